Source: an optimization exercise on an open RTL-to-GDS flow (aim: small area, a short achievable clock period and few clock cycles per item). Production flows keep margins and buffers that such runs may drop. At most, simulation tests tie the RTL to the original design; equivalence was not proved. Order is by start time. A run may have started before the one above it ended, and the first run may already hold edits. Not every run is shown, and edits may drop behaviour that the tests do not exercise. The RTL of runs 2 to 6, 9 to 18, 20, 21, 26 to 28, 31, 33, 35, 36, 39 to 41, 44, 45, 51, 53, 55 to 58, 60, 63 to 66 and 75 was laid out without a check of its function.

`flow/constraint.sdc`:
```
create_clock -name core_clock -period 4.0 [get_ports {clock_i}]
set_input_delay 0.8000 -clock core_clock [delete_from_list [all_inputs] [get_ports {clock_i}]]
set_output_delay 0.8000 -clock core_clock [all_outputs]
set_load 0.01 [all_outputs]
```
`flow/run.sh`:
```
#!/bin/bash
# synth_recipe.tcl (not shown) runs the flow's synth.tcl, then flattens the netlist and writes it again
# the make line also repeats each setting of config.mk as NAME=value (left out here)
make -C /OpenROAD-flow-scripts/flow DESIGN_CONFIG=/design/flow/config.mk WORK_HOME=/design/flow/orfs CLKGATE_MAP_FILE= SYNTH_SCRIPT=/design/flow/synth_recipe.tcl finish
```
`flow/config.mk`:
```
export PLATFORM = sky130hd
export DESIGN_NAME = icache_top
export DESIGN_NICKNAME = icache_top
export VERILOG_FILES = /design/flow/design.v
export SDC_FILE = /design/flow/constraint.sdc
export NUM_CORES = 4
export LEC_CHECK = 0
export CAP_MARGIN = 20
export CORE_MARGIN = 2
export CORE_UTILIZATION = 40
export SLEW_MARGIN = 20
```
`flow/design.v`:
```
package icache_pkg;
	localparam int OFFSET_W = 4;
	localparam int INDEX_W  = 4;
	localparam int ADDR_W   = 32;
	localparam int TAG_W    = ADDR_W - INDEX_W - OFFSET_W;
	typedef logic [ADDR_W-1:0]   addr_t;
	typedef logic [TAG_W-1:0]    tag_t;
	typedef logic [INDEX_W-1:0]  index_t;
	typedef logic [OFFSET_W-1:0] offset_t;
	typedef logic [31:0]         word_t;
	typedef struct packed {
		tag_t    tag;
		index_t  index;
		offset_t offset;
	} fetch_addr_t;
	typedef struct packed {
		logic valid;
		tag_t tag;
	} tag_entry_t;
	typedef enum logic [1:0] {
		REFILL_IDLE,
		REFILL_REQUEST,
		REFILL_COLLECT,
		REFILL_COMMIT
	} refill_state_t;
endpackage
module icache_tag_ram #(
	parameter int TAG_W   = 24,
	parameter int INDEX_W = 4
) (
	input  logic                   clock_i,
	input  logic                   rst_n_i,
	input  icache_pkg::index_t     rd_index_i,
	output icache_pkg::tag_entry_t rd_entry_o,
	input  logic                   wr_i,
	input  icache_pkg::index_t     wr_index_i,
	input  icache_pkg::tag_entry_t wr_entry_i
);
	localparam int LINES = 2**INDEX_W;
	logic [TAG_W-1:0] tag_mem [LINES];
	logic [LINES-1:0] valid_q;
	logic [TAG_W-1:0] rd_tag_q;
	logic             rd_valid_q;
	always_ff @(posedge clock_i)
	begin
		if (wr_i)
		begin
			tag_mem[wr_index_i] <= wr_entry_i.tag;
		end
		rd_tag_q <= tag_mem[rd_index_i];
	end
	always_ff @(posedge clock_i or negedge rst_n_i)
	begin
		if (!rst_n_i)
		begin
			valid_q    <= '0;
			rd_valid_q <= 1'b0;
		end
		else
		begin
			if (wr_i)
			begin
				valid_q[wr_index_i] <= wr_entry_i.valid;
			end
			rd_valid_q <= valid_q[rd_index_i];
		end
	end
	assign rd_entry_o = {rd_valid_q, rd_tag_q};
endmodule
module icache_data_ram #(
	parameter int INDEX_W  = 4,
	parameter int OFFSET_W = 4
) (
	input  logic                  clock_i,
	input  icache_pkg::index_t    rd_index_i,
	input  logic [OFFSET_W-3:0]   rd_word_i,
	output icache_pkg::word_t     rd_data_o,
	input  logic                  wr_i,
	input  icache_pkg::index_t    wr_index_i,
	input  logic [OFFSET_W-3:0]   wr_word_i,
	input  icache_pkg::word_t     wr_data_i
);
	localparam int ADDR_BITS = INDEX_W + OFFSET_W - 2;
	localparam int DEPTH     = 2**ADDR_BITS;
	icache_pkg::word_t mem [DEPTH];
	logic [ADDR_BITS-1:0] rd_addr;
	logic [ADDR_BITS-1:0] wr_addr;
	assign rd_addr = {rd_index_i, rd_word_i};
	assign wr_addr = {wr_index_i, wr_word_i};
	always_ff @(posedge clock_i)
	begin
		if (wr_i)
		begin
			mem[wr_addr] <= wr_data_i;
		end
		rd_data_o <= mem[rd_addr];
	end
endmodule
module icache_lookup (
	input  logic                    clock_i,
	input  logic                    rst_n_i,
	input  logic                    fetch_i,
	input  icache_pkg::addr_t       fetch_addr_i,
	input  logic                    clear_i,
	input  logic                    miss_i,
	output logic                    s1_valid_o,
	output icache_pkg::fetch_addr_t s1_addr_o,
	output icache_pkg::index_t      tag_rd_index_o
);
	icache_pkg::fetch_addr_t split;
	logic                    accept;
	assign split = icache_pkg::fetch_addr_t'(fetch_addr_i);
	assign tag_rd_index_o = split.index;
	assign accept = fetch_i && !miss_i;
	always_ff @(posedge clock_i or negedge rst_n_i)
	begin
		if (!rst_n_i)
		begin
			s1_valid_o <= 1'b0;
		end
		else if (clear_i)
		begin
			s1_valid_o <= 1'b0;
		end
		else
		begin
			s1_valid_o <= accept;
		end
	end
	always_ff @(posedge clock_i)
	begin
		if (accept)
		begin
			s1_addr_o <= split;
		end
	end
endmodule
module icache_hit_check (
	input  logic                    clock_i,
	input  logic                    rst_n_i,
	input  logic                    s1_valid_i,
	input  icache_pkg::fetch_addr_t s1_addr_i,
	input  icache_pkg::tag_entry_t  entry_i,
	input  logic                    clear_i,
	input  logic                    resolved_i,
	output logic                    s2_valid_o,
	output icache_pkg::fetch_addr_t s2_addr_o,
	output logic                    miss_o,
	output icache_pkg::fetch_addr_t miss_addr_o
);
	logic hit;
	logic new_miss;
	assign hit = entry_i.valid && (entry_i.tag == s1_addr_i.tag);
	assign new_miss = s1_valid_i && !hit && !miss_o;
	always_ff @(posedge clock_i or negedge rst_n_i)
	begin
		if (!rst_n_i)
		begin
			s2_valid_o <= 1'b0;
			miss_o     <= 1'b0;
		end
		else if (clear_i)
		begin
			s2_valid_o <= 1'b0;
			if (resolved_i)
			begin
				miss_o <= 1'b0;
			end
		end
		else
		begin
			s2_valid_o <= s1_valid_i && hit;
			if (new_miss)
			begin
				miss_o <= 1'b1;
			end
		end
	end
	always_ff @(posedge clock_i)
	begin
		if (s1_valid_i && hit)
		begin
			s2_addr_o <= s1_addr_i;
		end
		if (new_miss)
		begin
			miss_addr_o <= s1_addr_i;
		end
	end
endmodule
module icache_refill #(
	parameter int OFFSET_W = 4
) (
	input  logic                    clock_i,
	input  logic                    rst_n_i,
	input  logic                    miss_i,
	input  icache_pkg::fetch_addr_t miss_addr_i,
	input  logic                    mem_rvalid_i,
	input  icache_pkg::word_t       mem_rdata_i,
	output logic                    mem_req_o,
	output icache_pkg::addr_t       mem_line_addr_o,
	output logic                    data_wr_o,
	output icache_pkg::index_t      data_wr_index_o,
	output logic [OFFSET_W-3:0]     data_wr_word_o,
	output icache_pkg::word_t       data_wr_data_o,
	output logic                    tag_wr_o,
	output icache_pkg::index_t      tag_wr_index_o,
	output icache_pkg::tag_entry_t  tag_wr_entry_o,
	output logic                    resolved_o
);
	localparam int WORD_W = OFFSET_W - 2;
	localparam int WORDS  = 2**WORD_W;
	icache_pkg::refill_state_t state_q;
	icache_pkg::refill_state_t state_d;
	logic [WORD_W-1:0]       word_cnt_q;
	icache_pkg::fetch_addr_t line_q;
	logic                    start;
	logic                    last_word;
	assign start     = (state_q == icache_pkg::REFILL_IDLE) && miss_i && !resolved_o;
	assign last_word = word_cnt_q == WORD_W'(WORDS - 1);
	always_comb
	begin
		state_d = state_q;
		case (state_q)
			icache_pkg::REFILL_IDLE:
			begin
				if (start)
				begin
					state_d = icache_pkg::REFILL_REQUEST;
				end
			end
			icache_pkg::REFILL_REQUEST:
			begin
				state_d = icache_pkg::REFILL_COLLECT;
			end
			icache_pkg::REFILL_COLLECT:
			begin
				if (mem_rvalid_i && last_word)
				begin
					state_d = icache_pkg::REFILL_COMMIT;
				end
			end
			default:
			begin
				state_d = icache_pkg::REFILL_IDLE;
			end
		endcase
	end
	always_ff @(posedge clock_i or negedge rst_n_i)
	begin
		if (!rst_n_i)
		begin
			state_q    <= icache_pkg::REFILL_IDLE;
			word_cnt_q <= '0;
			resolved_o <= 1'b0;
		end
		else
		begin
			state_q    <= state_d;
			resolved_o <= state_q == icache_pkg::REFILL_COMMIT;
			if (state_q == icache_pkg::REFILL_REQUEST)
			begin
				word_cnt_q <= '0;
			end
			else if (data_wr_o)
			begin
				word_cnt_q <= word_cnt_q + 1'b1;
			end
		end
	end
	always_ff @(posedge clock_i)
	begin
		if (start)
		begin
			line_q <= miss_addr_i;
		end
	end
	assign mem_req_o       = state_q == icache_pkg::REFILL_REQUEST;
	assign mem_line_addr_o = {line_q.tag, line_q.index, {OFFSET_W{1'b0}}};
	assign data_wr_o       = (state_q == icache_pkg::REFILL_COLLECT) && mem_rvalid_i;
	assign data_wr_index_o = line_q.index;
	assign data_wr_word_o  = word_cnt_q;
	assign data_wr_data_o  = mem_rdata_i;
	assign tag_wr_o       = state_q == icache_pkg::REFILL_COMMIT;
	assign tag_wr_index_o = line_q.index;
	assign tag_wr_entry_o = {1'b1, line_q.tag};
endmodule
module icache_data_read #(
	parameter int OFFSET_W = 4
) (
	input  logic                    clock_i,
	input  logic                    rst_n_i,
	input  logic                    s2_valid_i,
	input  icache_pkg::fetch_addr_t s2_addr_i,
	input  icache_pkg::word_t       rd_data_i,
	input  logic                    clear_i,
	output icache_pkg::index_t      rd_index_o,
	output logic [OFFSET_W-3:0]     rd_word_o,
	output logic                    instr_valid_o,
	output icache_pkg::word_t       instr_o,
	output icache_pkg::addr_t       instr_addr_o
);
	icache_pkg::fetch_addr_t s3_addr_q;
	assign rd_index_o = s2_addr_i.index;
	assign rd_word_o  = s2_addr_i.offset[OFFSET_W-1:2];
	always_ff @(posedge clock_i or negedge rst_n_i)
	begin
		if (!rst_n_i)
		begin
			instr_valid_o <= 1'b0;
		end
		else if (clear_i)
		begin
			instr_valid_o <= 1'b0;
		end
		else
		begin
			instr_valid_o <= s2_valid_i;
		end
	end
	always_ff @(posedge clock_i)
	begin
		if (s2_valid_i)
		begin
			s3_addr_q <= s2_addr_i;
		end
	end
	assign instr_o = rd_data_i;
	assign instr_addr_o = {s3_addr_q.tag, s3_addr_q.index,
		s3_addr_q.offset[OFFSET_W-1:2], 2'b00};
endmodule
module icache_top #(
	parameter int OFFSET_W = icache_pkg::OFFSET_W,
	parameter int INDEX_W  = icache_pkg::INDEX_W,
	parameter int TAG_W    = icache_pkg::ADDR_W - INDEX_W - OFFSET_W
) (
	input  logic                  clock_i,
	input  logic                  rst_n_i,
	input  logic                  fetch_i,
	input  icache_pkg::addr_t     fetch_addr_i,
	input  logic                  flush_i,
	output logic                  instr_valid_o,
	output icache_pkg::word_t     instr_o,
	output icache_pkg::addr_t     instr_addr_o,
	output logic                  miss_o,
	output logic                  mem_req_o,
	output icache_pkg::addr_t     mem_line_addr_o,
	input  logic                  mem_rvalid_i,
	input  icache_pkg::word_t     mem_rdata_i
);
	logic                    s1_valid;
	icache_pkg::fetch_addr_t s1_addr;
	icache_pkg::index_t      tag_rd_index;
	icache_pkg::tag_entry_t  tag_rd_entry;
	logic                    s2_valid;
	icache_pkg::fetch_addr_t s2_addr;
	icache_pkg::fetch_addr_t miss_addr;
	icache_pkg::index_t      data_rd_index;
	logic [OFFSET_W-3:0]     data_rd_word;
	icache_pkg::word_t       data_rd_data;
	logic                    data_wr;
	icache_pkg::index_t      data_wr_index;
	logic [OFFSET_W-3:0]     data_wr_word;
	icache_pkg::word_t       data_wr_data;
	logic                    tag_wr;
	icache_pkg::index_t      tag_wr_index;
	icache_pkg::tag_entry_t  tag_wr_entry;
	logic                    resolved;
	logic                    clear;
	assign clear = flush_i || resolved;
	icache_lookup i_lookup (
		.clock_i        (clock_i),
		.rst_n_i        (rst_n_i),
		.fetch_i        (fetch_i),
		.fetch_addr_i   (fetch_addr_i),
		.clear_i        (clear),
		.miss_i         (miss_o),
		.s1_valid_o     (s1_valid),
		.s1_addr_o      (s1_addr),
		.tag_rd_index_o (tag_rd_index)
	);
	icache_hit_check i_hit_check (
		.clock_i     (clock_i),
		.rst_n_i     (rst_n_i),
		.s1_valid_i  (s1_valid),
		.s1_addr_i   (s1_addr),
		.entry_i     (tag_rd_entry),
		.clear_i     (clear),
		.resolved_i  (resolved),
		.s2_valid_o  (s2_valid),
		.s2_addr_o   (s2_addr),
		.miss_o      (miss_o),
		.miss_addr_o (miss_addr)
	);
	icache_data_read #(.OFFSET_W(OFFSET_W)) i_data_read (
		.clock_i       (clock_i),
		.rst_n_i       (rst_n_i),
		.s2_valid_i    (s2_valid),
		.s2_addr_i     (s2_addr),
		.rd_data_i     (data_rd_data),
		.clear_i       (clear),
		.rd_index_o    (data_rd_index),
		.rd_word_o     (data_rd_word),
		.instr_valid_o (instr_valid_o),
		.instr_o       (instr_o),
		.instr_addr_o  (instr_addr_o)
	);
	icache_tag_ram #(.TAG_W(TAG_W), .INDEX_W(INDEX_W)) i_tag_ram (
		.clock_i    (clock_i),
		.rst_n_i    (rst_n_i),
		.rd_index_i (tag_rd_index),
		.rd_entry_o (tag_rd_entry),
		.wr_i       (tag_wr),
		.wr_index_i (tag_wr_index),
		.wr_entry_i (tag_wr_entry)
	);
	icache_data_ram #(.INDEX_W(INDEX_W), .OFFSET_W(OFFSET_W)) i_data_ram (
		.clock_i    (clock_i),
		.rd_index_i (data_rd_index),
		.rd_word_i  (data_rd_word),
		.rd_data_o  (data_rd_data),
		.wr_i       (data_wr),
		.wr_index_i (data_wr_index),
		.wr_word_i  (data_wr_word),
		.wr_data_i  (data_wr_data)
	);
	icache_refill #(.OFFSET_W(OFFSET_W)) i_refill (
		.clock_i         (clock_i),
		.rst_n_i         (rst_n_i),
		.miss_i          (miss_o),
		.miss_addr_i     (miss_addr),
		.mem_rvalid_i    (mem_rvalid_i),
		.mem_rdata_i     (mem_rdata_i),
		.mem_req_o       (mem_req_o),
		.mem_line_addr_o (mem_line_addr_o),
		.data_wr_o       (data_wr),
		.data_wr_index_o (data_wr_index),
		.data_wr_word_o  (data_wr_word),
		.data_wr_data_o  (data_wr_data),
		.tag_wr_o        (tag_wr),
		.tag_wr_index_o  (tag_wr_index),
		.tag_wr_entry_o  (tag_wr_entry),
		.resolved_o      (resolved)
	);
endmodule
```
==> reports/results.ini, run 1 <==
[cts]
cts_setup_buffers = 0
cts-root-buf = clkbuf_16
cts_buffers = 289
path_clk_slew_ps = 60
cts_resized = 0
tritoncts = done
holdBufCountCts = 0
htreeDepth = 5
clockBufferDepth = 4
clock-sinks = 2660
clkLatencyLatePin_ps = 950

[sta]
finalHoldViolCount = 0
fin_tns_setup_ps = 0
worst_pin_slew_ps = 1070
finalSetupViolCount = 0
max_freq_ghz = 0.311
rsz0062_at_grt = false
post-route-min-period_ps = 3210
slew_violations = 0
period_share = 0.803
slew-limit-headroom = 0.286
layout_setup_ws_ps = 787
final.setup_skew_ps = 78.3

[worst_setup_path]
path_max_fanout = 17
cp_data_arrival_time_ps = 2410
required_ps = 3200
cp-start-kind = flop
cp.depth = 1
cp_slowest_stage_delay_ps = 800
cp-end-kind = output port
worstSetupPathType = reg2out
crit_chain = clkdlybuf4s50_1
cpLargestDelayFamily = flip-flops
rr_worst_depth = 6
critPathBufInv = 1
cp_slowest_cell = edfxtp_1

[yosys]
synth_cells = 4277
avgSynthCellArea_um2 = 23.4
netlist_top_cells_area = edfxtp_1 (77%), mux4_2 (13%), mux2i_1 (1.3%)
ys_ff_latch = 2660
yosys.area.top_type_share = 0.773
yosysWarnings = 6
async_flop_share = 0.00977
synth-seq-area-share = 0.791
synth-edff-count = 2578
netlist_area_um2 = 100000
synth_flop_cell = edfxtp_1
yosys.area.top_type = edfxtp_1
ys_types = 62

[placement]
routabilityCongestion = 0.775
io_buffers = 159
pre_cts_ws_ps = 525
dp_hpwl_um = 141000
placed_area_um2 = 108000

[drt]
drcViolationCount = 0
via_count = 47000
via_per_inst = 5.67
dr.pass1.iters = 5
ant_nets = 0
wire_per_inst_um = 30.1
drt_iter0_drc = 5273
finalWirelength_um = 249000

[floorplan]
die_w_um = 504
rows = 183
design.die.area_um2 = 254000
die_h_um = 504
initial_utilization = 0.403
core_um2 = 249000
ioPinCount = 168

[final_layout]
area_growth_pct = 16.5
final_cell_mix = edfxtp_1 (2578), mux4_2 (591), clkbuf_16 (297), buf_4 (193), mux2i_1 (127)
fin_area_um2 = 117000
drive_above_1_share = 0.278
layout_commonest_cell = edfxtp_1
nNetsFinal = 4832
fillCellCount = 20300

[global_route]
antenna_found_initial = 9
grt_pass1_vias = 48300
track_usage = 0.194
grt_pass1_wl_um = 356000
grt_max_degree = 65
grt_overflow = 0

[min_path]
hold_path.class = in2async

[job]
drv_cap = 0

[outcome]
status = no timing/DRC/antenna violations

## cell families after synthesis
group,synth area share
adder cells (fa/ha/maj),0.00137
AND/OR/NAND/NOR,0.0130
flip-flops,0.791
other,0.0000375
AO/OA/AOI/OAI,0.0233
buffers and inverters,0.0152
XOR/XNOR,0.00227
multiplexers,0.154
## stage by stage
stage	cells	hold slack [ps]	util
2_1_floorplan	4282	400	-
3_3_place_gp	7790	400	0.433
3_5_place_dp	7791	405	0.433
4_1_cts	8292	188	0.469
5_1_grt	8295	240	0.469
6_report	8297	240	0.469
## worst register-to-register path: cells and delay by family (launching register included)
family,cells,cell delay (ps)
buffers and inverters,2,810
and+or+nand+nor,2,950
AOI/OAI and AO/OA,2,350
DFF,1,890
## registers in the layout, indices dropped and copies added, names as in the netlist, 24 cells and up
signal                   count
i_hit_check.miss_addr_o     28
i_lookup.s1_addr_o          30
i_hit_check.s2_addr_o       30
i_data_ram.rd_data_o        32
i_data_read.s3_addr_q       30
i_tag_ram.tag_mem          384
i_data_ram.mem            2048
i_tag_ram.rd_tag_q          24
i_refill.line_q             28
## layer usage
layer / up-vias / wire length [µm] / GRT usage
li1: 19200 / - / -
met1: 25700 / 105000 / 0.272
met2: 1742 / 122000 / 0.317
met3: 349 / 16700 / 0.0334
met4: 0 / 5410 / 0.0489
met5: - / 0 / 0
## path summary, 6_finish.rpt
check | from | end | slack (ps)
min | rst_n_i | i_hit_check.miss_o | 240
min reg2reg | i_hit_check.miss_addr_o[15] | i_refill.line_q[15] | 410
min in group core_clock | fetch_addr_i[4] | i_lookup.s1_addr_o[4] | 350
max in group asynchronous | rst_n_i | i_tag_ram.valid_q[0] | 3440
max reg2reg | i_hit_check.s2_addr_o[7] | i_data_ram.rd_data_o[22] | 850
max | i_refill.line_q[17] | mem_line_addr_o[17] | 790
## layout make-up
type,instances,area (µm²),share of cell area
diodes,5,12.5,0.000107
clock buffers,388,7920,0.0679
clock inverters,113,890,0.00763
inverters,11,41.3,0.000354
multi-input cells,1384,20100,0.172
flip-flops and latches,2660,79200,0.679
well taps,3330,4170,0.0357
repair buffers,406,4320,0.0371
## synth_stat cells (8+ instances only)
cell	instances
edfxtp_1	2578
mux4_2	591
mux2i_1	127
nor2_1	96
clkbuf_1	67
buf_2	66
nand2_1	66
a221oi_1	59
dfxtp_1	56
a22o_1	46
buf_4	44
a21oi_1	43
buf_6	30
nor2b_1	30
nand3_1	29
mux2_2	27
dfrtp_1	26
o22ai_1	26
xor2_1	22
mux4_1	20
o221ai_1	20
o21ai_0	14
nor4_1	13
nand2b_1	12
a211o_1	11
ha_1	11
inv_1	11
a21o_1	10
a221oi_2	10
a31oi_1	10
nor3_1	8
Testbench counts, summed over its fixed seeds: cycles 65,473, items 32,000.
Power of run 1 is not shown: the default activity estimate is doubtful for this run.
==> run 2: changes to the inputs <==
==> flow/design.v (replaced) <==
package icache_pkg;
	localparam int OFFSET_W = 4;
	localparam int INDEX_W  = 4;
	localparam int ADDR_W   = 32;
	localparam int TAG_W    = ADDR_W - INDEX_W - OFFSET_W;
	typedef logic [ADDR_W-1:0]   addr_t;
	typedef logic [TAG_W-1:0]    tag_t;
	typedef logic [INDEX_W-1:0]  index_t;
	typedef logic [OFFSET_W-1:0] offset_t;
	typedef logic [31:0]         word_t;
	typedef struct packed {
		tag_t    tag;
		index_t  index;
		offset_t offset;
	} fetch_addr_t;
	typedef struct packed {
		logic valid;
		tag_t tag;
	} tag_entry_t;
	typedef enum logic [1:0] {
		REFILL_IDLE,
		REFILL_REQUEST,
		REFILL_COLLECT,
		REFILL_COMMIT
	} refill_state_t;
endpackage
module icache_top #(
	parameter int OFFSET_W = icache_pkg::OFFSET_W,
	parameter int INDEX_W  = icache_pkg::INDEX_W,
	parameter int TAG_W    = icache_pkg::ADDR_W - INDEX_W - OFFSET_W
) (
	input  logic                  clock_i,
	input  logic                  rst_n_i,
	input  logic                  fetch_i,
	input  icache_pkg::addr_t     fetch_addr_i,
	input  logic                  flush_i,
	output logic                  instr_valid_o,
	output icache_pkg::word_t     instr_o,
	output icache_pkg::addr_t     instr_addr_o,
	output logic                  miss_o,
	output logic                  mem_req_o,
	output icache_pkg::addr_t     mem_line_addr_o,
	input  logic                  mem_rvalid_i,
	input  icache_pkg::word_t     mem_rdata_i
);
	localparam int CAP = 31;
	localparam int LOW = 4;
	logic [4:0]  n_q;      
	logic        busy_q;   
	logic        lm_q;     
	logic        miss_q;
	logic [29:0] h_q;      
	logic [1:0]  wc_q;     
	logic        acc;
	logic        seq;
	logic        start;
	logic        good;
	logic        bad;
	logic        ready;
	logic        deliver;
	logic        endw;
	logic        wrap;
	logic        req;
	logic        lost;
	logic [4:0]  n_d;
	logic [29:0] sa;
	logic [29:0] sb;
	logic [29:0] sk;
	logic [29:0] cr;
	logic [29:0] co;
	assign sa = h_q;
	assign sb = {25'd0, n_q};
	assign sk = fetch_addr_i[31:2];
	assign cr = sa ^ sb ^ sk;
	assign co = (sa & sb) | (sa & cr) | (sb & cr);
	assign seq = (cr == {co[28:0], 1'b0});
	assign acc   = fetch_i && !miss_q && !flush_i;
	assign start = acc && (n_q == '0);
	assign good  = acc && ((n_q == '0) || seq);
	assign bad   = acc && (n_q != '0) && !seq;
	assign ready   = busy_q && lm_q && (n_q != '0) && (h_q[1:0] == wc_q);
	assign deliver = mem_rvalid_i && ready;
	assign endw    = mem_rvalid_i && (wc_q == 2'd3);
	assign wrap    = &h_q[LOW+1:2];
	assign req  = (!busy_q && (n_q != '0))
		|| (endw && (lm_q ? (deliver && (n_q > 5'd1) && !wrap) : (n_q != '0)));
	assign lost = endw && lm_q && (n_q != '0) && !deliver;
	assign n_d = (flush_i || lost) ? '0 : n_q + 5'(good) - 5'(deliver);
	assign mem_req_o       = req;
	assign mem_line_addr_o = {h_q[29:LOW+2], h_q[LOW+1:2] + LOW'(lm_q), 4'b0000};
	assign instr_valid_o   = deliver;
	assign instr_o         = mem_rdata_i;
	assign instr_addr_o    = {h_q, 2'b00};
	assign miss_o          = miss_q;
	always_ff @(posedge clock_i or negedge rst_n_i)
	begin
		if (!rst_n_i)
		begin
			n_q    <= '0;
			busy_q <= 1'b0;
			lm_q   <= 1'b0;
			miss_q <= 1'b0;
		end
		else
		begin
			n_q <= n_d;
			if (req)
			begin
				busy_q <= 1'b1;
			end
			else if (endw)
			begin
				busy_q <= 1'b0;
			end
			if (start)
			begin
				lm_q <= 1'b0;
			end
			else if (req)
			begin
				lm_q <= 1'b1;
			end
			else if (endw)
			begin
				lm_q <= 1'b0;
			end
			if (flush_i)
			begin
				miss_q <= 1'b0;
			end
			else if (miss_q)
			begin
				miss_q <= n_d != '0;
			end
			else
			begin
				miss_q <= bad || lost || (n_d >= 5'(CAP));
			end
		end
	end
	always_ff @(posedge clock_i)
	begin
		if (start)
		begin
			h_q <= fetch_addr_i[31:2];
		end
		else if (deliver)
		begin
			h_q <= h_q + 30'd1;
		end
		if (req)
		begin
			wc_q <= '0;
		end
		else if (mem_rvalid_i)
		begin
			wc_q <= wc_q + 2'd1;
		end
	end
endmodule
--- a/flow/config.mk
+++ b/flow/config.mk
@@ -7,2 +7,3 @@
 export LEC_CHECK = 0
+export ABC_CLOCK_PERIOD_IN_PS = 2000
 export CAP_MARGIN = 20
@@ -10,2 +11,3 @@
 export CORE_UTILIZATION = 40
+export SETUP_SLACK_MARGIN = 1.9
 export SLEW_MARGIN = 20
==> reports/results.ini, run 2 <==
[cts]
htreeDepth = 2  ; -3
cts_buffers = 5  ; -98%
clock-sinks = 40  ; -98%
clkLatencyLatePin_ps = 300  ; -650 ps
tritoncts = done

[worst_setup_path]
cp_slowest_stage_delay_ps = 330  ; -470 ps
required_ps = 4190  ; +990 ps
cpLargestDelayFamily = simple AND/OR/NAND/NOR gates
crit_chain = clkdlybuf4s15_2 -> inv_1 -> ha_1 -> xor2_1 -> nand4_1 -> nor4_2 -> nand3_2 -> nand2_1 -> nand2_1 -> ha_1 -> inv_2 -> ha_4 -> fa_2 -> buf_4 -> xor2_2 -> nor4_1 -> nor3_1 -> a221oi_1
worstSetupPathType = in2reg
cp_data_arrival_time_ps = 3910  ; +1500 ps

[floorplan]
n_tap_cell = 111  ; -97%
rows = 35  ; -81%
design.die.area_um2 = 10200  ; -96%
ioPinCount = 168  ; unchanged
die_w_um = 101  ; -80%

[global_route]
use_met2 = 0.358  ; +0.0403
grt_use_met3 = 0.0380  ; +0.00460
grt_pass1_wl_um = 15900  ; -96%
track_usage = 0.198  ; +0.00334
top_usage_layer = met2

[yosys]
yosys.area.top_type = edfxtp_1
yosys.area.top_type_share = 0.238  ; -0.535
synth-seq-area-share = 0.302  ; -0.489
synth_flop_cell = edfxtp_1
synth_cells = 418  ; -90%
yosysMostFrequentCell = buf_4
yosysWarnings = 1  ; -5

[final_layout]
largest_register_ff_count = 30  ; -99%
layout_commonest_cell = buf_4
largest_class = multi-input gates
clock_buffers = 6  ; -98%
clk_share = 0.0134  ; -0.0621
drive_above_1_share = 0.355  ; +0.0768
multi_input_area_share = 0.418  ; +0.246
antenna_cells = 0  ; -5
top_register = h_q
seq_cell_count = 40  ; -98%
num-nonclk-buffers = 188  ; -54%
nNetsFinal = 663  ; -86%

[drt]
wl_met1_um = 4560  ; -96%
wl_met3_um = 656  ; -96%
drcViolationCount = 0  ; unchanged
via_per_inst = 5.03  ; -11%

[min_path]
hold_path.class = reg2reg

[outcome]
status = no timing/DRC/antenna violations

[sta]
finalSetupViolCount = 0  ; unchanged
post-route-min-period_ps = 3720  ; +504 ps

[job]
drv_cap = 0  ; unchanged

==> run 2: cell count changes after synthesis, sizes merged, moves of 46 or more <==
cell    delta
mux4     -611
a221oi    -68
nor2      -55
edfxtp  -2548
a22o      -46
clkbuf    -63
buf       -96
mux2i    -126
dfxtp     -54
==> run 2: worst paths after layout <==
| check | slack (ps) | start | end |
|---|---|---|---|
| max in group asynchronous | 2890 | rst_n_i | n_q[4] |
| worst min-delay path | 550 | miss_q | miss_q |
| min in group asynchronous | 800 | rst_n_i | n_q[0] |
| worst max register to register | 390 | n_q[4] | miss_q |
| worst min register to register | 550 | miss_q | miss_q |
| worst max-delay path | 280 | fetch_addr_i[18] | miss_q |
==> run 2: cell families (layout without fill, tap and decap cells) <==
group | count (synthesis) | count (layout) | share of synthesized area
and+or+nand+nor | 122 | 122 | 0.165
buffers and inverters | 105 | 232 | 0.166
xor gates and xnor gates | 66 | 66 | 0.153
adders and majority gates | 42 | 42 | 0.151
AOI/OAI and AO/OA | 40 | 42 | 0.0569
DFF | 40 | 40 | 0.302
muxes | 2 | 2 | 0.00563
other | 1 | 6 | 0.000992
==> run 2: timing repair <==
action | 4_1_cts | 5_1_grt
hold buffers | 0 | 0
setup endpoints to repair | 125 | 128
setup buffers | 22 | 55
pin swaps | 53 | 24
gates cloned | 3 | 1
gates resized for setup | 139 | 90
Power of run 2 is not shown: the default activity estimate is doubtful for this run.
==> run 3: changes to the inputs <==
==> flow/flow/run.sh (new file) <==
#!/bin/bash
# own flow: the standard layout, with port buffers of a plain buffer cell
set -o pipefail
cp standard.sh standard.sh.txt 2>/dev/null
cp config.mk config.mk.txt
export BUFFER_PORTS_ARGS="-buffer_cell sky130_fd_sc_hd__buf_2"
bash standard.sh > standard.log 2>&1
==> flow/standard.sh (new file) <==
#!/bin/bash
# synth_recipe.tcl (not shown) runs the flow's synth.tcl, then flattens the netlist and writes it again
# the make line also repeats each setting of config.mk as NAME=value (left out here)
make -C /OpenROAD-flow-scripts/flow DESIGN_CONFIG=/design/flow/config.mk WORK_HOME=/design/flow/orfs CLKGATE_MAP_FILE= SYNTH_SCRIPT=/design/flow/synth_recipe.tcl "${@:-finish}"
--- a/flow/config.mk
+++ b/flow/config.mk
@@ -7,3 +7,2 @@
 export LEC_CHECK = 0
-export ABC_CLOCK_PERIOD_IN_PS = 2000
 export CAP_MARGIN = 20
@@ -11,3 +10,2 @@
 export CORE_UTILIZATION = 40
-export SETUP_SLACK_MARGIN = 1.9
 export SLEW_MARGIN = 20
removed: flow/run.sh
==> reports/results.ini, run 3 <==
[outcome]
status = no timing/DRC/antenna violations

[job]
drv_cap = 0  ; unchanged

[min_path]
hold_path.class = in2async

[yosys]
synth-seq-area-share = 0.302  ; unchanged
yosysMostFrequentCell = buf_4
yosys.area.top_type = edfxtp_1
synth_cells = 418  ; unchanged
netlist_top_cells_area = edfxtp_1 (24%), buf_4 (12%), ha_1 (12%)
synthAdderAreaFrac = 0.151  ; unchanged
ys_ff_latch = 40
yosysWarnings = 1  ; unchanged
synthMuxAreaShare = 0.00563  ; unchanged
synth_comb_area_leader = buffers and inverters
synth-xor-area-share = 0.153  ; unchanged
ys_types = 43
yosys.area.top_type_share = 0.238  ; unchanged
synth_flop_cell = edfxtp_1
synth_compound_area_frac = 0.0569  ; unchanged
synthSimpleGateAreaFrac = 0.165  ; unchanged

[cts]
htreeDepth = 2  ; unchanged
clockBufferDepth = 2
tritoncts = done
clock-sinks = 40  ; unchanged
cts_buffers = 5  ; unchanged
clkLatencyLatePin_ps = 300  ; about the same

[placement]
dp_hpwl_um = 6600
placed_area_um2 = 4050
io_buffers = 95

[final_layout]
drive_above_1_share = 0.301  ; -0.0540
largest_register_ff_count = 30  ; unchanged
multi_input_area_share = 0.494  ; +0.0753
layout_commonest_cell = buf_2
nNetsFinal = 585  ; -12%
seq_cell_count = 40  ; unchanged
multi_input_gates = 278
area_growth_pct = 12.1
multi_input_area_um2 = 2090
top_register = h_q
antenna_cells = 0  ; unchanged
clock_buffers = 5  ; -1
largest_class = multi-input gates
clk_share = 0.0251  ; +0.0116
inverters_excl_clock = 37
num-nonclk-buffers = 112  ; -40%

[sta]
post-route-min-period_ps = 3890  ; +177 ps
finalHoldViolCount = 0
finalSetupViolCount = 0  ; unchanged
slew-limit-headroom = 0.330
period_share = 0.974
worst_pin_slew_ps = 1010

[floorplan]
die_w_um = 101  ; unchanged
rows = 35  ; unchanged
initial_utilization = 0.411
core_um2 = 9200
n_tap_cell = 111  ; unchanged
design.die.area_um2 = 10200  ; unchanged
ioPinCount = 168  ; unchanged

[global_route]
grt_pass1_vias = 2694
grt_pass1_wl_um = 12900  ; -19%
track_usage = 0.159  ; -0.0384
antenna_found_initial = 0

[worst_setup_path]
worstSetupPathType = in2reg
required_ps = 4180  ; about the same
cp_data_arrival_time_ps = 4080  ; +170 ps

[drt]
wl_met1_um = 3630  ; -20%
ant_nets = 0
top_layer_used = met4
via_per_inst = 4.91  ; -2.4%
dr.pass1.iters = 4
drcViolationCount = 0  ; unchanged
wl_met3_um = 481  ; -27%

## run 3: cell counts after synthesis
Identical to the previous run, type by type.
## run 3: what timing repair did
action,CTS,global route
hold endpoints to repair,0,0
pin swaps,1,17
setup buffers,0,1
endpoints found under the setup margin,1,1
hold buffers,0,0
resized for setup,0,17
## run 3: critical path, cell delays in order
cell and delay (ps):
buf_8 80, inv_4 30, fa_1 510, xor2_1 150
nand4_1 100, nor4_2 290, nand3_1 160, nand2_1 90
nand2_1 50, ha_1 300, inv_2 40, ha_4 150
fa_2 360, nand2b_1 110, a21oi_2 80, xor2_2 190
nor4_2 220, nor3_1 90, a221oi_1 270
## run 3: worst paths after layout
kind	from	depth (start not counted)	end	slack, ps
max	fetch_addr_i[3]	19	miss_q	110
min	rst_n_i	1	n_q[1]	350
max reg2reg	h_q[1]	17	miss_q	250
min reg2reg	busy_q	1	busy_q	520
max in group asynchronous	rst_n_i	1	lm_q	3480
min in group core_clock	busy_q	1	busy_q	520
## run 3: metrics by stage
step | setup TNS (ps) | setup WS, ps | instances
final | 0 | 105 | 586
after global routing | -92.3 | -92.3 | 586
after floorplan | 0 | 122 | 423
after CTS | 0 | 11.5 | 585
after global placement | -244 | -244 | 577
after detailed placement | -385 | -385 | 577
## run 3: per-layer routing
layer  vias to the layer above  GRT usage
met5                         -          0
met4                         0     0.0291
met3                         6     0.0269
li1                       1437          -
met2                        92      0.283
met1                      1345      0.206
Power of run 3 is not shown: the default activity estimate is doubtful for this run.
==> run 4: changes to the inputs <==
==> flow/design.v (replaced) <==
package icache_pkg;
	localparam int OFFSET_W = 4;
	localparam int INDEX_W  = 4;
	localparam int ADDR_W   = 32;
	localparam int TAG_W    = ADDR_W - INDEX_W - OFFSET_W;
	typedef logic [ADDR_W-1:0]   addr_t;
	typedef logic [TAG_W-1:0]    tag_t;
	typedef logic [INDEX_W-1:0]  index_t;
	typedef logic [OFFSET_W-1:0] offset_t;
	typedef logic [31:0]         word_t;
	typedef struct packed {
		tag_t    tag;
		index_t  index;
		offset_t offset;
	} fetch_addr_t;
	typedef struct packed {
		logic valid;
		tag_t tag;
	} tag_entry_t;
	typedef enum logic [1:0] {
		REFILL_IDLE,
		REFILL_REQUEST,
		REFILL_COLLECT,
		REFILL_COMMIT
	} refill_state_t;
endpackage
module icache_top #(
	parameter int OFFSET_W = icache_pkg::OFFSET_W,
	parameter int INDEX_W  = icache_pkg::INDEX_W,
	parameter int TAG_W    = icache_pkg::ADDR_W - INDEX_W - OFFSET_W
) (
	input  logic                  clock_i,
	input  logic                  rst_n_i,
	input  logic                  fetch_i,
	input  icache_pkg::addr_t     fetch_addr_i,
	input  logic                  flush_i,
	output logic                  instr_valid_o,
	output icache_pkg::word_t     instr_o,
	output icache_pkg::addr_t     instr_addr_o,
	output logic                  miss_o,
	output logic                  mem_req_o,
	output icache_pkg::addr_t     mem_line_addr_o,
	input  logic                  mem_rvalid_i,
	input  icache_pkg::word_t     mem_rdata_i
);
	localparam int CAP = 31;
	localparam int LOW = 4;
	logic [4:0]     n_q;      
	logic           busy_q;   
	logic           lm_q;     
	logic           miss_q;
	logic           rdy_q;    
	logic           ireq_q;   
	logic           ereq_q;   
	logic [29:0]    h_q;      
	logic [1:0]     wc_q;     
	logic [LOW-1:0] ml_q;     
	logic           acc;
	logic           seq;
	logic           nz;
	logic           start;
	logic           good;
	logic           bad;
	logic           deliver;
	logic           endw;
	logic           req;
	logic           lost;
	logic           clr;
	logic [29:0]    sa;
	logic [29:0]    sb;
	logic [29:0]    sk;
	logic [29:0]    cr;
	logic [29:0]    co;
	logic [4:0]     n_d;
	logic           busy_d;
	logic           lm_d;
	logic           miss_d;
	logic [29:0]    h_d;
	logic [1:0]     wc_d;
	logic           nz_d;
	logic           rdy_d;
	assign sa = h_q;
	assign sb = {25'd0, n_q};
	assign sk = fetch_addr_i[31:2];
	assign cr = sa ^ sb ^ sk;
	assign co = (sa & sb) | (sa & cr) | (sb & cr);
	assign seq = (cr == {co[28:0], 1'b0});
	assign nz    = n_q != '0;
	assign acc   = fetch_i && !miss_q && !flush_i;
	assign start = acc && !nz;
	assign good  = acc && (!nz || seq);
	assign bad   = acc && nz && !seq;
	assign deliver = mem_rvalid_i && rdy_q;
	assign endw    = mem_rvalid_i && (wc_q == 2'd3);
	assign req     = ireq_q || (mem_rvalid_i && ereq_q);
	assign lost    = endw && lm_q && nz && !rdy_q;
	assign clr     = flush_i || lost;
	always_comb
	begin
		n_d = n_q;
		if (clr)
		begin
			n_d = '0;
		end
		else if (good && !deliver)
		begin
			n_d = n_q + 5'd1;
		end
		else if (deliver && !good)
		begin
			n_d = n_q - 5'd1;
		end
	end
	assign busy_d = req || (busy_q && !endw);
	assign lm_d   = !start && (req || (lm_q && !endw));
	assign h_d    = start ? fetch_addr_i[31:2] : (deliver ? h_q + 30'd1 : h_q);
	assign wc_d   = req ? 2'd0 : (mem_rvalid_i ? wc_q + 2'd1 : wc_q);
	assign nz_d   = n_d != '0;
	assign rdy_d  = busy_d && lm_d && nz_d && (h_d[1:0] == wc_d);
	always_comb
	begin
		if (flush_i)
		begin
			miss_d = 1'b0;
		end
		else if (miss_q)
		begin
			miss_d = nz_d;
		end
		else
		begin
			miss_d = bad || lost || (n_d >= 5'(CAP));
		end
	end
	assign mem_req_o       = req;
	assign mem_line_addr_o = {h_q[29:LOW+2], ml_q, 4'b0000};
	assign instr_valid_o   = deliver;
	assign instr_o         = mem_rdata_i;
	assign instr_addr_o    = {h_q, 2'b00};
	assign miss_o          = miss_q;
	always_ff @(posedge clock_i or negedge rst_n_i)
	begin
		if (!rst_n_i)
		begin
			n_q    <= '0;
			busy_q <= 1'b0;
			lm_q   <= 1'b0;
			miss_q <= 1'b0;
			rdy_q  <= 1'b0;
			ireq_q <= 1'b0;
			ereq_q <= 1'b0;
		end
		else
		begin
			n_q    <= n_d;
			busy_q <= busy_d;
			lm_q   <= lm_d;
			miss_q <= miss_d;
			rdy_q  <= rdy_d;
			ireq_q <= !busy_d && nz_d;
			ereq_q <= busy_d && (wc_d == 2'd3) && (lm_d
				? (rdy_d && (n_d > 5'd1) && !(&h_d[LOW+1:2]))
				: nz_d);
		end
	end
	always_ff @(posedge clock_i)
	begin
		h_q  <= h_d;
		wc_q <= wc_d;
		ml_q <= h_d[LOW+1:2] + LOW'(lm_d);
	end
endmodule
==> reports/results.ini, run 4 <==
[outcome]
status = no timing/DRC/antenna violations

[final_layout]
nNetsFinal = 585  ; unchanged
fin_cells = 615  ; +4.9%
antenna_cells = 0  ; unchanged
drive_above_1_share = 0.228  ; -0.0728
largest_register_ff_count = 30  ; unchanged
top_register = h_q
final-seq-area_um2 = 1240
area_growth_pct = 6.31
layout_commonest_cell = buf_2
multi_input_area_um2 = 2100  ; +0.36%

[global_route]
antenna_found_initial = 0  ; unchanged
use_met2 = 0.295  ; +0.0124
top_usage_layer = met2
grt_pass1_vias = 3033  ; +13%
grtUsageMet1 = 0.218  ; +0.0121
track_usage = 0.170  ; +0.0106
grt_pass1_wl_um = 15100  ; +17%
grt_use_met3 = 0.0327  ; +0.00581

[yosys]
ys_ff_latch = 47  ; +18%
yosysWarnings = 1  ; unchanged
yosysMostFrequentCell = buf_4
synth-seq-area-share = 0.310  ; +0.00832
yosys.area.top_type = edfxtp_1
synth_cells = 446  ; +6.7%
synth_flop_cell = edfxtp_1
ys_types = 49  ; +14%
yosys.area.top_type_share = 0.181  ; -0.0575

[drt]
dr.pass1.iters = 4  ; unchanged
top_layer_used = met4
wl_met3_um = 523  ; +8.7%
via_per_inst = 5.09  ; +3.5%
dr_wl_met2_um = 4430
drcViolationCount = 0  ; unchanged
ant_nets = 0  ; unchanged
wl_met1_um = 4330  ; +19%

[job]
drv_cap = 0  ; unchanged

[min_path]
hold_path.class = in2async

[cts]
cts_setup_buffers = 0  ; unchanged
tritoncts = done
clockBufferDepth = 2  ; unchanged
cts_resized = 0  ; unchanged
clkLatencyLatePin_ps = 300  ; about the same
holdBufCountCts = 0  ; unchanged
cts-root-buf = clkbuf_8
htreeDepth = 2  ; unchanged
clock-sinks = 47  ; +18%
cts_buffers = 5  ; unchanged

[floorplan]
ioPinCount = 168  ; unchanged
rows = 36  ; +2.9%
initial_utilization = 0.410  ; -0.00143
die_w_um = 104  ; +2.6%
core_um2 = 9730  ; +5.8%
design.die.area_um2 = 10800  ; +5.2%

[placement]
dp_hpwl_um = 7350  ; +11%
placed_area_um2 = 4160  ; +2.6%
io_buffers = 95  ; unchanged
routabilityCongestion = 0.840
pre_cts_ws_ps = 101  ; +487 ps
dp.cells = 607  ; +5.2%

[worst_setup_path]
worstSetupPathType = in2reg
cp_data_arrival_time_ps = 3830  ; -250 ps
required_ps = 4210  ; +30 ps

[sta]
worst_pin_slew_ps = 882  ; -124 ps
period_share = 0.905  ; -0.0686
layout_setup_ws_ps = 380  ; +274 ps
finalSetupViolCount = 0  ; unchanged
finalHoldViolCount = 0  ; unchanged
fin_tns_setup_ps = 0  ; unchanged
slew-limit-headroom = 0.411  ; +0.0812
post-route-min-period_ps = 3620  ; -274 ps

-- run 4: cell count changes after synthesis, moves of 7 or more --
cell,before,now
a21oi_1,27,9
dfxtp_1,2,12
nor2_1,39,25
o22ai_1,0,26
or3_1,0,7
-- run 4: path summary, 6_finish.rpt --
path | start | to | slack [ps] | cells after the start
setup reg to reg | n_q[0] | miss_q | 570 | 10
min in group core_clock | ireq_q | busy_q | 520 | 2
setup / recovery | fetch_addr_i[4] | miss_q | 380 | 12
max in group asynchronous | rst_n_i | lm_q | 3430 | 1
hold / removal | rst_n_i | miss_q | 360 | 1
hold reg to reg | ireq_q | busy_q | 520 | 2
-- run 4: logic make-up after synthesis --
kind of cell             count (synthesis)  share of synthesized area
XOR/XNOR                                59                      0.130
AO/OA/AOI/OAI                           57                     0.0913
adder cells (fa/ha/maj)                 35                      0.119
other                                    1                   0.000941
multiplexers                             5                     0.0160
flip-flops                              47                      0.310
buffers and inverters                  115                      0.168
AND/OR/NAND/NOR                        127                      0.165
-- run 4: area by class of cell --
class,instances,share of cell area
flip-flops and latches,47,0.292
clock buffers,8,0.0189
inverters,38,0.0337
well taps,133,0.0393
multi-input cells,289,0.495
repair buffers,100,0.121
-- run 4: critical path: stages --
cell,delay [ps]
buf_2,100
inv_1,50
fa_1,500
a22o_1,220
or4_1,420
nor4_2,200
and4bb_1,280
mux2i_1,380
mux2i_4,340
nand4_1,110
or3_1,330
o211ai_1,100
Power of run 4 is not shown: the default activity estimate is doubtful for this run.
==> run 5: changes to the inputs <==
--- a/flow/config.mk
+++ b/flow/config.mk
@@ -10,2 +10,3 @@
 export CORE_UTILIZATION = 40
+export SETUP_SLACK_MARGIN = 2.0
 export SLEW_MARGIN = 20
==> reports/results.ini, run 5 <==
[worst_setup_path]
cp_slowest_stage_delay_ps = 510  ; about the same
rr_worst_depth = 10  ; unchanged
crit_chain = buf_8 -> inv_8 -> fa_1 -> a22o_1 -> or4_4 -> nor4_4 -> and4bb_2 -> mux2i_4 -> mux2i_4 -> nand4_1 -> or3_1 -> o211ai_1
required_ps = 4230  ; +20 ps
rr_startpoint = n_q[2]
r2r_end = miss_q

[cts]
clock-sinks = 47  ; unchanged
cts-root-buf = clkbuf_8
clkLatencyLatePin_ps = 300  ; about the same
clockBufferDepth = 2  ; unchanged
cts_buffers = 5  ; unchanged
htreeDepth = 2  ; unchanged
tritoncts = done

[final_layout]
final-seq-area_um2 = 1240  ; +0.40%
multi_input_area_um2 = 2470  ; +18%
drive_above_1_share = 0.374  ; +0.145
area_growth_pct = 26.6
largest_class = multi-input gates
bufAreaShareNonClock = 0.184  ; +0.0629
num-nonclk-buffers = 134  ; +34%
multi_input_area_share = 0.489  ; -0.00608
top_register = h_q
largest_register_ff_count = 30  ; unchanged
nNetsFinal = 625  ; +6.8%
seq_cell_count = 47  ; unchanged
clock_buffers = 7  ; -1
inverters_excl_clock = 38  ; unchanged

[floorplan]
design.die.area_um2 = 10800  ; unchanged
core_um2 = 9730  ; unchanged
ioPinCount = 168  ; unchanged
rows = 36  ; unchanged
initial_utilization = 0.410  ; unchanged

[global_route]
grt_pass1_vias = 3463  ; +14%

[job]
drv_cap = 0  ; unchanged

[sta]
layout_setup_ws_ps = 566  ; +186 ps
post-route-min-period_ps = 3430  ; -186 ps
fin_tns_setup_ps = 0  ; unchanged

[outcome]
status = no timing/DRC/antenna violations

[yosys]
yosysMostFrequentCell = buf_4
synth-seq-area-share = 0.310  ; unchanged
ys_ff_latch = 47  ; unchanged
synth_flop_cell = edfxtp_1
ys_types = 49  ; unchanged
synth_cells = 446  ; unchanged

[drt]
ant_nets = 0  ; unchanged
via_per_inst = 5.35  ; +5.1%
drcViolationCount = 0  ; unchanged

[placement]
pre_cts_ws_ps = 55.0  ; -46.4 ps
routabilityCongestion = 0.876  ; +4.3%

## run 5: cell counts after synthesis
No cell type changed its count.
## run 5: per-layer routing
metal / global-route usage / part of all wire
met1: 0.248 / 0.42
met5: 0 / 0
met2: 0.357 / 0.49
met3: 0.0403 / 0.068
met4: 0.0801 / 0.021
## run 5: worst max-delay path by stage
stage	cells past startpoint	to	slack [ps]	start
2_1_floorplan	12	miss_q	490	fetch_addr_i[4]
3_3_place_gp	13	miss_q	90	fetch_addr_i[4]
3_5_place_dp	13	ereq_q	50	fetch_addr_i[4]
4_1_cts	12	miss_q	550	fetch_addr_i[4]
5_1_grt	13	miss_q	470	fetch_addr_i[4]
6_report	12	miss_q	570	fetch_addr_i[4]
## run 5: metrics by stage
stage | instance area [µm²] | instances
finish | 5050 | 655
global route | 5050 | 655
CTS | 4940 | 645
detailed placement | 4280 | 606
global placement | 4280 | 606
floorplan | 4190 | 451
## run 5: logic make-up after synthesis
kind of cell	Yosys count	synth area share
AO/OA/AOI/OAI	57	0.0913
XOR/XNOR	59	0.130
adder cells (fa/ha/maj)	35	0.119
buffers and inverters	115	0.168
flip-flops	47	0.310
multiplexers	5	0.0160
other	1	0.000941
AND/OR/NAND/NOR	127	0.165
## run 5: repair_timing
action                                  CTS  global route
cloned                                    8             0
pin swaps                                15            13
gates resized for setup                  56            11
endpoints found under the setup margin   68            64
setup buffers                            23            10
Power of run 5 is not shown: the default activity estimate is doubtful for this run.
==> run 6: changes to the inputs <==
--- a/flow/config.mk
+++ b/flow/config.mk
@@ -7,2 +7,3 @@
 export LEC_CHECK = 0
+export ABC_CLOCK_PERIOD_IN_PS = 1500
 export CAP_MARGIN = 20
==> reports/results.ini, run 6 <==
[worst_setup_path]
rr_startpoint = n_q[2]
cp.depth = 12  ; unchanged
required_ps = 4230  ; about the same
crit_chain = buf_8 -> inv_8 -> fa_1 -> a22o_1 -> or4_4 -> nor4_4 -> and4bb_2 -> mux2i_4 -> mux2i_4 -> nand4_1 -> or3_1 -> o211ai_1
crit_start = fetch_addr_i[4]
cp_slowest_stage_delay_ps = 510  ; about the same
endpoint = miss_q
rr_worst_depth = 10  ; unchanged
critPathBufInv = 2
r2r_end = miss_q

[sta]
layout_setup_ws_ps = 566  ; unchanged
fin_tns_setup_ps = 0  ; unchanged
post-route-min-period_ps = 3430  ; unchanged

[floorplan]
die_w_um = 104
rows = 36  ; unchanged
initial_utilization = 0.410  ; unchanged
design.die.area_um2 = 10800  ; unchanged
ioPinCount = 168  ; unchanged
core_um2 = 9730  ; unchanged

[final_layout]
nNetsFinal = 625  ; unchanged
drive_above_1_share = 0.374  ; unchanged
fin_area_um2 = 5050  ; unchanged
top_register = h_q
largest_register_ff_count = 30  ; unchanged
area_growth_pct = 26.6  ; unchanged

[drt]
finalWirelength_um = 11100
drcViolationCount = 0  ; unchanged
ant_nets = 0  ; unchanged

[placement]
placed_area_um2 = 4280  ; unchanged
routabilityCongestion = 0.876  ; unchanged
pre_cts_ws_ps = 55.0  ; unchanged

[yosys]
ys_types = 49  ; unchanged
synth_flop_cell = edfxtp_1
synth-seq-area-share = 0.310  ; unchanged
synth_cells = 446  ; unchanged
netlist_top_cells_area = edfxtp_1 (18%), buf_4 (12%), ha_1 (9.4%)
ys_ff_latch = 47  ; unchanged

[cts]
clock-sinks = 47  ; unchanged
htreeDepth = 2  ; unchanged
clkLatencyLatePin_ps = 300  ; about the same
cts-root-buf = clkbuf_8
tritoncts = done

[global_route]
grt_pass1_wl_um = 17700
top_usage_layer = met2
grt_pass1_vias = 3463  ; unchanged
grtUsageMet1 = 0.248  ; unchanged
grt_use_met3 = 0.0403  ; unchanged
use_met2 = 0.357  ; unchanged

[outcome]
status = no timing/DRC/antenna violations

-- run 6: cell families after synthesis --
group                      after synthesis  synth area share
and+or+nand+nor                        127             0.165
buffers and inverters                  115             0.168
xor gates and xnor gates                59             0.130
AOI/OAI and AO/OA                       57            0.0913
DFF                                     47             0.310
adders and majority gates               35             0.119
muxes                                    5            0.0160
other                                    1          0.000941
-- run 6: final cells by class --
cell class	instances	area (µm²)	share of cell area
Clock buffer	7	76.3	0.0151
Multi-Input combinational cell	295	2470	0.489
Sequential cell	47	1240	0.246
Inverter	38	160	0.0317
Tap cell	133	166	0.0330
Timing Repair Buffer	134	928	0.184
Clock inverter	1	5.00	0.000992
-- run 6: worst reg2reg max path, cell delays in order (launching register included) --
cell,delay (ps)
dfrtp_2,550
fa_1,520
a22o_1,220
or4_4,430
nor4_4,150
and4bb_2,350
mux2i_4,300
mux2i_4,270
nand4_1,100
or3_1,330
o211ai_1,90
-- run 6: layer usage --
layer  vias up  wire length [µm]
li1       1645                 -
met1      1677              4670
met2       158              5460
met3        22               761
met4         0               237
met5         -                 0
-- run 6: per-stage QoR --
stage,util,instances
after floorplan,-,451
after global placement,0.440,606
after detailed placement,0.440,606
after CTS,0.507,645
after global routing,0.519,655
final,0.519,655
-- run 6: repair_timing --
action	CTS	global route
resized for setup	56	11
endpoints found under the hold margin	0	0
cloned	8	0
setup endpoints to repair	68	64
setup buffers	23	10
pin swaps	15	13
Power of run 6 is not shown: the default activity estimate is doubtful for this run.
==> run 7: changes to the inputs <==
--- a/flow/design.v
+++ b/flow/design.v
@@ -57,8 +57,6 @@
 	logic [LOW-1:0] ml_q;     
-	logic           acc;
 	logic           seq;
 	logic           nz;
+	logic           acc;
 	logic           start;
-	logic           good;
-	logic           bad;
 	logic           deliver;
@@ -73,21 +71,38 @@
 	logic [29:0]    co;
-	logic [4:0]     n_d;
+	logic [29:0]    h_inc;
+	logic [4:0]     n_inc;
+	logic [4:0]     n_dec;
 	logic           busy_d;
 	logic           lm_d;
-	logic           miss_d;
 	logic [29:0]    h_d;
 	logic [1:0]     wc_d;
-	logic           nz_d;
-	logic           rdy_d;
-	assign sa = h_q;
-	assign sb = {25'd0, n_q};
-	assign sk = fetch_addr_i[31:2];
-	assign cr = sa ^ sb ^ sk;
-	assign co = (sa & sb) | (sa & cr) | (sb & cr);
-	assign seq = (cr == {co[28:0], 1'b0});
-	assign nz    = n_q != '0;
-	assign acc   = fetch_i && !miss_q && !flush_i;
-	assign start = acc && !nz;
-	assign good  = acc && (!nz || seq);
-	assign bad   = acc && nz && !seq;
+	logic           m_d;
+	logic [4:0]     n_d    [2];
+	logic           nz_d   [2];
+	logic           rdy_d  [2];
+	logic           miss_d [2];
+	logic           ireq_d [2];
+	logic           ereq_d [2];
+	assign sa  = h_q;
+	assign sb  = {25'd0, n_q};
+	assign sk  = fetch_addr_i[31:2];
+	assign cr  = sa ^ sb ^ sk;
+	assign co  = (sa & sb) | (sa & cr) | (sb & cr);
+	assign seq = cr == {co[28:0], 1'b0};
+	for (genvar g = 0; g < 30; g++)
+	begin : g_inc
+		if (g == 0)
+		begin : g_lsb
+			assign h_inc[g] = !h_q[0];
+		end
+		else
+		begin : g_bit
+			assign h_inc[g] = h_q[g] ^ (&h_q[g-1:0]);
+		end
+	end
+	assign n_inc = n_q + 5'd1;
+	assign n_dec = n_q - 5'd1;
+	assign nz      = n_q != '0;
+	assign acc     = fetch_i && !miss_q && !flush_i;
+	assign start   = acc && !nz;
 	assign deliver = mem_rvalid_i && rdy_q;
@@ -97,38 +112,37 @@
 	assign clr     = flush_i || lost;
-	always_comb
-	begin
-		n_d = n_q;
-		if (clr)
-		begin
-			n_d = '0;
-		end
-		else if (good && !deliver)
-		begin
-			n_d = n_q + 5'd1;
-		end
-		else if (deliver && !good)
-		begin
-			n_d = n_q - 5'd1;
-		end
-	end
 	assign busy_d = req || (busy_q && !endw);
 	assign lm_d   = !start && (req || (lm_q && !endw));
-	assign h_d    = start ? fetch_addr_i[31:2] : (deliver ? h_q + 30'd1 : h_q);
+	assign h_d    = start ? fetch_addr_i[31:2] : (deliver ? h_inc : h_q);
 	assign wc_d   = req ? 2'd0 : (mem_rvalid_i ? wc_q + 2'd1 : wc_q);
-	assign nz_d   = n_d != '0;
-	assign rdy_d  = busy_d && lm_d && nz_d && (h_d[1:0] == wc_d);
-	always_comb
-	begin
-		if (flush_i)
+	assign m_d    = h_d[1:0] == wc_d;
+	for (genvar s = 0; s < 2; s++)
+	begin : g_seq
+		logic good;
+		logic bad;
+		assign good = acc && (!nz || (s == 1));
+		assign bad  = acc && nz && (s == 0);
+		always_comb
 		begin
-			miss_d = 1'b0;
+			n_d[s] = n_q;
+			if (clr)
+			begin
+				n_d[s] = '0;
+			end
+			else if (good && !deliver)
+			begin
+				n_d[s] = n_inc;
+			end
+			else if (deliver && !good)
+			begin
+				n_d[s] = n_dec;
+			end
 		end
-		else if (miss_q)
-		begin
-			miss_d = nz_d;
-		end
-		else
-		begin
-			miss_d = bad || lost || (n_d >= 5'(CAP));
-		end
+		assign nz_d[s]  = n_d[s] != '0;
+		assign rdy_d[s] = busy_d && lm_d && nz_d[s] && m_d;
+		assign miss_d[s] = !flush_i && (miss_q ? nz_d[s]
+			: (bad || lost || (n_d[s] >= 5'(CAP))));
+		assign ireq_d[s] = !busy_d && nz_d[s];
+		assign ereq_d[s] = busy_d && (wc_d == 2'd3) && (lm_d
+			? (rdy_d[s] && (n_d[s] > 5'd1) && !(&h_d[LOW+1:2]))
+			: nz_d[s]);
 	end
@@ -154,11 +168,9 @@
 		begin
-			n_q    <= n_d;
+			n_q    <= seq ? n_d[1]    : n_d[0];
+			miss_q <= seq ? miss_d[1] : miss_d[0];
+			rdy_q  <= seq ? rdy_d[1]  : rdy_d[0];
+			ireq_q <= seq ? ireq_d[1] : ireq_d[0];
+			ereq_q <= seq ? ereq_d[1] : ereq_d[0];
 			busy_q <= busy_d;
 			lm_q   <= lm_d;
-			miss_q <= miss_d;
-			rdy_q  <= rdy_d;
-			ireq_q <= !busy_d && nz_d;
-			ereq_q <= busy_d && (wc_d == 2'd3) && (lm_d
-				? (rdy_d && (n_d > 5'd1) && !(&h_d[LOW+1:2]))
-				: nz_d);
 		end
--- a/flow/config.mk
+++ b/flow/config.mk
@@ -7,3 +7,2 @@
 export LEC_CHECK = 0
-export ABC_CLOCK_PERIOD_IN_PS = 1500
 export CAP_MARGIN = 20
==> reports/results.ini, run 7 <==
[yosys]
synth-seq-area-share = 0.298  ; -0.0120
synth_flop_cell = edfxtp_1
synth_cells = 467  ; +4.7%
ys_types = 56  ; +14%
ys_ff_latch = 47  ; unchanged
yosysMostFrequentCell = buf_4
netlist_top_cells_area = edfxtp_1 (17%), buf_4 (11%), ha_1 (10%)
synth-edff-count = 24

[worst_setup_path]
crit_top_cell = nor4_2
cp_data_arrival_time_ps = 3070
cp_slowest_stage_delay_ps = 380  ; -130 ps
worstSetupPathType = in2reg
crit_chain = buf_2 -> inv_1 -> ha_1 -> xor2_1 -> nand4_1 -> nor4_2 -> nand3_1 -> buf_6 -> nor4b_4 -> a311o_1 -> nor4_2
cp-start-kind = primary input
required_ps = 4230  ; about the same
cp-end-kind = flop
critPathBufInv = 3  ; +1
path_max_fanout = 4

[sta]
slew_violations = 0
layout_setup_ws_ps = 1160  ; +592 ps
slew-limit-headroom = 0.639
fin_tns_setup_ps = 0  ; unchanged
finalHoldViolCount = 0
post-route-min-period_ps = 2840  ; -592 ps
worst_pin_slew_ps = 539

[floorplan]
initial_utilization = 0.407  ; -0.00260
design.die.area_um2 = 11200  ; +3.9%
die_w_um = 106  ; +1.9%
core_um2 = 10200  ; +4.7%
ioPinCount = 168  ; unchanged
rows = 37  ; +2.8%

[drt]
dr_wl_met2_um = 6160  ; +13%
via_count = 3688
top_layer_used = met4
finalWirelength_um = 12300  ; +11%
drcViolationCount = 0  ; unchanged
ant_nets = 0  ; unchanged
wl_met3_um = 708  ; -7.0%
wl_met1_um = 4990  ; +6.8%

[final_layout]
top_register = h_q
area_growth_pct = 39.0
drive_above_1_share = 0.478  ; +0.104
final-seq-area_um2 = 1240  ; +0.20%
antenna_cells = 0
nNetsFinal = 676  ; +8.2%
fin_area_um2 = 5770  ; +14%
layout_commonest_cell = buf_2
multi_input_area_um2 = 2800  ; +13%
largest_register_ff_count = 30  ; unchanged

[cts]
holdBufCountCts = 0
clock-sinks = 47  ; unchanged
cts-root-buf = clkbuf_8
tritoncts = done
clkLatencyLatePin_ps = 320  ; +20 ps
htreeDepth = 2  ; unchanged
clockBufferDepth = 2
cts_buffers = 5

[placement]
pre_cts_ws_ps = 733  ; +678 ps
io_buffers = 95
routabilityCongestion = 0.921  ; +5.1%
dp_hpwl_um = 7450
placed_area_um2 = 4470  ; +4.3%

[global_route]
grt_pass1_wl_um = 18700  ; +5.2%
use_met2 = 0.363  ; +0.00553
grtUsageMet1 = 0.256  ; +0.00835
top_usage_layer = met2
grt_use_met3 = 0.0427  ; +0.00239
grt_pass1_vias = 3723  ; +7.5%
antenna_found_initial = 0

[job]
drv_cap = 0

[outcome]
status = no timing/DRC/antenna violations

[run 7: metrics by stage]
step / hold slack [ps] / instances / util
global route: 346 / 705 / 0.566
finish: 345 / 705 / 0.566
floorplan: 432 / 472 / -
CTS: 347 / 686 / 0.518
detailed placement: 461 / 632 / 0.438
global placement: 465 / 632 / 0.438
[run 7: logic make-up (layout without fill, tap and decap cells)]
logic type      Yosys count  count (layout)  synth area share
compound gates           66              66            0.0963
flops                    47              47             0.298
fa+ha+maj                40              40             0.129
other cells               1               6          0.000904
buf+inv                 112             209             0.160
xor+xnor                 65              65             0.137
simple gates            128             128             0.159
mux                       8               8            0.0196
[run 7: worst paths after layout]
kind                            slack (ps)  depth (start not counted)      end             start
worst max-delay path                  1160                         11    rdy_q  fetch_addr_i[30]
worst min-delay path                   350                          1   busy_q           rst_n_i
worst max register to register        1180                          9    rdy_q            n_q[3]
worst min register to register         480                          1  wc_q[0]            ireq_q
max in group asynchronous             3410                          1   n_q[4]           rst_n_i
min in group core_clock                480                          1  wc_q[0]            ireq_q
[run 7: timing repair]
action,4_1_cts,5_1_grt
cloned,5,0
gates resized for setup,79,71
pin swaps,19,12
setup buffers,41,19
endpoints found under the setup margin,70,70
[run 7: cell type report]
cell class,count,share of cell area
inverter,37,0.0280
sequential,47,0.216
tap,136,0.0295
multi-input combinational,313,0.486
clock buffer,5,0.0119
timing repair buffer,164,0.226
clock inverter,3,0.00304
Testbench counts for the RTL of run 7, summed over its fixed seeds: cycles 71,895, items 32,000.
Power of run 7 is not shown: the default activity estimate is doubtful for this run.
==> run 8: changes to the inputs <==
--- a/flow/config.mk
+++ b/flow/config.mk
@@ -7,2 +7,3 @@
 export LEC_CHECK = 0
+export ABC_CLOCK_PERIOD_IN_PS = 1000
 export CAP_MARGIN = 20
@@ -10,3 +11,2 @@
 export CORE_UTILIZATION = 40
-export SETUP_SLACK_MARGIN = 2.0
 export SLEW_MARGIN = 20
==> reports/results.ini, run 8 <==
[outcome]
status = no timing/DRC/antenna violations

[yosys]
ys_types = 56  ; unchanged
netlist_area_um2 = 4150
synth-seq-area-share = 0.298  ; unchanged
synth_flop_cell = edfxtp_1
avgSynthCellArea_um2 = 8.88
synthAdderAreaFrac = 0.129  ; unchanged
yosysMostFrequentCell = buf_4
synthSimpleGateAreaFrac = 0.159  ; unchanged
synth-edff-count = 24  ; unchanged
ys_ff_latch = 47  ; unchanged
netlist_top_cells_area = edfxtp_1 (17%), buf_4 (11%), ha_1 (10%)
synth_comb_area_leader = buffers and inverters
synth_compound_area_frac = 0.0963  ; unchanged
synth_cells = 467  ; unchanged
synthMuxAreaShare = 0.0196  ; unchanged
synth-xor-area-share = 0.137  ; unchanged

[sta]
slew_violations = 0  ; unchanged
finalHoldViolCount = 0  ; unchanged
worst_pin_slew_ps = 602  ; +63.1 ps
hold_slack_ps = 354  ; +9.01 ps
post-route-min-period_ps = 3220  ; +373 ps
slew-limit-headroom = 0.595  ; -0.0436
fin_tns_setup_ps = 0  ; unchanged

[global_route]
grt_pass1_vias = 3117  ; -16%
grt_pass1_wl_um = 15300  ; -18%
antenna_found_initial = 0  ; unchanged

[floorplan]
initial_utilization = 0.407  ; unchanged
design.die.area_um2 = 11200  ; unchanged
ioPinCount = 168  ; unchanged
core_um2 = 10200  ; unchanged
rows = 37  ; unchanged
die_w_um = 106  ; unchanged

[cts]
holdBufCountCts = 0  ; unchanged
cts_buffers = 5  ; unchanged
cts_setup_buffers = 0  ; -100%
cts-root-buf = clkbuf_8
clockBufferDepth = 2  ; unchanged
clkLatencyLatePin_ps = 310  ; about the same
tritoncts = done
htreeDepth = 2  ; unchanged
cts_resized = 0  ; -100%
clock-sinks = 47  ; unchanged

[final_layout]
final_core_util = 0.438  ; -0.128
largest_register_ff_count = 30  ; unchanged
layout_commonest_cell = buf_2
nNetsFinal = 615  ; -9.0%
fin_cells = 644  ; -8.7%
area_growth_pct = 7.54
drive_above_1_share = 0.234  ; -0.244
top_register = h_q
fin_area_um2 = 4460  ; -23%
antenna_cells = 0  ; unchanged

[worst_setup_path]
cp_data_arrival_time_ps = 3440  ; +370 ps
cp-end-kind = flop
cp-start-kind = flop
path_max_fanout = 8  ; +4
worstSetupPathType = reg2reg
required_ps = 4220  ; about the same

[placement]
dp_hpwl_um = 7590  ; +1.9%
placed_area_um2 = 4350  ; -2.6%
io_buffers = 95  ; unchanged
dp.cells = 636  ; +0.63%
routabilityCongestion = 0.889  ; -3.5%
pre_cts_ws_ps = 653  ; -79.4 ps

[drt]
ant_nets = 0  ; unchanged
via_count = 3299  ; -11%
finalWirelength_um = 9680  ; -21%
drcViolationCount = 0  ; unchanged

[min_path]
hold_path.class = in2async

[job]
drv_cap = 0  ; unchanged

run 8: area by class of cell:
cell class | count | area (µm²) | share of cell area
multi-input combinational | 313 | 2270 | 0.509
sequential | 47 | 1240 | 0.277
timing repair buffer | 103 | 536 | 0.120
tap | 136 | 170 | 0.0382
inverter | 37 | 139 | 0.0311
clock buffer | 6 | 93.8 | 0.0210
clock inverter | 2 | 15.0 | 0.00337
run 8: routing by layer:
layer	global-route usage	wire length [µm]	vias to the layer above
li1	-	-	1606
met1	0.229	4320	1565
met2	0.283	4620	111
met3	0.0260	554	17
met4	0.0592	184	0
met5	0	0	-
run 8: final timing paths:
path,from,endpoint,slack [ps],depth (start not counted)
worst max-delay path,n_q[1],rdy_q,780,9
worst min-delay path,rst_n_i,lm_q,350,1
worst max register to register,n_q[1],rdy_q,780,9
worst min register to register,ireq_q,wc_q[0],480,1
max in group asynchronous,rst_n_i,n_q[4],3420,1
min in group core_clock,ireq_q,wc_q[0],480,1
run 8: critical path, stage by stage, from the launching register on:
cell      delay [ps]
dfrtp_1          490
inv_1            120
ha_1             260
or4b_1           660
o21ai_2          220
nand2_1           70
a311oi_1         520
nor4b_1          100
a311o_1          410
nor4_2           280
Power of run 8 is not shown: the default activity estimate is doubtful for this run.
==> run 9: changes to the inputs <==
--- a/flow/design.v
+++ b/flow/design.v
@@ -57,2 +57,4 @@
 	logic [LOW-1:0] ml_q;     
+	logic [4:0]     el_q;     
+	logic           c_q;      
 	logic           seq;
@@ -66,7 +68,8 @@
 	logic           clr;
-	logic [29:0]    sa;
-	logic [29:0]    sb;
-	logic [29:0]    sk;
-	logic [29:0]    cr;
-	logic [29:0]    co;
+	logic [24:0]    pm;
+	logic [24:0]    hh_inc;
+	logic           eq_lo;
+	logic           eq0;
+	logic           eq1;
+	logic           dh;
 	logic [29:0]    h_inc;
@@ -85,13 +88,9 @@
 	logic           ereq_d [2];
-	assign sa  = h_q;
-	assign sb  = {25'd0, n_q};
-	assign sk  = fetch_addr_i[31:2];
-	assign cr  = sa ^ sb ^ sk;
-	assign co  = (sa & sb) | (sa & cr) | (sb & cr);
-	assign seq = cr == {co[28:0], 1'b0};
-	for (genvar g = 0; g < 30; g++)
-	begin : g_inc
+	logic [4:0]     el_d   [2];
+	logic           c_d    [2];
+	for (genvar g = 0; g < 25; g++)
+	begin : g_pm
 		if (g == 0)
 		begin : g_lsb
-			assign h_inc[g] = !h_q[0];
+			assign pm[g] = 1'b1;
 		end
@@ -99,5 +98,11 @@
 		begin : g_bit
-			assign h_inc[g] = h_q[g] ^ (&h_q[g-1:0]);
+			assign pm[g] = &h_q[g+4:5];
 		end
 	end
+	assign hh_inc = h_q[29:5] ^ pm;
+	assign h_inc  = {h_q[29:5] ^ (pm & {25{&h_q[4:0]}}), h_q[4:0] + 5'd1};
+	assign eq_lo = fetch_addr_i[6:2] == el_q;
+	assign eq0   = fetch_addr_i[31:7] == h_q[29:5];
+	assign eq1   = fetch_addr_i[31:7] == hh_inc;
+	assign seq   = eq_lo && (c_q ? eq1 : eq0);
 	assign n_inc = n_q + 5'd1;
@@ -112,2 +117,3 @@
 	assign clr     = flush_i || lost;
+	assign dh      = deliver && (&h_q[4:0]);
 	assign busy_d = req || (busy_q && !endw);
@@ -121,4 +127,8 @@
 		logic bad;
+		logic ge;
 		assign good = acc && (!nz || (s == 1));
 		assign bad  = acc && nz && (s == 0);
+		assign ge   = acc && nz && (s == 1);
+		assign el_d[s] = start ? fetch_addr_i[6:2] + 5'd1 : (ge ? el_q + 5'd1 : el_q);
+		assign c_d[s]  = start ? (&fetch_addr_i[6:2]) : ((ge && (&el_q)) || (c_q && !dh));
 		always_comb
@@ -182,2 +192,4 @@
 		ml_q <= h_d[LOW+1:2] + LOW'(lm_d);
+		el_q <= seq ? el_d[1] : el_d[0];
+		c_q  <= seq ? c_d[1]  : c_d[0];
 	end
--- a/flow/config.mk
+++ b/flow/config.mk
@@ -11,2 +11,3 @@
 export CORE_UTILIZATION = 40
+export SETUP_SLACK_MARGIN = 1.0
 export SLEW_MARGIN = 20
==> reports/results.ini, run 9 <==
[drt]
drcViolationCount = 0  ; unchanged
ant_nets = 0  ; unchanged
finalWirelength_um = 12200  ; +27%
via_count = 4062  ; +23%

[final_layout]
drive_above_1_share = 0.303  ; +0.0691
largest_register_ff_count = 30  ; unchanged
nNetsFinal = 685  ; +11%
layout_commonest_cell = buf_2

[floorplan]
core_um2 = 11000  ; +7.8%
rows = 38  ; +2.7%
die_w_um = 111  ; +4.6%
design.die.area_um2 = 12200  ; +9.4%
initial_utilization = 0.414  ; +0.00732

[sta]
worst_pin_slew_ps = 630  ; +28.1 ps
slew_violations = 0  ; unchanged
post-route-min-period_ps = 3330  ; +110 ps
fin_tns_setup_ps = 0  ; unchanged
finalHoldViolCount = 0  ; unchanged

[global_route]
grtUsageMet1 = 0.245  ; +0.0163
use_met2 = 0.325  ; +0.0418
grt_pass1_wl_um = 19700  ; +29%
antenna_found_initial = 1  ; +1
grt_pass1_vias = 4048  ; +30%
top_usage_layer = met2

[yosys]
synth-edff-count = 29  ; +21%
ys_types = 69  ; +23%
ys_ff_latch = 53  ; +13%
synth-seq-area-share = 0.309  ; +0.0108
netlist_area_um2 = 4550  ; +9.8%

[outcome]
status = no timing/DRC/antenna violations

[worst_setup_path]
cp_slowest_stage_delay_ps = 530  ; -130 ps
endpoint = miss_q
path_max_fanout = 7  ; -1
cp_data_arrival_time_ps = 3520  ; +80 ps
cp-start-kind = flop
worstSetupPathType = reg2reg
r2r_end = miss_q
cp.depth = 12  ; +3
cpLargestDelayFamily = simple AND/OR/NAND/NOR gates
rr_startpoint = h_q[18]
rr_worst_depth = 12  ; +3
crit_top_cell = nor4_4

[cts]
clockBufferDepth = 2  ; unchanged
holdBufCountCts = 0  ; unchanged
cts-root-buf = clkbuf_16

[placement]
routabilityCongestion = 0.849  ; -4.4%
io_buffers = 95  ; unchanged
dp_hpwl_um = 8800  ; +16%

[job]
drv_cap = 0  ; unchanged

## run 9: through the flow
stage | hold WS, ps | std cells | instance area (µm²) | worst slack, ps | utilization
3_3_place_gp | 494 | 701 | 4840 | 570 | 0.441
4_1_cts | 361 | 724 | 5160 | 685 | 0.470
5_1_grt | 371 | 740 | 5400 | 533 | 0.491
3_5_place_dp | 494 | 701 | 4840 | 516 | 0.441
6_report | 351 | 740 | 5400 | 674 | 0.491
2_1_floorplan | 459 | 537 | 4660 | 778 | -
## run 9: final cells by class
type	instances	area [µm²]	share of cell area
multi-input combinational	389	2770	0.513
sequential	53	1410	0.261
timing repair buffer	139	851	0.158
tap	140	175	0.0325
clock buffer	5	125	0.0232
inverter	11	41.3	0.00765
clock inverter	3	26.3	0.00487
## run 9: kinds of logic (layout without fill, tap and decap cells)
kind of cell,count (synthesis),count (layout),synth area share
AND/OR/NAND/NOR,195,195,0.223
flip-flops,53,53,0.309
multiplexers,15,15,0.0338
XOR/XNOR,71,71,0.137
AO/OA/AOI/OAI,85,85,0.119
other,1,6,0.000824
buffers and inverters,95,158,0.131
adder cells (fa/ha/maj),17,17,0.0467
## run 9: per-layer routing
metal | vias up | wire [µm] | share of wire
li1 | 1951 | - | -
met1 | 1943 | 5350 | 0.44
met2 | 137 | 5950 | 0.49
met3 | 29 | 676 | 0.055
met4 | 2 | 260 | 0.021
met5 | - | 13 | 0.0011
Power of run 9 is not shown: the default activity estimate is doubtful for this run.
==> run 10: changes to the inputs <==
--- a/flow/config.mk
+++ b/flow/config.mk
@@ -11,3 +11,3 @@
 export CORE_UTILIZATION = 40
-export SETUP_SLACK_MARGIN = 1.0
+export SETUP_SLACK_MARGIN = 1.8
 export SLEW_MARGIN = 20
==> reports/results.ini, run 10 <==
[global_route]
top_usage_layer = met2
antenna_found_initial = 1  ; unchanged
grtUsageMet1 = 0.241  ; -0.00443
use_met2 = 0.353  ; +0.0286
grt_pass1_wl_um = 19900  ; +1.2%

[yosys]
synth_comb_area_leader = simple AND/OR/NAND/NOR gates
synthMuxAreaShare = 0.0338  ; unchanged
synthAdderAreaFrac = 0.0467  ; unchanged
ys_types = 69  ; unchanged
ys_ff_latch = 53  ; unchanged
synth-seq-area-share = 0.309  ; unchanged
netlist_area_um2 = 4550  ; unchanged
synth-xor-area-share = 0.137  ; unchanged
synth-edff-count = 29  ; unchanged

[worst_setup_path]
path_max_fanout = 3  ; -4
rr_startpoint = h_q[6]
cpLargestDelayFamily = simple AND/OR/NAND/NOR gates
cp-start-kind = flop
worstSetupPathType = reg2reg
cp_data_arrival_time_ps = 3430  ; -90 ps
cp_slowest_stage_delay_ps = 430  ; -100 ps
endpoint = miss_q
r2r_end = miss_q
rr_worst_depth = 12  ; unchanged

[final_layout]
largest_register_ff_count = 30  ; unchanged
layout_commonest_cell = buf_2
drive_above_1_share = 0.357  ; +0.0533

[drt]
drcViolationCount = 0  ; unchanged
dr_wl_met2_um = 6360  ; +6.9%
ant_nets = 0  ; unchanged
via_count = 4090  ; +0.69%
finalWirelength_um = 12700  ; +3.9%
wl_met1_um = 5480  ; +2.5%
top_layer_used = met4

[placement]
routabilityCongestion = 0.840  ; -1.1%
dp_hpwl_um = 8690  ; -1.2%
io_buffers = 95  ; unchanged

[sta]
worst_pin_slew_ps = 713  ; +82.2 ps
post-route-min-period_ps = 3240  ; -83.6 ps
slew_violations = 0  ; unchanged

[job]
drv_cap = 0  ; unchanged

[floorplan]
die_w_um = 111  ; unchanged
initial_utilization = 0.414  ; unchanged
rows = 38  ; unchanged
core_um2 = 11000  ; unchanged
design.die.area_um2 = 12200  ; unchanged

[cts]
cts-root-buf = clkbuf_16
clockBufferDepth = 2  ; unchanged

[outcome]
status = no timing/DRC/antenna violations

## run 10: metrics by stage
step,hold WS (ps),setup slack (ps),instances,instance area (µm²)
5_1_grt,379,646,754,5700
4_1_cts,366,693,744,5550
6_report,361,758,755,5710
3_3_place_gp,486,579,699,4930
3_5_place_dp,498,504,699,4930
2_1_floorplan,459,778,537,4790
## run 10: worst reg2reg max path, delay by kind of cell, from the launching register on
family | cells | cell delay [ps]
compound gates | 3 | 960
fa+ha+maj | 2 | 530
xor+xnor | 1 | 150
simple gates | 6 | 1070
flops | 1 | 430
## run 10: cells by family after synthesis
logic type               after synthesis
other                                  1
buffers and inverters                 95
adder cells (fa/ha/maj)               17
multiplexers                          15
flip-flops                            53
AND/OR/NAND/NOR                      195
AO/OA/AOI/OAI                         85
XOR/XNOR                              71
## run 10: timing repair
action                     4_1_cts  5_1_grt
gates resized for setup         37       20
setup endpoints to repair       50       40
pin swaps                       19        6
gates cloned                     1        0
setup buffers                   36       10
## run 10: final cells by class
class | count | area, µm² | area share
Antenna cell | 1 | 2.50 | 0.000439
Tap cell | 140 | 175 | 0.0307
Clock buffer | 5 | 125 | 0.0219
Timing Repair Buffer | 153 | 1010 | 0.177
Clock inverter | 3 | 23.8 | 0.00417
Sequential cell | 53 | 1420 | 0.249
Multi-Input combinational cell | 389 | 2900 | 0.508
Inverter | 11 | 48.8 | 0.00855
Power of run 10 is not shown: the default activity estimate is doubtful for this run.
==> run 11: changes to the inputs <==
--- a/flow/design.v
+++ b/flow/design.v
@@ -81,3 +81,2 @@
 	logic [1:0]     wc_d;
-	logic           m_d;
 	logic [4:0]     n_d    [2];
@@ -122,3 +121,31 @@
 	assign wc_d   = req ? 2'd0 : (mem_rvalid_i ? wc_q + 2'd1 : wc_q);
-	assign m_d    = h_d[1:0] == wc_d;
+	logic n_ge2;
+	logic n_ge3;
+	logic n_eq30;
+	logic m_d;
+	logic wrap_d;
+	assign n_ge2  = n_q > 5'd1;
+	assign n_ge3  = n_q > 5'd2;
+	assign n_eq30 = n_q == 5'(CAP - 1);
+	always_comb
+	begin
+		if (deliver)
+		begin
+			m_d = 1'b1;
+		end
+		else if (req)
+		begin
+			m_d = h_q[1:0] == 2'd0;
+		end
+		else if (mem_rvalid_i)
+		begin
+			m_d = h_q[1:0] == wc_q + 2'd1;
+		end
+		else
+		begin
+			m_d = h_q[1:0] == wc_q;
+		end
+	end
+	assign wrap_d = start ? (&fetch_addr_i[LOW+3:4])
+		: (deliver ? (&h_inc[LOW+1:2]) : (&h_q[LOW+1:2]));
 	for (genvar s = 0; s < 2; s++)
@@ -128,2 +155,3 @@
 		logic ge;
+		logic gt1_d;
 		assign good = acc && (!nz || (s == 1));
@@ -149,9 +177,10 @@
 		end
-		assign nz_d[s]  = n_d[s] != '0;
+		assign nz_d[s] = !clr && (good || (deliver ? n_ge2 : nz));
+		assign gt1_d   = !clr && (good ? (deliver ? n_ge2 : nz) : (deliver ? n_ge3 : n_ge2));
 		assign rdy_d[s] = busy_d && lm_d && nz_d[s] && m_d;
 		assign miss_d[s] = !flush_i && (miss_q ? nz_d[s]
-			: (bad || lost || (n_d[s] >= 5'(CAP))));
+			: (bad || lost || (!clr && good && !deliver && n_eq30)));
 		assign ireq_d[s] = !busy_d && nz_d[s];
 		assign ereq_d[s] = busy_d && (wc_d == 2'd3) && (lm_d
-			? (rdy_d[s] && (n_d[s] > 5'd1) && !(&h_d[LOW+1:2]))
+			? (rdy_d[s] && gt1_d && !wrap_d)
 			: nz_d[s]);
--- a/flow/config.mk
+++ b/flow/config.mk
@@ -11,3 +11,3 @@
 export CORE_UTILIZATION = 40
-export SETUP_SLACK_MARGIN = 1.8
+export SETUP_SLACK_MARGIN = 1.0
 export SLEW_MARGIN = 20
==> reports/results.ini, run 11 <==
[global_route]
grt_max_degree = 24
grt_pass1_vias = 3762
grt_overflow = 0
grt_pass1_wl_um = 18400  ; -7.7%
antenna_found_initial = 0  ; -1

[final_layout]
final_core_util = 0.470
fin_cells = 735  ; -2.6%
fin_area_um2 = 5370  ; -5.9%
final_cell_mix = buf_2 (95), nand2_1 (65), xor2_1 (35), buf_4 (35), xnor2_1 (34)
layout_commonest_cell = buf_2
drive_above_1_share = 0.319  ; -0.0374
largest_register_ff_count = 30  ; unchanged
antenna_cells = 0  ; -1

[floorplan]
die_h_um = 112
initial_utilization = 0.409  ; -0.00561
design.die.area_um2 = 12600  ; +2.5%
rows = 39  ; +2.6%
die_w_um = 112  ; +1.2%
core_um2 = 11400  ; +4.0%

[yosys]
synthMuxAreaShare = 0.0295  ; -0.00433
avgSynthCellArea_um2 = 8.84
synth_cells = 528
synth-xor-area-share = 0.129  ; -0.00716
netlist_area_um2 = 4670  ; +2.6%
synth-seq-area-share = 0.306  ; -0.00341
synthSimpleGateAreaFrac = 0.218
synth_compound_area_frac = 0.116
async_flop_share = 0.208
ys_types = 66  ; -4.3%
synth-edff-count = 31  ; +6.9%
synthAdderAreaFrac = 0.0643  ; +0.0176
synth_commonest_cells = nand2_1 (65), buf_4 (64), xor2_1 (35)
synth_comb_area_leader = simple AND/OR/NAND/NOR gates
ys_ff_latch = 53  ; unchanged

[cts]
cts-root-buf = clkbuf_16
cts_buffers = 5
cts_resized = 15  ; -59%
clockBufferDepth = 2  ; unchanged
cts_setup_buffers = 18  ; -50%
path_clk_slew_ps = 80
holdBufCountCts = 0

[worst_setup_path]
rr_startpoint = h_q[12]
worstSetupPathType = reg2reg
r2r_end = n_q[2]
path_max_fanout = 9  ; +6
endpoint = n_q[2]
rr_worst_depth = 10  ; -2
cp-start-kind = flop
cp_data_arrival_time_ps = 3380  ; -50 ps
required_ps = 4170
ff2ff_setup_slack_ps = 790

[sta]
finalHoldViolCount = 0
period_share = 0.803
slew_violations = 0  ; unchanged
post-route-min-period_ps = 3210  ; -31.9 ps
rsz0062_at_grt = true
worst_pin_slew_ps = 669  ; -43.8 ps
fin_tns_setup_ps = 0

[drt]
via_per_inst = 5.34
via_count = 3927  ; -4.0%
finalWirelength_um = 11300  ; -11%
ant_nets = 0  ; unchanged
drcViolationCount = 0  ; unchanged

[outcome]
status = no timing/DRC/antenna violations

[min_path]
hold_path.class = in2async

[placement]
dp_hpwl_um = 8060  ; -7.2%
io_buffers = 95  ; unchanged
placed_area_um2 = 4870  ; -1.3%
dp.cells = 701  ; +0.29%
routabilityCongestion = 0.807  ; -4.0%

[job]
drv_cap = 0  ; unchanged

==> run 11: cell count changes after synthesis, sizes merged, moves of 3 or more <==
cell    change
nor3b       +4
and4bb      +3
nor2        -5
xor2        +8
nand3       +8
xnor2      -10
or2         +5
nand2       -7
nor3        -7
a31oi       -3
nor4        -5
ha          +7
==> run 11: critical path, cell delays in order (launching register included) <==
cell	delay, ps
edfxtp_1	490
nand4_4	220
or4_4	610
or3_1	390
o2111a_2	150
a211oi_4	290
buf_12	160
nand2_8	70
mux2_4	340
a221oi_2	250
nand3_2	100
==> run 11: layer usage <==
metal / track usage / share of wire
met1: 0.235 / 0.46
met2: 0.294 / 0.47
met3: 0.0297 / 0.047
met4: 0.0675 / 0.027
met5: 0 / 0
==> run 11: per-stage QoR <==
stage	worst slack (ps)	hold WS [ps]
finish	790	360
global route	629	373
CTS	816	364
detailed placement	462	502
global placement	480	494
floorplan	804	479
==> run 11: final cells by class <==
type,instances,area (µm²),area share
Multi-Input combinational cell,387,2790,0.520
Clock buffer,5,125,0.0233
Clock inverter,3,23.8,0.00443
Tap cell,143,179,0.0333
Inverter,12,45.0,0.00839
Timing Repair Buffer,132,778,0.145
Sequential cell,53,1430,0.266
Power of run 11 is not shown: the default activity estimate is doubtful for this run.
==> run 12: changes to the inputs <==
--- a/flow/design.v
+++ b/flow/design.v
@@ -26,2 +26,41 @@
 endpackage
+module icache_lookup #(
+	parameter int W = 1
+) (
+	input  logic         sel_i,
+	input  logic [W-1:0] a_i,
+	input  logic [W-1:0] b_i,
+	output logic [W-1:0] y_o
+);
+	assign y_o = sel_i ? b_i : a_i;
+endmodule
+module icache_hit_check (
+	input  logic [29:0] addr_i,
+	input  logic [29:0] head_i,
+	input  logic [4:0]  end_lo_i,
+	input  logic        carry_i,
+	output logic        seq_o
+);
+	logic [24:0] pm;
+	logic [24:0] hh_inc;
+	logic        eq_lo;
+	logic        eq0;
+	logic        eq1;
+	for (genvar g = 0; g < 25; g++)
+	begin : g_pm
+		if (g == 0)
+		begin : g_lsb
+			assign pm[g] = 1'b1;
+		end
+		else
+		begin : g_bit
+			assign pm[g] = &head_i[g+4:5];
+		end
+	end
+	assign hh_inc = head_i[29:5] ^ pm;
+	assign eq_lo = addr_i[4:0] == end_lo_i;
+	assign eq0   = addr_i[29:5] == head_i[29:5];
+	assign eq1   = addr_i[29:5] == hh_inc;
+	assign seq_o = eq_lo && (carry_i ? eq1 : eq0);
+endmodule
 module icache_top #(
@@ -69,6 +108,2 @@
 	logic [24:0]    pm;
-	logic [24:0]    hh_inc;
-	logic           eq_lo;
-	logic           eq0;
-	logic           eq1;
 	logic           dh;
@@ -89,2 +124,9 @@
 	logic           c_d    [2];
+	icache_hit_check i_seq (
+		.addr_i   (fetch_addr_i[31:2]),
+		.head_i   (h_q),
+		.end_lo_i (el_q),
+		.carry_i  (c_q),
+		.seq_o    (seq)
+	);
 	for (genvar g = 0; g < 25; g++)
@@ -100,8 +142,3 @@
 	end
-	assign hh_inc = h_q[29:5] ^ pm;
 	assign h_inc  = {h_q[29:5] ^ (pm & {25{&h_q[4:0]}}), h_q[4:0] + 5'd1};
-	assign eq_lo = fetch_addr_i[6:2] == el_q;
-	assign eq0   = fetch_addr_i[31:7] == h_q[29:5];
-	assign eq1   = fetch_addr_i[31:7] == hh_inc;
-	assign seq   = eq_lo && (c_q ? eq1 : eq0);
 	assign n_inc = n_q + 5'd1;
@@ -187,2 +224,16 @@
 	end
+	logic [8:0] ctl_pick;
+	logic [5:0] end_pick;
+	icache_lookup #(.W(9)) i_pick_ctl (
+		.sel_i (seq),
+		.a_i   ({n_d[0], miss_d[0], rdy_d[0], ireq_d[0], ereq_d[0]}),
+		.b_i   ({n_d[1], miss_d[1], rdy_d[1], ireq_d[1], ereq_d[1]}),
+		.y_o   (ctl_pick)
+	);
+	icache_lookup #(.W(6)) i_pick_end (
+		.sel_i (seq),
+		.a_i   ({el_d[0], c_d[0]}),
+		.b_i   ({el_d[1], c_d[1]}),
+		.y_o   (end_pick)
+	);
 	assign mem_req_o       = req;
@@ -207,7 +258,3 @@
 		begin
-			n_q    <= seq ? n_d[1]    : n_d[0];
-			miss_q <= seq ? miss_d[1] : miss_d[0];
-			rdy_q  <= seq ? rdy_d[1]  : rdy_d[0];
-			ireq_q <= seq ? ireq_d[1] : ireq_d[0];
-			ereq_q <= seq ? ereq_d[1] : ereq_d[0];
+			{n_q, miss_q, rdy_q, ireq_q, ereq_q} <= ctl_pick;
 			busy_q <= busy_d;
@@ -221,4 +268,3 @@
 		ml_q <= h_d[LOW+1:2] + LOW'(lm_d);
-		el_q <= seq ? el_d[1] : el_d[0];
-		c_q  <= seq ? c_d[1]  : c_d[0];
+		{el_q, c_q} <= end_pick;
 	end
--- a/flow/config.mk
+++ b/flow/config.mk
@@ -13 +13,3 @@
 export SLEW_MARGIN = 20
+export SYNTH_HIERARCHICAL = 1
+export SYNTH_MINIMUM_KEEP_SIZE = 0
==> reports/results.ini, run 12 <==
[yosys]
synth-xor-area-share = 0.116  ; -0.0133
synthMuxAreaShare = 0.0576  ; +0.0281
synth-edff-count = 26  ; -16%
ys_types = 70  ; +6.1%
synthAdderAreaFrac = 0.0513  ; -0.0131
synth_comb_area_leader = simple AND/OR/NAND/NOR gates
synth_cells = 603  ; +14%
synth_compound_area_frac = 0.142  ; +0.0258

[cts]
cts_buffers = 5  ; unchanged
cts-root-buf = clkbuf_16
path_clk_slew_ps = 80  ; about the same

[final_layout]
seq_area_frac = 0.243  ; -0.0233
largest_register_ff_count = 30  ; unchanged
inverters_excl_clock = 16  ; +4
largest_class = multi-input gates
clock_buffers = 7  ; +2
multi_input_area_share = 0.554  ; +0.0341
num-nonclk-buffers = 125  ; -5.3%
final-seq-area_um2 = 1380  ; -3.3%
clk_share = 0.0264  ; -0.00134
antenna_cells = 0  ; unchanged

[worst_setup_path]
cp-start-kind = flop
cp_slowest_stage_delay_ps = 360  ; -250 ps
rr_startpoint = h_q[6]
ff2ff_setup_slack_ps = 1000  ; +210 ps
cp_data_arrival_time_ps = 3180  ; -200 ps
r2r_end = n_q[3]
required_ps = 4180  ; about the same
endpoint = n_q[3]

[floorplan]
initial_utilization = 0.408  ; -0.000967
design.die.area_um2 = 13700  ; +9.5%
die_w_um = 117  ; +4.6%
n_tap_cell = 172  ; +20%
core_um2 = 12600  ; +10%

[sta]
post-route-min-period_ps = 3000  ; -213 ps
fin_tns_setup_ps = 0  ; unchanged
worst_pin_slew_ps = 806  ; +137 ps
finalHoldViolCount = 0  ; unchanged
slew_violations = 0  ; unchanged

[global_route]
grt_overflow = 0  ; unchanged
grt_pass1_vias = 4170  ; +11%
grt_max_degree = 25  ; +4.2%

[drt]
via_per_inst = 5.44  ; +1.8%
wl_met1_um = 6000  ; +15%
drcViolationCount = 0  ; unchanged
top_layer_used = met4
wl_met3_um = 802  ; +50%

[outcome]
status = no timing/DRC/antenna violations

[placement]
io_buffers = 95  ; unchanged

-- run 12: cell families after synthesis --
kind of cell / after synthesis
AO/OA/AOI/OAI: 110
AND/OR/NAND/NOR: 227
adder cells (fa/ha/maj): 21
multiplexers: 22
XOR/XNOR: 68
buffers and inverters: 101
other: 1
flip-flops: 53
-- run 12: critical path: cells and delay by family, from the launching register on --
family          cells  cell delay, ps
simple gates        5            1110
fa+ha+maj           2             500
mux                 2             430
flops               1             360
compound gates      2             300
buf+inv             1             160
-- run 12: per-stage QoR --
stage | hold slack, ps | area (µm²) | util | setup slack [ps] | std cells
after floorplan | 438 | 5140 | - | 1120 | 608
after global placement | 489 | 5310 | 0.422 | 639 | 800
after detailed placement | 491 | 5310 | 0.422 | 660 | 800
after CTS | 378 | 5610 | 0.446 | 1010 | 821
after global routing | 382 | 5690 | 0.453 | 759 | 828
final | 374 | 5690 | 0.453 | 1000 | 828
-- run 12: per-layer routing --
metal,up-vias,GRT usage
met4,0,0.0518
met1,2146,0.249
li1,2196,-
met3,16,0.0345
met5,-,0
met2,146,0.353
-- run 12: timing repair --
item,CTS,global route
cloned,1,0
gates resized for setup,13,4
setup buffers,12,7
setup endpoints to repair,15,15
pin swaps,2,2
-- run 12: Yosys stat by module (local to each module, per instance), excerpt --
module            flip-flops and latches  area, µm²
icache_hit_check                       0        960
icache_top                            53       3920
Power of run 12 is not shown: the default activity estimate is doubtful for this run.
==> run 13: changes to the inputs <==
--- a/flow/design.v
+++ b/flow/design.v
@@ -26,41 +26,2 @@
 endpackage
-module icache_lookup #(
-	parameter int W = 1
-) (
-	input  logic         sel_i,
-	input  logic [W-1:0] a_i,
-	input  logic [W-1:0] b_i,
-	output logic [W-1:0] y_o
-);
-	assign y_o = sel_i ? b_i : a_i;
-endmodule
-module icache_hit_check (
-	input  logic [29:0] addr_i,
-	input  logic [29:0] head_i,
-	input  logic [4:0]  end_lo_i,
-	input  logic        carry_i,
-	output logic        seq_o
-);
-	logic [24:0] pm;
-	logic [24:0] hh_inc;
-	logic        eq_lo;
-	logic        eq0;
-	logic        eq1;
-	for (genvar g = 0; g < 25; g++)
-	begin : g_pm
-		if (g == 0)
-		begin : g_lsb
-			assign pm[g] = 1'b1;
-		end
-		else
-		begin : g_bit
-			assign pm[g] = &head_i[g+4:5];
-		end
-	end
-	assign hh_inc = head_i[29:5] ^ pm;
-	assign eq_lo = addr_i[4:0] == end_lo_i;
-	assign eq0   = addr_i[29:5] == head_i[29:5];
-	assign eq1   = addr_i[29:5] == hh_inc;
-	assign seq_o = eq_lo && (carry_i ? eq1 : eq0);
-endmodule
 module icache_top #(
@@ -96,4 +57,2 @@
 	logic [LOW-1:0] ml_q;     
-	logic [4:0]     el_q;     
-	logic           c_q;      
 	logic           seq;
@@ -108,3 +67,7 @@
 	logic [24:0]    pm;
-	logic           dh;
+	logic [29:0]    sa;
+	logic [29:0]    sb;
+	logic [29:0]    sk;
+	logic [29:0]    cr;
+	logic [29:0]    co;
 	logic [29:0]    h_inc;
@@ -122,11 +85,2 @@
 	logic           ereq_d [2];
-	logic [4:0]     el_d   [2];
-	logic           c_d    [2];
-	icache_hit_check i_seq (
-		.addr_i   (fetch_addr_i[31:2]),
-		.head_i   (h_q),
-		.end_lo_i (el_q),
-		.carry_i  (c_q),
-		.seq_o    (seq)
-	);
 	for (genvar g = 0; g < 25; g++)
@@ -143,2 +97,8 @@
 	assign h_inc  = {h_q[29:5] ^ (pm & {25{&h_q[4:0]}}), h_q[4:0] + 5'd1};
+	assign sa  = h_q;
+	assign sb  = {25'd0, n_q};
+	assign sk  = fetch_addr_i[31:2];
+	assign cr  = sa ^ sb ^ sk;
+	assign co  = (sa & sb) | (sa & cr) | (sb & cr);
+	assign seq = cr == {co[28:0], 1'b0};
 	assign n_inc = n_q + 5'd1;
@@ -153,3 +113,2 @@
 	assign clr     = flush_i || lost;
-	assign dh      = deliver && (&h_q[4:0]);
 	assign busy_d = req || (busy_q && !endw);
@@ -191,3 +150,2 @@
 		logic bad;
-		logic ge;
 		logic gt1_d;
@@ -195,5 +153,2 @@
 		assign bad  = acc && nz && (s == 0);
-		assign ge   = acc && nz && (s == 1);
-		assign el_d[s] = start ? fetch_addr_i[6:2] + 5'd1 : (ge ? el_q + 5'd1 : el_q);
-		assign c_d[s]  = start ? (&fetch_addr_i[6:2]) : ((ge && (&el_q)) || (c_q && !dh));
 		always_comb
@@ -224,16 +179,2 @@
 	end
-	logic [8:0] ctl_pick;
-	logic [5:0] end_pick;
-	icache_lookup #(.W(9)) i_pick_ctl (
-		.sel_i (seq),
-		.a_i   ({n_d[0], miss_d[0], rdy_d[0], ireq_d[0], ereq_d[0]}),
-		.b_i   ({n_d[1], miss_d[1], rdy_d[1], ireq_d[1], ereq_d[1]}),
-		.y_o   (ctl_pick)
-	);
-	icache_lookup #(.W(6)) i_pick_end (
-		.sel_i (seq),
-		.a_i   ({el_d[0], c_d[0]}),
-		.b_i   ({el_d[1], c_d[1]}),
-		.y_o   (end_pick)
-	);
 	assign mem_req_o       = req;
@@ -258,3 +199,7 @@
 		begin
-			{n_q, miss_q, rdy_q, ireq_q, ereq_q} <= ctl_pick;
+			n_q    <= seq ? n_d[1]    : n_d[0];
+			miss_q <= seq ? miss_d[1] : miss_d[0];
+			rdy_q  <= seq ? rdy_d[1]  : rdy_d[0];
+			ireq_q <= seq ? ireq_d[1] : ireq_d[0];
+			ereq_q <= seq ? ereq_d[1] : ereq_d[0];
 			busy_q <= busy_d;
@@ -268,3 +213,2 @@
 		ml_q <= h_d[LOW+1:2] + LOW'(lm_d);
-		{el_q, c_q} <= end_pick;
 	end
--- a/flow/config.mk
+++ b/flow/config.mk
@@ -13,3 +13 @@
 export SLEW_MARGIN = 20
-export SYNTH_HIERARCHICAL = 1
-export SYNTH_MINIMUM_KEEP_SIZE = 0
==> reports/results.ini, run 13 <==
[floorplan]
ioPinCount = 168
rows = 37
design.die.area_um2 = 11600  ; -16%
die_w_um = 108  ; -8.1%
initial_utilization = 0.414  ; +0.00659
core_um2 = 10400  ; -17%

[outcome]
status = no timing/DRC/antenna violations

[drt]
finalWirelength_um = 9930
via_per_inst = 5.28  ; -3.0%
drcViolationCount = 0  ; unchanged
drt_iter0_drc = 186

[yosys]
yosys.area.top_type_share = 0.182
ys_types = 63  ; -10%
synthSimpleGateAreaFrac = 0.167
synthMuxAreaShare = 0.0116  ; -0.0460
synth_cells = 462  ; -23%
synthAdderAreaFrac = 0.137  ; +0.0856
synth_flop_cell = edfxtp_1
synth-edff-count = 26  ; unchanged
synth-seq-area-share = 0.292
synth-xor-area-share = 0.139  ; +0.0233
synth_compound_area_frac = 0.0952  ; -0.0466
async_flop_share = 0.234
yosys.area.top_type = edfxtp_1
ys_ff_latch = 47
synth_comb_area_leader = simple AND/OR/NAND/NOR gates

[worst_setup_path]
endpoint = n_q[3]
cp_data_arrival_time_ps = 3390  ; +210 ps
ff2ff_setup_slack_ps = 890  ; -110 ps
cp.depth = 10  ; -2
cp_slowest_cell = or4_4
path_max_fanout = 5
cpLargestDelayFamily = simple AND/OR/NAND/NOR gates
cp-end-kind = flop
cp-start-kind = primary input
r2r_end = n_q[3]
required_ps = 4230  ; +50 ps
crit_chain = buf_8 -> inv_8 -> fa_1 -> xor2_2 -> nand4_1 -> or4_4 -> or3_4 -> nor4b_4 -> o31a_1 -> mux2i_1
cp_slowest_stage_delay_ps = 580  ; +220 ps
rr_startpoint = n_q[3]
critPathBufInv = 2  ; +1

[placement]
io_buffers = 95  ; unchanged
pre_cts_ws_ps = 315  ; -345 ps
dp_hpwl_um = 7570

[cts]
cts_setup_buffers = 5  ; -7
clkLatencyLatePin_ps = 300
tritoncts = done
cts-root-buf = clkbuf_8
cts_resized = 12  ; -1
path_clk_slew_ps = 90  ; about the same
cts_buffers = 5  ; unchanged

[sta]
fin_tns_setup_ps = 0  ; unchanged
finalHoldViolCount = 0  ; unchanged
worst_pin_slew_ps = 592  ; -214 ps
post-route-min-period_ps = 3160  ; +162 ps
slew-limit-headroom = 0.604
rsz0062_at_grt = true
slew_violations = 0  ; unchanged
layout_setup_ws_ps = 841  ; -162 ps

[final_layout]
largest_register_ff_count = 30  ; unchanged
fillCellCount = 1020
nNetsFinal = 623
drive_above_1_share = 0.301
area_growth_pct = 11.9
antenna_cells = 0  ; unchanged
layout_commonest_cell = buf_2
top_register = h_q

[global_route]
grt_pass1_vias = 3313  ; -21%
grt_overflow = 0  ; unchanged
grt_max_degree = 29  ; +16%
track_usage = 0.176

-- run 13: cell type report --
class	count	area (µm²)	area share
Multi-Input combinational cell	308	2540	0.528
Sequential cell	47	1260	0.262
Timing Repair Buffer	108	589	0.123
Tap cell	136	170	0.0354
Inverter	40	158	0.0328
Clock buffer	7	86.3	0.0180
Clock inverter	1	5.00	0.00104
-- run 13: layer usage --
metal | global-route usage | vias to the layer above | routed length [µm]
met1 | 0.242 | 1616 | 4550
met3 | 0.0206 | 26 | 587
met5 | 0 | - | 0
met2 | 0.280 | 127 | 4580
met4 | 0.0751 | 0 | 215
li1 | - | 1645 | -
-- run 13: metrics by stage --
step | instances | cell area (µm²) | utilization | hold slack, ps
floorplan | 467 | 4350 | - | 496
global placement | 630 | 4510 | 0.435 | 487
detailed placement | 630 | 4510 | 0.435 | 485
CTS | 644 | 4700 | 0.454 | 356
global route | 647 | 4810 | 0.464 | 362
finish | 647 | 4810 | 0.464 | 348
-- run 13: how the worst min path moves through the flow --
stage | start | to | slack (ps) | cells after the start
2_1_floorplan | rst_n_i | busy_q | 500 | 0
4_1_cts | rst_n_i | busy_q | 360 | 1
3_3_place_gp | miss_q | miss_q | 490 | 1
5_1_grt | rst_n_i | ireq_q | 360 | 1
6_report | rst_n_i | busy_q | 350 | 1
3_5_place_dp | miss_q | miss_q | 490 | 1
Power of run 13 is not shown: the default activity estimate is doubtful for this run.
==> run 14: changes to the inputs <==
--- a/flow/design.v
+++ b/flow/design.v
@@ -57,2 +57,3 @@
 	logic [LOW-1:0] ml_q;     
+	logic [29:0]    e_q;      
 	logic           seq;
@@ -67,7 +68,3 @@
 	logic [24:0]    pm;
-	logic [29:0]    sa;
-	logic [29:0]    sb;
-	logic [29:0]    sk;
-	logic [29:0]    cr;
-	logic [29:0]    co;
+	logic [29:0]    f_inc;
 	logic [29:0]    h_inc;
@@ -85,2 +82,3 @@
 	logic           ereq_d [2];
+	logic [29:0]    e_d    [2];
 	for (genvar g = 0; g < 25; g++)
@@ -97,8 +95,14 @@
 	assign h_inc  = {h_q[29:5] ^ (pm & {25{&h_q[4:0]}}), h_q[4:0] + 5'd1};
-	assign sa  = h_q;
-	assign sb  = {25'd0, n_q};
-	assign sk  = fetch_addr_i[31:2];
-	assign cr  = sa ^ sb ^ sk;
-	assign co  = (sa & sb) | (sa & cr) | (sb & cr);
-	assign seq = cr == {co[28:0], 1'b0};
+	for (genvar g = 0; g < 30; g++)
+	begin : g_finc
+		if (g == 0)
+		begin : g_lsb
+			assign f_inc[g] = !fetch_addr_i[2];
+		end
+		else
+		begin : g_bit
+			assign f_inc[g] = fetch_addr_i[g+2] ^ (&fetch_addr_i[g+1:2]);
+		end
+	end
+	assign seq = fetch_addr_i[31:2] == e_q;
 	assign n_inc = n_q + 5'd1;
@@ -153,2 +157,3 @@
 		assign bad  = acc && nz && (s == 0);
+		assign e_d[s] = good ? f_inc : e_q;
 		always_comb
@@ -213,2 +218,3 @@
 		ml_q <= h_d[LOW+1:2] + LOW'(lm_d);
+		e_q  <= seq ? e_d[1] : e_d[0];
 	end
==> reports/results.ini, run 14 <==
[yosys]
synth-seq-area-share = 0.421  ; +0.129
yosys.area.top_type_share = 0.328  ; +0.146
yosys.area.top_type = edfxtp_1
synth_flop_cell = edfxtp_1
ys_ff_latch = 77  ; +64%
synth-edff-count = 56  ; +120%
async_flop_share = 0.143  ; -0.0912

[final_layout]
multi_input_area_um2 = 2420  ; -4.8%
fillCellCount = 1196  ; +17%
area_growth_pct = 10.3
bufAreaShareNonClock = 0.0908  ; -0.0318
layout_commonest_cell = buf_2
multi_input_area_share = 0.428  ; -0.101
seq_area_frac = 0.382  ; +0.120
num-nonclk-buffers = 100  ; -7.4%
inverters_excl_clock = 17  ; -57%
clock_buffers = 11  ; +4
drive_above_1_share = 0.237  ; -0.0642

[drt]
drcViolationCount = 0  ; unchanged
drt_iter0_drc = 259  ; +39%
wl_met3_um = 597  ; +1.7%
finalWirelength_um = 11200  ; +13%

[floorplan]
die_w_um = 117  ; +8.9%
core_um2 = 12600  ; +21%
rows = 41  ; +11%
initial_utilization = 0.408  ; -0.00659
ioPinCount = 168  ; unchanged

[sta]
finalHoldViolCount = 0  ; unchanged
worst_pin_slew_ps = 737  ; +144 ps
rsz0062_at_grt = false
post-route-min-period_ps = 2810  ; -344 ps
slew-limit-headroom = 0.508  ; -0.0961
fin_tns_setup_ps = 0  ; unchanged

[placement]
dp_hpwl_um = 8330  ; +10%

[cts]
clkLatencyLatePin_ps = 340  ; +40 ps
path_clk_slew_ps = 60  ; -30 ps
cts_setup_buffers = 0  ; -5
cts_resized = 3  ; -9
cts-root-buf = clkbuf_16
cts_buffers = 9  ; +4

[global_route]
grt_max_degree = 34  ; +17%
grt_pass1_vias = 3601  ; +8.7%

[outcome]
status = no timing/DRC/antenna violations

[worst_setup_path]
cp.depth = 10  ; unchanged
cp_data_arrival_time_ps = 2890  ; -500 ps
cp-end-kind = flop
cpLargestDelayFamily = simple AND/OR/NAND/NOR gates
crit_chain = ha_1 -> and3_1 -> ha_1 -> and4_2 -> and4_4 -> nand3_2 -> or3_4 -> nor2_1 -> xnor2_1 -> o21ai_1
cp_slowest_cell = or3_4

[run 14: changes by cell type in the layout (fill, tap and decap cells not counted), moves of 9 or more]
cell | before | now
clkbuf_16 | 0 | 9
o22ai_1 | 20 | 4
edfxtp_1 | 26 | 56
o21ai_0 | 7 | 21
xnor2_1 | 22 | 33
ha_1 | 37 | 20
inv_1 | 38 | 16
nand2_1 | 27 | 59
xor2_1 | 37 | 54
[run 14: kinds of logic after synthesis]
family          share of synthesized area
other cells                      0.000732
compound gates                     0.0727
simple gates                        0.179
mux                                0.0127
fa+ha+maj                          0.0488
flops                               0.421
xor+xnor                            0.149
buf+inv                             0.117
[run 14: stage by stage]
step                worst slack (ps)  hold slack, ps  area (µm²)  utilization  cells
floorplan                       1110             489        5160            -    525
finish                          1190             313        5650        0.450    737
global placement                 903             480        5340        0.425    720
CTS                             1030             312        5630        0.448    736
global route                     997             332        5650        0.450    737
detailed placement               871             481        5340        0.425    720
[run 14: worst paths after layout]
path                          from  slack, ps       to
max                         h_q[0]       1190  h_q[29]
min                        rst_n_i        310   miss_q
max reg2reg                 h_q[0]       1190  h_q[29]
min reg2reg                 miss_q        490   miss_q
max in group asynchronous  rst_n_i       3480   n_q[2]
min in group core_clock     miss_q        490   miss_q
[run 14: metal layers]
metal  global-route usage  vias to the layer above
met2                0.282                      123
met3               0.0350                       23
met4               0.0800                        0
met1                0.222                     1739
li1                     -                     1833
met5                    0                        -
Power of run 14 is not shown: the default activity estimate is doubtful for this run.
==> run 15: changes to the inputs <==
--- a/flow/flow/run.sh
+++ b/flow/flow/run.sh
@@ -6,2 +6,3 @@
 export BUFFER_PORTS_ARGS="-buffer_cell sky130_fd_sc_hd__buf_2"
+export ADDER_MAP_FILE=
 bash standard.sh > standard.log 2>&1
==> reports/results.ini, run 15 <==
[outcome]
status = no timing/DRC/antenna violations

[drt]
drcViolationCount = 0  ; unchanged
wire_per_inst_um = 15.8
wl_met3_um = 767  ; +28%
via_per_inst = 5.12
finalWirelength_um = 11600  ; +3.7%
top_layer_used = met4
drt_iter0_drc = 189  ; -27%

[final_layout]
layout_commonest_cell = buf_2
fillCellCount = 1227  ; +2.6%
clock_buffers = 15  ; +4
antenna_cells = 1
inverters_excl_clock = 13  ; -4
seq_area_frac = 0.386  ; +0.00427
num-nonclk-buffers = 101  ; +1.0%
area_growth_pct = 10.3  ; about the same
drive_above_1_share = 0.242  ; +0.00526
multi_input_area_share = 0.420  ; -0.00797
bufAreaShareNonClock = 0.0931  ; +0.00236
nNetsFinal = 625
multi_input_area_um2 = 2350  ; -2.9%

[cts]
clkLatencyLatePin_ps = 340  ; about the same
cts_buffers = 9  ; unchanged
path_clk_slew_ps = 60  ; about the same
htreeDepth = 3
cts-root-buf = clkbuf_16
cts_resized = 0  ; -3
cts_setup_buffers = 0  ; unchanged
clockBufferDepth = 2

[worst_setup_path]
path_max_fanout = 19
cpLargestDelayFamily = simple AND/OR/NAND/NOR gates
worstSetupPathType = in2reg
critPathBufInv = 2
cp_data_arrival_time_ps = 3050  ; +160 ps
cp-end-kind = flop
required_ps = 4200
cp_slowest_cell = nor4_4
crit_chain = buf_2 -> xnor2_1 -> nand4_1 -> nor4_4 -> a21oi_2 -> nor2_4 -> buf_4 -> o32ai_1 -> a2111oi_2

[global_route]
grt_overflow = 0
top_usage_layer = met2
use_met2 = 0.284  ; +0.00135
grt_max_degree = 21  ; -38%
antenna_found_initial = 1
grt_pass1_vias = 3559  ; -1.2%
grt_use_met3 = 0.0592  ; +0.0241
grtUsageMet1 = 0.219  ; -0.00373

[yosys]
netlist_top_cells_area = edfxtp_1 (33%), xnor2_1 (13%), buf_4 (9.5%)
ys_ff_latch = 77  ; unchanged
async_flop_share = 0.143  ; unchanged
synth_commonest_cells = xnor2_1 (73), nand2_1 (68), buf_4 (64)
yosys.area.top_type_share = 0.332  ; +0.00381
synth-seq-area-share = 0.426  ; +0.00488
yosys.area.top_type = edfxtp_1
synth_flop_cell = edfxtp_1
synth-edff-count = 56  ; unchanged

[sta]
worst_pin_slew_ps = 728  ; -8.46 ps
slew-limit-headroom = 0.502  ; -0.00573
slew_violations = 0
post-route-min-period_ps = 2850  ; +31.5 ps
finalSetupViolCount = 0
finalHoldViolCount = 0  ; unchanged
fin_tns_setup_ps = 0  ; unchanged
rsz0062_at_grt = false

[placement]
routabilityCongestion = 0.915
dp_hpwl_um = 8600  ; +3.3%

[floorplan]
design.die.area_um2 = 13600
core_um2 = 12500  ; -0.41%
ioPinCount = 168  ; unchanged
die_w_um = 117  ; -0.55%
rows = 41  ; unchanged
initial_utilization = 0.405  ; -0.00303

==> run 15: final timing paths <==
check / start / endpoint / slack [ps] / depth (start not counted)
worst max-delay path: fetch_addr_i[26] / ereq_q / 1150 / 9
worst min-delay path: rst_n_i / lm_q / 320 / 1
worst max register to register: n_q[0] / h_q[7] / 1250 / 5
worst min register to register: busy_q / busy_q / 530 / 1
max in group asynchronous: rst_n_i / n_q[1] / 3460 / 1
min in group core_clock: busy_q / busy_q / 530 / 1
==> run 15: kinds of logic (layout without fill, tap and decap cells) <==
kind of cell / after synthesis / count (layout) / synth area share
other: 1 / 7 / 0.000740
multiplexers: 6 / 6 / 0.0123
buffers and inverters: 94 / 130 / 0.119
AO/OA/AOI/OAI: 69 / 69 / 0.0879
XOR/XNOR: 96 / 96 / 0.166
flip-flops: 77 / 77 / 0.426
AND/OR/NAND/NOR: 177 / 177 / 0.189
==> run 15: stage by stage <==
stage | hold WS (ps) | area [µm²] | setup WS (ps) | utilization | std cells
3_3_place_gp | 500 | 5290 | 868 | 0.422 | 717
2_1_floorplan | 485 | 5100 | 1040 | - | 525
6_report | 323 | 5590 | 1150 | 0.447 | 734
3_5_place_dp | 508 | 5290 | 766 | 0.422 | 717
4_1_cts | 318 | 5580 | 1120 | 0.446 | 733
5_1_grt | 327 | 5590 | 1010 | 0.446 | 733
Power of run 15 is not shown: the default activity estimate is doubtful for this run.
==> run 16: changes to the inputs <==
--- a/flow/config.mk
+++ b/flow/config.mk
@@ -11,3 +11,3 @@
 export CORE_UTILIZATION = 40
-export SETUP_SLACK_MARGIN = 1.0
+export SETUP_SLACK_MARGIN = 1.5
 export SLEW_MARGIN = 20
==> reports/results.ini, run 16 <==
[outcome]
status = no timing/DRC/antenna violations

[drt]
drt_iter0_drc = 216  ; +14%
wl_met3_um = 724  ; -5.6%
via_per_inst = 5.07  ; -0.97%
drcViolationCount = 0  ; unchanged

[placement]
pre_cts_ws_ps = 967  ; +201 ps
placed_area_um2 = 5300  ; +0.24%
dp.cells = 716  ; -0.14%
routabilityCongestion = 0.877  ; -4.2%

[yosys]
yosys.area.top_type = edfxtp_1
synth-seq-area-share = 0.426  ; unchanged
netlist_top_cells_area = edfxtp_1 (33%), xnor2_1 (13%), buf_4 (9.5%)
synth_compound_area_frac = 0.0879  ; unchanged
synthMuxAreaShare = 0.0123  ; unchanged
synth_comb_area_leader = simple AND/OR/NAND/NOR gates
synth_commonest_cells = xnor2_1 (73), nand2_1 (68), buf_4 (64)
ys_ff_latch = 77  ; unchanged
synth-xor-area-share = 0.166  ; unchanged

[global_route]
use_met2 = 0.278  ; -0.00543
grt_use_met3 = 0.0446  ; -0.0145
grt_pass1_vias = 3436  ; -3.5%
grtUsageMet1 = 0.227  ; +0.00841
grt_max_degree = 30  ; +43%
antenna_found_initial = 0  ; -1

[sta]
rsz0062_at_grt = true
fin_tns_setup_ps = 0  ; unchanged
worst_pin_slew_ps = 638  ; -90.5 ps
slew_violations = 0  ; unchanged
finalHoldViolCount = 0  ; unchanged
slew-limit-headroom = 0.574  ; +0.0718
layout_setup_ws_ps = 1530  ; +371 ps

[cts]
clkLatencyLatePin_ps = 330  ; about the same
htreeDepth = 3  ; unchanged
path_clk_slew_ps = 60  ; about the same
cts-root-buf = clkbuf_16
clockBufferDepth = 2  ; unchanged

[final_layout]
final_core_util = 0.457  ; +0.0109
nNetsFinal = 633  ; +1.3%
fin_cells = 741  ; +0.95%
antenna_cells = 0  ; -1

[worst_setup_path]
ff2ff_setup_slack_ps = 1610  ; +360 ps
rr_worst_depth = 7  ; +2
cp_data_arrival_time_ps = 1670  ; -1380 ps
required_ps = 3200  ; -1000 ps
cp-end-kind = output port

[floorplan]
initial_utilization = 0.405  ; unchanged
design.die.area_um2 = 13600  ; unchanged
core_um2 = 12500  ; unchanged
ioPinCount = 168  ; unchanged

==> run 16: changes by cell type in the layout (fill, tap and decap cells not counted), sizes merged <==
| cell | delta |
|---|---|
| clkinv | +2 |
| diode | -1 |
| bufinv | -1 |
| buf | +7 |
==> run 16: how the worst max path moves through the flow <==
stage,start,endpoint,slack [ps],depth (start not counted)
floorplan,fetch_addr_i[2],ereq_q,1180,8
global route,fetch_addr_i[24],n_q[3],1460,9
CTS,fetch_addr_i[14],ereq_q,1510,10
finish,mem_rvalid_i,instr_valid_o,1530,4
detailed placement,fetch_addr_i[14],ereq_q,970,9
global placement,fetch_addr_i[14],ereq_q,960,9
==> run 16: cells by family after synthesis <==
kind of cell    count (synthesis)
other cells                     1
flops                          77
mux                             6
buf+inv                        94
compound gates                 69
xor+xnor                       96
simple gates                  177
==> run 16: worst max-delay path: cells and delay by family <==
kind	cells	cell delay [ps]
buf+inv	3	790
simple gates	1	80
==> run 16: layout make-up <==
type / instances / area [µm²]
Clock buffer: 14 / 254
Clock inverter: 2 / 8.76
Fill cell: 1217 / 6790
Inverter: 13 / 48.8
Multi-Input combinational cell: 354 / 2440
Sequential cell: 77 / 2160
Tap cell: 172 / 215
Timing Repair Buffer: 109 / 603
==> run 16: timing repair <==
action,CTS,global route
pin swaps,5,3
setup buffers,5,4
setup endpoints to repair,52,50
gates resized for setup,9,14
Power of run 16 is not shown: the default activity estimate is doubtful for this run.
==> run 17: changes to the inputs <==
--- a/flow/config.mk
+++ b/flow/config.mk
@@ -11,3 +11,3 @@
 export CORE_UTILIZATION = 40
-export SETUP_SLACK_MARGIN = 1.5
+export SETUP_SLACK_MARGIN = 2.0
 export SLEW_MARGIN = 20
==> reports/results.ini, run 17 <==
[outcome]
status = no timing/DRC/antenna violations

[yosys]
synth_commonest_cells = xnor2_1 (73), nand2_1 (68), buf_4 (64)
synth-edff-count = 56
ys_ff_latch = 77  ; unchanged
yosysMostFrequentCell = xnor2_1
netlist_top_cells_area = edfxtp_1 (33%), xnor2_1 (13%), buf_4 (9.5%)
yosys.area.top_type_share = 0.332
netlist_area_um2 = 5070
yosysWarnings = 8
yosys.area.top_type = edfxtp_1
synth-seq-area-share = 0.426  ; unchanged
synth_cells = 520

[global_route]
use_met2 = 0.334  ; +0.0554
antenna_found_initial = 0  ; unchanged
grtUsageMet1 = 0.253  ; +0.0258
grt_pass1_vias = 3928  ; +14%
grt_overflow = 0
grt_max_degree = 27  ; -10%
grt_use_met3 = 0.0400  ; -0.00467

[placement]
pre_cts_ws_ps = 966  ; -1.70 ps
routabilityCongestion = 0.874  ; -0.36%
dp_hpwl_um = 8430

[final_layout]
drive_above_1_share = 0.494
nNetsFinal = 708  ; +12%
antenna_cells = 0  ; unchanged
layout_commonest_cell = buf_2
area_growth_pct = 45.3

[cts]
clockBufferDepth = 2  ; unchanged
clkLatencyLatePin_ps = 340  ; about the same
path_clk_slew_ps = 60  ; about the same
htreeDepth = 3  ; unchanged
tritoncts = done
cts_resized = 123  ; +114
cts-root-buf = clkbuf_16
holdBufCountCts = 0
cts_setup_buffers = 45  ; +40

[sta]
post-route-min-period_ps = 2320
layout_setup_ws_ps = 1680  ; +153 ps
fin_tns_setup_ps = 0  ; unchanged
finalHoldViolCount = 0  ; unchanged
final.setup_skew_ps = 7.46
rsz0062_at_grt = true
slew-limit-headroom = 0.647  ; +0.0735
finalSetupViolCount = 0
slew_violations = 0  ; unchanged
worst_pin_slew_ps = 529  ; -109 ps

[drt]
finalWirelength_um = 14000
drcViolationCount = 0  ; unchanged
drt_iter0_drc = 295  ; +37%
via_per_inst = 5.16  ; +1.7%
wl_met1_um = 5750
wire_per_inst_um = 17.1
wl_met3_um = 840  ; +16%
top_layer_used = met4

[worst_setup_path]
crit_top_cell = buf_6
crit_chain = buf_6 -> xnor2_2 -> nand4_1 -> nor4_4 -> buf_4 -> a21oi_4 -> nor2_4 -> buf_6 -> buf_12 -> buf_16
cpLargestDelayFamily = buffers and inverters
path_max_fanout = 8
required_ps = 4060  ; +860 ps
cp-end-kind = flop
critPathBufInv = 5  ; +2
worstSetupPathType = in2reg
cp_slowest_stage_delay_ps = 300
cp_data_arrival_time_ps = 2380  ; +710 ps

[floorplan]
initial_utilization = 0.405  ; unchanged
ioPinCount = 168  ; unchanged
rows = 41
core_um2 = 12500  ; unchanged
die_h_um = 117
design.die.area_um2 = 13600  ; unchanged

[job]
drv_cap = 0

run 17: cell counts after synthesis:
No cell type changed its count.
run 17: worst paths after layout:
kind	from	endpoint	slack, ps	cells after the start
worst max-delay path	fetch_addr_i[10]	e_q[7]	1680	10
worst min-delay path	rst_n_i	busy_q	320	1
worst max register to register	e_q[6]	e_q[7]	1770	9
worst min register to register	busy_q	busy_q	540	1
max in group asynchronous	rst_n_i	n_q[2]	3450	1
min in group core_clock	busy_q	busy_q	540	1
run 17: stage by stage:
stage          area, µm²  hold WS [ps]  std cells   util
2_1_floorplan       5290           485        525      -
3_3_place_gp        5380           511        713  0.430
3_5_place_dp        5380           524        713  0.430
4_1_cts             6710           317        778  0.536
5_1_grt             7360           328        816  0.588
6_report            7360           322        816  0.588
run 17: kinds of logic after synthesis:
group / Yosys count / synth area share
xor+xnor: 96 / 0.166
flops: 77 / 0.426
mux: 6 / 0.0123
other cells: 1 / 0.000740
buf+inv: 94 / 0.119
simple gates: 177 / 0.189
compound gates: 69 / 0.0879
run 17: area by class of cell:
class / instances / area, µm²
sequential: 77 / 2170
multi-input combinational: 355 / 3070
inverter: 13 / 61.3
timing repair buffer: 183 / 1530
fill: 1008 / 5160
clock buffer: 13 / 270
tap: 172 / 215
clock inverter: 3 / 42.5
Power of run 17 is not shown: the default activity estimate is doubtful for this run.
==> run 18: changes to the inputs <==
--- a/flow/design.v
+++ b/flow/design.v
@@ -26,2 +26,19 @@
 endpackage
+module icache_lookup #(
+	parameter int W = 1
+) (
+	input  logic         sel_i,
+	input  logic [W-1:0] a_i,
+	input  logic [W-1:0] b_i,
+	output logic [W-1:0] y_o
+);
+	assign y_o = sel_i ? b_i : a_i;
+endmodule
+module icache_hit_check (
+	input  logic [29:0] addr_i,
+	input  logic [29:0] expect_i,
+	output logic        seq_o
+);
+	assign seq_o = addr_i == expect_i;
+endmodule
 module icache_top #(
@@ -82,3 +99,3 @@
 	logic           ereq_d [2];
-	logic [29:0]    e_d    [2];
+	logic [29:0]    e_d;
 	for (genvar g = 0; g < 25; g++)
@@ -106,3 +123,7 @@
 	end
-	assign seq = fetch_addr_i[31:2] == e_q;
+	icache_hit_check i_seq (
+		.addr_i   (fetch_addr_i[31:2]),
+		.expect_i (e_q),
+		.seq_o    (seq)
+	);
 	assign n_inc = n_q + 5'd1;
@@ -150,2 +171,3 @@
 		: (deliver ? (&h_inc[LOW+1:2]) : (&h_q[LOW+1:2]));
+	assign e_d = acc ? f_inc : e_q;
 	for (genvar s = 0; s < 2; s++)
@@ -157,3 +179,2 @@
 		assign bad  = acc && nz && (s == 0);
-		assign e_d[s] = good ? f_inc : e_q;
 		always_comb
@@ -184,2 +205,9 @@
 	end
+	logic [8:0] ctl_pick;
+	icache_lookup #(.W(9)) i_pick_ctl (
+		.sel_i (seq),
+		.a_i   ({n_d[0], miss_d[0], rdy_d[0], ireq_d[0], ereq_d[0]}),
+		.b_i   ({n_d[1], miss_d[1], rdy_d[1], ireq_d[1], ereq_d[1]}),
+		.y_o   (ctl_pick)
+	);
 	assign mem_req_o       = req;
@@ -204,7 +232,3 @@
 		begin
-			n_q    <= seq ? n_d[1]    : n_d[0];
-			miss_q <= seq ? miss_d[1] : miss_d[0];
-			rdy_q  <= seq ? rdy_d[1]  : rdy_d[0];
-			ireq_q <= seq ? ireq_d[1] : ireq_d[0];
-			ereq_q <= seq ? ereq_d[1] : ereq_d[0];
+			{n_q, miss_q, rdy_q, ireq_q, ereq_q} <= ctl_pick;
 			busy_q <= busy_d;
@@ -218,3 +242,3 @@
 		ml_q <= h_d[LOW+1:2] + LOW'(lm_d);
-		e_q  <= seq ? e_d[1] : e_d[0];
+		e_q  <= e_d;
 	end
--- a/flow/flow/run.sh
+++ b/flow/flow/run.sh
@@ -6,3 +6,2 @@
 export BUFFER_PORTS_ARGS="-buffer_cell sky130_fd_sc_hd__buf_2"
-export ADDER_MAP_FILE=
 bash standard.sh > standard.log 2>&1
--- a/flow/config.mk
+++ b/flow/config.mk
@@ -11,3 +11,5 @@
 export CORE_UTILIZATION = 40
-export SETUP_SLACK_MARGIN = 2.0
+export SETUP_SLACK_MARGIN = 1.5
 export SLEW_MARGIN = 20
+export SYNTH_HIERARCHICAL = 1
+export SYNTH_MINIMUM_KEEP_SIZE = 0
==> reports/results.ini, run 18 <==
[global_route]
grt_use_met3 = 0.0478  ; +0.00782
grtUsageMet1 = 0.213  ; -0.0397
grt_pass1_vias = 3871  ; -1.5%
use_met2 = 0.298  ; -0.0360
grt_max_degree = 40  ; +48%
grt_overflow = 0  ; unchanged

[floorplan]
core_um2 = 12700  ; +1.2%
ioPinCount = 168  ; unchanged
rows = 41  ; unchanged
initial_utilization = 0.412  ; +0.00703
design.die.area_um2 = 14000  ; +2.9%
die_h_um = 118  ; +1.4%

[cts]
htreeDepth = 3  ; unchanged
tritoncts = done
path_clk_slew_ps = 60  ; about the same
clockBufferDepth = 2  ; unchanged
clkLatencyLatePin_ps = 340  ; about the same
holdBufCountCts = 0  ; unchanged
cts-root-buf = clkbuf_16

[worst_setup_path]
cp-end-kind = flop
ff2ff_setup_slack_ps = 1580  ; -190 ps
endpoint = ereq_q
required_ps = 4280  ; +220 ps
r2r_end = h_q[28]
rr_worst_depth = 10  ; +1
rr_startpoint = h_q[0]
worstSetupPathType = in2reg

[sta]
post-route-min-period_ps = 2440  ; +120 ps
hold_slack_ps = 335  ; +13.3 ps
layout_setup_ws_ps = 1560  ; -120 ps
final.setup_skew_ps = 9.48  ; +2.02 ps
slew_violations = 0  ; unchanged
finalHoldViolCount = 0  ; unchanged
finalSetupViolCount = 0  ; unchanged

[yosys]
synth-seq-area-share = 0.413  ; -0.0123
yosysWarnings = 13  ; +5
yosys.area.top_type = edfxtp_1
synthMuxAreaShare = 0.0340  ; +0.0217
synth_compound_area_frac = 0.0705  ; -0.0174
synth_commonest_cells = nand2_1 (63), buf_4 (62), edfxtp_1 (56)
synth-xor-area-share = 0.154  ; -0.0115
yosys.area.top_type_share = 0.322  ; -0.00963
avgSynthCellArea_um2 = 9.87
synth_cells = 529  ; +1.7%
synth-edff-count = 56  ; unchanged
synth_comb_area_leader = simple AND/OR/NAND/NOR gates
yosysMostFrequentCell = nand2_1
synthSimpleGateAreaFrac = 0.172  ; -0.0167
netlist_top_cells_area = edfxtp_1 (32%), buf_4 (8.9%), xor2_1 (7.9%)

[drt]
wire_per_inst_um = 16.1  ; -6.0%
dr_wl_met2_um = 6110
via_per_inst = 5.17  ; +0.27%
wl_met3_um = 605  ; -28%
drt_iter0_drc = 239  ; -19%
wl_met1_um = 5400  ; -6.1%
drcViolationCount = 0  ; unchanged
top_layer_used = met4
dr.pass1.iters = 4

[final_layout]
fin_cells = 767  ; -6.0%
drive_above_1_share = 0.299  ; -0.195
fin_area_um2 = 6060  ; -18%
nNetsFinal = 676  ; -4.5%
layout_commonest_cell = buf_2
fillCellCount = 1206  ; +20%
antenna_cells = 0  ; unchanged
final_core_util = 0.479  ; -0.109

[placement]
pre_cts_ws_ps = 1010  ; +47.7 ps
dp_hpwl_um = 8530  ; +1.2%
placed_area_um2 = 5450  ; +1.3%

[outcome]
status = no timing/DRC/antenna violations

[job]
drv_cap = 0  ; unchanged

## run 18: cell types whose count changed in the layout (fill, tap and decap cells not counted), sizes merged, moves of 4 or more
cell | before | now
buf | 182 | 121
ha | 0 | 17
mux2 | 2 | 11
nand2 | 69 | 65
nand3 | 23 | 33
nand4 | 15 | 11
nor2 | 21 | 32
nor3 | 15 | 11
o21ai | 27 | 23
xnor2 | 73 | 45
xor2 | 23 | 47
## run 18: what timing repair did
item                       CTS  global route
setup buffers                4            17
setup endpoints to repair   49            47
pin swaps                    2             7
resized for setup           11            30
cloned                       1             1
## run 18: critical path: stages
cell and delay (ps):
buf_12 110, nand2_8 80, clkinv_8 60, or3_1 360, o311a_1 150, mux2_4 280
or4_4 480, a211oi_2 230, mux2_4 170
## run 18: Yosys stat by module (local to each module, per instance), a selection
module,cell area (µm²),times used
icache_top,4740,1
icache_hit_check,330,1
## run 18: layout make-up
type | count | area [µm²] | area share
repair buffers | 122 | 722 | 0.119
clock buffers | 10 | 229 | 0.0378
multi-input cells | 369 | 2620 | 0.432
inverters | 11 | 53.8 | 0.00887
clock inverters | 6 | 63.8 | 0.0105
flip-flops and latches | 77 | 2160 | 0.356
well taps | 172 | 215 | 0.0355
Power of run 18 is not shown: the default activity estimate is doubtful for this run.
==> run 19: changes to the inputs <==
==> flow/design.v: back to that of run 7 <==
--- a/flow/config.mk
+++ b/flow/config.mk
@@ -11,5 +11,3 @@
 export CORE_UTILIZATION = 40
-export SETUP_SLACK_MARGIN = 1.5
+export SETUP_SLACK_MARGIN = 1.0
 export SLEW_MARGIN = 20
-export SYNTH_HIERARCHICAL = 1
-export SYNTH_MINIMUM_KEEP_SIZE = 0
==> reports/results.ini, run 19 <==
[placement]
dp_hpwl_um = 7520  ; -12%
pre_cts_ws_ps = 654  ; -359 ps

[worst_setup_path]
cp-end-kind = flop
crit_top_cell = a311o_1
r2r_end = rdy_q
rr_worst_depth = 9  ; -1
required_ps = 4230  ; -50 ps
cp.depth = 9  ; unchanged
endpoint = rdy_q
cp_slowest_cell = or4b_4
cp_slowest_stage_delay_ps = 550  ; +70 ps
cpLargestDelayFamily = compound AO/OA/AOI/OAI gates
ff2ff_setup_slack_ps = 1150  ; -430 ps

[cts]
clockBufferDepth = 2  ; unchanged
path_clk_slew_ps = 110  ; +50 ps
tritoncts = done
cts-root-buf = clkbuf_8
clkLatencyLatePin_ps = 320  ; -20 ps
htreeDepth = 2  ; -1

[floorplan]
initial_utilization = 0.407  ; -0.00474
design.die.area_um2 = 11200  ; -20%
core_um2 = 10200  ; -20%

[yosys]
yosysWarnings = 7  ; -6
synth-seq-area-share = 0.298  ; -0.115
synth_commonest_cells = buf_4 (62), nand2_1 (52), xor2_1 (46)
yosys.area.top_type = edfxtp_1
yosys.area.top_type_share = 0.174  ; -0.148
avgSynthCellArea_um2 = 8.88  ; -10%

[drt]
via_per_inst = 5.04  ; -2.4%
wire_per_inst_um = 15.0  ; -6.7%
dr.pass1.iters = 4  ; unchanged
drt_iter0_drc = 158  ; -34%

[final_layout]
fillCellCount = 1015  ; -16%
final_core_util = 0.450  ; -0.0283
multi_input_area_um2 = 2310  ; -12%
drive_above_1_share = 0.270  ; -0.0289
nNetsFinal = 625  ; -7.5%
antenna_cells = 0  ; unchanged
fin_cells = 654  ; -15%
final-seq-area_um2 = 1240  ; -43%

[sta]
final.setup_skew_ps = 10.0  ; +0.537 ps
slew_violations = 0  ; unchanged
hold_slack_ps = 346  ; +10.2 ps
finalHoldViolCount = 0  ; unchanged
finalSetupViolCount = 0  ; unchanged
post-route-min-period_ps = 2850  ; +408 ps

[outcome]
status = no timing/DRC/antenna violations

[job]
drv_cap = 0  ; unchanged

[global_route]
grt_overflow = 0  ; unchanged

## run 19: cell count changes after synthesis, sizes merged, moves of 10 or more
cell    delta
nand2     -12
nor2      -20
ha        +17
o21ai     +12
xnor2     -26
inv       +25
edfxtp    -32
mux2      -10
nand3     -16
## run 19: cell families (layout without fill, tap and decap cells)
group,count (synthesis),count (layout),synth area share
fa+ha+maj,40,40,0.129
xor+xnor,65,65,0.137
compound gates,66,66,0.0963
other cells,1,6,0.000904
simple gates,128,128,0.159
mux,8,8,0.0196
flops,47,47,0.298
buf+inv,112,158,0.160
## run 19: per-layer routing
| layer | GRT usage | up-vias | wire, µm | part of all wire |
|---|---|---|---|---|
| li1 | - | 1632 | - | - |
| met1 | 0.233 | 1543 | 4500 | 0.46 |
| met2 | 0.296 | 114 | 4670 | 0.48 |
| met3 | 0.0353 | 10 | 554 | 0.056 |
| met4 | 0.0385 | 0 | 96 | 0.0098 |
| met5 | 0 | - | 0 | 0 |
## run 19: what timing repair did
item,4_1_cts,5_1_grt
setup buffers,3,7
pin swaps,1,3
setup endpoints to repair,4,4
resized for setup,5,7
## run 19: layout make-up
cell class | count | area share
clock buffers | 5 | 0.0150
clock inverters | 3 | 0.00627
inverters | 37 | 0.0311
multi-input cells | 313 | 0.505
flip-flops and latches | 47 | 0.270
well taps | 136 | 0.0371
repair buffers | 113 | 0.136
Testbench counts for the RTL of run 19, summed over its fixed seeds: cycles 71,895, items 32,000.
Power of run 19 is not shown: the default activity estimate is doubtful for this run.
==> run 20: changes to the inputs <==
--- a/flow/design.v
+++ b/flow/design.v
@@ -26,2 +26,19 @@
 endpackage
+module icache_lookup #(
+	parameter int W = 1
+) (
+	input  logic         sel_i,
+	input  logic [W-1:0] a_i,
+	input  logic [W-1:0] b_i,
+	output logic [W-1:0] y_o
+);
+	assign y_o = sel_i ? b_i : a_i;
+endmodule
+module icache_hit_check (
+	input  logic [29:0] addr_i,
+	input  logic [29:0] expect_i,
+	output logic        seq_o
+);
+	assign seq_o = addr_i == expect_i;
+endmodule
 module icache_top #(
@@ -57,2 +74,3 @@
 	logic [LOW-1:0] ml_q;     
+	logic [29:0]    e_q;      
 	logic           seq;
@@ -66,7 +84,4 @@
 	logic           clr;
-	logic [29:0]    sa;
-	logic [29:0]    sb;
-	logic [29:0]    sk;
-	logic [29:0]    cr;
-	logic [29:0]    co;
+	logic [24:0]    pm;
+	logic [29:0]    f_inc;
 	logic [29:0]    h_inc;
@@ -78,3 +93,2 @@
 	logic [1:0]     wc_d;
-	logic           m_d;
 	logic [4:0]     n_d    [2];
@@ -85,13 +99,8 @@
 	logic           ereq_d [2];
-	assign sa  = h_q;
-	assign sb  = {25'd0, n_q};
-	assign sk  = fetch_addr_i[31:2];
-	assign cr  = sa ^ sb ^ sk;
-	assign co  = (sa & sb) | (sa & cr) | (sb & cr);
-	assign seq = cr == {co[28:0], 1'b0};
-	for (genvar g = 0; g < 30; g++)
-	begin : g_inc
+	logic [29:0]    e_d;
+	for (genvar g = 0; g < 25; g++)
+	begin : g_pm
 		if (g == 0)
 		begin : g_lsb
-			assign h_inc[g] = !h_q[0];
+			assign pm[g] = 1'b1;
 		end
@@ -99,5 +108,22 @@
 		begin : g_bit
-			assign h_inc[g] = h_q[g] ^ (&h_q[g-1:0]);
-		end
-	end
+			assign pm[g] = &h_q[g+4:5];
+		end
+	end
+	assign h_inc  = {h_q[29:5] ^ (pm & {25{&h_q[4:0]}}), h_q[4:0] + 5'd1};
+	for (genvar g = 0; g < 30; g++)
+	begin : g_finc
+		if (g == 0)
+		begin : g_lsb
+			assign f_inc[g] = !fetch_addr_i[2];
+		end
+		else
+		begin : g_bit
+			assign f_inc[g] = fetch_addr_i[g+2] ^ (&fetch_addr_i[g+1:2]);
+		end
+	end
+	icache_hit_check i_seq (
+		.addr_i   (fetch_addr_i[31:2]),
+		.expect_i (e_q),
+		.seq_o    (seq)
+	);
 	assign n_inc = n_q + 5'd1;
@@ -116,3 +142,32 @@
 	assign wc_d   = req ? 2'd0 : (mem_rvalid_i ? wc_q + 2'd1 : wc_q);
-	assign m_d    = h_d[1:0] == wc_d;
+	logic n_ge2;
+	logic n_ge3;
+	logic n_eq30;
+	logic m_d;
+	logic wrap_d;
+	assign n_ge2  = n_q > 5'd1;
+	assign n_ge3  = n_q > 5'd2;
+	assign n_eq30 = n_q == 5'(CAP - 1);
+	always_comb
+	begin
+		if (deliver)
+		begin
+			m_d = 1'b1;
+		end
+		else if (req)
+		begin
+			m_d = h_q[1:0] == 2'd0;
+		end
+		else if (mem_rvalid_i)
+		begin
+			m_d = h_q[1:0] == wc_q + 2'd1;
+		end
+		else
+		begin
+			m_d = h_q[1:0] == wc_q;
+		end
+	end
+	assign wrap_d = start ? (&fetch_addr_i[LOW+3:4])
+		: (deliver ? (&h_inc[LOW+1:2]) : (&h_q[LOW+1:2]));
+	assign e_d = f_inc;
 	for (genvar s = 0; s < 2; s++)
@@ -121,2 +176,3 @@
 		logic bad;
+		logic gt1_d;
 		assign good = acc && (!nz || (s == 1));
@@ -139,11 +195,19 @@
 		end
-		assign nz_d[s]  = n_d[s] != '0;
+		assign nz_d[s] = !clr && (good || (deliver ? n_ge2 : nz));
+		assign gt1_d   = !clr && (good ? (deliver ? n_ge2 : nz) : (deliver ? n_ge3 : n_ge2));
 		assign rdy_d[s] = busy_d && lm_d && nz_d[s] && m_d;
 		assign miss_d[s] = !flush_i && (miss_q ? nz_d[s]
-			: (bad || lost || (n_d[s] >= 5'(CAP))));
+			: (bad || lost || (!clr && good && !deliver && n_eq30)));
 		assign ireq_d[s] = !busy_d && nz_d[s];
 		assign ereq_d[s] = busy_d && (wc_d == 2'd3) && (lm_d
-			? (rdy_d[s] && (n_d[s] > 5'd1) && !(&h_d[LOW+1:2]))
+			? (rdy_d[s] && gt1_d && !wrap_d)
 			: nz_d[s]);
 	end
+	logic [8:0] ctl_pick;
+	icache_lookup #(.W(9)) i_pick_ctl (
+		.sel_i (seq),
+		.a_i   ({n_d[0], miss_d[0], rdy_d[0], ireq_d[0], ereq_d[0]}),
+		.b_i   ({n_d[1], miss_d[1], rdy_d[1], ireq_d[1], ereq_d[1]}),
+		.y_o   (ctl_pick)
+	);
 	assign mem_req_o       = req;
@@ -168,7 +232,3 @@
 		begin
-			n_q    <= seq ? n_d[1]    : n_d[0];
-			miss_q <= seq ? miss_d[1] : miss_d[0];
-			rdy_q  <= seq ? rdy_d[1]  : rdy_d[0];
-			ireq_q <= seq ? ireq_d[1] : ireq_d[0];
-			ereq_q <= seq ? ereq_d[1] : ereq_d[0];
+			{n_q, miss_q, rdy_q, ireq_q, ereq_q} <= ctl_pick;
 			busy_q <= busy_d;
@@ -182,2 +242,3 @@
 		ml_q <= h_d[LOW+1:2] + LOW'(lm_d);
+		e_q  <= e_d;
 	end
--- a/flow/config.mk
+++ b/flow/config.mk
@@ -11,3 +11,5 @@
 export CORE_UTILIZATION = 40
-export SETUP_SLACK_MARGIN = 1.0
+export SETUP_SLACK_MARGIN = 1.5
 export SLEW_MARGIN = 20
+export SYNTH_HIERARCHICAL = 1
+export SYNTH_MINIMUM_KEEP_SIZE = 0
==> reports/results.ini, run 20 <==
[outcome]
status = no timing/DRC/antenna violations

[worst_setup_path]
required_ps = 4280  ; +50 ps
cp-end-kind = flop
cp_slowest_cell = or4b_4
cpLargestDelayFamily = simple AND/OR/NAND/NOR gates
cp_slowest_stage_delay_ps = 490  ; -60 ps

[global_route]
grt_overflow = 0  ; unchanged

[final_layout]
multi_input_area_um2 = 2580  ; +11%
final-seq-area_um2 = 1860  ; +50%
inverters_excl_clock = 14  ; -62%
clk_share = 0.0533  ; +0.0320
seq_area_frac = 0.326  ; +0.0560
fin_cells = 738  ; +13%
multi_input_gates = 362  ; +16%
num-nonclk-buffers = 122  ; +8.0%
antenna_cells = 0  ; unchanged
bufAreaShareNonClock = 0.125  ; -0.0106
fillCellCount = 1152  ; +13%
multi_input_area_share = 0.452  ; -0.0522
largest_class = multi-input gates

[sta]
finalHoldViolCount = 0  ; unchanged
final.setup_skew_ps = 8.03  ; -1.99 ps
hold_slack_ps = 343  ; -3.01 ps
slew_violations = 0  ; unchanged
finalSetupViolCount = 0  ; unchanged

[yosys]
yosysWarnings = 13  ; +6
avgSynthCellArea_um2 = 9.35  ; +5.3%
synth_compound_area_frac = 0.0822  ; -0.0141
synthAdderAreaFrac = 0.0433  ; -0.0859
synthMuxAreaShare = 0.0422  ; +0.0226
synth-xor-area-share = 0.164  ; +0.0266
yosys.area.top_type_share = 0.163  ; -0.0110
synth_comb_area_leader = simple AND/OR/NAND/NOR gates
synth-seq-area-share = 0.378  ; +0.0795
synthSimpleGateAreaFrac = 0.167  ; +0.00795

[floorplan]
design.die.area_um2 = 13200  ; +18%
initial_utilization = 0.409  ; +0.00225
n_tap_cell = 147  ; +8.1%

[drt]
drt_iter0_drc = 207  ; +31%
dr.pass1.iters = 5  ; +1
via_per_inst = 5.23  ; +3.6%
wire_per_inst_um = 15.5  ; +3.2%

[cts]
clockBufferDepth = 2  ; unchanged
path_clk_slew_ps = 60  ; -50 ps
htreeDepth = 3  ; +1
cts_resized = 14  ; +9
cts-root-buf = clkbuf_16

[job]
drv_cap = 0  ; unchanged

[placement]
pre_cts_ws_ps = 1020  ; +364 ps

-- run 20: cell types whose count changed after synthesis, sizes merged, moves of 8 or more --
| cell | previous run | this run |
|---|---|---|
| nor2 | 12 | 26 |
| mux2 | 1 | 11 |
| xnor2 | 19 | 40 |
| nor3 | 4 | 12 |
| dfxtp | 12 | 40 |
| inv | 36 | 14 |
| buf | 65 | 73 |
| ha | 34 | 17 |
-- run 20: per-layer routing --
metal | vias to the layer above | GRT usage | wire (µm)
met5 | - | 0 | 0
met2 | 139 | 0.285 | 5250
met1 | 1817 | 0.220 | 5240
met4 | 0 | 0.0699 | 267
met3 | 36 | 0.0443 | 677
li1 | 1866 | - | -
-- run 20: through the flow --
step | cell area [µm²] | utilization
after floorplan | 4980 | -
after global placement | 5110 | 0.425
after detailed placement | 5110 | 0.425
after CTS | 5580 | 0.465
after global routing | 5700 | 0.475
final | 5700 | 0.475
-- run 20: path summary, 6_finish.rpt --
path	cells after the start	endpoint	slack (ps)	start
max in group asynchronous	1	n_q[1]	3410	rst_n_i
setup / recovery	9	ereq_q	1540	n_q[1]
hold / removal	1	ereq_q	340	rst_n_i
min in group core_clock	1	wc_q[0]	540	ireq_q
hold reg to reg	1	wc_q[0]	540	ireq_q
setup reg to reg	9	ereq_q	1540	n_q[1]
Power of run 20 is not shown: the default activity estimate is doubtful for this run.
==> run 21: changes to the inputs <==
--- a/flow/design.v
+++ b/flow/design.v
@@ -62,5 +62,6 @@
 );
-	localparam int CAP = 31;
+	localparam int CAP = 15;
+	localparam int NW  = $clog2(CAP + 1);
 	localparam int LOW = 4;
-	logic [4:0]     n_q;      
+	logic [NW-1:0]  n_q;      
 	logic           busy_q;   
@@ -87,4 +88,4 @@
 	logic [29:0]    h_inc;
-	logic [4:0]     n_inc;
-	logic [4:0]     n_dec;
+	logic [NW-1:0]  n_inc;
+	logic [NW-1:0]  n_dec;
 	logic           busy_d;
@@ -93,3 +94,3 @@
 	logic [1:0]     wc_d;
-	logic [4:0]     n_d    [2];
+	logic [NW-1:0]  n_d    [2];
 	logic           nz_d   [2];
@@ -128,4 +129,4 @@
 	);
-	assign n_inc = n_q + 5'd1;
-	assign n_dec = n_q - 5'd1;
+	assign n_inc = n_q + NW'(1);
+	assign n_dec = n_q - NW'(1);
 	assign nz      = n_q != '0;
@@ -147,5 +148,5 @@
 	logic wrap_d;
-	assign n_ge2  = n_q > 5'd1;
-	assign n_ge3  = n_q > 5'd2;
-	assign n_eq30 = n_q == 5'(CAP - 1);
+	assign n_ge2  = n_q > NW'(1);
+	assign n_ge3  = n_q > NW'(2);
+	assign n_eq30 = n_q == NW'(CAP - 1);
 	always_comb
@@ -205,4 +206,4 @@
 	end
-	logic [8:0] ctl_pick;
-	icache_lookup #(.W(9)) i_pick_ctl (
+	logic [NW+3:0] ctl_pick;
+	icache_lookup #(.W(NW + 4)) i_pick_ctl (
 		.sel_i (seq),
==> reports/results.ini, run 21 <==
[outcome]
status = no timing/DRC/antenna violations

[worst_setup_path]
cp_slowest_stage_delay_ps = 810  ; +320 ps
required_ps = 3960  ; -320 ps
rr_worst_depth = 4  ; -5
cp_slowest_cell = o21ai_2
cp.depth = 3  ; -6
r2r_end = h_q[1]
crit_start = flush_i
rr_startpoint = n_q[1]
ff2ff_setup_slack_ps = 1610  ; +70 ps
crit_chain = buf_2 -> or3b_2 -> o21ai_2
endpoint = h_q[1]
critPathBufInv = 1
cpLargestDelayFamily = compound AO/OA/AOI/OAI gates
cp-end-kind = flop

[final_layout]
largest_class = multi-input gates
final_cell_mix = buf_2 (95), xor2_1 (54), nand2_1 (52), dfxtp_1 (40), xnor2_1 (37)
multi_input_area_um2 = 2600  ; +0.68%
num-nonclk-buffers = 113  ; -7.4%
seq_cell_count = 76
antenna_cells = 1  ; +1
final-seq-area_um2 = 1830  ; -1.3%
clock_buffers = 12
clk_share = 0.0547  ; +0.00139
seq_area_frac = 0.327  ; +0.00129
inverters_excl_clock = 13  ; -1
multi_input_gates = 366  ; +1.1%
multi_input_area_share = 0.463  ; +0.0111
final_core_util = 0.469  ; -0.00628
bufAreaShareNonClock = 0.112  ; -0.0134
fillCellCount = 1149  ; -0.26%

[sta]
worst_pin_slew_ps = 919
max_freq_ghz = 0.405
period_share = 0.617
fin_tns_setup_ps = 0
post-route-min-period_ps = 2470
hold_slack_ps = 329  ; -13.4 ps
rsz0062_at_grt = false
finalSetupViolCount = 0  ; unchanged
final.setup_skew_ps = 11.2  ; +3.14 ps
finalHoldViolCount = 0  ; unchanged
slew_violations = 0  ; unchanged

[cts]
path_clk_slew_ps = 60  ; about the same
holdBufCountCts = 0
htreeDepth = 3  ; unchanged
cts-root-buf = clkbuf_16
clockBufferDepth = 2  ; unchanged

[global_route]
track_usage = 0.180
grt_overflow = 0  ; unchanged
grt_max_degree = 20
antenna_found_initial = 1

[yosys]
synth_cells = 526
yosys.area.top_type = dfxtp_1
synth_flop_cell = dfxtp_1
avgSynthCellArea_um2 = 9.31  ; -0.38%
yosysWarnings = 13  ; unchanged
synth-seq-area-share = 0.374  ; -0.00366
yosys.area.top_type_share = 0.163  ; +0.000624

[floorplan]
ioPinCount = 168
die_w_um = 115
initial_utilization = 0.410  ; about the same
die_h_um = 115
n_tap_cell = 147  ; unchanged
design.die.area_um2 = 13100  ; -0.37%

[min_path]
hold_path.class = in2async

[job]
drv_cap = 0  ; unchanged

[drt]
via_per_inst = 5.28  ; +1.1%
dr.pass1.iters = 4  ; -1
wire_per_inst_um = 16.1  ; +3.9%
drt_iter0_drc = 222  ; +7.2%
finalWirelength_um = 11800

## run 21: routing by layer
metal | GRT usage | vias to the layer above | share of wire
met2 | 0.297 | 142 | 0.47
li1 | - | 1866 | -
met4 | 0.0650 | 0 | 0.021
met1 | 0.225 | 1837 | 0.45
met5 | 0 | - | 0
met3 | 0.0519 | 23 | 0.061
## run 21: kinds of logic (layout without fill, tap and decap cells)
logic type,after synthesis,in the layout,synth area share
AO/OA/AOI/OAI,65,67,0.0802
XOR/XNOR,91,91,0.163
adder cells (fa/ha/maj),16,16,0.0409
buffers and inverters,91,142,0.123
flip-flops,76,76,0.374
multiplexers,12,12,0.0330
other,1,7,0.000766
AND/OR/NAND/NOR,174,174,0.186
## run 21: through the flow
stage / std cells / setup WS (ps) / area, µm²
finish: 732 / 1530 / 5600
global route: 731 / 1510 / 5600
CTS: 727 / 1490 / 5520
detailed placement: 699 / 677 / 5070
global placement: 699 / 678 / 5070
floorplan: 531 / 1510 / 4940
## run 21: modules after synthesis, one instance, submodules excluded, a selection
module | cells | cell area (µm²) | flops+latches | copies in the design
icache_hit_check | 40 | 330 | 0 | 1
icache_top | 477 | 4440 | 76 | 1
## run 21: repair_timing
item | CTS | global route
pin swaps | 4 | 2
hold endpoints to repair | 0 | 0
gates cloned | 2 | 0
setup buffers | 10 | 4
setup endpoints to repair | 61 | 39
gates resized for setup | 8 | 12
Power of run 21 is not shown: the default activity estimate is doubtful for this run.
==> run 22: changes to the inputs <==
--- a/flow/design.v
+++ b/flow/design.v
@@ -36,8 +36,17 @@
 endmodule
-module icache_hit_check (
-	input  logic [29:0] addr_i,
-	input  logic [29:0] expect_i,
-	output logic        seq_o
+module icache_hit_check #(
+	parameter int NW = 5
+) (
+	input  logic [29:0]   addr_i,
+	input  logic [29:0]   head_i,
+	input  logic [NW-1:0] count_i,
+	output logic          seq_o
 );
-	assign seq_o = addr_i == expect_i;
+	logic [29:0] b;
+	logic [29:0] cr;
+	logic [29:0] co;
+	assign b     = {{(30-NW){1'b0}}, count_i};
+	assign cr    = head_i ^ b ^ addr_i;
+	assign co    = (head_i & b) | (head_i & cr) | (b & cr);
+	assign seq_o = cr == {co[28:0], 1'b0};
 endmodule
@@ -62,6 +71,5 @@
 );
-	localparam int CAP = 15;
-	localparam int NW  = $clog2(CAP + 1);
+	localparam int CAP = 31;
 	localparam int LOW = 4;
-	logic [NW-1:0]  n_q;      
+	logic [4:0]     n_q;      
 	logic           busy_q;   
@@ -75,3 +83,2 @@
 	logic [LOW-1:0] ml_q;     
-	logic [29:0]    e_q;      
 	logic           seq;
@@ -86,6 +93,5 @@
 	logic [24:0]    pm;
-	logic [29:0]    f_inc;
 	logic [29:0]    h_inc;
-	logic [NW-1:0]  n_inc;
-	logic [NW-1:0]  n_dec;
+	logic [4:0]     n_inc;
+	logic [4:0]     n_dec;
 	logic           busy_d;
@@ -94,3 +100,3 @@
 	logic [1:0]     wc_d;
-	logic [NW-1:0]  n_d    [2];
+	logic [4:0]     n_d    [2];
 	logic           nz_d   [2];
@@ -100,3 +106,2 @@
 	logic           ereq_d [2];
-	logic [29:0]    e_d;
 	for (genvar g = 0; g < 25; g++)
@@ -113,20 +118,10 @@
 	assign h_inc  = {h_q[29:5] ^ (pm & {25{&h_q[4:0]}}), h_q[4:0] + 5'd1};
-	for (genvar g = 0; g < 30; g++)
-	begin : g_finc
-		if (g == 0)
-		begin : g_lsb
-			assign f_inc[g] = !fetch_addr_i[2];
-		end
-		else
-		begin : g_bit
-			assign f_inc[g] = fetch_addr_i[g+2] ^ (&fetch_addr_i[g+1:2]);
-		end
-	end
-	icache_hit_check i_seq (
-		.addr_i   (fetch_addr_i[31:2]),
-		.expect_i (e_q),
-		.seq_o    (seq)
+	icache_hit_check #(.NW(5)) i_seq (
+		.addr_i  (fetch_addr_i[31:2]),
+		.head_i  (h_q),
+		.count_i (n_q),
+		.seq_o   (seq)
 	);
-	assign n_inc = n_q + NW'(1);
-	assign n_dec = n_q - NW'(1);
+	assign n_inc = n_q + 5'd1;
+	assign n_dec = n_q - 5'd1;
 	assign nz      = n_q != '0;
@@ -148,5 +143,5 @@
 	logic wrap_d;
-	assign n_ge2  = n_q > NW'(1);
-	assign n_ge3  = n_q > NW'(2);
-	assign n_eq30 = n_q == NW'(CAP - 1);
+	assign n_ge2  = n_q > 5'd1;
+	assign n_ge3  = n_q > 5'd2;
+	assign n_eq30 = n_q == 5'(CAP - 1);
 	always_comb
@@ -172,3 +167,2 @@
 		: (deliver ? (&h_inc[LOW+1:2]) : (&h_q[LOW+1:2]));
-	assign e_d = f_inc;
 	for (genvar s = 0; s < 2; s++)
@@ -206,4 +200,4 @@
 	end
-	logic [NW+3:0] ctl_pick;
-	icache_lookup #(.W(NW + 4)) i_pick_ctl (
+	logic [8:0] ctl_pick;
+	icache_lookup #(.W(9)) i_pick_ctl (
 		.sel_i (seq),
@@ -243,3 +237,2 @@
 		ml_q <= h_d[LOW+1:2] + LOW'(lm_d);
-		e_q  <= e_d;
 	end
--- a/flow/flow/run.sh
+++ b/flow/flow/run.sh
@@ -6,2 +6,3 @@
 export BUFFER_PORTS_ARGS="-buffer_cell sky130_fd_sc_hd__buf_2"
+export ADDER_MAP_FILE=
 bash standard.sh > standard.log 2>&1
==> reports/results.ini, run 22 <==
[floorplan]
initial_utilization = 0.411  ; +0.00103
design.die.area_um2 = 12000  ; -8.8%
ioPinCount = 168  ; unchanged
rows = 38
die_h_um = 109  ; -4.5%
die_w_um = 109  ; -4.5%

[final_layout]
fin_cells = 714  ; -2.5%
fin_area_um2 = 4790  ; -14%
final-seq-area_um2 = 1260  ; -31%
fillCellCount = 1109  ; -3.5%
antenna_cells = 0  ; -1
drive_above_1_share = 0.270
nNetsFinal = 642
final_core_util = 0.442  ; -0.0265
final_cell_mix = buf_2 (94), xnor2_1 (47), nand2_1 (46), nor2_1 (30), o21ai_0 (28)
multi_input_area_um2 = 2610  ; +0.43%

[drt]
drt_iter0_drc = 163  ; -27%
dr.pass1.iters = 4  ; unchanged
finalWirelength_um = 10900  ; -7.7%
via_per_inst = 5.30  ; +0.22%
wire_per_inst_um = 15.2  ; -5.4%

[placement]
routabilityCongestion = 0.818
dp_hpwl_um = 8040
dp.cells = 698  ; -0.14%
pre_cts_ws_ps = 991  ; +315 ps
placed_area_um2 = 4570  ; -9.9%

[yosys]
synth_comb_area_leader = simple AND/OR/NAND/NOR gates
yosysWarnings = 13  ; unchanged
synth_flop_cell = edfxtp_1
synth_compound_area_frac = 0.123  ; +0.0432
synthMuxAreaShare = 0.0371  ; +0.00416
yosys.area.top_type = edfxtp_1
yosys.area.top_type_share = 0.175  ; +0.0120
async_flop_share = 0.234
synth_cells = 537  ; +2.1%
synth-edff-count = 26
synth-seq-area-share = 0.282  ; -0.0917
synthAdderAreaFrac = 0.00675  ; -0.0341
synthSimpleGateAreaFrac = 0.260  ; +0.0744
synth-xor-area-share = 0.138  ; -0.0250
avgSynthCellArea_um2 = 8.29  ; -11%

[worst_setup_path]
cp-start-kind = primary input
cp-end-kind = flop
worstSetupPathType = in2reg
rr_worst_depth = 8  ; +4
required_ps = 4190  ; +230 ps

[sta]
max_freq_ghz = 0.386  ; -4.7%
finalSetupViolCount = 0  ; unchanged
rsz0062_at_grt = true
fin_tns_setup_ps = 0  ; unchanged
layout_setup_ws_ps = 1410  ; -121 ps
final.setup_skew_ps = 13.2  ; +2.06 ps
hold_slack_ps = 364  ; +34.6 ps
period_share = 0.647  ; +0.0303
finalHoldViolCount = 0  ; unchanged
worst_pin_slew_ps = 663  ; -255 ps
post-route-min-period_ps = 2590  ; +121 ps
slew_violations = 0  ; unchanged

[cts]
holdBufCountCts = 0  ; unchanged
clockBufferDepth = 2  ; unchanged
htreeDepth = 2  ; -1
clock-sinks = 47
cts-root-buf = clkbuf_8
path_clk_slew_ps = 90  ; +30 ps

[global_route]
grt_max_degree = 27  ; +35%
track_usage = 0.179  ; -0.00101
grt_overflow = 0  ; unchanged
antenna_found_initial = 0  ; -1

[outcome]
status = no timing/DRC/antenna violations

[min_path]
hold_path.class = in2async

[job]
drv_cap = 0  ; unchanged

-- run 22: routing by layer --
| metal | vias up | track usage | share of wire |
|---|---|---|---|
| li1 | 1860 | - | - |
| met1 | 1783 | 0.236 | 0.46 |
| met2 | 115 | 0.307 | 0.48 |
| met3 | 23 | 0.0243 | 0.044 |
| met4 | 0 | 0.0497 | 0.017 |
| met5 | - | 0 | 0 |
-- run 22: worst paths after layout --
kind | startpoint | end | slack [ps]
setup reg to reg | h_q[12] | n_q[3] | 1480
max in group asynchronous | rst_n_i | n_q[2] | 3380
hold reg to reg | ireq_q | wc_q[0] | 520
min in group core_clock | ireq_q | wc_q[0] | 520
hold / removal | rst_n_i | n_q[4] | 360
setup / recovery | fetch_addr_i[7] | n_q[3] | 1410
-- run 22: timing repair --
item	4_1_cts	5_1_grt
endpoints found under the setup margin	12	52
setup buffers	0	7
resized for setup	7	17
gates cloned	0	1
-- run 22: cell type report --
cell class,count,area share
multi-input combinational,388,0.544
inverter,24,0.0188
clock buffer,7,0.0159
timing repair buffer,107,0.121
sequential,47,0.262
clock inverter,1,0.00104
tap,140,0.0366
-- run 22: worst max-delay path, cell delays in order --
cell and delay, ps:
buf_6 100, and2b_1 230, o22ai_2 90, or4b_1 460
nor3_1 140, nand4_1 150, nor4_4 290, buf_6 210
mux2_4 310
Testbench counts for the RTL of run 22, summed over its fixed seeds: cycles 71,895, items 32,000.
Power of run 22 is not shown: the default activity estimate is doubtful for this run.
==> run 23: changes to the inputs <==
--- a/flow/config.mk
+++ b/flow/config.mk
@@ -7,3 +7,2 @@
 export LEC_CHECK = 0
-export ABC_CLOCK_PERIOD_IN_PS = 1000
 export CAP_MARGIN = 20
@@ -11,3 +10,3 @@
 export CORE_UTILIZATION = 40
-export SETUP_SLACK_MARGIN = 1.5
+export SETUP_SLACK_MARGIN = 1.2
 export SLEW_MARGIN = 20
==> reports/results.ini, run 23 <==
[outcome]
status = no timing/DRC/antenna violations

[global_route]
grt_overflow = 0  ; unchanged
track_usage = 0.181  ; +0.00152
grt_max_degree = 27  ; unchanged

[final_layout]
multi_input_area_share = 0.540  ; -0.00454
drive_above_1_share = 0.246  ; -0.0240
num-nonclk-buffers = 102  ; -4.7%
final-seq-area_um2 = 1260  ; -0.10%
fillCellCount = 1099  ; -0.90%
nNetsFinal = 637  ; -0.78%
seq_cell_count = 47  ; unchanged
multi_input_area_um2 = 2550  ; -2.2%
clock_buffers = 6  ; -1
final_cell_mix = buf_2 (95), xnor2_1 (49), nand2_1 (48), nor2_1 (31), o21ai_0 (28)
fin_cells = 709  ; -0.70%
multi_input_gates = 388  ; unchanged
clk_share = 0.0249  ; +0.00792
bufAreaShareNonClock = 0.113  ; -0.00836
antenna_cells = 0  ; unchanged
seq_area_frac = 0.266  ; +0.00342
largest_class = multi-input gates
final_core_util = 0.436  ; -0.00612
inverters_excl_clock = 24  ; unchanged

[job]
drv_cap = 0  ; unchanged

[placement]
io_buffers = 95
dp.cells = 700  ; +0.29%

[worst_setup_path]
cp-start-kind = primary input
rr_startpoint = n_q[2]
required_ps = 4200  ; about the same
worstSetupPathType = in2reg
crit_start = fetch_addr_i[7]
cp-end-kind = flop

[cts]
holdBufCountCts = 0  ; unchanged
clock-sinks = 47  ; unchanged
htreeDepth = 2  ; unchanged
cts_setup_buffers = 0  ; unchanged
path_clk_slew_ps = 100  ; about the same
cts-root-buf = clkbuf_8
clockBufferDepth = 2  ; unchanged
cts_resized = 0  ; -7

[floorplan]
n_tap_cell = 140  ; unchanged
ioPinCount = 168  ; unchanged
initial_utilization = 0.411  ; unchanged
rows = 38  ; unchanged
die_h_um = 109  ; unchanged
design.die.area_um2 = 12000  ; unchanged

[sta]
finalHoldViolCount = 0  ; unchanged
slew_violations = 0  ; unchanged
worst_pin_slew_ps = 894  ; +230 ps
fin_tns_setup_ps = 0  ; unchanged
post-route-min-period_ps = 2670  ; +77.8 ps
max_freq_ghz = 0.375  ; -2.9%
final.setup_skew_ps = 8.18  ; -5.05 ps
period_share = 0.666  ; +0.0195
rsz0062_at_grt = false

[yosys]
yosys.area.top_type_share = 0.175  ; unchanged
async_flop_share = 0.234  ; unchanged
synth_flop_cell = edfxtp_1
synth-edff-count = 26  ; unchanged
yosys.area.top_type = edfxtp_1
synth-seq-area-share = 0.282  ; unchanged
yosysWarnings = 13  ; unchanged
synth_cells = 537  ; unchanged
avgSynthCellArea_um2 = 8.29  ; unchanged

[min_path]
hold_path.class = in2async

[drt]
wire_per_inst_um = 15.3  ; +0.47%
drt_iter0_drc = 157  ; -3.7%
finalWirelength_um = 10800  ; -0.23%
dr.pass1.iters = 5  ; +1
via_count = 3736
via_per_inst = 5.27  ; -0.49%

run 23: per-layer routing:
metal,vias to the layer above,global-route usage,part of all wire
li1,1850,-,-
met1,1745,0.237,0.44
met2,125,0.309,0.49
met3,16,0.0302,0.061
met4,0,0.0461,0.011
met5,-,0,0
run 23: cell families after synthesis:
logic type                 count (synthesis)  share of synthesized area
AOI/OAI and AO/OA                         96                      0.123
xor gates and xnor gates                  70                      0.138
adders and majority gates                  3                    0.00675
buffers and inverters                    107                      0.152
DFF                                       47                      0.282
muxes                                     12                     0.0371
other                                      1                   0.000843
and+or+nand+nor                          201                      0.260
run 23: path summary, 6_finish.rpt:
check                           endpoint  slack [ps]  depth (start not counted)
worst min-delay path                lm_q         350                          1
worst min register to register   wc_q[0]         520                          1
worst max register to register    ereq_q        1400                          8
worst max-delay path              ereq_q        1330                          9
min in group core_clock          wc_q[0]         520                          1
max in group asynchronous         n_q[1]        3420                          1
run 23: stage by stage:
step,hold slack (ps),instance area (µm²),setup slack (ps)
2_1_floorplan,450,4470,1300
3_3_place_gp,485,4580,977
3_5_place_dp,504,4580,924
4_1_cts,351,4700,1230
5_1_grt,359,4730,1230
6_report,354,4730,1330
run 23: worst max-delay path: stages:
cell	delay [ps]
buf_2	110
and2b_1	210
o22ai_1	100
or4b_1	470
nor3_1	200
nand4_1	190
nor4_4	250
buf_4	230
mux2_4	300
Power of run 23 is not shown: the default activity estimate is doubtful for this run.
==> run 24: changes to the inputs <==
--- a/flow/config.mk
+++ b/flow/config.mk
@@ -10,3 +10,3 @@
 export CORE_UTILIZATION = 40
-export SETUP_SLACK_MARGIN = 1.2
+export SETUP_SLACK_MARGIN = 1.8
 export SLEW_MARGIN = 20
==> reports/results.ini, run 24 <==
[final_layout]
multi_input_area_um2 = 2650  ; +4.0%
drive_above_1_share = 0.299  ; +0.0533
final_cell_mix = buf_2 (93), xnor2_1 (47), nand2_1 (46), nor2_1 (29), o21ai_0 (28)
antenna_cells = 0  ; unchanged
final-seq-area_um2 = 1260  ; +0.10%
fin_cells = 728  ; +2.7%
final_core_util = 0.457  ; +0.0209
fin_area_um2 = 4950  ; +4.8%
fillCellCount = 1077  ; -2.0%

[placement]
placed_area_um2 = 4570  ; -0.16%
pre_cts_ws_ps = 910  ; -13.4 ps
io_buffers = 95  ; unchanged
dp_hpwl_um = 8170
dp.cells = 698  ; -0.29%

[global_route]
top_usage_layer = met2
grt_max_degree = 27  ; unchanged
antenna_found_initial = 0
grt_use_met3 = 0.0279  ; -0.00237
grt_overflow = 0  ; unchanged
grtUsageMet1 = 0.228  ; -0.00930
track_usage = 0.182  ; +0.000987
grt_pass1_vias = 3615

[drt]
finalWirelength_um = 11300  ; +3.8%
top_layer_used = met4
via_per_inst = 5.33  ; +1.2%
dr_wl_met2_um = 5510  ; +4.6%
wire_per_inst_um = 15.5  ; +1.0%
via_count = 3882  ; +3.9%
dr.pass1.iters = 4  ; -1
wl_met1_um = 4840  ; +0.98%
wl_met3_um = 667  ; +0.30%

[sta]
post-route-min-period_ps = 2520  ; -147 ps
hold_slack_ps = 361  ; +7.40 ps
max_freq_ghz = 0.397  ; +5.8%
fin_tns_setup_ps = 0  ; unchanged
layout_setup_ws_ps = 1480  ; +147 ps
worst_pin_slew_ps = 492  ; -401 ps
final.setup_skew_ps = 10.3  ; +2.09 ps

[yosys]
synth-seq-area-share = 0.282  ; unchanged
synth-edff-count = 26  ; unchanged
async_flop_share = 0.234  ; unchanged
yosys.area.top_type = edfxtp_1
ys_ff_latch = 47
yosysWarnings = 13  ; unchanged
yosys.area.top_type_share = 0.175  ; unchanged
synth_cells = 537  ; unchanged
avgSynthCellArea_um2 = 8.29  ; unchanged
synth_flop_cell = edfxtp_1

[cts]
clock-sinks = 47  ; unchanged
clockBufferDepth = 2  ; unchanged
cts-root-buf = clkbuf_8
htreeDepth = 2  ; unchanged
path_clk_slew_ps = 90  ; about the same
tritoncts = done

[floorplan]
initial_utilization = 0.411  ; unchanged
ioPinCount = 168  ; unchanged
rows = 38  ; unchanged
die_h_um = 109  ; unchanged
design.die.area_um2 = 12000  ; unchanged

[outcome]
status = no timing/DRC/antenna violations

[worst_setup_path]
required_ps = 4200  ; about the same
path_max_fanout = 5
ff2ff_setup_slack_ps = 1550  ; +150 ps
crit_start = fetch_addr_i[7]
rr_startpoint = n_q[2]
rr_worst_depth = 9  ; +1
cp-start-kind = primary input
cp-end-kind = flop
r2r_end = n_q[4]

[min_path]
hold_path.class = in2async

[job]
drv_cap = 0  ; unchanged

[run 24: cell counts after synthesis]
Identical to the previous run, type by type.
[run 24: worst max path at each step]
stage / cells past startpoint / end / slack [ps]
2_1_floorplan: 8 / ereq_q / 1480
3_3_place_gp: 7 / rdy_q / 1020
3_5_place_dp: 7 / rdy_q / 910
4_1_cts: 10 / n_q[4] / 1510
5_1_grt: 10 / ereq_q / 1400
6_report: 10 / n_q[4] / 1480
[run 24: cell type report]
class / instances / area share
flip-flops and latches: 47 / 0.254
multi-input cells: 388 / 0.536
repair buffers: 121 / 0.140
inverters: 24 / 0.0192
clock buffers: 6 / 0.0147
well taps: 140 / 0.0354
clock inverters: 2 / 0.00152
[run 24: kinds of logic after synthesis]
kind of cell / synth area share
adders and majority gates: 0.00675
muxes: 0.0371
AOI/OAI and AO/OA: 0.123
other: 0.000843
DFF: 0.282
buffers and inverters: 0.152
xor gates and xnor gates: 0.138
and+or+nand+nor: 0.260
[run 24: timing repair]
action                     4_1_cts  5_1_grt
resized for setup               28       12
setup buffers                    5       16
pin swaps                        1        0
gates cloned                     1        0
setup endpoints to repair       39       51
[run 24: critical path, stage by stage]
cell	delay, ps
buf_6	90
and2b_1	230
o22ai_2	100
or4b_4	490
nor3_2	120
nand4_1	110
nor4_2	150
buf_4	180
buf_8	140
mux2_4	300
Power of run 24 is not shown: the default activity estimate is doubtful for this run.
==> run 25: changes to the inputs <==
--- a/flow/flow/run.sh
+++ b/flow/flow/run.sh
@@ -5,3 +5,3 @@
 cp config.mk config.mk.txt
-export BUFFER_PORTS_ARGS="-buffer_cell sky130_fd_sc_hd__buf_2"
+export BUFFER_PORTS_ARGS="-buffer_cell sky130_fd_sc_hd__buf_1"
 export ADDER_MAP_FILE=
--- a/flow/config.mk
+++ b/flow/config.mk
@@ -9,4 +9,4 @@
 export CORE_MARGIN = 2
-export CORE_UTILIZATION = 40
-export SETUP_SLACK_MARGIN = 1.8
+export CORE_UTILIZATION = 60
+export SETUP_SLACK_MARGIN = 1.5
 export SLEW_MARGIN = 20
==> reports/results.ini, run 25 <==
[outcome]
status = no timing/DRC/antenna violations

[drt]
via_count = 3776  ; -2.7%
dr.pass1.iters = 4  ; unchanged
via_per_inst = 5.60  ; +5.1%
wire_per_inst_um = 15.3  ; -1.1%

[worst_setup_path]
cpLargestDelayFamily = simple AND/OR/NAND/NOR gates
critPathBufInv = 2  ; -1
rr_startpoint = h_q[27]
rr_worst_depth = 8  ; -1
cp_slowest_cell = or4b_1
cp-end-kind = flop
r2r_end = rdy_q
crit_chain = buf_1 -> nor2b_1 -> o22ai_2 -> or4b_1 -> nor3_2 -> nand4_1 -> nor4_4 -> buf_6 -> mux2_4
required_ps = 4200  ; about the same
path_max_fanout = 5  ; unchanged
cp.depth = 9  ; -1

[yosys]
synthMuxAreaShare = 0.0371  ; unchanged
synth-edff-count = 26  ; unchanged
yosysWarnings = 13  ; unchanged
synth_cells = 537  ; unchanged
synth_flop_cell = edfxtp_1
synth-seq-area-share = 0.282  ; unchanged
synthAdderAreaFrac = 0.00675  ; unchanged
ys_ff_latch = 47  ; unchanged
synthSimpleGateAreaFrac = 0.260  ; unchanged
async_flop_share = 0.234  ; unchanged

[final_layout]
fillCellCount = 679  ; -37%
fin_area_um2 = 4640  ; -6.3%
drive_above_1_share = 0.110  ; -0.190
antenna_cells = 0  ; unchanged

[job]
drv_cap = 0  ; unchanged

[placement]
placed_area_um2 = 4410  ; -3.5%
io_buffers = 95  ; unchanged
dp_hpwl_um = 7550  ; -7.6%

[sta]
final.setup_skew_ps = 6.10  ; -4.17 ps
max_freq_ghz = 0.384  ; -3.3%
fin_tns_setup_ps = 0  ; unchanged

[cts]
cts_setup_buffers = 1  ; -4
cts_resized = 14  ; -50%
path_clk_slew_ps = 90  ; about the same
tritoncts = done

[floorplan]
design.die.area_um2 = 8120  ; -32%

[global_route]
grt_max_degree = 27  ; unchanged
top_usage_layer = met2
grt_use_met3 = 0.0528  ; +0.0249
antenna_found_initial = 0  ; unchanged
grt_pass1_vias = 3429  ; -5.1%
track_usage = 0.251  ; +0.0691

[min_path]
hold_path.class = reg2reg

==> run 25: cell counts after synthesis <==
Identical to the previous run, type by type.
==> run 25: area by class of cell <==
class                      instances  area (µm²)  share of cell area
timing repair buffer             108         475               0.102
clock buffer                       6        93.8              0.0202
clock inverter                     2        8.76             0.00189
inverter                          24        92.6              0.0200
sequential                        47        1260               0.271
multi-input combinational        388        2590               0.558
tap                               99         124              0.0267
==> run 25: kinds of logic (layout without fill, tap and decap cells) <==
| kind of cell | count (synthesis) | after routing |
|---|---|---|
| other | 1 | 6 |
| AO/OA/AOI/OAI | 96 | 96 |
| adder cells (fa/ha/maj) | 3 | 3 |
| XOR/XNOR | 70 | 70 |
| multiplexers | 12 | 12 |
| flip-flops | 47 | 47 |
| AND/OR/NAND/NOR | 201 | 201 |
| buffers and inverters | 107 | 140 |
==> run 25: stage by stage <==
step / utilization / instances / setup slack, ps
after CTS: 0.634 / 669 / 1420
after global placement: 0.612 / 659 / 1060
after floorplan: - / 542 / 1480
after global routing: 0.643 / 674 / 1320
final: 0.643 / 674 / 1400
after detailed placement: 0.612 / 659 / 1000
==> run 25: metal layers <==
layer  wire length (µm)  share of wire  vias to the layer above
li1                   -              -                     1866
met4                 98         0.0095                        0
met1               4360           0.42                     1769
met5                  0              0                        -
met3                598          0.058                       18
met2               5250           0.51                      123
Power of run 25 is not shown: the default activity estimate is doubtful for this run.
==> run 26: changes to the inputs <==
--- a/flow/design.v
+++ b/flow/design.v
@@ -36,17 +36,16 @@
 endmodule
-module icache_hit_check #(
-	parameter int NW = 5
-) (
-	input  logic [29:0]   addr_i,
-	input  logic [29:0]   head_i,
-	input  logic [NW-1:0] count_i,
-	output logic          seq_o
+module icache_hit_check (
+	input  logic [29:0] addr_i,
+	input  logic [24:0] head_hi_i,
+	input  logic [4:0]  end_lo_i,
+	input  logic        carry_i,
+	output logic        seq_o
 );
-	logic [29:0] b;
-	logic [29:0] cr;
-	logic [29:0] co;
-	assign b     = {{(30-NW){1'b0}}, count_i};
-	assign cr    = head_i ^ b ^ addr_i;
-	assign co    = (head_i & b) | (head_i & cr) | (b & cr);
-	assign seq_o = cr == {co[28:0], 1'b0};
+	logic [24:0] b;
+	logic [24:0] cr;
+	logic [24:0] co;
+	assign b     = {24'd0, carry_i};
+	assign cr    = head_hi_i ^ b ^ addr_i[29:5];
+	assign co    = (head_hi_i & b) | (head_hi_i & cr) | (b & cr);
+	assign seq_o = (addr_i[4:0] == end_lo_i) && (cr == {co[23:0], 1'b0});
 endmodule
@@ -83,2 +82,4 @@
 	logic [LOW-1:0] ml_q;     
+	logic [4:0]     el_q;     
+	logic           c_q;      
 	logic           seq;
@@ -118,7 +119,8 @@
 	assign h_inc  = {h_q[29:5] ^ (pm & {25{&h_q[4:0]}}), h_q[4:0] + 5'd1};
-	icache_hit_check #(.NW(5)) i_seq (
-		.addr_i  (fetch_addr_i[31:2]),
-		.head_i  (h_q),
-		.count_i (n_q),
-		.seq_o   (seq)
+	icache_hit_check i_seq (
+		.addr_i    (fetch_addr_i[31:2]),
+		.head_hi_i (h_q[29:5]),
+		.end_lo_i  (el_q),
+		.carry_i   (c_q),
+		.seq_o     (seq)
 	);
@@ -167,2 +169,7 @@
 		: (deliver ? (&h_inc[LOW+1:2]) : (&h_q[LOW+1:2]));
+	logic [4:0] el_d;
+	logic       c_d;
+	assign el_d = start ? fetch_addr_i[6:2] + 5'd1 : (acc ? el_q + 5'd1 : el_q);
+	assign c_d  = start ? (&fetch_addr_i[6:2])
+		: ((acc && (&el_q)) || (c_q && !(deliver && (&h_q[4:0]))));
 	for (genvar s = 0; s < 2; s++)
@@ -236,2 +243,4 @@
 		wc_q <= wc_d;
+		el_q <= el_d;
+		c_q  <= c_d;
 		ml_q <= h_d[LOW+1:2] + LOW'(lm_d);
==> reports/results.ini, run 26 <==
[drt]
wire_per_inst_um = 15.7  ; +2.4%
via_per_inst = 5.60  ; about the same
drt_iter0_drc = 234
via_count = 3709  ; -1.8%
dr.pass1.iters = 4  ; unchanged

[placement]
dp_hpwl_um = 7680  ; +1.7%
pre_cts_ws_ps = 959  ; -44.4 ps
io_buffers = 95  ; unchanged
placed_area_um2 = 4520  ; +2.5%

[worst_setup_path]
crit_start = mem_rvalid_i
required_ps = 3200  ; -1000 ps
critPathBufInv = 3  ; +1
cp_slowest_cell = inv_2
crit_chain = buf_2 -> nand2_4 -> inv_2 -> buf_1
worstSetupPathType = in2out
cp_slowest_stage_delay_ps = 220
cp-end-kind = output port
cp.depth = 4  ; -5
path_max_fanout = 18  ; +13
rr_startpoint = h_q[29]
cpLargestDelayFamily = buffers and inverters
rr_worst_depth = 7  ; -1

[yosys]
ys_ff_latch = 53  ; +13%
yosysWarnings = 13  ; unchanged
synth_commonest_cells = buf_4 (62), nand2_1 (54), xor2_1 (39)
synthAdderAreaFrac = 0.00220  ; -0.00455
synth-seq-area-share = 0.313  ; +0.0307
synthSimpleGateAreaFrac = 0.242  ; -0.0182
yosysMostFrequentCell = buf_4
synth_comb_area_leader = simple AND/OR/NAND/NOR gates
synth-edff-count = 31  ; +19%
synth_cells = 524  ; -2.4%
synthMuxAreaShare = 0.0431  ; +0.00599
async_flop_share = 0.208  ; -0.0265
synth_flop_cell = edfxtp_1

[final_layout]
largest_register_ff_count = 30
final_cell_mix = buf_1 (94), nand2_1 (52), xor2_1 (38), o21ai_0 (36)
antenna_cells = 0  ; unchanged
drive_above_1_share = 0.101  ; -0.00832
area_growth_pct = 3.38
top_register = h_q
fillCellCount = 680  ; +0.15%
final_core_util = 0.646  ; +0.00294
nNetsFinal = 631
fin_area_um2 = 4710  ; +1.5%

[global_route]
track_usage = 0.248  ; -0.00328
antenna_found_initial = 0  ; unchanged
grt_overflow = 0
grt_pass1_vias = 3418  ; -0.32%
grt_max_degree = 27  ; unchanged

[job]
drv_cap = 0  ; unchanged

[cts]
clock-sinks = 53
path_clk_slew_ps = 100  ; about the same
clockBufferDepth = 2
cts-root-buf = clkbuf_8
tritoncts = done
clkLatencyLatePin_ps = 310
htreeDepth = 2

[outcome]
status = no timing/DRC/antenna violations

[floorplan]
die_w_um = 91.2
design.die.area_um2 = 8310  ; +2.3%
die_h_um = 91.2

[sta]
rsz0062_at_grt = false
post-route-min-period_ps = 2380
max_freq_ghz = 0.420  ; +9.3%
slew_violations = 0
fin_tns_setup_ps = 0  ; unchanged
layout_setup_ws_ps = 1620  ; +222 ps
final.setup_skew_ps = 6.05  ; -0.0565 ps
finalSetupViolCount = 0

[min_path]
hold_path.class = in2async

## run 26: layer usage
metal | routed length, µm | part of all wire | GRT usage | up-vias
met1 | 4580 | 0.44 | 0.329 | 1745
met5 | 0 | 0 | 0 | -
li1 | - | - | - | 1823
met2 | 5020 | 0.48 | 0.428 | 103
met4 | 216 | 0.021 | 0.0619 | 0
met3 | 545 | 0.053 | 0.0324 | 38
## run 26: metrics by stage
stage	hold WS, ps	instances
global route	515	662
CTS	487	657
global placement	518	647
floorplan	491	529
finish	473	662
detailed placement	514	647
## run 26: final cells by class
cell class | instances | area (µm²) | area share
clock buffers | 6 | 72.6 | 0.0154
clock inverters | 2 | 10.0 | 0.00212
inverters | 17 | 66.3 | 0.0141
multi-input cells | 380 | 2580 | 0.548
flip-flops and latches | 53 | 1430 | 0.303
well taps | 99 | 124 | 0.0263
repair buffers | 105 | 433 | 0.0919
## run 26: what timing repair did
action / in CTS / in global routing
gates resized for setup: 4 / 9
endpoints found under the setup margin: 55 / 32
gates cloned: 0 / 0
hold endpoints to repair: 0 / 0
pin swaps: 1 / 0
setup buffers: 2 / 5
## run 26: final timing paths
path / endpoint / slack (ps)
worst max-delay path: instr_valid_o / 1620
worst min-delay path: n_q[4] / 470
worst max register to register: miss_q / 1700
worst min register to register: wc_q[0] / 530
max in group asynchronous: ereq_q / 3120
min in group core_clock: wc_q[0] / 530
Power of run 26 is not shown: the default activity estimate is doubtful for this run.
==> run 27: changes to the inputs <==
--- a/flow/config.mk
+++ b/flow/config.mk
@@ -10,3 +10,3 @@
 export CORE_UTILIZATION = 60
-export SETUP_SLACK_MARGIN = 1.5
+export SETUP_SLACK_MARGIN = 1.8
 export SLEW_MARGIN = 20
==> reports/results.ini, run 27 <==
[outcome]
status = no timing/DRC/antenna violations

[cts]
cts_setup_buffers = 11  ; +9
htreeDepth = 2  ; unchanged
cts_resized = 43  ; +39
path_clk_slew_ps = 100  ; about the same
clockBufferDepth = 2  ; unchanged

[global_route]
grt_overflow = 0  ; unchanged
use_met2 = 0.429  ; +0.00123

[final_layout]
final_core_util = 0.721  ; +0.0750
antenna_cells = 0  ; unchanged
top_register = h_q
nNetsFinal = 660  ; +4.6%
fin_area_um2 = 5260  ; +12%
fin_cells = 691  ; +4.4%
area_growth_pct = 15.4
drive_above_1_share = 0.204  ; +0.103
largest_register_ff_count = 30  ; unchanged

[sta]
final.setup_skew_ps = 7.47  ; +1.43 ps
rsz0062_at_grt = true
layout_setup_ws_ps = 1530  ; -90.7 ps
hold_slack_ps = 481  ; +7.77 ps
fin_tns_setup_ps = 0  ; unchanged
max_freq_ghz = 0.404  ; -3.7%

[job]
drv_cap = 0  ; unchanged

[placement]
dp_hpwl_um = 7450  ; -2.9%
dp.cells = 646  ; -0.15%
placed_area_um2 = 4530  ; +0.22%
pre_cts_ws_ps = 886  ; -73.8 ps

[worst_setup_path]
worstSetupPathType = in2reg
required_ps = 4200  ; +1000 ps
critPathBufInv = 2  ; -1
cp_slowest_cell = nor4_4
crit_chain = buf_8 -> and2b_2 -> o22ai_4 -> nor4bb_4 -> nand4_1 -> nor4_4 -> buf_6 -> mux2_4
cp-end-kind = flop

[floorplan]
die_w_um = 91.2  ; unchanged
die_h_um = 91.2  ; unchanged
design.die.area_um2 = 8310  ; unchanged

[min_path]
hold_path.class = in2async

[drt]
top_layer_used = met4
wl_met1_um = 4680  ; +2.2%
via_per_inst = 5.55  ; -0.94%
wl_met3_um = 593  ; +8.8%
via_count = 3835  ; +3.4%

[yosys]
synth_flop_cell = edfxtp_1
ys_ff_latch = 53  ; unchanged
synth-edff-count = 31  ; unchanged
yosysMostFrequentCell = buf_4
async_flop_share = 0.208  ; unchanged
yosysWarnings = 13  ; unchanged

-- run 27: cell types whose count changed in the layout (fill, tap and decap cells not counted), sizes merged --
cell	change
buf	+25
clkinv	+1
inv	-1
clkbuf	+4
-- run 27: worst paths after layout --
check                            startpoint  endpoint  slack [ps]  cells past startpoint
max                        fetch_addr_i[28]    ireq_q        1530                      8
min                                 rst_n_i    n_q[4]         480                      1
max reg2reg                         h_q[16]    ireq_q        1580                      7
min reg2reg                          ireq_q   wc_q[0]         540                      1
max in group asynchronous           rst_n_i    n_q[1]        3100                      1
min in group core_clock              ireq_q   wc_q[0]         540                      1
-- run 27: layout make-up --
type | count | area, µm²
inverters | 17 | 81.3
fillers | 578 | 2030
multi-input cells | 380 | 2780
clock buffers | 7 | 96.3
flip-flops and latches | 53 | 1430
clock inverters | 1 | 5.00
well taps | 99 | 124
repair inverters | 1 | 5.00
repair buffers | 133 | 746
-- run 27: cell families after synthesis --
kind of cell / after synthesis / synth area share
compound gates: 93 / 0.125
xor+xnor: 71 / 0.136
fa+ha+maj: 1 / 0.00220
buf+inv: 96 / 0.138
flops: 53 / 0.313
mux: 15 / 0.0431
other cells: 1 / 0.000823
simple gates: 194 / 0.242
-- run 27: Yosys stat by module (local to each module, per instance), a selection --
module	flops+latches	cells inside	area, µm²
icache_hit_check	0	107	764
icache_top	53	407	3650
Power of run 27 is not shown: the default activity estimate is doubtful for this run.
==> run 28: changes to the inputs <==
--- a/flow/config.mk
+++ b/flow/config.mk
@@ -10,3 +10,3 @@
 export CORE_UTILIZATION = 60
-export SETUP_SLACK_MARGIN = 1.8
+export SETUP_SLACK_MARGIN = 2.1
 export SLEW_MARGIN = 20
==> reports/results.ini, run 28 <==
[outcome]
status = no timing/DRC/antenna violations

[placement]
routabilityCongestion = 0.896
dp_hpwl_um = 7360  ; -1.2%

[cts]
path_clk_slew_ps = 100  ; about the same
clockBufferDepth = 2  ; unchanged
holdBufCountCts = 0
tritoncts = done
htreeDepth = 2  ; unchanged

[drt]
ant_nets = 0
via_per_inst = 6.16  ; +11%
wl_met1_um = 5650  ; +21%
via_count = 4536  ; +18%
top_layer_used = met4
wl_met3_um = 1210  ; +100%
wire_per_inst_um = 20.5
drcViolationCount = 0

[sta]
worst_pin_slew_ps = 640
finalSetupViolCount = 0
final.setup_skew_ps = 6.65  ; -0.827 ps
max_freq_ghz = 0.406  ; +0.33%
fin_tns_setup_ps = 0  ; unchanged
post-route-min-period_ps = 2460
slew_violations = 0
rsz0062_at_grt = true
finalHoldViolCount = 0

[yosys]
synth-seq-area-share = 0.313
ys_ff_latch = 53  ; unchanged
synth_flop_cell = edfxtp_1
synth-edff-count = 31  ; unchanged
netlist_area_um2 = 4560
async_flop_share = 0.208  ; unchanged
yosys.area.top_type_share = 0.204
yosys.area.top_type = edfxtp_1
synth_cells = 524
yosysWarnings = 13  ; unchanged
yosysMostFrequentCell = buf_4
netlist_top_cells_area = edfxtp_1 (20%), buf_4 (10%), xor2_1 (7.5%)

[final_layout]
nNetsFinal = 705  ; +6.8%
final-seq-area_um2 = 1430  ; about the same
drive_above_1_share = 0.345  ; +0.141
area_growth_pct = 35.5
fillCellCount = 395  ; -32%
top_register = h_q
antenna_cells = 0  ; unchanged
multi_input_area_um2 = 3060  ; +10%
layout_commonest_cell = buf_1
largest_register_ff_count = 30  ; unchanged

[min_path]
hold_path.class = in2async

[global_route]
grtUsageMet1 = 0.359
antenna_found_initial = 0
use_met2 = 0.505  ; +0.0759
top_usage_layer = met2
grt_overflow = 0  ; unchanged
grt_pass1_vias = 3892
grt_use_met3 = 0.0415

[floorplan]
core_um2 = 7290
design.die.area_um2 = 8310  ; unchanged
ioPinCount = 168
die_w_um = 91.2  ; unchanged
initial_utilization = 0.625
die_h_um = 91.2  ; unchanged

[job]
drv_cap = 0  ; unchanged

[worst_setup_path]
endpoint = n_q[1]
ff2ff_setup_slack_ps = 1570  ; about the same
crit_start = fetch_addr_i[31]
cp-end-kind = flop
rr_worst_depth = 7  ; unchanged
rr_startpoint = h_q[6]
r2r_end = n_q[1]
required_ps = 4210  ; about the same
worstSetupPathType = in2reg

## run 28: stage by stage
step,util,hold WS (ps),setup WS (ps),area [µm²],cells
floorplan,-,491,1690,4660,529
global placement,0.623,519,1100,4540,646
detailed placement,0.623,515,1040,4540,646
CTS,0.759,480,1640,5530,706
global route,0.847,503,1490,6180,736
finish,0.847,467,1540,6180,736
## run 28: kinds of logic (layout without fill, tap and decap cells)
logic type / after synthesis / after routing / share of synthesized area
AOI/OAI and AO/OA: 93 / 93 / 0.125
buffers and inverters: 96 / 199 / 0.138
xor gates and xnor gates: 71 / 71 / 0.136
and+or+nand+nor: 194 / 199 / 0.242
muxes: 15 / 15 / 0.0431
DFF: 53 / 53 / 0.313
adders and majority gates: 1 / 1 / 0.00220
other: 1 / 6 / 0.000823
## run 28: what timing repair did
action | CTS | global route
setup buffers | 44 | 25
resized for setup | 97 | 108
cloned | 8 | 5
pin swaps | 16 | 22
endpoints found under the setup margin | 78 | 83
## run 28: final cells by class
type,instances,area share
clock buffer,8,0.0180
inverter,17,0.0128
multi-input combinational,385,0.496
sequential,53,0.231
tap,99,0.0201
timing repair buffer,174,0.222
## run 28: critical path, stage by stage
cell and delay (ps):
buf_1 130, xnor2_2 230, o22ai_2 140, a221oi_2 190, nand4b_1 210, nor4_4 450
buf_6 210, mux2_4 310
Power of run 28 is not shown: the default activity estimate is doubtful for this run.
==> run 29: changes to the inputs <==
--- a/flow/design.v
+++ b/flow/design.v
@@ -87,3 +87,5 @@
 	logic           acc;
+	logic           last;
 	logic           start;
+	logic           cont;
 	logic           deliver;
@@ -92,2 +94,3 @@
 	logic           lost;
+	logic           fall;
 	logic           clr;
@@ -95,4 +98,3 @@
 	logic [29:0]    h_inc;
-	logic [4:0]     n_inc;
-	logic [4:0]     n_dec;
+	logic [4:0]     n_d;
 	logic           busy_d;
@@ -101,7 +103,10 @@
 	logic [1:0]     wc_d;
-	logic [4:0]     n_d    [2];
-	logic           nz_d   [2];
-	logic           rdy_d  [2];
+	logic           m_d;
+	logic           wrap_d;
+	logic           v0_d;
+	logic           rdy_d;
+	logic           ireq_d;
+	logic [4:0]     el_d;
+	logic           c_d;
 	logic           miss_d [2];
-	logic           ireq_d [2];
 	logic           ereq_d [2];
@@ -126,11 +131,28 @@
 	);
-	assign n_inc = n_q + 5'd1;
-	assign n_dec = n_q - 5'd1;
-	assign nz      = n_q != '0;
+	logic n_ge1;
+	logic n_ge2;
+	logic n_ge3;
+	logic n_ge4;
+	logic n_cap;
+	logic r_ge1;
+	logic r_ge2;
+	logic r_ge3;
+	assign n_ge1 = n_q != '0;
+	assign n_ge2 = n_q > 5'd1;
+	assign n_ge3 = n_q > 5'd2;
+	assign n_ge4 = n_q > 5'd3;
+	assign n_cap = n_q == 5'(CAP - 1);
+	assign nz      = n_ge1;
+	assign deliver = mem_rvalid_i && rdy_q;
+	assign r_ge1   = deliver ? n_ge2 : n_ge1;
+	assign r_ge2   = deliver ? n_ge3 : n_ge2;
+	assign r_ge3   = deliver ? n_ge4 : n_ge3;
 	assign acc     = fetch_i && !miss_q && !flush_i;
-	assign start   = acc && !nz;
-	assign deliver = mem_rvalid_i && rdy_q;
+	assign last    = !r_ge1;
+	assign start   = acc && last;
+	assign cont    = acc && !last;
 	assign endw    = mem_rvalid_i && (wc_q == 2'd3);
 	assign req     = ireq_q || (mem_rvalid_i && ereq_q);
-	assign lost    = endw && lm_q && nz && !rdy_q;
+	assign lost    = endw && lm_q && (miss_q ? n_ge2 : n_ge1) && !rdy_q;
+	assign fall    = miss_q && !r_ge2;
 	assign clr     = flush_i || lost;
@@ -140,10 +162,25 @@
 	assign wc_d   = req ? 2'd0 : (mem_rvalid_i ? wc_q + 2'd1 : wc_q);
-	logic n_ge2;
-	logic n_ge3;
-	logic n_eq30;
-	logic m_d;
-	logic wrap_d;
-	assign n_ge2  = n_q > 5'd1;
-	assign n_ge3  = n_q > 5'd2;
-	assign n_eq30 = n_q == 5'(CAP - 1);
+	always_comb
+	begin
+		if (flush_i || (fall && !lost))
+		begin
+			n_d = '0;
+		end
+		else if (lost || start)
+		begin
+			n_d = 5'd1;
+		end
+		else if (cont && !deliver)
+		begin
+			n_d = n_q + 5'd1;
+		end
+		else if (deliver && !cont)
+		begin
+			n_d = n_q - 5'd1;
+		end
+		else
+		begin
+			n_d = n_q;
+		end
+	end
 	always_comb
@@ -169,45 +206,24 @@
 		: (deliver ? (&h_inc[LOW+1:2]) : (&h_q[LOW+1:2]));
-	logic [4:0] el_d;
-	logic       c_d;
-	assign el_d = start ? fetch_addr_i[6:2] + 5'd1 : (acc ? el_q + 5'd1 : el_q);
+	assign el_d = start ? fetch_addr_i[6:2] + 5'd1 : (cont ? el_q + 5'd1 : el_q);
 	assign c_d  = start ? (&fetch_addr_i[6:2])
-		: ((acc && (&el_q)) || (c_q && !(deliver && (&h_q[4:0]))));
+		: ((cont && (&el_q)) || (c_q && !(deliver && (&h_q[4:0]))));
+	assign v0_d   = !clr && (miss_q ? r_ge2 : (acc || r_ge1));
+	assign rdy_d  = busy_d && lm_d && v0_d && m_d;
+	assign ireq_d = !busy_d && v0_d;
 	for (genvar s = 0; s < 2; s++)
 	begin : g_seq
-		logic good;
-		logic bad;
-		logic gt1_d;
-		assign good = acc && (!nz || (s == 1));
-		assign bad  = acc && nz && (s == 0);
-		always_comb
-		begin
-			n_d[s] = n_q;
-			if (clr)
-			begin
-				n_d[s] = '0;
-			end
-			else if (good && !deliver)
-			begin
-				n_d[s] = n_inc;
-			end
-			else if (deliver && !good)
-			begin
-				n_d[s] = n_dec;
-			end
-		end
-		assign nz_d[s] = !clr && (good || (deliver ? n_ge2 : nz));
-		assign gt1_d   = !clr && (good ? (deliver ? n_ge2 : nz) : (deliver ? n_ge3 : n_ge2));
-		assign rdy_d[s] = busy_d && lm_d && nz_d[s] && m_d;
-		assign miss_d[s] = !flush_i && (miss_q ? nz_d[s]
-			: (bad || lost || (!clr && good && !deliver && n_eq30)));
-		assign ireq_d[s] = !busy_d && nz_d[s];
+		logic drop;
+		logic v1_d;
+		assign drop = cont && ((s == 0) || n_cap);
+		assign v1_d = !clr && (miss_q ? r_ge3 : ((cont && !drop) ? r_ge1 : r_ge2));
+		assign miss_d[s] = !flush_i && (lost || (miss_q ? !fall : drop));
 		assign ereq_d[s] = busy_d && (wc_d == 2'd3) && (lm_d
-			? (rdy_d[s] && gt1_d && !wrap_d)
-			: nz_d[s]);
-	end
-	logic [8:0] ctl_pick;
-	icache_lookup #(.W(9)) i_pick_ctl (
+			? (rdy_d && v1_d && !wrap_d)
+			: v0_d);
+	end
+	logic [1:0] ctl_pick;
+	icache_lookup #(.W(2)) i_pick_ctl (
 		.sel_i (seq),
-		.a_i   ({n_d[0], miss_d[0], rdy_d[0], ireq_d[0], ereq_d[0]}),
-		.b_i   ({n_d[1], miss_d[1], rdy_d[1], ireq_d[1], ereq_d[1]}),
+		.a_i   ({miss_d[0], ereq_d[0]}),
+		.b_i   ({miss_d[1], ereq_d[1]}),
 		.y_o   (ctl_pick)
@@ -234,3 +250,6 @@
 		begin
-			{n_q, miss_q, rdy_q, ireq_q, ereq_q} <= ctl_pick;
+			{miss_q, ereq_q} <= ctl_pick;
+			n_q    <= n_d;
+			rdy_q  <= rdy_d;
+			ireq_q <= ireq_d;
 			busy_q <= busy_d;
--- a/flow/config.mk
+++ b/flow/config.mk
@@ -10,3 +10,3 @@
 export CORE_UTILIZATION = 60
-export SETUP_SLACK_MARGIN = 2.1
+export SETUP_SLACK_MARGIN = 1.7
 export SLEW_MARGIN = 20
==> reports/results.ini, run 29 <==
[yosys]
yosysWarnings = 9  ; -4
synth-xor-area-share = 0.129  ; -0.00735
netlist_area_um2 = 4410  ; -3.2%
ys_ff_latch = 53  ; unchanged
synth_cells = 514  ; -1.9%
synthSimpleGateAreaFrac = 0.241  ; -0.00154
synthAdderAreaFrac = 0.00227  ; +0.0000735
yosys.area.top_type = edfxtp_1
synth_compound_area_frac = 0.145  ; +0.0204
synth_comb_area_leader = simple AND/OR/NAND/NOR gates
synthMuxAreaShare = 0.0190  ; -0.0241
yosys.area.top_type_share = 0.211  ; +0.00684

[global_route]
grt_pass1_vias = 3554  ; -8.7%
antenna_found_initial = 0  ; unchanged
grt_overflow = 0  ; unchanged

[final_layout]
fin_cells = 668  ; -9.2%
area_growth_pct = 10.8
final_core_util = 0.681  ; -0.166
fin_area_um2 = 4890  ; -21%
nNetsFinal = 637  ; -9.6%
antenna_cells = 0  ; unchanged
top_register = h_q
layout_commonest_cell = buf_1

[cts]
cts_resized = 24  ; -75%
tritoncts = done
cts_setup_buffers = 10  ; -77%
holdBufCountCts = 0  ; unchanged
path_clk_slew_ps = 110  ; about the same
clockBufferDepth = 2  ; unchanged

[sta]
final.setup_skew_ps = 13.5  ; +6.86 ps
finalHoldViolCount = 0  ; unchanged
worst_pin_slew_ps = 607  ; -33.1 ps
post-route-min-period_ps = 2300  ; -161 ps
max_freq_ghz = 0.434  ; +7.0%
layout_setup_ws_ps = 1700  ; +161 ps
fin_tns_setup_ps = 0  ; unchanged

[floorplan]
initial_utilization = 0.615  ; -0.0104
ioPinCount = 168  ; unchanged
die_w_um = 89.7  ; -1.6%

[placement]
dp_hpwl_um = 7740  ; +5.2%
dp.cells = 641  ; -0.77%
placed_area_um2 = 4440  ; -2.4%
routabilityCongestion = 0.915  ; +2.2%

[outcome]
status = no timing/DRC/antenna violations

[worst_setup_path]
crit_chain = clkbuf_2 -> and2b_2 -> o32ai_2 -> nor4_2 -> nand4_1 -> nor4_4 -> buf_4 -> mux2_4
cp_slowest_stage_delay_ps = 300  ; -150 ps
cp-end-kind = flop

[job]
drv_cap = 0  ; unchanged

[drt]
ant_nets = 0  ; unchanged

## run 29: changes by cell type in the layout (fill, tap and decap cells not counted), sizes merged, moves of 5 or more
| cell | change |
|---|---|
| buf | -56 |
| xor2 | -12 |
| nor3 | +5 |
| and3 | -5 |
| mux2 | -7 |
| o31ai | +5 |
| xnor2 | +6 |
| clkbuf | -5 |
| inv | +9 |
| nand2 | -6 |
## run 29: layout make-up
type                            instances  area [µm²]
Timing Repair Buffer                  116         541
Clock buffer                            5        68.8
Sequential cell                        53        1430
Clock inverter                          3        28.8
Tap cell                               99         124
Multi-Input combinational cell        369        2600
Fill cell                             637        2290
Inverter                               23        93.8
## run 29: path summary, 6_finish.rpt
kind	startpoint	to	slack, ps	depth (start not counted)
min	rst_n_i	n_q[3]	440	1
max reg2reg	el_q[2]	miss_q	1760	7
min reg2reg	busy_q	busy_q	560	1
max	fetch_addr_i[28]	miss_q	1700	8
max in group asynchronous	rst_n_i	n_q[1]	3120	1
min in group core_clock	busy_q	busy_q	560	1
## run 29: critical path: cells and delay by family
kind,cells,cell delay [ps]
and+or+nand+nor,4,1020
muxes,1,300
buffers and inverters,2,310
AOI/OAI and AO/OA,1,90
## run 29: layer usage
metal	up-vias	GRT usage
li1	1839	-
met1	1815	0.324
met2	143	0.453
met3	22	0.0453
met4	0	0.0603
met5	-	0
Testbench counts for the RTL of run 29, summed over its fixed seeds: cycles 71,895, items 32,000.
Power of run 29 is not shown: the default activity estimate is doubtful for this run.
==> run 30: changes to the inputs <==
--- a/flow/config.mk
+++ b/flow/config.mk
@@ -10,3 +10,3 @@
 export CORE_UTILIZATION = 60
-export SETUP_SLACK_MARGIN = 1.7
+export SETUP_SLACK_MARGIN = 1.9
 export SLEW_MARGIN = 20
==> reports/results.ini, run 30 <==
[global_route]
grtUsageMet1 = 0.328  ; +0.00400
antenna_found_initial = 0  ; unchanged
grt_max_degree = 27
use_met2 = 0.462  ; +0.00884
grt_overflow = 0  ; unchanged
grt_pass1_wl_um = 17500
top_usage_layer = met2
grt_use_met3 = 0.0511  ; +0.00587
grt_pass1_vias = 3652  ; +2.8%
track_usage = 0.261

[yosys]
synth-edff-count = 31
netlist_area_um2 = 4410  ; unchanged
yosysMostFrequentCell = buf_4
synth_flop_cell = edfxtp_1
yosysWarnings = 9  ; unchanged
ys_ff_latch = 53  ; unchanged
yosys.area.top_type_share = 0.211  ; unchanged
synth_cells = 514  ; unchanged
yosys.area.top_type = edfxtp_1

[drt]
drcViolationCount = 0
finalWirelength_um = 11200
drt_iter0_drc = 200
ant_nets = 0  ; unchanged
via_per_inst = 5.69

[floorplan]
die_w_um = 89.7  ; unchanged
rows = 31
core_um2 = 7180
initial_utilization = 0.615  ; unchanged
ioPinCount = 168  ; unchanged

[final_layout]
final_core_util = 0.725  ; +0.0439
fin_cells = 690  ; +3.3%
antenna_cells = 0  ; unchanged
nNetsFinal = 659  ; +3.5%
area_growth_pct = 18.0
top_register = h_q
layout_commonest_cell = buf_1
fin_area_um2 = 5200  ; +6.4%
final_cell_mix = buf_1 (85), nand2_1 (51), buf_4 (38), xnor2_1 (35), o21ai_0 (35)

[sta]
hold_slack_ps = 461
post-route-min-period_ps = 2280  ; -28.1 ps
max_freq_ghz = 0.439  ; +1.2%
layout_setup_ws_ps = 1720  ; +28.1 ps
final.setup_skew_ps = 16.4  ; +2.91 ps
worst_pin_slew_ps = 634  ; +26.6 ps
finalHoldViolCount = 0  ; unchanged
fin_tns_setup_ps = 0  ; unchanged
slew-limit-headroom = 0.578
rsz0062_at_grt = true

[worst_setup_path]
crit_start = fetch_addr_i[30]
critPathBufInv = 2  ; unchanged
worstSetupPathType = in2reg
cp-start-kind = primary input
path_max_fanout = 2
rr_startpoint = h_q[6]
required_ps = 4200
cpLargestDelayFamily = simple AND/OR/NAND/NOR gates
cp_slowest_stage_delay_ps = 330  ; +30 ps
cp_slowest_cell = and4bb_2
crit_chain = buf_8 -> and4bb_2 -> o22ai_4 -> a221oi_2 -> nand4b_1 -> nor4_4 -> buf_4 -> mux2_4
cp-end-kind = flop

[outcome]
status = no timing/DRC/antenna violations

[placement]
placed_area_um2 = 4480  ; +0.90%
dp.cells = 642  ; +0.16%
dp_hpwl_um = 7620  ; -1.5%
pre_cts_ws_ps = 970
routabilityCongestion = 0.952  ; +4.0%

[cts]
path_clk_slew_ps = 110  ; about the same
holdBufCountCts = 0  ; unchanged
clockBufferDepth = 2  ; unchanged
tritoncts = done

[job]
drv_cap = 0  ; unchanged

run 30: cells by family (layout without fill, tap and decap cells):
group | Yosys count | in the layout | share of synthesized area
and+or+nand+nor | 190 | 191 | 0.241
AOI/OAI and AO/OA | 99 | 99 | 0.145
buffers and inverters | 97 | 168 | 0.140
xor gates and xnor gates | 65 | 65 | 0.129
DFF | 53 | 53 | 0.323
muxes | 8 | 8 | 0.0190
adders and majority gates | 1 | 1 | 0.00227
other | 1 | 6 | 0.000850
run 30: final timing paths:
path	slack, ps	depth (start not counted)	end
setup / recovery	1720	8	miss_q
hold / removal	460	1	n_q[3]
setup reg to reg	1750	7	miss_q
hold reg to reg	560	2	wc_q[0]
max in group asynchronous	3080	1	n_q[1]
min in group core_clock	560	2	wc_q[0]
run 30: Yosys stat by module, one instance, submodules excluded, excerpt:
module            copies in the design  flip-flops and latches
icache_top                           1                      53
icache_hit_check                     1                       0
run 30: timing repair:
item | CTS | global route
endpoints found under the setup margin | 68 | 21
gates resized for setup | 47 | 32
hold endpoints to repair | 0 | 0
gates cloned | 1 | 0
setup buffers | 21 | 18
pin swaps | 18 | 17
run 30: cell type report:
cell class	instances	area, µm²
tap	99	124
clock inverter	3	23.8
multi-input combinational	370	2700
clock buffer	5	68.8
sequential	53	1440
fill	594	1970
timing repair buffer	137	753
inverter	23	98.8
Power of run 30 is not shown: the default activity estimate is doubtful for this run.
==> run 31: changes to the inputs <==
--- a/flow/design.v
+++ b/flow/design.v
@@ -159,4 +159,4 @@
 	assign busy_d = req || (busy_q && !endw);
-	assign lm_d   = !start && (req || (lm_q && !endw));
-	assign h_d    = start ? fetch_addr_i[31:2] : (deliver ? h_inc : h_q);
+	assign lm_d   = !last && (req || (lm_q && !endw));
+	assign h_d    = last ? fetch_addr_i[31:2] : (deliver ? h_inc : h_q);
 	assign wc_d   = req ? 2'd0 : (mem_rvalid_i ? wc_q + 2'd1 : wc_q);
@@ -204,7 +204,7 @@
 	end
-	assign wrap_d = start ? (&fetch_addr_i[LOW+3:4])
+	assign wrap_d = last ? (&fetch_addr_i[LOW+3:4])
 		: (deliver ? (&h_inc[LOW+1:2]) : (&h_q[LOW+1:2]));
-	assign el_d = start ? fetch_addr_i[6:2] + 5'd1 : (cont ? el_q + 5'd1 : el_q);
-	assign c_d  = start ? (&fetch_addr_i[6:2])
-		: ((cont && (&el_q)) || (c_q && !(deliver && (&h_q[4:0]))));
+	assign el_d = last ? fetch_addr_i[6:2] + 5'd1 : (acc ? el_q + 5'd1 : el_q);
+	assign c_d  = last ? (&fetch_addr_i[6:2])
+		: ((acc && (&el_q)) || (c_q && !(deliver && (&h_q[4:0]))));
 	assign v0_d   = !clr && (miss_q ? r_ge2 : (acc || r_ge1));
--- a/flow/config.mk
+++ b/flow/config.mk
@@ -10,3 +10,3 @@
 export CORE_UTILIZATION = 60
-export SETUP_SLACK_MARGIN = 1.9
+export SETUP_SLACK_MARGIN = 1.5
 export SLEW_MARGIN = 20
==> reports/results.ini, run 31 <==
[placement]
dp.cells = 636  ; -0.93%
routabilityCongestion = 0.856  ; -10%
dp_hpwl_um = 7700  ; +0.99%

[floorplan]
rows = 31  ; unchanged
core_um2 = 7250  ; +1.1%
die_w_um = 90.5  ; +0.80%
initial_utilization = 0.618  ; +0.00360
ioPinCount = 168  ; unchanged
n_tap_cell = 99  ; unchanged

[final_layout]
clk_share = 0.0235  ; +0.00567
multi_input_gates = 362  ; -2.2%
seq_area_frac = 0.311  ; +0.0352
bufAreaShareNonClock = 0.0854  ; -0.0594
largest_class = multi-input gates
num-nonclk-buffers = 99  ; -28%
fin_area_um2 = 4590  ; -12%
layout_commonest_cell = buf_1
fillCellCount = 675  ; +14%
final_cell_mix = buf_1 (94), nand2_1 (51), xnor2_1 (41), edfxtp_1 (31), o21ai_0 (27)
clock_buffers = 6  ; +1
multi_input_area_um2 = 2450  ; -9.2%
nNetsFinal = 613  ; -7.0%
area_growth_pct = 2.29

[yosys]
synth_cells = 511  ; -0.58%
yosysMostFrequentCell = buf_4
yosysWarnings = 9  ; unchanged
netlist_area_um2 = 4480  ; +1.7%
synth_flop_cell = edfxtp_1
ys_ff_latch = 53  ; unchanged
synth-edff-count = 31  ; unchanged

[global_route]
antenna_found_initial = 0  ; unchanged
grt_overflow = 0  ; unchanged
track_usage = 0.251  ; -0.0102

[sta]
finalHoldViolCount = 0  ; unchanged
rsz0062_at_grt = false
post-route-min-period_ps = 2410  ; +130 ps
hold_slack_ps = 464  ; +2.87 ps
worst_pin_slew_ps = 652  ; +18.6 ps

[cts]
path_clk_slew_ps = 110  ; about the same

[worst_setup_path]
cp-start-kind = flop
crit_chain = or4_4 -> a2111oi_0 -> a2111o_1 -> or3_1 -> o31ai_1 -> mux2_2
critPathBufInv = 0  ; -2
path_max_fanout = 9  ; +7
cpLargestDelayFamily = simple AND/OR/NAND/NOR gates
cp-end-kind = flop
cp_slowest_stage_delay_ps = 650  ; +320 ps

[outcome]
status = no timing/DRC/antenna violations

[drt]
drcViolationCount = 0  ; unchanged
via_per_inst = 5.75  ; +0.98%

## run 31: cell count changes after synthesis, moves of 4 or more
cell      delta
nor3_2       +6
o21ai_0      -7
a21oi_1      -5
o21ai_1     +11
or4_1        +4
nor2_1      -11
nand2b_1     -4
o31ai_1      -6
## run 31: final timing paths
kind,startpoint,endpoint,depth (start not counted)
max,n_q[2],ereq_q,6
min,rst_n_i,busy_q,1
max reg2reg,n_q[2],ereq_q,6
min reg2reg,busy_q,busy_q,1
max in group asynchronous,rst_n_i,ereq_q,1
min in group core_clock,busy_q,busy_q,1
## run 31: timing repair
| item | in CTS | in global routing |
|---|---|---|
| endpoints found under the setup margin | 3 | 7 |
| gates cloned | 0 | 0 |
| setup buffers | 0 | 0 |
| hold buffers | 0 | 0 |
| resized for setup | 2 | 4 |
## run 31: layer usage
metal	global-route usage	routed length, µm	share of wire
met1	0.315	4510	0.43
met2	0.435	5150	0.49
met3	0.0442	545	0.052
met4	0.0859	212	0.020
met5	0	0	0
## run 31: per-module statistics from Yosys, one instance, submodules excluded, excerpt
module	copies in the design	cell area [µm²]	flops+latches	cells inside
icache_hit_check	1	764	0	107
icache_top	1	3700	53	402
## run 31: logic make-up after synthesis
kind of cell / share of synthesized area
xor+xnor: 0.127
mux: 0.0165
fa+ha+maj: 0.00223
compound gates: 0.143
buf+inv: 0.146
other cells: 0.000836
simple gates: 0.246
flops: 0.318
Power of run 31 is not shown: the default activity estimate is doubtful for this run.
==> run 32: changes to the inputs <==
--- a/flow/design.v
+++ b/flow/design.v
@@ -159,4 +159,4 @@
 	assign busy_d = req || (busy_q && !endw);
-	assign lm_d   = !last && (req || (lm_q && !endw));
-	assign h_d    = last ? fetch_addr_i[31:2] : (deliver ? h_inc : h_q);
+	assign lm_d   = !start && (req || (lm_q && !endw));
+	assign h_d    = start ? fetch_addr_i[31:2] : (deliver ? h_inc : h_q);
 	assign wc_d   = req ? 2'd0 : (mem_rvalid_i ? wc_q + 2'd1 : wc_q);
@@ -204,7 +204,7 @@
 	end
-	assign wrap_d = last ? (&fetch_addr_i[LOW+3:4])
+	assign wrap_d = start ? (&fetch_addr_i[LOW+3:4])
 		: (deliver ? (&h_inc[LOW+1:2]) : (&h_q[LOW+1:2]));
-	assign el_d = last ? fetch_addr_i[6:2] + 5'd1 : (acc ? el_q + 5'd1 : el_q);
-	assign c_d  = last ? (&fetch_addr_i[6:2])
-		: ((acc && (&el_q)) || (c_q && !(deliver && (&h_q[4:0]))));
+	assign el_d = start ? fetch_addr_i[6:2] + 5'd1 : (cont ? el_q + 5'd1 : el_q);
+	assign c_d  = start ? (&fetch_addr_i[6:2])
+		: ((cont && (&el_q)) || (c_q && !(deliver && (&h_q[4:0]))));
 	assign v0_d   = !clr && (miss_q ? r_ge2 : (acc || r_ge1));
==> reports/results.ini, run 32 <==
[outcome]
status = no timing/DRC/antenna violations

[final_layout]
fillCellCount = 665  ; -1.5%
layout_commonest_cell = buf_1
area_growth_pct = 3.43
final_cell_mix = buf_1 (94), nand2_1 (52), xnor2_1 (38), o21ai_0 (35)
nNetsFinal = 622  ; +1.5%
multi_input_area_um2 = 2430  ; -0.87%

[yosys]
synth-xor-area-share = 0.129  ; +0.00212
synth-seq-area-share = 0.323
ys_ff_latch = 53  ; unchanged
synth_comb_area_leader = simple AND/OR/NAND/NOR gates
synth_cells = 514  ; +0.59%
yosysMostFrequentCell = buf_4
synthSimpleGateAreaFrac = 0.241  ; -0.00553
synthMuxAreaShare = 0.0190  ; +0.00255
synth_compound_area_frac = 0.145  ; +0.00183
synthAdderAreaFrac = 0.00227  ; +0.0000374

[sta]
final.setup_skew_ps = 15.9
finalHoldViolCount = 0  ; unchanged
post-route-min-period_ps = 2390  ; -15.2 ps
rsz0062_at_grt = true

[cts]
cts_resized = 3  ; +1
path_clk_slew_ps = 110  ; about the same
cts_setup_buffers = 0  ; unchanged

[worst_setup_path]
cp_slowest_stage_delay_ps = 470  ; -180 ps
rr_startpoint = n_q[1]
cp-end-kind = flop
r2r_end = ereq_q
rr_worst_depth = 7  ; +1
cp.depth = 6  ; unchanged
cpLargestDelayFamily = simple AND/OR/NAND/NOR gates
critPathBufInv = 3  ; +3

[floorplan]
core_um2 = 7180  ; -1.1%
ioPinCount = 168  ; unchanged
initial_utilization = 0.615  ; -0.00360
die_w_um = 89.7  ; -0.79%

[global_route]
grtUsageMet1 = 0.312  ; -0.00294
track_usage = 0.245  ; -0.00606
use_met2 = 0.432  ; -0.00302
grt_overflow = 0  ; unchanged
antenna_found_initial = 0  ; unchanged
top_usage_layer = met2

[drt]
drcViolationCount = 0  ; unchanged
wl_met3_um = 537  ; -1.5%
wl_met1_um = 4260  ; -5.5%
top_layer_used = met4
dr_wl_met2_um = 5090  ; -1.2%

[placement]
dp_hpwl_um = 7640  ; -0.73%
routabilityCongestion = 0.919  ; +7.4%

-- run 32: cell count changes in the layout (fill, tap and decap cells not counted), sizes merged, moves of 3 or more --
cell,previous run,this run
or4,6,1
nand2b,19,23
or3,4,1
and2,4,1
xnor2,41,38
a21oi,12,19
xor2,24,27
nor3b,6,1
o31ai,3,10
o21ai,44,37
nor2,21,31
-- run 32: worst reg2reg max path: stages, from the launching register on --
cell	delay [ps]
dfrtp_1	520
nor4_4	400
a2111oi_4	170
nor3_4	240
o31ai_2	130
or4b_4	540
a21oi_1	120
mux2_2	160
-- run 32: layout make-up --
type,instances,share of cell area
repair buffers,101,0.0883
well taps,99,0.0272
multi-input cells,369,0.533
inverters,23,0.0189
clock inverters,3,0.00521
flip-flops and latches,53,0.313
clock buffers,5,0.0151
-- run 32: cells by family after synthesis --
kind of cell | after synthesis
AO/OA/AOI/OAI | 99
XOR/XNOR | 65
adder cells (fa/ha/maj) | 1
buffers and inverters | 97
flip-flops | 53
multiplexers | 8
other | 1
AND/OR/NAND/NOR | 190
-- run 32: per-stage QoR --
step	hold slack, ps	instance area (µm²)	instances	util
floorplan	504	4440	519	-
global placement	539	4420	642	0.616
detailed placement	546	4420	642	0.616
CTS	463	4520	650	0.631
global route	499	4560	653	0.636
finish	454	4560	653	0.636
-- run 32: per-module statistics from Yosys, one instance, submodules excluded, a selection --
module,cells,copies in the design
icache_top,405,1
icache_hit_check,107,1
Testbench counts for the RTL of run 32, summed over its fixed seeds: cycles 71,895, items 32,000.
Power of run 32 is not shown: the default activity estimate is doubtful for this run.
==> run 33: changes to the inputs <==
--- a/flow/design.v
+++ b/flow/design.v
@@ -81,3 +81,2 @@
 	logic [1:0]     wc_q;     
-	logic [LOW-1:0] ml_q;     
 	logic [4:0]     el_q;     
@@ -159,4 +158,4 @@
 	assign busy_d = req || (busy_q && !endw);
-	assign lm_d   = !start && (req || (lm_q && !endw));
-	assign h_d    = start ? fetch_addr_i[31:2] : (deliver ? h_inc : h_q);
+	assign lm_d   = !last && (req || (lm_q && !endw));
+	assign h_d    = last ? fetch_addr_i[31:2] : (deliver ? h_inc : h_q);
 	assign wc_d   = req ? 2'd0 : (mem_rvalid_i ? wc_q + 2'd1 : wc_q);
@@ -204,7 +203,7 @@
 	end
-	assign wrap_d = start ? (&fetch_addr_i[LOW+3:4])
+	assign wrap_d = last ? (&fetch_addr_i[LOW+3:4])
 		: (deliver ? (&h_inc[LOW+1:2]) : (&h_q[LOW+1:2]));
-	assign el_d = start ? fetch_addr_i[6:2] + 5'd1 : (cont ? el_q + 5'd1 : el_q);
-	assign c_d  = start ? (&fetch_addr_i[6:2])
-		: ((cont && (&el_q)) || (c_q && !(deliver && (&h_q[4:0]))));
+	assign el_d = last ? fetch_addr_i[6:2] + 5'd1 : (acc ? el_q + 5'd1 : el_q);
+	assign c_d  = last ? (&fetch_addr_i[6:2])
+		: ((acc && (&el_q)) || (c_q && !(deliver && (&h_q[4:0]))));
 	assign v0_d   = !clr && (miss_q ? r_ge2 : (acc || r_ge1));
@@ -231,3 +230,3 @@
 	assign mem_req_o       = req;
-	assign mem_line_addr_o = {h_q[29:LOW+2], ml_q, 4'b0000};
+	assign mem_line_addr_o = {h_q[29:LOW+2], h_q[LOW+1:2] + LOW'(lm_q), 4'b0000};
 	assign instr_valid_o   = deliver;
@@ -264,3 +263,2 @@
 		c_q  <= c_d;
-		ml_q <= h_d[LOW+1:2] + LOW'(lm_d);
 	end
==> reports/results.ini, run 33 <==
[outcome]
status = no timing/DRC/antenna violations

[final_layout]
drive_above_1_share = 0.0610
layout_commonest_cell = buf_1
area_growth_pct = 1.82
top_register = h_q
fin_area_um2 = 4550  ; -0.33%
nNetsFinal = 625  ; +0.48%
fin_cells = 656  ; +0.46%
final_core_util = 0.630  ; -0.00550
antenna_cells = 0
final_cell_mix = buf_1 (94), nand2_1 (55), o21ai_0 (44), xor2_1 (40), edfxtp_1 (35)

[floorplan]
initial_utilization = 0.619  ; +0.00433
ioPinCount = 168  ; unchanged
die_w_um = 90.3  ; +0.60%
core_um2 = 7210  ; +0.54%

[sta]
post-route-min-period_ps = 2450  ; +64.5 ps
rsz0062_at_grt = false
final.setup_skew_ps = 17.4  ; +1.51 ps
hold_slack_ps = 476  ; +21.4 ps
max_freq_ghz = 0.407
slew_violations = 0
worst_pin_slew_ps = 837
fin_tns_setup_ps = 0
finalSetupViolCount = 0
finalHoldViolCount = 0  ; unchanged
period_share = 0.614

[cts]
path_clk_slew_ps = 90  ; -20 ps
tritoncts = done
clock-sinks = 49
cts_buffers = 5
cts_resized = 1  ; -2
cts_setup_buffers = 0  ; unchanged
htreeDepth = 2
clockBufferDepth = 2

[global_route]
track_usage = 0.248  ; +0.00365
top_usage_layer = met2
grtUsageMet1 = 0.305  ; -0.00693
antenna_found_initial = 0  ; unchanged
grt_pass1_vias = 3467
grt_overflow = 0  ; unchanged
use_met2 = 0.456  ; +0.0237
grt_pass1_wl_um = 16700

[job]
drv_cap = 0

[yosys]
avgSynthCellArea_um2 = 8.47
ys_ff_latch = 49  ; -7.5%
synth_cells = 527  ; +2.5%
netlist_top_cells_area = edfxtp_1 (24%), buf_4 (10%), xor2_1 (7.8%)
yosysMostFrequentCell = buf_4
yosysWarnings = 9
synth-seq-area-share = 0.310  ; -0.0130

[worst_setup_path]
cp-end-kind = output port
path_max_fanout = 10
cp-start-kind = primary input
required_ps = 3200
worstSetupPathType = in2out
rr_startpoint = n_q[4]

[min_path]
hold_path.class = in2async

[placement]
dp_hpwl_um = 7700  ; +0.76%
placed_area_um2 = 4420  ; +0.11%
pre_cts_ws_ps = 1160
routabilityCongestion = 0.918  ; -0.15%
dp.cells = 646  ; +0.62%

[drt]
wl_met1_um = 4400  ; +3.2%
ant_nets = 0
via_count = 3750
dr_wl_met2_um = 5240  ; +2.9%
top_layer_used = met4
wl_met3_um = 636  ; +18%
finalWirelength_um = 10400
drt_iter0_drc = 199
drcViolationCount = 0  ; unchanged

-- run 33: changes by cell type after synthesis, moves of 6 or more --
cell	previous run	this run
nand4_1	10	21
o31ai_1	9	2
xor2_1	27	40
dfxtp_1	11	3
nor2_1	31	22
o21ai_0	35	44
buf_2	8	14
xnor2_1	38	25
-- run 33: path summary, 6_finish.rpt --
kind | slack [ps] | end | cells past startpoint
min in group core_clock | 560 | busy_q | 2
worst max-delay path | 1550 | instr_valid_o | 4
max in group asynchronous | 3120 | n_q[4] | 1
worst min register to register | 560 | busy_q | 2
worst min-delay path | 480 | busy_q | 1
worst max register to register | 1640 | ereq_q | 6
-- run 33: cells by family after synthesis --
logic type,count (synthesis),share of synthesized area
AND/OR/NAND/NOR,199,0.251
buffers and inverters,104,0.145
AO/OA/AOI/OAI,102,0.149
adder cells (fa/ha/maj),1,0.00224
multiplexers,6,0.0140
other,1,0.000840
flip-flops,49,0.310
XOR/XNOR,65,0.127
-- run 33: critical path, stage by stage --
cell     delay, ps
buf_2          220
nand2_1        250
inv_2          210
buf_1          170
-- run 33: final cells by class --
| cell class | instances | area [µm²] |
|---|---|---|
| inverter | 20 | 75.1 |
| timing repair buffer | 101 | 407 |
| tap | 99 | 124 |
| clock inverter | 1 | 7.51 |
| sequential | 49 | 1390 |
| multi-input combinational | 379 | 2470 |
| fill | 685 | 2670 |
| clock buffer | 7 | 76.3 |
Power of run 33 is not shown: the default activity estimate is doubtful for this run.
==> run 34: changes to the inputs <==
--- a/flow/design.v
+++ b/flow/design.v
@@ -81,2 +81,3 @@
 	logic [1:0]     wc_q;     
+	logic [LOW-1:0] ml_q;     
 	logic [4:0]     el_q;     
@@ -158,4 +159,4 @@
 	assign busy_d = req || (busy_q && !endw);
-	assign lm_d   = !last && (req || (lm_q && !endw));
-	assign h_d    = last ? fetch_addr_i[31:2] : (deliver ? h_inc : h_q);
+	assign lm_d   = !start && (req || (lm_q && !endw));
+	assign h_d    = start ? fetch_addr_i[31:2] : (deliver ? h_inc : h_q);
 	assign wc_d   = req ? 2'd0 : (mem_rvalid_i ? wc_q + 2'd1 : wc_q);
@@ -203,7 +204,7 @@
 	end
-	assign wrap_d = last ? (&fetch_addr_i[LOW+3:4])
+	assign wrap_d = start ? (&fetch_addr_i[LOW+3:4])
 		: (deliver ? (&h_inc[LOW+1:2]) : (&h_q[LOW+1:2]));
-	assign el_d = last ? fetch_addr_i[6:2] + 5'd1 : (acc ? el_q + 5'd1 : el_q);
-	assign c_d  = last ? (&fetch_addr_i[6:2])
-		: ((acc && (&el_q)) || (c_q && !(deliver && (&h_q[4:0]))));
+	assign el_d = start ? fetch_addr_i[6:2] + 5'd1 : (cont ? el_q + 5'd1 : el_q);
+	assign c_d  = start ? (&fetch_addr_i[6:2])
+		: ((cont && (&el_q)) || (c_q && !(deliver && (&h_q[4:0]))));
 	assign v0_d   = !clr && (miss_q ? r_ge2 : (acc || r_ge1));
@@ -230,3 +231,3 @@
 	assign mem_req_o       = req;
-	assign mem_line_addr_o = {h_q[29:LOW+2], h_q[LOW+1:2] + LOW'(lm_q), 4'b0000};
+	assign mem_line_addr_o = {h_q[29:LOW+2], ml_q, 4'b0000};
 	assign instr_valid_o   = deliver;
@@ -263,2 +264,3 @@
 		c_q  <= c_d;
+		ml_q <= h_d[LOW+1:2] + LOW'(lm_d);
 	end
--- a/flow/config.mk
+++ b/flow/config.mk
@@ -9,3 +9,3 @@
 export CORE_MARGIN = 2
-export CORE_UTILIZATION = 60
+export CORE_UTILIZATION = 75
 export SETUP_SLACK_MARGIN = 1.5
==> reports/results.ini, run 34 <==
[sta]
period_share = 0.615  ; +0.00141
max_freq_ghz = 0.406  ; -0.23%
finalSetupViolCount = 0  ; unchanged
worst_pin_slew_ps = 694  ; -143 ps
slew_violations = 0  ; unchanged
post-route-min-period_ps = 2460  ; +5.65 ps
hold_slack_ps = 496  ; +20.0 ps
finalHoldViolCount = 0  ; unchanged

[final_layout]
drive_above_1_share = 0.0778  ; +0.0167
nNetsFinal = 621  ; -0.64%
fin_cells = 625  ; -4.7%
top_register = h_q

[outcome]
status = no timing/DRC/antenna violations

[cts]
tritoncts = done
clock-sinks = 53  ; +8.2%
htreeDepth = 2  ; unchanged
path_clk_slew_ps = 100  ; about the same
clockBufferDepth = 2  ; unchanged
cts_setup_buffers = 0  ; unchanged

[yosys]
yosysMostFrequentCell = buf_4
ys_ff_latch = 53  ; +8.2%
synth-seq-area-share = 0.323  ; +0.0130
synth_cells = 514  ; -2.5%
yosysWarnings = 9  ; unchanged

[global_route]
antenna_found_initial = 0  ; unchanged
grt_overflow = 0  ; unchanged
grt_pass1_wl_um = 16000  ; -4.1%
use_met2 = 0.556  ; +0.100
grt_pass1_vias = 3403  ; -1.8%

[placement]
dp_hpwl_um = 7610  ; -1.2%
pre_cts_ws_ps = 948  ; -208 ps
dp.cells = 615  ; -4.8%
placed_area_um2 = 4380  ; -0.88%
routabilityCongestion = 0.882  ; -3.9%

[worst_setup_path]
path_max_fanout = 3  ; -7
cp-start-kind = primary input
cp_slowest_stage_delay_ps = 410  ; +160 ps
required_ps = 4190  ; +990 ps
crit_top_cell = nor4_2

[drt]
ant_nets = 0  ; unchanged
top_layer_used = met4
drt_iter0_drc = 326  ; +64%
drcViolationCount = 0  ; unchanged
via_count = 3768  ; +0.48%
finalWirelength_um = 10200  ; -2.4%

[min_path]
hold_path.class = in2async

[floorplan]
ioPinCount = 168  ; unchanged
die_w_um = 80.7  ; -11%
core_um2 = 5610  ; -22%

run 34: cell types whose count changed after synthesis, moves of 6 or more:
cell     change
xor2_1      -13
nor2_1       +9
dfxtp_1      +8
o31ai_1      +7
buf_2        -6
xnor2_1     +13
nand4_1     -11
o21ai_0      -9
run 34: path summary, 6_finish.rpt:
kind | to | slack (ps) | cells past startpoint | startpoint
max | miss_q | 1540 | 7 | fetch_addr_i[20]
min | n_q[0] | 500 | 1 | rst_n_i
max reg2reg | miss_q | 1580 | 6 | h_q[18]
min reg2reg | busy_q | 570 | 1 | busy_q
max in group asynchronous | rdy_q | 3060 | 1 | rst_n_i
min in group core_clock | busy_q | 570 | 1 | busy_q
run 34: Yosys stat by module (local to each module, per instance), a selection:
module            times used  cell area [µm²]  cells
icache_hit_check           1              764    107
icache_top                 1             3620    405
run 34: logic make-up (layout without fill, tap and decap cells):
logic type	count (synthesis)	after routing	synth area share
DFF	53	53	0.323
buffers and inverters	97	131	0.140
adders and majority gates	1	1	0.00227
other	1	6	0.000850
xor gates and xnor gates	65	65	0.129
muxes	8	8	0.0190
AOI/OAI and AO/OA	99	99	0.145
and+or+nand+nor	190	190	0.241
run 34: layout make-up:
type,instances,area (µm²)
repair buffers,100,395
well taps,72,90.1
clock inverters,2,35.0
fillers,395,1050
inverters,23,87.6
clock buffers,6,93.8
multi-input cells,369,2430
flip-flops and latches,53,1430
Testbench counts for the RTL of run 34, summed over its fixed seeds: cycles 71,895, items 32,000.
Power of run 34 is not shown: the default activity estimate is doubtful for this run.
==> run 35: changes to the inputs <==
--- a/flow/design.v
+++ b/flow/design.v
@@ -81,3 +81,2 @@
 	logic [1:0]     wc_q;     
-	logic [LOW-1:0] ml_q;     
 	logic [4:0]     el_q;     
@@ -111,3 +110,2 @@
 	logic           miss_d [2];
-	logic           ereq_d [2];
 	for (genvar g = 0; g < 25; g++)
@@ -159,4 +157,4 @@
 	assign busy_d = req || (busy_q && !endw);
-	assign lm_d   = !start && (req || (lm_q && !endw));
-	assign h_d    = start ? fetch_addr_i[31:2] : (deliver ? h_inc : h_q);
+	assign lm_d   = !last && (req || (lm_q && !endw));
+	assign h_d    = last ? fetch_addr_i[31:2] : (deliver ? h_inc : h_q);
 	assign wc_d   = req ? 2'd0 : (mem_rvalid_i ? wc_q + 2'd1 : wc_q);
@@ -204,7 +202,7 @@
 	end
-	assign wrap_d = start ? (&fetch_addr_i[LOW+3:4])
+	assign wrap_d = last ? (&fetch_addr_i[LOW+3:4])
 		: (deliver ? (&h_inc[LOW+1:2]) : (&h_q[LOW+1:2]));
-	assign el_d = start ? fetch_addr_i[6:2] + 5'd1 : (cont ? el_q + 5'd1 : el_q);
-	assign c_d  = start ? (&fetch_addr_i[6:2])
-		: ((cont && (&el_q)) || (c_q && !(deliver && (&h_q[4:0]))));
+	assign el_d = last ? fetch_addr_i[6:2] + 5'd1 : (acc ? el_q + 5'd1 : el_q);
+	assign c_d  = last ? (&fetch_addr_i[6:2])
+		: ((acc && (&el_q)) || (c_q && !(deliver && (&h_q[4:0]))));
 	assign v0_d   = !clr && (miss_q ? r_ge2 : (acc || r_ge1));
@@ -212,22 +210,23 @@
 	assign ireq_d = !busy_d && v0_d;
-	for (genvar s = 0; s < 2; s++)
-	begin : g_seq
-		logic drop;
-		logic v1_d;
-		assign drop = cont && ((s == 0) || n_cap);
-		assign v1_d = !clr && (miss_q ? r_ge3 : ((cont && !drop) ? r_ge1 : r_ge2));
-		assign miss_d[s] = !flush_i && (lost || (miss_q ? !fall : drop));
-		assign ereq_d[s] = busy_d && (wc_d == 2'd3) && (lm_d
-			? (rdy_d && v1_d && !wrap_d)
-			: v0_d);
-	end
-	logic [1:0] ctl_pick;
-	icache_lookup #(.W(2)) i_pick_ctl (
+	logic drop0;
+	logic drop1;
+	logic v1_d;
+	logic ereq_d;
+	assign drop0 = cont;
+	assign drop1 = cont && n_cap;
+	assign miss_d[0] = !flush_i && (lost || (miss_q ? !fall : drop0));
+	assign miss_d[1] = !flush_i && (lost || (miss_q ? !fall : drop1));
+	assign v1_d = !clr && (miss_q ? r_ge3 : r_ge2);
+	assign ereq_d = busy_d && (wc_d == 2'd3) && (lm_d
+		? (rdy_d && v1_d && !wrap_d)
+		: v0_d);
+	logic miss_pick;
+	icache_lookup #(.W(1)) i_pick_miss (
 		.sel_i (seq),
-		.a_i   ({miss_d[0], ereq_d[0]}),
-		.b_i   ({miss_d[1], ereq_d[1]}),
-		.y_o   (ctl_pick)
+		.a_i   (miss_d[0]),
+		.b_i   (miss_d[1]),
+		.y_o   (miss_pick)
 	);
 	assign mem_req_o       = req;
-	assign mem_line_addr_o = {h_q[29:LOW+2], ml_q, 4'b0000};
+	assign mem_line_addr_o = {h_q[29:LOW+2], h_q[LOW+1:2] + LOW'(lm_q), 4'b0000};
 	assign instr_valid_o   = deliver;
@@ -250,3 +249,4 @@
 		begin
-			{miss_q, ereq_q} <= ctl_pick;
+			miss_q <= miss_pick;
+			ereq_q <= ereq_d;
 			n_q    <= n_d;
@@ -264,3 +264,2 @@
 		c_q  <= c_d;
-		ml_q <= h_d[LOW+1:2] + LOW'(lm_d);
 	end
--- a/flow/config.mk
+++ b/flow/config.mk
@@ -9,3 +9,3 @@
 export CORE_MARGIN = 2
-export CORE_UTILIZATION = 75
+export CORE_UTILIZATION = 60
 export SETUP_SLACK_MARGIN = 1.5
==> reports/results.ini, run 35 <==
[cts]
holdBufCountCts = 0
tritoncts = done
clockBufferDepth = 2  ; unchanged
htreeDepth = 2  ; unchanged
clock-sinks = 49  ; -7.5%
clkLatencyLatePin_ps = 310
path_clk_slew_ps = 90  ; about the same

[sta]
finalSetupViolCount = 0  ; unchanged
final.setup_skew_ps = 4.56
layout_setup_ws_ps = 1620
slew-limit-headroom = 0.570
finalHoldViolCount = 0  ; unchanged
worst_pin_slew_ps = 643  ; -51.1 ps
period_share = 0.594  ; -0.0213
post-route-min-period_ps = 2380  ; -85.1 ps
hold_slack_ps = 466  ; -30.0 ps
max_freq_ghz = 0.421  ; +3.6%
rsz0062_at_grt = false
slew_violations = 0  ; unchanged

[worst_setup_path]
r2r_end = h_q[28]
rr_startpoint = h_q[0]
cp_slowest_stage_delay_ps = 210  ; -200 ps
rr_worst_depth = 5  ; -1
cp-end-kind = output port
cp_slowest_cell = nand2_2
required_ps = 3200  ; -990 ps
ff2ff_setup_slack_ps = 1650  ; +70 ps
cp-start-kind = primary input
crit_start = mem_rvalid_i
path_max_fanout = 13  ; +10
cp_data_arrival_time_ps = 1580
endpoint = instr_valid_o

[yosys]
netlist_area_um2 = 4370
ys_types = 73
netlist_top_cells_area = edfxtp_1 (24%), buf_4 (11%), xnor2_1 (6.6%)
async_flop_share = 0.224
yosysMostFrequentCell = buf_4
ys_ff_latch = 49  ; -7.5%
synth_cells = 508  ; -1.2%
yosysWarnings = 9  ; unchanged
synth-edff-count = 35
synth-seq-area-share = 0.317  ; -0.00593

[final_layout]
fin_cells = 638  ; +2.1%
final_core_util = 0.622
top_register = h_q
antenna_cells = 0
fillCellCount = 646  ; +64%
nNetsFinal = 607  ; -2.3%
drive_above_1_share = 0.0668  ; -0.0110

[drt]
ant_nets = 0  ; unchanged
drcViolationCount = 0  ; unchanged
via_count = 3598  ; -4.5%
drt_iter0_drc = 243  ; -25%
finalWirelength_um = 9870  ; -2.8%
via_per_inst = 5.64

[placement]
routabilityCongestion = 0.886  ; +0.52%
placed_area_um2 = 4340  ; -0.88%
dp.cells = 630  ; +2.4%
pre_cts_ws_ps = 1070  ; +120 ps
dp_hpwl_um = 7280  ; -4.3%
io_buffers = 95

[floorplan]
die_w_um = 89.3  ; +11%
core_um2 = 7140  ; +27%
ioPinCount = 168  ; unchanged
initial_utilization = 0.612

[min_path]
hold_path.class = in2async

[global_route]
grt_overflow = 0  ; unchanged
grt_pass1_wl_um = 15300  ; -4.1%
grt_pass1_vias = 3101  ; -8.9%
antenna_found_initial = 0  ; unchanged

[outcome]
status = no timing/DRC/antenna violations

==> run 35: cells by family after synthesis <==
kind of cell               Yosys count  synth area share
AOI/OAI and AO/OA                  101             0.146
buffers and inverters              101             0.146
adders and majority gates            1           0.00229
muxes                                8            0.0206
and+or+nand+nor                    182             0.236
other                                1          0.000859
xor gates and xnor gates            65             0.130
DFF                                 49             0.317
==> run 35: area by class of cell <==
type | count | area, µm² | share of cell area
sequential | 49 | 1390 | 0.312
tap | 99 | 124 | 0.0279
clock inverter | 3 | 21.3 | 0.00479
clock buffer | 5 | 68.8 | 0.0155
multi-input combinational | 363 | 2370 | 0.534
timing repair buffer | 100 | 395 | 0.0891
inverter | 19 | 71.3 | 0.0161
==> run 35: critical path, delay by kind of cell <==
family        cells  cell delay [ps]
simple gates      1              210
buf+inv           3              570
==> run 35: repair_timing <==
item                       CTS  global route
setup buffers                0             0
resized for setup            2             1
setup endpoints to repair   11             1
==> run 35: layer usage <==
layer / routed length [µm] / GRT usage / vias to the layer above
li1: - / - / 1791
met1: 4610 / 0.357 / 1667
met2: 4580 / 0.381 / 122
met3: 555 / 0.0406 / 18
met4: 125 / 0.0638 / 0
met5: 0 / 0 / -
==> run 35: per-module statistics from Yosys (local to each module, per instance), excerpt <==
module,cells,copies in the design,flops+latches,area (µm²)
icache_top,400,1,49,3590
icache_hit_check,107,1,0,764
Power of run 35 is not shown: the default activity estimate is doubtful for this run.
==> run 36: changes to the inputs <==
--- a/flow/design.v
+++ b/flow/design.v
@@ -43,9 +43,109 @@
 );
-	logic [24:0] b;
-	logic [24:0] cr;
-	logic [24:0] co;
-	assign b     = {24'd0, carry_i};
-	assign cr    = head_hi_i ^ b ^ addr_i[29:5];
-	assign co    = (head_hi_i & b) | (head_hi_i & cr) | (b & cr);
-	assign seq_o = (addr_i[4:0] == end_lo_i) && (cr == {co[23:0], 1'b0});
+	logic [29:0] t;
+	logic [7:0]  l1;
+	logic [3:0]  l2;
+	logic [1:0]  l3;
+	for (genvar g = 0; g < 5; g++)
+	begin : g_lo
+		icache_same i_same (
+			.a_i (addr_i[g]),
+			.b_i (end_lo_i[g]),
+			.y_o (t[g])
+		);
+	end
+	icache_same i_b5 (
+		.a_i (addr_i[5]),
+		.b_i (head_hi_i[0] ^ carry_i),
+		.y_o (t[5])
+	);
+	icache_same i_b6 (
+		.a_i (addr_i[6]),
+		.b_i (head_hi_i[1] ^ (head_hi_i[0] & carry_i)),
+		.y_o (t[6])
+	);
+	for (genvar g = 7; g < 30; g++)
+	begin : g_hi
+		icache_carry_term i_term (
+			.k1_i (addr_i[g]),
+			.k0_i (addr_i[g-1]),
+			.h1_i (head_hi_i[g-5]),
+			.h0_i (head_hi_i[g-6]),
+			.y_o  (t[g])
+		);
+	end
+	for (genvar g = 0; g < 7; g++)
+	begin : g_l1
+		icache_nand4 i_n4 (
+			.a_i (t[4*g]),
+			.b_i (t[4*g+1]),
+			.c_i (t[4*g+2]),
+			.d_i (t[4*g+3]),
+			.y_o (l1[g])
+		);
+	end
+	icache_nand2 i_n2 (
+		.a_i (t[28]),
+		.b_i (t[29]),
+		.y_o (l1[7])
+	);
+	for (genvar g = 0; g < 4; g++)
+	begin : g_l2
+		icache_nor2 i_o2 (
+			.a_i (l1[2*g]),
+			.b_i (l1[2*g+1]),
+			.y_o (l2[g])
+		);
+	end
+	for (genvar g = 0; g < 2; g++)
+	begin : g_l3
+		icache_nand2 i_n2 (
+			.a_i (l2[2*g]),
+			.b_i (l2[2*g+1]),
+			.y_o (l3[g])
+		);
+	end
+	icache_nor2 i_root (
+		.a_i (l3[0]),
+		.b_i (l3[1]),
+		.y_o (seq_o)
+	);
+endmodule
+module icache_same (
+	input  logic a_i,
+	input  logic b_i,
+	output logic y_o
+);
+	assign y_o = a_i ~^ b_i;
+endmodule
+module icache_carry_term (
+	input  logic k1_i,
+	input  logic k0_i,
+	input  logic h1_i,
+	input  logic h0_i,
+	output logic y_o
+);
+	assign y_o = (h1_i ^ k1_i) ~^ (h0_i & !k0_i);
+endmodule
+module icache_nand4 (
+	input  logic a_i,
+	input  logic b_i,
+	input  logic c_i,
+	input  logic d_i,
+	output logic y_o
+);
+	assign y_o = !(a_i && b_i && c_i && d_i);
+endmodule
+module icache_nand2 (
+	input  logic a_i,
+	input  logic b_i,
+	output logic y_o
+);
+	assign y_o = !(a_i && b_i);
+endmodule
+module icache_nor2 (
+	input  logic a_i,
+	input  logic b_i,
+	output logic y_o
+);
+	assign y_o = !(a_i || b_i);
 endmodule
==> reports/results.ini, run 36 <==
[sta]
max_freq_ghz = 0.411  ; -2.3%
finalSetupViolCount = 0  ; unchanged
layout_setup_ws_ps = 1570  ; -56.7 ps
final.setup_skew_ps = 5.37  ; +0.804 ps
post-route-min-period_ps = 2430  ; +56.7 ps
rsz0062_at_grt = true
hold_slack_ps = 477  ; +11.4 ps
slew_violations = 0  ; unchanged
finalHoldViolCount = 0  ; unchanged
slew-limit-headroom = 0.490  ; -0.0804
worst_pin_slew_ps = 765  ; +122 ps

[worst_setup_path]
cp-end-kind = output port
cp_slowest_stage_delay_ps = 240  ; +30 ps
path_max_fanout = 14  ; +1
cpLargestDelayFamily = buffers and inverters
rr_startpoint = n_q[1]
cp_slowest_cell = nand2_2
required_ps = 3200  ; about the same
r2r_end = miss_q
ff2ff_setup_slack_ps = 1680  ; +30 ps

[final_layout]
multi_input_gates = 361  ; -0.55%
multi_input_area_share = 0.529  ; -0.00501
fillCellCount = 620  ; -4.0%
num-nonclk-buffers = 107  ; +7.0%
seq_cell_count = 49  ; unchanged
bufAreaShareNonClock = 0.101  ; +0.0116
drive_above_1_share = 0.0655  ; -0.00125
multi_input_area_um2 = 2360  ; -0.69%
clock_buffers = 6  ; +1

[floorplan]
die_w_um = 88.7  ; -0.67%
initial_utilization = 0.627  ; +0.0149
n_tap_cell = 96  ; -3.0%

[cts]
path_clk_slew_ps = 80  ; about the same
holdBufCountCts = 0  ; unchanged

[placement]
dp_hpwl_um = 6660  ; -8.4%
routabilityCongestion = 0.845  ; -4.6%
placed_area_um2 = 4280  ; -1.5%

[global_route]
antenna_found_initial = 0  ; unchanged
grt_pass1_wl_um = 14000  ; -8.5%

[yosys]
netlist_top_cells_area = edfxtp_1 (24%), buf_4 (11%), xnor2_1 (11%)
synthSimpleGateAreaFrac = 0.223  ; -0.0138
netlist_area_um2 = 4310  ; -1.4%
synthAdderAreaFrac = 0  ; -0.00229
ys_ff_latch = 49  ; unchanged
synthMuxAreaShare = 0.0163  ; -0.00436

[outcome]
status = no timing/DRC/antenna violations

[drt]
drcViolationCount = 0  ; unchanged
via_per_inst = 5.43  ; -3.8%
via_count = 3419  ; -5.0%

run 36: cell count changes after synthesis, sizes merged, moves of 3 or more:
cell    delta
a21oi      -4
a31oi      -3
inv       -10
nand2      +4
nand2b    -18
nand4      +4
nor2       +4
nor2b     +16
o21ai      -9
o22ai      -4
xnor2     +21
xor2      +13
run 36: per-module statistics from Yosys (local to each module, per instance), excerpt:
module	flops+latches	cell area, µm²	cells inside	times used
icache_hit_check	0	21.3	3	1
icache_nand2	0	3.75	1	3
icache_carry_term	0	23.8	3	23
icache_top	49	3590	400	1
icache_nor2	0	3.75	1	5
icache_same	0	8.76	1	7
icache_nand4	0	6.26	1	7
run 36: worst max-delay path by stage:
stage                     depth (start not counted)            end    startpoint
after floorplan                                   4         h_q[0]  mem_rvalid_i
after CTS                                         4        h_q[10]        n_q[1]
after global placement                            5        h_q[10]  mem_rvalid_i
after global routing                              7        h_q[29]  mem_rvalid_i
final                                             4  instr_valid_o  mem_rvalid_i
after detailed placement                          5         h_q[5]  mem_rvalid_i
run 36: timing repair:
item | CTS | global route
setup endpoints to repair | 14 | 13
gates cloned | 0 | 1
gates resized for setup | 2 | 0
hold endpoints to repair | 0 | 0
setup buffers | 0 | 7
run 36: layer usage:
layer  GRT usage  up-vias  routed length, µm
met4      0.0482        0                107
li1            -     1709                  -
met3      0.0354       22                437
met2       0.370       87               4330
met1       0.318     1601               4220
met5           0        -                  0
Power of run 36 is not shown: the default activity estimate is doubtful for this run.
==> run 37: changes to the inputs <==
--- a/flow/design.v
+++ b/flow/design.v
@@ -151,2 +151,35 @@
 endmodule
+module icache_data_read (
+	input  logic rvalid_i,
+	input  logic rdy_i,
+	output logic valid_o
+);
+	assign valid_o = rvalid_i && rdy_i;
+endmodule
+module icache_req_gate (
+	input  logic rvalid_i,
+	input  logic ireq_i,
+	input  logic ereq_i,
+	output logic req_o
+);
+	assign req_o = ireq_i || (rvalid_i && ereq_i);
+endmodule
+module icache_inc30 (
+	input  logic [29:0] a_i,
+	output logic [29:0] y_o
+);
+	logic [29:0] c;
+	for (genvar g = 0; g < 30; g++)
+	begin : g_c
+		if (g == 0)
+		begin : g_lsb
+			assign c[g] = 1'b1;
+		end
+		else
+		begin : g_bit
+			assign c[g] = &a_i[g-1:0];
+		end
+	end
+	assign y_o = a_i ^ c;
+endmodule
 module icache_top #(
@@ -195,3 +228,2 @@
 	logic           clr;
-	logic [24:0]    pm;
 	logic [29:0]    h_inc;
@@ -210,14 +242,6 @@
 	logic           miss_d [2];
-	for (genvar g = 0; g < 25; g++)
-	begin : g_pm
-		if (g == 0)
-		begin : g_lsb
-			assign pm[g] = 1'b1;
-		end
-		else
-		begin : g_bit
-			assign pm[g] = &h_q[g+4:5];
-		end
-	end
-	assign h_inc  = {h_q[29:5] ^ (pm & {25{&h_q[4:0]}}), h_q[4:0] + 5'd1};
+	icache_inc30 i_inc (
+		.a_i (h_q),
+		.y_o (h_inc)
+	);
 	icache_hit_check i_seq (
@@ -329,5 +353,14 @@
 	);
-	assign mem_req_o       = req;
+	icache_req_gate i_req_o (
+		.rvalid_i (mem_rvalid_i),
+		.ireq_i   (ireq_q),
+		.ereq_i   (ereq_q),
+		.req_o    (mem_req_o)
+	);
+	icache_data_read i_valid_o (
+		.rvalid_i (mem_rvalid_i),
+		.rdy_i    (rdy_q),
+		.valid_o  (instr_valid_o)
+	);
 	assign mem_line_addr_o = {h_q[29:LOW+2], h_q[LOW+1:2] + LOW'(lm_q), 4'b0000};
-	assign instr_valid_o   = deliver;
 	assign instr_o         = mem_rdata_i;
==> reports/results.ini, run 37 <==
[sta]
final.setup_skew_ps = 7.34  ; +1.98 ps
worst_pin_slew_ps = 692  ; -72.4 ps
post-route-min-period_ps = 2400  ; -36.4 ps
finalHoldViolCount = 0  ; unchanged
rsz0062_at_grt = false
layout_setup_ws_ps = 1600  ; +36.4 ps
max_freq_ghz = 0.417  ; +1.5%
slew-limit-headroom = 0.536  ; +0.0462
slew_violations = 0  ; unchanged
hold_slack_ps = 480  ; +3.44 ps
finalSetupViolCount = 0  ; unchanged

[worst_setup_path]
rr_startpoint = h_q[1]
cp_slowest_stage_delay_ps = 430  ; +190 ps
cp-end-kind = output port
critPathBufInv = 2
cp-start-kind = primary input
cpLargestDelayFamily = buffers and inverters
path_max_fanout = 15  ; +1
crit_start = mem_rvalid_i
ff2ff_setup_slack_ps = 1740  ; +60 ps
crit_chain = buf_1 -> and2_1 -> buf_1
required_ps = 3200  ; about the same
cp_slowest_cell = buf_1
crit_top_cell = buf_1

[floorplan]
initial_utilization = 0.617  ; -0.00971
rows = 31
die_w_um = 90.1  ; +1.6%
die_h_um = 90.1
core_um2 = 7210

[drt]
ant_nets = 0
wire_per_inst_um = 14.1
via_count = 3616  ; +5.8%
drcViolationCount = 0  ; unchanged
via_per_inst = 5.50  ; +1.3%

[placement]
placed_area_um2 = 4450  ; +3.9%
routabilityCongestion = 0.897  ; +6.1%
pre_cts_ws_ps = 1160
dp_hpwl_um = 6840  ; +2.6%
dp.cells = 650

[yosys]
synthAdderAreaFrac = 0  ; unchanged
avgSynthCellArea_um2 = 8.46
synthSimpleGateAreaFrac = 0.274  ; +0.0514
synth_compound_area_frac = 0.0787
ys_ff_latch = 49  ; unchanged
yosysWarnings = 9
async_flop_share = 0.224
netlist_top_cells_area = edfxtp_1 (24%), xnor2_1 (12%), buf_4 (10%)
yosys.area.top_type_share = 0.236
synthMuxAreaShare = 0.0101  ; -0.00616
netlist_area_um2 = 4450  ; +3.4%
synth-xor-area-share = 0.195
ys_types = 59
yosys.area.top_type = edfxtp_1
synth_commonest_cells = nand2_1 (116), buf_4 (62), xnor2_1 (59)
synth_flop_cell = edfxtp_1

[final_layout]
drive_above_1_share = 0.0483  ; -0.0172
fin_area_um2 = 4580
fillCellCount = 692  ; +12%
final_core_util = 0.634
multi_input_area_um2 = 2520  ; +7.2%
largest_register_ff_count = 30
fin_cells = 658
final_cell_mix = nand2_1 (115), buf_1 (95), xnor2_1 (59), xor2_1 (40), edfxtp_1 (35)

[global_route]
antenna_found_initial = 0  ; unchanged
grt_pass1_wl_um = 15500  ; +11%
track_usage = 0.228

[cts]
path_clk_slew_ps = 90  ; about the same
htreeDepth = 2
tritoncts = done
cts_buffers = 5

[outcome]
status = no timing/DRC/antenna violations

-- run 37: layout make-up --
class | instances | share of cell area
Clock inverter | 2 | 0.00765
Inverter | 7 | 0.00574
Multi-Input combinational cell | 396 | 0.552
Clock buffer | 6 | 0.0205
Tap cell | 99 | 0.0271
Timing Repair Buffer | 99 | 0.0845
Sequential cell | 49 | 0.303
-- run 37: metal layers --
layer	share of wire	track usage	wire length, µm
met2	0.49	0.393	4550
met4	0.014	0.0667	129
met5	0	0	0
met3	0.046	0.0293	424
met1	0.45	0.300	4210
-- run 37: repair_timing --
action                                  in CTS  in global routing
hold buffers                                 0                  0
resized for setup                            1                  0
setup buffers                                0                  0
endpoints found under the setup margin       1                  0
-- run 37: Yosys stat by module (local to each module, per instance), excerpt --
| module | flip-flops and latches | cells |
|---|---|---|
| icache_carry_term | 0 | 3 |
| icache_inc30 | 0 | 73 |
| icache_hit_check | 0 | 3 |
| icache_nand2 | 0 | 1 |
| icache_same | 0 | 1 |
| icache_top | 49 | 356 |
| icache_nand4 | 0 | 1 |
| icache_nor2 | 0 | 1 |
| icache_req_gate | 0 | 1 |
| icache_data_read | 0 | 1 |
-- run 37: worst paths after layout --
kind                                 end  cells after the start
setup / recovery           instr_valid_o                      3
hold / removal                    ireq_q                      1
setup reg to reg                 h_q[26]                      6
hold reg to reg                  wc_q[0]                      1
max in group asynchronous         n_q[0]                      1
min in group core_clock          wc_q[0]                      1
Testbench counts for the RTL of run 37, summed over its fixed seeds: cycles 71,895, items 32,000.
Power of run 37 is not shown: the default activity estimate is doubtful for this run.
==> run 38: changes to the inputs <==
--- a/flow/config.mk
+++ b/flow/config.mk
@@ -10,3 +10,3 @@
 export CORE_UTILIZATION = 60
-export SETUP_SLACK_MARGIN = 1.5
+export SETUP_SLACK_MARGIN = 1.7
 export SLEW_MARGIN = 20
==> reports/results.ini, run 38 <==
[outcome]
status = no timing/DRC/antenna violations

[cts]
cts_buffers = 5  ; unchanged
holdBufCountCts = 0  ; unchanged
cts_resized = 2  ; +1

[drt]
wl_met3_um = 479  ; +13%
wire_per_inst_um = 14.2  ; +0.55%
drcViolationCount = 0  ; unchanged
dr_wl_met2_um = 4590  ; +0.84%
ant_nets = 0  ; unchanged

[yosys]
async_flop_share = 0.224  ; unchanged
yosys.area.top_type = edfxtp_1
avgSynthCellArea_um2 = 8.46  ; unchanged
yosys.area.top_type_share = 0.236  ; unchanged
synth_commonest_cells = nand2_1 (116), buf_4 (62), xnor2_1 (59)
synth_flop_cell = edfxtp_1
netlist_area_um2 = 4450  ; unchanged

[sta]
max_freq_ghz = 0.460  ; +10%
worst_pin_slew_ps = 647  ; -45.7 ps
post-route-min-period_ps = 2180  ; -220 ps
rsz0062_at_grt = false
slew_violations = 0  ; unchanged
finalSetupViolCount = 0  ; unchanged
slew-limit-headroom = 0.569  ; +0.0325

[global_route]
antenna_found_initial = 0  ; unchanged
use_met2 = 0.385  ; -0.00815
top_usage_layer = met2
grt_use_met3 = 0.0344  ; +0.00503
grtUsageMet1 = 0.290  ; -0.0105

[final_layout]
num-nonclk-buffers = 106  ; +7.1%
multi_input_gates = 396  ; unchanged
fillCellCount = 680  ; -1.7%
bufAreaShareNonClock = 0.0948  ; +0.0104
clock_buffers = 6  ; unchanged
multi_input_area_um2 = 2540  ; +0.54%
clk_share = 0.0277  ; -0.000410
seq_cell_count = 49  ; unchanged

[floorplan]
core_um2 = 7210  ; unchanged
n_tap_cell = 99  ; unchanged
die_w_um = 90.1  ; unchanged
die_h_um = 90.1  ; unchanged
rows = 31  ; unchanged
initial_utilization = 0.617  ; unchanged

[worst_setup_path]
cp_slowest_cell = edfxtp_1
required_ps = 3200  ; about the same
cp-start-kind = flop
critPathBufInv = 1  ; -1
cpLargestDelayFamily = flip-flops
cp-end-kind = output port

[placement]
routabilityCongestion = 0.841  ; -6.2%

## run 38: cell types whose count changed in the layout (fill, tap and decap cells not counted)
cell / change
o21ai_4: +1
buf_2: +1
nor3b_2: -1
buf_4: +7
nor3b_4: +1
buf_1: -1
o21ai_2: -1
## run 38: logic make-up (layout without fill, tap and decap cells)
family / Yosys count / in the layout / share of synthesized area
compound gates: 49 / 49 / 0.0787
buf+inv: 86 / 121 / 0.130
flops: 49 / 49 / 0.311
other cells: 1 / 6 / 0.000842
xor+xnor: 99 / 99 / 0.195
simple gates: 238 / 238 / 0.274
mux: 4 / 4 / 0.0101
## run 38: worst paths after layout
path,from,end,cells after the start
worst min register to register,busy_q,busy_q,2
max in group asynchronous,rst_n_i,miss_q,1
min in group core_clock,busy_q,busy_q,2
worst max-delay path,h_q[2],mem_line_addr_o[7],4
worst max register to register,n_q[1],h_q[6],5
worst min-delay path,rst_n_i,busy_q,1
## run 38: per-stage QoR
| stage | utilization | worst slack, ps | hold slack [ps] | cell area, µm² | instances |
|---|---|---|---|---|---|
| after floorplan | - | 1760 | 491 | 4490 | 531 |
| after global placement | 0.617 | 1230 | 539 | 4450 | 651 |
| after detailed placement | 0.617 | 1150 | 543 | 4450 | 651 |
| after CTS | 0.638 | 1710 | 492 | 4600 | 661 |
| after global routing | 0.644 | 1730 | 521 | 4640 | 665 |
| final | 0.644 | 1820 | 481 | 4640 | 665 |
Power of run 38 is not shown: the default activity estimate is doubtful for this run.
==> run 39: changes to the inputs <==
==> flow/design.v: back to that of run 35 <==
--- a/flow/config.mk
+++ b/flow/config.mk
@@ -10,3 +10,3 @@
 export CORE_UTILIZATION = 60
-export SETUP_SLACK_MARGIN = 1.7
+export SETUP_SLACK_MARGIN = 1.3
 export SLEW_MARGIN = 20
==> reports/results.ini, run 39 <==
[worst_setup_path]
required_ps = 4200  ; +1000 ps
cp-end-kind = flop
cpLargestDelayFamily = compound AO/OA/AOI/OAI gates
cp_slowest_cell = or4_4
critPathBufInv = 0  ; -1
rr_worst_depth = 6  ; +1
cp-start-kind = flop
cp.depth = 6  ; +2

[floorplan]
ioPinCount = 168
core_um2 = 7140  ; -1.1%
initial_utilization = 0.612  ; -0.00521
die_w_um = 89.3  ; -0.92%
rows = 31  ; unchanged

[cts]
holdBufCountCts = 0  ; unchanged
cts_buffers = 5  ; unchanged

[sta]
worst_pin_slew_ps = 818  ; +171 ps
max_freq_ghz = 0.411  ; -11%
finalSetupViolCount = 0  ; unchanged
rsz0062_at_grt = false
post-route-min-period_ps = 2430  ; +256 ps
slew-limit-headroom = 0.455  ; -0.114
period_share = 0.608
slew_violations = 0  ; unchanged
layout_setup_ws_ps = 1570  ; -256 ps

[yosys]
synth_commonest_cells = buf_4 (63), nand2_1 (51), o21ai_0 (38)
synthMuxAreaShare = 0.0206  ; +0.0105
synth-xor-area-share = 0.130  ; -0.0644
yosys.area.top_type = edfxtp_1
avgSynthCellArea_um2 = 8.60  ; +1.6%
synth_flop_cell = edfxtp_1
async_flop_share = 0.224  ; unchanged
synthAdderAreaFrac = 0.00229  ; +0.00229
synth_comb_area_leader = simple AND/OR/NAND/NOR gates
synthSimpleGateAreaFrac = 0.236  ; -0.0376
yosys.area.top_type_share = 0.241  ; +0.00460
netlist_area_um2 = 4370  ; -1.9%

[global_route]
antenna_found_initial = 0  ; unchanged
grt_max_degree = 31
grt_pass1_vias = 3101

[placement]
routabilityCongestion = 0.886  ; +5.4%
dp.cells = 630  ; -3.2%
pre_cts_ws_ps = 1070  ; -79.0 ps

[drt]
dr.pass1.iters = 6
via_per_inst = 5.64
ant_nets = 0  ; unchanged
drcViolationCount = 0  ; unchanged
wire_per_inst_um = 15.4  ; +8.2%

[outcome]
status = no timing/DRC/antenna violations

[final_layout]
fin_cells = 638  ; -4.1%

-- run 39: stage by stage --
step	util	hold slack (ps)	area [µm²]
after floorplan	-	445	4390
after global placement	0.609	469	4340
after detailed placement	0.609	478	4340
after CTS	0.622	485	4440
after global routing	0.622	519	4440
final	0.622	466	4440
-- run 39: layer usage --
layer  part of all wire  routed length (µm)  vias up  global-route usage
met2               0.46                4550      119               0.381
met1               0.47                4610     1669               0.357
met5                  0                   0        -                   0
met4              0.016                 157        0              0.0638
li1                   -                   -     1791                   -
met3              0.052                 507       22              0.0406
-- run 39: final cells by class --
type,count,area (µm²)
Multi-Input combinational cell,363,2370
Fill cell,646,2700
Timing Repair Buffer,100,395
Tap cell,99,124
Sequential cell,49,1390
Clock inverter,3,21.3
Inverter,19,71.3
Clock buffer,5,68.8
-- run 39: Yosys stat by module (local to each module, per instance), excerpt --
module,cells inside,cell area [µm²]
icache_top,400,3590
icache_hit_check,107,764
-- run 39: final timing paths --
path                          from  endpoint  slack (ps)
hold reg to reg             ireq_q   wc_q[0]         490
max in group asynchronous  rst_n_i    n_q[0]        3140
setup reg to reg            n_q[1]    miss_q        1570
setup / recovery            n_q[1]    miss_q        1570
min in group core_clock     ireq_q   wc_q[0]         490
hold / removal             rst_n_i    ereq_q         470
-- run 39: repair_timing --
action / CTS / global route
endpoints found under the setup margin: 1 / 2
resized for setup: 1 / 1
cloned: 0 / 0
pin swaps: 0 / 0
Power of run 39 is not shown: the default activity estimate is doubtful for this run.
==> run 40: changes to the inputs <==
--- a/flow/config.mk
+++ b/flow/config.mk
@@ -10,3 +10,3 @@
 export CORE_UTILIZATION = 60
-export SETUP_SLACK_MARGIN = 1.3
+export SETUP_SLACK_MARGIN = 1.7
 export SLEW_MARGIN = 20
==> reports/results.ini, run 40 <==
[worst_setup_path]
cp.depth = 4  ; -2
crit_start = n_q[1]
crit_chain = or4_4 -> a21oi_4 -> buf_4 -> o21ai_0
ff2ff_setup_slack_ps = 1660  ; +90 ps
required_ps = 4060  ; -140 ps
endpoint = el_q[1]
critPathBufInv = 1  ; +1
rr_startpoint = n_q[1]
cpLargestDelayFamily = compound AO/OA/AOI/OAI gates
cp_slowest_cell = or4_4
r2r_end = el_q[1]
cp-end-kind = flop
worstSetupPathType = reg2reg
cp-start-kind = flop
rr_worst_depth = 4  ; -2

[yosys]
avgSynthCellArea_um2 = 8.60  ; unchanged
yosys.area.top_type = edfxtp_1
netlist_area_um2 = 4370  ; unchanged
yosysWarnings = 9
synth_flop_cell = edfxtp_1
async_flop_share = 0.224  ; unchanged
yosys.area.top_type_share = 0.241  ; unchanged
synth_commonest_cells = buf_4 (63), nand2_1 (51), o21ai_0 (38)

[outcome]
status = no timing/DRC/antenna violations

[drt]
top_layer_used = met4
ant_nets = 0  ; unchanged
drt_iter0_drc = 212
dr.pass1.iters = 5  ; -1
drcViolationCount = 0  ; unchanged
dr_wl_met2_um = 4550  ; about the same
wl_met3_um = 600  ; +18%
via_per_inst = 5.63  ; -0.26%
wl_met1_um = 4620  ; +0.11%
wire_per_inst_um = 15.3  ; -0.43%

[sta]
worst_pin_slew_ps = 646  ; -171 ps
final.setup_skew_ps = 5.07
period_share = 0.585  ; -0.0228
fin_tns_setup_ps = 0
finalHoldViolCount = 0
rsz0062_at_grt = true
finalSetupViolCount = 0  ; unchanged
max_freq_ghz = 0.427  ; +3.9%
post-route-min-period_ps = 2340  ; -91.3 ps
slew-limit-headroom = 0.568  ; +0.113
slew_violations = 0  ; unchanged

[final_layout]
fin_cells = 648  ; +1.6%
fillCellCount = 642  ; -0.62%
drive_above_1_share = 0.0874
area_growth_pct = 3.81
layout_commonest_cell = buf_1
antenna_cells = 0

[global_route]
track_usage = 0.245
antenna_found_initial = 0  ; unchanged
grt_pass1_vias = 3114  ; +0.42%
use_met2 = 0.380  ; -0.00135
top_usage_layer = met2
grt_max_degree = 31  ; unchanged
grtUsageMet1 = 0.354  ; -0.00291
grt_use_met3 = 0.0434  ; +0.00277

[placement]
dp.cells = 630  ; unchanged
routabilityCongestion = 0.886  ; unchanged

[cts]
clockBufferDepth = 2
cts_buffers = 5  ; unchanged
tritoncts = done
path_clk_slew_ps = 100
holdBufCountCts = 0  ; unchanged

[floorplan]
die_w_um = 89.3  ; unchanged
ioPinCount = 168  ; unchanged
rows = 31  ; unchanged
core_um2 = 7140  ; unchanged
initial_utilization = 0.612  ; unchanged

==> run 40: final cells by class <==
class | instances | area, µm² | area share
inverters | 19 | 71.3 | 0.0157
clock inverters | 3 | 21.3 | 0.00469
flip-flops and latches | 49 | 1390 | 0.306
well taps | 99 | 124 | 0.0273
repair buffers | 110 | 473 | 0.104
multi-input cells | 363 | 2390 | 0.527
clock buffers | 5 | 68.8 | 0.0152
==> run 40: kinds of logic after synthesis <==
kind of cell,Yosys count,synth area share
flops,49,0.317
simple gates,182,0.236
xor+xnor,65,0.130
fa+ha+maj,1,0.00229
buf+inv,101,0.146
compound gates,101,0.146
other cells,1,0.000859
mux,8,0.0206
==> run 40: timing repair <==
action | CTS | global route
endpoints found under the hold margin | 0 | 0
gates resized for setup | 6 | 2
cloned | 0 | 0
setup buffers | 2 | 8
endpoints found under the setup margin | 39 | 21
==> run 40: stage by stage <==
step	cell area (µm²)	hold WS, ps	util	setup slack [ps]
after floorplan	4390	445	-	1750
after global placement	4340	469	0.609	1070
after detailed placement	4340	478	0.609	1070
after CTS	4470	485	0.626	1680
after global routing	4530	519	0.635	1550
final	4530	466	0.635	1660
==> run 40: Yosys stat by module, one instance, submodules excluded, excerpt <==
module / cells inside / cell area [µm²]
icache_hit_check: 107 / 764
icache_top: 400 / 3590
Power of run 40 is not shown: the default activity estimate is doubtful for this run.
==> run 41: changes to the inputs <==
--- a/flow/design.v
+++ b/flow/design.v
@@ -70,5 +70,6 @@
 );
-	localparam int CAP = 31;
+	localparam int CAP = 15;
+	localparam int NW  = $clog2(CAP + 1);
 	localparam int LOW = 4;
-	logic [4:0]     n_q;      
+	logic [NW-1:0]  n_q;      
 	logic           busy_q;   
@@ -97,3 +98,3 @@
 	logic [29:0]    h_inc;
-	logic [4:0]     n_d;
+	logic [NW-1:0]  n_d;
 	logic           busy_d;
@@ -138,6 +139,6 @@
 	assign n_ge1 = n_q != '0;
-	assign n_ge2 = n_q > 5'd1;
-	assign n_ge3 = n_q > 5'd2;
-	assign n_ge4 = n_q > 5'd3;
-	assign n_cap = n_q == 5'(CAP - 1);
+	assign n_ge2 = n_q > NW'(1);
+	assign n_ge3 = n_q > NW'(2);
+	assign n_ge4 = n_q > NW'(3);
+	assign n_cap = n_q == NW'(CAP - 1);
 	assign nz      = n_ge1;
@@ -168,3 +169,3 @@
 		begin
-			n_d = 5'd1;
+			n_d = NW'(1);
 		end
@@ -172,3 +173,3 @@
 		begin
-			n_d = n_q + 5'd1;
+			n_d = n_q + NW'(1);
 		end
@@ -176,3 +177,3 @@
 		begin
-			n_d = n_q - 5'd1;
+			n_d = n_q - NW'(1);
 		end
--- a/flow/config.mk
+++ b/flow/config.mk
@@ -10,3 +10,3 @@
 export CORE_UTILIZATION = 60
-export SETUP_SLACK_MARGIN = 1.7
+export SETUP_SLACK_MARGIN = 1.5
 export SLEW_MARGIN = 20
==> reports/results.ini, run 41 <==
[outcome]
status = no timing/DRC/antenna violations

[sta]
finalHoldViolCount = 0  ; unchanged
worst_pin_slew_ps = 834  ; +187 ps
fin_tns_setup_ps = 0  ; unchanged
layout_setup_ws_ps = 1580  ; -74.6 ps
slew-limit-headroom = 0.444  ; -0.125
slew_violations = 0  ; unchanged
rsz0062_at_grt = false
max_freq_ghz = 0.414  ; -3.1%
finalSetupViolCount = 0  ; unchanged
final.setup_skew_ps = 5.80  ; +0.736 ps
post-route-min-period_ps = 2420  ; +74.6 ps

[yosys]
synth_flop_cell = edfxtp_1
yosys.area.top_type = edfxtp_1
netlist_area_um2 = 4260  ; -2.6%
synthSimpleGateAreaFrac = 0.229  ; -0.00705
yosysWarnings = 9  ; unchanged
synth_comb_area_leader = simple AND/OR/NAND/NOR gates
synth-xor-area-share = 0.117  ; -0.0131
synthMuxAreaShare = 0.0129  ; -0.00769
yosys.area.top_type_share = 0.247  ; +0.00630
avgSynthCellArea_um2 = 8.31  ; -3.3%

[final_layout]
num-nonclk-buffers = 112  ; +1.8%
final_core_util = 0.654  ; +0.0187
antenna_cells = 0  ; unchanged
inverters_excl_clock = 24  ; +5
multi_input_gates = 362  ; -0.28%
fin_cells = 650  ; +0.31%
final-seq-area_um2 = 1360  ; -1.8%
layout_commonest_cell = buf_1
clk_share = 0.0230  ; +0.00310
bufAreaShareNonClock = 0.109  ; +0.00435
largest_class = multi-input gates
seq_area_frac = 0.305  ; -0.00106
seq_cell_count = 48  ; -2.0%
clock_buffers = 7  ; +2
area_growth_pct = 4.97
drive_above_1_share = 0.0830  ; -0.00440

[drt]
wire_per_inst_um = 15.9  ; +3.7%
dr_wl_met2_um = 5210  ; +14%
dr.pass1.iters = 6  ; +1
wl_met1_um = 4320  ; -6.5%
drt_iter0_drc = 168  ; -21%
drcViolationCount = 0  ; unchanged
ant_nets = 0  ; unchanged

[worst_setup_path]
cp-end-kind = flop
crit_chain = nand3_2 -> or3_1 -> or4_4 -> or3_1 -> a31oi_1
worstSetupPathType = reg2reg
cp_slowest_cell = or4_4
cpLargestDelayFamily = simple AND/OR/NAND/NOR gates
required_ps = 4140  ; +80 ps
critPathBufInv = 0  ; -1
cp-start-kind = flop

[floorplan]
initial_utilization = 0.623  ; +0.0110
ioPinCount = 168  ; unchanged
die_w_um = 88.2  ; -1.2%
n_tap_cell = 96  ; -3.0%

[global_route]
use_met2 = 0.427  ; +0.0474
top_usage_layer = met2
grtUsageMet1 = 0.331  ; -0.0235
grt_use_met3 = 0.0336  ; -0.00982
grt_pass1_vias = 3270  ; +5.0%
grt_max_degree = 35  ; +13%
antenna_found_initial = 0  ; unchanged

[cts]
holdBufCountCts = 0  ; unchanged
clockBufferDepth = 2  ; unchanged
tritoncts = done
cts_buffers = 5  ; unchanged

[placement]
dp.cells = 627  ; -0.48%
routabilityCongestion = 0.827  ; -6.7%
placed_area_um2 = 4230  ; -2.6%

## run 41: changes by cell type in the layout (fill, tap and decap cells not counted), moves of 4 or more
cell | previous run | this run
xor2_1 | 32 | 24
a21oi_1 | 14 | 19
mux2_2 | 4 | 0
inv_1 | 18 | 23
o21ai_0 | 38 | 45
nor2_1 | 17 | 27
o21ai_1 | 5 | 1
nand4_1 | 20 | 12
nand2_1 | 50 | 43
## run 41: repair_timing
action | CTS | global route
setup buffers | 2 | 12
pin swaps | 0 | 1
endpoints found under the setup margin | 20 | 32
gates cloned | 0 | 1
endpoints found under the hold margin | 0 | 0
gates resized for setup | 2 | 7
## run 41: path summary, 6_finish.rpt
kind	startpoint	endpoint	slack [ps]	depth (start not counted)
setup reg to reg	h_q[15]	h_q[26]	1580	5
hold reg to reg	busy_q	busy_q	530	2
setup / recovery	h_q[15]	h_q[26]	1580	5
max in group asynchronous	rst_n_i	lm_q	3130	1
hold / removal	rst_n_i	n_q[2]	470	1
min in group core_clock	busy_q	busy_q	530	2
## run 41: per-module statistics from Yosys (local to each module, per instance), excerpt
module            flip-flops and latches  cells inside  copies in the design  area, µm²
icache_top                            48           404                     1       3480
icache_hit_check                       0           107                     1        764
Power of run 41 is not shown: the default activity estimate is doubtful for this run.
==> run 42: changes to the inputs <==
==> flow/design.v: back to that of run 37 <==
--- a/flow/config.mk
+++ b/flow/config.mk
@@ -10,3 +10,3 @@
 export CORE_UTILIZATION = 60
-export SETUP_SLACK_MARGIN = 1.5
+export SETUP_SLACK_MARGIN = 2.1
 export SLEW_MARGIN = 20
==> reports/results.ini, run 42 <==
[worst_setup_path]
endpoint = mem_line_addr_o[6]
worstSetupPathType = reg2out
cp-start-kind = flop
r2r_end = h_q[22]
rr_worst_depth = 8  ; +3
ff2ff_setup_slack_ps = 2020  ; +440 ps
crit_start = h_q[2]
rr_startpoint = h_q[5]
required_ps = 3200  ; -940 ps
cp-end-kind = output port

[final_layout]
multi_input_gates = 397  ; +9.7%
seq_cell_count = 49  ; +2.1%
final_cell_mix = nand2_1 (110), buf_1 (78), xnor2_1 (56), buf_4 (56), xor2_1 (37)
inverters_excl_clock = 7  ; -71%
layout_commonest_cell = nand2_1
num-nonclk-buffers = 159  ; +42%
clock_buffers = 7  ; unchanged
clk_share = 0.0220  ; -0.000931
seq_area_frac = 0.264  ; -0.0413
bufAreaShareNonClock = 0.176  ; +0.0671
final-seq-area_um2 = 1390  ; +2.2%
largest_class = multi-input gates
drive_above_1_share = 0.210  ; +0.127
area_growth_pct = 18.6
antenna_cells = 0  ; unchanged

[sta]
slew-limit-headroom = 0.557  ; +0.113
max_freq_ghz = 0.471  ; +14%
final.setup_skew_ps = 11.2  ; +5.42 ps
worst_pin_slew_ps = 664  ; -169 ps
finalSetupViolCount = 0  ; unchanged
rsz0062_at_grt = true
fin_tns_setup_ps = 0  ; unchanged
finalHoldViolCount = 0  ; unchanged
slew_violations = 0  ; unchanged
post-route-min-period_ps = 2120  ; -293 ps

[global_route]
grt_use_met3 = 0.0386  ; +0.00498
antenna_found_initial = 0  ; unchanged
track_usage = 0.241
use_met2 = 0.422  ; -0.00490
top_usage_layer = met2
grt_max_degree = 31  ; -11%
grtUsageMet1 = 0.314  ; -0.0171

[cts]
holdBufCountCts = 0  ; unchanged
clockBufferDepth = 2  ; unchanged
clock-sinks = 49
tritoncts = done
cts_buffers = 5  ; unchanged

[outcome]
status = no timing/DRC/antenna violations

[yosys]
ys_types = 59
yosys.area.top_type_share = 0.236  ; -0.0109
ys_ff_latch = 49
synth_flop_cell = edfxtp_1
yosysWarnings = 9  ; unchanged
synth-edff-count = 35
avgSynthCellArea_um2 = 8.46  ; +1.8%
netlist_area_um2 = 4450  ; +4.6%

[floorplan]
n_tap_cell = 99  ; +3.1%
core_um2 = 7210
initial_utilization = 0.617  ; -0.00583
ioPinCount = 168  ; unchanged
die_w_um = 90.1  ; +2.2%

[drt]
ant_nets = 0  ; unchanged
drcViolationCount = 0  ; unchanged
drt_iter0_drc = 204  ; +21%
wire_per_inst_um = 14.9  ; -6.4%
wl_met3_um = 500
dr.pass1.iters = 4  ; -2
dr_wl_met2_um = 5310  ; +2.0%
wl_met1_um = 4750  ; +10%
top_layer_used = met4

[placement]
routabilityCongestion = 0.835  ; +1.0%

-- run 42: cell count changes after synthesis, sizes merged, moves of 16 or more --
cell / before / now
xor2: 24 / 40
o21ai: 47 / 11
inv: 24 / 7
xnor2: 33 / 59
nand2: 44 / 116
-- run 42: cells by family (layout without fill, tap and decap cells) --
group,Yosys count,after routing,share of synthesized area
multiplexers,4,4,0.0101
XOR/XNOR,99,99,0.195
other,1,6,0.000842
AND/OR/NAND/NOR,238,238,0.274
AO/OA/AOI/OAI,49,50,0.0787
buffers and inverters,86,174,0.130
flip-flops,49,49,0.311
-- run 42: critical path: stages (launching register included) --
cell      delay (ps)
edfxtp_1         480
buf_4            190
nand3_1           90
xnor2_1          110
buf_2            140
-- run 42: per-stage QoR --
step | hold slack [ps] | std cells | util | area [µm²] | setup WS, ps
CTS | 489 | 686 | 0.679 | 4900 | 1880
global route | 521 | 719 | 0.732 | 5280 | 1810
finish | 470 | 719 | 0.732 | 5280 | 1880
floorplan | 491 | 531 | - | 4560 | 1830
detailed placement | 554 | 650 | 0.621 | 4480 | 1340
global placement | 540 | 650 | 0.621 | 4480 | 1370
-- run 42: what timing repair did --
item | in CTS | in global routing
pin swaps | 15 | 21
cloned | 1 | 0
resized for setup | 25 | 39
endpoints found under the setup margin | 89 | 30
setup buffers | 27 | 33
endpoints found under the hold margin | 0 | 0
Testbench counts for the RTL of run 42, summed over its fixed seeds: cycles 71,895, items 32,000.
Power of run 42 is not shown: the default activity estimate is doubtful for this run.
==> run 43: changes to the inputs <==
--- a/flow/config.mk
+++ b/flow/config.mk
@@ -10,3 +10,3 @@
 export CORE_UTILIZATION = 60
-export SETUP_SLACK_MARGIN = 2.1
+export SETUP_SLACK_MARGIN = 2.3
 export SLEW_MARGIN = 20
==> reports/results.ini, run 43 <==
[cts]
cts_buffers = 5  ; unchanged
tritoncts = done
cts_resized = 121  ; +380%
cts_setup_buffers = 77  ; +190%
clock-sinks = 49  ; unchanged
holdBufCountCts = 0  ; unchanged

[final_layout]
antenna_cells = 0  ; unchanged
layout_commonest_cell = nand2_1
area_growth_pct = 44.9
drive_above_1_share = 0.409  ; +0.200
fin_cells = 771  ; +7.2%
final_cell_mix = nand2_1 (99), buf_4 (74), buf_6 (54), xnor2_1 (50), buf_1 (46)

[worst_setup_path]
cp-start-kind = flop
cp-end-kind = output port
cp_slowest_stage_delay_ps = 450  ; -30 ps
worstSetupPathType = reg2out
required_ps = 3200  ; about the same
crit_chain = and3_4 -> nand2_4 -> xnor2_2 -> buf_2

[global_route]
grt_max_degree = 18  ; -42%
antenna_found_initial = 0  ; unchanged

[sta]
final.setup_skew_ps = 11.3  ; +0.0787 ps
fin_tns_setup_ps = 0  ; unchanged
slew-limit-headroom = 0.536  ; -0.0207
rsz0062_at_grt = true
worst_pin_slew_ps = 693  ; +28.7 ps
slew_violations = 0  ; unchanged
post-route-min-period_ps = 2110  ; -8.64 ps
finalHoldViolCount = 0  ; unchanged

[floorplan]
initial_utilization = 0.617  ; unchanged
ioPinCount = 168  ; unchanged
die_w_um = 90.1  ; unchanged

[placement]
placed_area_um2 = 4560  ; +1.7%
routabilityCongestion = 0.923  ; +10%
dp.cells = 650  ; unchanged

[outcome]
status = no timing/DRC/antenna violations

[drt]
wire_per_inst_um = 20.7  ; +39%
ant_nets = 0  ; unchanged
dr_wl_met2_um = 7980  ; +50%
drcViolationCount = 0  ; unchanged
wl_met3_um = 1360  ; +170%
dr.pass1.iters = 5  ; +1
drt_iter0_drc = 422  ; +110%
top_layer_used = met4

[yosys]
synth_flop_cell = edfxtp_1
ys_types = 59  ; unchanged
avgSynthCellArea_um2 = 8.46  ; unchanged
synth_compound_area_frac = 0.0787  ; unchanged
synth_comb_area_leader = simple AND/OR/NAND/NOR gates
synth-edff-count = 35  ; unchanged

run 43: changes by cell type in the layout (fill, tap and decap cells not counted), sizes merged:
cell	change
clkinvlp	+1
clkbuf	+7
bufinv	-1
inv	-1
buf	+44
clkinv	+2
run 43: path summary, 6_finish.rpt:
kind	from	endpoint	slack (ps)	cells after the start
max	h_q[3]	mem_line_addr_o[7]	1890	4
min	rst_n_i	n_q[4]	490	1
max reg2reg	h_q[4]	h_q[24]	1900	9
min reg2reg	busy_q	busy_q	610	2
max in group asynchronous	rst_n_i	lm_q	3030	1
min in group core_clock	busy_q	busy_q	610	2
run 43: final cells by class:
class / count / area (µm²) / share of cell area
well taps: 99 / 124 / 0.0192
clock inverters: 2 / 8.76 / 0.00136
flip-flops and latches: 49 / 1400 / 0.216
multi-input cells: 397 / 3080 / 0.478
clock buffers: 6 / 82.6 / 0.0128
inverters: 7 / 30.0 / 0.00465
repair buffers: 211 / 1730 / 0.268
run 43: cell families (layout without fill, tap and decap cells):
kind of cell / count (synthesis) / count (layout)
compound gates: 49 / 50
simple gates: 238 / 238
flops: 49 / 49
other cells: 1 / 6
mux: 4 / 4
xor+xnor: 99 / 99
buf+inv: 86 / 226
run 43: routing by layer:
metal | vias up | global-route usage
li1 | 2024 | -
met1 | 2257 | 0.364
met2 | 339 | 0.511
met3 | 87 | 0.0528
met4 | 0 | 0.104
met5 | - | 0
Power of run 43 is not shown: the default activity estimate is doubtful for this run.
==> run 44: changes to the inputs <==
--- a/flow/design.v
+++ b/flow/design.v
@@ -214,2 +214,3 @@
 	logic [1:0]     wc_q;     
+	logic [LOW-1:0] ml_q;     
 	logic [4:0]     el_q;     
@@ -364,3 +365,3 @@
 	);
-	assign mem_line_addr_o = {h_q[29:LOW+2], h_q[LOW+1:2] + LOW'(lm_q), 4'b0000};
+	assign mem_line_addr_o = {h_q[29:LOW+2], ml_q, 4'b0000};
 	assign instr_o         = mem_rdata_i;
@@ -395,2 +396,3 @@
 		wc_q <= wc_d;
+		ml_q <= h_d[LOW+1:2] + LOW'(lm_d);
 		el_q <= el_d;
--- a/flow/config.mk
+++ b/flow/config.mk
@@ -10,3 +10,3 @@
 export CORE_UTILIZATION = 60
-export SETUP_SLACK_MARGIN = 2.3
+export SETUP_SLACK_MARGIN = 2.1
 export SLEW_MARGIN = 20
==> reports/results.ini, run 44 <==
[outcome]
status = no timing/DRC/antenna violations

[drt]
ant_nets = 0  ; unchanged
drt_iter0_drc = 156  ; -63%
dr.pass1.iters = 4  ; -1
top_layer_used = met4
dr_wl_met2_um = 5790  ; -27%
wl_met3_um = 628  ; -54%
wire_per_inst_um = 16.7  ; -19%
drcViolationCount = 0  ; unchanged

[yosys]
yosys.area.top_type_share = 0.213
synth_comb_area_leader = simple AND/OR/NAND/NOR gates
netlist_top_cells_area = edfxtp_1 (21%), xnor2_1 (12%), buf_4 (11%)
netlist_area_um2 = 4370
synth-xor-area-share = 0.198
ys_types = 62  ; +5.1%
synth_compound_area_frac = 0.121  ; +0.0421
synth_flop_cell = edfxtp_1
avgSynthCellArea_um2 = 9.34  ; +10%
synth_cells = 468
synth-seq-area-share = 0.326
synth-edff-count = 31  ; -11%
synthAdderAreaFrac = 0

[floorplan]
rows = 31
initial_utilization = 0.613  ; -0.00451
die_w_um = 89.4  ; -0.86%
ioPinCount = 168  ; unchanged

[sta]
final.setup_skew_ps = 7.02  ; -4.28 ps
slew_violations = 0  ; unchanged
rsz0062_at_grt = true
slew-limit-headroom = 0.556  ; +0.0194
finalSetupViolCount = 0
max_freq_ghz = 0.483
hold_slack_ps = 483
fin_tns_setup_ps = 0  ; unchanged
finalHoldViolCount = 0  ; unchanged
worst_pin_slew_ps = 666  ; -26.5 ps
post-route-min-period_ps = 2070  ; -43.6 ps

[worst_setup_path]
crit_chain = nand4_1 -> nor4_4 -> buf_4 -> buf_12 -> nand4_1 -> xnor2_1 -> a22o_1
worstSetupPathType = reg2reg
required_ps = 4080  ; +880 ps
cp_slowest_stage_delay_ps = 520  ; +70 ps
cp_slowest_cell = edfxtp_1
crit_top_cell = nand4_1
cp-start-kind = flop
cp-end-kind = flop

[cts]
clock-sinks = 53  ; +8.2%
holdBufCountCts = 0  ; unchanged
clkLatencyLatePin_ps = 320
tritoncts = done
cts_buffers = 5  ; unchanged

[placement]
placed_area_um2 = 4490  ; -1.5%
dp_hpwl_um = 6990
dp.cells = 594  ; -8.6%
routabilityCongestion = 0.926  ; +0.37%
io_buffers = 95

[min_path]
hold_path.class = in2async

[final_layout]
fin_area_um2 = 5490
fin_cells = 670  ; -13%
largest_register_ff_count = 30
antenna_cells = 0  ; unchanged
area_growth_pct = 25.6
drive_above_1_share = 0.287  ; -0.122
final_cell_mix = buf_1 (76), xnor2_1 (58), buf_4 (54), xor2_1 (37), edfxtp_1 (31)
layout_commonest_cell = buf_1

[global_route]
grt_overflow = 0
antenna_found_initial = 0  ; unchanged
top_usage_layer = met2
grtUsageMet1 = 0.300  ; -0.0639
grt_use_met3 = 0.0471  ; -0.00572
grt_max_degree = 28  ; +10
use_met2 = 0.463  ; -0.0487

-- run 44: cells by family after synthesis --
kind of cell	after synthesis
xor gates and xnor gates	99
DFF	53
and+or+nand+nor	154
muxes	8
buffers and inverters	83
other	1
AOI/OAI and AO/OA	70
-- run 44: final timing paths --
path                              start  endpoint  slack (ps)  cells after the start
worst min register to register   busy_q    ereq_q         550                      2
worst min-delay path            rst_n_i      lm_q         480                      1
worst max-delay path            h_q[14]   h_q[19]        1930                      7
min in group core_clock          busy_q    ereq_q         550                      2
max in group asynchronous       rst_n_i    n_q[1]        3060                      1
worst max register to register  h_q[14]   h_q[19]        1930                      7
-- run 44: worst max-delay path, delay by kind of cell (launching register included) --
| kind | cells | cell delay (ps) |
|---|---|---|
| AND/OR/NAND/NOR | 3 | 650 |
| flip-flops | 1 | 520 |
| buffers and inverters | 2 | 320 |
| AO/OA/AOI/OAI | 1 | 200 |
| XOR/XNOR | 1 | 150 |
-- run 44: repair_timing --
item                                    CTS  global route
endpoints found under the setup margin   87            77
pin swaps                                17            32
setup buffers                            38            28
resized for setup                        42            44
gates cloned                              1             1
-- run 44: area by class of cell --
class	instances	area (µm²)	share of cell area
Timing Repair Buffer	166	1080	0.196
Inverter	6	22.5	0.00410
Clock buffer	7	119	0.0217
Multi-Input combinational cell	338	2700	0.492
Clock inverter	1	5.00	0.000912
Sequential cell	53	1440	0.262
Tap cell	99	124	0.0226
Power of run 44 is not shown: the default activity estimate is doubtful for this run.
==> run 45: changes to the inputs <==
--- a/flow/config.mk
+++ b/flow/config.mk
@@ -10,3 +10,3 @@
 export CORE_UTILIZATION = 60
-export SETUP_SLACK_MARGIN = 2.1
+export SETUP_SLACK_MARGIN = 1.9
 export SLEW_MARGIN = 20
==> reports/results.ini, run 45 <==
[cts]
cts_resized = 12  ; -71%
clock-sinks = 53  ; unchanged
holdBufCountCts = 0  ; unchanged
clkLatencyLatePin_ps = 310  ; about the same
tritoncts = done

[sta]
slew-limit-headroom = 0.574  ; +0.0185
slew_violations = 0  ; unchanged
finalSetupViolCount = 0  ; unchanged
fin_tns_setup_ps = 0  ; unchanged
max_freq_ghz = 0.484  ; +0.12%
hold_slack_ps = 468  ; -15.1 ps
rsz0062_at_grt = true
finalHoldViolCount = 0  ; unchanged

[worst_setup_path]
worstSetupPathType = reg2reg
required_ps = 3960  ; -120 ps
crit_chain = or4_4 -> buf_4 -> o21ai_4
cp.depth = 3  ; -4
r2r_end = h_q[9]
cpLargestDelayFamily = simple AND/OR/NAND/NOR gates
cp-end-kind = flop
endpoint = h_q[9]
crit_start = n_q[4]
critPathBufInv = 1  ; -1
cp_slowest_stage_delay_ps = 610  ; +90 ps
cp_slowest_cell = or4_4

[placement]
io_buffers = 95  ; unchanged
routabilityCongestion = 0.849  ; -8.3%

[yosys]
netlist_top_cells_area = edfxtp_1 (21%), xnor2_1 (12%), buf_4 (11%)
synth_compound_area_frac = 0.121  ; unchanged
synth_flop_cell = edfxtp_1
ys_types = 62  ; unchanged
synth-xor-area-share = 0.198  ; unchanged

[floorplan]
die_w_um = 89.4  ; unchanged
ioPinCount = 168  ; unchanged
rows = 31  ; unchanged

[final_layout]
antenna_cells = 0  ; unchanged
multi_input_area_um2 = 2490  ; -8.0%
largest_register_ff_count = 30  ; unchanged
final_cell_mix = buf_1 (94), xnor2_1 (61), xor2_1 (38), nand2_1 (31), edfxtp_1 (31)
drive_above_1_share = 0.127  ; -0.161
layout_commonest_cell = buf_1

[drt]
drt_iter0_drc = 147  ; -5.8%
ant_nets = 0  ; unchanged
drcViolationCount = 0  ; unchanged
wire_per_inst_um = 15.8  ; -5.7%
dr.pass1.iters = 5  ; +1

[outcome]
status = no timing/DRC/antenna violations

[min_path]
hold_path.class = in2async

[global_route]
grt_max_degree = 28  ; unchanged

run 45: area by class of cell:
type,count,share of cell area
inverters,6,0.00471
flip-flops and latches,53,0.300
repair buffers,124,0.126
multi-input cells,338,0.520
well taps,99,0.0259
clock buffers,8,0.0233
run 45: worst min-delay path by stage:
stage,startpoint,endpoint,slack (ps)
final,rst_n_i,n_q[2],470
after global routing,rst_n_i,ireq_q,500
after CTS,rst_n_i,lm_q,490
after detailed placement,ireq_q,wc_q[1],550
after global placement,busy_q,ereq_q,540
after floorplan,ireq_q,wc_q[1],490
run 45: layer usage:
layer  track usage  vias up
met5             0        -
met4        0.0665        0
met3        0.0332       14
met2         0.414      123
met1         0.308     1651
li1              -     1706
run 45: kinds of logic (layout without fill, tap and decap cells):
| kind of cell | after synthesis | count (layout) |
|---|---|---|
| other | 1 | 6 |
| AND/OR/NAND/NOR | 154 | 154 |
| multiplexers | 8 | 8 |
| AO/OA/AOI/OAI | 70 | 71 |
| buffers and inverters | 83 | 138 |
| flip-flops | 53 | 53 |
| XOR/XNOR | 99 | 99 |
run 45: stage by stage:
| step | area [µm²] | instances | utilization |
|---|---|---|---|
| detailed placement | 4370 | 593 | 0.612 |
| global route | 4780 | 628 | 0.670 |
| floorplan | 4400 | 473 | - |
| CTS | 4590 | 607 | 0.643 |
| global placement | 4370 | 593 | 0.612 |
| finish | 4780 | 628 | 0.670 |
Power of run 45 is not shown: the default activity estimate is doubtful for this run.
==> run 46: changes to the inputs <==
--- a/flow/design.v
+++ b/flow/design.v
@@ -214,3 +214,2 @@
 	logic [1:0]     wc_q;     
-	logic [LOW-1:0] ml_q;     
 	logic [4:0]     el_q;     
@@ -365,3 +364,3 @@
 	);
-	assign mem_line_addr_o = {h_q[29:LOW+2], ml_q, 4'b0000};
+	assign mem_line_addr_o = {h_q[29:LOW+2], h_q[LOW+1:2] + LOW'(lm_q), 4'b0000};
 	assign instr_o         = mem_rdata_i;
@@ -396,3 +395,2 @@
 		wc_q <= wc_d;
-		ml_q <= h_d[LOW+1:2] + LOW'(lm_d);
 		el_q <= el_d;
==> reports/results.ini, run 46 <==
[outcome]
status = no timing/DRC/antenna violations

[worst_setup_path]
path_max_fanout = 4
critPathBufInv = 1  ; unchanged
worstSetupPathType = reg2out
cp_slowest_cell = edfxtp_1
cp_slowest_stage_delay_ps = 460  ; -150 ps
crit_chain = and3_4 -> nand2_2 -> xnor2_1 -> buf_2
required_ps = 3200  ; -760 ps
cpLargestDelayFamily = flip-flops
cp-end-kind = output port

[final_layout]
multi_input_gates = 396  ; +17%
multi_input_area_um2 = 2570  ; +3.4%
multi_input_area_share = 0.543  ; +0.0222
largest_class = multi-input gates
num-nonclk-buffers = 118  ; -4.8%
fin_area_um2 = 4740  ; -0.81%
bufAreaShareNonClock = 0.114  ; -0.0122
nNetsFinal = 646
final_cell_mix = nand2_1 (113), buf_1 (89), xnor2_1 (59), xor2_1 (40), edfxtp_1 (35)
largest_register_ff_count = 30  ; unchanged
final_core_util = 0.657  ; -0.0126
layout_commonest_cell = nand2_1
clock_buffers = 5  ; -3
clk_share = 0.0193  ; -0.00403
drive_above_1_share = 0.102  ; -0.0246
antenna_cells = 0  ; unchanged
seq_area_frac = 0.293  ; -0.00705
inverters_excl_clock = 7  ; +1
fin_cells = 677  ; +7.8%
seq_cell_count = 49  ; -7.5%

[floorplan]
die_w_um = 90.1  ; +0.87%
n_tap_cell = 99  ; unchanged
rows = 31  ; unchanged
design.die.area_um2 = 8120
die_h_um = 90.1
ioPinCount = 168  ; unchanged
core_um2 = 7210
initial_utilization = 0.617

[yosys]
avgSynthCellArea_um2 = 8.46
ys_ff_latch = 49
synth_cells = 526
synth_flop_cell = edfxtp_1
ys_types = 59  ; -4.8%
netlist_top_cells_area = edfxtp_1 (24%), xnor2_1 (12%), buf_4 (10%)
yosysWarnings = 9

[placement]
routabilityCongestion = 0.868  ; +2.3%
io_buffers = 95  ; unchanged
dp.cells = 651  ; +9.8%
pre_cts_ws_ps = 1140
placed_area_um2 = 4460  ; +2.1%

[sta]
fin_tns_setup_ps = 0  ; unchanged
rsz0062_at_grt = true
slew-limit-headroom = 0.566  ; -0.00806
finalHoldViolCount = 0  ; unchanged
hold_slack_ps = 479  ; +11.7 ps
finalSetupViolCount = 0  ; unchanged
slew_violations = 0  ; unchanged
max_freq_ghz = 0.477  ; -1.4%

[drt]
drcViolationCount = 0  ; unchanged
drt_iter0_drc = 144  ; -2.0%
dr.pass1.iters = 4  ; -1
wire_per_inst_um = 14.2  ; -9.8%
ant_nets = 0  ; unchanged

[global_route]
grt_max_degree = 31  ; +11%
track_usage = 0.231

[min_path]
hold_path.class = in2async

[cts]
tritoncts = done
holdBufCountCts = 0  ; unchanged
clkLatencyLatePin_ps = 310  ; about the same
cts-root-buf = clkbuf_8
clock-sinks = 49  ; -7.5%

-- run 46: changes by cell type in the layout (fill, tap and decap cells not counted), moves of 7 or more --
cell     delta
dfxtp_1     -7
o21ai_0     -8
a22o_1     -27
nand2_1    +82
-- run 46: per-layer routing --
metal	vias up	track usage	routed length (µm)
met1	1698	0.298	4320
met3	14	0.0327	504
met4	0	0.0526	87
met2	151	0.410	4720
li1	1828	-	-
met5	-	0	0
-- run 46: logic make-up (layout without fill, tap and decap cells) --
group           after synthesis  after routing  share of synthesized area
other cells                   1              6                   0.000842
xor+xnor                     99             99                      0.195
flops                        49             49                      0.311
mux                           4              4                     0.0101
simple gates                238            238                      0.274
compound gates               49             49                     0.0787
buf+inv                      86            133                      0.130
-- run 46: timing repair --
item / CTS / global route
pin swaps: 3 / 4
setup endpoints to repair: 83 / 20
resized for setup: 8 / 10
setup buffers: 11 / 7
-- run 46: worst paths after layout --
check                        start  depth (start not counted)  slack [ps]                 end
max in group asynchronous  rst_n_i                          1        3050              n_q[1]
hold / removal             rst_n_i                          1         480              ereq_q
setup / recovery            h_q[2]                          4        1900  mem_line_addr_o[7]
min in group core_clock     ireq_q                          1         570             wc_q[0]
hold reg to reg             ireq_q                          1         570             wc_q[0]
setup reg to reg            n_q[1]                          5        1990              ereq_q
Testbench counts for the RTL of run 46, summed over its fixed seeds: cycles 71,895, items 32,000.
Power of run 46 is not shown: the default activity estimate is doubtful for this run.
==> run 47: changes to the inputs <==
--- a/flow/design.v
+++ b/flow/design.v
@@ -168,5 +168,4 @@
 	input  logic [29:0] a_i,
-	output logic [29:0] y_o
+	output logic [29:0] c_o
 );
-	logic [29:0] c;
 	for (genvar g = 0; g < 30; g++)
@@ -175,3 +174,3 @@
 		begin : g_lsb
-			assign c[g] = 1'b1;
+			assign c_o[g] = 1'b1;
 		end
@@ -179,6 +178,5 @@
 		begin : g_bit
-			assign c[g] = &a_i[g-1:0];
+			assign c_o[g] = &a_i[g-1:0];
 		end
 	end
-	assign y_o = a_i ^ c;
 endmodule
@@ -214,2 +212,3 @@
 	logic [1:0]     wc_q;     
+	logic [LOW-1:0] ml_q;     
 	logic [4:0]     el_q;     
@@ -229,2 +228,3 @@
 	logic [29:0]    h_inc;
+	logic [29:0]    h_cy;
 	logic [4:0]     n_d;
@@ -244,4 +244,5 @@
 		.a_i (h_q),
-		.y_o (h_inc)
+		.c_o (h_cy)
 	);
+	assign h_inc = h_q ^ h_cy;
 	icache_hit_check i_seq (
@@ -282,4 +283,4 @@
 	assign lm_d   = !last && (req || (lm_q && !endw));
-	assign h_d    = last ? fetch_addr_i[31:2] : (deliver ? h_inc : h_q);
-	assign wc_d   = req ? 2'd0 : (mem_rvalid_i ? wc_q + 2'd1 : wc_q);
+	assign h_d    = last ? fetch_addr_i[31:2] : (h_q ^ (h_cy & {30{deliver}}));
+	assign wc_d   = req ? 2'd0 : {wc_q[1] ^ (wc_q[0] && mem_rvalid_i), wc_q[0] ^ mem_rvalid_i};
 	always_comb
@@ -328,3 +329,3 @@
 		: (deliver ? (&h_inc[LOW+1:2]) : (&h_q[LOW+1:2]));
-	assign el_d = last ? fetch_addr_i[6:2] + 5'd1 : (acc ? el_q + 5'd1 : el_q);
+	assign el_d = last ? fetch_addr_i[6:2] + 5'd1 : el_q + 5'(acc);
 	assign c_d  = last ? (&fetch_addr_i[6:2])
@@ -364,3 +365,3 @@
 	);
-	assign mem_line_addr_o = {h_q[29:LOW+2], h_q[LOW+1:2] + LOW'(lm_q), 4'b0000};
+	assign mem_line_addr_o = {h_q[29:LOW+2], ml_q, 4'b0000};
 	assign instr_o         = mem_rdata_i;
@@ -395,2 +396,3 @@
 		wc_q <= wc_d;
+		ml_q <= h_d[LOW+1:2] + LOW'(lm_d);
 		el_q <= el_d;
--- a/flow/config.mk
+++ b/flow/config.mk
@@ -10,3 +10,3 @@
 export CORE_UTILIZATION = 60
-export SETUP_SLACK_MARGIN = 1.9
+export SETUP_SLACK_MARGIN = 2.0
 export SLEW_MARGIN = 20
==> reports/results.ini, run 47 <==
[outcome]
status = no timing/DRC/antenna violations

[placement]
routabilityCongestion = 0.857  ; -1.3%
dp_hpwl_um = 6850
io_buffers = 95  ; unchanged

[sta]
finalSetupViolCount = 0  ; unchanged
slew-limit-headroom = 0.567  ; +0.00110
slew_violations = 0  ; unchanged
finalHoldViolCount = 0  ; unchanged
rsz0062_at_grt = true
fin_tns_setup_ps = 0  ; unchanged
max_freq_ghz = 0.491  ; +3.1%

[worst_setup_path]
rr_startpoint = n_q[4]
worstSetupPathType = reg2reg
cpLargestDelayFamily = simple AND/OR/NAND/NOR gates
critPathBufInv = 0  ; -1
cp-end-kind = flop
cp_slowest_cell = or4_4
crit_chain = or4_4 -> nor2_8 -> nor3_2 -> and3_4 -> a221oi_4
cp_slowest_stage_delay_ps = 650  ; +190 ps
required_ps = 4220  ; +1020 ps
path_max_fanout = 8  ; +4
crit_start = n_q[4]

[final_layout]
nNetsFinal = 667  ; +3.3%
drive_above_1_share = 0.145  ; +0.0432
area_growth_pct = 8.27
largest_register_ff_count = 30  ; unchanged
antenna_cells = 0  ; unchanged
multi_input_area_um2 = 2760  ; +7.3%
final_cell_mix = buf_1 (92), nand2_1 (76), xor2_1 (59), dfxtp_1 (41), xnor2_1 (39)
top_register = h_q
layout_commonest_cell = buf_1

[cts]
cts_buffers = 5
cts_setup_buffers = 10  ; -1
clkLatencyLatePin_ps = 310  ; about the same
clock-sinks = 53  ; +8.2%
holdBufCountCts = 0  ; unchanged
cts_resized = 17  ; +9
tritoncts = done
cts-root-buf = clkbuf_8
htreeDepth = 2

[yosys]
ys_ff_latch = 53  ; +8.2%
async_flop_share = 0.208
netlist_area_um2 = 4400
avgSynthCellArea_um2 = 8.06  ; -4.7%
yosysWarnings = 9  ; unchanged
synth_cells = 546  ; +3.8%
yosys.area.top_type = dfxtp_1
synth_flop_cell = dfxtp_1
yosysMostFrequentCell = nand2_1
ys_types = 69  ; +17%
netlist_top_cells_area = dfxtp_1 (19%), xor2_1 (12%), buf_4 (11%)

[floorplan]
initial_utilization = 0.614  ; -0.00346
core_um2 = 7180  ; -0.54%
die_w_um = 89.7  ; -0.52%
die_h_um = 89.7  ; -0.52%
rows = 31  ; unchanged
design.die.area_um2 = 8040  ; -1.0%
ioPinCount = 168  ; unchanged

[drt]
dr.pass1.iters = 5  ; +1
drcViolationCount = 0  ; unchanged
ant_nets = 0  ; unchanged
finalWirelength_um = 10300
drt_iter0_drc = 156  ; +8.3%
via_count = 3782
wire_per_inst_um = 14.7  ; +3.6%

[global_route]
antenna_found_initial = 0
grt_max_degree = 32  ; +3.2%
grt_pass1_wl_um = 15400
track_usage = 0.238  ; +0.00692

[min_path]
hold_path.class = in2async

[job]
drv_cap = 0

## run 47: path summary, 6_finish.rpt
check | end | slack (ps) | cells past startpoint
max in group asynchronous | n_q[4] | 3070 | 1
max reg2reg | ereq_q | 1970 | 5
min in group core_clock | busy_q | 570 | 1
min reg2reg | busy_q | 570 | 1
min | lm_q | 470 | 1
max | ereq_q | 1970 | 5
## run 47: cell families after synthesis
logic type	count (synthesis)	share of synthesized area
other	2	0.00171
AO/OA/AOI/OAI	82	0.128
XOR/XNOR	98	0.195
buffers and inverters	98	0.146
flip-flops	53	0.253
multiplexers	2	0.00568
AND/OR/NAND/NOR	211	0.271
## run 47: layout make-up
class	count	share of cell area
multi-input cells	401	0.579
flip-flops and latches	53	0.236
repair buffers	124	0.130
well taps	99	0.0260
clock buffers	5	0.0144
inverters	13	0.0102
clock inverters	3	0.00525
## run 47: metrics by stage
stage          area (µm²)  setup slack, ps  std cells   util  hold slack, ps
6_report             4770             1970        698  0.664             475
5_1_grt              4770             1910        698  0.664             485
4_1_cts              4560             1930        682  0.636             467
3_5_place_dp         4340             1190        663  0.605             529
3_3_place_gp         4340             1250        663  0.605             522
2_1_floorplan        4430             1920        551      -             488
## run 47: layer usage
metal  global-route usage  vias to the layer above  routed length (µm)
met3               0.0448                        6                 565
met2                0.409                      143                5130
met4               0.0421                        0                  33
met5                    0                        -                   0
li1                     -                     1876                   -
met1                0.314                     1757                4550
Testbench counts for the RTL of run 47, summed over its fixed seeds: cycles 71,895, items 32,000.
Power of run 47 is not shown: the default activity estimate is doubtful for this run.
==> run 48: changes to the inputs <==
--- a/flow/config.mk
+++ b/flow/config.mk
@@ -10,3 +10,3 @@
 export CORE_UTILIZATION = 60
-export SETUP_SLACK_MARGIN = 2.0
+export SETUP_SLACK_MARGIN = 1.8
 export SLEW_MARGIN = 20
==> reports/results.ini, run 48 <==
[drt]
finalWirelength_um = 10100  ; -2.0%
wire_per_inst_um = 14.8  ; +0.48%
drt_iter0_drc = 124  ; -21%
ant_nets = 0  ; unchanged
dr_wl_met2_um = 5010  ; -2.5%
wl_met1_um = 4520  ; -0.66%
via_count = 3685  ; -2.6%

[min_path]
hold_path.class = in2async

[global_route]
antenna_found_initial = 0  ; unchanged
top_usage_layer = met2
grt_pass1_wl_um = 15700  ; +2.5%
grt_max_degree = 25  ; -22%
grtUsageMet1 = 0.314  ; +0.000911
track_usage = 0.247  ; +0.00901
grt_use_met3 = 0.0420  ; -0.00274

[worst_setup_path]
endpoint = instr_valid_o
critPathBufInv = 2  ; +2
crit_chain = clkbuf_4 -> and2_1 -> buf_1
cp_slowest_stage_delay_ps = 220  ; -430 ps
cp-end-kind = output port
cp.depth = 3  ; -2
rr_worst_depth = 5  ; unchanged
ff2ff_setup_slack_ps = 1960  ; about the same
crit_start = mem_rvalid_i
cp_slowest_cell = clkbuf_4
required_ps = 3200  ; -1020 ps
worstSetupPathType = in2out
r2r_end = h_q[26]
path_max_fanout = 15  ; +7

[cts]
cts_buffers = 5  ; unchanged
cts-root-buf = clkbuf_8
htreeDepth = 2  ; unchanged
clock-sinks = 53  ; unchanged
clkLatencyLatePin_ps = 320  ; about the same

[floorplan]
rows = 31  ; unchanged
ioPinCount = 168  ; unchanged
die_w_um = 89.7  ; unchanged
design.die.area_um2 = 8040  ; unchanged
die_h_um = 89.7  ; unchanged
initial_utilization = 0.614  ; unchanged
core_um2 = 7180  ; unchanged

[final_layout]
fin_area_um2 = 4560  ; -4.3%
fin_cells = 681  ; -2.4%
layout_commonest_cell = buf_1
largest_register_ff_count = 30  ; unchanged
antenna_cells = 0  ; unchanged
area_growth_pct = 3.64
nNetsFinal = 650  ; -2.5%
final_core_util = 0.636  ; -0.0284
drive_above_1_share = 0.108  ; -0.0370

[sta]
slew_violations = 0  ; unchanged
max_freq_ghz = 0.473  ; -3.8%
rsz0062_at_grt = false
finalSetupViolCount = 0  ; unchanged
layout_setup_ws_ps = 1880  ; -81.3 ps
slew-limit-headroom = 0.531  ; -0.0366
finalHoldViolCount = 0  ; unchanged

[placement]
io_buffers = 95  ; unchanged
placed_area_um2 = 4320  ; -0.46%
dp.cells = 662  ; -0.15%
pre_cts_ws_ps = 922  ; -269 ps

[job]
drv_cap = 0  ; unchanged

[yosys]
yosysWarnings = 9  ; unchanged
synth_flop_cell = dfxtp_1
yosys.area.top_type = dfxtp_1
avgSynthCellArea_um2 = 8.06  ; unchanged
synth_cells = 546  ; unchanged
yosysMostFrequentCell = nand2_1
netlist_area_um2 = 4400  ; unchanged
ys_types = 69  ; unchanged

[outcome]
status = no timing/DRC/antenna violations

[run 48: cell count changes in the layout (fill, tap and decap cells not counted), moves of 2 or more]
cell       previous run  this run
buf_6                 2         0
buf_1                92        94
buf_4                26         9
buf_2                 2         0
a2111oi_2             0         2
dfrtp_2               5         2
dfrtp_1               6         9
[run 48: area by class of cell]
type / instances / area, µm² / share of cell area
clock buffers: 5 / 68.8 / 0.0151
repair buffers: 105 / 448 / 0.0982
flip-flops and latches: 53 / 1120 / 0.245
inverters: 13 / 48.8 / 0.0107
well taps: 99 / 124 / 0.0271
multi-input cells: 403 / 2730 / 0.598
clock inverters: 3 / 25.0 / 0.00548
[run 48: repair_timing]
item	CTS	global route
endpoints found under the setup margin	46	15
setup buffers	7	1
pin swaps	2	1
gates cloned	3	0
hold buffers	0	0
gates resized for setup	5	9
[run 48: logic make-up (layout without fill, tap and decap cells)]
kind of cell / count (synthesis) / after routing / share of synthesized area
other cells: 2 / 7 / 0.00171
xor+xnor: 98 / 98 / 0.195
buf+inv: 98 / 126 / 0.146
simple gates: 211 / 214 / 0.271
mux: 2 / 2 / 0.00568
flops: 53 / 53 / 0.253
compound gates: 82 / 82 / 0.128
[run 48: worst register-to-register path: cells and delay by family (launching register included)]
family / cells / cell delay [ps]
compound gates: 1 / 80
buf+inv: 1 / 190
flops: 1 / 520
simple gates: 3 / 1180
Power of run 48 is not shown: the default activity estimate is doubtful for this run.
==> run 49: changes to the inputs <==
--- a/flow/config.mk
+++ b/flow/config.mk
@@ -10,3 +10,3 @@
 export CORE_UTILIZATION = 60
-export SETUP_SLACK_MARGIN = 1.8
+export SETUP_SLACK_MARGIN = 1.9
 export SLEW_MARGIN = 20
==> reports/results.ini, run 49 <==
[worst_setup_path]
crit_chain = buf_6 -> and2_1 -> buf_1
cp_slowest_cell = buf_6
path_max_fanout = 15  ; unchanged
required_ps = 3200  ; about the same
cp_data_arrival_time_ps = 1240
rr_worst_depth = 5  ; unchanged
worstSetupPathType = in2out
cp_slowest_stage_delay_ps = 150  ; -70 ps
critPathBufInv = 2  ; unchanged
cp-end-kind = output port
cp.depth = 3  ; unchanged

[floorplan]
die_w_um = 89.7  ; unchanged
die_h_um = 89.7  ; unchanged
design.die.area_um2 = 8040  ; unchanged
core_um2 = 7180  ; unchanged
ioPinCount = 168  ; unchanged
initial_utilization = 0.614  ; unchanged

[sta]
hold_slack_ps = 470
slew-limit-headroom = 0.587  ; +0.0566
final.setup_skew_ps = 5.68
max_freq_ghz = 0.490  ; +3.7%
rsz0062_at_grt = true
finalHoldViolCount = 0  ; unchanged
finalSetupViolCount = 0  ; unchanged
slew_violations = 0  ; unchanged

[job]
drv_cap = 0  ; unchanged

[drt]
drt_iter0_drc = 110  ; -11%
ant_nets = 0  ; unchanged
dr_wl_met2_um = 4480  ; -10%
wl_met1_um = 4460  ; -1.3%
finalWirelength_um = 9490  ; -5.9%
via_count = 3660  ; -0.68%
wire_per_inst_um = 14.0  ; -5.6%

[cts]
cts_buffers = 5  ; unchanged
cts-root-buf = clkbuf_8
holdBufCountCts = 0  ; unchanged
cts_resized = 8  ; +3
htreeDepth = 2  ; unchanged
cts_setup_buffers = 5  ; -2
clkLatencyLatePin_ps = 310  ; about the same
clock-sinks = 53  ; unchanged

[global_route]
grt_max_degree = 34  ; +36%
antenna_found_initial = 0  ; unchanged
grt_pass1_wl_um = 15000  ; -4.5%
track_usage = 0.235  ; -0.0120
grt_pass1_vias = 3191

[yosys]
yosysMostFrequentCell = nand2_1
async_flop_share = 0.208
yosys.area.top_type = dfxtp_1
synth_cells = 546  ; unchanged
netlist_area_um2 = 4400  ; unchanged
avgSynthCellArea_um2 = 8.06  ; unchanged
synth_flop_cell = dfxtp_1
ys_types = 69  ; unchanged
yosysWarnings = 9  ; unchanged

[placement]
io_buffers = 95  ; unchanged
dp.cells = 662  ; unchanged
placed_area_um2 = 4330  ; +0.17%
pre_cts_ws_ps = 1090  ; +170 ps

[final_layout]
largest_register_ff_count = 30  ; unchanged
final_cell_mix = buf_1 (94), nand2_1 (76), xor2_1 (59), dfxtp_1 (42), xnor2_1 (39)
fin_cells = 679  ; -0.29%
layout_commonest_cell = buf_1
antenna_cells = 0  ; unchanged
fin_area_um2 = 4570  ; +0.22%
nNetsFinal = 648  ; -0.31%
final_core_util = 0.637  ; +0.00139
area_growth_pct = 3.86
drive_above_1_share = 0.103  ; -0.00480

[outcome]
status = no timing/DRC/antenna violations

[min_path]
hold_path.class = in2async

run 49: cell counts after synthesis:
No cell type changed its count.
run 49: final timing paths:
check                        startpoint            end  slack, ps
max in group asynchronous       rst_n_i         n_q[2]       3100
min in group core_clock          busy_q         busy_q        550
min reg2reg                      busy_q         busy_q        550
min                             rst_n_i         ireq_q        470
max reg2reg                      n_q[1]         ereq_q       1980
max                        mem_rvalid_i  instr_valid_o       1960
run 49: area by class of cell:
cell class / instances / area [µm²]
Fill cell: 684 / 2600
Sequential cell: 53 / 1120
Multi-Input combinational cell: 401 / 2710
Clock buffer: 7 / 86.3
Clock inverter: 1 / 30.0
Inverter: 13 / 48.8
Tap cell: 99 / 124
Timing Repair Buffer: 105 / 450
run 49: kinds of logic (layout without fill, tap and decap cells):
family                    after synthesis  count (layout)  share of synthesized area
other                                   2               7                    0.00171
DFF                                    53              53                      0.253
muxes                                   2               2                    0.00568
AOI/OAI and AO/OA                      82              82                      0.128
and+or+nand+nor                       211             212                      0.271
xor gates and xnor gates               98              98                      0.195
buffers and inverters                  98             126                      0.146
run 49: per-layer routing:
metal	global-route usage	vias to the layer above
li1	-	1833
met1	0.320	1720
met2	0.386	92
met3	0.0311	15
met4	0.0733	0
met5	0	-
Power of run 49 is not shown: the default activity estimate is doubtful for this run.
==> run 50: changes to the inputs <==
--- a/flow/config.mk
+++ b/flow/config.mk
@@ -9,3 +9,3 @@
 export CORE_MARGIN = 2
-export CORE_UTILIZATION = 60
+export CORE_UTILIZATION = 70
 export SETUP_SLACK_MARGIN = 1.9
==> reports/results.ini, run 50 <==
[outcome]
status = no timing/DRC/antenna violations

[final_layout]
largest_register_ff_count = 30  ; unchanged
area_growth_pct = 3.15
nNetsFinal = 648  ; unchanged
final_cell_mix = buf_1 (94), nand2_1 (76), xor2_1 (59), dfxtp_1 (41), xnor2_1 (39)
final_core_util = 0.758  ; +0.121
fin_cells = 655  ; -3.5%
fin_area_um2 = 4540  ; -0.68%
antenna_cells = 0  ; unchanged
drive_above_1_share = 0.107  ; +0.00345
final-seq-area_um2 = 1120  ; +0.11%

[yosys]
synth_comb_area_leader = simple AND/OR/NAND/NOR gates
synth_cells = 546  ; unchanged
async_flop_share = 0.208  ; unchanged
synthMuxAreaShare = 0.00568  ; unchanged
yosysMostFrequentCell = nand2_1
avgSynthCellArea_um2 = 8.06  ; unchanged
synth_flop_cell = dfxtp_1
synth-xor-area-share = 0.195  ; unchanged
yosysWarnings = 9  ; unchanged
ys_types = 69  ; unchanged
netlist_area_um2 = 4400  ; unchanged
yosys.area.top_type = dfxtp_1

[cts]
htreeDepth = 2  ; unchanged
clkLatencyLatePin_ps = 320  ; about the same
clock-sinks = 53  ; unchanged
holdBufCountCts = 0  ; unchanged
cts_buffers = 5  ; unchanged

[sta]
slew_violations = 0  ; unchanged
final.setup_skew_ps = 7.85  ; +2.17 ps
finalSetupViolCount = 0  ; unchanged
rsz0062_at_grt = true

[placement]
dp.cells = 637  ; -3.8%
pre_cts_ws_ps = 1060  ; -35.0 ps

[floorplan]
design.die.area_um2 = 6940  ; -14%
core_um2 = 5990  ; -17%
ioPinCount = 168  ; unchanged
initial_utilization = 0.735  ; +0.121

[global_route]
grt_pass1_vias = 3242  ; +1.6%
grt_max_degree = 24  ; -29%
antenna_found_initial = 0  ; unchanged
grt_pass1_wl_um = 16000  ; +6.1%

[drt]
drt_iter0_drc = 261  ; +140%
finalWirelength_um = 10300  ; +8.1%
ant_nets = 0  ; unchanged

[job]
drv_cap = 0  ; unchanged

[worst_setup_path]
required_ps = 4240  ; +1040 ps
crit_chain = buf_1 -> nor3b_4 -> nor2_1 -> a2111oi_2 -> nand4_1 -> a221oi_2
worstSetupPathType = in2reg

-- run 50: cell counts after synthesis --
Identical to the previous run, type by type.
-- run 50: worst max-delay path, delay by kind of cell --
kind | cells | cell delay [ps]
AO/OA/AOI/OAI | 2 | 640
AND/OR/NAND/NOR | 3 | 740
buffers and inverters | 1 | 160
-- run 50: worst paths after layout --
kind                         start  endpoint  slack [ps]  cells past startpoint
max                        flush_i    ereq_q        1890                      6
max in group asynchronous  rst_n_i    n_q[0]        3060                      1
max reg2reg                 n_q[2]    ereq_q        1920                      6
min                        rst_n_i    busy_q         470                      1
min in group core_clock    wc_q[1]    ereq_q         550                      2
min reg2reg                wc_q[1]    ereq_q         550                      2
-- run 50: layer usage --
metal  up-vias  wire, µm  GRT usage
met2       187      4660      0.427
met1      1697      4490      0.389
met3        37       868     0.0457
met4         0       239      0.104
met5         -         0          0
li1       1834         -          -
-- run 50: cell type report --
| type | count | share of cell area |
|---|---|---|
| clock buffers | 5 | 0.0152 |
| clock inverters | 3 | 0.00634 |
| inverters | 13 | 0.0107 |
| multi-input cells | 403 | 0.601 |
| flip-flops and latches | 53 | 0.247 |
| well taps | 75 | 0.0207 |
| repair buffers | 103 | 0.0989 |
-- run 50: repair_timing --
item                                    in CTS  in global routing
endpoints found under the hold margin        0                  0
pin swaps                                    1                  3
endpoints found under the setup margin      48                 11
resized for setup                            7                  8
gates cloned                                 3                  0
setup buffers                                3                  4
Power of run 50 is not shown: the default activity estimate is doubtful for this run.
==> run 51: changes to the inputs <==
--- a/flow/design.v
+++ b/flow/design.v
@@ -170,11 +170,25 @@
 );
-	for (genvar g = 0; g < 30; g++)
-	begin : g_c
-		if (g == 0)
-		begin : g_lsb
-			assign c_o[g] = 1'b1;
+	logic [5:0] blk;
+	logic [5:0] pre;
+	for (genvar k = 0; k < 6; k++)
+	begin : g_blk
+		assign blk[k] = &a_i[5*k+4:5*k];
+		if (k == 0)
+		begin : g_first
+			assign pre[k] = 1'b1;
 		end
 		else
+		begin : g_next
+			assign pre[k] = &blk[k-1:0];
+		end
+		for (genvar j = 0; j < 5; j++)
 		begin : g_bit
-			assign c_o[g] = &a_i[g-1:0];
+			if (j == 0)
+			begin : g_lsb
+				assign c_o[5*k+j] = pre[k];
+			end
+			else
+			begin : g_in
+				assign c_o[5*k+j] = pre[k] && (&a_i[5*k+j-1:5*k]);
+			end
 		end
--- a/flow/config.mk
+++ b/flow/config.mk
@@ -9,3 +9,3 @@
 export CORE_MARGIN = 2
-export CORE_UTILIZATION = 70
+export CORE_UTILIZATION = 60
 export SETUP_SLACK_MARGIN = 1.9
==> reports/results.ini, run 51 <==
[outcome]
status = no timing/DRC/antenna violations

[placement]
dp.cells = 662  ; +3.9%
pre_cts_ws_ps = 1080  ; +18.6 ps
routabilityCongestion = 0.821

[cts]
cts_setup_buffers = 3  ; unchanged
cts_buffers = 5  ; unchanged
clkLatencyLatePin_ps = 310  ; about the same
cts_resized = 8  ; +1
clock-sinks = 53  ; unchanged
holdBufCountCts = 0  ; unchanged
htreeDepth = 2  ; unchanged

[yosys]
avgSynthCellArea_um2 = 7.92  ; -1.8%
synth_comb_area_leader = simple AND/OR/NAND/NOR gates
ys_types = 68  ; -1.4%
yosysMostFrequentCell = nand2_1
synth-xor-area-share = 0.197  ; +0.00207
yosys.area.top_type = dfxtp_1
netlist_area_um2 = 4360  ; -1.1%
synth_flop_cell = dfxtp_1

[floorplan]
core_um2 = 7140  ; +19%
die_w_um = 89.2
initial_utilization = 0.610  ; -0.125
design.die.area_um2 = 7960  ; +15%
ioPinCount = 168  ; unchanged

[final_layout]
largest_register_ff_count = 30  ; unchanged
final_core_util = 0.631  ; -0.127
area_growth_pct = 3.42
antenna_cells = 0  ; unchanged
fin_area_um2 = 4510  ; -0.80%
nNetsFinal = 651  ; +0.46%
fin_cells = 682  ; +4.1%
final-seq-area_um2 = 1130  ; +0.56%
final_cell_mix = buf_1 (94), nand2_1 (75), xor2_1 (59), xnor2_1 (39), dfxtp_1 (37)

[sta]
slew_violations = 0  ; unchanged
final.setup_skew_ps = 4.03  ; -3.82 ps
rsz0062_at_grt = true

[global_route]
grt_max_degree = 17  ; -29%
grt_pass1_wl_um = 14700  ; -8.0%
antenna_found_initial = 0  ; unchanged
grt_pass1_vias = 3054  ; -5.8%

[drt]
finalWirelength_um = 9580  ; -6.6%
ant_nets = 0  ; unchanged
via_per_inst = 5.45
drt_iter0_drc = 154  ; -41%

[worst_setup_path]
cp_data_arrival_time_ps = 2240
critPathBufInv = 0  ; -1
cpLargestDelayFamily = simple AND/OR/NAND/NOR gates
crit_chain = or4_4 -> a2111oi_1 -> a31oi_1 -> xor2_1 -> nor2_1
required_ps = 4190  ; -50 ps

[run 51: changes by cell type after synthesis, sizes merged]
cell    change
nor3b       -1
nand3       +3
or2         +2
nor2b       -1
inv         -2
and3        -5
buf         +3
nand2       -2
or4         +1
clkbuf      +1
and4        +2
nor4        +7
nor3        -4
[run 51: cell type report]
| cell class | instances | area share |
|---|---|---|
| flip-flops and latches | 53 | 0.250 |
| repair buffers | 106 | 0.102 |
| inverters | 11 | 0.00916 |
| well taps | 99 | 0.0275 |
| multi-input cells | 405 | 0.592 |
| clock inverters | 3 | 0.00389 |
| clock buffers | 5 | 0.0153 |
[run 51: path summary, 6_finish.rpt]
path | from | to | slack (ps) | cells after the start
setup / recovery | n_q[1] | n_q[2] | 1950 | 5
hold / removal | rst_n_i | lm_q | 480 | 1
setup reg to reg | n_q[1] | n_q[2] | 1950 | 5
hold reg to reg | wc_q[1] | ereq_q | 540 | 2
max in group asynchronous | rst_n_i | n_q[0] | 3070 | 1
min in group core_clock | wc_q[1] | ereq_q | 540 | 2
[run 51: metal layers]
| layer | global-route usage | share of wire | vias to the layer above |
|---|---|---|---|
| met1 | 0.292 | 0.44 | 1724 |
| met4 | 0.0814 | 0.020 | 0 |
| li1 | - | - | 1856 |
| met2 | 0.407 | 0.48 | 117 |
| met3 | 0.0425 | 0.053 | 19 |
| met5 | 0 | 0 | - |
Power of run 51 is not shown: the default activity estimate is doubtful for this run.
==> run 52: changes to the inputs <==
--- a/flow/design.v
+++ b/flow/design.v
@@ -170,25 +170,11 @@
 );
-	logic [5:0] blk;
-	logic [5:0] pre;
-	for (genvar k = 0; k < 6; k++)
-	begin : g_blk
-		assign blk[k] = &a_i[5*k+4:5*k];
-		if (k == 0)
-		begin : g_first
-			assign pre[k] = 1'b1;
+	for (genvar g = 0; g < 30; g++)
+	begin : g_c
+		if (g == 0)
+		begin : g_lsb
+			assign c_o[g] = 1'b1;
 		end
 		else
-		begin : g_next
-			assign pre[k] = &blk[k-1:0];
-		end
-		for (genvar j = 0; j < 5; j++)
 		begin : g_bit
-			if (j == 0)
-			begin : g_lsb
-				assign c_o[5*k+j] = pre[k];
-			end
-			else
-			begin : g_in
-				assign c_o[5*k+j] = pre[k] && (&a_i[5*k+j-1:5*k]);
-			end
+			assign c_o[g] = &a_i[g-1:0];
 		end
--- a/flow/config.mk
+++ b/flow/config.mk
@@ -9,3 +9,3 @@
 export CORE_MARGIN = 2
-export CORE_UTILIZATION = 60
+export CORE_UTILIZATION = 50
 export SETUP_SLACK_MARGIN = 1.9
==> reports/results.ini, run 52 <==
[worst_setup_path]
cp-end-kind = output port
r2r_end = ml_q[3]
cp-start-kind = primary input
rr_startpoint = n_q[1]
rr_worst_depth = 5  ; unchanged
crit_start = mem_rvalid_i
cp_data_arrival_time_ps = 1290  ; -950 ps
worstSetupPathType = in2out
ff2ff_setup_slack_ps = 1980  ; +30 ps
endpoint = mem_req_o
required_ps = 3200  ; -990 ps

[yosys]
synthAdderAreaFrac = 0
ys_types = 69  ; +1.5%
synth_comb_area_leader = simple AND/OR/NAND/NOR gates
yosysMostFrequentCell = nand2_1
synth-xor-area-share = 0.195  ; -0.00207
yosys.area.top_type = dfxtp_1
synth_flop_cell = dfxtp_1
yosys.area.top_type_share = 0.191
avgSynthCellArea_um2 = 8.06  ; +1.8%
synthSimpleGateAreaFrac = 0.271
netlist_area_um2 = 4400  ; +1.1%
netlist_top_cells_area = dfxtp_1 (19%), xor2_1 (12%), buf_4 (11%)

[final_layout]
drive_above_1_share = 0.121
final_core_util = 0.536  ; -0.0952
fin_cells = 694  ; +1.8%
fin_area_um2 = 4630  ; +2.7%
nNetsFinal = 654  ; +0.46%
largest_register_ff_count = 30  ; unchanged
antenna_cells = 0  ; unchanged
area_growth_pct = 5.14
final_cell_mix = buf_1 (92), nand2_1 (76), xor2_1 (59), dfxtp_1 (41), xnor2_1 (39)

[sta]
final.setup_skew_ps = 17.0  ; +12.9 ps
slew_violations = 0  ; unchanged
fin_tns_setup_ps = 0
finalSetupViolCount = 0
rsz0062_at_grt = true

[floorplan]
die_w_um = 97.8  ; +9.7%
core_um2 = 8640  ; +21%
ioPinCount = 168  ; unchanged
design.die.area_um2 = 9570  ; +20%
initial_utilization = 0.510  ; -0.101

[global_route]
grtUsageMet1 = 0.266  ; -0.0257
grt_use_met3 = 0.0308  ; -0.0117
use_met2 = 0.328  ; -0.0797
antenna_found_initial = 0  ; unchanged
grt_pass1_wl_um = 16000  ; +8.8%
top_usage_layer = met2
grt_pass1_vias = 3357  ; +9.9%
grt_max_degree = 34  ; +17

[drt]
wl_met1_um = 4490  ; +5.8%
wl_met3_um = 354  ; -30%
wire_per_inst_um = 14.0
ant_nets = 0  ; unchanged
via_count = 3660
dr_wl_met2_um = 4710  ; +1.7%
via_per_inst = 5.27  ; -3.2%
drt_iter0_drc = 107  ; -31%
finalWirelength_um = 9700  ; +1.3%
top_layer_used = met4

[cts]
cts_buffers = 5  ; unchanged
htreeDepth = 2  ; unchanged
clock-sinks = 53  ; unchanged
clkLatencyLatePin_ps = 310  ; about the same
holdBufCountCts = 0  ; unchanged
tritoncts = done

[placement]
pre_cts_ws_ps = 1300  ; +227 ps
dp.cells = 672  ; +1.5%
routabilityCongestion = 0.782  ; -4.7%

[outcome]
status = no timing/DRC/antenna violations

[min_path]
hold_path.class = in2async

-- run 52: cell types whose count changed in the layout (fill, tap and decap cells not counted), sizes merged, moves of 2 or more --
cell	previous run	this run
and4	3	1
nand2	75	77
nor4	12	5
nor2	32	30
or2	3	1
inv	11	13
nand3	12	9
buf	106	111
nor3	12	16
and3	7	12
-- run 52: critical path, cell delays in order --
cell and delay [ps]:
buf_6 90, buf_6 120, a21o_1 150, buf_2 130
-- run 52: cell type report --
cell class / count / area [µm²] / share of cell area
clock buffers: 6 / 72.6 / 0.0157
clock inverters: 2 / 38.8 / 0.00838
inverters: 13 / 48.8 / 0.0105
multi-input cells: 401 / 2720 / 0.588
flip-flops and latches: 53 / 1120 / 0.242
well taps: 108 / 135 / 0.0292
repair buffers: 111 / 492 / 0.106
-- run 52: repair_timing --
| item | CTS | global route |
|---|---|---|
| setup buffers | 9 | 3 |
| endpoints found under the setup margin | 29 | 12 |
| pin swaps | 4 | 6 |
| hold endpoints to repair | 0 | 0 |
| gates resized for setup | 7 | 17 |
| gates cloned | 1 | 1 |
-- run 52: how the worst min path moves through the flow --
stage | endpoint | start | slack [ps]
after floorplan | ereq_q | wc_q[1] | 490
after global placement | busy_q | busy_q | 520
after detailed placement | busy_q | busy_q | 520
after CTS | ireq_q | rst_n_i | 480
after global routing | ireq_q | rst_n_i | 530
final | ireq_q | rst_n_i | 470
Testbench counts for the RTL of run 52, summed over its fixed seeds: cycles 71,895, items 32,000.
Power of run 52 is not shown: the default activity estimate is doubtful for this run.
==> run 53: changes to the inputs <==
--- a/flow/design.v
+++ b/flow/design.v
@@ -166,18 +166,2 @@
 endmodule
-module icache_inc30 (
-	input  logic [29:0] a_i,
-	output logic [29:0] c_o
-);
-	for (genvar g = 0; g < 30; g++)
-	begin : g_c
-		if (g == 0)
-		begin : g_lsb
-			assign c_o[g] = 1'b1;
-		end
-		else
-		begin : g_bit
-			assign c_o[g] = &a_i[g-1:0];
-		end
-	end
-endmodule
 module icache_top #(
@@ -227,4 +211,5 @@
 	logic           clr;
-	logic [29:0]    h_inc;
-	logic [29:0]    h_cy;
+	logic [LOW+1:0] h_inc;
+	logic           xing;
+	logic           kill;
 	logic [4:0]     n_d;
@@ -242,7 +227,3 @@
 	logic           miss_d [2];
-	icache_inc30 i_inc (
-		.a_i (h_q),
-		.c_o (h_cy)
-	);
-	assign h_inc = h_q ^ h_cy;
+	assign h_inc = h_q[LOW+1:0] + (LOW+2)'(1);
 	icache_hit_check i_seq (
@@ -280,6 +261,9 @@
 	assign fall    = miss_q && !r_ge2;
-	assign clr     = flush_i || lost;
+	assign xing    = deliver && (&h_q[LOW+1:0]) && (miss_q ? r_ge2 : r_ge1);
+	assign kill    = lost || xing;
+	assign clr     = flush_i || kill;
 	assign busy_d = req || (busy_q && !endw);
 	assign lm_d   = !last && (req || (lm_q && !endw));
-	assign h_d    = last ? fetch_addr_i[31:2] : (h_q ^ (h_cy & {30{deliver}}));
+	assign h_d    = last ? fetch_addr_i[31:2]
+		: {h_q[29:LOW+2], deliver ? h_inc : h_q[LOW+1:0]};
 	assign wc_d   = req ? 2'd0 : {wc_q[1] ^ (wc_q[0] && mem_rvalid_i), wc_q[0] ^ mem_rvalid_i};
@@ -287,3 +271,3 @@
 	begin
-		if (flush_i || (fall && !lost))
+		if (flush_i || (fall && !kill))
 		begin
@@ -291,3 +275,3 @@
 		end
-		else if (lost || start)
+		else if (kill || start)
 		begin
@@ -341,4 +325,4 @@
 	assign drop1 = cont && n_cap;
-	assign miss_d[0] = !flush_i && (lost || (miss_q ? !fall : drop0));
-	assign miss_d[1] = !flush_i && (lost || (miss_q ? !fall : drop1));
+	assign miss_d[0] = !flush_i && (kill || (miss_q ? !fall : drop0));
+	assign miss_d[1] = !flush_i && (kill || (miss_q ? !fall : drop1));
 	assign v1_d = !clr && (miss_q ? r_ge3 : r_ge2);
--- a/flow/config.mk
+++ b/flow/config.mk
@@ -9,3 +9,3 @@
 export CORE_MARGIN = 2
-export CORE_UTILIZATION = 50
+export CORE_UTILIZATION = 60
 export SETUP_SLACK_MARGIN = 1.9
==> reports/results.ini, run 53 <==
[yosys]
yosys.area.top_type_share = 0.214  ; +0.0228
netlist_top_cells_area = edfxtp_1 (21%), buf_4 (13%), xnor2_1 (10%)
synth-seq-area-share = 0.377
netlist_area_um2 = 3650  ; -17%
async_flop_share = 0.208
yosys.area.top_type = edfxtp_1
ys_types = 54  ; -22%
synth_cells = 391
yosysMostFrequentCell = buf_4
synth_flop_cell = edfxtp_1

[worst_setup_path]
required_ps = 4220  ; +1020 ps
cp_slowest_stage_delay_ps = 560  ; +410 ps
crit_chain = or4_4 -> o21a_1 -> o21ai_2 -> a21oi_1 -> or4_1 -> a211oi_2
cp-end-kind = flop
cp_data_arrival_time_ps = 2400  ; +1110 ps
worstSetupPathType = reg2reg
rr_worst_depth = 6  ; +1
cpLargestDelayFamily = simple AND/OR/NAND/NOR gates
cp_slowest_cell = or4_4
cp.depth = 6  ; +2
critPathBufInv = 0  ; -3

[final_layout]
final_core_util = 0.682  ; +0.146
multi_input_gates = 268  ; -33%
multi_input_area_um2 = 1870  ; -31%
nNetsFinal = 516  ; -21%
seq_area_frac = 0.344  ; +0.102
largest_class = multi-input gates
clk_share = 0.0299  ; +0.00587
clock_buffers = 6  ; unchanged
area_growth_pct = 9.90
multi_input_area_share = 0.465  ; -0.122
fin_area_um2 = 4010  ; -13%
num-nonclk-buffers = 115  ; +3.6%
drive_above_1_share = 0.134  ; +0.0128
inverters_excl_clock = 4  ; -9
antenna_cells = 0  ; unchanged
final_cell_mix = buf_1 (94), xnor2_1 (42), xor2_1 (31), nand2_1 (28), edfxtp_1 (26)

[cts]
cts_setup_buffers = 9  ; unchanged
htreeDepth = 2  ; unchanged
clkLatencyLatePin_ps = 300  ; about the same
clock-sinks = 53  ; unchanged
tritoncts = done
cts_buffers = 5  ; unchanged
holdBufCountCts = 0  ; unchanged

[global_route]
use_met2 = 0.350  ; +0.0227
antenna_found_initial = 0  ; unchanged
grt_pass1_vias = 2397  ; -29%
grt_pass1_wl_um = 11200  ; -30%
grt_use_met3 = 0.0462  ; +0.0154
grtUsageMet1 = 0.280  ; +0.0133
track_usage = 0.216
top_usage_layer = met2

[floorplan]
die_w_um = 82.0  ; -16%
initial_utilization = 0.621  ; +0.111
core_um2 = 5890  ; -32%
design.die.area_um2 = 6730  ; -30%

[outcome]
status = no timing/DRC/antenna violations

[sta]
fin_tns_setup_ps = 0  ; unchanged
slew_violations = 0  ; unchanged
post-route-min-period_ps = 2180
finalSetupViolCount = 0  ; unchanged

[drt]
ant_nets = 0  ; unchanged
top_layer_used = met4
dr_wl_met2_um = 3500  ; -26%
wl_met3_um = 467  ; +32%
wl_met1_um = 3160  ; -30%
wire_per_inst_um = 14.0  ; -0.20%
finalWirelength_um = 7300  ; -25%
via_count = 2807  ; -23%

[min_path]
hold_path.class = in2async

[placement]
routabilityCongestion = 0.892  ; +14%

[run 53: cell count changes in the layout (fill, tap and decap cells not counted), moves of 15 or more]
| cell | before | now |
|---|---|---|
| o21ai_0 | 34 | 13 |
| nor3_1 | 16 | 1 |
| xor2_1 | 59 | 31 |
| edfxtp_1 | 0 | 26 |
| dfxtp_1 | 41 | 16 |
| nand2_1 | 76 | 28 |
[run 53: logic make-up after synthesis]
| group | count (synthesis) | synth area share |
|---|---|---|
| buf+inv | 75 | 0.143 |
| fa+ha+maj | 1 | 0.00274 |
| other cells | 1 | 0.00103 |
| compound gates | 53 | 0.0939 |
| xor+xnor | 73 | 0.175 |
| simple gates | 130 | 0.192 |
| flops | 53 | 0.377 |
| mux | 5 | 0.0161 |
[run 53: worst paths after layout]
path                         start  endpoint  slack, ps
max in group asynchronous  rst_n_i    n_q[3]       3050
min reg2reg                    c_q       c_q        520
min in group core_clock        c_q       c_q        520
min                        rst_n_i    n_q[2]        490
max reg2reg                 n_q[4]    ereq_q       1820
max                         n_q[4]    ereq_q       1820
[run 53: per-stage QoR]
stage	std cells	worst slack, ps	hold WS, ps
2_1_floorplan	396	1810	476
4_1_cts	514	1810	489
6_report	523	1820	490
5_1_grt	523	1720	539
3_5_place_dp	497	1050	514
3_3_place_gp	497	1060	495
Power of run 53 is not shown: the default activity estimate is doubtful for this run.
==> run 54: changes to the inputs <==
--- a/flow/design.v
+++ b/flow/design.v
@@ -186,3 +186,3 @@
 	localparam int CAP = 31;
-	localparam int LOW = 4;
+	localparam int LOW = 5;
 	logic [4:0]     n_q;      
==> reports/results.ini, run 54 <==
[floorplan]
die_w_um = 82.1  ; about the same
core_um2 = 5920  ; +0.60%
initial_utilization = 0.618  ; -0.00240

[global_route]
grt_pass1_vias = 2330  ; -2.8%
track_usage = 0.199  ; -0.0167
grtUsageMet1 = 0.253  ; -0.0265
grt_pass1_wl_um = 10400  ; -6.5%
antenna_found_initial = 0  ; unchanged

[worst_setup_path]
r2r_end = miss_q
rr_worst_depth = 7  ; +1
crit_start = mem_rvalid_i
cpLargestDelayFamily = buffers and inverters
required_ps = 3200  ; -1020 ps
worstSetupPathType = in2out
critPathBufInv = 2  ; +2
crit_chain = buf_4 -> a21o_1 -> buf_1
rr_startpoint = n_q[3]

[cts]
cts_buffers = 5  ; unchanged
cts_setup_buffers = 3  ; -6
clkLatencyLatePin_ps = 310  ; about the same
holdBufCountCts = 0  ; unchanged
htreeDepth = 2  ; unchanged
tritoncts = done

[sta]
post-route-min-period_ps = 2060  ; -128 ps
hold_slack_ps = 483  ; -7.15 ps
slew_violations = 0  ; unchanged
fin_tns_setup_ps = 0  ; unchanged
finalSetupViolCount = 0  ; unchanged

[final_layout]
nNetsFinal = 501  ; -2.9%
final_cell_mix = buf_1 (94), xnor2_1 (45), xor2_1 (34), nor2b_1 (25), edfxtp_1 (25)
drive_above_1_share = 0.113  ; -0.0208
area_growth_pct = 7.32
final_core_util = 0.663  ; -0.0186
antenna_cells = 0  ; unchanged

[yosys]
netlist_area_um2 = 3660  ; +0.21%
yosysMostFrequentCell = buf_4
netlist_top_cells_area = edfxtp_1 (21%), buf_4 (13%), xnor2_1 (11%)
ys_types = 62  ; +15%
yosys.area.top_type = edfxtp_1
synth_flop_cell = edfxtp_1
async_flop_share = 0.204  ; -0.00384
yosys.area.top_type_share = 0.205  ; -0.00864

[drt]
wl_met1_um = 2930  ; -7.3%
wl_met3_um = 465  ; -0.43%
top_layer_used = met4
finalWirelength_um = 6790  ; -7.0%
via_count = 2634  ; -6.2%

[min_path]
hold_path.class = in2async

[outcome]
status = no timing/DRC/antenna violations

run 54: changes by cell type after synthesis, moves of 3 or more:
cell and delta:
buf_2 +3, xor2_1 +4, mux2_2 -3, a21oi_1 -7
nand3b_1 -3, o21ai_0 -3, xnor2_1 +3, nand2_1 -6
run 54: how the worst max path moves through the flow:
| stage | endpoint | cells past startpoint |
|---|---|---|
| 6_report | mem_req_o | 3 |
| 3_5_place_dp | n_q[2] | 8 |
| 3_3_place_gp | n_q[3] | 8 |
| 4_1_cts | n_q[3] | 8 |
| 5_1_grt | ml_q[4] | 8 |
| 2_1_floorplan | ereq_q | 6 |
run 54: cell families after synthesis:
family / synth area share
other: 0.00102
multiplexers: 0.00684
buffers and inverters: 0.150
XOR/XNOR: 0.191
flip-flops: 0.379
AND/OR/NAND/NOR: 0.189
adder cells (fa/ha/maj): 0.00274
AO/OA/AOI/OAI: 0.0803
run 54: layout make-up:
class | instances | area (µm²) | area share
clock inverters | 1 | 5.00 | 0.00127
clock buffers | 7 | 86.3 | 0.0220
well taps | 75 | 93.8 | 0.0239
flip-flops and latches | 54 | 1390 | 0.354
inverters | 7 | 31.3 | 0.00796
multi-input cells | 256 | 1820 | 0.464
repair buffers | 108 | 499 | 0.127
run 54: through the flow:
stage               setup WS [ps]  instances
finish                       1940        508
global route                 1870        508
CTS                          1910        501
detailed placement           1120        489
global placement             1150        489
floorplan                    1860        390
Testbench counts for the RTL of run 54, summed over its fixed seeds: cycles 72,246, items 32,000.
Power of run 54 is not shown: the default activity estimate is doubtful for this run.
==> run 55: changes to the inputs <==
--- a/flow/design.v
+++ b/flow/design.v
@@ -186,3 +186,3 @@
 	localparam int CAP = 31;
-	localparam int LOW = 5;
+	localparam int LOW = 6;
 	logic [4:0]     n_q;      
==> reports/results.ini, run 55 <==
[outcome]
status = no timing/DRC/antenna violations

[drt]
wl_met3_um = 471  ; +1.3%
wl_met1_um = 3140  ; +6.9%
top_layer_used = met4
finalWirelength_um = 7070  ; +4.1%
ant_nets = 0
via_count = 2772  ; +5.2%
dr_wl_met2_um = 3340
wire_per_inst_um = 13.5
dr.pass1.iters = 4

[cts]
htreeDepth = 2  ; unchanged
holdBufCountCts = 0  ; unchanged
clkLatencyLatePin_ps = 300  ; about the same
clockBufferDepth = 2
cts_buffers = 5  ; unchanged
tritoncts = done
cts-root-buf = clkbuf_8

[yosys]
netlist_top_cells_area = edfxtp_1 (19%), buf_4 (12%), xnor2_1 (11%)
synth_flop_cell = edfxtp_1
ys_types = 59  ; -4.8%
async_flop_share = 0.200  ; -0.00370
yosysWarnings = 9
yosysMostFrequentCell = buf_4
yosys.area.top_type_share = 0.191  ; -0.0143
yosys.area.top_type = edfxtp_1
netlist_area_um2 = 3780  ; +3.2%

[final_layout]
final_cell_mix = buf_1 (94), xnor2_1 (47), xor2_1 (35), nand2_1 (33)
antenna_cells = 0  ; unchanged
area_growth_pct = 6.33
fin_area_um2 = 4020
nNetsFinal = 517  ; +3.2%
largest_register_ff_count = 30
drive_above_1_share = 0.122  ; +0.00933

[sta]
hold_slack_ps = 461  ; -22.1 ps
worst_pin_slew_ps = 592
post-route-min-period_ps = 2050  ; -9.25 ps
rsz0062_at_grt = true
finalSetupViolCount = 0  ; unchanged
slew_violations = 0  ; unchanged
final.setup_skew_ps = 5.37
fin_tns_setup_ps = 0  ; unchanged
max_freq_ghz = 0.489
period_share = 0.511

[floorplan]
die_w_um = 83.3  ; +1.5%
core_um2 = 5990  ; +1.2%
initial_utilization = 0.630  ; +0.0122
rows = 28

[global_route]
grt_overflow = 0
grt_pass1_wl_um = 11600  ; +11%
track_usage = 0.199  ; -0.000231
antenna_found_initial = 0  ; unchanged
grt_max_degree = 27
top_usage_layer = met2
grtUsageMet1 = 0.273  ; +0.0197
grt_use_met3 = 0.0388
use_met2 = 0.326
grt_pass1_vias = 2440  ; +4.7%

[worst_setup_path]
worstSetupPathType = reg2reg
cp_slowest_stage_delay_ps = 610
required_ps = 4200  ; +1000 ps
rr_startpoint = n_q[4]
crit_chain = or4_4 -> a21oi_2 -> o221a_2 -> nand4_2 -> nand3b_4 -> xnor2_2
r2r_end = ml_q[5]
crit_start = n_q[4]
critPathBufInv = 0  ; -2
cpLargestDelayFamily = simple AND/OR/NAND/NOR gates
cp.depth = 6  ; +3
endpoint = ml_q[5]
rr_worst_depth = 6  ; -1

[placement]
dp_hpwl_um = 5350

[min_path]
hold_path.class = in2async

-- run 55: cell types whose count changed after synthesis, moves of 3 or more --
cell / previous run / this run
nor2_1: 21 / 17
o21ai_0: 11 / 14
clkbuf_1: 3 / 6
nor3_1: 3 / 8
a21oi_1: 8 / 4
nand3_1: 13 / 9
nand2_1: 24 / 35
-- run 55: logic make-up (layout without fill, tap and decap cells) --
kind of cell	count (synthesis)	count (layout)	synth area share
multiplexers	2	2	0.00663
AND/OR/NAND/NOR	131	131	0.197
other	1	6	0.000993
XOR/XNOR	83	83	0.194
AO/OA/AOI/OAI	48	48	0.0868
adder cells (fa/ha/maj)	1	1	0.00265
flip-flops	55	55	0.370
buffers and inverters	80	123	0.142
-- run 55: cell type report --
| cell class | count | area (µm²) |
|---|---|---|
| clock buffer | 5 | 68.8 |
| inverter | 5 | 23.8 |
| multi-input combinational | 271 | 1910 |
| sequential | 55 | 1400 |
| fill | 539 | 1980 |
| timing repair buffer | 110 | 480 |
| tap | 75 | 93.8 |
| clock inverter | 3 | 38.8 |
-- run 55: per-stage QoR --
stage               worst slack, ps  utilization  std cells
floorplan                      1860            -        406
global placement               1080        0.628        503
detailed placement             1010        0.628        503
CTS                            1920        0.661        521
global route                   1870        0.670        524
finish                         1950        0.670        524
-- run 55: timing repair --
item | CTS | global route
pin swaps | 5 | 3
setup buffers | 10 | 3
resized for setup | 7 | 12
endpoints found under the setup margin | 49 | 11
Power of run 55 is not shown: the default activity estimate is doubtful for this run.
==> run 56: changes to the inputs <==
--- a/flow/design.v
+++ b/flow/design.v
@@ -186,3 +186,3 @@
 	localparam int CAP = 31;
-	localparam int LOW = 6;
+	localparam int LOW = 8;
 	logic [4:0]     n_q;      
==> reports/results.ini, run 56 <==
[floorplan]
initial_utilization = 0.618  ; -0.0120
rows = 29  ; +3.6%
core_um2 = 6350  ; +6.0%
die_w_um = 84.9  ; +1.9%

[placement]
dp_hpwl_um = 6010  ; +12%
pre_cts_ws_ps = 924  ; -85.0 ps
io_buffers = 95

[outcome]
status = no timing/DRC/antenna violations

[drt]
finalWirelength_um = 8690  ; +23%
dr_wl_met2_um = 4120  ; +23%
dr.pass1.iters = 5  ; +1
ant_nets = 0  ; unchanged
via_count = 3196  ; +15%
via_per_inst = 5.51
top_layer_used = met4
wl_met1_um = 3810  ; +22%
wl_met3_um = 579  ; +23%
wire_per_inst_um = 15.0  ; +11%

[worst_setup_path]
required_ps = 4270  ; +70 ps
worstSetupPathType = reg2reg
cp-end-kind = flop
cp_data_arrival_time_ps = 2480

[cts]
cts-root-buf = clkbuf_8
clockBufferDepth = 2  ; unchanged
htreeDepth = 3  ; +1
path_clk_slew_ps = 60
holdBufCountCts = 0  ; unchanged
cts_buffers = 9  ; +4
tritoncts = done

[final_layout]
largest_register_ff_count = 30  ; unchanged
nNetsFinal = 567  ; +9.7%
fin_cells = 580  ; +11%
fin_area_um2 = 4530  ; +13%
area_growth_pct = 15.4
final_cell_mix = buf_1 (94), xnor2_1 (42), xor2_1 (33), nor2_1 (28), nand2_1 (28)
fillCellCount = 498  ; -7.6%
layout_commonest_cell = buf_1
drive_above_1_share = 0.157  ; +0.0346
final_core_util = 0.713  ; +0.0433
multi_input_area_um2 = 2150  ; +13%
final-seq-area_um2 = 1420  ; +1.4%

[sta]
hold_slack_ps = 439  ; -21.6 ps
finalHoldViolCount = 0
layout_setup_ws_ps = 1790  ; -166 ps
slew_violations = 0  ; unchanged
period_share = 0.553  ; +0.0415
worst_pin_slew_ps = 599  ; +7.37 ps
max_freq_ghz = 0.452  ; -7.5%
rsz0062_at_grt = true
post-route-min-period_ps = 2210  ; +166 ps
fin_tns_setup_ps = 0  ; unchanged
final.setup_skew_ps = 7.39  ; +2.02 ps
finalSetupViolCount = 0  ; unchanged

[global_route]
grtUsageMet1 = 0.324  ; +0.0508
top_usage_layer = met2
grt_pass1_wl_um = 13600  ; +17%
grt_use_met3 = 0.0525  ; +0.0138
use_met2 = 0.368  ; +0.0424
grt_pass1_vias = 2859  ; +17%
track_usage = 0.238  ; +0.0395
antenna_found_initial = 0  ; unchanged
grt_max_degree = 35  ; +30%

[yosys]
yosysMostFrequentCell = buf_4
netlist_area_um2 = 3930  ; +4.0%
synth_flop_cell = dfxtp_1
ys_types = 60  ; +1.7%
async_flop_share = 0.193  ; -0.00702
yosys.area.top_type = edfxtp_1
netlist_top_cells_area = edfxtp_1 (17%), dfxtp_1 (12%), buf_4 (11%)
yosysWarnings = 9  ; unchanged

[min_path]
hold_path.class = in2async

## run 56: path summary, 6_finish.rpt
path / start / slack, ps / endpoint / depth (start not counted)
max: n_q[4] / 1790 / ml_q[7] / 7
min: rst_n_i / 440 / lm_q / 1
max reg2reg: n_q[4] / 1790 / ml_q[7] / 7
min reg2reg: wc_q[1] / 540 / ereq_q / 2
max in group asynchronous: rst_n_i / 3130 / n_q[2] / 1
min in group core_clock: wc_q[1] / 540 / ereq_q / 2
## run 56: cell type report
type,count,area share
repair buffers,124,0.138
inverters,12,0.0135
flip-flops and latches,57,0.314
multi-input cells,294,0.474
clock buffers,12,0.0298
well taps,77,0.0213
clock inverters,4,0.00967
## run 56: cells by family after synthesis
group | count (synthesis) | share of synthesized area
AO/OA/AOI/OAI | 71 | 0.120
XOR/XNOR | 76 | 0.170
buffers and inverters | 84 | 0.142
flip-flops | 57 | 0.361
multiplexers | 4 | 0.0115
other | 1 | 0.000955
AND/OR/NAND/NOR | 136 | 0.196
## run 56: what timing repair did
item	CTS	global route
pin swaps	8	12
setup buffers	14	15
gates cloned	1	0
endpoints found under the setup margin	49	16
gates resized for setup	18	18
## run 56: critical path: stages, from the launching register on
cell and delay, ps:
dfrtp_2 450, or4_4 590, o21ai_4 230, buf_6 130, a21oi_2 40, or2_4 270
nor4_4 280, xor2_1 150
Power of run 56 is not shown: the default activity estimate is doubtful for this run.
==> run 57: changes to the inputs <==
--- a/flow/design.v
+++ b/flow/design.v
@@ -36,116 +36,11 @@
 endmodule
-module icache_hit_check (
-	input  logic [29:0] addr_i,
-	input  logic [24:0] head_hi_i,
-	input  logic [4:0]  end_lo_i,
-	input  logic        carry_i,
-	output logic        seq_o
-);
-	logic [29:0] t;
-	logic [7:0]  l1;
-	logic [3:0]  l2;
-	logic [1:0]  l3;
-	for (genvar g = 0; g < 5; g++)
-	begin : g_lo
-		icache_same i_same (
-			.a_i (addr_i[g]),
-			.b_i (end_lo_i[g]),
-			.y_o (t[g])
-		);
-	end
-	icache_same i_b5 (
-		.a_i (addr_i[5]),
-		.b_i (head_hi_i[0] ^ carry_i),
-		.y_o (t[5])
-	);
-	icache_same i_b6 (
-		.a_i (addr_i[6]),
-		.b_i (head_hi_i[1] ^ (head_hi_i[0] & carry_i)),
-		.y_o (t[6])
-	);
-	for (genvar g = 7; g < 30; g++)
-	begin : g_hi
-		icache_carry_term i_term (
-			.k1_i (addr_i[g]),
-			.k0_i (addr_i[g-1]),
-			.h1_i (head_hi_i[g-5]),
-			.h0_i (head_hi_i[g-6]),
-			.y_o  (t[g])
-		);
-	end
-	for (genvar g = 0; g < 7; g++)
-	begin : g_l1
-		icache_nand4 i_n4 (
-			.a_i (t[4*g]),
-			.b_i (t[4*g+1]),
-			.c_i (t[4*g+2]),
-			.d_i (t[4*g+3]),
-			.y_o (l1[g])
-		);
-	end
-	icache_nand2 i_n2 (
-		.a_i (t[28]),
-		.b_i (t[29]),
-		.y_o (l1[7])
-	);
-	for (genvar g = 0; g < 4; g++)
-	begin : g_l2
-		icache_nor2 i_o2 (
-			.a_i (l1[2*g]),
-			.b_i (l1[2*g+1]),
-			.y_o (l2[g])
-		);
-	end
-	for (genvar g = 0; g < 2; g++)
-	begin : g_l3
-		icache_nand2 i_n2 (
-			.a_i (l2[2*g]),
-			.b_i (l2[2*g+1]),
-			.y_o (l3[g])
-		);
-	end
-	icache_nor2 i_root (
-		.a_i (l3[0]),
-		.b_i (l3[1]),
-		.y_o (seq_o)
-	);
-endmodule
-module icache_same (
-	input  logic a_i,
-	input  logic b_i,
-	output logic y_o
-);
-	assign y_o = a_i ~^ b_i;
-endmodule
-module icache_carry_term (
-	input  logic k1_i,
-	input  logic k0_i,
-	input  logic h1_i,
-	input  logic h0_i,
-	output logic y_o
-);
-	assign y_o = (h1_i ^ k1_i) ~^ (h0_i & !k0_i);
-endmodule
-module icache_nand4 (
-	input  logic a_i,
-	input  logic b_i,
-	input  logic c_i,
-	input  logic d_i,
-	output logic y_o
-);
-	assign y_o = !(a_i && b_i && c_i && d_i);
-endmodule
-module icache_nand2 (
-	input  logic a_i,
-	input  logic b_i,
-	output logic y_o
-);
-	assign y_o = !(a_i && b_i);
-endmodule
-module icache_nor2 (
-	input  logic a_i,
-	input  logic b_i,
-	output logic y_o
+module icache_hit_check #(
+	parameter int LB = 7
+) (
+	input  logic [29:0]   addr_i,
+	input  logic [29:LB]  head_hi_i,
+	input  logic [LB-1:0] end_lo_i,
+	output logic          seq_o
 );
-	assign y_o = !(a_i || b_i);
+	assign seq_o = (addr_i[LB-1:0] == end_lo_i) && (addr_i[29:LB] == head_hi_i);
 endmodule
@@ -186,3 +81,3 @@
 	localparam int CAP = 31;
-	localparam int LOW = 8;
+	localparam int LOW = 6;
 	logic [4:0]     n_q;      
@@ -197,4 +92,4 @@
 	logic [LOW-1:0] ml_q;     
-	logic [4:0]     el_q;     
-	logic           c_q;      
+	logic [LOW+1:0] el_q;     
+	logic           xb_q;     
 	logic           seq;
@@ -212,4 +107,2 @@
 	logic [LOW+1:0] h_inc;
-	logic           xing;
-	logic           kill;
 	logic [4:0]     n_d;
@@ -224,11 +117,10 @@
 	logic           ireq_d;
-	logic [4:0]     el_d;
-	logic           c_d;
+	logic [LOW+1:0] el_d;
+	logic           xb_d;
 	logic           miss_d [2];
 	assign h_inc = h_q[LOW+1:0] + (LOW+2)'(1);
-	icache_hit_check i_seq (
+	icache_hit_check #(.LB(LOW + 2)) i_seq (
 		.addr_i    (fetch_addr_i[31:2]),
-		.head_hi_i (h_q[29:5]),
+		.head_hi_i (h_q[29:LOW+2]),
 		.end_lo_i  (el_q),
-		.carry_i   (c_q),
 		.seq_o     (seq)
@@ -261,5 +153,3 @@
 	assign fall    = miss_q && !r_ge2;
-	assign xing    = deliver && (&h_q[LOW+1:0]) && (miss_q ? r_ge2 : r_ge1);
-	assign kill    = lost || xing;
-	assign clr     = flush_i || kill;
+	assign clr     = flush_i || lost;
 	assign busy_d = req || (busy_q && !endw);
@@ -271,3 +161,3 @@
 	begin
-		if (flush_i || (fall && !kill))
+		if (flush_i || (fall && !lost))
 		begin
@@ -275,3 +165,3 @@
 		end
-		else if (kill || start)
+		else if (lost || start)
 		begin
@@ -313,5 +203,4 @@
 		: (deliver ? (&h_inc[LOW+1:2]) : (&h_q[LOW+1:2]));
-	assign el_d = last ? fetch_addr_i[6:2] + 5'd1 : el_q + 5'(acc);
-	assign c_d  = last ? (&fetch_addr_i[6:2])
-		: ((acc && (&el_q)) || (c_q && !(deliver && (&h_q[4:0]))));
+	assign el_d = last ? fetch_addr_i[LOW+3:2] + (LOW+2)'(1) : el_q + (LOW+2)'(acc);
+	assign xb_d = last ? (&fetch_addr_i[LOW+3:2]) : (xb_q || (acc && (&el_q)));
 	assign v0_d   = !clr && (miss_q ? r_ge2 : (acc || r_ge1));
@@ -324,5 +213,5 @@
 	assign drop0 = cont;
-	assign drop1 = cont && n_cap;
-	assign miss_d[0] = !flush_i && (kill || (miss_q ? !fall : drop0));
-	assign miss_d[1] = !flush_i && (kill || (miss_q ? !fall : drop1));
+	assign drop1 = cont && (n_cap || xb_q);
+	assign miss_d[0] = !flush_i && (lost || (miss_q ? !fall : drop0));
+	assign miss_d[1] = !flush_i && (lost || (miss_q ? !fall : drop1));
 	assign v1_d = !clr && (miss_q ? r_ge3 : r_ge2);
@@ -382,3 +271,3 @@
 		el_q <= el_d;
-		c_q  <= c_d;
+		xb_q <= xb_d;
 	end
==> reports/results.ini, run 57 <==
[sta]
finalHoldViolCount = 0  ; unchanged
rsz0062_at_grt = true
hold_slack_ps = 425  ; -14.3 ps
worst_pin_slew_ps = 569  ; -29.9 ps
max_freq_ghz = 0.478  ; +5.7%
period_share = 0.523  ; -0.0299
slew_violations = 0  ; unchanged
finalSetupViolCount = 0  ; unchanged
layout_setup_ws_ps = 1910  ; +119 ps
post-route-min-period_ps = 2090  ; -119 ps

[drt]
via_count = 2469  ; -23%
via_per_inst = 5.17  ; -6.3%
ant_nets = 0  ; unchanged
dr_wl_met2_um = 3110  ; -24%
wl_met3_um = 386  ; -33%
wire_per_inst_um = 13.9  ; -7.2%
dr.pass1.iters = 4  ; -1
wl_met1_um = 3040  ; -20%
top_layer_used = met4
finalWirelength_um = 6640  ; -24%

[final_layout]
fillCellCount = 490  ; -1.6%
largest_register_ff_count = 30  ; unchanged
clock_buffers = 12  ; unchanged
final_cell_mix = buf_1 (92), xor2_1 (37), nand2_1 (35), xnor2_1 (26), edfxtp_1 (24)
nNetsFinal = 470  ; -17%
inverters_excl_clock = 6  ; -6
area_growth_pct = 6.48
multi_input_gates = 228  ; -22%
final-seq-area_um2 = 1460  ; +2.5%
multi_input_area_share = 0.420  ; -0.0541
multi_input_area_um2 = 1570  ; -27%
seq_cell_count = 58  ; +1.8%
num-nonclk-buffers = 98  ; -21%
final_core_util = 0.671  ; -0.0426
fin_area_um2 = 3740  ; -17%
layout_commonest_cell = buf_1
seq_area_frac = 0.390  ; +0.0758
fin_cells = 478  ; -18%

[global_route]
use_met2 = 0.333  ; -0.0354
top_usage_layer = met2
grt_pass1_vias = 2301  ; -20%
grt_overflow = 0
grt_use_met3 = 0.0629  ; +0.0104
antenna_found_initial = 0  ; unchanged
grtUsageMet1 = 0.267  ; -0.0569
grt_pass1_wl_um = 10400  ; -24%
grt_max_degree = 50  ; +43%

[floorplan]
rows = 27  ; -6.9%
n_tap_cell = 72  ; -6.5%
core_um2 = 5570  ; -12%
initial_utilization = 0.630  ; +0.0118

[cts]
clockBufferDepth = 2  ; unchanged
path_clk_slew_ps = 70  ; about the same
cts_buffers = 9  ; unchanged
htreeDepth = 3  ; unchanged
tritoncts = done

[yosys]
yosys.area.top_type = edfxtp_1
yosysWarnings = 9  ; unchanged
netlist_area_um2 = 3510  ; -11%
synth_commonest_cells = buf_4 (62), xor2_1 (37), nand2_1 (35)
yosysMostFrequentCell = buf_4
async_flop_share = 0.190  ; -0.00333
synth_flop_cell = edfxtp_1

[worst_setup_path]
rr_worst_depth = 7  ; unchanged
cp_data_arrival_time_ps = 2310  ; -170 ps
cp-end-kind = flop
worstSetupPathType = in2reg
required_ps = 4210  ; -60 ps

[min_path]
hold_path.class = in2async

[placement]
dp_hpwl_um = 4760  ; -21%

[outcome]
status = no timing/DRC/antenna violations

## run 57: changes by cell type after synthesis, moves of 5 or more
| cell | before | now |
|---|---|---|
| nor2b_1 | 24 | 2 |
| nor2_1 | 28 | 14 |
| xnor2_1 | 43 | 26 |
| nand2_1 | 29 | 35 |
| inv_1 | 12 | 4 |
| o22ai_1 | 5 | 0 |
| clkbuf_1 | 9 | 2 |
| o21ai_0 | 20 | 13 |
## run 57: logic make-up (layout without fill, tap and decap cells)
family	count (synthesis)	after routing	share of synthesized area
compound gates	57	57	0.105
xor+xnor	63	63	0.157
buf+inv	75	120	0.155
flops	58	58	0.415
mux	2	2	0.00748
other cells	1	6	0.00107
simple gates	100	100	0.159
## run 57: worst paths after layout
check | end | slack, ps | startpoint
worst max-delay path | miss_q | 1910 | fetch_addr_i[8]
worst min-delay path | lm_q | 420 | rst_n_i
worst max register to register | miss_q | 2070 | n_q[2]
worst min register to register | wc_q[0] | 490 | ireq_q
max in group asynchronous | n_q[0] | 3160 | rst_n_i
min in group core_clock | wc_q[0] | 490 | ireq_q
## run 57: critical path, stage by stage
cell and delay [ps]:
buf_1 230, xor2_1 140, nor4_2 330, nand3_1 170, nor4_4 300, mux2_4 340
## run 57: what timing repair did
action,CTS,global route
gates resized for setup,6,7
gates cloned,0,1
setup endpoints to repair,19,6
setup buffers,1,1
pin swaps,1,2
Power of run 57 is not shown: the default activity estimate is doubtful for this run.
==> run 58: changes to the inputs <==
--- a/flow/design.v
+++ b/flow/design.v
@@ -81,3 +81,3 @@
 	localparam int CAP = 31;
-	localparam int LOW = 6;
+	localparam int LOW = 7;
 	logic [4:0]     n_q;      
==> reports/results.ini, run 58 <==
[outcome]
status = no timing/DRC/antenna violations

[worst_setup_path]
required_ps = 3200  ; -1010 ps
rr_startpoint = n_q[3]
endpoint = mem_req_o
ff2ff_setup_slack_ps = 1960  ; -110 ps
cp-end-kind = output port
crit_start = mem_rvalid_i

[floorplan]
initial_utilization = 0.623  ; -0.00709
n_tap_cell = 75  ; +4.2%
rows = 28  ; +3.7%

[placement]
dp_hpwl_um = 5650  ; +19%

[yosys]
synthAdderAreaFrac = 0  ; unchanged
yosysMostFrequentCell = buf_4
synth_commonest_cells = buf_4 (59), nand2_1 (36), xor2_1 (35)
synthSimpleGateAreaFrac = 0.179  ; +0.0199
synth-xor-area-share = 0.154  ; -0.00277
synthMuxAreaShare = 0.00712  ; -0.000358
yosysWarnings = 9  ; unchanged
netlist_area_um2 = 3690  ; +5.0%
yosys.area.top_type = edfxtp_1

[global_route]
antenna_found_initial = 0  ; unchanged
top_usage_layer = met2
grtUsageMet1 = 0.301  ; +0.0343

[drt]
top_layer_used = met4
finalWirelength_um = 7700  ; +16%
ant_nets = 0  ; unchanged
via_per_inst = 5.42  ; +5.0%
via_count = 2819  ; +14%
wl_met1_um = 3360  ; +11%
wire_per_inst_um = 14.8  ; +6.6%
dr.pass1.iters = 4  ; unchanged
dr_wl_met2_um = 3600  ; +16%

[sta]
finalHoldViolCount = 0  ; unchanged
max_freq_ghz = 0.487  ; +2.0%
hold_slack_ps = 452  ; +27.3 ps
post-route-min-period_ps = 2050  ; -40.2 ps

[min_path]
hold_path.class = in2async

[final_layout]
final_cell_mix = buf_1 (90), xor2_1 (35), nand2_1 (34), xnor2_1 (30), dfxtp_1 (26)
final_core_util = 0.688  ; +0.0167
multi_input_area_share = 0.429  ; +0.00978
final-seq-area_um2 = 1490  ; +2.3%
clock_buffers = 11  ; -1
fin_area_um2 = 4070  ; +8.9%
num-nonclk-buffers = 109  ; +11%
seq_cell_count = 60  ; +3.4%
seq_area_frac = 0.366  ; -0.0234
multi_input_gates = 253  ; +11%

[cts]
tritoncts = done
cts_buffers = 9  ; unchanged

==> run 58: cell count changes after synthesis, sizes merged, moves of 4 or more <==
cell | before | now
buf | 68 | 64
xnor2 | 26 | 30
nand3 | 11 | 15
nor3 | 4 | 9
nor2 | 17 | 22
and3 | 1 | 5
clkbuf | 2 | 10
==> run 58: modules after synthesis (local to each module, per instance), excerpt <==
module | flops+latches | area [µm²] | cells | times used
icache_data_read | 0 | 6.26 | 1 | 1
icache_req_gate | 0 | 7.51 | 1 | 1
icache_top | 60 | 3330 | 346 | 1
==> run 58: worst min-delay path by stage <==
| stage | from | end | slack (ps) | cells past startpoint |
|---|---|---|---|---|
| after global placement | xb_q | xb_q | 550 | 2 |
| after detailed placement | busy_q | ereq_q | 540 | 2 |
| final | rst_n_i | miss_q | 450 | 1 |
| after CTS | rst_n_i | n_q[0] | 460 | 1 |
| after floorplan | xb_q | xb_q | 490 | 2 |
| after global routing | rst_n_i | miss_q | 500 | 1 |
==> run 58: timing repair <==
| item | CTS | global route |
|---|---|---|
| gates resized for setup | 10 | 18 |
| hold endpoints to repair | 0 | 0 |
| hold buffers | 0 | 0 |
| setup endpoints to repair | 43 | 15 |
| setup buffers | 8 | 4 |
| pin swaps | 3 | 4 |
==> run 58: critical path: stages <==
cell and delay (ps):
buf_4 160, a21o_1 180, buf_1 120
Power of run 58 is not shown: the default activity estimate is doubtful for this run.
==> run 59: changes to the inputs <==
--- a/flow/design.v
+++ b/flow/design.v
@@ -81,3 +81,3 @@
 	localparam int CAP = 31;
-	localparam int LOW = 7;
+	localparam int LOW = 5;
 	logic [4:0]     n_q;      
==> reports/results.ini, run 59 <==
[outcome]
status = no timing/DRC/antenna violations

[worst_setup_path]
critPathBufInv = 2  ; unchanged
cp-end-kind = output port
rr_startpoint = n_q[2]
cp.depth = 3  ; unchanged
cpLargestDelayFamily = buffers and inverters
cp_slowest_cell = a21o_1
endpoint = mem_req_o
crit_chain = buf_4 -> a21o_1 -> buf_1
required_ps = 3200  ; about the same
cp_slowest_stage_delay_ps = 190  ; about the same
ff2ff_setup_slack_ps = 2050  ; +90 ps
r2r_end = n_q[4]
crit_start = mem_rvalid_i
cp_data_arrival_time_ps = 1270

[final_layout]
layout_commonest_cell = buf_1
final_core_util = 0.646  ; -0.0413
final_cell_mix = buf_1 (90), xor2_1 (28), xnor2_1 (25), edfxtp_1 (25), dfxtp_1 (20)
area_growth_pct = 3.96
top_register = h_q
fin_area_um2 = 3580  ; -12%
fin_cells = 459
largest_register_ff_count = 30
drive_above_1_share = 0.111

[drt]
dr.pass1.iters = 4  ; unchanged
via_per_inst = 5.42  ; about the same
via_count = 2486  ; -12%
drcViolationCount = 0
wire_per_inst_um = 14.5  ; -2.3%
ant_nets = 0  ; unchanged
drt_iter0_drc = 157
finalWirelength_um = 6650  ; -14%

[placement]
dp_hpwl_um = 5000  ; -12%
dp.cells = 449
placed_area_um2 = 3410

[cts]
clockBufferDepth = 2
cts_buffers = 5  ; -4
clkLatencyLatePin_ps = 320
holdBufCountCts = 0  ; unchanged
clock-sinks = 56
tritoncts = done

[sta]
worst_pin_slew_ps = 577
finalSetupViolCount = 0
post-route-min-period_ps = 2070  ; +22.2 ps
period_share = 0.519
hold_slack_ps = 447  ; -5.54 ps
slew_violations = 0
final.setup_skew_ps = 11.5
max_freq_ghz = 0.482  ; -1.1%
fin_tns_setup_ps = 0
finalHoldViolCount = 0  ; unchanged
rsz0062_at_grt = false

[floorplan]
initial_utilization = 0.622  ; -0.00127
core_um2 = 5540
design.die.area_um2 = 6360
rows = 27  ; -3.6%
ioPinCount = 168
die_w_um = 79.8

[yosys]
ys_types = 62
ys_ff_latch = 56
yosysWarnings = 9  ; unchanged
netlist_top_cells_area = edfxtp_1 (22%), buf_4 (13%), dfxtp_1 (12%)
yosysMostFrequentCell = buf_4
netlist_area_um2 = 3440  ; -6.6%
synth_commonest_cells = buf_4 (61), xor2_1 (28), xnor2_1 (26)
async_flop_share = 0.196
synth-seq-area-share = 0.414
yosys.area.top_type = edfxtp_1

[global_route]
antenna_found_initial = 0  ; unchanged
grt_pass1_wl_um = 10500

[min_path]
hold_path.class = in2async

run 59: changes by cell type in the layout (fill, tap and decap cells not counted), moves of 4 or more:
| cell | previous run | this run |
|---|---|---|
| buf_4 | 13 | 7 |
| clkbuf_8 | 9 | 5 |
| dfxtp_1 | 26 | 20 |
| nand2_1 | 34 | 18 |
| nand3_1 | 14 | 9 |
| nor2_1 | 21 | 14 |
| nor3_1 | 6 | 2 |
| o21ai_0 | 6 | 13 |
| o21ai_1 | 10 | 0 |
| xnor2_1 | 30 | 25 |
| xor2_1 | 35 | 28 |
run 59: cell type report:
class	count	area (µm²)	share of cell area
clock buffers	6	93.8	0.0262
clock inverters	2	16.3	0.00454
inverters	8	33.8	0.00943
multi-input cells	215	1510	0.422
flip-flops and latches	56	1430	0.399
well taps	72	90.1	0.0252
repair buffers	100	405	0.113
run 59: cells by family after synthesis:
family,after synthesis,synth area share
and+or+nand+nor,89,0.147
buffers and inverters,79,0.162
DFF,56,0.414
xor gates and xnor gates,54,0.137
other,1,0.00109
muxes,2,0.00726
AOI/OAI and AO/OA,64,0.131
run 59: routing by layer:
metal,global-route usage,routed length (µm)
met3,0.0396,460
met1,0.276,2860
met5,0,0
met4,0.0576,63
met2,0.359,3260
run 59: repair_timing:
item | in CTS | in global routing
setup buffers | 1 | 1
resized for setup | 8 | 11
pin swaps | 0 | 4
setup endpoints to repair | 50 | 14
Testbench counts for the RTL of run 59, summed over its fixed seeds: cycles 71,983, items 32,000.
Power of run 59 is not shown: the default activity estimate is doubtful for this run.
==> run 60: changes to the inputs <==
--- a/flow/design.v
+++ b/flow/design.v
@@ -81,3 +81,3 @@
 	localparam int CAP = 31;
-	localparam int LOW = 5;
+	localparam int LOW = 4;
 	logic [4:0]     n_q;      
==> reports/results.ini, run 60 <==
[sta]
rsz0062_at_grt = false
finalSetupViolCount = 0  ; unchanged
finalHoldViolCount = 0  ; unchanged
hold_slack_ps = 455  ; +7.96 ps
fin_tns_setup_ps = 0  ; unchanged

[worst_setup_path]
cp-end-kind = output port
required_ps = 3200  ; about the same
cp_data_arrival_time_ps = 1260  ; about the same
r2r_end = n_q[2]
crit_start = mem_rvalid_i
critPathBufInv = 2  ; unchanged

[yosys]
yosysMostFrequentCell = buf_4
netlist_area_um2 = 3320  ; -3.5%
async_flop_share = 0.204  ; +0.00728
ys_ff_latch = 54  ; -3.6%

[final_layout]
multi_input_gates = 200  ; -7.0%
num-nonclk-buffers = 98  ; -2.0%
final_core_util = 0.645  ; -0.00176
seq_area_frac = 0.399  ; about the same
top_register = h_q
clock_buffers = 6  ; unchanged
inverters_excl_clock = 8  ; unchanged
bufAreaShareNonClock = 0.115  ; +0.00135
seq_cell_count = 54  ; -3.6%
fin_cells = 440  ; -4.1%
multi_input_area_share = 0.419  ; -0.00380
largest_class = multi-input gates
area_growth_pct = 5.46
final_cell_mix = buf_1 (89), xor2_1 (30), edfxtp_1 (26), xnor2_1 (24), nand2_1 (22)

[cts]
clockBufferDepth = 2  ; unchanged
clkLatencyLatePin_ps = 310  ; about the same
tritoncts = done

[drt]
dr_wl_met2_um = 2950  ; -9.6%
wl_met3_um = 361  ; -22%
drt_iter0_drc = 57  ; -64%
via_per_inst = 5.36  ; -1.1%
via_count = 2358  ; -5.1%
dr.pass1.iters = 4  ; unchanged

[floorplan]
n_tap_cell = 72  ; unchanged
die_w_um = 78.4  ; -1.7%
ioPinCount = 168  ; unchanged
core_um2 = 5440  ; -1.8%

[outcome]
status = no timing/DRC/antenna violations

[min_path]
hold_path.class = in2async

[global_route]
grtUsageMet1 = 0.259  ; -0.0167
grt_use_met3 = 0.0506  ; +0.0110
use_met2 = 0.341  ; -0.0183
grt_pass1_wl_um = 9930  ; -5.3%

[placement]
placed_area_um2 = 3280  ; -3.8%

-- run 60: changes by cell type in the layout (fill, tap and decap cells not counted), moves of 4 or more --
cell / previous run / this run
buf_4: 7 / 3
nor3_1: 2 / 7
nor2_1: 14 / 6
nand2_1: 18 / 22
-- run 60: kinds of logic (layout without fill, tap and decap cells) --
group / count (synthesis) / in the layout / share of synthesized area
AO/OA/AOI/OAI: 52 / 52 / 0.113
XOR/XNOR: 54 / 54 / 0.142
adder cells (fa/ha/maj): 1 / 1 / 0.00301
flip-flops: 54 / 54 / 0.420
AND/OR/NAND/NOR: 85 / 85 / 0.144
other: 1 / 6 / 0.00113
multiplexers: 2 / 2 / 0.00790
buffers and inverters: 81 / 114 / 0.169
-- run 60: worst max path at each step --
| stage | endpoint | cells past startpoint | slack (ps) |
|---|---|---|---|
| 6_report | mem_req_o | 3 | 1940 |
| 4_1_cts | n_q[2] | 6 | 1910 |
| 3_3_place_gp | n_q[2] | 7 | 1310 |
| 3_5_place_dp | ereq_q | 6 | 1250 |
| 5_1_grt | miss_q | 6 | 1890 |
| 2_1_floorplan | n_q[2] | 8 | 1890 |
-- run 60: timing repair --
item,4_1_cts,5_1_grt
pin swaps,0,4
endpoints found under the setup margin,50,9
setup buffers,1,2
hold buffers,0,0
gates resized for setup,11,10
Power of run 60 is not shown: the default activity estimate is doubtful for this run.
==> run 61: changes to the inputs <==
--- a/flow/design.v
+++ b/flow/design.v
@@ -81,3 +81,3 @@
 	localparam int CAP = 31;
-	localparam int LOW = 4;
+	localparam int LOW = 5;
 	logic [4:0]     n_q;      
--- a/flow/config.mk
+++ b/flow/config.mk
@@ -10,3 +10,3 @@
 export CORE_UTILIZATION = 60
-export SETUP_SLACK_MARGIN = 1.9
+export SETUP_SLACK_MARGIN = 2.0
 export SLEW_MARGIN = 20
==> reports/results.ini, run 61 <==
[worst_setup_path]
cp_data_arrival_time_ps = 2260  ; +1000 ps
crit_start = fetch_addr_i[23]
rr_worst_depth = 5
cp_slowest_cell = nor4_4
crit_chain = buf_1 -> xor2_1 -> nor4_2 -> nand4_1 -> nor4_4 -> mux2_4
cp-end-kind = flop
worstSetupPathType = in2reg
required_ps = 4200  ; +1000 ps
endpoint = miss_q
r2r_end = miss_q
path_max_fanout = 2

[final_layout]
seq_area_frac = 0.382  ; -0.0171
largest_register_ff_count = 30
largest_class = multi-input gates
area_growth_pct = 8.83
inverters_excl_clock = 9  ; +1
multi_input_gates = 215  ; +7.5%
seq_cell_count = 56  ; +3.7%
final-seq-area_um2 = 1430
multi_input_area_share = 0.417  ; -0.00208
final_cell_mix = buf_1 (83), xnor2_1 (26), xor2_1 (26), edfxtp_1 (25), dfxtp_1 (20)
bufAreaShareNonClock = 0.142  ; +0.0276
clock_buffers = 5  ; -1
num-nonclk-buffers = 109  ; +11%
clk_share = 0.0254
final_core_util = 0.677  ; +0.0320
top_register = h_q

[yosys]
yosys.area.top_type_share = 0.218
synth_commonest_cells = buf_4 (61), xor2_1 (28), xnor2_1 (26)
yosysMostFrequentCell = buf_4
netlist_area_um2 = 3440  ; +3.6%
netlist_top_cells_area = edfxtp_1 (22%), buf_4 (13%), dfxtp_1 (12%)
synth-seq-area-share = 0.414
async_flop_share = 0.196  ; -0.00728
ys_ff_latch = 56  ; +3.7%
synth_cells = 345
yosysWarnings = 9

[global_route]
grt_max_degree = 20
use_met2 = 0.384  ; +0.0435
grt_pass1_vias = 2315
grt_overflow = 0
grtUsageMet1 = 0.270  ; +0.0109
grt_use_met3 = 0.0373  ; -0.0132
grt_pass1_wl_um = 10900  ; +10%

[floorplan]
core_um2 = 5540  ; +1.9%
rows = 27
n_tap_cell = 72  ; unchanged
die_w_um = 79.8  ; +1.7%
ioPinCount = 168  ; unchanged

[drt]
dr_wl_met2_um = 3600  ; +22%
top_layer_used = met4
via_count = 2624  ; +11%
via_per_inst = 5.59  ; +4.4%
drt_iter0_drc = 96  ; +68%
dr.pass1.iters = 4  ; unchanged
finalWirelength_um = 7240
wl_met3_um = 385  ; +6.6%
drcViolationCount = 0

[cts]
clkLatencyLatePin_ps = 310  ; about the same
clockBufferDepth = 2  ; unchanged
clock-sinks = 56
tritoncts = done

[sta]
finalHoldViolCount = 0  ; unchanged
rsz0062_at_grt = true
worst_pin_slew_ps = 610
slew_violations = 0
fin_tns_setup_ps = 0  ; unchanged
finalSetupViolCount = 0  ; unchanged

[placement]
dp_hpwl_um = 5150

[min_path]
hold_path.class = in2async

[outcome]
status = no timing/DRC/antenna violations

## run 61: changes by cell type in the layout (fill, tap and decap cells not counted), sizes merged, moves of 3 or more
cell / change
buf: +14
nor2: +8
nor3: -5
clkbuf: -4
a21oi: +3
dfxtp: +3
nand3: +3
nand4: +3
o2111ai: +3
o211ai: +3
or3: -3
## run 61: stage by stage
stage	cell area, µm²	instances	worst slack, ps	hold slack, ps
2_1_floorplan	3470	350	1970	482
3_3_place_gp	3410	449	907	540
6_report	3750	469	1940	463
4_1_cts	3590	464	2000	468
5_1_grt	3750	469	1870	521
3_5_place_dp	3410	449	870	553
## run 61: logic make-up (layout without fill, tap and decap cells)
| logic type | Yosys count | count (layout) | share of synthesized area |
|---|---|---|---|
| xor+xnor | 54 | 54 | 0.137 |
| flops | 56 | 56 | 0.414 |
| simple gates | 89 | 89 | 0.147 |
| mux | 2 | 2 | 0.00726 |
| buf+inv | 79 | 126 | 0.162 |
| compound gates | 64 | 64 | 0.131 |
| other cells | 1 | 6 | 0.00109 |
## run 61: worst max-delay path: cells and delay by family
kind          cells  cell delay [ps]
simple gates      3              860
buf+inv           1              100
mux               1              340
xor+xnor          1              160
## run 61: timing repair
action                                  in CTS  in global routing
resized for setup                           13                 34
setup buffers                                6                  5
hold buffers                                 0                  0
endpoints found under the setup margin      51                 21
gates cloned                                 1                  0
pin swaps                                    2                  7
Testbench counts for the RTL of run 61, summed over its fixed seeds: cycles 71,983, items 32,000.
Power of run 61 is not shown: the default activity estimate is doubtful for this run.
==> run 62: changes to the inputs <==
--- a/flow/config.mk
+++ b/flow/config.mk
@@ -10,3 +10,3 @@
 export CORE_UTILIZATION = 60
-export SETUP_SLACK_MARGIN = 2.0
+export SETUP_SLACK_MARGIN = 1.8
 export SLEW_MARGIN = 20
==> reports/results.ini, run 62 <==
[worst_setup_path]
ff2ff_setup_slack_ps = 2020
rr_startpoint = n_q[1]
critPathBufInv = 2  ; +1
r2r_end = n_q[4]
cp_slowest_cell = buf_2
cp.depth = 3  ; -3
cp-start-kind = primary input
endpoint = instr_valid_o
cp-end-kind = output port
worstSetupPathType = in2out
crit_start = mem_rvalid_i
path_max_fanout = 15  ; +13
required_ps = 3200  ; -1000 ps
crit_chain = buf_2 -> and2_1 -> buf_1
cp_data_arrival_time_ps = 1360  ; -900 ps
cpLargestDelayFamily = buffers and inverters
rr_worst_depth = 5  ; unchanged

[cts]
clkLatencyLatePin_ps = 320  ; about the same
tritoncts = done
holdBufCountCts = 0  ; unchanged
cts_resized = 4  ; -9
cts_setup_buffers = 1  ; -5
clock-sinks = 56  ; unchanged
clockBufferDepth = 2  ; unchanged

[floorplan]
die_w_um = 79.8  ; unchanged
core_um2 = 5540  ; unchanged
initial_utilization = 0.622
rows = 27  ; unchanged
ioPinCount = 168  ; unchanged

[yosys]
yosysWarnings = 9  ; unchanged
netlist_area_um2 = 3440  ; unchanged
avgSynthCellArea_um2 = 9.98
synth_commonest_cells = buf_4 (61), xor2_1 (28), xnor2_1 (26)
synth_cells = 345  ; unchanged
yosys.area.top_type_share = 0.218  ; unchanged
synth-seq-area-share = 0.414  ; unchanged
async_flop_share = 0.196  ; unchanged
yosysMostFrequentCell = buf_4
synth_flop_cell = edfxtp_1
ys_ff_latch = 56  ; unchanged
netlist_top_cells_area = edfxtp_1 (22%), buf_4 (13%), dfxtp_1 (12%)

[sta]
finalSetupViolCount = 0  ; unchanged
finalHoldViolCount = 0  ; unchanged
fin_tns_setup_ps = 0  ; unchanged
rsz0062_at_grt = false
slew-limit-headroom = 0.614
slew_violations = 0  ; unchanged
worst_pin_slew_ps = 574  ; -35.8 ps

[global_route]
grt_use_met3 = 0.0396  ; +0.00226
grt_overflow = 0  ; unchanged
use_met2 = 0.357  ; -0.0269
grt_max_degree = 19  ; -5.0%
grtUsageMet1 = 0.274  ; +0.00365
grt_pass1_vias = 2234  ; -3.5%
grt_pass1_wl_um = 10400  ; -4.5%

[drt]
dr.pass1.iters = 4  ; unchanged
via_count = 2494  ; -5.0%
wl_met3_um = 417  ; +8.3%
drcViolationCount = 0  ; unchanged
finalWirelength_um = 6650  ; -8.2%
top_layer_used = met4
dr_wl_met2_um = 3240  ; -10%
via_per_inst = 5.43  ; -2.9%
drt_iter0_drc = 147  ; +53%

[final_layout]
area_growth_pct = 2.98
top_register = h_q
final_cell_mix = buf_1 (94), xor2_1 (28), xnor2_1 (26), edfxtp_1 (25), dfxtp_1 (20)
largest_register_ff_count = 30  ; unchanged

[outcome]
status = no timing/DRC/antenna violations

[placement]
dp_hpwl_um = 5000  ; -2.9%

[min_path]
hold_path.class = in2async

==> run 62: cell counts after synthesis <==
No cell type changed its count.
==> run 62: cell families (layout without fill, tap and decap cells) <==
kind of cell / count (synthesis) / count (layout) / share of synthesized area
and+or+nand+nor: 89 / 89 / 0.147
buffers and inverters: 79 / 116 / 0.162
AOI/OAI and AO/OA: 64 / 64 / 0.131
DFF: 56 / 56 / 0.414
xor gates and xnor gates: 54 / 54 / 0.137
muxes: 2 / 2 / 0.00726
other: 1 / 6 / 0.00109
==> run 62: per-stage QoR <==
stage,cell area (µm²),util,instances,worst slack [ps],hold slack (ps)
after floorplan,3460,-,350,1940,482
after global placement,3410,0.615,449,993,537
after detailed placement,3410,0.615,449,945,544
after CTS,3530,0.638,458,1810,466
after global routing,3550,0.640,459,1800,497
final,3550,0.640,459,1840,451
==> run 62: cell type report <==
| cell class | instances | area [µm²] | area share |
|---|---|---|---|
| Multi-Input combinational cell | 215 | 1490 | 0.420 |
| Sequential cell | 56 | 1430 | 0.402 |
| Timing Repair Buffer | 100 | 395 | 0.111 |
| Clock buffer | 6 | 93.8 | 0.0265 |
| Tap cell | 72 | 90.1 | 0.0254 |
| Inverter | 8 | 33.8 | 0.00952 |
| Clock inverter | 2 | 16.3 | 0.00459 |
Power of run 62 is not shown: the default activity estimate is doubtful for this run.
==> run 63: changes to the inputs <==
--- a/flow/design.v
+++ b/flow/design.v
@@ -113,3 +113,2 @@
 	logic           m_d;
-	logic           wrap_d;
 	logic           v0_d;
@@ -201,4 +200,2 @@
 	end
-	assign wrap_d = last ? (&fetch_addr_i[LOW+3:4])
-		: (deliver ? (&h_inc[LOW+1:2]) : (&h_q[LOW+1:2]));
 	assign el_d = last ? fetch_addr_i[LOW+3:2] + (LOW+2)'(1) : el_q + (LOW+2)'(acc);
@@ -217,5 +214,3 @@
 	assign v1_d = !clr && (miss_q ? r_ge3 : r_ge2);
-	assign ereq_d = busy_d && (wc_d == 2'd3) && (lm_d
-		? (rdy_d && v1_d && !wrap_d)
-		: v0_d);
+	assign ereq_d = busy_d && (wc_d == 2'd3) && (lm_d ? (rdy_d && v1_d) : v0_d);
 	logic miss_pick;
--- a/flow/config.mk
+++ b/flow/config.mk
@@ -10,3 +10,3 @@
 export CORE_UTILIZATION = 60
-export SETUP_SLACK_MARGIN = 1.8
+export SETUP_SLACK_MARGIN = 1.9
 export SLEW_MARGIN = 20
==> reports/results.ini, run 63 <==
[outcome]
status = no timing/DRC/antenna violations

[global_route]
grt_overflow = 0  ; unchanged
grt_max_degree = 25  ; +6
grt_use_met3 = 0.0441  ; +0.00452
grt_pass1_wl_um = 10400  ; -0.66%
grtUsageMet1 = 0.285  ; +0.0110
grt_pass1_vias = 2239  ; +0.22%

[placement]
dp_hpwl_um = 4800  ; -3.9%
dp.cells = 434  ; -3.3%
placed_area_um2 = 3370  ; -1.1%
pre_cts_ws_ps = 1180  ; +239 ps

[cts]
clkLatencyLatePin_ps = 310  ; about the same
tritoncts = done
holdBufCountCts = 0  ; unchanged
cts_setup_buffers = 3  ; +2

[yosys]
yosysWarnings = 9  ; unchanged
synth_comb_area_leader = buffers and inverters
async_flop_share = 0.196  ; unchanged
synth-xor-area-share = 0.144  ; +0.00660
synth_cells = 330  ; -4.3%
synth-seq-area-share = 0.419  ; +0.00441
synth_commonest_cells = buf_4 (65), xor2_1 (32), edfxtp_1 (25)
yosys.area.top_type_share = 0.220  ; +0.00232
synthMuxAreaShare = 0.0165  ; +0.00926
synthSimpleGateAreaFrac = 0.147  ; -0.000633
avgSynthCellArea_um2 = 10.3  ; +3.4%
netlist_top_cells_area = edfxtp_1 (22%), buf_4 (14%), dfxtp_1 (12%)
ys_ff_latch = 56  ; unchanged
netlist_area_um2 = 3410  ; -1.1%

[worst_setup_path]
cpLargestDelayFamily = buffers and inverters
critPathBufInv = 3  ; +1
path_max_fanout = 8  ; -7
rr_worst_depth = 6  ; +1
cp_slowest_cell = a21o_1
worstSetupPathType = in2out

[drt]
via_per_inst = 5.38  ; -0.91%
drcViolationCount = 0  ; unchanged
via_count = 2396  ; -3.9%
finalWirelength_um = 6380  ; -4.0%
dr.pass1.iters = 4  ; unchanged

[sta]
slew_violations = 0  ; unchanged
rsz0062_at_grt = true
hold_slack_ps = 482  ; +30.4 ps
slew-limit-headroom = 0.567  ; -0.0477
finalSetupViolCount = 0  ; unchanged

[floorplan]
initial_utilization = 0.619  ; -0.00278
die_w_um = 79.4  ; -0.50%
core_um2 = 5510  ; -0.61%

[min_path]
hold_path.class = in2async

-- run 63: cell types whose count changed after synthesis, moves of 3 or more --
cell,before,now
or3_1,1,4
o211ai_1,3,0
a21oi_1,13,6
buf_2,7,4
buf_4,61,65
nor3b_1,3,0
nor2_1,14,10
inv_1,8,3
xor2_1,28,32
nand2_1,20,17
-- run 63: cell families after synthesis --
family          Yosys count
xor+xnor                 56
compound gates           53
other cells               1
buf+inv                  74
simple gates             85
mux                       5
flops                    56
-- run 63: worst max-delay path by stage --
stage | startpoint | endpoint | depth (start not counted)
after floorplan | mem_rvalid_i | h_q[1] | 7
final | mem_rvalid_i | mem_req_o | 4
after detailed placement | mem_rvalid_i | ml_q[0] | 7
after global placement | mem_rvalid_i | ml_q[0] | 7
after global routing | n_q[2] | miss_q | 6
after CTS | n_q[2] | miss_q | 6
-- run 63: area by class of cell --
type	instances	area [µm²]
sequential	56	1430
fill	468	1970
tap	72	90.1
clock buffer	8	101
inverter	4	27.5
timing repair buffer	100	403
multi-input combinational	205	1490
-- run 63: routing by layer --
| layer | wire length (µm) | share of wire | up-vias |
|---|---|---|---|
| met1 | 2990 | 0.47 | 1099 |
| met4 | 86 | 0.013 | 0 |
| li1 | - | - | 1180 |
| met2 | 2910 | 0.46 | 101 |
| met3 | 390 | 0.061 | 16 |
| met5 | 0 | 0 | - |
Power of run 63 is not shown: the default activity estimate is doubtful for this run.
==> run 64: changes to the inputs <==
--- a/flow/design.v
+++ b/flow/design.v
@@ -91,3 +91,2 @@
 	logic [1:0]     wc_q;     
-	logic [LOW-1:0] ml_q;     
 	logic [LOW+1:0] el_q;     
@@ -233,3 +232,3 @@
 	);
-	assign mem_line_addr_o = {h_q[29:LOW+2], ml_q, 4'b0000};
+	assign mem_line_addr_o = {h_q[29:LOW+2], h_q[LOW+1:2] + LOW'(lm_q), 4'b0000};
 	assign instr_o         = mem_rdata_i;
@@ -264,3 +263,2 @@
 		wc_q <= wc_d;
-		ml_q <= h_d[LOW+1:2] + LOW'(lm_d);
 		el_q <= el_d;
==> reports/results.ini, run 64 <==
[drt]
wl_met1_um = 2760  ; -7.6%
top_layer_used = met4
finalWirelength_um = 6210  ; -2.6%
drt_iter0_drc = 70
wl_met3_um = 359  ; -7.9%
via_count = 2420  ; +1.0%
via_per_inst = 5.35  ; -0.56%
drcViolationCount = 0  ; unchanged
dr.pass1.iters = 4  ; unchanged
dr_wl_met2_um = 3010  ; +3.5%

[worst_setup_path]
rr_worst_depth = 6  ; unchanged
endpoint = mem_line_addr_o[8]
rr_startpoint = n_q[2]
cp-end-kind = output port
worstSetupPathType = reg2out
crit_start = h_q[3]
cp_data_arrival_time_ps = 1260
path_max_fanout = 3  ; -5
required_ps = 3200

[floorplan]
initial_utilization = 0.611  ; -0.00807
rows = 27
die_w_um = 78.2  ; -1.5%
core_um2 = 5410  ; -1.8%
ioPinCount = 168

[sta]
hold_slack_ps = 466  ; -15.9 ps
finalSetupViolCount = 0  ; unchanged
slew-limit-headroom = 0.561  ; -0.00553
period_share = 0.514
rsz0062_at_grt = true
slew_violations = 0  ; unchanged
fin_tns_setup_ps = 0

[yosys]
yosysWarnings = 9  ; unchanged
synth_cells = 335  ; +1.5%
netlist_area_um2 = 3300  ; -3.1%
synth-seq-area-share = 0.417  ; -0.00168
synth_comb_area_leader = buffers and inverters
synth-xor-area-share = 0.156  ; +0.0126
synthAdderAreaFrac = 0
avgSynthCellArea_um2 = 9.86  ; -4.6%
ys_ff_latch = 51  ; -8.9%
async_flop_share = 0.216  ; +0.0193
synth_commonest_cells = buf_4 (61), xor2_1 (35), edfxtp_1 (30)
synthSimpleGateAreaFrac = 0.152  ; +0.00511
synth_flop_cell = edfxtp_1
synthMuxAreaShare = 0.0136  ; -0.00288
netlist_top_cells_area = edfxtp_1 (27%), buf_4 (14%), xor2_1 (9.3%)
synth_compound_area_frac = 0.0985
ys_types = 52
yosys.area.top_type_share = 0.273  ; +0.0526

[cts]
path_clk_slew_ps = 100
tritoncts = done
holdBufCountCts = 0  ; unchanged
cts-root-buf = clkbuf_8
clockBufferDepth = 2
clkLatencyLatePin_ps = 300  ; about the same

[final_layout]
layout_commonest_cell = buf_1
final-seq-area_um2 = 1380  ; -3.4%
nNetsFinal = 448
drive_above_1_share = 0.0895
fillCellCount = 501  ; +7.1%
multi_input_area_um2 = 1430  ; -3.5%

[global_route]
grt_max_degree = 37  ; +48%
grt_overflow = 0  ; unchanged
grt_pass1_vias = 2102  ; -6.1%
grt_pass1_wl_um = 9670  ; -6.8%

[placement]
routabilityCongestion = 0.838
dp_hpwl_um = 4640  ; -3.3%
dp.cells = 436  ; +0.46%
io_buffers = 95

[outcome]
status = no timing/DRC/antenna violations

[min_path]
hold_path.class = in2async

## run 64: changes by cell type after synthesis, sizes merged, moves of 4 or more
cell,before,now
dfxtp,20,10
nor2,11,18
edfxtp,25,30
nand2,19,29
o211ai,0,4
buf,70,66
nor3,4,0
clkbuf,0,7
## run 64: per-layer routing
metal,track usage,up-vias
met5,0,-
met4,0.0474,0
met3,0.0368,17
met2,0.345,97
met1,0.248,1120
li1,-,1186
## run 64: critical path, stage by stage (launching register included)
cell and delay, ps:
edfxtp_1 390, and3_4 200, nand3_1 90, xnor2_1 140
buf_2 150
## run 64: timing repair
item                                    4_1_cts  5_1_grt
endpoints found under the setup margin       50        6
cloned                                        0        0
setup buffers                                 6        2
pin swaps                                     2        1
resized for setup                            12        3
## run 64: through the flow
step | util | worst slack (ps) | area (µm²)
2_1_floorplan | - | 1970 | 3340
3_3_place_gp | 0.605 | 1130 | 3270
3_5_place_dp | 0.605 | 1130 | 3270
4_1_cts | 0.637 | 1900 | 3440
5_1_grt | 0.641 | 1850 | 3470
6_report | 0.641 | 1940 | 3470
## run 64: area by class of cell
class | count | share of cell area
multi-input combinational | 213 | 0.414
clock inverter | 3 | 0.00722
inverter | 3 | 0.00794
timing repair buffer | 105 | 0.127
tap | 72 | 0.0260
sequential | 51 | 0.398
clock buffer | 5 | 0.0199
Power of run 64 is not shown: the default activity estimate is doubtful for this run.
==> run 65: changes to the inputs <==
--- a/flow/design.v
+++ b/flow/design.v
@@ -91,2 +91,3 @@
 	logic [1:0]     wc_q;     
+	logic [LOW-1:0] ml_q;     
 	logic [LOW+1:0] el_q;     
@@ -232,3 +233,3 @@
 	);
-	assign mem_line_addr_o = {h_q[29:LOW+2], h_q[LOW+1:2] + LOW'(lm_q), 4'b0000};
+	assign mem_line_addr_o = {h_q[29:LOW+2], ml_q, 4'b0000};
 	assign instr_o         = mem_rdata_i;
@@ -263,2 +264,3 @@
 		wc_q <= wc_d;
+		ml_q <= h_d[LOW+1:2] + LOW'(lm_d);
 		el_q <= el_d;
--- a/flow/config.mk
+++ b/flow/config.mk
@@ -10,2 +10,3 @@
 export CORE_UTILIZATION = 60
+export GPL_TIMING_DRIVEN = 1
 export SETUP_SLACK_MARGIN = 1.9
==> reports/results.ini, run 65 <==
[drt]
dr.pass1.iters = 4  ; unchanged
via_per_inst = 5.38  ; +0.57%
finalWirelength_um = 6380  ; +2.7%
drcViolationCount = 0  ; unchanged
via_count = 2396  ; -0.99%

[sta]
layout_setup_ws_ps = 1910  ; -35.3 ps
rsz0062_at_grt = true
slew_violations = 0  ; unchanged
hold_slack_ps = 482  ; +15.9 ps
fin_tns_setup_ps = 0  ; unchanged
slew-limit-headroom = 0.567  ; +0.00553
period_share = 0.523  ; +0.00882

[cts]
tritoncts = done
clkLatencyLatePin_ps = 310  ; about the same
cts_setup_buffers = 3  ; -3
clockBufferDepth = 2  ; unchanged
path_clk_slew_ps = 90  ; about the same

[placement]
placed_area_um2 = 3370  ; +3.0%
pre_cts_ws_ps = 1180  ; +53.1 ps
dp.cells = 434  ; -0.46%
dp_hpwl_um = 4800  ; +3.4%

[yosys]
yosys.area.top_type_share = 0.220  ; -0.0526
ys_ff_latch = 56  ; +9.8%
synth_commonest_cells = buf_4 (65), xor2_1 (32), edfxtp_1 (25)
synth_compound_area_frac = 0.116  ; +0.0175
synth-seq-area-share = 0.419  ; +0.00168
synthMuxAreaShare = 0.0165  ; +0.00288
netlist_area_um2 = 3410  ; +3.2%
synthSimpleGateAreaFrac = 0.147  ; -0.00511
synth-xor-area-share = 0.144  ; -0.0126

[global_route]
grt_pass1_vias = 2239  ; +6.5%
grt_max_degree = 25  ; -32%
grt_pass1_wl_um = 10400  ; +7.3%
grt_overflow = 0  ; unchanged

[worst_setup_path]
path_max_fanout = 8  ; +5
worstSetupPathType = in2out
required_ps = 3200  ; about the same
crit_chain = buf_1 -> buf_6 -> a21o_1 -> buf_1
cp_slowest_stage_delay_ps = 170  ; -220 ps
crit_top_cell = buf_1
cp_data_arrival_time_ps = 1290  ; +30 ps
cp-end-kind = output port

[outcome]
status = no timing/DRC/antenna violations

[min_path]
hold_path.class = in2async

[final_layout]
final_core_util = 0.642  ; +0.000923
fin_area_um2 = 3540  ; +2.0%
nNetsFinal = 441  ; -1.6%
drive_above_1_share = 0.105  ; +0.0151

[floorplan]
initial_utilization = 0.619  ; +0.00807

## run 65: cell count changes in the layout (fill, tap and decap cells not counted), sizes merged, moves of 4 or more
cell / delta
dfxtp: +10
nand2: -10
nor2: -7
buf: -5
edfxtp: -5
nor3: +4
o211ai: -4
## run 65: Yosys stat by module (local to each module, per instance), a selection
module	copies in the design	flip-flops and latches
icache_top	1	56
icache_req_gate	1	0
icache_data_read	1	0
## run 65: path summary, 6_finish.rpt
check | startpoint | to | cells after the start | slack [ps]
hold / removal | rst_n_i | n_q[4] | 1 | 480
hold reg to reg | busy_q | busy_q | 1 | 530
min in group core_clock | busy_q | busy_q | 1 | 530
setup / recovery | mem_rvalid_i | mem_req_o | 4 | 1910
max in group asynchronous | rst_n_i | rdy_q | 1 | 3070
setup reg to reg | n_q[2] | miss_q | 6 | 1970
## run 65: cell type report
class | count | area [µm²]
fillers | 468 | 1970
inverters | 4 | 27.5
clock buffers | 8 | 101
repair buffers | 100 | 403
flip-flops and latches | 56 | 1430
multi-input cells | 205 | 1490
well taps | 72 | 90.1
## run 65: critical path: cells and delay by family
kind	cells	cell delay (ps)
AOI/OAI and AO/OA	1	170
buffers and inverters	3	330
## run 65: metal layers
metal  GRT usage  up-vias  share of wire
met5           0        -              0
met4      0.0638        0          0.013
met3      0.0441       16          0.061
met2       0.331      101           0.46
met1       0.285     1099           0.47
li1            -     1180              -
Power of run 65 is not shown: the default activity estimate is doubtful for this run.
==> run 66: changes to the inputs <==
--- a/flow/flow/run.sh
+++ b/flow/flow/run.sh
@@ -5,3 +5,3 @@
 cp config.mk config.mk.txt
-export BUFFER_PORTS_ARGS="-buffer_cell sky130_fd_sc_hd__buf_1"
+export BUFFER_PORTS_ARGS="-buffer_cell sky130_fd_sc_hd__buf_2"
 export ADDER_MAP_FILE=
--- a/flow/config.mk
+++ b/flow/config.mk
@@ -10,3 +10,2 @@
 export CORE_UTILIZATION = 60
-export GPL_TIMING_DRIVEN = 1
 export SETUP_SLACK_MARGIN = 1.9
==> reports/results.ini, run 66 <==
[worst_setup_path]
path_max_fanout = 18  ; +10
cpLargestDelayFamily = buffers and inverters
cp-end-kind = output port
required_ps = 3200  ; about the same
rr_startpoint = n_q[0]
crit_start = mem_rvalid_i
worstSetupPathType = in2out
critPathBufInv = 2  ; -1
cp-start-kind = primary input
crit_chain = buf_6 -> a21o_1 -> buf_2
cp_data_arrival_time_ps = 1240  ; -50 ps
cp_slowest_stage_delay_ps = 180  ; about the same
cp_slowest_cell = a21o_1

[min_path]
hold_path.class = in2async

[placement]
io_buffers = 95
routabilityCongestion = 0.815
dp_hpwl_um = 4980  ; +3.7%
pre_cts_ws_ps = 953  ; -231 ps

[yosys]
synth_commonest_cells = buf_4 (65), xor2_1 (32), edfxtp_1 (25)
yosysWarnings = 9
yosys.area.top_type_share = 0.220  ; unchanged
synth-seq-area-share = 0.419  ; unchanged
synth-edff-count = 25
netlist_area_um2 = 3410  ; unchanged
ys_ff_latch = 56  ; unchanged
synth_flop_cell = edfxtp_1

[global_route]
track_usage = 0.199
grt_pass1_wl_um = 9850  ; -5.0%
grt_pass1_vias = 2050  ; -8.4%
grt_overflow = 0  ; unchanged
grt_max_degree = 35  ; +40%

[final_layout]
multi_input_area_share = 0.410  ; -0.0101
largest_class = multi-input gates
multi_input_area_um2 = 1480  ; -0.17%
clk_share = 0.0235  ; -0.00514
seq_area_frac = 0.394  ; -0.00942
final-seq-area_um2 = 1430  ; about the same
fillCellCount = 453  ; -3.2%
clock_buffers = 7  ; -1
seq_cell_count = 56  ; unchanged
inverters_excl_clock = 4  ; unchanged
nNetsFinal = 439  ; -0.45%
multi_input_gates = 205  ; unchanged
antenna_cells = 0
num-nonclk-buffers = 98  ; -2.0%
bufAreaShareNonClock = 0.139  ; +0.0255
drive_above_1_share = 0.348  ; +0.243

[sta]
fin_tns_setup_ps = 0  ; unchanged
layout_setup_ws_ps = 1960  ; +48.7 ps
rsz0062_at_grt = false
max_freq_ghz = 0.489
slew_violations = 0  ; unchanged
post-route-min-period_ps = 2040
final.setup_skew_ps = 7.23
worst_pin_slew_ps = 583
slew-limit-headroom = 0.610  ; +0.0432
period_share = 0.511  ; -0.0122

[cts]
cts-root-buf = clkbuf_8
clkLatencyLatePin_ps = 310  ; about the same
tritoncts = done
path_clk_slew_ps = 100  ; about the same
clockBufferDepth = 2  ; unchanged

[drt]
dr.pass1.iters = 4  ; unchanged
via_count = 2418  ; +0.92%
via_per_inst = 5.46  ; +1.4%
drcViolationCount = 0  ; unchanged
finalWirelength_um = 6620  ; +3.8%

[floorplan]
ioPinCount = 168
initial_utilization = 0.619  ; unchanged
n_tap_cell = 72  ; unchanged

[outcome]
status = no timing/DRC/antenna violations

-- run 66: what timing repair did --
item	in CTS	in global routing
endpoints found under the setup margin	27	15
setup buffers	0	2
pin swaps	0	2
gates resized for setup	5	3
-- run 66: layer usage --
layer	track usage	up-vias	wire length, µm
li1	-	1181	-
met1	0.264	1119	2900
met4	0.0517	0	68
met5	0	-	0
met2	0.332	105	3140
met3	0.0452	13	509
-- run 66: path summary, 6_finish.rpt --
check | to | slack [ps] | cells after the start
max | mem_req_o | 1960 | 3
min | ireq_q | 350 | 1
max reg2reg | ml_q[0] | 2070 | 5
min reg2reg | busy_q | 530 | 1
max in group asynchronous | rdy_q | 3430 | 1
min in group core_clock | busy_q | 530 | 1
-- run 66: through the flow --
stage,instances,utilization,hold slack (ps),area (µm²)
floorplan,335,-,477,3430
global placement,433,0.632,504,3480
detailed placement,433,0.632,501,3480
CTS,441,0.652,346,3590
global route,443,0.657,360,3620
finish,443,0.657,352,3620
-- run 66: cells by family (layout without fill, tap and decap cells) --
logic type             after synthesis  after routing  share of synthesized area
buffers and inverters               74            110                      0.157
AO/OA/AOI/OAI                       53             53                      0.116
other                                1              6                    0.00110
AND/OR/NAND/NOR                     85             85                      0.147
multiplexers                         5              5                     0.0165
flip-flops                          56             56                      0.418
XOR/XNOR                            56             56                      0.144
Power of run 66 is not shown: the default activity estimate is doubtful for this run.
==> run 67: changes to the inputs <==
--- a/flow/design.v
+++ b/flow/design.v
@@ -81,3 +81,3 @@
 	localparam int CAP = 31;
-	localparam int LOW = 5;
+	localparam int LOW = 4;
 	logic [4:0]     n_q;      
@@ -91,3 +91,2 @@
 	logic [1:0]     wc_q;     
-	logic [LOW-1:0] ml_q;     
 	logic [LOW+1:0] el_q;     
@@ -233,3 +232,3 @@
 	);
-	assign mem_line_addr_o = {h_q[29:LOW+2], ml_q, 4'b0000};
+	assign mem_line_addr_o = {h_q[29:LOW+2], h_q[LOW+1:2] + LOW'(lm_q), 4'b0000};
 	assign instr_o         = mem_rdata_i;
@@ -264,3 +263,2 @@
 		wc_q <= wc_d;
-		ml_q <= h_d[LOW+1:2] + LOW'(lm_d);
 		el_q <= el_d;
--- a/flow/flow/run.sh
+++ b/flow/flow/run.sh
@@ -5,3 +5,3 @@
 cp config.mk config.mk.txt
-export BUFFER_PORTS_ARGS="-buffer_cell sky130_fd_sc_hd__buf_2"
+export BUFFER_PORTS_ARGS="-buffer_cell sky130_fd_sc_hd__buf_1"
 export ADDER_MAP_FILE=
==> reports/results.ini, run 67 <==
[global_route]
grt_max_degree = 39  ; +11%
grt_pass1_vias = 2037  ; -0.63%
use_met2 = 0.303  ; -0.0296
grt_use_met3 = 0.0430  ; -0.00223
grtUsageMet1 = 0.278  ; +0.0142
grt_pass1_wl_um = 9470  ; -3.9%
top_usage_layer = met2
track_usage = 0.197  ; -0.00263

[yosys]
synth_commonest_cells = buf_4 (65), edfxtp_1 (30), nand2_1 (30)
netlist_area_um2 = 3230  ; -5.2%
synth-seq-area-share = 0.420  ; +0.00116
ys_ff_latch = 50  ; -11%
yosysWarnings = 9  ; unchanged

[final_layout]
multi_input_area_um2 = 1360  ; -8.7%
fillCellCount = 443  ; -2.2%
nNetsFinal = 435  ; -0.91%
final_core_util = 0.648  ; -0.00840
drive_above_1_share = 0.101  ; -0.247
fin_cells = 437  ; -1.4%
antenna_cells = 0  ; unchanged

[drt]
via_per_inst = 5.21  ; -4.5%
top_layer_used = met4
wl_met3_um = 357  ; -30%
dr.pass1.iters = 4  ; unchanged
drcViolationCount = 0  ; unchanged
wl_met1_um = 2810  ; -3.0%

[cts]
clkLatencyLatePin_ps = 300  ; about the same
tritoncts = done
cts-root-buf = clkbuf_8
cts_resized = 5  ; unchanged
path_clk_slew_ps = 90  ; about the same

[placement]
pre_cts_ws_ps = 1150  ; +196 ps
placed_area_um2 = 3170  ; -8.9%

[worst_setup_path]
crit_chain = buf_4 -> a21o_1 -> buf_1
path_max_fanout = 11  ; -7
worstSetupPathType = in2out
cp_data_arrival_time_ps = 1250  ; about the same
required_ps = 3200  ; about the same
cp_slowest_stage_delay_ps = 180  ; about the same

[sta]
hold_slack_ps = 477  ; +125 ps
fin_tns_setup_ps = 0  ; unchanged
max_freq_ghz = 0.489  ; -0.13%
worst_pin_slew_ps = 609  ; +26.8 ps
slew_violations = 0  ; unchanged
slew-limit-headroom = 0.594  ; -0.0161
post-route-min-period_ps = 2050  ; +2.63 ps
rsz0062_at_grt = true

[floorplan]
initial_utilization = 0.629  ; +0.00982

[outcome]
status = no timing/DRC/antenna violations

[run 67: cells by family (layout without fill, tap and decap cells)]
| logic type | Yosys count | after routing | synth area share |
|---|---|---|---|
| flops | 50 | 50 | 0.420 |
| buf+inv | 77 | 115 | 0.171 |
| other cells | 1 | 6 | 0.00116 |
| mux | 5 | 5 | 0.0170 |
| compound gates | 49 | 49 | 0.0991 |
| simple gates | 86 | 86 | 0.140 |
| xor+xnor | 56 | 56 | 0.152 |
[run 67: worst paths after layout]
kind | start | cells past startpoint | end | slack [ps]
worst max-delay path | mem_rvalid_i | 3 | mem_req_o | 1950
worst min-delay path | rst_n_i | 1 | ireq_q | 480
worst max register to register | n_q[2] | 6 | miss_q | 2080
worst min register to register | n_q[4] | 1 | n_q[4] | 540
max in group asynchronous | rst_n_i | 1 | n_q[4] | 3130
min in group core_clock | n_q[4] | 1 | n_q[4] | 540
[run 67: layout make-up]
class | count | area share
clock buffers | 5 | 0.0206
multi-input cells | 202 | 0.407
clock inverters | 3 | 0.00601
repair buffers | 103 | 0.127
inverters | 4 | 0.00676
flip-flops and latches | 50 | 0.407
well taps | 70 | 0.0263
[run 67: worst register-to-register path, cell delays in order (launching register included)]
cell	delay, ps
dfrtp_1	450
or3_4	480
nor2_4	150
nand2_4	120
inv_8	210
o21ai_0	140
mux2_4	270
Testbench counts for the RTL of run 67, summed over its fixed seeds: cycles 72,333, items 32,000.
Power of run 67 is not shown: the default activity estimate is doubtful for this run.
==> run 68: changes to the inputs <==
--- a/flow/design.v
+++ b/flow/design.v
@@ -91,2 +91,3 @@
 	logic [1:0]     wc_q;     
+	logic [LOW-1:0] ml_q;     
 	logic [LOW+1:0] el_q;     
@@ -232,3 +233,3 @@
 	);
-	assign mem_line_addr_o = {h_q[29:LOW+2], h_q[LOW+1:2] + LOW'(lm_q), 4'b0000};
+	assign mem_line_addr_o = {h_q[29:LOW+2], ml_q, 4'b0000};
 	assign instr_o         = mem_rdata_i;
@@ -263,2 +264,3 @@
 		wc_q <= wc_d;
+		ml_q <= h_d[LOW+1:2] + LOW'(lm_d);
 		el_q <= el_d;
==> reports/results.ini, run 68 <==
[sta]
worst_pin_slew_ps = 631  ; +21.9 ps
max_freq_ghz = 0.492  ; +0.56%
fin_tns_setup_ps = 0  ; unchanged
finalHoldViolCount = 0
post-route-min-period_ps = 2030  ; -11.3 ps
slew_violations = 0  ; unchanged
rsz0062_at_grt = false
slew-limit-headroom = 0.579  ; -0.0146

[placement]
placed_area_um2 = 3180  ; +0.36%
dp.cells = 419

[drt]
wl_met1_um = 2740  ; -2.5%
via_per_inst = 5.28  ; +1.3%
drcViolationCount = 0  ; unchanged
wl_met3_um = 435  ; +22%
drt_iter0_drc = 101
top_layer_used = met4
finalWirelength_um = 6110
dr.pass1.iters = 4  ; unchanged

[final_layout]
fin_cells = 437  ; unchanged
seq_area_frac = 0.406  ; -0.00139
multi_input_gates = 194  ; -4.0%
fillCellCount = 450  ; +1.6%
nNetsFinal = 435  ; unchanged
final_core_util = 0.671  ; +0.0226
multi_input_area_um2 = 1370  ; +1.3%
clock_buffers = 7  ; +2
antenna_cells = 0  ; unchanged
bufAreaShareNonClock = 0.133  ; +0.00588
largest_register_ff_count = 30
drive_above_1_share = 0.120  ; +0.0191
largest_class = sequential cells
seq_cell_count = 54  ; +8.0%
fin_area_um2 = 3450
clk_share = 0.0308  ; +0.00418
multi_input_area_share = 0.398  ; -0.00863
num-nonclk-buffers = 106  ; +2.9%
layout_commonest_cell = buf_1
inverters_excl_clock = 5  ; +1

[worst_setup_path]
required_ps = 4200  ; +1000 ps
rr_worst_depth = 8  ; +2
cp_data_arrival_time_ps = 2230  ; +980 ps
ff2ff_setup_slack_ps = 2020  ; -60 ps
path_max_fanout = 12  ; +1
worstSetupPathType = in2reg
rr_startpoint = n_q[2]
r2r_end = ml_q[1]

[yosys]
synth-edff-count = 26
yosys.area.top_type_share = 0.243
netlist_area_um2 = 3210  ; -0.66%
synth-seq-area-share = 0.435  ; +0.0153
yosysWarnings = 9  ; unchanged
synth_commonest_cells = buf_4 (62), xor2_1 (29), edfxtp_1 (26)
ys_ff_latch = 54  ; +8.0%
avgSynthCellArea_um2 = 10.1

[cts]
clock-sinks = 54
clkLatencyLatePin_ps = 300  ; about the same
cts-root-buf = clkbuf_8
path_clk_slew_ps = 90  ; about the same
cts_resized = 8  ; +3
tritoncts = done

[global_route]
grt_use_met3 = 0.0282  ; -0.0148
grtUsageMet1 = 0.290  ; +0.0120
grt_pass1_wl_um = 9430  ; -0.43%
grt_pass1_vias = 1937  ; -4.9%
top_usage_layer = met2
track_usage = 0.196  ; -0.000466
grt_max_degree = 36  ; -7.7%
use_met2 = 0.292  ; -0.0104

[floorplan]
initial_utilization = 0.625  ; -0.00414
n_tap_cell = 70  ; unchanged

[outcome]
status = no timing/DRC/antenna violations

run 68: cell count changes in the layout (fill, tap and decap cells not counted), moves of 3 or more:
cell      previous run  this run
dfxtp_1              9        16
o21ai_1              9         2
nand2_1             30        24
xnor2_1             29        23
edfxtp_1            30        26
o21ai_0              7        11
o21ai_2              3         0
o31ai_1              0         3
run 68: kinds of logic after synthesis:
family / count (synthesis) / synth area share
AND/OR/NAND/NOR: 86 / 0.145
buffers and inverters: 74 / 0.165
XOR/XNOR: 54 / 0.147
flip-flops: 54 / 0.435
AO/OA/AOI/OAI: 44 / 0.0928
multiplexers: 3 / 0.0109
adder cells (fa/ha/maj): 1 / 0.00312
other: 1 / 0.00117
run 68: stage by stage:
step                hold slack, ps  worst slack [ps]
floorplan                      482              1720
global placement               521              1170
global route                   524              1900
CTS                            492              1890
detailed placement             524              1150
finish                         478              1970
run 68: worst max path at each step:
stage	depth (start not counted)	startpoint	to
after floorplan	7	mem_rvalid_i	ereq_q
after global placement	9	mem_rvalid_i	ml_q[1]
after detailed placement	9	mem_rvalid_i	ml_q[1]
after CTS	8	n_q[3]	ml_q[1]
after global routing	7	mem_rvalid_i	ereq_q
final	6	mem_rvalid_i	ereq_q
run 68: critical path: stages:
cell and delay (ps):
buf_12 130, a21o_4 220, o211ai_1 100, o211ai_2 120
or4b_4 510, a2111oi_4 350
Testbench counts for the RTL of run 68, summed over its fixed seeds: cycles 72,333, items 32,000.
Power of run 68 is not shown: the default activity estimate is doubtful for this run.
==> run 69: changes to the inputs <==
--- a/flow/design.v
+++ b/flow/design.v
@@ -91,3 +91,2 @@
 	logic [1:0]     wc_q;     
-	logic [LOW-1:0] ml_q;     
 	logic [LOW+1:0] el_q;     
@@ -233,3 +232,3 @@
 	);
-	assign mem_line_addr_o = {h_q[29:LOW+2], ml_q, 4'b0000};
+	assign mem_line_addr_o = {h_q[29:LOW+2], h_q[LOW+1:2] + LOW'(lm_q), 4'b0000};
 	assign instr_o         = mem_rdata_i;
@@ -264,3 +263,2 @@
 		wc_q <= wc_d;
-		ml_q <= h_d[LOW+1:2] + LOW'(lm_d);
 		el_q <= el_d;
==> flow/flow/run.sh (replaced) <==
#!/bin/bash
# own flow: the standard layout, with port buffers of a plain buffer cell,
# no adder cells in synthesis, and a strong buffer on the memory's
# word-valid input
set -o pipefail
cp standard.sh standard.sh.txt 2>/dev/null
cp config.mk config.mk.txt
export BUFFER_PORTS_ARGS="-buffer_cell sky130_fd_sc_hd__buf_1"
export ADDER_MAP_FILE=
export POST_GLOBAL_PLACE_TCL="$PWD/flow/post_gpl.tcl"
bash standard.sh > standard.log 2>&1
==> flow/flow/post_gpl.tcl (new file) <==
# The memory's word-valid input reaches two outputs through one gate each:
# give its port buffer the drive for its fanout, so that no extra buffer
# sits on those input-to-output paths.
foreach port {mem_rvalid_i} {
  set net [get_nets -of_objects [get_ports $port]]
  foreach pin [get_pins -of_objects $net] {
    set inst [get_cells -of_objects $pin]
    set ref [get_property $inst ref_name]
    puts "post_gpl: $port drives [get_full_name $inst] ($ref)"
    if { [string match "sky130_fd_sc_hd__buf_*" $ref] } {
      replace_cell $inst sky130_fd_sc_hd__buf_8
      puts "post_gpl: [get_full_name $inst] now sky130_fd_sc_hd__buf_8"
    }
  }
}
==> reports/results.ini, run 69 <==
[yosys]
netlist_top_cells_area = edfxtp_1 (28%), buf_4 (15%), dfrtp_1 (8.5%)
synth-seq-area-share = 0.420  ; -0.0153
synth_commonest_cells = buf_4 (65), edfxtp_1 (30), nand2_1 (30)
synth-edff-count = 30  ; +15%
yosysMostFrequentCell = buf_4
ys_types = 52
async_flop_share = 0.220
yosysWarnings = 9  ; unchanged
yosys.area.top_type_share = 0.279  ; +0.0356
avgSynthCellArea_um2 = 9.97  ; -1.5%
yosys.area.top_type = edfxtp_1
netlist_area_um2 = 3230  ; +0.66%
synth_cells = 324
ys_ff_latch = 50  ; -7.4%
synth_flop_cell = edfxtp_1

[floorplan]
ioPinCount = 168
die_w_um = 77.4
rows = 26
die_h_um = 77.4
initial_utilization = 0.629  ; +0.00414

[outcome]
status = aborted with a tool error
stop_stage = global placement
error = [ERROR STA-0100] unsupported object type Port.

[placement]
io_buffers = 95

==> run 69: cell count changes after synthesis, sizes merged, moves of 3 or more <==
cell	previous run	this run
buf	67	71
o31ai	3	0
edfxtp	26	30
o21ai	13	19
nand2	27	31
dfxtp	17	9
nor3	4	1
xnor2	25	29
a21o	6	3
==> run 69: Yosys stat by module (local to each module, per instance), a selection <==
module	area, µm²	times used	cells inside
icache_data_read	6.26	1	1
icache_req_gate	7.51	1	1
icache_top	2870	1	281
==> run 69: cells by family after synthesis <==
kind of cell,synth area share
simple gates,0.140
buf+inv,0.171
xor+xnor,0.152
flops,0.420
compound gates,0.0991
mux,0.0170
other cells,0.00116
Testbench counts for the RTL of run 69, summed over its fixed seeds: cycles 72,333, items 32,000.
==> run 70: changes to the inputs <==
--- a/flow/flow/post_gpl.tcl
+++ b/flow/flow/post_gpl.tcl
@@ -4,3 +4,3 @@
 foreach port {mem_rvalid_i} {
-  set net [get_nets -of_objects [get_ports $port]]
+  set net [get_nets $port]
   foreach pin [get_pins -of_objects $net] {
==> reports/results.ini, run 70 <==
[yosys]
yosysMostFrequentCell = buf_4
ys_types = 52  ; unchanged
synth_flop_cell = edfxtp_1
yosys.area.top_type_share = 0.279  ; unchanged
netlist_top_cells_area = edfxtp_1 (28%), buf_4 (15%), dfrtp_1 (8.5%)
netlist_area_um2 = 3230  ; unchanged
synth-seq-area-share = 0.420  ; unchanged
avgSynthCellArea_um2 = 9.97  ; unchanged
ys_ff_latch = 50  ; unchanged
yosysWarnings = 9  ; unchanged
yosys.area.top_type = edfxtp_1
synth_cells = 324  ; unchanged
synth_commonest_cells = buf_4 (65), edfxtp_1 (30), nand2_1 (30)
async_flop_share = 0.220  ; unchanged
synth-edff-count = 30  ; unchanged

[outcome]
status = no timing/DRC/antenna violations

[global_route]
grt_use_met3 = 0.0407
antenna_found_initial = 0
top_usage_layer = met2
grt_pass1_wl_um = 9470
grt_max_degree = 39

[floorplan]
ioPinCount = 168  ; unchanged
core_um2 = 5140
die_w_um = 77.4  ; unchanged
die_h_um = 77.4  ; unchanged
rows = 26  ; unchanged
initial_utilization = 0.629  ; unchanged
design.die.area_um2 = 5990

[sta]
post-route-min-period_ps = 2030
layout_setup_ws_ps = 1970
rsz0062_at_grt = true
finalHoldViolCount = 0
worst_pin_slew_ps = 623
max_freq_ghz = 0.492
hold_slack_ps = 486
fin_tns_setup_ps = 0

[drt]
drt_iter0_drc = 124
ant_nets = 0
dr.pass1.iters = 4
wire_per_inst_um = 13.9
drcViolationCount = 0
wl_met3_um = 349
via_count = 2249

[placement]
dp_hpwl_um = 4450
io_buffers = 95  ; unchanged
pre_cts_ws_ps = 1500

[worst_setup_path]
worstSetupPathType = reg2out
cpLargestDelayFamily = flip-flops
rr_worst_depth = 6
rr_startpoint = n_q[2]
cp-start-kind = flop
required_ps = 3200
cp_slowest_stage_delay_ps = 480
path_max_fanout = 6
crit_chain = buf_4 -> xor2_1 -> buf_1

[min_path]
hold_path.class = in2async

[final_layout]
antenna_cells = 0
nNetsFinal = 434
top_register = h_q
final_cell_mix = buf_1 (93), nand2_1 (30), edfxtp_1 (30), xnor2_1 (29), xor2_1 (27)
layout_commonest_cell = buf_1
drive_above_1_share = 0.0956
final_core_util = 0.653
largest_register_ff_count = 30
fin_cells = 436
fin_area_um2 = 3350

[cts]
clkLatencyLatePin_ps = 300
clockBufferDepth = 2
holdBufCountCts = 0
htreeDepth = 2
cts-root-buf = clkbuf_8

## run 70: modules after synthesis, one instance, submodules excluded, a selection
| module | copies in the design | area (µm²) |
|---|---|---|
| icache_top | 1 | 2870 |
| icache_data_read | 1 | 6.26 |
| icache_req_gate | 1 | 7.51 |
## run 70: area by class of cell
class | instances | area, µm²
inverter | 4 | 22.5
fill | 452 | 1790
tap | 70 | 87.6
multi-input combinational | 202 | 1360
clock buffer | 6 | 72.6
sequential | 50 | 1360
timing repair buffer | 102 | 422
clock inverter | 2 | 37.5
## run 70: timing repair
action | CTS | global route
endpoints found under the hold margin | 0 | 0
endpoints found under the setup margin | 44 | 15
setup buffers | 2 | 3
gates resized for setup | 3 | 5
## run 70: cells by family after synthesis
family,share of synthesized area
muxes,0.0170
buffers and inverters,0.171
and+or+nand+nor,0.140
AOI/OAI and AO/OA,0.0991
xor gates and xnor gates,0.152
other,0.00116
DFF,0.420
## run 70: how the worst max path moves through the flow
stage / from / end / slack [ps] / cells past startpoint
after floorplan: mem_rvalid_i / h_q[1] / 2010 / 8
after global placement: mem_rvalid_i / miss_q / 1160 / 7
after detailed placement: mem_rvalid_i / miss_q / 1500 / 7
after CTS: n_q[2] / miss_q / 1900 / 6
after global routing: fetch_addr_i[4] / miss_q / 1890 / 6
final: h_q[2] / mem_line_addr_o[4] / 1970 / 3
Power of run 70 is not shown: the default activity estimate is doubtful for this run.
==> run 71: changes to the inputs <==
==> flow/flow/run.sh (replaced) <==
#!/bin/bash
# own flow: the standard layout, with port buffers of a plain buffer cell
set -o pipefail
cp standard.sh standard.sh.txt 2>/dev/null
cp config.mk config.mk.txt
export BUFFER_PORTS_ARGS="-buffer_cell sky130_fd_sc_hd__buf_1"
export ADDER_MAP_FILE=
bash standard.sh > standard.log 2>&1
--- a/flow/config.mk
+++ b/flow/config.mk
@@ -14 +14,2 @@
 export SYNTH_MINIMUM_KEEP_SIZE = 0
+export TNS_END_PERCENT = 10
removed: flow/flow/post_gpl.tcl
==> reports/results.ini, run 71 <==
[min_path]
hold_path.class = in2async

[final_layout]
final_cell_mix = buf_1 (93), nand2_1 (30), edfxtp_1 (30), xnor2_1 (29), xor2_1 (27)
seq_cell_count = 50  ; unchanged
num-nonclk-buffers = 99  ; -2.9%
largest_register_ff_count = 30  ; unchanged
multi_input_gates = 202  ; unchanged
layout_commonest_cell = buf_1
largest_class = sequential cells
bufAreaShareNonClock = 0.119  ; -0.00673
inverters_excl_clock = 4  ; unchanged
top_register = h_q

[worst_setup_path]
crit_start = mem_rvalid_i
path_max_fanout = 11  ; +5
required_ps = 3200  ; about the same
rr_worst_depth = 6  ; unchanged
rr_startpoint = n_q[2]
endpoint = mem_req_o
cp-start-kind = primary input

[sta]
worst_pin_slew_ps = 608  ; -15.2 ps
finalHoldViolCount = 0  ; unchanged
max_freq_ghz = 0.483  ; -1.7%
rsz0062_at_grt = true

[placement]
dp_hpwl_um = 4480  ; +0.47%
io_buffers = 95  ; unchanged

[outcome]
status = no timing/DRC/antenna violations

[yosys]
synth_cells = 324  ; unchanged
synth_flop_cell = edfxtp_1
avgSynthCellArea_um2 = 9.97  ; unchanged
async_flop_share = 0.220  ; unchanged
yosys.area.top_type = edfxtp_1
yosysWarnings = 9  ; unchanged
synth-edff-count = 30  ; unchanged

[global_route]
grt_pass1_wl_um = 9430  ; -0.43%
antenna_found_initial = 0  ; unchanged
grt_use_met3 = 0.0430  ; +0.00233

[floorplan]
ioPinCount = 168  ; unchanged
n_tap_cell = 70  ; unchanged
die_w_um = 77.4  ; unchanged
design.die.area_um2 = 5990  ; unchanged
rows = 26  ; unchanged
core_um2 = 5140  ; unchanged

[cts]
clkLatencyLatePin_ps = 300  ; about the same
htreeDepth = 2  ; unchanged
clockBufferDepth = 2  ; unchanged
cts_resized = 4  ; +1
cts_setup_buffers = 0  ; -2

[drt]
wire_per_inst_um = 13.7  ; -1.1%
wl_met3_um = 375  ; +7.4%
dr.pass1.iters = 4  ; unchanged

## run 71: cell counts after synthesis
Identical to the previous run, type by type.
## run 71: through the flow
stage	area (µm²)	hold WS, ps	cells	util	worst slack (ps)
after floorplan	3250	469	329	-	2010
after global placement	3170	508	423	0.617	1160
after detailed placement	3170	510	423	0.617	1150
after CTS	3270	498	431	0.636	1890
after global routing	3290	541	433	0.640	1860
final	3290	476	433	0.640	1930
## run 71: how the worst min path moves through the flow
stage / from / to / slack [ps]
CTS: rst_n_i / ireq_q / 500
finish: rst_n_i / ireq_q / 480
floorplan: xb_q / xb_q / 470
detailed placement: n_q[4] / n_q[4] / 510
global route: rst_n_i / ireq_q / 540
global placement: n_q[4] / n_q[4] / 510
## run 71: modules after synthesis (local to each module, per instance), excerpt
module / area, µm² / times used / cells
icache_req_gate: 7.51 / 1 / 1
icache_top: 2870 / 1 / 281
icache_data_read: 6.26 / 1 / 1
## run 71: kinds of logic (layout without fill, tap and decap cells)
group           Yosys count  count (layout)  synth area share
compound gates           49              49            0.0991
xor+xnor                 56              56             0.152
buf+inv                  77             111             0.171
flops                    50              50             0.420
mux                       5               5            0.0170
other cells               1               6           0.00116
simple gates             86              86             0.140
## run 71: worst register-to-register path: cells and delay by family (launching register included)
kind	cells	cell delay, ps
buf+inv	1	210
simple gates	3	870
flops	1	450
compound gates	1	130
mux	1	270
Power of run 71 is not shown: the default activity estimate is doubtful for this run.
==> run 72: changes to the inputs <==
--- a/flow/design.v
+++ b/flow/design.v
@@ -91,2 +91,3 @@
 	logic [1:0]     wc_q;     
+	logic [LOW-1:0] ml_q;     
 	logic [LOW+1:0] el_q;     
@@ -232,3 +233,3 @@
 	);
-	assign mem_line_addr_o = {h_q[29:LOW+2], h_q[LOW+1:2] + LOW'(lm_q), 4'b0000};
+	assign mem_line_addr_o = {h_q[29:LOW+2], ml_q, 4'b0000};
 	assign instr_o         = mem_rdata_i;
@@ -263,2 +264,3 @@
 		wc_q <= wc_d;
+		ml_q <= h_d[LOW+1:2] + LOW'(lm_d);
 		el_q <= el_d;
==> flow/flow/run.sh (replaced) <==
#!/bin/bash
# own flow: the standard layout, with port buffers of a plain buffer cell,
# no adder cells in synthesis, and a strong buffer on the memory's
# word-valid input
set -o pipefail
cp standard.sh standard.sh.txt 2>/dev/null
cp config.mk config.mk.txt
export BUFFER_PORTS_ARGS="-buffer_cell sky130_fd_sc_hd__buf_1"
export ADDER_MAP_FILE=
export POST_GLOBAL_PLACE_TCL="$PWD/flow/post_gpl.tcl"
bash standard.sh > standard.log 2>&1
==> flow/flow/post_gpl.tcl (new file) <==
# The memory's word-valid input reaches two outputs through one gate each:
# give its port buffer the drive for its fanout, so that no extra buffer
# sits on those input-to-output paths.
foreach port {mem_rvalid_i} {
  set net [get_nets $port]
  foreach pin [get_pins -of_objects $net] {
    set inst [get_cells -of_objects $pin]
    set ref [get_property $inst ref_name]
    puts "post_gpl: $port drives [get_full_name $inst] ($ref)"
    if { [string match "sky130_fd_sc_hd__buf_*" $ref] } {
      replace_cell $inst sky130_fd_sc_hd__buf_8
      puts "post_gpl: [get_full_name $inst] now sky130_fd_sc_hd__buf_8"
    }
  }
}
--- a/flow/config.mk
+++ b/flow/config.mk
@@ -10,3 +10,3 @@
 export CORE_UTILIZATION = 60
-export SETUP_SLACK_MARGIN = 1.9
+export SETUP_SLACK_MARGIN = 2.0
 export SLEW_MARGIN = 20
@@ -14,2 +14 @@
 export SYNTH_MINIMUM_KEEP_SIZE = 0
-export TNS_END_PERCENT = 10
==> reports/results.ini, run 72 <==
[yosys]
async_flop_share = 0.204  ; -0.0163
yosysWarnings = 9  ; unchanged
synth-edff-count = 26  ; -13%
synth_flop_cell = edfxtp_1
yosysMostFrequentCell = buf_4
avgSynthCellArea_um2 = 10.1  ; +1.5%
synth_cells = 317  ; -2.2%
yosys.area.top_type = edfxtp_1
ys_ff_latch = 54
ys_types = 55

[sta]
hold_slack_ps = 474  ; -1.37 ps
post-route-min-period_ps = 2000
rsz0062_at_grt = true
finalSetupViolCount = 0
max_freq_ghz = 0.499  ; +3.3%
worst_pin_slew_ps = 637  ; +29.5 ps
slew-limit-headroom = 0.575
final.setup_skew_ps = 9.75
layout_setup_ws_ps = 2000  ; +65.5 ps
fin_tns_setup_ps = 0
finalHoldViolCount = 0  ; unchanged

[worst_setup_path]
cp-start-kind = primary input
required_ps = 3200  ; about the same
path_max_fanout = 6  ; -5

[final_layout]
largest_register_ff_count = 30  ; unchanged
drive_above_1_share = 0.157
top_register = h_q
final_core_util = 0.690  ; +0.0499
final_cell_mix = buf_1 (89), xor2_1 (29), edfxtp_1 (26), nand2_1 (24), xnor2_1 (23)
bufAreaShareNonClock = 0.153  ; +0.0337
fin_area_um2 = 3550  ; +7.8%
layout_commonest_cell = buf_1
seq_cell_count = 54  ; +8.0%
inverters_excl_clock = 5  ; +1
multi_input_gates = 194  ; -4.0%
num-nonclk-buffers = 109  ; +10%
largest_class = multi-input gates
fin_cells = 440  ; +1.6%

[cts]
cts_buffers = 5
cts-root-buf = clkbuf_8
cts_setup_buffers = 8  ; +8
path_clk_slew_ps = 90
htreeDepth = 2  ; unchanged
tritoncts = done
clkLatencyLatePin_ps = 310  ; about the same
cts_resized = 17  ; +13
clockBufferDepth = 2  ; unchanged

[placement]
dp_hpwl_um = 4600  ; +2.8%
pre_cts_ws_ps = 1510  ; +358 ps
io_buffers = 95  ; unchanged
dp.cells = 419  ; -0.95%
placed_area_um2 = 3210  ; +1.1%

[drt]
dr.pass1.iters = 4  ; unchanged
ant_nets = 0
wire_per_inst_um = 14.9  ; +8.7%
via_per_inst = 5.26

[floorplan]
n_tap_cell = 70  ; unchanged
design.die.area_um2 = 5950  ; -0.62%
die_w_um = 77.2  ; -0.31%
ioPinCount = 168  ; unchanged
core_um2 = 5140  ; unchanged
rows = 26  ; unchanged

[global_route]
grt_use_met3 = 0.0329  ; -0.0101
grt_pass1_vias = 2126
antenna_found_initial = 0  ; unchanged
grt_pass1_wl_um = 10300  ; +9.1%
use_met2 = 0.349
track_usage = 0.215

[min_path]
hold_path.class = in2async

[outcome]
status = no timing/DRC/antenna violations

[job]
drv_cap = 0

run 72: cell types whose count changed in the layout (fill, tap and decap cells not counted), sizes merged, moves of 3 or more:
cell,previous run,this run
xnor2,29,25
dfxtp,9,17
nor3,1,4
edfxtp,30,26
nand2,31,27
o21ai,19,13
a21o,3,6
o31ai,0,3
buf,97,104
run 72: metal layers:
metal / part of all wire / up-vias
met5: 0 / -
met4: 0.019 / 0
met3: 0.058 / 16
met2: 0.47 / 110
met1: 0.46 / 1060
li1: - / 1127
run 72: final timing paths:
kind,cells past startpoint,slack [ps],to,startpoint
setup / recovery,3,2000,mem_req_o,mem_rvalid_i
hold / removal,1,470,n_q[4],rst_n_i
setup reg to reg,8,2070,ml_q[1],n_q[2]
hold reg to reg,1,540,n_q[4],n_q[4]
max in group asynchronous,1,3080,n_q[2],rst_n_i
min in group core_clock,1,540,n_q[4],n_q[4]
run 72: critical path: stages:
cell      delay [ps]
buf_12           110
a21o_1           170
clkbuf_2         120
run 72: logic make-up (layout without fill, tap and decap cells):
logic type | count (synthesis) | in the layout | synth area share
other | 1 | 6 | 0.00117
xor gates and xnor gates | 54 | 54 | 0.147
AOI/OAI and AO/OA | 44 | 44 | 0.0928
adders and majority gates | 1 | 1 | 0.00312
muxes | 3 | 3 | 0.0109
buffers and inverters | 74 | 122 | 0.165
DFF | 54 | 54 | 0.435
and+or+nand+nor | 86 | 86 | 0.145
Testbench counts for the RTL of run 72, summed over its fixed seeds: cycles 72,333, items 32,000.
Power of run 72 is not shown: the default activity estimate is doubtful for this run.
==> run 73: changes to the inputs <==
--- a/flow/design.v
+++ b/flow/design.v
@@ -91,3 +91,2 @@
 	logic [1:0]     wc_q;     
-	logic [LOW-1:0] ml_q;     
 	logic [LOW+1:0] el_q;     
@@ -233,3 +232,3 @@
 	);
-	assign mem_line_addr_o = {h_q[29:LOW+2], ml_q, 4'b0000};
+	assign mem_line_addr_o = {h_q[29:LOW+2], h_q[LOW+1:2] + LOW'(lm_q), 4'b0000};
 	assign instr_o         = mem_rdata_i;
@@ -264,3 +263,2 @@
 		wc_q <= wc_d;
-		ml_q <= h_d[LOW+1:2] + LOW'(lm_d);
 		el_q <= el_d;
--- a/flow/config.mk
+++ b/flow/config.mk
@@ -10,3 +10,3 @@
 export CORE_UTILIZATION = 60
-export SETUP_SLACK_MARGIN = 2.0
+export SETUP_SLACK_MARGIN = 2.1
 export SLEW_MARGIN = 20
==> reports/results.ini, run 73 <==
[cts]
cts-root-buf = clkbuf_8
tritoncts = done
clockBufferDepth = 2  ; unchanged

[global_route]
track_usage = 0.203  ; -0.0117
antenna_found_initial = 0  ; unchanged
grt_pass1_wl_um = 9730  ; -5.5%

[placement]
dp.cells = 423  ; +0.95%
dp_hpwl_um = 4510  ; -1.9%
pre_cts_ws_ps = 1590  ; +86.9 ps
io_buffers = 95  ; unchanged

[sta]
rsz0062_at_grt = true
max_freq_ghz = 0.496  ; -0.55%
slew-limit-headroom = 0.582  ; +0.00643
fin_tns_setup_ps = 0  ; unchanged
post-route-min-period_ps = 2020  ; +11.1 ps
worst_pin_slew_ps = 627  ; -9.65 ps
finalHoldViolCount = 0  ; unchanged
final.setup_skew_ps = 6.56  ; -3.19 ps

[drt]
dr.pass1.iters = 4  ; unchanged
via_per_inst = 5.21  ; -0.86%
ant_nets = 0  ; unchanged
wire_per_inst_um = 14.2  ; -4.9%

[worst_setup_path]
cp_slowest_cell = edfxtp_1
crit_start = h_q[2]
cp-start-kind = flop
cpLargestDelayFamily = flip-flops

[yosys]
synth_compound_area_frac = 0.0991  ; +0.00636
synth_cells = 324  ; +2.2%
avgSynthCellArea_um2 = 9.97  ; -1.5%
yosysWarnings = 9  ; unchanged
async_flop_share = 0.220  ; +0.0163
ys_types = 52  ; -5.5%
synthAdderAreaFrac = 0  ; -0.00312
yosys.area.top_type = edfxtp_1

[floorplan]
design.die.area_um2 = 5990  ; +0.62%
rows = 26  ; unchanged
core_um2 = 5140  ; unchanged
die_w_um = 77.4  ; +0.31%
ioPinCount = 168  ; unchanged

[final_layout]
top_register = h_q
fin_cells = 444  ; +0.91%
final_cell_mix = buf_1 (83), edfxtp_1 (30), nand2_1 (29), xnor2_1 (29), xor2_1 (26)
fin_area_um2 = 3530  ; -0.63%
layout_commonest_cell = buf_1
drive_above_1_share = 0.168  ; +0.0117
final_core_util = 0.686  ; -0.00438

[job]
drv_cap = 0  ; unchanged

[outcome]
status = no timing/DRC/antenna violations

[min_path]
hold_path.class = in2async

==> run 73: cell types whose count changed in the layout (fill, tap and decap cells not counted), moves of 4 or more <==
cell	previous run	this run
buf_6	0	6
nand2_1	24	29
buf_2	1	7
o21ai_1	2	9
edfxtp_1	26	30
xnor2_1	23	29
clkbuf_2	4	0
buf_1	89	83
dfxtp_1	17	9
==> run 73: what timing repair did <==
action | in CTS | in global routing
endpoints found under the setup margin | 48 | 40
pin swaps | 5 | 7
hold buffers | 0 | 0
setup buffers | 5 | 8
resized for setup | 24 | 20
==> run 73: worst paths after layout <==
check,endpoint,slack [ps],cells past startpoint
worst max-delay path,mem_line_addr_o[4],1980,3
worst min-delay path,ereq_q,480,1
worst max register to register,miss_q,2170,6
worst min register to register,xb_q,530,2
max in group asynchronous,miss_q,3080,1
min in group core_clock,xb_q,530,2
==> run 73: layout make-up <==
class                           instances  area [µm²]  share of cell area
Multi-Input combinational cell        202        1420               0.403
Sequential cell                        50        1360               0.385
Timing Repair Buffer                  110         552               0.156
Tap cell                               70        87.6              0.0248
Clock buffer                            5        68.8              0.0195
Inverter                                4        22.5             0.00639
Clock inverter                          3        16.3             0.00461
==> run 73: per-layer routing <==
metal,vias up,track usage,part of all wire
li1,1144,-,-
met1,1070,0.290,0.46
met2,83,0.312,0.46
met3,17,0.0419,0.059
met4,0,0.0625,0.016
met5,-,0,0
Testbench counts for the RTL of run 73, summed over its fixed seeds: cycles 72,333, items 32,000.
Power of run 73 is not shown: the default activity estimate is doubtful for this run.
==> run 74: changes to the inputs <==
--- a/flow/config.mk
+++ b/flow/config.mk
@@ -10,3 +10,3 @@
 export CORE_UTILIZATION = 60
-export SETUP_SLACK_MARGIN = 2.1
+export SETUP_SLACK_MARGIN = 2.0
 export SLEW_MARGIN = 20
==> reports/results.ini, run 74 <==
[global_route]
grt_overflow = 0
grtUsageMet1 = 0.280  ; -0.00993
grt_pass1_vias = 2017
grt_use_met3 = 0.0407  ; -0.00116
antenna_found_initial = 0  ; unchanged
grt_max_degree = 39
grt_pass1_wl_um = 9600  ; -1.3%
use_met2 = 0.313  ; +0.000870
top_usage_layer = met2
track_usage = 0.202  ; -0.00150

[floorplan]
die_w_um = 77.4  ; unchanged
rows = 26  ; unchanged
design.die.area_um2 = 5990  ; unchanged
ioPinCount = 168  ; unchanged
core_um2 = 5140  ; unchanged
initial_utilization = 0.629

[yosys]
yosysWarnings = 9  ; unchanged
synth-edff-count = 30
synth_cells = 324  ; unchanged
netlist_area_um2 = 3230
yosys.area.top_type_share = 0.279
synth_compound_area_frac = 0.0991  ; unchanged
async_flop_share = 0.220  ; unchanged
synthAdderAreaFrac = 0  ; unchanged
ys_types = 52  ; unchanged
netlist_top_cells_area = edfxtp_1 (28%), buf_4 (15%), dfrtp_1 (8.5%)
yosys.area.top_type = edfxtp_1
avgSynthCellArea_um2 = 9.97  ; unchanged

[drt]
ant_nets = 0  ; unchanged
dr.pass1.iters = 4  ; unchanged
via_count = 2274
via_per_inst = 5.19  ; -0.38%
wire_per_inst_um = 14.0  ; -1.4%

[placement]
dp.cells = 423  ; unchanged
dp_hpwl_um = 4450  ; -1.3%
pre_cts_ws_ps = 1500  ; -94.6 ps
io_buffers = 95  ; unchanged

[job]
drv_cap = 0  ; unchanged

[worst_setup_path]
cp_slowest_cell = nor4_1
crit_chain = buf_1 -> xor2_1 -> nor4_1 -> nand4_1 -> nor4_4 -> mux2_4
cpLargestDelayFamily = simple AND/OR/NAND/NOR gates
cp-start-kind = primary input
required_ps = 4190
cp_data_arrival_time_ps = 2200

[final_layout]
drive_above_1_share = 0.117  ; -0.0516
layout_commonest_cell = buf_1
final_cell_mix = buf_1 (88), nand2_1 (30), edfxtp_1 (30), xnor2_1 (29), xor2_1 (27)
fin_area_um2 = 3390  ; -3.8%
fin_cells = 438  ; -1.4%
top_register = h_q
final_core_util = 0.660  ; -0.0260

[cts]
cts_setup_buffers = 4  ; -1
path_clk_slew_ps = 80
tritoncts = done
cts_resized = 12  ; -50%
cts-root-buf = clkbuf_8
holdBufCountCts = 0  ; unchanged
clockBufferDepth = 2  ; unchanged
clock-sinks = 50

[min_path]
hold_path.class = in2async

[sta]
finalHoldViolCount = 0  ; unchanged
finalSetupViolCount = 0
max_freq_ghz = 0.497  ; about the same
worst_pin_slew_ps = 624  ; -3.88 ps
fin_tns_setup_ps = 0  ; unchanged
post-route-min-period_ps = 2010  ; -1.69 ps
period_share = 0.503
rsz0062_at_grt = true
final.setup_skew_ps = 6.39  ; -0.175 ps
slew-limit-headroom = 0.584  ; +0.00259

[outcome]
status = no timing/DRC/antenna violations

==> run 74: per-module statistics from Yosys (local to each module, per instance), a selection <==
module	flip-flops and latches	times used	cells	cell area, µm²
icache_req_gate	0	1	1	7.51
icache_top	50	1	281	2870
icache_data_read	0	1	1	6.26
==> run 74: path summary, 6_finish.rpt <==
check / start / slack (ps) / cells after the start / to
setup / recovery: fetch_addr_i[24] / 1990 / 6 / miss_q
hold / removal: rst_n_i / 490 / 1 / n_q[1]
setup reg to reg: n_q[2] / 2060 / 6 / miss_q
hold reg to reg: n_q[4] / 550 / 1 / n_q[4]
max in group asynchronous: rst_n_i / 3120 / 1 / ereq_q
min in group core_clock: n_q[4] / 550 / 1 / n_q[4]
==> run 74: area by class of cell <==
| cell class | instances | area [µm²] | share of cell area |
|---|---|---|---|
| multi-input cells | 202 | 1370 | 0.404 |
| flip-flops and latches | 50 | 1360 | 0.400 |
| repair buffers | 104 | 445 | 0.131 |
| clock buffers | 6 | 72.6 | 0.0214 |
| inverters | 4 | 22.5 | 0.00664 |
| clock inverters | 2 | 37.5 | 0.0111 |
| well taps | 70 | 87.6 | 0.0258 |
==> run 74: per-layer routing <==
layer / share of wire / vias to the layer above
met5: 0 / -
met1: 0.45 / 1034
met4: 0.018 / 0
li1: - / 1135
met3: 0.062 / 19
met2: 0.47 / 86
Power of run 74 is not shown: the default activity estimate is doubtful for this run.
==> run 75: changes to the inputs <==
--- a/flow/design.v
+++ b/flow/design.v
@@ -80,5 +80,6 @@
 );
-	localparam int CAP = 31;
+	localparam int CAP = 15;
+	localparam int NW  = $clog2(CAP + 1);
 	localparam int LOW = 4;
-	logic [4:0]     n_q;      
+	logic [NW-1:0]  n_q;      
 	logic           busy_q;   
@@ -106,3 +107,3 @@
 	logic [LOW+1:0] h_inc;
-	logic [4:0]     n_d;
+	logic [NW-1:0]  n_d;
 	logic           busy_d;
@@ -134,6 +135,6 @@
 	assign n_ge1 = n_q != '0;
-	assign n_ge2 = n_q > 5'd1;
-	assign n_ge3 = n_q > 5'd2;
-	assign n_ge4 = n_q > 5'd3;
-	assign n_cap = n_q == 5'(CAP - 1);
+	assign n_ge2 = n_q > NW'(1);
+	assign n_ge3 = n_q > NW'(2);
+	assign n_ge4 = n_q > NW'(3);
+	assign n_cap = n_q == NW'(CAP - 1);
 	assign nz      = n_ge1;
@@ -165,3 +166,3 @@
 		begin
-			n_d = 5'd1;
+			n_d = NW'(1);
 		end
@@ -169,3 +170,3 @@
 		begin
-			n_d = n_q + 5'd1;
+			n_d = n_q + NW'(1);
 		end
@@ -173,3 +174,3 @@
 		begin
-			n_d = n_q - 5'd1;
+			n_d = n_q - NW'(1);
 		end
==> flow/flow/run.sh (replaced) <==
#!/bin/bash
# own flow: the standard layout, with port buffers of a plain buffer cell
set -o pipefail
cp standard.sh standard.sh.txt 2>/dev/null
cp config.mk config.mk.txt
export BUFFER_PORTS_ARGS="-buffer_cell sky130_fd_sc_hd__buf_1"
export ADDER_MAP_FILE=
bash standard.sh > standard.log 2>&1
--- a/flow/config.mk
+++ b/flow/config.mk
@@ -10,3 +10,3 @@
 export CORE_UTILIZATION = 60
-export SETUP_SLACK_MARGIN = 2.0
+export SETUP_SLACK_MARGIN = 1.9
 export SLEW_MARGIN = 20
@@ -14 +14,2 @@
 export SYNTH_MINIMUM_KEEP_SIZE = 0
+export TNS_END_PERCENT = 10
removed: flow/flow/post_gpl.tcl
==> reports/results.ini, run 75 <==
[sta]
slew-limit-headroom = 0.615  ; +0.0309
worst_pin_slew_ps = 577  ; -46.3 ps
post-route-min-period_ps = 2090  ; +79.5 ps
max_freq_ghz = 0.478  ; -3.8%
final.setup_skew_ps = 4.49  ; -1.89 ps
finalSetupViolCount = 0  ; unchanged

[drt]
via_per_inst = 5.23  ; +0.77%
top_layer_used = met4
dr.pass1.iters = 4  ; unchanged
wl_met1_um = 3000  ; +8.4%
dr_wl_met2_um = 2880  ; +0.84%
ant_nets = 0  ; unchanged
wire_per_inst_um = 14.9  ; +6.5%
wl_met3_um = 358  ; -5.3%

[outcome]
status = no timing/DRC/antenna violations

[worst_setup_path]
rr_startpoint = n_q[1]
cp_slowest_cell = edfxtp_1
crit_chain = buf_4 -> xor2_1 -> buf_1

[floorplan]
rows = 26  ; unchanged
design.die.area_um2 = 5820  ; -2.9%
n_tap_cell = 70  ; unchanged
die_w_um = 76.3  ; -1.4%

[yosys]
yosys.area.top_type_share = 0.287  ; +0.00868
avgSynthCellArea_um2 = 9.89  ; -0.88%
netlist_area_um2 = 3130  ; -3.0%
synth_cells = 317  ; -2.2%
yosys.area.top_type = edfxtp_1

[final_layout]
largest_class = sequential cells
multi_input_area_um2 = 1280  ; -6.3%
bufAreaShareNonClock = 0.122  ; -0.00943
seq_cell_count = 49  ; -2.0%
drive_above_1_share = 0.0840  ; -0.0328
clock_buffers = 5  ; -1
inverters_excl_clock = 7  ; +3
fin_cells = 427  ; -2.5%
multi_input_gates = 194  ; -4.0%
multi_input_area_share = 0.400  ; -0.00438

[cts]
clockBufferDepth = 2  ; unchanged
tritoncts = done
holdBufCountCts = 0  ; unchanged
path_clk_slew_ps = 90  ; about the same

[global_route]
track_usage = 0.214  ; +0.0129
grt_overflow = 0  ; unchanged
antenna_found_initial = 0  ; unchanged
top_usage_layer = met2
grt_pass1_wl_um = 10100  ; +4.7%

[placement]
dp.cells = 415  ; -1.9%
io_buffers = 95  ; unchanged

[min_path]
hold_path.class = in2async

-- run 75: changes by cell type after synthesis, moves of 3 or more --
cell	previous run	this run
o211ai_1	3	0
nand3_1	10	13
o21ai_1	9	2
inv_1	3	6
o21ai_0	8	15
mux2i_1	4	1
buf_4	65	62
xnor2_1	29	26
-- run 75: worst max path at each step --
stage | start | end | slack [ps] | cells past startpoint
final | h_q[2] | mem_line_addr_o[4] | 1910 | 3
after CTS | h_q[2] | mem_line_addr_o[7] | 1900 | 3
after global routing | h_q[2] | mem_line_addr_o[4] | 1820 | 3
after global placement | mem_rvalid_i | n_q[3] | 1250 | 7
after detailed placement | mem_rvalid_i | n_q[3] | 1230 | 7
after floorplan | flush_i | miss_q | 1960 | 6
-- run 75: what timing repair did --
action,4_1_cts,5_1_grt
setup buffers,0,4
resized for setup,3,6
setup endpoints to repair,43,20
cloned,0,0
-- run 75: Yosys stat by module (local to each module, per instance), a selection --
module            times used  area (µm²)  flip-flops and latches  cells inside
icache_top                 1        2780                      49           274
icache_data_read           1        6.26                       0             1
icache_req_gate            1        7.51                       0             1
-- run 75: logic make-up after synthesis --
logic type                Yosys count  synth area share
other                               1           0.00120
xor gates and xnor gates           53             0.148
AOI/OAI and AO/OA                  45            0.0990
DFF                                49             0.425
buffers and inverters              79             0.175
muxes                               2           0.00798
and+or+nand+nor                    88             0.144
Power of run 75 is not shown: the default activity estimate is doubtful for this run.
==> run 76: changes to the inputs <==
--- a/flow/design.v
+++ b/flow/design.v
@@ -80,6 +80,5 @@
 );
-	localparam int CAP = 15;
-	localparam int NW  = $clog2(CAP + 1);
+	localparam int CAP = 31;
 	localparam int LOW = 4;
-	logic [NW-1:0]  n_q;      
+	logic [4:0]     n_q;      
 	logic           busy_q;   
@@ -107,3 +106,3 @@
 	logic [LOW+1:0] h_inc;
-	logic [NW-1:0]  n_d;
+	logic [4:0]     n_d;
 	logic           busy_d;
@@ -135,6 +134,6 @@
 	assign n_ge1 = n_q != '0;
-	assign n_ge2 = n_q > NW'(1);
-	assign n_ge3 = n_q > NW'(2);
-	assign n_ge4 = n_q > NW'(3);
-	assign n_cap = n_q == NW'(CAP - 1);
+	assign n_ge2 = n_q > 5'd1;
+	assign n_ge3 = n_q > 5'd2;
+	assign n_ge4 = n_q > 5'd3;
+	assign n_cap = n_q == 5'(CAP - 1);
 	assign nz      = n_ge1;
@@ -166,3 +165,3 @@
 		begin
-			n_d = NW'(1);
+			n_d = 5'd1;
 		end
@@ -170,3 +169,3 @@
 		begin
-			n_d = n_q + NW'(1);
+			n_d = n_q + 5'd1;
 		end
@@ -174,3 +173,3 @@
 		begin
-			n_d = n_q - NW'(1);
+			n_d = n_q - 5'd1;
 		end
--- a/flow/config.mk
+++ b/flow/config.mk
@@ -10,2 +10,4 @@
 export CORE_UTILIZATION = 60
+export CTS_CLUSTER_DIAMETER = 150
+export CTS_CLUSTER_SIZE = 60
 export SETUP_SLACK_MARGIN = 1.9
==> reports/results.ini, run 76 <==
[min_path]
hold_path.class = in2async

[drt]
dr.pass1.iters = 4  ; unchanged
ant_nets = 0  ; unchanged
wire_per_inst_um = 13.7  ; -7.9%
finalWirelength_um = 5930
drcViolationCount = 0
drt_iter0_drc = 81
via_per_inst = 5.22  ; -0.28%

[sta]
post-route-min-period_ps = 2070  ; -23.4 ps
finalSetupViolCount = 0  ; unchanged
rsz0062_at_grt = true
slew_violations = 0
slew-limit-headroom = 0.595  ; -0.0202
layout_setup_ws_ps = 1930
final.setup_skew_ps = 8.46  ; +3.97 ps
max_freq_ghz = 0.483  ; +1.1%
worst_pin_slew_ps = 608  ; +30.4 ps

[yosys]
synth_cells = 324  ; +2.2%
yosys.area.top_type = edfxtp_1
synth_commonest_cells = buf_4 (65), edfxtp_1 (30), nand2_1 (30)
netlist_area_um2 = 3230  ; +3.1%
avgSynthCellArea_um2 = 9.97  ; +0.89%
yosys.area.top_type_share = 0.279  ; -0.00868
ys_ff_latch = 50
synth-edff-count = 30

[worst_setup_path]
rr_startpoint = n_q[2]
cp.depth = 3  ; unchanged
crit_chain = clkbuf_4 -> a21o_1 -> buf_1
required_ps = 3200
cp_slowest_cell = a21o_1
rr_worst_depth = 6
crit_start = mem_rvalid_i
endpoint = mem_req_o

[cts]
tritoncts = done
clock-sinks = 50
clockBufferDepth = 2  ; unchanged
holdBufCountCts = 0  ; unchanged
path_clk_slew_ps = 90  ; about the same
htreeDepth = 2
cts_resized = 4  ; +1
cts_setup_buffers = 0  ; unchanged

[floorplan]
design.die.area_um2 = 5990  ; +2.9%
core_um2 = 5140
initial_utilization = 0.629
n_tap_cell = 70  ; unchanged
die_w_um = 77.4  ; +1.5%
rows = 26  ; unchanged

[final_layout]
inverters_excl_clock = 4  ; -3
area_growth_pct = 1.86
layout_commonest_cell = buf_1
clock_buffers = 5  ; unchanged
clk_share = 0.0270
multi_input_gates = 202  ; +4.1%
largest_class = sequential cells
drive_above_1_share = 0.0826  ; -0.00139
seq_cell_count = 50  ; +2.0%
final-seq-area_um2 = 1360
multi_input_area_um2 = 1350  ; +4.8%
seq_area_frac = 0.412
largest_register_ff_count = 30
multi_input_area_share = 0.409  ; +0.00906
nNetsFinal = 431
antenna_cells = 0
bufAreaShareNonClock = 0.119  ; -0.00292

[placement]
io_buffers = 95  ; unchanged

[global_route]
grt_pass1_wl_um = 9430  ; -6.2%
grt_overflow = 0  ; unchanged
antenna_found_initial = 0  ; unchanged
track_usage = 0.196  ; -0.0184
grt_max_degree = 39

[outcome]
status = no timing/DRC/antenna violations

==> run 76: per-stage QoR <==
step,instances,hold slack (ps),cell area [µm²]
after detailed placement,423,510,3170
after floorplan,329,469,3250
after CTS,431,498,3270
after global placement,423,508,3170
after global routing,433,541,3290
final,433,476,3290
==> run 76: modules after synthesis, one instance, submodules excluded, excerpt <==
module            copies in the design  area (µm²)  flip-flops and latches
icache_req_gate                      1        7.51                       0
icache_top                           1        2870                      50
icache_data_read                     1        6.26                       0
==> run 76: cells by family (layout without fill, tap and decap cells) <==
| group | Yosys count | after routing | synth area share |
|---|---|---|---|
| and+or+nand+nor | 86 | 86 | 0.140 |
| buffers and inverters | 77 | 111 | 0.171 |
| xor gates and xnor gates | 56 | 56 | 0.152 |
| DFF | 50 | 50 | 0.420 |
| AOI/OAI and AO/OA | 49 | 49 | 0.0991 |
| muxes | 5 | 5 | 0.0170 |
| other | 1 | 6 | 0.00116 |
==> run 76: routing by layer <==
layer | global-route usage | vias to the layer above | part of all wire | wire (µm)
li1 | - | 1123 | - | -
met1 | 0.279 | 1031 | 0.47 | 2800
met2 | 0.299 | 87 | 0.45 | 2660
met3 | 0.0430 | 18 | 0.063 | 375
met4 | 0.0643 | 0 | 0.016 | 95
met5 | 0 | - | 0 | 0
Testbench counts for the RTL of run 76, summed over its fixed seeds: cycles 72,333, items 32,000.
Power of run 76 is not shown: the default activity estimate is doubtful for this run.
==> run 77: changes to the inputs <==
--- a/flow/config.mk
+++ b/flow/config.mk
@@ -9,5 +9,3 @@
 export CORE_MARGIN = 2
-export CORE_UTILIZATION = 60
-export CTS_CLUSTER_DIAMETER = 150
-export CTS_CLUSTER_SIZE = 60
+export CORE_UTILIZATION = 66
 export SETUP_SLACK_MARGIN = 1.9
==> reports/results.ini, run 77 <==
[min_path]
hold_path.class = in2async

[worst_setup_path]
crit_start = h_q[2]
required_ps = 3200  ; about the same
rr_worst_depth = 5  ; -1
endpoint = mem_line_addr_o[7]
rr_startpoint = n_q[2]

[final_layout]
largest_register_ff_count = 30  ; unchanged
nNetsFinal = 430  ; -0.23%
area_growth_pct = 1.43
fin_area_um2 = 3280  ; -0.42%
final-seq-area_um2 = 1360  ; unchanged
antenna_cells = 0  ; unchanged
multi_input_area_um2 = 1340  ; -0.28%
drive_above_1_share = 0.0801  ; -0.00253

[floorplan]
core_um2 = 4720  ; -8.1%
die_w_um = 74.0  ; -4.4%
initial_utilization = 0.684  ; +0.0555

[yosys]
synthSimpleGateAreaFrac = 0.140  ; unchanged
ys_ff_latch = 50  ; unchanged
synth_compound_area_frac = 0.0991  ; unchanged
synthMuxAreaShare = 0.0170  ; unchanged
synthAdderAreaFrac = 0  ; unchanged
avgSynthCellArea_um2 = 9.97  ; unchanged
synth-edff-count = 30  ; unchanged
yosys.area.top_type = edfxtp_1
synth-xor-area-share = 0.152  ; unchanged
netlist_area_um2 = 3230  ; unchanged

[sta]
final.setup_skew_ps = 10.4  ; +1.94 ps
post-route-min-period_ps = 2080  ; +13.1 ps
max_freq_ghz = 0.480  ; -0.63%
slew-limit-headroom = 0.598  ; +0.00322
slew_violations = 0  ; unchanged
worst_pin_slew_ps = 603  ; -4.83 ps
finalSetupViolCount = 0  ; unchanged
rsz0062_at_grt = true

[cts]
path_clk_slew_ps = 100  ; about the same
clock-sinks = 50  ; unchanged
htreeDepth = 2  ; unchanged
tritoncts = done

[drt]
dr.pass1.iters = 4  ; unchanged
ant_nets = 0  ; unchanged
drcViolationCount = 0  ; unchanged
drt_iter0_drc = 61  ; -25%
wire_per_inst_um = 14.0  ; +2.5%
via_per_inst = 5.33  ; +2.1%

[global_route]
track_usage = 0.216  ; +0.0202
grt_pass1_wl_um = 9200  ; -2.5%

[placement]
io_buffers = 95  ; unchanged

[outcome]
status = no timing/DRC/antenna violations

==> run 77: cell counts after synthesis <==
Identical to the previous run, type by type.
==> run 77: through the flow <==
| step | std cells | setup slack [ps] |
|---|---|---|
| after floorplan | 329 | 2010 |
| after global placement | 420 | 1290 |
| after detailed placement | 420 | 1240 |
| after CTS | 428 | 1880 |
| after global routing | 429 | 1820 |
| final | 429 | 1920 |
==> run 77: per-layer routing <==
layer / vias up / routed length [µm] / GRT usage
met1: 1060 / 2850 / 0.315
met2: 84 / 2730 / 0.325
met5: - / 0 / 0
met4: 0 / 93 / 0.0727
met3: 17 / 346 / 0.0434
li1: 1124 / - / -
==> run 77: cell type report <==
type | instances | area share
inverter | 4 | 0.00611
clock buffer | 5 | 0.0210
tap | 67 | 0.0256
sequential | 50 | 0.414
multi-input combinational | 202 | 0.409
clock inverter | 3 | 0.00649
timing repair buffer | 98 | 0.118
==> run 77: timing repair <==
item                                   in CTS  in global routing
pin swaps                                   0                  1
setup buffers                               0                  1
setup endpoints to repair                  44                 23
gates resized for setup                     4                  3
endpoints found under the hold margin       0                  0
==> run 77: critical path, cell delays in order, from the launching register on <==
cell,delay (ps)
edfxtp_1,520
nand4_1,160
xnor2_1,150
clkbuf_2,150
==> run 77: Yosys stat by module, one instance, submodules excluded, excerpt <==
module	flip-flops and latches	cells	area [µm²]
icache_data_read	0	1	6.26
icache_req_gate	0	1	7.51
icache_top	50	281	2870
Power of run 77 is not shown: the default activity estimate is doubtful for this run.
==> run 78: changes to the inputs <==
--- a/flow/config.mk
+++ b/flow/config.mk
@@ -9,4 +9,4 @@
 export CORE_MARGIN = 2
-export CORE_UTILIZATION = 66
-export SETUP_SLACK_MARGIN = 1.9
+export CORE_UTILIZATION = 60
+export SETUP_SLACK_MARGIN = 2.0
 export SLEW_MARGIN = 20
==> reports/results.ini, run 78 <==
[floorplan]
core_um2 = 5140  ; +8.8%
rows = 26
die_w_um = 77.4  ; +4.6%
design.die.area_um2 = 5990
initial_utilization = 0.629  ; -0.0555

[worst_setup_path]
endpoint = mem_line_addr_o[7]
ff2ff_setup_slack_ps = 2090
crit_start = h_q[2]
rr_startpoint = n_q[2]
cp_slowest_stage_delay_ps = 470  ; -50 ps
cp_data_arrival_time_ps = 1220
worstSetupPathType = reg2out
crit_chain = nand4_1 -> xnor2_1 -> buf_2
cp_slowest_cell = edfxtp_1
required_ps = 3200  ; about the same
rr_worst_depth = 6  ; +1

[drt]
via_per_inst = 5.23  ; -1.8%
top_layer_used = met4
drcViolationCount = 0  ; unchanged
dr_wl_met2_um = 2740  ; +0.33%
wl_met3_um = 401  ; +16%
drt_iter0_drc = 101  ; +66%
dr.pass1.iters = 4  ; unchanged
ant_nets = 0  ; unchanged
wire_per_inst_um = 13.7  ; -2.7%
wl_met1_um = 2730  ; -4.1%

[yosys]
synth-seq-area-share = 0.420
avgSynthCellArea_um2 = 9.97  ; unchanged
yosys.area.top_type_share = 0.279
yosys.area.top_type = edfxtp_1
ys_ff_latch = 50  ; unchanged
synth-edff-count = 30  ; unchanged
synth_cells = 324
ys_types = 52
netlist_area_um2 = 3230  ; unchanged

[sta]
max_freq_ghz = 0.495  ; +3.2%
layout_setup_ws_ps = 1980  ; +63.7 ps
rsz0062_at_grt = true
hold_slack_ps = 478
final.setup_skew_ps = 10.9  ; +0.540 ps
post-route-min-period_ps = 2020  ; -63.7 ps
slew-limit-headroom = 0.591  ; -0.00731
finalSetupViolCount = 0  ; unchanged
slew_violations = 0  ; unchanged
worst_pin_slew_ps = 614  ; +11.0 ps

[cts]
clockBufferDepth = 2
htreeDepth = 2  ; unchanged
holdBufCountCts = 0
path_clk_slew_ps = 100  ; about the same
clock-sinks = 50  ; unchanged
cts_buffers = 5
tritoncts = done

[final_layout]
nNetsFinal = 435  ; +1.2%
antenna_cells = 0  ; unchanged
area_growth_pct = 3.56
fin_cells = 437  ; +1.9%
drive_above_1_share = 0.104  ; +0.0234
final-seq-area_um2 = 1360  ; unchanged
multi_input_area_um2 = 1360  ; +1.3%
largest_register_ff_count = 30  ; unchanged
fin_area_um2 = 3350  ; +2.1%

[outcome]
status = no timing/DRC/antenna violations

[placement]
routabilityCongestion = 0.885
dp.cells = 423  ; +0.71%
placed_area_um2 = 3170
pre_cts_ws_ps = 1150  ; -89.4 ps
io_buffers = 95  ; unchanged
dp_hpwl_um = 4480

[global_route]
grt_pass1_wl_um = 9490  ; +3.2%
track_usage = 0.197  ; -0.0192

[min_path]
hold_path.class = in2async

-- run 78: cell count changes in the layout (fill, tap and decap cells not counted), sizes merged --
cell / previous run / this run
buf: 96 / 103
clkbuf: 7 / 5
clkinv: 3 / 1
clkinvlp: 0 / 1
inv: 4 / 5
-- run 78: layout make-up --
cell class	count	share of cell area
multi-input combinational	202	0.406
sequential	50	0.405
timing repair buffer	103	0.129
tap	70	0.0262
clock buffer	5	0.0206
inverter	4	0.00673
clock inverter	3	0.00598
-- run 78: what timing repair did --
action                     4_1_cts  5_1_grt
setup endpoints to repair       54        6
pin swaps                        0        1
gates resized for setup         14        1
gates cloned                     0        0
setup buffers                    4        2
-- run 78: critical path: cells and delay by family (launching register included) --
kind / cells / cell delay (ps)
DFF: 1 / 470
xor gates and xnor gates: 1 / 160
buffers and inverters: 1 / 150
and+or+nand+nor: 1 / 130
-- run 78: kinds of logic after synthesis --
family          count (synthesis)  synth area share
mux                             5            0.0170
compound gates                 49            0.0991
simple gates                   86             0.140
other cells                     1           0.00116
buf+inv                        77             0.171
xor+xnor                       56             0.152
flops                          50             0.420
-- run 78: routing by layer --
layer	up-vias	global-route usage
met5	-	0
met4	0	0.0643
met3	18	0.0430
met2	96	0.303
met1	1045	0.278
li1	1126	-
-- run 78: Yosys stat by module (local to each module, per instance), excerpt --
module,cells,area (µm²)
icache_req_gate,1,7.51
icache_data_read,1,6.26
icache_top,281,2870
Power of run 78 is not shown: the default activity estimate is doubtful for this run.
==> run 79: changes to the inputs <==
--- a/flow/config.mk
+++ b/flow/config.mk
@@ -10,3 +10,3 @@
 export CORE_UTILIZATION = 60
-export SETUP_SLACK_MARGIN = 2.0
+export SETUP_SLACK_MARGIN = 1.95
 export SLEW_MARGIN = 20
==> reports/results.ini, run 79 <==
[worst_setup_path]
cp_data_arrival_time_ps = 1270  ; +50 ps
cp_slowest_stage_delay_ps = 180  ; -290 ps
critPathBufInv = 2  ; +1
worstSetupPathType = in2out
rr_worst_depth = 6  ; unchanged
required_ps = 3200  ; about the same
ff2ff_setup_slack_ps = 1970  ; -120 ps
cpLargestDelayFamily = buffers and inverters
cp_slowest_cell = a21o_1
crit_chain = clkbuf_4 -> a21o_1 -> buf_1
rr_startpoint = n_q[2]

[final_layout]
final-seq-area_um2 = 1360  ; unchanged
fin_cells = 433  ; -0.92%
drive_above_1_share = 0.0826  ; -0.0209
fin_area_um2 = 3290  ; -1.6%
antenna_cells = 0  ; unchanged
area_growth_pct = 1.86
multi_input_area_um2 = 1350  ; -1.0%
nNetsFinal = 431  ; -0.92%

[yosys]
netlist_area_um2 = 3230  ; unchanged
yosys.area.top_type_share = 0.279  ; unchanged
async_flop_share = 0.220
synth_flop_cell = edfxtp_1
yosys.area.top_type = edfxtp_1
synth_cells = 324  ; unchanged
ys_ff_latch = 50  ; unchanged
avgSynthCellArea_um2 = 9.97  ; unchanged
synth-seq-area-share = 0.420  ; unchanged
synth-edff-count = 30  ; unchanged
ys_types = 52  ; unchanged

[sta]
rsz0062_at_grt = true
final.setup_skew_ps = 8.46  ; -2.48 ps
max_freq_ghz = 0.483  ; -2.4%
post-route-min-period_ps = 2070  ; +50.6 ps
slew_violations = 0  ; unchanged
finalSetupViolCount = 0  ; unchanged
slew-limit-headroom = 0.595  ; +0.00410
hold_slack_ps = 476  ; -2.89 ps
worst_pin_slew_ps = 608  ; -6.14 ps
layout_setup_ws_ps = 1930  ; -50.6 ps

[outcome]
status = no timing/DRC/antenna violations

[cts]
clockBufferDepth = 2  ; unchanged
cts_setup_buffers = 0  ; -4
htreeDepth = 2  ; unchanged
holdBufCountCts = 0  ; unchanged
cts_buffers = 5  ; unchanged
path_clk_slew_ps = 90  ; about the same
clock-sinks = 50  ; unchanged
cts_resized = 5  ; -9
tritoncts = done

[drt]
ant_nets = 0  ; unchanged
wire_per_inst_um = 13.7  ; +0.26%
drt_iter0_drc = 81  ; -20%
dr.pass1.iters = 4  ; unchanged
via_per_inst = 5.22  ; -0.22%
drcViolationCount = 0  ; unchanged

[global_route]
track_usage = 0.196  ; -0.000752
grt_pass1_wl_um = 9460  ; -0.30%
antenna_found_initial = 0
grt_pass1_vias = 2026

[floorplan]
core_um2 = 5140  ; unchanged
die_w_um = 77.4  ; unchanged
design.die.area_um2 = 5990  ; unchanged
die_h_um = 77.4
rows = 26  ; unchanged
initial_utilization = 0.629  ; unchanged

[placement]
io_buffers = 95  ; unchanged
pre_cts_ws_ps = 1150  ; unchanged
dp.cells = 423  ; unchanged
routabilityCongestion = 0.885  ; unchanged
dp_hpwl_um = 4480  ; unchanged

-- run 79: cell type report --
cell class	instances	area share
flip-flops and latches	50	0.412
clock buffers	5	0.0209
repair buffers	99	0.119
multi-input cells	202	0.409
inverters	4	0.00684
well taps	70	0.0266
clock inverters	3	0.00608
-- run 79: routing by layer --
metal | vias up | GRT usage | routed length, µm
met5 | - | 0 | 0
met4 | 0 | 0.0643 | 95
met3 | 18 | 0.0430 | 375
met2 | 87 | 0.299 | 2660
met1 | 1031 | 0.279 | 2800
li1 | 1123 | - | -
-- run 79: kinds of logic after synthesis --
kind of cell | Yosys count | synth area share
DFF | 50 | 0.420
xor gates and xnor gates | 56 | 0.152
other | 1 | 0.00116
AOI/OAI and AO/OA | 49 | 0.0991
muxes | 5 | 0.0170
buffers and inverters | 77 | 0.171
and+or+nand+nor | 86 | 0.140
-- run 79: worst max-delay path by stage --
| stage | end | slack, ps | depth (start not counted) | from |
|---|---|---|---|---|
| floorplan | h_q[1] | 2010 | 8 | mem_rvalid_i |
| global placement | miss_q | 1160 | 7 | mem_rvalid_i |
| detailed placement | miss_q | 1150 | 7 | mem_rvalid_i |
| CTS | mem_line_addr_o[7] | 1890 | 3 | h_q[2] |
| global route | miss_q | 1860 | 6 | n_q[2] |
| finish | mem_req_o | 1930 | 3 | mem_rvalid_i |
Power of run 79 is not shown: the default activity estimate is doubtful for this run.

## static timing again, ports no longer ideal
The results above use ideal ports. As a check the final layouts listed here were re-extracted and re-timed, cells and wires unchanged. Step 1 assumes that a clkbuf_16 drives the clock port and a buf_2 every other input. Step 2 times the ports against the registers' clock, not the clock port: input delays grow and output delays shrink by t, the midpoint of the rising clock arrivals with the driver on. a / b / c = ideal ports / drivers / drivers and shift; a / b = the first two.
run | shift t [ns] | slack for setup (ns) | clock arrival spread, ns | cell pins on the clock port's net
run 1 | 0.995 | 0.787 / 0.695 / 0.314 | 0.083 / 0.083 | 1
run 2 | 0.323 | 0.283 / 0.264 / -0.058 | 0.011 / 0.011 | 1
run 3 | 0.318 | 0.105 / 0.083 / -0.234 | 0.017 / 0.017 | 1
run 4 | 0.327 | 0.380 / 0.387 / 0.060 | 0.010 / 0.010 | 1
run 5 | 0.330 | 0.566 / 0.547 / 0.217 | 0.006 / 0.006 | 1
run 6 | 0.330 | 0.566 / 0.547 / 0.217 | 0.006 / 0.006 | 1
run 7 | 0.343 | 1.157 / 1.154 / 0.812 | 0.006 / 0.007 | 1
run 8 | 0.336 | 0.784 / 0.784 / 0.685 | 0.015 / 0.015 | 1
run 9 | 0.343 | 0.674 / 0.674 / 0.674 | 0.009 / 0.008 | 1
run 10 | 0.332 | 0.758 / 0.758 / 0.747 | 0.009 / 0.009 | 1
run 11 | 0.330 | 0.790 / 0.790 / 0.706 | 0.010 / 0.010 | 1
run 12 | 0.337 | 1.003 / 1.003 / 0.941 | 0.010 / 0.010 | 1
run 13 | 0.336 | 0.841 / 0.823 / 0.487 | 0.008 / 0.008 | 1
run 14 | 0.380 | 1.185 / 1.173 / 0.886 | 0.006 / 0.007 | 1
run 15 | 0.372 | 1.154 / 1.166 / 0.794 | 0.008 / 0.008 | 1
run 16 | 0.367 | 1.525 / 1.505 / 1.226 | 0.007 / 0.007 | 1
run 17 | 0.375 | 1.678 / 1.676 / 1.301 | 0.008 / 0.008 | 1
run 18 | 0.378 | 1.557 / 1.546 / 1.168 | 0.009 / 0.010 | 1
run 19 | 0.342 | 1.149 / 1.149 / 0.847 | 0.010 / 0.010 | 1
run 20 | 0.374 | 1.544 / 1.540 / 1.276 | 0.008 / 0.008 | 1
run 21 | 0.366 | 1.533 / 1.548 / 1.182 | 0.011 / 0.011 | 1
run 22 | 0.331 | 1.412 / 1.403 / 1.072 | 0.014 / 0.014 | 1
run 23 | 0.338 | 1.334 / 1.333 / 0.995 | 0.009 / 0.008 | 1
run 24 | 0.335 | 1.481 / 1.472 / 1.137 | 0.010 / 0.011 | 1
run 25 | 0.333 | 1.396 / 1.401 / 1.068 | 0.006 / 0.006 | 1
run 26 | 0.328 | 1.618 / 1.595 / 1.293 | 0.007 / 0.006 | 1
run 27 | 0.336 | 1.527 / 1.512 / 1.176 | 0.007 / 0.008 | 1
run 28 | 0.345 | 1.536 / 1.541 / 1.196 | 0.006 / 0.006 | 1
run 29 | 0.348 | 1.696 / 1.696 / 1.349 | 0.013 / 0.013 | 1
run 30 | 0.340 | 1.724 / 1.712 / 1.372 | 0.016 / 0.016 | 1
run 31 | 0.343 | 1.595 / 1.584 / 1.288 | 0.014 / 0.015 | 1
run 32 | 0.331 | 1.610 / 1.615 / 1.284 | 0.016 / 0.016 | 1
run 33 | 0.330 | 1.545 / 1.526 / 1.323 | 0.018 / 0.017 | 1
run 34 | 0.329 | 1.540 / 1.543 / 1.215 | 0.009 / 0.009 | 1
run 35 | 0.335 | 1.625 / 1.602 / 1.327 | 0.004 / 0.004 | 1
run 36 | 0.329 | 1.568 / 1.544 / 1.298 | 0.005 / 0.005 | 1
run 37 | 0.331 | 1.605 / 1.580 / 1.336 | 0.007 / 0.008 | 1
run 38 | 0.332 | 1.825 / 1.795 / 1.633 | 0.007 / 0.007 | 1
run 39 | 0.335 | 1.568 / 1.568 / 1.263 | 0.006 / 0.006 | 1
run 40 | 0.338 | 1.659 / 1.659 / 1.434 | 0.005 / 0.005 | 1
run 41 | 0.326 | 1.585 / 1.582 / 1.287 | 0.006 / 0.006 | 1
run 42 | 0.337 | 1.878 / 1.849 / 1.719 | 0.011 / 0.011 | 1
run 43 | 0.342 | 1.887 / 1.858 / 1.678 | 0.012 / 0.011 | 1
run 44 | 0.343 | 1.930 / 1.930 / 1.684 | 0.007 / 0.007 | 1
run 45 | 0.339 | 1.933 / 1.933 / 1.654 | 0.009 / 0.009 | 1
run 46 | 0.332 | 1.903 / 1.872 / 1.695 | 0.014 / 0.014 | 1
run 47 | 0.335 | 1.965 / 1.941 / 1.617 | 0.004 / 0.003 | 1
run 48 | 0.344 | 1.884 / 1.859 / 1.662 | 0.010 / 0.010 | 1
run 49 | 0.335 | 1.959 / 1.921 / 1.663 | 0.006 / 0.006 | 1
run 50 | 0.348 | 1.893 / 1.903 / 1.556 | 0.010 / 0.009 | 1
run 51 | 0.337 | 1.953 / 1.933 / 1.649 | 0.004 / 0.004 | 1
run 52 | 0.334 | 1.908 / 1.876 / 1.602 | 0.017 / 0.017 | 1
run 53 | 0.329 | 1.817 / 1.817 / 1.591 | 0.008 / 0.008 | 1
run 54 | 0.327 | 1.945 / 1.914 / 1.635 | 0.004 / 0.004 | 1
run 55 | 0.322 | 1.954 / 1.942 / 1.667 | 0.006 / 0.006 | 1
run 56 | 0.362 | 1.788 / 1.788 / 1.462 | 0.007 / 0.007 | 1
run 57 | 0.359 | 1.908 / 1.900 / 1.541 | 0.009 / 0.009 | 1
run 58 | 0.357 | 1.948 / 1.919 / 1.625 | 0.010 / 0.010 | 1
run 59 | 0.338 | 1.926 / 1.906 / 1.624 | 0.011 / 0.012 | 1
run 60 | 0.336 | 1.939 / 1.915 / 1.628 | 0.005 / 0.005 | 1
run 61 | 0.333 | 1.943 / 1.938 / 1.605 | 0.013 / 0.013 | 1
run 62 | 0.339 | 1.843 / 1.824 / 1.564 | 0.009 / 0.009 | 1
run 63 | 0.329 | 1.908 / 1.887 / 1.642 | 0.008 / 0.007 | 1
run 64 | 0.323 | 1.943 / 1.919 / 1.682 | 0.008 / 0.008 | 1
run 65 | 0.329 | 1.908 / 1.887 / 1.642 | 0.008 / 0.007 | 1
run 66 | 0.325 | 1.957 / 1.926 / 1.687 | 0.009 / 0.009 | 1
run 67 | 0.327 | 1.954 / 1.929 / 1.694 | 0.010 / 0.011 | 1
run 68 | 0.322 | 1.965 / 1.926 / 1.618 | 0.010 / 0.009 | 1
run 70 | 0.324 | 1.966 / 1.938 / 1.674 | 0.008 / 0.008 | 1
run 71 | 0.326 | 1.930 / 1.909 / 1.688 | 0.008 / 0.009 | 1
run 72 | 0.332 | 1.996 / 1.899 / 1.615 | 0.010 / 0.010 | 1
run 73 | 0.328 | 1.985 / 1.956 / 1.775 | 0.008 / 0.007 | 1
run 74 | 0.324 | 1.986 / 1.959 / 1.668 | 0.006 / 0.006 | 1
run 75 | 0.325 | 1.907 / 1.878 / 1.647 | 0.005 / 0.005 | 1
run 76 | 0.326 | 1.930 / 1.909 / 1.688 | 0.008 / 0.009 | 1
run 77 | 0.327 | 1.917 / 1.891 / 1.617 | 0.010 / 0.010 | 1
run 78 | 0.327 | 1.981 / 1.949 / 1.701 | 0.011 / 0.011 | 1
run 79 | 0.326 | 1.930 / 1.909 / 1.688 | 0.008 / 0.009 | 1
With both steps, setup timing fails in run 2 and run 3, where it was met with ideal ports. The setup slack of run 1, which loses most, moves by -0.092 ns with the drivers and by -0.473 ns with both steps.
